This is an optimization exercise on Yosys and OpenROAD, whose aim is small area, a short achievable clock period and few clock cycles per item, not a production implementation.
Where RTL was checked, it was by simulation tests only, not by an equivalence proof against the original.
Runs are listed by start time; runs that overlapped did not see each other's results, and the first one shown may already differ from the original design.
The series may have gaps, and a smaller design here may also do less where the tests do not look.
Only the layout flow was run in runs 2, 4, 7, 12 and 16; the RTL was not checked for function there.
Power figures rest on the tool's default switching activity, not on a simulated workload.

[flow/design.v]
package sia_pkg;
    localparam logic [2:0] CMD_ADD = 3'd0;
    localparam logic [2:0] CMD_SUB = 3'd1;
    localparam logic [2:0] CMD_DIV = 3'd2;
    localparam logic [2:0] CMD_MUL = 3'd3;
    localparam logic [2:0] CMD_REM = 3'd4;
endpackage
module signed_int_alu_div_mod_core (
    input  logic        i_clk,
    input  logic        i_rst_n,
    input  logic        i_valid,
    output logic        o_ready,
    input  logic [2:0]  i_command,
    input  logic [31:0] i_operand_a,
    input  logic [31:0] i_operand_b,
    output logic        o_valid,
    input  logic        i_ready,
    output logic [31:0] o_result,
    output logic        o_status
);
    logic        r_ov, r_sv, r_rdy;
    logic [32:0] r_od, r_sd;
    logic [5:0]  r_cnt;
    logic        w_rec, w_push, w_end_v, w_st;
    logic [31:0] w_res;
    logic        w_cmul, w_cdv, w_csub, w_cnone, w_cdiv, w_crem;
    assign w_cmul  = (i_command == 3'd3);
    assign w_cdiv  = (i_command == 3'd2);
    assign w_crem  = (i_command == 3'd4);
    assign w_cdv   = w_cdiv | w_crem;
    assign w_csub  = (i_command == 3'd1);
    assign w_cnone = i_command[2] & (i_command[1] | i_command[0]);
    logic [31:0] w_ora, w_orb, w_d0, w_n0;
    logic        w_na, w_nb, w_negb, w_neg0;
    logic [1:0]  w_t0;
    assign w_ora[0] = 1'b0;
    assign w_orb[0] = 1'b0;
    genvar gi;
    generate for (gi = 1; gi < 32; gi = gi + 1) begin : g_or
        assign w_ora[gi] = |i_operand_a[gi-1:0];
        assign w_orb[gi] = |i_operand_b[gi-1:0];
    end endgenerate
    assign w_na   = i_operand_a[31];
    assign w_nb   = i_operand_b[31];
    assign w_negb = w_csub | (w_cdv & !w_nb);
    assign w_d0   = w_cmul ? (i_operand_a ^ ~w_ora) : (w_cnone ? 32'd0 : (i_operand_b ^ (w_orb & {32{w_negb}})));
    assign w_n0   = w_cmul ? i_operand_b : w_cnone ? 32'd0 : (i_operand_a ^ (w_ora & {32{w_cdv & w_na}}));
    assign w_neg0 = (w_cdiv & (w_na ^ w_nb)) | (w_crem & w_na);
    assign w_t0   = w_cmul ? 2'd1 : w_cdiv ? 2'd2 : w_crem ? 2'd3 : 2'd0;
    logic        r_v0, r_g0;
    logic [1:0]  r_t0;
    logic [31:0] r_d0, r_n0;
    always_ff @(posedge i_clk) begin
        if (!i_rst_n) r_v0 <= 1'b0;
        else r_v0 <= w_rec ? w_end_v : (i_valid && r_rdy);
        r_t0 <= w_rec ? {w_st, 1'b0} : w_t0;
        r_g0 <= w_rec ? 1'b0 : w_neg0;
        r_d0 <= w_rec ? w_res : w_d0;
        r_n0 <= w_rec ? 32'd0 : w_n0;
    end
    logic w_m1, w_dv1, w_as1;
    assign w_m1  = !r_t0[1] & r_t0[0];
    assign w_dv1 = r_t0[1];
    assign w_as1 = !r_t0[1] & !r_t0[0];
    logic [0:0] w_x0, w_s0, w_r0;
    logic        w_c0, w_hz0, w_sel0;
    logic [31:0] w_q0;
    assign w_x0 = r_n0[31];
    assign {w_c0, w_s0} = {1'b0, w_x0} + {1'b0, r_d0[0:0]};
    assign w_hz0 = &r_d0[31:1];
    assign w_sel0 = (w_m1 & r_n0[31]) | (w_dv1 & w_hz0 & w_c0);
    assign w_r0 = w_sel0 ? w_s0 : w_x0;
    assign w_q0 = {r_n0[30:0], w_sel0};
    logic        r_v1, r_g1;
    logic [1:0]  r_t1;
    logic [31:0] r_d1, r_n1;
    logic [0:0] r_r1;
    always_ff @(posedge i_clk) begin
        if (!i_rst_n) r_v1 <= 1'b0;
        else r_v1 <= r_v0;
        r_t1 <= r_t0;
        r_g1 <= r_g0;
        r_d1 <= r_d0;
        r_n1 <= w_q0;
        r_r1 <= w_r0;
    end
    logic w_m2, w_dv2, w_as2;
    assign w_m2  = !r_t1[1] & r_t1[0];
    assign w_dv2 = r_t1[1];
    assign w_as2 = !r_t1[1] & !r_t1[0];
    logic [1:0] w_x1, w_s1, w_r1;
    logic        w_c1, w_hz1, w_sel1;
    logic [31:0] w_q1;
    assign w_x1 = {r_r1, r_n1[31]};
    assign {w_c1, w_s1} = {1'b0, w_x1} + {1'b0, r_d1[1:0]};
    assign w_hz1 = &r_d1[31:2];
    assign w_sel1 = (w_m2 & r_n1[31]) | (w_dv2 & w_hz1 & w_c1);
    assign w_r1 = w_sel1 ? w_s1 : w_x1;
    assign w_q1 = {r_n1[30:0], w_sel1};
    logic        r_v2, r_g2;
    logic [1:0]  r_t2;
    logic [31:0] r_d2, r_n2;
    logic [1:0] r_r2;
    always_ff @(posedge i_clk) begin
        if (!i_rst_n) r_v2 <= 1'b0;
        else r_v2 <= r_v1;
        r_t2 <= r_t1;
        r_g2 <= r_g1;
        r_d2 <= r_d1;
        r_n2 <= w_q1;
        r_r2 <= w_r1;
    end
    logic w_m3, w_dv3, w_as3;
    assign w_m3  = !r_t2[1] & r_t2[0];
    assign w_dv3 = r_t2[1];
    assign w_as3 = !r_t2[1] & !r_t2[0];
    logic [2:0] w_x2, w_s2, w_r2;
    logic        w_c2, w_hz2, w_sel2;
    logic [31:0] w_q2;
    assign w_x2 = {r_r2, r_n2[31]};
    assign {w_c2, w_s2} = {1'b0, w_x2} + {1'b0, r_d2[2:0]};
    assign w_hz2 = &r_d2[31:3];
    assign w_sel2 = (w_m3 & r_n2[31]) | (w_dv3 & w_hz2 & w_c2);
    assign w_r2 = w_sel2 ? w_s2 : w_x2;
    assign w_q2 = {r_n2[30:0], w_sel2};
    logic        r_v3, r_g3;
    logic [1:0]  r_t3;
    logic [31:0] r_d3, r_n3;
    logic [2:0] r_r3;
    always_ff @(posedge i_clk) begin
        if (!i_rst_n) r_v3 <= 1'b0;
        else r_v3 <= r_v2;
        r_t3 <= r_t2;
        r_g3 <= r_g2;
        r_d3 <= r_d2;
        r_n3 <= w_q2;
        r_r3 <= w_r2;
    end
    logic w_m4, w_dv4, w_as4;
    assign w_m4  = !r_t3[1] & r_t3[0];
    assign w_dv4 = r_t3[1];
    assign w_as4 = !r_t3[1] & !r_t3[0];
    logic [3:0] w_x3, w_s3, w_r3;
    logic        w_c3, w_hz3, w_sel3;
    logic [31:0] w_q3;
    assign w_x3 = {r_r3, r_n3[31]};
    assign {w_c3, w_s3} = {1'b0, w_x3} + {1'b0, r_d3[3:0]};
    assign w_hz3 = &r_d3[31:4];
    assign w_sel3 = (w_m4 & r_n3[31]) | (w_dv4 & w_hz3 & w_c3);
    assign w_r3 = w_sel3 ? w_s3 : w_x3;
    assign w_q3 = {r_n3[30:0], w_sel3};
    logic        r_v4, r_g4;
    logic [1:0]  r_t4;
    logic [31:0] r_d4, r_n4;
    logic [3:0] r_r4;
    always_ff @(posedge i_clk) begin
        if (!i_rst_n) r_v4 <= 1'b0;
        else r_v4 <= r_v3;
        r_t4 <= r_t3;
        r_g4 <= r_g3;
        r_d4 <= r_d3;
        r_n4 <= w_q3;
        r_r4 <= w_r3;
    end
    logic w_m5, w_dv5, w_as5;
    assign w_m5  = !r_t4[1] & r_t4[0];
    assign w_dv5 = r_t4[1];
    assign w_as5 = !r_t4[1] & !r_t4[0];
    logic [4:0] w_x4, w_s4, w_r4;
    logic        w_c4, w_hz4, w_sel4;
    logic [31:0] w_q4;
    assign w_x4 = {r_r4, r_n4[31]};
    assign {w_c4, w_s4} = {1'b0, w_x4} + {1'b0, r_d4[4:0]};
    assign w_hz4 = &r_d4[31:5];
    assign w_sel4 = (w_m5 & r_n4[31]) | (w_dv5 & w_hz4 & w_c4);
    assign w_r4 = w_sel4 ? w_s4 : w_x4;
    assign w_q4 = {r_n4[30:0], w_sel4};
    logic        r_v5, r_g5;
    logic [1:0]  r_t5;
    logic [31:0] r_d5, r_n5;
    logic [4:0] r_r5;
    always_ff @(posedge i_clk) begin
        if (!i_rst_n) r_v5 <= 1'b0;
        else r_v5 <= r_v4;
        r_t5 <= r_t4;
        r_g5 <= r_g4;
        r_d5 <= r_d4;
        r_n5 <= w_q4;
        r_r5 <= w_r4;
    end
    logic w_m6, w_dv6, w_as6;
    assign w_m6  = !r_t5[1] & r_t5[0];
    assign w_dv6 = r_t5[1];
    assign w_as6 = !r_t5[1] & !r_t5[0];
    logic [5:0] w_x5, w_s5, w_r5;
    logic        w_c5, w_hz5, w_sel5;
    logic [31:0] w_q5;
    assign w_x5 = {r_r5, r_n5[31]};
    assign {w_c5, w_s5} = {1'b0, w_x5} + {1'b0, r_d5[5:0]};
    assign w_hz5 = &r_d5[31:6];
    assign w_sel5 = (w_m6 & r_n5[31]) | (w_dv6 & w_hz5 & w_c5);
    assign w_r5 = w_sel5 ? w_s5 : w_x5;
    assign w_q5 = {r_n5[30:0], w_sel5};
    logic        r_v6, r_g6;
    logic [1:0]  r_t6;
    logic [31:0] r_d6, r_n6;
    logic [5:0] r_r6;
    always_ff @(posedge i_clk) begin
        if (!i_rst_n) r_v6 <= 1'b0;
        else r_v6 <= r_v5;
        r_t6 <= r_t5;
        r_g6 <= r_g5;
        r_d6 <= r_d5;
        r_n6 <= w_q5;
        r_r6 <= w_r5;
    end
    logic w_m7, w_dv7, w_as7;
    assign w_m7  = !r_t6[1] & r_t6[0];
    assign w_dv7 = r_t6[1];
    assign w_as7 = !r_t6[1] & !r_t6[0];
    logic [6:0] w_x6, w_s6, w_r6;
    logic        w_c6, w_hz6, w_sel6;
    logic [31:0] w_q6;
    assign w_x6 = {r_r6, r_n6[31]};
    assign {w_c6, w_s6} = {1'b0, w_x6} + {1'b0, r_d6[6:0]};
    assign w_hz6 = &r_d6[31:7];
    assign w_sel6 = (w_m7 & r_n6[31]) | (w_dv7 & w_hz6 & w_c6);
    assign w_r6 = w_sel6 ? w_s6 : w_x6;
    assign w_q6 = {r_n6[30:0], w_sel6};
    logic        r_v7, r_g7;
    logic [1:0]  r_t7;
    logic [31:0] r_d7, r_n7;
    logic [6:0] r_r7;
    always_ff @(posedge i_clk) begin
        if (!i_rst_n) r_v7 <= 1'b0;
        else r_v7 <= r_v6;
        r_t7 <= r_t6;
        r_g7 <= r_g6;
        r_d7 <= r_d6;
        r_n7 <= w_q6;
        r_r7 <= w_r6;
    end
    logic w_m8, w_dv8, w_as8;
    assign w_m8  = !r_t7[1] & r_t7[0];
    assign w_dv8 = r_t7[1];
    assign w_as8 = !r_t7[1] & !r_t7[0];
    logic [7:0] w_x7, w_s7, w_r7;
    logic        w_c7, w_hz7, w_sel7;
    logic [31:0] w_q7;
    assign w_x7 = {r_r7, r_n7[31]};
    assign {w_c7, w_s7} = {1'b0, w_x7} + {1'b0, r_d7[7:0]};
    assign w_hz7 = &r_d7[31:8];
    assign w_sel7 = (w_m8 & r_n7[31]) | (w_dv8 & w_hz7 & w_c7);
    assign w_r7 = w_sel7 ? w_s7 : w_x7;
    assign w_q7 = {r_n7[30:0], w_sel7};
    logic        r_v8, r_g8;
    logic [1:0]  r_t8;
    logic [31:0] r_d8, r_n8;
    logic [7:0] r_r8;
    always_ff @(posedge i_clk) begin
        if (!i_rst_n) r_v8 <= 1'b0;
        else r_v8 <= r_v7;
        r_t8 <= r_t7;
        r_g8 <= r_g7;
        r_d8 <= r_d7;
        r_n8 <= w_q7;
        r_r8 <= w_r7;
    end
    logic w_m9, w_dv9, w_as9;
    assign w_m9  = !r_t8[1] & r_t8[0];
    assign w_dv9 = r_t8[1];
    assign w_as9 = !r_t8[1] & !r_t8[0];
    logic [8:0] w_x8, w_s8, w_r8;
    logic        w_c8, w_hz8, w_sel8;
    logic [31:0] w_q8;
    assign w_x8 = {r_r8, r_n8[31]};
    assign {w_c8, w_s8} = {1'b0, w_x8} + {1'b0, r_d8[8:0]};
    assign w_hz8 = &r_d8[31:9];
    assign w_sel8 = (w_m9 & r_n8[31]) | (w_dv9 & w_hz8 & w_c8);
    assign w_r8 = w_sel8 ? w_s8 : w_x8;
    assign w_q8 = {r_n8[30:0], w_sel8};
    logic        r_v9, r_g9;
    logic [1:0]  r_t9;
    logic [31:0] r_d9, r_n9;
    logic [8:0] r_r9;
    always_ff @(posedge i_clk) begin
        if (!i_rst_n) r_v9 <= 1'b0;
        else r_v9 <= r_v8;
        r_t9 <= r_t8;
        r_g9 <= r_g8;
        r_d9 <= r_d8;
        r_n9 <= w_q8;
        r_r9 <= w_r8;
    end
    logic w_m10, w_dv10, w_as10;
    assign w_m10  = !r_t9[1] & r_t9[0];
    assign w_dv10 = r_t9[1];
    assign w_as10 = !r_t9[1] & !r_t9[0];
    logic [9:0] w_x9, w_s9, w_r9;
    logic        w_c9, w_hz9, w_sel9;
    logic [31:0] w_q9;
    assign w_x9 = {r_r9, r_n9[31]};
    assign {w_c9, w_s9} = {1'b0, w_x9} + {1'b0, r_d9[9:0]};
    assign w_hz9 = &r_d9[31:10];
    assign w_sel9 = (w_m10 & r_n9[31]) | (w_dv10 & w_hz9 & w_c9);
    assign w_r9 = w_sel9 ? w_s9 : w_x9;
    assign w_q9 = {r_n9[30:0], w_sel9};
    logic        r_v10, r_g10;
    logic [1:0]  r_t10;
    logic [31:0] r_d10, r_n10;
    logic [9:0] r_r10;
    always_ff @(posedge i_clk) begin
        if (!i_rst_n) r_v10 <= 1'b0;
        else r_v10 <= r_v9;
        r_t10 <= r_t9;
        r_g10 <= r_g9;
        r_d10 <= r_d9;
        r_n10 <= w_q9;
        r_r10 <= w_r9;
    end
    logic w_m11, w_dv11, w_as11;
    assign w_m11  = !r_t10[1] & r_t10[0];
    assign w_dv11 = r_t10[1];
    assign w_as11 = !r_t10[1] & !r_t10[0];
    logic [10:0] w_x10, w_s10, w_r10;
    logic        w_c10, w_hz10, w_sel10;
    logic [31:0] w_q10;
    assign w_x10 = {r_r10, r_n10[31]};
    assign {w_c10, w_s10} = {1'b0, w_x10} + {1'b0, r_d10[10:0]};
    assign w_hz10 = &r_d10[31:11];
    assign w_sel10 = (w_m11 & r_n10[31]) | (w_dv11 & w_hz10 & w_c10);
    assign w_r10 = w_sel10 ? w_s10 : w_x10;
    assign w_q10 = {r_n10[30:0], w_sel10};
    logic        r_v11, r_g11;
    logic [1:0]  r_t11;
    logic [31:0] r_d11, r_n11;
    logic [10:0] r_r11;
    always_ff @(posedge i_clk) begin
        if (!i_rst_n) r_v11 <= 1'b0;
        else r_v11 <= r_v10;
        r_t11 <= r_t10;
        r_g11 <= r_g10;
        r_d11 <= r_d10;
        r_n11 <= w_q10;
        r_r11 <= w_r10;
    end
    logic w_m12, w_dv12, w_as12;
    assign w_m12  = !r_t11[1] & r_t11[0];
    assign w_dv12 = r_t11[1];
    assign w_as12 = !r_t11[1] & !r_t11[0];
    logic [11:0] w_x11, w_s11, w_r11;
    logic        w_c11, w_hz11, w_sel11;
    logic [31:0] w_q11;
    assign w_x11 = {r_r11, r_n11[31]};
    assign {w_c11, w_s11} = {1'b0, w_x11} + {1'b0, r_d11[11:0]};
    assign w_hz11 = &r_d11[31:12];
    assign w_sel11 = (w_m12 & r_n11[31]) | (w_dv12 & w_hz11 & w_c11);
    assign w_r11 = w_sel11 ? w_s11 : w_x11;
    assign w_q11 = {r_n11[30:0], w_sel11};
    logic        r_v12, r_g12;
    logic [1:0]  r_t12;
    logic [31:0] r_d12, r_n12;
    logic [11:0] r_r12;
    always_ff @(posedge i_clk) begin
        if (!i_rst_n) r_v12 <= 1'b0;
        else r_v12 <= r_v11;
        r_t12 <= r_t11;
        r_g12 <= r_g11;
        r_d12 <= r_d11;
        r_n12 <= w_q11;
        r_r12 <= w_r11;
    end
    logic w_m13, w_dv13, w_as13;
    assign w_m13  = !r_t12[1] & r_t12[0];
    assign w_dv13 = r_t12[1];
    assign w_as13 = !r_t12[1] & !r_t12[0];
    logic [12:0] w_x12, w_s12, w_r12;
    logic        w_c12, w_hz12, w_sel12;
    logic [31:0] w_q12;
    assign w_x12 = {r_r12, r_n12[31]};
    assign {w_c12, w_s12} = {1'b0, w_x12} + {1'b0, r_d12[12:0]};
    assign w_hz12 = &r_d12[31:13];
    assign w_sel12 = (w_m13 & r_n12[31]) | (w_dv13 & w_hz12 & w_c12);
    assign w_r12 = w_sel12 ? w_s12 : w_x12;
    assign w_q12 = {r_n12[30:0], w_sel12};
    logic        r_v13, r_g13;
    logic [1:0]  r_t13;
    logic [31:0] r_d13, r_n13;
    logic [12:0] r_r13;
    always_ff @(posedge i_clk) begin
        if (!i_rst_n) r_v13 <= 1'b0;
        else r_v13 <= r_v12;
        r_t13 <= r_t12;
        r_g13 <= r_g12;
        r_d13 <= r_d12;
        r_n13 <= w_q12;
        r_r13 <= w_r12;
    end
    logic w_m14, w_dv14, w_as14;
    assign w_m14  = !r_t13[1] & r_t13[0];
    assign w_dv14 = r_t13[1];
    assign w_as14 = !r_t13[1] & !r_t13[0];
    logic [13:0] w_x13, w_s13, w_r13;
    logic        w_c13, w_hz13, w_sel13;
    logic [31:0] w_q13;
    assign w_x13 = {r_r13, r_n13[31]};
    assign {w_c13, w_s13} = {1'b0, w_x13} + {1'b0, r_d13[13:0]};
    assign w_hz13 = &r_d13[31:14];
    assign w_sel13 = (w_m14 & r_n13[31]) | (w_dv14 & w_hz13 & w_c13);
    assign w_r13 = w_sel13 ? w_s13 : w_x13;
    assign w_q13 = {r_n13[30:0], w_sel13};
    logic        r_v14, r_g14;
    logic [1:0]  r_t14;
    logic [31:0] r_d14, r_n14;
    logic [13:0] r_r14;
    always_ff @(posedge i_clk) begin
        if (!i_rst_n) r_v14 <= 1'b0;
        else r_v14 <= r_v13;
        r_t14 <= r_t13;
        r_g14 <= r_g13;
        r_d14 <= r_d13;
        r_n14 <= w_q13;
        r_r14 <= w_r13;
    end
    logic w_m15, w_dv15, w_as15;
    assign w_m15  = !r_t14[1] & r_t14[0];
    assign w_dv15 = r_t14[1];
    assign w_as15 = !r_t14[1] & !r_t14[0];
    logic [14:0] w_x14, w_s14, w_r14;
    logic        w_c14, w_hz14, w_sel14;
    logic [31:0] w_q14;
    assign w_x14 = {r_r14, r_n14[31]};
    assign {w_c14, w_s14} = {1'b0, w_x14} + {1'b0, r_d14[14:0]};
    assign w_hz14 = &r_d14[31:15];
    assign w_sel14 = (w_m15 & r_n14[31]) | (w_dv15 & w_hz14 & w_c14);
    assign w_r14 = w_sel14 ? w_s14 : w_x14;
    assign w_q14 = {r_n14[30:0], w_sel14};
    logic        r_v15, r_g15;
    logic [1:0]  r_t15;
    logic [31:0] r_d15, r_n15;
    logic [14:0] r_r15;
    always_ff @(posedge i_clk) begin
        if (!i_rst_n) r_v15 <= 1'b0;
        else r_v15 <= r_v14;
        r_t15 <= r_t14;
        r_g15 <= r_g14;
        r_d15 <= r_d14;
        r_n15 <= w_q14;
        r_r15 <= w_r14;
    end
    logic w_m16, w_dv16, w_as16;
    assign w_m16  = !r_t15[1] & r_t15[0];
    assign w_dv16 = r_t15[1];
    assign w_as16 = !r_t15[1] & !r_t15[0];
    logic [15:0] w_x15, w_s15, w_r15;
    logic        w_c15, w_hz15, w_sel15;
    logic [31:0] w_q15;
    assign w_x15 = {r_r15, r_n15[31]};
    assign {w_c15, w_s15} = {1'b0, w_x15} + {1'b0, r_d15[15:0]};
    assign w_hz15 = &r_d15[31:16];
    assign w_sel15 = (w_m16 & r_n15[31]) | (w_dv16 & w_hz15 & w_c15);
    assign w_r15 = w_sel15 ? w_s15 : w_x15;
    assign w_q15 = {r_n15[30:0], w_sel15};
    logic        r_v16, r_g16;
    logic [1:0]  r_t16;
    logic [31:0] r_d16, r_n16;
    logic [15:0] r_r16;
    always_ff @(posedge i_clk) begin
        if (!i_rst_n) r_v16 <= 1'b0;
        else r_v16 <= r_v15;
        r_t16 <= r_t15;
        r_g16 <= r_g15;
        r_d16 <= r_d15;
        r_n16 <= w_q15;
        r_r16 <= w_r15;
    end
    logic w_m17, w_dv17, w_as17;
    assign w_m17  = !r_t16[1] & r_t16[0];
    assign w_dv17 = r_t16[1];
    assign w_as17 = !r_t16[1] & !r_t16[0];
    logic [16:0] w_x16, w_s16, w_r16;
    logic        w_c16, w_hz16, w_sel16;
    logic [31:0] w_q16;
    assign w_x16 = {r_r16, r_n16[31]};
    assign {w_c16, w_s16} = {1'b0, w_x16} + {1'b0, r_d16[16:0]};
    assign w_hz16 = &r_d16[31:17];
    assign w_sel16 = (w_m17 & r_n16[31]) | (w_dv17 & w_hz16 & w_c16);
    assign w_r16 = w_sel16 ? w_s16 : w_x16;
    assign w_q16 = {r_n16[30:0], w_sel16};
    logic        r_v17, r_g17;
    logic [1:0]  r_t17;
    logic [31:0] r_d17, r_n17;
    logic [16:0] r_r17;
    always_ff @(posedge i_clk) begin
        if (!i_rst_n) r_v17 <= 1'b0;
        else r_v17 <= r_v16;
        r_t17 <= r_t16;
        r_g17 <= r_g16;
        r_d17 <= r_d16;
        r_n17 <= w_q16;
        r_r17 <= w_r16;
    end
    logic w_m18, w_dv18, w_as18;
    assign w_m18  = !r_t17[1] & r_t17[0];
    assign w_dv18 = r_t17[1];
    assign w_as18 = !r_t17[1] & !r_t17[0];
    logic [17:0] w_x17, w_s17, w_r17;
    logic        w_c17, w_hz17, w_sel17;
    logic [31:0] w_q17;
    assign w_x17 = {r_r17, r_n17[31]};
    assign {w_c17, w_s17} = {1'b0, w_x17} + {1'b0, r_d17[17:0]};
    assign w_hz17 = &r_d17[31:18];
    assign w_sel17 = (w_m18 & r_n17[31]) | (w_dv18 & w_hz17 & w_c17);
    assign w_r17 = w_sel17 ? w_s17 : w_x17;
    assign w_q17 = {r_n17[30:0], w_sel17};
    logic        r_v18, r_g18;
    logic [1:0]  r_t18;
    logic [31:0] r_d18, r_n18;
    logic [17:0] r_r18;
    always_ff @(posedge i_clk) begin
        if (!i_rst_n) r_v18 <= 1'b0;
        else r_v18 <= r_v17;
        r_t18 <= r_t17;
        r_g18 <= r_g17;
        r_d18 <= r_d17;
        r_n18 <= w_q17;
        r_r18 <= w_r17;
    end
    logic w_m19, w_dv19, w_as19;
    assign w_m19  = !r_t18[1] & r_t18[0];
    assign w_dv19 = r_t18[1];
    assign w_as19 = !r_t18[1] & !r_t18[0];
    logic [18:0] w_x18, w_s18, w_r18;
    logic        w_c18, w_hz18, w_sel18;
    logic [31:0] w_q18;
    assign w_x18 = {r_r18, r_n18[31]};
    assign {w_c18, w_s18} = {1'b0, w_x18} + {1'b0, r_d18[18:0]};
    assign w_hz18 = &r_d18[31:19];
    assign w_sel18 = (w_m19 & r_n18[31]) | (w_dv19 & w_hz18 & w_c18);
    assign w_r18 = w_sel18 ? w_s18 : w_x18;
    assign w_q18 = {r_n18[30:0], w_sel18};
    logic        r_v19, r_g19;
    logic [1:0]  r_t19;
    logic [31:0] r_d19, r_n19;
    logic [18:0] r_r19;
    always_ff @(posedge i_clk) begin
        if (!i_rst_n) r_v19 <= 1'b0;
        else r_v19 <= r_v18;
        r_t19 <= r_t18;
        r_g19 <= r_g18;
        r_d19 <= r_d18;
        r_n19 <= w_q18;
        r_r19 <= w_r18;
    end
    logic w_m20, w_dv20, w_as20;
    assign w_m20  = !r_t19[1] & r_t19[0];
    assign w_dv20 = r_t19[1];
    assign w_as20 = !r_t19[1] & !r_t19[0];
    logic [19:0] w_x19, w_s19, w_r19;
    logic        w_c19, w_hz19, w_sel19;
    logic [31:0] w_q19;
    assign w_x19 = {r_r19, r_n19[31]};
    assign {w_c19, w_s19} = {1'b0, w_x19} + {1'b0, r_d19[19:0]};
    assign w_hz19 = &r_d19[31:20];
    assign w_sel19 = (w_m20 & r_n19[31]) | (w_dv20 & w_hz19 & w_c19);
    assign w_r19 = w_sel19 ? w_s19 : w_x19;
    assign w_q19 = {r_n19[30:0], w_sel19};
    logic        r_v20, r_g20;
    logic [1:0]  r_t20;
    logic [31:0] r_d20, r_n20;
    logic [19:0] r_r20;
    always_ff @(posedge i_clk) begin
        if (!i_rst_n) r_v20 <= 1'b0;
        else r_v20 <= r_v19;
        r_t20 <= r_t19;
        r_g20 <= r_g19;
        r_d20 <= r_d19;
        r_n20 <= w_q19;
        r_r20 <= w_r19;
    end
    logic w_m21, w_dv21, w_as21;
    assign w_m21  = !r_t20[1] & r_t20[0];
    assign w_dv21 = r_t20[1];
    assign w_as21 = !r_t20[1] & !r_t20[0];
    logic [20:0] w_x20, w_s20, w_r20;
    logic        w_c20, w_hz20, w_sel20;
    logic [31:0] w_q20;
    assign w_x20 = {r_r20, r_n20[31]};
    assign {w_c20, w_s20} = {1'b0, w_x20} + {1'b0, r_d20[20:0]};
    assign w_hz20 = &r_d20[31:21];
    assign w_sel20 = (w_m21 & r_n20[31]) | (w_dv21 & w_hz20 & w_c20);
    assign w_r20 = w_sel20 ? w_s20 : w_x20;
    assign w_q20 = {r_n20[30:0], w_sel20};
    logic        r_v21, r_g21;
    logic [1:0]  r_t21;
    logic [31:0] r_d21, r_n21;
    logic [20:0] r_r21;
    always_ff @(posedge i_clk) begin
        if (!i_rst_n) r_v21 <= 1'b0;
        else r_v21 <= r_v20;
        r_t21 <= r_t20;
        r_g21 <= r_g20;
        r_d21 <= r_d20;
        r_n21 <= w_q20;
        r_r21 <= w_r20;
    end
    logic w_m22, w_dv22, w_as22;
    assign w_m22  = !r_t21[1] & r_t21[0];
    assign w_dv22 = r_t21[1];
    assign w_as22 = !r_t21[1] & !r_t21[0];
    logic [21:0] w_x21, w_s21, w_r21;
    logic        w_c21, w_hz21, w_sel21;
    logic [31:0] w_q21;
    assign w_x21 = {r_r21, r_n21[31]};
    assign {w_c21, w_s21} = {1'b0, w_x21} + {1'b0, r_d21[21:0]};
    assign w_hz21 = &r_d21[31:22];
    assign w_sel21 = (w_m22 & r_n21[31]) | (w_dv22 & w_hz21 & w_c21);
    assign w_r21 = w_sel21 ? w_s21 : w_x21;
    assign w_q21 = {r_n21[30:0], w_sel21};
    logic        r_v22, r_g22;
    logic [1:0]  r_t22;
    logic [31:0] r_d22, r_n22;
    logic [21:0] r_r22;
    always_ff @(posedge i_clk) begin
        if (!i_rst_n) r_v22 <= 1'b0;
        else r_v22 <= r_v21;
        r_t22 <= r_t21;
        r_g22 <= r_g21;
        r_d22 <= r_d21;
        r_n22 <= w_q21;
        r_r22 <= w_r21;
    end
    logic w_m23, w_dv23, w_as23;
    assign w_m23  = !r_t22[1] & r_t22[0];
    assign w_dv23 = r_t22[1];
    assign w_as23 = !r_t22[1] & !r_t22[0];
    logic [22:0] w_x22, w_s22, w_r22;
    logic        w_c22, w_hz22, w_sel22;
    logic [31:0] w_q22;
    assign w_x22 = {r_r22, r_n22[31]};
    assign {w_c22, w_s22} = {1'b0, w_x22} + {1'b0, r_d22[22:0]};
    assign w_hz22 = &r_d22[31:23];
    assign w_sel22 = (w_m23 & r_n22[31]) | (w_dv23 & w_hz22 & w_c22);
    assign w_r22 = w_sel22 ? w_s22 : w_x22;
    assign w_q22 = {r_n22[30:0], w_sel22};
    logic        r_v23, r_g23;
    logic [1:0]  r_t23;
    logic [31:0] r_d23, r_n23;
    logic [22:0] r_r23;
    always_ff @(posedge i_clk) begin
        if (!i_rst_n) r_v23 <= 1'b0;
        else r_v23 <= r_v22;
        r_t23 <= r_t22;
        r_g23 <= r_g22;
        r_d23 <= r_d22;
        r_n23 <= w_q22;
        r_r23 <= w_r22;
    end
    logic w_m24, w_dv24, w_as24;
    assign w_m24  = !r_t23[1] & r_t23[0];
    assign w_dv24 = r_t23[1];
    assign w_as24 = !r_t23[1] & !r_t23[0];
    logic [23:0] w_x23, w_s23, w_r23;
    logic        w_c23, w_hz23, w_sel23;
    logic [31:0] w_q23;
    assign w_x23 = {r_r23, r_n23[31]};
    assign {w_c23, w_s23} = {1'b0, w_x23} + {1'b0, r_d23[23:0]};
    assign w_hz23 = &r_d23[31:24];
    assign w_sel23 = (w_m24 & r_n23[31]) | (w_dv24 & w_hz23 & w_c23);
    assign w_r23 = w_sel23 ? w_s23 : w_x23;
    assign w_q23 = {r_n23[30:0], w_sel23};
    logic        r_v24, r_g24;
    logic [1:0]  r_t24;
    logic [31:0] r_d24, r_n24;
    logic [23:0] r_r24;
    always_ff @(posedge i_clk) begin
        if (!i_rst_n) r_v24 <= 1'b0;
        else r_v24 <= r_v23;
        r_t24 <= r_t23;
        r_g24 <= r_g23;
        r_d24 <= r_d23;
        r_n24 <= w_q23;
        r_r24 <= w_r23;
    end
    logic w_m25, w_dv25, w_as25;
    assign w_m25  = !r_t24[1] & r_t24[0];
    assign w_dv25 = r_t24[1];
    assign w_as25 = !r_t24[1] & !r_t24[0];
    logic [24:0] w_x24, w_s24, w_r24;
    logic        w_c24, w_hz24, w_sel24;
    logic [31:0] w_q24;
    assign w_x24 = {r_r24, r_n24[31]};
    assign {w_c24, w_s24} = {1'b0, w_x24} + {1'b0, r_d24[24:0]};
    assign w_hz24 = &r_d24[31:25];
    assign w_sel24 = (w_m25 & r_n24[31]) | (w_dv25 & w_hz24 & w_c24);
    assign w_r24 = w_sel24 ? w_s24 : w_x24;
    assign w_q24 = {r_n24[30:0], w_sel24};
    logic        r_v25, r_g25;
    logic [1:0]  r_t25;
    logic [31:0] r_d25, r_n25;
    logic [24:0] r_r25;
    always_ff @(posedge i_clk) begin
        if (!i_rst_n) r_v25 <= 1'b0;
        else r_v25 <= r_v24;
        r_t25 <= r_t24;
        r_g25 <= r_g24;
        r_d25 <= r_d24;
        r_n25 <= w_q24;
        r_r25 <= w_r24;
    end
    logic w_m26, w_dv26, w_as26;
    assign w_m26  = !r_t25[1] & r_t25[0];
    assign w_dv26 = r_t25[1];
    assign w_as26 = !r_t25[1] & !r_t25[0];
    logic [25:0] w_x25, w_s25, w_r25;
    logic        w_c25, w_hz25, w_sel25;
    logic [31:0] w_q25;
    assign w_x25 = {r_r25, r_n25[31]};
    assign {w_c25, w_s25} = {1'b0, w_x25} + {1'b0, r_d25[25:0]};
    assign w_hz25 = &r_d25[31:26];
    assign w_sel25 = (w_m26 & r_n25[31]) | (w_dv26 & w_hz25 & w_c25);
    assign w_r25 = w_sel25 ? w_s25 : w_x25;
    assign w_q25 = {r_n25[30:0], w_sel25};
    logic        r_v26, r_g26;
    logic [1:0]  r_t26;
    logic [31:0] r_d26, r_n26;
    logic [25:0] r_r26;
    always_ff @(posedge i_clk) begin
        if (!i_rst_n) r_v26 <= 1'b0;
        else r_v26 <= r_v25;
        r_t26 <= r_t25;
        r_g26 <= r_g25;
        r_d26 <= r_d25;
        r_n26 <= w_q25;
        r_r26 <= w_r25;
    end
    logic w_m27, w_dv27, w_as27;
    assign w_m27  = !r_t26[1] & r_t26[0];
    assign w_dv27 = r_t26[1];
    assign w_as27 = !r_t26[1] & !r_t26[0];
    logic [26:0] w_x26, w_s26, w_r26;
    logic        w_c26, w_hz26, w_sel26;
    logic [31:0] w_q26;
    assign w_x26 = {r_r26, r_n26[31]};
    assign {w_c26, w_s26} = {1'b0, w_x26} + {1'b0, r_d26[26:0]};
    assign w_hz26 = &r_d26[31:27];
    assign w_sel26 = (w_m27 & r_n26[31]) | (w_dv27 & w_hz26 & w_c26);
    assign w_r26 = w_sel26 ? w_s26 : w_x26;
    assign w_q26 = {r_n26[30:0], w_sel26};
    logic        r_v27, r_g27;
    logic [1:0]  r_t27;
    logic [31:0] r_d27, r_n27;
    logic [26:0] r_r27;
    always_ff @(posedge i_clk) begin
        if (!i_rst_n) r_v27 <= 1'b0;
        else r_v27 <= r_v26;
        r_t27 <= r_t26;
        r_g27 <= r_g26;
        r_d27 <= r_d26;
        r_n27 <= w_q26;
        r_r27 <= w_r26;
    end
    logic w_m28, w_dv28, w_as28;
    assign w_m28  = !r_t27[1] & r_t27[0];
    assign w_dv28 = r_t27[1];
    assign w_as28 = !r_t27[1] & !r_t27[0];
    logic [27:0] w_x27, w_s27, w_r27;
    logic        w_c27, w_hz27, w_sel27;
    logic [31:0] w_q27;
    assign w_x27 = {r_r27, r_n27[31]};
    assign {w_c27, w_s27} = {1'b0, w_x27} + {1'b0, r_d27[27:0]};
    assign w_hz27 = &r_d27[31:28];
    assign w_sel27 = (w_m28 & r_n27[31]) | (w_dv28 & w_hz27 & w_c27);
    assign w_r27 = w_sel27 ? w_s27 : w_x27;
    assign w_q27 = {r_n27[30:0], w_sel27};
    logic        r_v28, r_g28;
    logic [1:0]  r_t28;
    logic [31:0] r_d28, r_n28;
    logic [27:0] r_r28;
    always_ff @(posedge i_clk) begin
        if (!i_rst_n) r_v28 <= 1'b0;
        else r_v28 <= r_v27;
        r_t28 <= r_t27;
        r_g28 <= r_g27;
        r_d28 <= r_d27;
        r_n28 <= w_q27;
        r_r28 <= w_r27;
    end
    logic w_m29, w_dv29, w_as29;
    assign w_m29  = !r_t28[1] & r_t28[0];
    assign w_dv29 = r_t28[1];
    assign w_as29 = !r_t28[1] & !r_t28[0];
    logic [28:0] w_x28, w_s28, w_r28;
    logic        w_c28, w_hz28, w_sel28;
    logic [31:0] w_q28;
    assign w_x28 = {r_r28, r_n28[31]};
    assign {w_c28, w_s28} = {1'b0, w_x28} + {1'b0, r_d28[28:0]};
    assign w_hz28 = &r_d28[31:29];
    assign w_sel28 = (w_m29 & r_n28[31]) | (w_dv29 & w_hz28 & w_c28);
    assign w_r28 = w_sel28 ? w_s28 : w_x28;
    assign w_q28 = {r_n28[30:0], w_sel28};
    logic        r_v29, r_g29;
    logic [1:0]  r_t29;
    logic [31:0] r_d29, r_n29;
    logic [28:0] r_r29;
    always_ff @(posedge i_clk) begin
        if (!i_rst_n) r_v29 <= 1'b0;
        else r_v29 <= r_v28;
        r_t29 <= r_t28;
        r_g29 <= r_g28;
        r_d29 <= r_d28;
        r_n29 <= w_q28;
        r_r29 <= w_r28;
    end
    logic w_m30, w_dv30, w_as30;
    assign w_m30  = !r_t29[1] & r_t29[0];
    assign w_dv30 = r_t29[1];
    assign w_as30 = !r_t29[1] & !r_t29[0];
    logic [29:0] w_x29, w_s29, w_r29;
    logic        w_c29, w_hz29, w_sel29;
    logic [31:0] w_q29;
    assign w_x29 = {r_r29, r_n29[31]};
    assign {w_c29, w_s29} = {1'b0, w_x29} + {1'b0, r_d29[29:0]};
    assign w_hz29 = &r_d29[31:30];
    assign w_sel29 = (w_m30 & r_n29[31]) | (w_dv30 & w_hz29 & w_c29);
    assign w_r29 = w_sel29 ? w_s29 : w_x29;
    assign w_q29 = {r_n29[30:0], w_sel29};
    logic        r_v30, r_g30;
    logic [1:0]  r_t30;
    logic [31:0] r_d30, r_n30;
    logic [29:0] r_r30;
    always_ff @(posedge i_clk) begin
        if (!i_rst_n) r_v30 <= 1'b0;
        else r_v30 <= r_v29;
        r_t30 <= r_t29;
        r_g30 <= r_g29;
        r_d30 <= r_d29;
        r_n30 <= w_q29;
        r_r30 <= w_r29;
    end
    logic w_m31, w_dv31, w_as31;
    assign w_m31  = !r_t30[1] & r_t30[0];
    assign w_dv31 = r_t30[1];
    assign w_as31 = !r_t30[1] & !r_t30[0];
    logic [30:0] w_x30, w_s30, w_r30;
    logic        w_c30, w_hz30, w_sel30;
    logic [31:0] w_q30;
    assign w_x30 = {r_r30, r_n30[31]};
    assign {w_c30, w_s30} = {1'b0, w_x30} + {1'b0, r_d30[30:0]};
    assign w_hz30 = &r_d30[31:31];
    assign w_sel30 = (w_m31 & r_n30[31]) | (w_dv31 & w_hz30 & w_c30);
    assign w_r30 = w_sel30 ? w_s30 : w_x30;
    assign w_q30 = {r_n30[30:0], w_sel30};
    logic        r_v31, r_g31;
    logic [1:0]  r_t31;
    logic [31:0] r_d31, r_n31;
    logic [30:0] r_r31;
    always_ff @(posedge i_clk) begin
        if (!i_rst_n) r_v31 <= 1'b0;
        else r_v31 <= r_v30;
        r_t31 <= r_t30;
        r_g31 <= r_g30;
        r_d31 <= r_d30;
        r_n31 <= w_q30;
        r_r31 <= w_r30;
    end
    logic w_m32, w_dv32, w_as32;
    assign w_m32  = !r_t31[1] & r_t31[0];
    assign w_dv32 = r_t31[1];
    assign w_as32 = !r_t31[1] & !r_t31[0];
    logic [31:0] w_x31, w_s31, w_r31;
    logic        w_c31, w_hz31, w_sel31;
    logic [31:0] w_q31;
    assign w_x31 = {r_r31, r_n31[31]};
    assign {w_c31, w_s31} = {1'b0, w_x31} + {1'b0, r_d31[31:0]};
    assign w_sel31 = (w_m32 & r_n31[31]) | (w_dv32 & w_c31) | w_as32;
    assign w_r31 = w_sel31 ? w_s31 : w_x31;
    assign w_q31 = {r_n31[30:0], w_sel31};
    logic        r_v32, r_g32;
    logic [1:0]  r_t32;
    logic [31:0] r_d32, r_n32;
    logic [31:0] r_r32;
    always_ff @(posedge i_clk) begin
        if (!i_rst_n) r_v32 <= 1'b0;
        else r_v32 <= r_v31;
        r_t32 <= r_t31;
        r_g32 <= r_g31;
        r_d32 <= r_d31;
        r_n32 <= w_q31;
        r_r32 <= w_r31;
    end
    logic        w_dz;
    logic [31:0] w_mag, w_orm;
    assign w_dz  = ~|r_d32;
    assign w_st  = r_t32[1] & w_dz;
    assign w_mag = (r_t32 == 2'd2) ? r_n32 : r_r32;
    assign w_orm[0] = 1'b0;
    generate for (gi = 1; gi < 32; gi = gi + 1) begin : g_orm
        assign w_orm[gi] = |w_mag[gi-1:0];
    end endgenerate
    assign w_res = w_st ? 32'd0 : (w_mag ^ (w_orm & {32{r_g32}}));
    assign w_end_v = r_v32;
    assign w_rec   = w_end_v && (r_sv || (r_cnt != 6'd0));
    assign w_push  = w_end_v && !r_sv && (r_cnt == 6'd0);
    logic        n_ov, n_sv, n_end_v;
    logic [5:0]  n_cnt;
    always_comb begin
        n_ov = r_ov;
        n_sv = r_sv;
        if (!r_ov || i_ready) begin
            n_ov = r_sv || w_push;
            n_sv = 1'b0;
        end else if (w_push) begin
            n_sv = 1'b1;
        end
        if (w_rec && r_cnt == 6'd0) n_cnt = 6'd32;
        else if (r_cnt != 6'd0)     n_cnt = r_cnt - 6'd1;
        else                           n_cnt = r_cnt;
        n_end_v = r_v31;
    end
    always_ff @(posedge i_clk) begin
        if (!i_rst_n) begin
            r_ov  <= 1'b0;
            r_sv  <= 1'b0;
            r_cnt <= 6'd0;
            r_rdy <= 1'b1;
        end else begin
            r_ov  <= n_ov;
            r_sv  <= n_sv;
            r_cnt <= n_cnt;
            r_rdy <= (n_cnt == 6'd0) && !(n_end_v && n_sv);
        end
        if (!r_sv) r_sd <= {w_st, w_res};
        if (!r_ov || i_ready) r_od <= r_sv ? r_sd : {w_st, w_res};
    end
    assign o_ready  = r_rdy;
    assign o_valid  = r_ov;
    assign o_result = r_od[31:0];
    assign o_status = r_od[32];
endmodule
[flow/run.sh]
#!/bin/bash
# synth_recipe.tcl (not shown) runs the flow's synth.tcl, then flattens the netlist and writes it again
# the make line also repeats each setting of config.mk as NAME=value (left out here)
make -C /OpenROAD-flow-scripts/flow DESIGN_CONFIG=/design/flow/config.mk WORK_HOME=/design/flow/orfs CLKGATE_MAP_FILE= SYNTH_SCRIPT=/design/flow/synth_recipe.tcl finish
[flow/config.mk]
export PLATFORM = sky130hd
export DESIGN_NAME = signed_int_alu_div_mod_core
export DESIGN_NICKNAME = signed_int_alu_div_mod_core
export VERILOG_FILES = /design/flow/design.v
export SDC_FILE = /design/flow/constraint.sdc
export NUM_CORES = 4
export LEC_CHECK = 0
export ABC_AREA = 1
export CAP_MARGIN = 20
export CORE_MARGIN = 2
export CORE_UTILIZATION = 40
export SETUP_SLACK_MARGIN = 5
export SLEW_MARGIN = 20
[flow/constraint.sdc]
create_clock -name core_clock -period 10.0 [get_ports {i_clk}]
set_input_delay 2.0000 -clock core_clock [delete_from_list [all_inputs] [get_ports {i_clk}]]
set_output_delay 2.0000 -clock core_clock [all_outputs]
set_load 0.01 [all_outputs]
==> impl_metrics.tcl, run 1 <==
set metrics [dict create \
    cts.sinks 2847 \
    maxCapViolCount 0 \
    grt.busiest_layer "met2" \
    cts_tree "built" \
    timing_hold_violations_final 0 \
    grt_pass1_vias 71700 \
    clk_path_buf_depth 4 \
    synth_nets 11600 \
    finalCriticalPeriod_ns 4.20 \
    die_w_um 502 \
    async_reset_ff_frac 0 \
    irDropWorstVdd_v 0.000200 \
    grt_max_degree 59 \
    routed_wirelength_um 288000 \
    synth_simple_gate_area_frac 0.217 \
    drive_above_1_share 0.0485 \
    fin_setup_tns_ns 0 \
    setup_viol 0 \
    place_area_mm2 0.104 \
    finalWeightedCongestion 0.942 \
    firstDrtPassIters 6 \
    critPathKind "input port to register" \
    io_buffers 105 \
    ys_ff_latch 2847 \
    fin_crit_sh 0.420 \
    path_cells "clkdlybuf4s50_1, inv_1, ha_1, nand3_1, inv_1, nand3_1, nor2_1, nand2_1, nor2_2, ha_1, inv_1, a21oi_1, o21ai_0, o21ai_1, nand2_1, nand2_1" \
    status "finished clean" \
    leakagePower_nw 52.7 \
    final_common_cell "nand2_1" \
    max_freq_ghz 0.238 \
    grt_setup_unrepaired "no" \
    finalMaxSlewViolations 0 \
    ys_types 51 \
    grt_use_met1 0.286 \
    cp_top_family "simple AND/OR/NAND/NOR gates" \
    final_cell_mix "nand2_1, dfxtp_1, nand3_1, inv_1, nor2_1" \
    vias 73200 \
    fp.coreArea_mm2 0.246 \
    wl_per_cell_um 19.5 \
    clk_latency_ns 0.95 \
    cts_max_level 5 \
    arrival_ns 5.04 \
    drt-initial-drc-count 4908 \
    root_buffer "clkbuf_16" \
    grtUsageMet2 0.383 \
    synth-edff-count 33 \
    ios 106 \
    area_delta_synth_final_pct 14.4 \
    synth_adder_area_share 0.0735 \
    drt.antenna.violating_nets 0 \
    tightest_slew_ns 1.12 \
    dieArea_mm2 0.252 \
    via_per_inst 4.96 \
    fin_nets 11900 \
    cpPeakStageDelay_ns 0.50 \
    grt_pass1_wl_um 432000 \
    clock_skew_ns 0.0844 \
    slew_headroom 0.250 \
    start_util 0.403 \
    die_h_um 502 \
    crit_buf_inv 4 \
    final_area_mm2 0.114 \
    post-cts-setup-buffer-count 0 \
    postSynthAreaPerCell_um2 9.04 \
    end_kind "register" \
    track_usage 0.223 \
    dpl.hpwl_um 226000 \
    synth_cells 11000 \
    reg_top3 "r_od x33, r_sd x33" \
    power_mw 33.8 \
    post_cts_resized 0 \
    crit_required_ns 10.84 \
    antenna_found_initial 17 \
    ys.flop_type "dfxtp_1" \
    numCtsBuffers 299 \
    rows 182 \
    ys_warn_count 1 \
    finalCoreUtilization 0.462 \
    synth_area_mm2 0.0994 \
    synth_mux_area_frac 0 \
    clkTransAtPathRegs_ns 0.06 \
    ys_seq_area_frac 0.577 \
    grt.overflow.total 0 \
    hp-class "register to register" \
    synth_xor_xnor_area_share 0.0306 \
    worstSetupStartpointType "input port" \
    pwr_density_cell_mw_per_mm2 297 \
    drc 0 \
    synth_compound_area_frac 0.0642 \
    instances_no_fill 14800 \
    nFillCells 23500 \
    critical_path.max_fanout 5 \
    cp_slowest_cell "nor2_1" \
    grt_util_met3 0.0303 \
    cts_hold_buf 0 \
    synth_comb_area_leader "simple AND/OR/NAND/NOR gates" \
    dp_cells 14300 \
]
[worst paths after layout]
check,startpoint,endpoint,slack (ns),cells past startpoint
max,i_operand_a[0],r_d0[17],5.80,16
min,r_n23[5],r_n24[6],0.26,0
max reg2reg,r_n21[31],r_r22[14],6.34,12
min reg2reg,r_n23[5],r_n24[6],0.26,0
[per-stage QoR]
step / setup WS, ns / hold WS (ns)
floorplan: 6.35 / 0.310
global placement: 4.95 / 0.310
detailed placement: 4.93 / 0.312
CTS: 5.90 / 0.256
global route: 5.65 / 0.257
finish: 5.80 / 0.265
[cell usage after synthesis (all sizes together) (3+ instances only)]
cell / count / area [um2]
nand4: 210 / 1310
buf: 114 / 684
xnor2: 103 / 902
xor2: 244 / 2140
a21o: 66 / 495
o21ai: 381 / 1910
a21boi: 11 / 82.6
a21oi: 606 / 3030
inv: 742 / 2790
a211oi: 7 / 52.6
o31ai: 5 / 37.5
dfxtp: 2814 / 56300
a31oi: 10 / 62.6
o211ai: 23 / 173
o22ai: 7 / 50.1
or2: 14 / 87.6
and2: 6 / 37.5
nor2: 660 / 2510
ha: 534 / 6680
nor4: 42 / 263
nand3b: 48 / 360
nand3: 964 / 4830
o21bai: 46 / 345
nand2: 3058 / 11600
o21a: 13 / 97.6
fa: 31 / 621
o2111ai: 3 / 26.3
nor3: 116 / 586
edfxtp: 33 / 991
clkbuf: 77 / 289
[power by group]
group / switching, mW / internal (mW) / total, mW
Sequential: 1.35 / 13.1 / 14.5
Clock: 4.38 / 6.58 / 11.0
Combinational: 5.35 / 2.98 / 8.33
[per-layer routing]
layer | vias up | part of all wire
li1 | 36600 | -
met1 | 34300 | 0.44
met2 | 1816 | 0.48
met3 | 518 | 0.042
met4 | 8 | 0.036
met5 | - | 0.00017
[cells by family (layout without fill, tap and decap cells)]
logic type                 count (synthesis)  after routing
AOI/OAI and AO/OA                       1180           1180
xor gates and xnor gates                 347            347
adders and majority gates                565            565
buffers and inverters                    933           1390
DFF                                     2847           2847
other                                      0              1
and+or+nand+nor                         5124           5124
[final cells by class]
type / instances / area, um2 / share of cell area
flip-flops and latches: 2847 / 57300 / 0.504
inverters: 742 / 2790 / 0.0245
repair buffers: 142 / 1330 / 0.0117
clock buffers: 408 / 8520 / 0.0749
diodes: 1 / 2.50 / 0.0000220
clock inverters: 98 / 1260 / 0.0110
multi-input cells: 7216 / 38400 / 0.337
well taps: 3312 / 4140 / 0.0364
Testbench counts, summed over its fixed seeds: cycles 24,272, items 24,000.
==> run 2: changes to the inputs <==
--- a/flow/design.v
+++ b/flow/design.v
@@ -19,7 +19,7 @@
     output logic        o_status
 );
     logic        r_ov, r_sv, r_rdy;
-    logic [32:0] r_od, r_sd;
+    logic [32:0] r_od, r_oh, r_sd;
     logic [5:0]  r_cnt;
     logic        w_rec, w_push, w_end_v, w_st;
     logic [31:0] w_res;
@@ -931,7 +931,8 @@
             r_rdy <= (n_cnt == 6'd0) && !(n_end_v && n_sv);
         end
         if (!r_sv) r_sd <= {w_st, w_res};
-        if (!r_ov || i_ready) r_od <= r_sv ? r_sd : {w_st, w_res};
+        r_od <= (r_ov && !i_ready) ? r_oh : r_sv ? r_sd : {w_st, w_res};
+        r_oh <= (r_ov && !i_ready) ? r_od : r_sv ? r_sd : {w_st, w_res};
     end
     assign o_ready  = r_rdy;
     assign o_valid  = r_ov;
==> flow/flow/run.sh (new file) <==
#!/bin/bash
set -euo pipefail
bash standard.sh synth > standard_synth.log 2>&1
cat >> config.mk <<'EOM'
export DONT_USE_CELLS += sky130_fd_sc_hd__clkdlybuf4s15_1 sky130_fd_sc_hd__clkdlybuf4s15_2 sky130_fd_sc_hd__clkdlybuf4s18_1 sky130_fd_sc_hd__clkdlybuf4s18_2 sky130_fd_sc_hd__clkdlybuf4s25_1 sky130_fd_sc_hd__clkdlybuf4s25_2 sky130_fd_sc_hd__clkdlybuf4s50_1 sky130_fd_sc_hd__clkdlybuf4s50_2 sky130_fd_sc_hd__dlygate4sd1_1 sky130_fd_sc_hd__dlygate4sd2_1 sky130_fd_sc_hd__dlygate4sd3_1 sky130_fd_sc_hd__dlymetal6s2s_1 sky130_fd_sc_hd__dlymetal6s4s_1 sky130_fd_sc_hd__dlymetal6s6s_1
EOM
bash standard.sh place > standard_place.log 2>&1
echo "export SETUP_SLACK_MARGIN = ${FLOW_MARGIN_NS:-6.8}" >> config.mk
bash standard.sh finish > standard_finish.log 2>&1
==> flow/standard.sh (new file) <==
#!/bin/bash
# synth_recipe.tcl (not shown) runs the flow's synth.tcl, then flattens the netlist and writes it again
# the make line also repeats each setting of config.mk as NAME=value (left out here)
make -C /OpenROAD-flow-scripts/flow DESIGN_CONFIG=/design/flow/config.mk WORK_HOME=/design/flow/orfs CLKGATE_MAP_FILE= SYNTH_SCRIPT=/design/flow/synth_recipe.tcl "${@:-finish}"
--- a/flow/config.mk
+++ b/flow/config.mk
@@ -9,5 +9,6 @@
 export CAP_MARGIN = 20
 export CORE_MARGIN = 2
 export CORE_UTILIZATION = 40
-export SETUP_SLACK_MARGIN = 5
 export SLEW_MARGIN = 20
+export DONT_USE_CELLS += sky130_fd_sc_hd__clkdlybuf4s15_1 sky130_fd_sc_hd__clkdlybuf4s15_2 sky130_fd_sc_hd__clkdlybuf4s18_1 sky130_fd_sc_hd__clkdlybuf4s18_2 sky130_fd_sc_hd__clkdlybuf4s25_1 sky130_fd_sc_hd__clkdlybuf4s25_2 sky130_fd_sc_hd__clkdlybuf4s50_1 sky130_fd_sc_hd__clkdlybuf4s50_2 sky130_fd_sc_hd__dlygate4sd1_1 sky130_fd_sc_hd__dlygate4sd2_1 sky130_fd_sc_hd__dlygate4sd3_1 sky130_fd_sc_hd__dlymetal6s2s_1 sky130_fd_sc_hd__dlymetal6s4s_1 sky130_fd_sc_hd__dlymetal6s6s_1
+export SETUP_SLACK_MARGIN = 6.8
removed: flow/run.sh
==> impl_metrics.tcl, run 2 <==
set metrics [dict create \
    cpPeakStageDelay_ns 0.36 \
    synth_nets 11400 \
    synth_cells 10700 \
    synth_largest_area_cell "dfxtp_1" \
    reg2reg_depth 14 \
    crit_buf_inv 1 \
    rows 183 \
    leakagePower_nw 51.7 \
    grtUsageMet2 0.378 \
    pwr_density_cell_mw_per_mm2 303 \
    finalWeightedCongestion 0.928 \
    critical_path.max_fanout 2 \
    async_reset_ff_frac 0 \
    timing_hold_violations_final 0 \
    clkTransAtPathRegs_ns 0.06 \
    ys_ff_latch 2880 \
    tightest_slew_ns 1.26 \
    die_h_um 503 \
    hp-class "register to register" \
    slew_headroom 0.149 \
    track_usage 0.219 \
    min_from "r_n31[26]" \
    synth_area_mm2 0.0996 \
    clock_skew_ns 0.0840 \
    crit_required_ns 8.00 \
    grt_max_degree 58 \
    wl_per_cell_um 19.5 \
    drive_above_1_share 0.0706 \
    status "finished clean" \
    end_kind "output pin" \
    grt_pass1_vias 71600 \
    area_delta_synth_final_pct 15.5 \
    drt.antenna.violating_nets 0 \
    r2r-end "r_r24[21]" \
    synth_most_common_cell "dfxtp_1" \
    dpl.hpwl_um 219000 \
    cp_top_family "flip-flops" \
    p_clk_frac 0.327 \
    ys.flop_type "dfxtp_1" \
    synth_commonest_cells "dfxtp_1, nand2_1, nand3_1" \
    firstDrtPassIters 6 \
    fin_crit_sh 0.340 \
    final_cell_mix "dfxtp_1, nand2_1, nand3_1, a21oi_1, inv_1" \
    vias 72700 \
    finalCriticalPeriod_ns 3.40 \
    ys_warn_count 1 \
    cts.sinks 2880 \
    critPathKind "register to output pin" \
    p_sw_mw 11.4 \
    drc 0 \
    max_freq_ghz 0.294 \
    worstSetupStartpointType "register" \
    path_cells "buf_6" \
    hold_depth 0 \
    cp_slowest_cell "dfxtp_2" \
    swShare 0.328 \
    fin_setup_tns_ns 0 \
    start_util 0.401 \
    r2r_setup_slack_ns 6.94 \
    antenna_found_initial 29 \
    power_frac_comb 0.251 \
    root_buffer "clkbuf_16" \
    p_int_mw 23.4 \
    synth_top_area_share 0.579 \
    maxCapViolCount 0 \
    die_w_um 503 \
    grt.overflow.total 0 \
    cts_tree "built" \
    grt_util_met3 0.0275 \
    fin_nets 11700 \
    holdPathEnd "r_n32[27]" \
    crit_start "r_od[26]" \
    ios 106 \
    grt.busiest_layer "met2" \
    setup_viol 0 \
    synth-edff-count 0 \
    timing.rr.start "r_n23[31]" \
    dieArea_mm2 0.253 \
    yosys-top-cells-area "dfxtp_1, nand2_1, ha_1" \
    final_common_cell "dfxtp_1" \
    nFillCells 23500 \
    routed_wirelength_um 284000 \
    grt_use_met1 0.280 \
    grt_pass1_wl_um 425000 \
    ys_types 65 \
    via_per_inst 4.98 \
    clk_path_buf_depth 4 \
    numCtsBuffers 304 \
    arrival_ns 1.40 \
    grt_setup_unrepaired "yes" \
    postSynthAreaPerCell_um2 9.29 \
    fp.coreArea_mm2 0.248 \
    finalMaxSlewViolations 0 \
    drt-initial-drc-count 5010 \
    power_mw 34.8 \
    p_seq_frac 0.422 \
    reg_top3 "r_od x33, r_oh x33, r_sd x33" \
    io_buffers 105 \
    cts_max_level 5 \
    clk_latency_ns 0.94 \
    ys_seq_area_frac 0.579 \
    irDropWorstVdd_v 0.000177 \
]
==> run 2: routing by layer <==
layer,routed length [um],vias up
met5,13,-
met4,10300,2
met3,11500,518
met2,136000,1808
met1,126000,34200
li1,-,36200
==> run 2: timing repair <==
item | 4_1_cts | 5_1_grt
setup endpoints to repair | 521 | 465
hold buffers | 0 | 0
pin swaps | 9 | 15
gates cloned | 5 | 3
resized for setup | 205 | 75
setup buffers | 32 | 35
endpoints found under the hold margin | 0 | 0
==> run 2: power by group through the flow <==
stage	Sequential, mW	Clock, mW	Combinational, mW
floorplan	14.1	0	6.27
global placement	14.9	0	8.40
detailed placement	14.9	0	8.43
CTS	14.7	11.6	8.62
global route	14.8	12.1	9.78
finish	14.7	11.4	8.73
==> run 2: area by class of cell <==
cell class	instances	area, um2	share of cell area
Multi-Input combinational cell	6971	39100	0.340
Clock inverter	113	1570	0.0137
Tap cell	3330	4170	0.0363
Antenna cell	6	15.0	0.000131
Timing Repair inverter	3	20.0	0.000174
Sequential cell	2880	57700	0.502
Timing Repair Buffer	213	1220	0.0106
Inverter	671	2550	0.0222
Clock buffer	405	8630	0.0751
==> run 2: through the flow <==
stage               worst slack [ns]  instance area [um2]  hold slack (ns)   util  std cells
floorplan                       6.23                99600            0.310      -      10700
global placement                4.83               103000            0.309  0.417      14000
detailed placement              4.91               103000            0.312  0.417      14000
CTS                             6.53               114000            0.283  0.461      14500
global route                    6.53               115000            0.286  0.463      14600
finish                          6.60               115000            0.287  0.464      14600
==> run 2: cells by family (layout without fill, tap and decap cells) <==
kind of cell               Yosys count  after routing  share of synthesized area
and+or+nand+nor                   4514           4518                      0.194
DFF                               2880           2880                      0.579
AOI/OAI and AO/OA                 1447           1448                     0.0805
buffers and inverters              873           1405                     0.0347
adders and majority gates          565            565                     0.0733
xor gates and xnor gates           439            439                     0.0386
muxes                                1              1                   0.000113
other                                0              6                          0
==> run 2: worst max-delay path by stage <==
stage | endpoint | slack, ns | depth (start not counted)
6_report | o_result[26] | 6.60 | 1
5_1_grt | o_result[26] | 6.53 | 1
4_1_cts | o_result[26] | 6.53 | 1
3_5_place_dp | r_d0[8] | 4.91 | 12
3_3_place_gp | r_d0[23] | 4.83 | 14
2_1_floorplan | r_d0[17] | 6.23 | 13
==> run 3: changes to the inputs <==
--- a/flow/design.v
+++ b/flow/design.v
@@ -19,7 +19,7 @@
     output logic        o_status
 );
     logic        r_ov, r_sv, r_rdy;
-    logic [32:0] r_od, r_oh, r_sd;
+    logic [32:0] r_od, r_sd;
     logic [5:0]  r_cnt;
     logic        w_rec, w_push, w_end_v, w_st;
     logic [31:0] w_res;
@@ -931,8 +931,7 @@
             r_rdy <= (n_cnt == 6'd0) && !(n_end_v && n_sv);
         end
         if (!r_sv) r_sd <= {w_st, w_res};
-        r_od <= (r_ov && !i_ready) ? r_oh : r_sv ? r_sd : {w_st, w_res};
-        r_oh <= (r_ov && !i_ready) ? r_od : r_sv ? r_sd : {w_st, w_res};
+        if (!r_ov || i_ready) r_od <= r_sv ? r_sd : {w_st, w_res};
     end
     assign o_ready  = r_rdy;
     assign o_valid  = r_ov;
==> flow/flow/run.sh (replaced) <==
#!/bin/bash
set -euo pipefail
bash standard.sh place > standard_place.log 2>&1
echo "export SETUP_SLACK_MARGIN = 6.5" >> config.mk
bash standard.sh finish > standard_finish.log 2>&1
==> flow/config.mk (replaced) <==
export PLATFORM = sky130hd
export DESIGN_NAME = signed_int_alu_div_mod_core
export DESIGN_NICKNAME = signed_int_alu_div_mod_core
export VERILOG_FILES = /design/flow/design.v
export SDC_FILE = /design/flow/constraint.sdc
export NUM_CORES = 4
export LEC_CHECK = 0
export ABC_AREA = 1
export CAP_MARGIN = 20
export CORE_MARGIN = 2
export CORE_UTILIZATION = 40
export SLEW_MARGIN = 20
export SETUP_SLACK_MARGIN = 6.5
==> impl_metrics.tcl, run 3 <==
set metrics [dict create \
    status "finished clean" \
    clock_skew_ns 0.0804 \
    yosys-top-cells-area "dfxtp_1, nand2_1, ha_1" \
    fp.coreArea_mm2 0.246 \
    final_cell_mix "nand2_1, dfxtp_1, nand3_1, inv_1, nor2_1" \
    drt.antenna.violating_nets 0 \
    end_kind "output pin" \
    firstDrtPassIters 7 \
    worstSetupStartpointType "register" \
    ys_types 51 \
    start_util 0.403 \
    r2r_setup_slack_ns 6.68 \
    clk_latency_ns 0.94 \
    area_delta_synth_final_pct 14.5 \
    cpPeakStageDelay_ns 0.42 \
    via_per_inst 4.96 \
    synth_top_area_share 0.567 \
    synth-edff-count 33 \
    synth_area_mm2 0.0994 \
    finalMaxSlewViolations 0 \
    grt.overflow.total 0 \
    cp_slowest_cell "edfxtp_1" \
    final_common_cell "nand2_1" \
    critical_path.max_fanout 1 \
    final_area_mm2 0.114 \
    finalWeightedCongestion 0.942 \
    wl_per_cell_um 19.5 \
    clk_path_buf_depth 4 \
    timing_hold_violations_final 0 \
    fin_nets 11900 \
    grt_setup_unrepaired "yes" \
    slew_headroom 0.239 \
    arrival_ns 1.47 \
    cts_hold_buf 0 \
    irDropWorstVdd_v 0.000200 \
    ios 106 \
    routed_wirelength_um 288000 \
    leakagePower_nw 52.8 \
    drc 0 \
    crit_buf_inv 1 \
    max_freq_ghz 0.288 \
    fin_crit_sh 0.347 \
    rows 182 \
    io_buffers 105 \
    ys.flop_type "dfxtp_1" \
    grt_pass1_vias 71800 \
    synth_commonest_cells "nand2_1, dfxtp_1, nand3_1" \
    crit_required_ns 8.00 \
    ys_warn_count 1 \
    root_buffer "clkbuf_16" \
    die_h_um 502 \
    whs_ns 0.264 \
    cp_top_family "flip-flops" \
    synth_nets 11600 \
    finalCriticalPeriod_ns 3.47 \
    die_w_um 502 \
    reg_top3 "r_od x33, r_sd x33" \
    grt_max_degree 59 \
    tightest_slew_ns 1.14 \
    place_area_mm2 0.104 \
    clkTransAtPathRegs_ns 0.06 \
    cts_tree "built" \
    synth_largest_area_cell "dfxtp_1" \
    pwr_density_cell_mw_per_mm2 296 \
    maxCapViolCount 0 \
    setup_viol 0 \
    cts.sinks 2847 \
    synth_cells 11000 \
    finalCoreUtilization 0.462 \
    antenna_found_initial 20 \
    hp-class "register to register" \
    ys_seq_area_frac 0.577 \
    instances_no_fill 14800 \
    drt-initial-drc-count 4737 \
    dieArea_mm2 0.252 \
    dpl.hpwl_um 226000 \
    postSynthAreaPerCell_um2 9.04 \
    synth_most_common_cell "nand2_1" \
    async_reset_ff_frac 0 \
    cts_max_level 5 \
    dp_cells 14300 \
    grt_pass1_wl_um 433000 \
    ys_ff_latch 2847 \
    critPathKind "register to output pin" \
    drive_above_1_share 0.0547 \
    track_usage 0.223 \
    fin_setup_tns_ns 0 \
    vias 73300 \
    numCtsBuffers 299 \
    path_cells "buf_2" \
]
[run 3: power breakdown]
group          internal (mW)  total, mW  leakage, nW  switching [mW]
Sequential              13.1       14.5         23.8            1.34
Clock                   6.58       11.0         4.78            4.38
Combinational           2.94       8.30         24.2            5.36
[run 3: repair_timing]
item / in CTS / in global routing
pin swaps: 2 / 4
setup endpoints to repair: 108 / 92
setup buffers: 6 / 9
resized for setup: 164 / 24
[run 3: final cells by class]
| class | count | area (um2) |
|---|---|---|
| diodes | 5 | 12.5 |
| clock buffers | 408 | 8520 |
| clock inverters | 98 | 1260 |
| fillers | 23500 | 133000 |
| inverters | 742 | 2800 |
| multi-input cells | 7216 | 38500 |
| flip-flops and latches | 2847 | 57300 |
| well taps | 3312 | 4140 |
| repair buffers | 157 | 1330 |
[run 3: routing by layer]
layer / wire [um] / vias up / global-route usage
li1: - / 36700 / -
met1: 127000 / 34300 / 0.285
met2: 138000 / 1845 / 0.384
met3: 12700 / 513 / 0.0311
met4: 10500 / 6 / 0.0801
met5: 35 / - / 0
[run 3: cells by family (layout without fill, tap and decap cells)]
group,after synthesis,in the layout,synth area share
AO/OA/AOI/OAI,1180,1180,0.0642
XOR/XNOR,347,347,0.0306
adder cells (fa/ha/maj),565,565,0.0735
buffers and inverters,933,1405,0.0378
flip-flops,2847,2847,0.577
other,0,5,0
AND/OR/NAND/NOR,5124,5124,0.217
[run 3: final timing paths]
kind | start | endpoint | depth (start not counted)
min | r_n23[5] | r_n24[6] | 0
min reg2reg | r_n23[5] | r_n24[6] | 0
max | r_od[25] | o_result[25] | 1
max reg2reg | r_d20[12] | r_r21[14] | 11
[run 3: metrics by stage]
step	total power, mW	worst slack, ns
final	33.7	6.53
after global routing	35.6	6.47
after CTS	33.9	6.46
after detailed placement	22.9	4.93
after global placement	22.9	4.95
after floorplan	20.0	6.35
Testbench counts for the RTL of run 3, summed over its fixed seeds: cycles 24,272, items 24,000.
==> run 4: changes to the inputs <==
==> flow/design.v (replaced) <==
package sia_pkg;
    localparam logic [2:0] CMD_ADD = 3'd0;
    localparam logic [2:0] CMD_SUB = 3'd1;
    localparam logic [2:0] CMD_DIV = 3'd2;
    localparam logic [2:0] CMD_MUL = 3'd3;
    localparam logic [2:0] CMD_REM = 3'd4;
endpackage
module signed_int_alu_div_mod_core (
    input  logic        i_clk,
    input  logic        i_rst_n,
    input  logic        i_valid,
    output logic        o_ready,
    input  logic [2:0]  i_command,
    input  logic [31:0] i_operand_a,
    input  logic [31:0] i_operand_b,
    output logic        o_valid,
    input  logic        i_ready,
    output logic [31:0] o_result,
    output logic        o_status
);
    logic        r_ov, r_sv, r_rdy;
    logic [32:0] r_od, r_oh, r_sd;
    logic [4:0]  r_cnt;
    logic        w_rec, w_push, w_end_v, w_st;
    logic [31:0] w_res;
    logic        w_cmul, w_cdv, w_csub, w_cnone, w_cdiv, w_crem;
    assign w_cmul  = (i_command == 3'd3);
    assign w_cdiv  = (i_command == 3'd2);
    assign w_crem  = (i_command == 3'd4);
    assign w_cdv   = w_cdiv | w_crem;
    assign w_csub  = (i_command == 3'd1);
    assign w_cnone = i_command[2] & (i_command[1] | i_command[0]);
    logic [31:0] w_ora, w_orb, w_d0, w_n0;
    logic        w_na, w_nb, w_negb, w_neg0;
    logic [1:0]  w_t0;
    assign w_ora[0] = 1'b0;
    assign w_orb[0] = 1'b0;
    genvar gi;
    generate for (gi = 1; gi < 32; gi = gi + 1) begin : g_or
        assign w_ora[gi] = |i_operand_a[gi-1:0];
        assign w_orb[gi] = |i_operand_b[gi-1:0];
    end endgenerate
    assign w_na   = i_operand_a[31];
    assign w_nb   = i_operand_b[31];
    assign w_negb = w_csub | (w_cdv & !w_nb);
    assign w_d0   = w_cmul ? (i_operand_a ^ ~w_ora) : (w_cnone ? 32'd0 : (i_operand_b ^ (w_orb & {32{w_negb}})));
    assign w_n0   = w_cmul ? i_operand_b : w_cnone ? 32'd0 : (i_operand_a ^ (w_ora & {32{w_cdv & w_na}}));
    assign w_neg0 = (w_cdiv & (w_na ^ w_nb)) | (w_crem & w_na);
    assign w_t0   = w_cmul ? 2'd1 : w_cdiv ? 2'd2 : w_crem ? 2'd3 : 2'd0;
    logic        r_v0, r_g0;
    logic [1:0]  r_t0;
    logic [31:0] r_d0, r_n0;
    always_ff @(posedge i_clk) begin
        if (!i_rst_n) r_v0 <= 1'b0;
        else r_v0 <= w_rec ? w_end_v : (i_valid && r_rdy);
        r_t0 <= w_rec ? {w_st, 1'b0} : w_t0;
        r_g0 <= w_rec ? 1'b0 : w_neg0;
        r_d0 <= w_rec ? w_res : w_d0;
        r_n0 <= w_rec ? 32'd0 : w_n0;
    end
    logic w_m1, w_dv1, w_as1;
    assign w_m1  = !r_t0[1] & r_t0[0];
    assign w_dv1 = r_t0[1];
    assign w_as1 = !r_t0[1] & !r_t0[0];
    logic [0:0] w_x0, w_s0, w_r0;
    logic        w_c0, w_hz0, w_sel0;
    logic [31:0] w_q0;
    assign w_x0 = r_n0[31];
    assign {w_c0, w_s0} = {1'b0, w_x0} + {1'b0, r_d0[0:0]};
    assign w_hz0 = &r_d0[31:1];
    assign w_sel0 = (w_m1 & r_n0[31]) | (w_dv1 & w_hz0 & w_c0);
    assign w_r0 = w_sel0 ? w_s0 : w_x0;
    assign w_q0 = {r_n0[30:0], w_sel0};
    logic [1:0] w_x1, w_s1, w_r1;
    logic        w_c1, w_hz1, w_sel1;
    logic [31:0] w_q1;
    assign w_x1 = {w_r0, w_q0[31]};
    assign {w_c1, w_s1} = {1'b0, w_x1} + {1'b0, r_d0[1:0]};
    assign w_hz1 = &r_d0[31:2];
    assign w_sel1 = (w_m1 & w_q0[31]) | (w_dv1 & w_hz1 & w_c1);
    assign w_r1 = w_sel1 ? w_s1 : w_x1;
    assign w_q1 = {w_q0[30:0], w_sel1};
    logic [2:0] w_x2, w_s2, w_r2;
    logic        w_c2, w_hz2, w_sel2;
    logic [31:0] w_q2;
    assign w_x2 = {w_r1, w_q1[31]};
    assign {w_c2, w_s2} = {1'b0, w_x2} + {1'b0, r_d0[2:0]};
    assign w_hz2 = &r_d0[31:3];
    assign w_sel2 = (w_m1 & w_q1[31]) | (w_dv1 & w_hz2 & w_c2);
    assign w_r2 = w_sel2 ? w_s2 : w_x2;
    assign w_q2 = {w_q1[30:0], w_sel2};
    logic        r_v1, r_g1;
    logic [1:0]  r_t1;
    logic [31:0] r_d1, r_n1;
    logic [2:0] r_r1;
    always_ff @(posedge i_clk) begin
        if (!i_rst_n) r_v1 <= 1'b0;
        else r_v1 <= r_v0;
        r_t1 <= r_t0;
        r_g1 <= r_g0;
        r_d1 <= r_d0;
        r_n1 <= w_q2;
        r_r1 <= w_r2;
    end
    logic w_m2, w_dv2, w_as2;
    assign w_m2  = !r_t1[1] & r_t1[0];
    assign w_dv2 = r_t1[1];
    assign w_as2 = !r_t1[1] & !r_t1[0];
    logic [3:0] w_x3, w_s3, w_r3;
    logic        w_c3, w_hz3, w_sel3;
    logic [31:0] w_q3;
    assign w_x3 = {r_r1, r_n1[31]};
    assign {w_c3, w_s3} = {1'b0, w_x3} + {1'b0, r_d1[3:0]};
    assign w_hz3 = &r_d1[31:4];
    assign w_sel3 = (w_m2 & r_n1[31]) | (w_dv2 & w_hz3 & w_c3);
    assign w_r3 = w_sel3 ? w_s3 : w_x3;
    assign w_q3 = {r_n1[30:0], w_sel3};
    logic [4:0] w_x4, w_s4, w_r4;
    logic        w_c4, w_hz4, w_sel4;
    logic [31:0] w_q4;
    assign w_x4 = {w_r3, w_q3[31]};
    assign {w_c4, w_s4} = {1'b0, w_x4} + {1'b0, r_d1[4:0]};
    assign w_hz4 = &r_d1[31:5];
    assign w_sel4 = (w_m2 & w_q3[31]) | (w_dv2 & w_hz4 & w_c4);
    assign w_r4 = w_sel4 ? w_s4 : w_x4;
    assign w_q4 = {w_q3[30:0], w_sel4};
    logic        r_v2, r_g2;
    logic [1:0]  r_t2;
    logic [31:0] r_d2, r_n2;
    logic [4:0] r_r2;
    always_ff @(posedge i_clk) begin
        if (!i_rst_n) r_v2 <= 1'b0;
        else r_v2 <= r_v1;
        r_t2 <= r_t1;
        r_g2 <= r_g1;
        r_d2 <= r_d1;
        r_n2 <= w_q4;
        r_r2 <= w_r4;
    end
    logic w_m3, w_dv3, w_as3;
    assign w_m3  = !r_t2[1] & r_t2[0];
    assign w_dv3 = r_t2[1];
    assign w_as3 = !r_t2[1] & !r_t2[0];
    logic [5:0] w_x5, w_s5, w_r5;
    logic        w_c5, w_hz5, w_sel5;
    logic [31:0] w_q5;
    assign w_x5 = {r_r2, r_n2[31]};
    assign {w_c5, w_s5} = {1'b0, w_x5} + {1'b0, r_d2[5:0]};
    assign w_hz5 = &r_d2[31:6];
    assign w_sel5 = (w_m3 & r_n2[31]) | (w_dv3 & w_hz5 & w_c5);
    assign w_r5 = w_sel5 ? w_s5 : w_x5;
    assign w_q5 = {r_n2[30:0], w_sel5};
    logic [6:0] w_x6, w_s6, w_r6;
    logic        w_c6, w_hz6, w_sel6;
    logic [31:0] w_q6;
    assign w_x6 = {w_r5, w_q5[31]};
    assign {w_c6, w_s6} = {1'b0, w_x6} + {1'b0, r_d2[6:0]};
    assign w_hz6 = &r_d2[31:7];
    assign w_sel6 = (w_m3 & w_q5[31]) | (w_dv3 & w_hz6 & w_c6);
    assign w_r6 = w_sel6 ? w_s6 : w_x6;
    assign w_q6 = {w_q5[30:0], w_sel6};
    logic        r_v3, r_g3;
    logic [1:0]  r_t3;
    logic [31:0] r_d3, r_n3;
    logic [6:0] r_r3;
    always_ff @(posedge i_clk) begin
        if (!i_rst_n) r_v3 <= 1'b0;
        else r_v3 <= r_v2;
        r_t3 <= r_t2;
        r_g3 <= r_g2;
        r_d3 <= r_d2;
        r_n3 <= w_q6;
        r_r3 <= w_r6;
    end
    logic w_m4, w_dv4, w_as4;
    assign w_m4  = !r_t3[1] & r_t3[0];
    assign w_dv4 = r_t3[1];
    assign w_as4 = !r_t3[1] & !r_t3[0];
    logic [7:0] w_x7, w_s7, w_r7;
    logic        w_c7, w_hz7, w_sel7;
    logic [31:0] w_q7;
    assign w_x7 = {r_r3, r_n3[31]};
    assign {w_c7, w_s7} = {1'b0, w_x7} + {1'b0, r_d3[7:0]};
    assign w_hz7 = &r_d3[31:8];
    assign w_sel7 = (w_m4 & r_n3[31]) | (w_dv4 & w_hz7 & w_c7);
    assign w_r7 = w_sel7 ? w_s7 : w_x7;
    assign w_q7 = {r_n3[30:0], w_sel7};
    logic [8:0] w_x8, w_s8, w_r8;
    logic        w_c8, w_hz8, w_sel8;
    logic [31:0] w_q8;
    assign w_x8 = {w_r7, w_q7[31]};
    assign {w_c8, w_s8} = {1'b0, w_x8} + {1'b0, r_d3[8:0]};
    assign w_hz8 = &r_d3[31:9];
    assign w_sel8 = (w_m4 & w_q7[31]) | (w_dv4 & w_hz8 & w_c8);
    assign w_r8 = w_sel8 ? w_s8 : w_x8;
    assign w_q8 = {w_q7[30:0], w_sel8};
    logic        r_v4, r_g4;
    logic [1:0]  r_t4;
    logic [31:0] r_d4, r_n4;
    logic [8:0] r_r4;
    always_ff @(posedge i_clk) begin
        if (!i_rst_n) r_v4 <= 1'b0;
        else r_v4 <= r_v3;
        r_t4 <= r_t3;
        r_g4 <= r_g3;
        r_d4 <= r_d3;
        r_n4 <= w_q8;
        r_r4 <= w_r8;
    end
    logic w_m5, w_dv5, w_as5;
    assign w_m5  = !r_t4[1] & r_t4[0];
    assign w_dv5 = r_t4[1];
    assign w_as5 = !r_t4[1] & !r_t4[0];
    logic [9:0] w_x9, w_s9, w_r9;
    logic        w_c9, w_hz9, w_sel9;
    logic [31:0] w_q9;
    assign w_x9 = {r_r4, r_n4[31]};
    assign {w_c9, w_s9} = {1'b0, w_x9} + {1'b0, r_d4[9:0]};
    assign w_hz9 = &r_d4[31:10];
    assign w_sel9 = (w_m5 & r_n4[31]) | (w_dv5 & w_hz9 & w_c9);
    assign w_r9 = w_sel9 ? w_s9 : w_x9;
    assign w_q9 = {r_n4[30:0], w_sel9};
    logic [10:0] w_x10, w_s10, w_r10;
    logic        w_c10, w_hz10, w_sel10;
    logic [31:0] w_q10;
    assign w_x10 = {w_r9, w_q9[31]};
    assign {w_c10, w_s10} = {1'b0, w_x10} + {1'b0, r_d4[10:0]};
    assign w_hz10 = &r_d4[31:11];
    assign w_sel10 = (w_m5 & w_q9[31]) | (w_dv5 & w_hz10 & w_c10);
    assign w_r10 = w_sel10 ? w_s10 : w_x10;
    assign w_q10 = {w_q9[30:0], w_sel10};
    logic        r_v5, r_g5;
    logic [1:0]  r_t5;
    logic [31:0] r_d5, r_n5;
    logic [10:0] r_r5;
    always_ff @(posedge i_clk) begin
        if (!i_rst_n) r_v5 <= 1'b0;
        else r_v5 <= r_v4;
        r_t5 <= r_t4;
        r_g5 <= r_g4;
        r_d5 <= r_d4;
        r_n5 <= w_q10;
        r_r5 <= w_r10;
    end
    logic w_m6, w_dv6, w_as6;
    assign w_m6  = !r_t5[1] & r_t5[0];
    assign w_dv6 = r_t5[1];
    assign w_as6 = !r_t5[1] & !r_t5[0];
    logic [11:0] w_x11, w_s11, w_r11;
    logic        w_c11, w_hz11, w_sel11;
    logic [31:0] w_q11;
    assign w_x11 = {r_r5, r_n5[31]};
    assign {w_c11, w_s11} = {1'b0, w_x11} + {1'b0, r_d5[11:0]};
    assign w_hz11 = &r_d5[31:12];
    assign w_sel11 = (w_m6 & r_n5[31]) | (w_dv6 & w_hz11 & w_c11);
    assign w_r11 = w_sel11 ? w_s11 : w_x11;
    assign w_q11 = {r_n5[30:0], w_sel11};
    logic [12:0] w_x12, w_s12, w_r12;
    logic        w_c12, w_hz12, w_sel12;
    logic [31:0] w_q12;
    assign w_x12 = {w_r11, w_q11[31]};
    assign {w_c12, w_s12} = {1'b0, w_x12} + {1'b0, r_d5[12:0]};
    assign w_hz12 = &r_d5[31:13];
    assign w_sel12 = (w_m6 & w_q11[31]) | (w_dv6 & w_hz12 & w_c12);
    assign w_r12 = w_sel12 ? w_s12 : w_x12;
    assign w_q12 = {w_q11[30:0], w_sel12};
    logic        r_v6, r_g6;
    logic [1:0]  r_t6;
    logic [31:0] r_d6, r_n6;
    logic [12:0] r_r6;
    always_ff @(posedge i_clk) begin
        if (!i_rst_n) r_v6 <= 1'b0;
        else r_v6 <= r_v5;
        r_t6 <= r_t5;
        r_g6 <= r_g5;
        r_d6 <= r_d5;
        r_n6 <= w_q12;
        r_r6 <= w_r12;
    end
    logic w_m7, w_dv7, w_as7;
    assign w_m7  = !r_t6[1] & r_t6[0];
    assign w_dv7 = r_t6[1];
    assign w_as7 = !r_t6[1] & !r_t6[0];
    logic [13:0] w_x13, w_s13, w_r13;
    logic        w_c13, w_hz13, w_sel13;
    logic [31:0] w_q13;
    assign w_x13 = {r_r6, r_n6[31]};
    assign {w_c13, w_s13} = {1'b0, w_x13} + {1'b0, r_d6[13:0]};
    assign w_hz13 = &r_d6[31:14];
    assign w_sel13 = (w_m7 & r_n6[31]) | (w_dv7 & w_hz13 & w_c13);
    assign w_r13 = w_sel13 ? w_s13 : w_x13;
    assign w_q13 = {r_n6[30:0], w_sel13};
    logic [14:0] w_x14, w_s14, w_r14;
    logic        w_c14, w_hz14, w_sel14;
    logic [31:0] w_q14;
    assign w_x14 = {w_r13, w_q13[31]};
    assign {w_c14, w_s14} = {1'b0, w_x14} + {1'b0, r_d6[14:0]};
    assign w_hz14 = &r_d6[31:15];
    assign w_sel14 = (w_m7 & w_q13[31]) | (w_dv7 & w_hz14 & w_c14);
    assign w_r14 = w_sel14 ? w_s14 : w_x14;
    assign w_q14 = {w_q13[30:0], w_sel14};
    logic        r_v7, r_g7;
    logic [1:0]  r_t7;
    logic [31:0] r_d7, r_n7;
    logic [14:0] r_r7;
    always_ff @(posedge i_clk) begin
        if (!i_rst_n) r_v7 <= 1'b0;
        else r_v7 <= r_v6;
        r_t7 <= r_t6;
        r_g7 <= r_g6;
        r_d7 <= r_d6;
        r_n7 <= w_q14;
        r_r7 <= w_r14;
    end
    logic w_m8, w_dv8, w_as8;
    assign w_m8  = !r_t7[1] & r_t7[0];
    assign w_dv8 = r_t7[1];
    assign w_as8 = !r_t7[1] & !r_t7[0];
    logic [15:0] w_x15, w_s15, w_r15;
    logic        w_c15, w_hz15, w_sel15;
    logic [31:0] w_q15;
    assign w_x15 = {r_r7, r_n7[31]};
    assign {w_c15, w_s15} = {1'b0, w_x15} + {1'b0, r_d7[15:0]};
    assign w_hz15 = &r_d7[31:16];
    assign w_sel15 = (w_m8 & r_n7[31]) | (w_dv8 & w_hz15 & w_c15);
    assign w_r15 = w_sel15 ? w_s15 : w_x15;
    assign w_q15 = {r_n7[30:0], w_sel15};
    logic        r_v8, r_g8;
    logic [1:0]  r_t8;
    logic [31:0] r_d8, r_n8;
    logic [15:0] r_r8;
    always_ff @(posedge i_clk) begin
        if (!i_rst_n) r_v8 <= 1'b0;
        else r_v8 <= r_v7;
        r_t8 <= r_t7;
        r_g8 <= r_g7;
        r_d8 <= r_d7;
        r_n8 <= w_q15;
        r_r8 <= w_r15;
    end
    logic w_m9, w_dv9, w_as9;
    assign w_m9  = !r_t8[1] & r_t8[0];
    assign w_dv9 = r_t8[1];
    assign w_as9 = !r_t8[1] & !r_t8[0];
    logic [16:0] w_x16, w_s16, w_r16;
    logic        w_c16, w_hz16, w_sel16;
    logic [31:0] w_q16;
    assign w_x16 = {r_r8, r_n8[31]};
    assign {w_c16, w_s16} = {1'b0, w_x16} + {1'b0, r_d8[16:0]};
    assign w_hz16 = &r_d8[31:17];
    assign w_sel16 = (w_m9 & r_n8[31]) | (w_dv9 & w_hz16 & w_c16);
    assign w_r16 = w_sel16 ? w_s16 : w_x16;
    assign w_q16 = {r_n8[30:0], w_sel16};
    logic        r_v9, r_g9;
    logic [1:0]  r_t9;
    logic [31:0] r_d9, r_n9;
    logic [16:0] r_r9;
    always_ff @(posedge i_clk) begin
        if (!i_rst_n) r_v9 <= 1'b0;
        else r_v9 <= r_v8;
        r_t9 <= r_t8;
        r_g9 <= r_g8;
        r_d9 <= r_d8;
        r_n9 <= w_q16;
        r_r9 <= w_r16;
    end
    logic w_m10, w_dv10, w_as10;
    assign w_m10  = !r_t9[1] & r_t9[0];
    assign w_dv10 = r_t9[1];
    assign w_as10 = !r_t9[1] & !r_t9[0];
    logic [17:0] w_x17, w_s17, w_r17;
    logic        w_c17, w_hz17, w_sel17;
    logic [31:0] w_q17;
    assign w_x17 = {r_r9, r_n9[31]};
    assign {w_c17, w_s17} = {1'b0, w_x17} + {1'b0, r_d9[17:0]};
    assign w_hz17 = &r_d9[31:18];
    assign w_sel17 = (w_m10 & r_n9[31]) | (w_dv10 & w_hz17 & w_c17);
    assign w_r17 = w_sel17 ? w_s17 : w_x17;
    assign w_q17 = {r_n9[30:0], w_sel17};
    logic        r_v10, r_g10;
    logic [1:0]  r_t10;
    logic [31:0] r_d10, r_n10;
    logic [17:0] r_r10;
    always_ff @(posedge i_clk) begin
        if (!i_rst_n) r_v10 <= 1'b0;
        else r_v10 <= r_v9;
        r_t10 <= r_t9;
        r_g10 <= r_g9;
        r_d10 <= r_d9;
        r_n10 <= w_q17;
        r_r10 <= w_r17;
    end
    logic w_m11, w_dv11, w_as11;
    assign w_m11  = !r_t10[1] & r_t10[0];
    assign w_dv11 = r_t10[1];
    assign w_as11 = !r_t10[1] & !r_t10[0];
    logic [18:0] w_x18, w_s18, w_r18;
    logic        w_c18, w_hz18, w_sel18;
    logic [31:0] w_q18;
    assign w_x18 = {r_r10, r_n10[31]};
    assign {w_c18, w_s18} = {1'b0, w_x18} + {1'b0, r_d10[18:0]};
    assign w_hz18 = &r_d10[31:19];
    assign w_sel18 = (w_m11 & r_n10[31]) | (w_dv11 & w_hz18 & w_c18);
    assign w_r18 = w_sel18 ? w_s18 : w_x18;
    assign w_q18 = {r_n10[30:0], w_sel18};
    logic        r_v11, r_g11;
    logic [1:0]  r_t11;
    logic [31:0] r_d11, r_n11;
    logic [18:0] r_r11;
    always_ff @(posedge i_clk) begin
        if (!i_rst_n) r_v11 <= 1'b0;
        else r_v11 <= r_v10;
        r_t11 <= r_t10;
        r_g11 <= r_g10;
        r_d11 <= r_d10;
        r_n11 <= w_q18;
        r_r11 <= w_r18;
    end
    logic w_m12, w_dv12, w_as12;
    assign w_m12  = !r_t11[1] & r_t11[0];
    assign w_dv12 = r_t11[1];
    assign w_as12 = !r_t11[1] & !r_t11[0];
    logic [19:0] w_x19, w_s19, w_r19;
    logic        w_c19, w_hz19, w_sel19;
    logic [31:0] w_q19;
    assign w_x19 = {r_r11, r_n11[31]};
    assign {w_c19, w_s19} = {1'b0, w_x19} + {1'b0, r_d11[19:0]};
    assign w_hz19 = &r_d11[31:20];
    assign w_sel19 = (w_m12 & r_n11[31]) | (w_dv12 & w_hz19 & w_c19);
    assign w_r19 = w_sel19 ? w_s19 : w_x19;
    assign w_q19 = {r_n11[30:0], w_sel19};
    logic        r_v12, r_g12;
    logic [1:0]  r_t12;
    logic [31:0] r_d12, r_n12;
    logic [19:0] r_r12;
    always_ff @(posedge i_clk) begin
        if (!i_rst_n) r_v12 <= 1'b0;
        else r_v12 <= r_v11;
        r_t12 <= r_t11;
        r_g12 <= r_g11;
        r_d12 <= r_d11;
        r_n12 <= w_q19;
        r_r12 <= w_r19;
    end
    logic w_m13, w_dv13, w_as13;
    assign w_m13  = !r_t12[1] & r_t12[0];
    assign w_dv13 = r_t12[1];
    assign w_as13 = !r_t12[1] & !r_t12[0];
    logic [20:0] w_x20, w_s20, w_r20;
    logic        w_c20, w_hz20, w_sel20;
    logic [31:0] w_q20;
    assign w_x20 = {r_r12, r_n12[31]};
    assign {w_c20, w_s20} = {1'b0, w_x20} + {1'b0, r_d12[20:0]};
    assign w_hz20 = &r_d12[31:21];
    assign w_sel20 = (w_m13 & r_n12[31]) | (w_dv13 & w_hz20 & w_c20);
    assign w_r20 = w_sel20 ? w_s20 : w_x20;
    assign w_q20 = {r_n12[30:0], w_sel20};
    logic        r_v13, r_g13;
    logic [1:0]  r_t13;
    logic [31:0] r_d13, r_n13;
    logic [20:0] r_r13;
    always_ff @(posedge i_clk) begin
        if (!i_rst_n) r_v13 <= 1'b0;
        else r_v13 <= r_v12;
        r_t13 <= r_t12;
        r_g13 <= r_g12;
        r_d13 <= r_d12;
        r_n13 <= w_q20;
        r_r13 <= w_r20;
    end
    logic w_m14, w_dv14, w_as14;
    assign w_m14  = !r_t13[1] & r_t13[0];
    assign w_dv14 = r_t13[1];
    assign w_as14 = !r_t13[1] & !r_t13[0];
    logic [21:0] w_x21, w_s21, w_r21;
    logic        w_c21, w_hz21, w_sel21;
    logic [31:0] w_q21;
    assign w_x21 = {r_r13, r_n13[31]};
    assign {w_c21, w_s21} = {1'b0, w_x21} + {1'b0, r_d13[21:0]};
    assign w_hz21 = &r_d13[31:22];
    assign w_sel21 = (w_m14 & r_n13[31]) | (w_dv14 & w_hz21 & w_c21);
    assign w_r21 = w_sel21 ? w_s21 : w_x21;
    assign w_q21 = {r_n13[30:0], w_sel21};
    logic        r_v14, r_g14;
    logic [1:0]  r_t14;
    logic [31:0] r_d14, r_n14;
    logic [21:0] r_r14;
    always_ff @(posedge i_clk) begin
        if (!i_rst_n) r_v14 <= 1'b0;
        else r_v14 <= r_v13;
        r_t14 <= r_t13;
        r_g14 <= r_g13;
        r_d14 <= r_d13;
        r_n14 <= w_q21;
        r_r14 <= w_r21;
    end
    logic w_m15, w_dv15, w_as15;
    assign w_m15  = !r_t14[1] & r_t14[0];
    assign w_dv15 = r_t14[1];
    assign w_as15 = !r_t14[1] & !r_t14[0];
    logic [22:0] w_x22, w_s22, w_r22;
    logic        w_c22, w_hz22, w_sel22;
    logic [31:0] w_q22;
    assign w_x22 = {r_r14, r_n14[31]};
    assign {w_c22, w_s22} = {1'b0, w_x22} + {1'b0, r_d14[22:0]};
    assign w_hz22 = &r_d14[31:23];
    assign w_sel22 = (w_m15 & r_n14[31]) | (w_dv15 & w_hz22 & w_c22);
    assign w_r22 = w_sel22 ? w_s22 : w_x22;
    assign w_q22 = {r_n14[30:0], w_sel22};
    logic        r_v15, r_g15;
    logic [1:0]  r_t15;
    logic [31:0] r_d15, r_n15;
    logic [22:0] r_r15;
    always_ff @(posedge i_clk) begin
        if (!i_rst_n) r_v15 <= 1'b0;
        else r_v15 <= r_v14;
        r_t15 <= r_t14;
        r_g15 <= r_g14;
        r_d15 <= r_d14;
        r_n15 <= w_q22;
        r_r15 <= w_r22;
    end
    logic w_m16, w_dv16, w_as16;
    assign w_m16  = !r_t15[1] & r_t15[0];
    assign w_dv16 = r_t15[1];
    assign w_as16 = !r_t15[1] & !r_t15[0];
    logic [23:0] w_x23, w_s23, w_r23;
    logic        w_c23, w_hz23, w_sel23;
    logic [31:0] w_q23;
    assign w_x23 = {r_r15, r_n15[31]};
    assign {w_c23, w_s23} = {1'b0, w_x23} + {1'b0, r_d15[23:0]};
    assign w_hz23 = &r_d15[31:24];
    assign w_sel23 = (w_m16 & r_n15[31]) | (w_dv16 & w_hz23 & w_c23);
    assign w_r23 = w_sel23 ? w_s23 : w_x23;
    assign w_q23 = {r_n15[30:0], w_sel23};
    logic        r_v16, r_g16;
    logic [1:0]  r_t16;
    logic [31:0] r_d16, r_n16;
    logic [23:0] r_r16;
    always_ff @(posedge i_clk) begin
        if (!i_rst_n) r_v16 <= 1'b0;
        else r_v16 <= r_v15;
        r_t16 <= r_t15;
        r_g16 <= r_g15;
        r_d16 <= r_d15;
        r_n16 <= w_q23;
        r_r16 <= w_r23;
    end
    logic w_m17, w_dv17, w_as17;
    assign w_m17  = !r_t16[1] & r_t16[0];
    assign w_dv17 = r_t16[1];
    assign w_as17 = !r_t16[1] & !r_t16[0];
    logic [24:0] w_x24, w_s24, w_r24;
    logic        w_c24, w_hz24, w_sel24;
    logic [31:0] w_q24;
    assign w_x24 = {r_r16, r_n16[31]};
    assign {w_c24, w_s24} = {1'b0, w_x24} + {1'b0, r_d16[24:0]};
    assign w_hz24 = &r_d16[31:25];
    assign w_sel24 = (w_m17 & r_n16[31]) | (w_dv17 & w_hz24 & w_c24);
    assign w_r24 = w_sel24 ? w_s24 : w_x24;
    assign w_q24 = {r_n16[30:0], w_sel24};
    logic        r_v17, r_g17;
    logic [1:0]  r_t17;
    logic [31:0] r_d17, r_n17;
    logic [24:0] r_r17;
    always_ff @(posedge i_clk) begin
        if (!i_rst_n) r_v17 <= 1'b0;
        else r_v17 <= r_v16;
        r_t17 <= r_t16;
        r_g17 <= r_g16;
        r_d17 <= r_d16;
        r_n17 <= w_q24;
        r_r17 <= w_r24;
    end
    logic w_m18, w_dv18, w_as18;
    assign w_m18  = !r_t17[1] & r_t17[0];
    assign w_dv18 = r_t17[1];
    assign w_as18 = !r_t17[1] & !r_t17[0];
    logic [25:0] w_x25, w_s25, w_r25;
    logic        w_c25, w_hz25, w_sel25;
    logic [31:0] w_q25;
    assign w_x25 = {r_r17, r_n17[31]};
    assign {w_c25, w_s25} = {1'b0, w_x25} + {1'b0, r_d17[25:0]};
    assign w_hz25 = &r_d17[31:26];
    assign w_sel25 = (w_m18 & r_n17[31]) | (w_dv18 & w_hz25 & w_c25);
    assign w_r25 = w_sel25 ? w_s25 : w_x25;
    assign w_q25 = {r_n17[30:0], w_sel25};
    logic        r_v18, r_g18;
    logic [1:0]  r_t18;
    logic [31:0] r_d18, r_n18;
    logic [25:0] r_r18;
    always_ff @(posedge i_clk) begin
        if (!i_rst_n) r_v18 <= 1'b0;
        else r_v18 <= r_v17;
        r_t18 <= r_t17;
        r_g18 <= r_g17;
        r_d18 <= r_d17;
        r_n18 <= w_q25;
        r_r18 <= w_r25;
    end
    logic w_m19, w_dv19, w_as19;
    assign w_m19  = !r_t18[1] & r_t18[0];
    assign w_dv19 = r_t18[1];
    assign w_as19 = !r_t18[1] & !r_t18[0];
    logic [26:0] w_x26, w_s26, w_r26;
    logic        w_c26, w_hz26, w_sel26;
    logic [31:0] w_q26;
    assign w_x26 = {r_r18, r_n18[31]};
    assign {w_c26, w_s26} = {1'b0, w_x26} + {1'b0, r_d18[26:0]};
    assign w_hz26 = &r_d18[31:27];
    assign w_sel26 = (w_m19 & r_n18[31]) | (w_dv19 & w_hz26 & w_c26);
    assign w_r26 = w_sel26 ? w_s26 : w_x26;
    assign w_q26 = {r_n18[30:0], w_sel26};
    logic        r_v19, r_g19;
    logic [1:0]  r_t19;
    logic [31:0] r_d19, r_n19;
    logic [26:0] r_r19;
    always_ff @(posedge i_clk) begin
        if (!i_rst_n) r_v19 <= 1'b0;
        else r_v19 <= r_v18;
        r_t19 <= r_t18;
        r_g19 <= r_g18;
        r_d19 <= r_d18;
        r_n19 <= w_q26;
        r_r19 <= w_r26;
    end
    logic w_m20, w_dv20, w_as20;
    assign w_m20  = !r_t19[1] & r_t19[0];
    assign w_dv20 = r_t19[1];
    assign w_as20 = !r_t19[1] & !r_t19[0];
    logic [27:0] w_x27, w_s27, w_r27;
    logic        w_c27, w_hz27, w_sel27;
    logic [31:0] w_q27;
    assign w_x27 = {r_r19, r_n19[31]};
    assign {w_c27, w_s27} = {1'b0, w_x27} + {1'b0, r_d19[27:0]};
    assign w_hz27 = &r_d19[31:28];
    assign w_sel27 = (w_m20 & r_n19[31]) | (w_dv20 & w_hz27 & w_c27);
    assign w_r27 = w_sel27 ? w_s27 : w_x27;
    assign w_q27 = {r_n19[30:0], w_sel27};
    logic        r_v20, r_g20;
    logic [1:0]  r_t20;
    logic [31:0] r_d20, r_n20;
    logic [27:0] r_r20;
    always_ff @(posedge i_clk) begin
        if (!i_rst_n) r_v20 <= 1'b0;
        else r_v20 <= r_v19;
        r_t20 <= r_t19;
        r_g20 <= r_g19;
        r_d20 <= r_d19;
        r_n20 <= w_q27;
        r_r20 <= w_r27;
    end
    logic w_m21, w_dv21, w_as21;
    assign w_m21  = !r_t20[1] & r_t20[0];
    assign w_dv21 = r_t20[1];
    assign w_as21 = !r_t20[1] & !r_t20[0];
    logic [28:0] w_x28, w_s28, w_r28;
    logic        w_c28, w_hz28, w_sel28;
    logic [31:0] w_q28;
    assign w_x28 = {r_r20, r_n20[31]};
    assign {w_c28, w_s28} = {1'b0, w_x28} + {1'b0, r_d20[28:0]};
    assign w_hz28 = &r_d20[31:29];
    assign w_sel28 = (w_m21 & r_n20[31]) | (w_dv21 & w_hz28 & w_c28);
    assign w_r28 = w_sel28 ? w_s28 : w_x28;
    assign w_q28 = {r_n20[30:0], w_sel28};
    logic        r_v21, r_g21;
    logic [1:0]  r_t21;
    logic [31:0] r_d21, r_n21;
    logic [28:0] r_r21;
    always_ff @(posedge i_clk) begin
        if (!i_rst_n) r_v21 <= 1'b0;
        else r_v21 <= r_v20;
        r_t21 <= r_t20;
        r_g21 <= r_g20;
        r_d21 <= r_d20;
        r_n21 <= w_q28;
        r_r21 <= w_r28;
    end
    logic w_m22, w_dv22, w_as22;
    assign w_m22  = !r_t21[1] & r_t21[0];
    assign w_dv22 = r_t21[1];
    assign w_as22 = !r_t21[1] & !r_t21[0];
    logic [29:0] w_x29, w_s29, w_r29;
    logic        w_c29, w_hz29, w_sel29;
    logic [31:0] w_q29;
    assign w_x29 = {r_r21, r_n21[31]};
    assign {w_c29, w_s29} = {1'b0, w_x29} + {1'b0, r_d21[29:0]};
    assign w_hz29 = &r_d21[31:30];
    assign w_sel29 = (w_m22 & r_n21[31]) | (w_dv22 & w_hz29 & w_c29);
    assign w_r29 = w_sel29 ? w_s29 : w_x29;
    assign w_q29 = {r_n21[30:0], w_sel29};
    logic        r_v22, r_g22;
    logic [1:0]  r_t22;
    logic [31:0] r_d22, r_n22;
    logic [29:0] r_r22;
    always_ff @(posedge i_clk) begin
        if (!i_rst_n) r_v22 <= 1'b0;
        else r_v22 <= r_v21;
        r_t22 <= r_t21;
        r_g22 <= r_g21;
        r_d22 <= r_d21;
        r_n22 <= w_q29;
        r_r22 <= w_r29;
    end
    logic w_m23, w_dv23, w_as23;
    assign w_m23  = !r_t22[1] & r_t22[0];
    assign w_dv23 = r_t22[1];
    assign w_as23 = !r_t22[1] & !r_t22[0];
    logic [30:0] w_x30, w_s30, w_r30;
    logic        w_c30, w_hz30, w_sel30;
    logic [31:0] w_q30;
    assign w_x30 = {r_r22, r_n22[31]};
    assign {w_c30, w_s30} = {1'b0, w_x30} + {1'b0, r_d22[30:0]};
    assign w_hz30 = &r_d22[31:31];
    assign w_sel30 = (w_m23 & r_n22[31]) | (w_dv23 & w_hz30 & w_c30);
    assign w_r30 = w_sel30 ? w_s30 : w_x30;
    assign w_q30 = {r_n22[30:0], w_sel30};
    logic        r_v23, r_g23;
    logic [1:0]  r_t23;
    logic [31:0] r_d23, r_n23;
    logic [30:0] r_r23;
    always_ff @(posedge i_clk) begin
        if (!i_rst_n) r_v23 <= 1'b0;
        else r_v23 <= r_v22;
        r_t23 <= r_t22;
        r_g23 <= r_g22;
        r_d23 <= r_d22;
        r_n23 <= w_q30;
        r_r23 <= w_r30;
    end
    logic w_m24, w_dv24, w_as24;
    assign w_m24  = !r_t23[1] & r_t23[0];
    assign w_dv24 = r_t23[1];
    assign w_as24 = !r_t23[1] & !r_t23[0];
    logic [31:0] w_x31, w_s31, w_r31;
    logic        w_c31, w_hz31, w_sel31;
    logic [31:0] w_q31;
    assign w_x31 = {r_r23, r_n23[31]};
    assign {w_c31, w_s31} = {1'b0, w_x31} + {1'b0, r_d23[31:0]};
    assign w_sel31 = (w_m24 & r_n23[31]) | (w_dv24 & w_c31) | w_as24;
    assign w_r31 = w_sel31 ? w_s31 : w_x31;
    assign w_q31 = {r_n23[30:0], w_sel31};
    logic        r_v24, r_g24;
    logic [1:0]  r_t24;
    logic [31:0] r_d24, r_n24;
    logic [31:0] r_r24;
    always_ff @(posedge i_clk) begin
        if (!i_rst_n) r_v24 <= 1'b0;
        else r_v24 <= r_v23;
        r_t24 <= r_t23;
        r_g24 <= r_g23;
        r_d24 <= r_d23;
        r_n24 <= w_q31;
        r_r24 <= w_r31;
    end
    logic        w_dz;
    logic [31:0] w_mag, w_orm;
    assign w_dz  = ~|r_d24;
    assign w_st  = r_t24[1] & w_dz;
    assign w_mag = (r_t24 == 2'd2) ? r_n24 : r_r24;
    assign w_orm[0] = 1'b0;
    generate for (gi = 1; gi < 32; gi = gi + 1) begin : g_orm
        assign w_orm[gi] = |w_mag[gi-1:0];
    end endgenerate
    assign w_res = w_st ? 32'd0 : (w_mag ^ (w_orm & {32{r_g24}}));
    assign w_end_v = r_v24;
    assign w_rec   = w_end_v && (r_sv || (r_cnt != 5'd0));
    assign w_push  = w_end_v && !r_sv && (r_cnt == 5'd0);
    logic        n_ov, n_sv, n_end_v;
    logic [4:0]  n_cnt;
    always_comb begin
        n_ov = r_ov;
        n_sv = r_sv;
        if (!r_ov || i_ready) begin
            n_ov = r_sv || w_push;
            n_sv = 1'b0;
        end else if (w_push) begin
            n_sv = 1'b1;
        end
        if (w_rec && r_cnt == 5'd0) n_cnt = 5'd24;
        else if (r_cnt != 5'd0)     n_cnt = r_cnt - 5'd1;
        else                           n_cnt = r_cnt;
        n_end_v = r_v23;
    end
    always_ff @(posedge i_clk) begin
        if (!i_rst_n) begin
            r_ov  <= 1'b0;
            r_sv  <= 1'b0;
            r_cnt <= 5'd0;
            r_rdy <= 1'b1;
        end else begin
            r_ov  <= n_ov;
            r_sv  <= n_sv;
            r_cnt <= n_cnt;
            r_rdy <= (n_cnt == 5'd0) && !(n_end_v && n_sv);
        end
        if (!r_sv) r_sd <= {w_st, w_res};
        r_od <= (r_ov && !i_ready) ? r_oh : r_sv ? r_sd : {w_st, w_res};
        r_oh <= (r_ov && !i_ready) ? r_od : r_sv ? r_sd : {w_st, w_res};
    end
    assign o_ready  = r_rdy;
    assign o_valid  = r_ov;
    assign o_result = r_od[31:0];
    assign o_status = r_od[32];
endmodule
==> flow/flow/run.sh (replaced) <==
#!/bin/bash
set -euo pipefail
bash standard.sh synth > standard_synth.log 2>&1
cat >> config.mk <<'EOM'
export DONT_USE_CELLS += sky130_fd_sc_hd__clkdlybuf4s15_1 sky130_fd_sc_hd__clkdlybuf4s15_2 sky130_fd_sc_hd__clkdlybuf4s18_1 sky130_fd_sc_hd__clkdlybuf4s18_2 sky130_fd_sc_hd__clkdlybuf4s25_1 sky130_fd_sc_hd__clkdlybuf4s25_2 sky130_fd_sc_hd__clkdlybuf4s50_1 sky130_fd_sc_hd__clkdlybuf4s50_2 sky130_fd_sc_hd__dlygate4sd1_1 sky130_fd_sc_hd__dlygate4sd2_1 sky130_fd_sc_hd__dlygate4sd3_1 sky130_fd_sc_hd__dlymetal6s2s_1 sky130_fd_sc_hd__dlymetal6s4s_1 sky130_fd_sc_hd__dlymetal6s6s_1
EOM
bash standard.sh place > standard_place.log 2>&1
echo "export SETUP_SLACK_MARGIN = ${FLOW_MARGIN_NS:-6.8}" >> config.mk
bash standard.sh finish > standard_finish.log 2>&1
--- a/flow/config.mk
+++ b/flow/config.mk
@@ -10,4 +10,5 @@
 export CORE_MARGIN = 2
 export CORE_UTILIZATION = 40
 export SLEW_MARGIN = 20
-export SETUP_SLACK_MARGIN = 6.5
+export DONT_USE_CELLS += sky130_fd_sc_hd__clkdlybuf4s15_1 sky130_fd_sc_hd__clkdlybuf4s15_2 sky130_fd_sc_hd__clkdlybuf4s18_1 sky130_fd_sc_hd__clkdlybuf4s18_2 sky130_fd_sc_hd__clkdlybuf4s25_1 sky130_fd_sc_hd__clkdlybuf4s25_2 sky130_fd_sc_hd__clkdlybuf4s50_1 sky130_fd_sc_hd__clkdlybuf4s50_2 sky130_fd_sc_hd__dlygate4sd1_1 sky130_fd_sc_hd__dlygate4sd2_1 sky130_fd_sc_hd__dlygate4sd3_1 sky130_fd_sc_hd__dlymetal6s2s_1 sky130_fd_sc_hd__dlymetal6s4s_1 sky130_fd_sc_hd__dlymetal6s6s_1
+export SETUP_SLACK_MARGIN = 6.8
==> impl_metrics.tcl, run 4 <==
set metrics [dict create \
    status "finished clean" \
    nFillCells 20800 \
    fin_crit_sh 0.367 \
    routed_wirelength_um 282000 \
    numCtsBuffers 224 \
    ys.flop_type "dfxtp_1" \
    critical_path.max_fanout 6 \
    die_w_um 474 \
    grt.overflow.total 0 \
    async_reset_ff_frac 0 \
    drt-initial-drc-count 5142 \
    postSynthAreaPerCell_um2 8.63 \
    dpl.hpwl_um 216000 \
    cts.sinks 2278 \
    seq_area_mm2 0.0458 \
    drc 0 \
    multiInputGateArea_mm2 0.0417 \
    synth_commonest_cells "nand2_1, dfxtp_1, nand3_1" \
    grt_setup_unrepaired "yes" \
    timing_hold_violations_final 0 \
    synth_area_mm2 0.0883 \
    root_buffer "clkbuf_16" \
    maxCapViolCount 0 \
    via_per_inst 5.13 \
    fin_setup_tns_ns 0 \
    yosys-top-cells-area "dfxtp_1, nand2_1, ha_1" \
    synth_cells 10200 \
    area_delta_synth_final_pct 18.3 \
    hp-class "register to register" \
    pwr_density_cell_mw_per_mm2 287 \
    synth_top_area_share 0.517 \
    finalWeightedCongestion 0.972 \
    clk_latency_ns 0.87 \
    cts_max_level 4 \
    arrival_ns 4.43 \
    dieArea_mm2 0.224 \
    firstDrtPassIters 6 \
    end_kind "register" \
    clock_skew_ns 0.0434 \
    fp.coreArea_mm2 0.220 \
    clkTransAtPathRegs_ns 0.06 \
    synth_nets 10900 \
    grt_max_degree 71 \
    ys_ff_latch 2278 \
    clk_path_buf_depth 3 \
    cts_hold_buf 0 \
    final_common_cell "nand2_1" \
    tightest_slew_ns 1.25 \
    ys_seq_area_frac 0.517 \
    finalCriticalPeriod_ns 3.67 \
    fin_nets 11300 \
    finalMaxSlewViolations 0 \
    die_h_um 474 \
    cts_tree "built" \
    rows 172 \
    leakagePower_nw 46.8 \
    antenna_found_initial 33 \
    synth-edff-count 0 \
    drive_above_1_share 0.122 \
    grt_pass1_vias 68900 \
    track_usage 0.243 \
    setup_viol 0 \
    vias 70700 \
    crit_required_ns 10.75 \
    critPathKind "register to register" \
    synth_most_common_cell "nand2_1" \
    drt.antenna.violating_nets 0 \
    start_util 0.402 \
    worstSetupStartpointType "register" \
    io_buffers 105 \
    ios 106 \
    ys_warn_count 1 \
    irDropWorstVdd_v 0.000195 \
    grt_pass1_wl_um 416000 \
    wl_per_cell_um 20.5 \
    final_cell_mix "nand2_1, dfxtp_1, nand3_1, inv_1, a21oi_1" \
    reg_top3 "r_od x33, r_oh x33, r_sd x33" \
    slew_headroom 0.161 \
    synth_largest_area_cell "dfxtp_1" \
    ys_types 59 \
    max_freq_ghz 0.272 \
    power_mw 29.9 \
]
run 4: cell count changes after synthesis, sizes merged, moves of 44 or more:
cell / change
a21oi: +45
nand3: -128
nand4: -44
dfxtp: -536
o21ai: +142
nand2: -483
xnor2: +62
run 4: cell type report:
class                      instances  share of cell area
inverter                         745              0.0274
tap                             2871              0.0344
clock inverter                   111              0.0142
clock buffer                     299              0.0605
multi-input combinational       7016               0.399
timing repair buffer             430              0.0250
timing repair inverter             4            0.000324
sequential                      2278               0.438
antenna                           20            0.000479
run 4: path summary, 6_finish.rpt:
kind	start	end	slack, ns	depth (start not counted)
max	r_d5[0]	r_r6[3]	6.33	26
min	r_n20[9]	r_n21[10]	0.29	0
max reg2reg	r_d5[0]	r_r6[3]	6.33	26
min reg2reg	r_n20[9]	r_n21[10]	0.29	0
run 4: metrics by stage:
step,setup WS [ns],util,hold WS (ns),cells,area (um2)
after CTS,6.47,0.468,0.290,13700,103000
after floorplan,6.18,-,0.310,10200,88300
after detailed placement,4.62,0.417,0.312,13000,91500
after global placement,4.67,0.417,0.310,13000,91500
after global routing,6.18,0.476,0.296,13800,104000
final,6.33,0.476,0.289,13800,104000
run 4: routing by layer:
metal	global-route usage	vias up	part of all wire
met2	0.415	1922	0.48
met4	0.112	8	0.051
met1	0.302	33300	0.43
met5	0	-	0.00017
li1	-	34900	-
met3	0.0320	554	0.044
run 4: critical path, stage by stage, from the launching register on:
cell        delay, ns
dfxtp_4          0.36
ha_4             0.13
inv_2            0.04
fa_2             0.34
nand3b_1         0.18
nand2_2          0.10
a21oi_4          0.06
o21ai_2          0.11
nand2_1          0.07
nand2_2          0.08
nand3_4          0.09
nand2_4          0.12
buf_8            0.15
buf_1            0.12
nand2_1          0.08
and2_4           0.15
ha_4             0.29
nand2_4          0.05
inv_2            0.06
nand3_2          0.06
o21ai_1          0.14
nand2_1          0.11
nand2_4          0.15
clkinvlp_4       0.18
clkbuf_16        0.20
nand3_1          0.07
nand2_1          0.05
run 4: report_power, final:
group          internal, mW  total (mW)  switching [mW]
Combinational          3.45        9.29            5.83
Sequential             10.6        11.9            1.28
Clock                  5.09        8.73            3.64
Total                  19.2        29.9            10.8
run 4: repair_timing:
action,in CTS,in global routing
pin swaps,138,158
endpoints found under the setup margin,588,441
resized for setup,626,301
setup buffers,195,88
cloned,13,4
run 4: cells by family (layout without fill, tap and decap cells):
kind of cell | after synthesis | in the layout | synth area share
flops | 2278 | 2278 | 0.517
other cells | 0 | 20 | 0
compound gates | 1481 | 1482 | 0.0927
simple gates | 4526 | 4534 | 0.222
xor+xnor | 435 | 435 | 0.0432
fa+ha+maj | 565 | 565 | 0.0827
buf+inv | 940 | 1589 | 0.0426
==> run 5: changes to the inputs <==
==> flow/design.v (replaced) <==
package sia_pkg;
    localparam logic [2:0] CMD_ADD = 3'd0;
    localparam logic [2:0] CMD_SUB = 3'd1;
    localparam logic [2:0] CMD_DIV = 3'd2;
    localparam logic [2:0] CMD_MUL = 3'd3;
    localparam logic [2:0] CMD_REM = 3'd4;
endpackage
module signed_int_alu_div_mod_core (
    input  logic        i_clk,
    input  logic        i_rst_n,
    input  logic        i_valid,
    output logic        o_ready,
    input  logic [2:0]  i_command,
    input  logic [31:0] i_operand_a,
    input  logic [31:0] i_operand_b,
    output logic        o_valid,
    input  logic        i_ready,
    output logic [31:0] o_result,
    output logic        o_status
);
    logic        r_ov, r_sv, r_rdy;
    logic [32:0] r_od, r_oh, r_sd;
    logic [4:0]  r_cnt;
    logic        w_rec, w_push, w_end_v, w_st;
    logic [31:0] w_res;
    logic        w_cmul, w_cdv, w_csub, w_cnone, w_cdiv, w_crem;
    assign w_cmul  = (i_command == 3'd3);
    assign w_cdiv  = (i_command == 3'd2);
    assign w_crem  = (i_command == 3'd4);
    assign w_cdv   = w_cdiv | w_crem;
    assign w_csub  = (i_command == 3'd1);
    assign w_cnone = i_command[2] & (i_command[1] | i_command[0]);
    logic [31:0] w_ora, w_orb, w_d0, w_n0;
    logic        w_na, w_nb, w_negb, w_neg0;
    logic [1:0]  w_t0;
    assign w_ora[0] = 1'b0;
    assign w_orb[0] = 1'b0;
    genvar gi;
    generate for (gi = 1; gi < 32; gi = gi + 1) begin : g_or
        assign w_ora[gi] = |i_operand_a[gi-1:0];
        assign w_orb[gi] = |i_operand_b[gi-1:0];
    end endgenerate
    assign w_na   = i_operand_a[31];
    assign w_nb   = i_operand_b[31];
    assign w_negb = w_csub | (w_cdv & !w_nb);
    assign w_d0   = w_cmul ? (i_operand_a ^ ~w_ora) : (w_cnone ? 32'd0 : (i_operand_b ^ (w_orb & {32{w_negb}})));
    assign w_n0   = w_cmul ? i_operand_b : w_cnone ? 32'd0 : (i_operand_a ^ (w_ora & {32{w_cdv & w_na}}));
    assign w_neg0 = (w_cdiv & (w_na ^ w_nb)) | (w_crem & w_na);
    assign w_t0   = w_cmul ? 2'd1 : w_cdiv ? 2'd2 : w_crem ? 2'd3 : 2'd0;
    logic        r_v0, r_g0;
    logic [1:0]  r_t0;
    logic [31:0] r_d0, r_n0;
    always_ff @(posedge i_clk) begin
        if (!i_rst_n) r_v0 <= 1'b0;
        else r_v0 <= w_rec ? w_end_v : (i_valid && r_rdy);
        r_t0 <= w_rec ? {w_st, 1'b0} : w_t0;
        r_g0 <= w_rec ? 1'b0 : w_neg0;
        r_d0 <= w_rec ? w_res : w_d0;
        r_n0 <= w_rec ? 32'd0 : w_n0;
    end
    logic w_m1, w_dv1, w_as1;
    assign w_m1  = !r_t0[1] & r_t0[0];
    assign w_dv1 = r_t0[1];
    assign w_as1 = !r_t0[1] & !r_t0[0];
    logic [0:0] w_x0, w_s0, w_r0;
    logic        w_c0, w_hz0, w_sel0;
    logic [31:0] w_q0;
    assign w_x0 = r_n0[31];
    assign {w_c0, w_s0} = {1'b0, w_x0} + {1'b0, r_d0[0:0]};
    assign w_hz0 = &r_d0[31:1];
    assign w_sel0 = (w_m1 & r_n0[31]) | (w_dv1 & w_hz0 & w_c0);
    assign w_r0 = w_sel0 ? w_s0 : w_x0;
    assign w_q0 = {r_n0[30:0], w_sel0};
    logic [1:0] w_x1, w_s1, w_r1;
    logic        w_c1, w_hz1, w_sel1;
    logic [31:0] w_q1;
    assign w_x1 = {w_r0, w_q0[31]};
    assign {w_c1, w_s1} = {1'b0, w_x1} + {1'b0, r_d0[1:0]};
    assign w_hz1 = &r_d0[31:2];
    assign w_sel1 = (w_m1 & w_q0[31]) | (w_dv1 & w_hz1 & w_c1);
    assign w_r1 = w_sel1 ? w_s1 : w_x1;
    assign w_q1 = {w_q0[30:0], w_sel1};
    logic        r_v1, r_g1;
    logic [1:0]  r_t1;
    logic [31:0] r_d1, r_n1;
    logic [1:0] r_r1;
    always_ff @(posedge i_clk) begin
        if (!i_rst_n) r_v1 <= 1'b0;
        else r_v1 <= r_v0;
        r_t1 <= r_t0;
        r_g1 <= r_g0;
        r_d1 <= r_d0;
        r_n1 <= w_q1;
        r_r1 <= w_r1;
    end
    logic w_m2, w_dv2, w_as2;
    assign w_m2  = !r_t1[1] & r_t1[0];
    assign w_dv2 = r_t1[1];
    assign w_as2 = !r_t1[1] & !r_t1[0];
    logic [2:0] w_x2, w_s2, w_r2;
    logic        w_c2, w_hz2, w_sel2;
    logic [31:0] w_q2;
    assign w_x2 = {r_r1, r_n1[31]};
    assign {w_c2, w_s2} = {1'b0, w_x2} + {1'b0, r_d1[2:0]};
    assign w_hz2 = &r_d1[31:3];
    assign w_sel2 = (w_m2 & r_n1[31]) | (w_dv2 & w_hz2 & w_c2);
    assign w_r2 = w_sel2 ? w_s2 : w_x2;
    assign w_q2 = {r_n1[30:0], w_sel2};
    logic [3:0] w_x3, w_s3, w_r3;
    logic        w_c3, w_hz3, w_sel3;
    logic [31:0] w_q3;
    assign w_x3 = {w_r2, w_q2[31]};
    assign {w_c3, w_s3} = {1'b0, w_x3} + {1'b0, r_d1[3:0]};
    assign w_hz3 = &r_d1[31:4];
    assign w_sel3 = (w_m2 & w_q2[31]) | (w_dv2 & w_hz3 & w_c3);
    assign w_r3 = w_sel3 ? w_s3 : w_x3;
    assign w_q3 = {w_q2[30:0], w_sel3};
    logic        r_v2, r_g2;
    logic [1:0]  r_t2;
    logic [31:0] r_d2, r_n2;
    logic [3:0] r_r2;
    always_ff @(posedge i_clk) begin
        if (!i_rst_n) r_v2 <= 1'b0;
        else r_v2 <= r_v1;
        r_t2 <= r_t1;
        r_g2 <= r_g1;
        r_d2 <= r_d1;
        r_n2 <= w_q3;
        r_r2 <= w_r3;
    end
    logic w_m3, w_dv3, w_as3;
    assign w_m3  = !r_t2[1] & r_t2[0];
    assign w_dv3 = r_t2[1];
    assign w_as3 = !r_t2[1] & !r_t2[0];
    logic [4:0] w_x4, w_s4, w_r4;
    logic        w_c4, w_hz4, w_sel4;
    logic [31:0] w_q4;
    assign w_x4 = {r_r2, r_n2[31]};
    assign {w_c4, w_s4} = {1'b0, w_x4} + {1'b0, r_d2[4:0]};
    assign w_hz4 = &r_d2[31:5];
    assign w_sel4 = (w_m3 & r_n2[31]) | (w_dv3 & w_hz4 & w_c4);
    assign w_r4 = w_sel4 ? w_s4 : w_x4;
    assign w_q4 = {r_n2[30:0], w_sel4};
    logic [5:0] w_x5, w_s5, w_r5;
    logic        w_c5, w_hz5, w_sel5;
    logic [31:0] w_q5;
    assign w_x5 = {w_r4, w_q4[31]};
    assign {w_c5, w_s5} = {1'b0, w_x5} + {1'b0, r_d2[5:0]};
    assign w_hz5 = &r_d2[31:6];
    assign w_sel5 = (w_m3 & w_q4[31]) | (w_dv3 & w_hz5 & w_c5);
    assign w_r5 = w_sel5 ? w_s5 : w_x5;
    assign w_q5 = {w_q4[30:0], w_sel5};
    logic        r_v3, r_g3;
    logic [1:0]  r_t3;
    logic [31:0] r_d3, r_n3;
    logic [5:0] r_r3;
    always_ff @(posedge i_clk) begin
        if (!i_rst_n) r_v3 <= 1'b0;
        else r_v3 <= r_v2;
        r_t3 <= r_t2;
        r_g3 <= r_g2;
        r_d3 <= r_d2;
        r_n3 <= w_q5;
        r_r3 <= w_r5;
    end
    logic w_m4, w_dv4, w_as4;
    assign w_m4  = !r_t3[1] & r_t3[0];
    assign w_dv4 = r_t3[1];
    assign w_as4 = !r_t3[1] & !r_t3[0];
    logic [6:0] w_x6, w_s6, w_r6;
    logic        w_c6, w_hz6, w_sel6;
    logic [31:0] w_q6;
    assign w_x6 = {r_r3, r_n3[31]};
    assign {w_c6, w_s6} = {1'b0, w_x6} + {1'b0, r_d3[6:0]};
    assign w_hz6 = &r_d3[31:7];
    assign w_sel6 = (w_m4 & r_n3[31]) | (w_dv4 & w_hz6 & w_c6);
    assign w_r6 = w_sel6 ? w_s6 : w_x6;
    assign w_q6 = {r_n3[30:0], w_sel6};
    logic [7:0] w_x7, w_s7, w_r7;
    logic        w_c7, w_hz7, w_sel7;
    logic [31:0] w_q7;
    assign w_x7 = {w_r6, w_q6[31]};
    assign {w_c7, w_s7} = {1'b0, w_x7} + {1'b0, r_d3[7:0]};
    assign w_hz7 = &r_d3[31:8];
    assign w_sel7 = (w_m4 & w_q6[31]) | (w_dv4 & w_hz7 & w_c7);
    assign w_r7 = w_sel7 ? w_s7 : w_x7;
    assign w_q7 = {w_q6[30:0], w_sel7};
    logic        r_v4, r_g4;
    logic [1:0]  r_t4;
    logic [31:0] r_d4, r_n4;
    logic [7:0] r_r4;
    always_ff @(posedge i_clk) begin
        if (!i_rst_n) r_v4 <= 1'b0;
        else r_v4 <= r_v3;
        r_t4 <= r_t3;
        r_g4 <= r_g3;
        r_d4 <= r_d3;
        r_n4 <= w_q7;
        r_r4 <= w_r7;
    end
    logic w_m5, w_dv5, w_as5;
    assign w_m5  = !r_t4[1] & r_t4[0];
    assign w_dv5 = r_t4[1];
    assign w_as5 = !r_t4[1] & !r_t4[0];
    logic [8:0] w_x8, w_s8, w_r8;
    logic        w_c8, w_hz8, w_sel8;
    logic [31:0] w_q8;
    assign w_x8 = {r_r4, r_n4[31]};
    assign {w_c8, w_s8} = {1'b0, w_x8} + {1'b0, r_d4[8:0]};
    assign w_hz8 = &r_d4[31:9];
    assign w_sel8 = (w_m5 & r_n4[31]) | (w_dv5 & w_hz8 & w_c8);
    assign w_r8 = w_sel8 ? w_s8 : w_x8;
    assign w_q8 = {r_n4[30:0], w_sel8};
    logic [9:0] w_x9, w_s9, w_r9;
    logic        w_c9, w_hz9, w_sel9;
    logic [31:0] w_q9;
    assign w_x9 = {w_r8, w_q8[31]};
    assign {w_c9, w_s9} = {1'b0, w_x9} + {1'b0, r_d4[9:0]};
    assign w_hz9 = &r_d4[31:10];
    assign w_sel9 = (w_m5 & w_q8[31]) | (w_dv5 & w_hz9 & w_c9);
    assign w_r9 = w_sel9 ? w_s9 : w_x9;
    assign w_q9 = {w_q8[30:0], w_sel9};
    logic        r_v5, r_g5;
    logic [1:0]  r_t5;
    logic [31:0] r_d5, r_n5;
    logic [9:0] r_r5;
    always_ff @(posedge i_clk) begin
        if (!i_rst_n) r_v5 <= 1'b0;
        else r_v5 <= r_v4;
        r_t5 <= r_t4;
        r_g5 <= r_g4;
        r_d5 <= r_d4;
        r_n5 <= w_q9;
        r_r5 <= w_r9;
    end
    logic w_m6, w_dv6, w_as6;
    assign w_m6  = !r_t5[1] & r_t5[0];
    assign w_dv6 = r_t5[1];
    assign w_as6 = !r_t5[1] & !r_t5[0];
    logic [10:0] w_x10, w_s10, w_r10;
    logic        w_c10, w_hz10, w_sel10;
    logic [31:0] w_q10;
    assign w_x10 = {r_r5, r_n5[31]};
    assign {w_c10, w_s10} = {1'b0, w_x10} + {1'b0, r_d5[10:0]};
    assign w_hz10 = &r_d5[31:11];
    assign w_sel10 = (w_m6 & r_n5[31]) | (w_dv6 & w_hz10 & w_c10);
    assign w_r10 = w_sel10 ? w_s10 : w_x10;
    assign w_q10 = {r_n5[30:0], w_sel10};
    logic        r_v6, r_g6;
    logic [1:0]  r_t6;
    logic [31:0] r_d6, r_n6;
    logic [10:0] r_r6;
    always_ff @(posedge i_clk) begin
        if (!i_rst_n) r_v6 <= 1'b0;
        else r_v6 <= r_v5;
        r_t6 <= r_t5;
        r_g6 <= r_g5;
        r_d6 <= r_d5;
        r_n6 <= w_q10;
        r_r6 <= w_r10;
    end
    logic w_m7, w_dv7, w_as7;
    assign w_m7  = !r_t6[1] & r_t6[0];
    assign w_dv7 = r_t6[1];
    assign w_as7 = !r_t6[1] & !r_t6[0];
    logic [11:0] w_x11, w_s11, w_r11;
    logic        w_c11, w_hz11, w_sel11;
    logic [31:0] w_q11;
    assign w_x11 = {r_r6, r_n6[31]};
    assign {w_c11, w_s11} = {1'b0, w_x11} + {1'b0, r_d6[11:0]};
    assign w_hz11 = &r_d6[31:12];
    assign w_sel11 = (w_m7 & r_n6[31]) | (w_dv7 & w_hz11 & w_c11);
    assign w_r11 = w_sel11 ? w_s11 : w_x11;
    assign w_q11 = {r_n6[30:0], w_sel11};
    logic        r_v7, r_g7;
    logic [1:0]  r_t7;
    logic [31:0] r_d7, r_n7;
    logic [11:0] r_r7;
    always_ff @(posedge i_clk) begin
        if (!i_rst_n) r_v7 <= 1'b0;
        else r_v7 <= r_v6;
        r_t7 <= r_t6;
        r_g7 <= r_g6;
        r_d7 <= r_d6;
        r_n7 <= w_q11;
        r_r7 <= w_r11;
    end
    logic w_m8, w_dv8, w_as8;
    assign w_m8  = !r_t7[1] & r_t7[0];
    assign w_dv8 = r_t7[1];
    assign w_as8 = !r_t7[1] & !r_t7[0];
    logic [12:0] w_x12, w_s12, w_r12;
    logic        w_c12, w_hz12, w_sel12;
    logic [31:0] w_q12;
    assign w_x12 = {r_r7, r_n7[31]};
    assign {w_c12, w_s12} = {1'b0, w_x12} + {1'b0, r_d7[12:0]};
    assign w_hz12 = &r_d7[31:13];
    assign w_sel12 = (w_m8 & r_n7[31]) | (w_dv8 & w_hz12 & w_c12);
    assign w_r12 = w_sel12 ? w_s12 : w_x12;
    assign w_q12 = {r_n7[30:0], w_sel12};
    logic        r_v8, r_g8;
    logic [1:0]  r_t8;
    logic [31:0] r_d8, r_n8;
    logic [12:0] r_r8;
    always_ff @(posedge i_clk) begin
        if (!i_rst_n) r_v8 <= 1'b0;
        else r_v8 <= r_v7;
        r_t8 <= r_t7;
        r_g8 <= r_g7;
        r_d8 <= r_d7;
        r_n8 <= w_q12;
        r_r8 <= w_r12;
    end
    logic w_m9, w_dv9, w_as9;
    assign w_m9  = !r_t8[1] & r_t8[0];
    assign w_dv9 = r_t8[1];
    assign w_as9 = !r_t8[1] & !r_t8[0];
    logic [13:0] w_x13, w_s13, w_r13;
    logic        w_c13, w_hz13, w_sel13;
    logic [31:0] w_q13;
    assign w_x13 = {r_r8, r_n8[31]};
    assign {w_c13, w_s13} = {1'b0, w_x13} + {1'b0, r_d8[13:0]};
    assign w_hz13 = &r_d8[31:14];
    assign w_sel13 = (w_m9 & r_n8[31]) | (w_dv9 & w_hz13 & w_c13);
    assign w_r13 = w_sel13 ? w_s13 : w_x13;
    assign w_q13 = {r_n8[30:0], w_sel13};
    logic        r_v9, r_g9;
    logic [1:0]  r_t9;
    logic [31:0] r_d9, r_n9;
    logic [13:0] r_r9;
    always_ff @(posedge i_clk) begin
        if (!i_rst_n) r_v9 <= 1'b0;
        else r_v9 <= r_v8;
        r_t9 <= r_t8;
        r_g9 <= r_g8;
        r_d9 <= r_d8;
        r_n9 <= w_q13;
        r_r9 <= w_r13;
    end
    logic w_m10, w_dv10, w_as10;
    assign w_m10  = !r_t9[1] & r_t9[0];
    assign w_dv10 = r_t9[1];
    assign w_as10 = !r_t9[1] & !r_t9[0];
    logic [14:0] w_x14, w_s14, w_r14;
    logic        w_c14, w_hz14, w_sel14;
    logic [31:0] w_q14;
    assign w_x14 = {r_r9, r_n9[31]};
    assign {w_c14, w_s14} = {1'b0, w_x14} + {1'b0, r_d9[14:0]};
    assign w_hz14 = &r_d9[31:15];
    assign w_sel14 = (w_m10 & r_n9[31]) | (w_dv10 & w_hz14 & w_c14);
    assign w_r14 = w_sel14 ? w_s14 : w_x14;
    assign w_q14 = {r_n9[30:0], w_sel14};
    logic        r_v10, r_g10;
    logic [1:0]  r_t10;
    logic [31:0] r_d10, r_n10;
    logic [14:0] r_r10;
    always_ff @(posedge i_clk) begin
        if (!i_rst_n) r_v10 <= 1'b0;
        else r_v10 <= r_v9;
        r_t10 <= r_t9;
        r_g10 <= r_g9;
        r_d10 <= r_d9;
        r_n10 <= w_q14;
        r_r10 <= w_r14;
    end
    logic w_m11, w_dv11, w_as11;
    assign w_m11  = !r_t10[1] & r_t10[0];
    assign w_dv11 = r_t10[1];
    assign w_as11 = !r_t10[1] & !r_t10[0];
    logic [15:0] w_x15, w_s15, w_r15;
    logic        w_c15, w_hz15, w_sel15;
    logic [31:0] w_q15;
    assign w_x15 = {r_r10, r_n10[31]};
    assign {w_c15, w_s15} = {1'b0, w_x15} + {1'b0, r_d10[15:0]};
    assign w_hz15 = &r_d10[31:16];
    assign w_sel15 = (w_m11 & r_n10[31]) | (w_dv11 & w_hz15 & w_c15);
    assign w_r15 = w_sel15 ? w_s15 : w_x15;
    assign w_q15 = {r_n10[30:0], w_sel15};
    logic        r_v11, r_g11;
    logic [1:0]  r_t11;
    logic [31:0] r_d11, r_n11;
    logic [15:0] r_r11;
    always_ff @(posedge i_clk) begin
        if (!i_rst_n) r_v11 <= 1'b0;
        else r_v11 <= r_v10;
        r_t11 <= r_t10;
        r_g11 <= r_g10;
        r_d11 <= r_d10;
        r_n11 <= w_q15;
        r_r11 <= w_r15;
    end
    logic w_m12, w_dv12, w_as12;
    assign w_m12  = !r_t11[1] & r_t11[0];
    assign w_dv12 = r_t11[1];
    assign w_as12 = !r_t11[1] & !r_t11[0];
    logic [16:0] w_x16, w_s16, w_r16;
    logic        w_c16, w_hz16, w_sel16;
    logic [31:0] w_q16;
    assign w_x16 = {r_r11, r_n11[31]};
    assign {w_c16, w_s16} = {1'b0, w_x16} + {1'b0, r_d11[16:0]};
    assign w_hz16 = &r_d11[31:17];
    assign w_sel16 = (w_m12 & r_n11[31]) | (w_dv12 & w_hz16 & w_c16);
    assign w_r16 = w_sel16 ? w_s16 : w_x16;
    assign w_q16 = {r_n11[30:0], w_sel16};
    logic        r_v12, r_g12;
    logic [1:0]  r_t12;
    logic [31:0] r_d12, r_n12;
    logic [16:0] r_r12;
    always_ff @(posedge i_clk) begin
        if (!i_rst_n) r_v12 <= 1'b0;
        else r_v12 <= r_v11;
        r_t12 <= r_t11;
        r_g12 <= r_g11;
        r_d12 <= r_d11;
        r_n12 <= w_q16;
        r_r12 <= w_r16;
    end
    logic w_m13, w_dv13, w_as13;
    assign w_m13  = !r_t12[1] & r_t12[0];
    assign w_dv13 = r_t12[1];
    assign w_as13 = !r_t12[1] & !r_t12[0];
    logic [17:0] w_x17, w_s17, w_r17;
    logic        w_c17, w_hz17, w_sel17;
    logic [31:0] w_q17;
    assign w_x17 = {r_r12, r_n12[31]};
    assign {w_c17, w_s17} = {1'b0, w_x17} + {1'b0, r_d12[17:0]};
    assign w_hz17 = &r_d12[31:18];
    assign w_sel17 = (w_m13 & r_n12[31]) | (w_dv13 & w_hz17 & w_c17);
    assign w_r17 = w_sel17 ? w_s17 : w_x17;
    assign w_q17 = {r_n12[30:0], w_sel17};
    logic        r_v13, r_g13;
    logic [1:0]  r_t13;
    logic [31:0] r_d13, r_n13;
    logic [17:0] r_r13;
    always_ff @(posedge i_clk) begin
        if (!i_rst_n) r_v13 <= 1'b0;
        else r_v13 <= r_v12;
        r_t13 <= r_t12;
        r_g13 <= r_g12;
        r_d13 <= r_d12;
        r_n13 <= w_q17;
        r_r13 <= w_r17;
    end
    logic w_m14, w_dv14, w_as14;
    assign w_m14  = !r_t13[1] & r_t13[0];
    assign w_dv14 = r_t13[1];
    assign w_as14 = !r_t13[1] & !r_t13[0];
    logic [18:0] w_x18, w_s18, w_r18;
    logic        w_c18, w_hz18, w_sel18;
    logic [31:0] w_q18;
    assign w_x18 = {r_r13, r_n13[31]};
    assign {w_c18, w_s18} = {1'b0, w_x18} + {1'b0, r_d13[18:0]};
    assign w_hz18 = &r_d13[31:19];
    assign w_sel18 = (w_m14 & r_n13[31]) | (w_dv14 & w_hz18 & w_c18);
    assign w_r18 = w_sel18 ? w_s18 : w_x18;
    assign w_q18 = {r_n13[30:0], w_sel18};
    logic        r_v14, r_g14;
    logic [1:0]  r_t14;
    logic [31:0] r_d14, r_n14;
    logic [18:0] r_r14;
    always_ff @(posedge i_clk) begin
        if (!i_rst_n) r_v14 <= 1'b0;
        else r_v14 <= r_v13;
        r_t14 <= r_t13;
        r_g14 <= r_g13;
        r_d14 <= r_d13;
        r_n14 <= w_q18;
        r_r14 <= w_r18;
    end
    logic w_m15, w_dv15, w_as15;
    assign w_m15  = !r_t14[1] & r_t14[0];
    assign w_dv15 = r_t14[1];
    assign w_as15 = !r_t14[1] & !r_t14[0];
    logic [19:0] w_x19, w_s19, w_r19;
    logic        w_c19, w_hz19, w_sel19;
    logic [31:0] w_q19;
    assign w_x19 = {r_r14, r_n14[31]};
    assign {w_c19, w_s19} = {1'b0, w_x19} + {1'b0, r_d14[19:0]};
    assign w_hz19 = &r_d14[31:20];
    assign w_sel19 = (w_m15 & r_n14[31]) | (w_dv15 & w_hz19 & w_c19);
    assign w_r19 = w_sel19 ? w_s19 : w_x19;
    assign w_q19 = {r_n14[30:0], w_sel19};
    logic        r_v15, r_g15;
    logic [1:0]  r_t15;
    logic [31:0] r_d15, r_n15;
    logic [19:0] r_r15;
    always_ff @(posedge i_clk) begin
        if (!i_rst_n) r_v15 <= 1'b0;
        else r_v15 <= r_v14;
        r_t15 <= r_t14;
        r_g15 <= r_g14;
        r_d15 <= r_d14;
        r_n15 <= w_q19;
        r_r15 <= w_r19;
    end
    logic w_m16, w_dv16, w_as16;
    assign w_m16  = !r_t15[1] & r_t15[0];
    assign w_dv16 = r_t15[1];
    assign w_as16 = !r_t15[1] & !r_t15[0];
    logic [20:0] w_x20, w_s20, w_r20;
    logic        w_c20, w_hz20, w_sel20;
    logic [31:0] w_q20;
    assign w_x20 = {r_r15, r_n15[31]};
    assign {w_c20, w_s20} = {1'b0, w_x20} + {1'b0, r_d15[20:0]};
    assign w_hz20 = &r_d15[31:21];
    assign w_sel20 = (w_m16 & r_n15[31]) | (w_dv16 & w_hz20 & w_c20);
    assign w_r20 = w_sel20 ? w_s20 : w_x20;
    assign w_q20 = {r_n15[30:0], w_sel20};
    logic        r_v16, r_g16;
    logic [1:0]  r_t16;
    logic [31:0] r_d16, r_n16;
    logic [20:0] r_r16;
    always_ff @(posedge i_clk) begin
        if (!i_rst_n) r_v16 <= 1'b0;
        else r_v16 <= r_v15;
        r_t16 <= r_t15;
        r_g16 <= r_g15;
        r_d16 <= r_d15;
        r_n16 <= w_q20;
        r_r16 <= w_r20;
    end
    logic w_m17, w_dv17, w_as17;
    assign w_m17  = !r_t16[1] & r_t16[0];
    assign w_dv17 = r_t16[1];
    assign w_as17 = !r_t16[1] & !r_t16[0];
    logic [21:0] w_x21, w_s21, w_r21;
    logic        w_c21, w_hz21, w_sel21;
    logic [31:0] w_q21;
    assign w_x21 = {r_r16, r_n16[31]};
    assign {w_c21, w_s21} = {1'b0, w_x21} + {1'b0, r_d16[21:0]};
    assign w_hz21 = &r_d16[31:22];
    assign w_sel21 = (w_m17 & r_n16[31]) | (w_dv17 & w_hz21 & w_c21);
    assign w_r21 = w_sel21 ? w_s21 : w_x21;
    assign w_q21 = {r_n16[30:0], w_sel21};
    logic        r_v17, r_g17;
    logic [1:0]  r_t17;
    logic [31:0] r_d17, r_n17;
    logic [21:0] r_r17;
    always_ff @(posedge i_clk) begin
        if (!i_rst_n) r_v17 <= 1'b0;
        else r_v17 <= r_v16;
        r_t17 <= r_t16;
        r_g17 <= r_g16;
        r_d17 <= r_d16;
        r_n17 <= w_q21;
        r_r17 <= w_r21;
    end
    logic w_m18, w_dv18, w_as18;
    assign w_m18  = !r_t17[1] & r_t17[0];
    assign w_dv18 = r_t17[1];
    assign w_as18 = !r_t17[1] & !r_t17[0];
    logic [22:0] w_x22, w_s22, w_r22;
    logic        w_c22, w_hz22, w_sel22;
    logic [31:0] w_q22;
    assign w_x22 = {r_r17, r_n17[31]};
    assign {w_c22, w_s22} = {1'b0, w_x22} + {1'b0, r_d17[22:0]};
    assign w_hz22 = &r_d17[31:23];
    assign w_sel22 = (w_m18 & r_n17[31]) | (w_dv18 & w_hz22 & w_c22);
    assign w_r22 = w_sel22 ? w_s22 : w_x22;
    assign w_q22 = {r_n17[30:0], w_sel22};
    logic        r_v18, r_g18;
    logic [1:0]  r_t18;
    logic [31:0] r_d18, r_n18;
    logic [22:0] r_r18;
    always_ff @(posedge i_clk) begin
        if (!i_rst_n) r_v18 <= 1'b0;
        else r_v18 <= r_v17;
        r_t18 <= r_t17;
        r_g18 <= r_g17;
        r_d18 <= r_d17;
        r_n18 <= w_q22;
        r_r18 <= w_r22;
    end
    logic w_m19, w_dv19, w_as19;
    assign w_m19  = !r_t18[1] & r_t18[0];
    assign w_dv19 = r_t18[1];
    assign w_as19 = !r_t18[1] & !r_t18[0];
    logic [23:0] w_x23, w_s23, w_r23;
    logic        w_c23, w_hz23, w_sel23;
    logic [31:0] w_q23;
    assign w_x23 = {r_r18, r_n18[31]};
    assign {w_c23, w_s23} = {1'b0, w_x23} + {1'b0, r_d18[23:0]};
    assign w_hz23 = &r_d18[31:24];
    assign w_sel23 = (w_m19 & r_n18[31]) | (w_dv19 & w_hz23 & w_c23);
    assign w_r23 = w_sel23 ? w_s23 : w_x23;
    assign w_q23 = {r_n18[30:0], w_sel23};
    logic        r_v19, r_g19;
    logic [1:0]  r_t19;
    logic [31:0] r_d19, r_n19;
    logic [23:0] r_r19;
    always_ff @(posedge i_clk) begin
        if (!i_rst_n) r_v19 <= 1'b0;
        else r_v19 <= r_v18;
        r_t19 <= r_t18;
        r_g19 <= r_g18;
        r_d19 <= r_d18;
        r_n19 <= w_q23;
        r_r19 <= w_r23;
    end
    logic w_m20, w_dv20, w_as20;
    assign w_m20  = !r_t19[1] & r_t19[0];
    assign w_dv20 = r_t19[1];
    assign w_as20 = !r_t19[1] & !r_t19[0];
    logic [24:0] w_x24, w_s24, w_r24;
    logic        w_c24, w_hz24, w_sel24;
    logic [31:0] w_q24;
    assign w_x24 = {r_r19, r_n19[31]};
    assign {w_c24, w_s24} = {1'b0, w_x24} + {1'b0, r_d19[24:0]};
    assign w_hz24 = &r_d19[31:25];
    assign w_sel24 = (w_m20 & r_n19[31]) | (w_dv20 & w_hz24 & w_c24);
    assign w_r24 = w_sel24 ? w_s24 : w_x24;
    assign w_q24 = {r_n19[30:0], w_sel24};
    logic        r_v20, r_g20;
    logic [1:0]  r_t20;
    logic [31:0] r_d20, r_n20;
    logic [24:0] r_r20;
    always_ff @(posedge i_clk) begin
        if (!i_rst_n) r_v20 <= 1'b0;
        else r_v20 <= r_v19;
        r_t20 <= r_t19;
        r_g20 <= r_g19;
        r_d20 <= r_d19;
        r_n20 <= w_q24;
        r_r20 <= w_r24;
    end
    logic w_m21, w_dv21, w_as21;
    assign w_m21  = !r_t20[1] & r_t20[0];
    assign w_dv21 = r_t20[1];
    assign w_as21 = !r_t20[1] & !r_t20[0];
    logic [25:0] w_x25, w_s25, w_r25;
    logic        w_c25, w_hz25, w_sel25;
    logic [31:0] w_q25;
    assign w_x25 = {r_r20, r_n20[31]};
    assign {w_c25, w_s25} = {1'b0, w_x25} + {1'b0, r_d20[25:0]};
    assign w_hz25 = &r_d20[31:26];
    assign w_sel25 = (w_m21 & r_n20[31]) | (w_dv21 & w_hz25 & w_c25);
    assign w_r25 = w_sel25 ? w_s25 : w_x25;
    assign w_q25 = {r_n20[30:0], w_sel25};
    logic        r_v21, r_g21;
    logic [1:0]  r_t21;
    logic [31:0] r_d21, r_n21;
    logic [25:0] r_r21;
    always_ff @(posedge i_clk) begin
        if (!i_rst_n) r_v21 <= 1'b0;
        else r_v21 <= r_v20;
        r_t21 <= r_t20;
        r_g21 <= r_g20;
        r_d21 <= r_d20;
        r_n21 <= w_q25;
        r_r21 <= w_r25;
    end
    logic w_m22, w_dv22, w_as22;
    assign w_m22  = !r_t21[1] & r_t21[0];
    assign w_dv22 = r_t21[1];
    assign w_as22 = !r_t21[1] & !r_t21[0];
    logic [26:0] w_x26, w_s26, w_r26;
    logic        w_c26, w_hz26, w_sel26;
    logic [31:0] w_q26;
    assign w_x26 = {r_r21, r_n21[31]};
    assign {w_c26, w_s26} = {1'b0, w_x26} + {1'b0, r_d21[26:0]};
    assign w_hz26 = &r_d21[31:27];
    assign w_sel26 = (w_m22 & r_n21[31]) | (w_dv22 & w_hz26 & w_c26);
    assign w_r26 = w_sel26 ? w_s26 : w_x26;
    assign w_q26 = {r_n21[30:0], w_sel26};
    logic        r_v22, r_g22;
    logic [1:0]  r_t22;
    logic [31:0] r_d22, r_n22;
    logic [26:0] r_r22;
    always_ff @(posedge i_clk) begin
        if (!i_rst_n) r_v22 <= 1'b0;
        else r_v22 <= r_v21;
        r_t22 <= r_t21;
        r_g22 <= r_g21;
        r_d22 <= r_d21;
        r_n22 <= w_q26;
        r_r22 <= w_r26;
    end
    logic w_m23, w_dv23, w_as23;
    assign w_m23  = !r_t22[1] & r_t22[0];
    assign w_dv23 = r_t22[1];
    assign w_as23 = !r_t22[1] & !r_t22[0];
    logic [27:0] w_x27, w_s27, w_r27;
    logic        w_c27, w_hz27, w_sel27;
    logic [31:0] w_q27;
    assign w_x27 = {r_r22, r_n22[31]};
    assign {w_c27, w_s27} = {1'b0, w_x27} + {1'b0, r_d22[27:0]};
    assign w_hz27 = &r_d22[31:28];
    assign w_sel27 = (w_m23 & r_n22[31]) | (w_dv23 & w_hz27 & w_c27);
    assign w_r27 = w_sel27 ? w_s27 : w_x27;
    assign w_q27 = {r_n22[30:0], w_sel27};
    logic        r_v23, r_g23;
    logic [1:0]  r_t23;
    logic [31:0] r_d23, r_n23;
    logic [27:0] r_r23;
    always_ff @(posedge i_clk) begin
        if (!i_rst_n) r_v23 <= 1'b0;
        else r_v23 <= r_v22;
        r_t23 <= r_t22;
        r_g23 <= r_g22;
        r_d23 <= r_d22;
        r_n23 <= w_q27;
        r_r23 <= w_r27;
    end
    logic w_m24, w_dv24, w_as24;
    assign w_m24  = !r_t23[1] & r_t23[0];
    assign w_dv24 = r_t23[1];
    assign w_as24 = !r_t23[1] & !r_t23[0];
    logic [28:0] w_x28, w_s28, w_r28;
    logic        w_c28, w_hz28, w_sel28;
    logic [31:0] w_q28;
    assign w_x28 = {r_r23, r_n23[31]};
    assign {w_c28, w_s28} = {1'b0, w_x28} + {1'b0, r_d23[28:0]};
    assign w_hz28 = &r_d23[31:29];
    assign w_sel28 = (w_m24 & r_n23[31]) | (w_dv24 & w_hz28 & w_c28);
    assign w_r28 = w_sel28 ? w_s28 : w_x28;
    assign w_q28 = {r_n23[30:0], w_sel28};
    logic        r_v24, r_g24;
    logic [1:0]  r_t24;
    logic [31:0] r_d24, r_n24;
    logic [28:0] r_r24;
    always_ff @(posedge i_clk) begin
        if (!i_rst_n) r_v24 <= 1'b0;
        else r_v24 <= r_v23;
        r_t24 <= r_t23;
        r_g24 <= r_g23;
        r_d24 <= r_d23;
        r_n24 <= w_q28;
        r_r24 <= w_r28;
    end
    logic w_m25, w_dv25, w_as25;
    assign w_m25  = !r_t24[1] & r_t24[0];
    assign w_dv25 = r_t24[1];
    assign w_as25 = !r_t24[1] & !r_t24[0];
    logic [29:0] w_x29, w_s29, w_r29;
    logic        w_c29, w_hz29, w_sel29;
    logic [31:0] w_q29;
    assign w_x29 = {r_r24, r_n24[31]};
    assign {w_c29, w_s29} = {1'b0, w_x29} + {1'b0, r_d24[29:0]};
    assign w_hz29 = &r_d24[31:30];
    assign w_sel29 = (w_m25 & r_n24[31]) | (w_dv25 & w_hz29 & w_c29);
    assign w_r29 = w_sel29 ? w_s29 : w_x29;
    assign w_q29 = {r_n24[30:0], w_sel29};
    logic        r_v25, r_g25;
    logic [1:0]  r_t25;
    logic [31:0] r_d25, r_n25;
    logic [29:0] r_r25;
    always_ff @(posedge i_clk) begin
        if (!i_rst_n) r_v25 <= 1'b0;
        else r_v25 <= r_v24;
        r_t25 <= r_t24;
        r_g25 <= r_g24;
        r_d25 <= r_d24;
        r_n25 <= w_q29;
        r_r25 <= w_r29;
    end
    logic w_m26, w_dv26, w_as26;
    assign w_m26  = !r_t25[1] & r_t25[0];
    assign w_dv26 = r_t25[1];
    assign w_as26 = !r_t25[1] & !r_t25[0];
    logic [30:0] w_x30, w_s30, w_r30;
    logic        w_c30, w_hz30, w_sel30;
    logic [31:0] w_q30;
    assign w_x30 = {r_r25, r_n25[31]};
    assign {w_c30, w_s30} = {1'b0, w_x30} + {1'b0, r_d25[30:0]};
    assign w_hz30 = &r_d25[31:31];
    assign w_sel30 = (w_m26 & r_n25[31]) | (w_dv26 & w_hz30 & w_c30);
    assign w_r30 = w_sel30 ? w_s30 : w_x30;
    assign w_q30 = {r_n25[30:0], w_sel30};
    logic        r_v26, r_g26;
    logic [1:0]  r_t26;
    logic [31:0] r_d26, r_n26;
    logic [30:0] r_r26;
    always_ff @(posedge i_clk) begin
        if (!i_rst_n) r_v26 <= 1'b0;
        else r_v26 <= r_v25;
        r_t26 <= r_t25;
        r_g26 <= r_g25;
        r_d26 <= r_d25;
        r_n26 <= w_q30;
        r_r26 <= w_r30;
    end
    logic w_m27, w_dv27, w_as27;
    assign w_m27  = !r_t26[1] & r_t26[0];
    assign w_dv27 = r_t26[1];
    assign w_as27 = !r_t26[1] & !r_t26[0];
    logic [31:0] w_x31, w_s31, w_r31;
    logic        w_c31, w_hz31, w_sel31;
    logic [31:0] w_q31;
    assign w_x31 = {r_r26, r_n26[31]};
    assign {w_c31, w_s31} = {1'b0, w_x31} + {1'b0, r_d26[31:0]};
    assign w_sel31 = (w_m27 & r_n26[31]) | (w_dv27 & w_c31) | w_as27;
    assign w_r31 = w_sel31 ? w_s31 : w_x31;
    assign w_q31 = {r_n26[30:0], w_sel31};
    logic        r_v27, r_g27;
    logic [1:0]  r_t27;
    logic [31:0] r_d27, r_n27;
    logic [31:0] r_r27;
    always_ff @(posedge i_clk) begin
        if (!i_rst_n) r_v27 <= 1'b0;
        else r_v27 <= r_v26;
        r_t27 <= r_t26;
        r_g27 <= r_g26;
        r_d27 <= r_d26;
        r_n27 <= w_q31;
        r_r27 <= w_r31;
    end
    logic        w_dz;
    logic [31:0] w_mag, w_orm;
    assign w_dz  = ~|r_d27;
    assign w_st  = r_t27[1] & w_dz;
    assign w_mag = (r_t27 == 2'd2) ? r_n27 : r_r27;
    assign w_orm[0] = 1'b0;
    generate for (gi = 1; gi < 32; gi = gi + 1) begin : g_orm
        assign w_orm[gi] = |w_mag[gi-1:0];
    end endgenerate
    assign w_res = w_st ? 32'd0 : (w_mag ^ (w_orm & {32{r_g27}}));
    assign w_end_v = r_v27;
    assign w_rec   = w_end_v && (r_sv || (r_cnt != 5'd0));
    assign w_push  = w_end_v && !r_sv && (r_cnt == 5'd0);
    logic        n_ov, n_sv, n_end_v;
    logic [4:0]  n_cnt;
    always_comb begin
        n_ov = r_ov;
        n_sv = r_sv;
        if (!r_ov || i_ready) begin
            n_ov = r_sv || w_push;
            n_sv = 1'b0;
        end else if (w_push) begin
            n_sv = 1'b1;
        end
        if (w_rec && r_cnt == 5'd0) n_cnt = 5'd27;
        else if (r_cnt != 5'd0)     n_cnt = r_cnt - 5'd1;
        else                           n_cnt = r_cnt;
        n_end_v = r_v26;
    end
    always_ff @(posedge i_clk) begin
        if (!i_rst_n) begin
            r_ov  <= 1'b0;
            r_sv  <= 1'b0;
            r_cnt <= 5'd0;
            r_rdy <= 1'b1;
        end else begin
            r_ov  <= n_ov;
            r_sv  <= n_sv;
            r_cnt <= n_cnt;
            r_rdy <= (n_cnt == 5'd0) && !(n_end_v && n_sv);
        end
        if (!r_sv) r_sd <= {w_st, w_res};
        r_od <= (r_ov && !i_ready) ? r_oh : r_sv ? r_sd : {w_st, w_res};
        r_oh <= (r_ov && !i_ready) ? r_od : r_sv ? r_sd : {w_st, w_res};
    end
    assign o_ready  = r_rdy;
    assign o_valid  = r_ov;
    assign o_result = r_od[31:0];
    assign o_status = r_od[32];
endmodule
--- a/flow/config.mk
+++ b/flow/config.mk
@@ -8,7 +8,7 @@
 export ABC_AREA = 1
 export CAP_MARGIN = 20
 export CORE_MARGIN = 2
-export CORE_UTILIZATION = 40
+export CORE_UTILIZATION = 60
 export SLEW_MARGIN = 20
 export DONT_USE_CELLS += sky130_fd_sc_hd__clkdlybuf4s15_1 sky130_fd_sc_hd__clkdlybuf4s15_2 sky130_fd_sc_hd__clkdlybuf4s18_1 sky130_fd_sc_hd__clkdlybuf4s18_2 sky130_fd_sc_hd__clkdlybuf4s25_1 sky130_fd_sc_hd__clkdlybuf4s25_2 sky130_fd_sc_hd__clkdlybuf4s50_1 sky130_fd_sc_hd__clkdlybuf4s50_2 sky130_fd_sc_hd__dlygate4sd1_1 sky130_fd_sc_hd__dlygate4sd2_1 sky130_fd_sc_hd__dlygate4sd3_1 sky130_fd_sc_hd__dlymetal6s2s_1 sky130_fd_sc_hd__dlymetal6s4s_1 sky130_fd_sc_hd__dlymetal6s6s_1
 export SETUP_SLACK_MARGIN = 6.8
==> impl_metrics.tcl, run 5 <==
set metrics [dict create \
    timing_hold_violations_final 0 \
    grt_pass1_vias 70300 \
    ys_ff_latch 2514 \
    setup_slack_ns 6.59 \
    arrival_ns 1.41 \
    dpl.hpwl_um 188000 \
    fin_setup_tns_ns 0 \
    leakagePower_nw 47.9 \
    ys_seq_area_frac 0.545 \
    rows 143 \
    ios 106 \
    synth_commonest_cells "dfxtp_1, nand2_1, nand3_1" \
    swShare 0.347 \
    clk_latency_ns 0.89 \
    place_area_mm2 0.0945 \
    critPathKind "register to output pin" \
    hp-class "register to register" \
    drt.antenna.violating_nets 0 \
    fp.coreArea_mm2 0.152 \
    worstSetupStartpointType "register" \
    die_w_um 396 \
    path_cells "buf_6" \
    numCtsBuffers 226 \
    root_buffer "clkbuf_16" \
    clock_skew_ns 0.0763 \
    synth_top_area_share 0.545 \
    firstDrtPassIters 9 \
    reg_top3 "r_od x33, r_oh x33, r_sd x33" \
    grt_max_degree 58 \
    p_seq_frac 0.415 \
    ys_warn_count 1 \
    drc 0 \
    finalMaxSlewViolations 0 \
    postSynthAreaPerCell_um2 8.89 \
    routed_wirelength_um 257000 \
    cts_max_level 4 \
    cp_slowest_cell "dfxtp_4" \
    io_buffers 105 \
    slew_headroom 0.137 \
    nFillCells 11800 \
    power_frac_comb 0.282 \
    antenna_found_initial 17 \
    cts.sinks 2514 \
    cts_tree "built" \
    synth_cells 10400 \
    drt-initial-drc-count 5870 \
    vias 71800 \
    clk_path_buf_depth 3 \
    fin_nets 11300 \
    cpPeakStageDelay_ns 0.44 \
    maxCapViolCount 0 \
    clkTransAtPathRegs_ns 0.07 \
    drive_above_1_share 0.0799 \
    cp_top_family "flip-flops" \
    dieArea_mm2 0.157 \
    p_int_mw 20.3 \
    finalCriticalPeriod_ns 3.41 \
    grt_setup_unrepaired "yes" \
    finalWeightedCongestion 1.01 \
    crit_required_ns 8.00 \
    max_freq_ghz 0.293 \
    irDropWorstVdd_v 0.000251 \
    grt_pass1_wl_um 391000 \
    grt.overflow.total 0 \
    async_reset_ff_frac 0 \
    final_area_mm2 0.105 \
    track_usage 0.316 \
    die_h_um 396 \
    synth_most_common_cell "dfxtp_1" \
    tightest_slew_ns 1.28 \
    status "finished clean" \
    synth_largest_area_cell "dfxtp_1" \
    start_util 0.606 \
    critical_path.max_fanout 2 \
    area_delta_synth_final_pct 14.1 \
    p_sw_mw 10.8 \
    synth_area_mm2 0.0923 \
    dp_slack_ns 4.99 \
    seq_area_mm2 0.0505 \
    final_common_cell "dfxtp_1" \
    ys_types 60 \
    wl_per_cell_um 19.9 \
    synth-edff-count 0 \
    fin_crit_sh 0.341 \
    final_cell_mix "dfxtp_1, nand2_1, nand3_1, inv_1, a21oi_1" \
    multiInputGateArea_mm2 0.0395 \
    yosys-top-cells-area "dfxtp_1, nand2_1, ha_1" \
    synth_nets 11000 \
    crit_buf_inv 1 \
    pwr_density_cell_mw_per_mm2 295 \
    end_kind "output pin" \
    p_clk_frac 0.303 \
    setup_viol 0 \
    via_per_inst 5.55 \
    ys.flop_type "dfxtp_1" \
]
run 5: cell count changes after synthesis, moves of 24 or more:
cell and change:
nand3_2 -29, nand2_2 -24, nand2_1 -43, a21oi_1 +43
o21ai_0 -25, nand3_1 +32, dfxtp_1 +236
run 5: through the flow:
| step | hold WS, ns | instances | util | total power, mW |
|---|---|---|---|---|
| detailed placement | 0.312 | 12400 | 0.620 | 21.2 |
| finish | 0.281 | 12900 | 0.691 | 31.1 |
| global route | 0.312 | 12900 | 0.691 | 32.7 |
| global placement | 0.309 | 12400 | 0.620 | 21.2 |
| floorplan | 0.310 | 10400 | - | 18.7 |
| CTS | 0.293 | 12800 | 0.682 | 30.8 |
run 5: cell families after synthesis:
group / synth area share
AOI/OAI and AO/OA: 0.0893
xor gates and xnor gates: 0.0415
adders and majority gates: 0.0790
buffers and inverters: 0.0400
DFF: 0.545
and+or+nand+nor: 0.205
run 5: layout make-up:
type | instances | share of cell area
Clock buffer | 282 | 0.0595
Sequential cell | 2514 | 0.479
Multi-Input combinational cell | 6932 | 0.375
Timing Repair Buffer | 271 | 0.0148
Timing Repair inverter | 4 | 0.000285
Inverter | 741 | 0.0270
Clock inverter | 144 | 0.0196
Tap cell | 2030 | 0.0241
Antenna cell | 9 | 0.000214
run 5: power groups by stage:
stage,registers [mW],clock network (mW),logic (mW)
floorplan,12.4,0,6.30
global placement,13.0,0,8.16
detailed placement,13.0,0,8.21
CTS,12.9,9.52,8.42
global route,13.0,9.94,9.77
finish,12.9,9.41,8.77
run 5: path summary, 6_finish.rpt:
kind,slack [ns],to,start,depth (start not counted)
min reg2reg,0.28,r_n13[16],r_n12[15],0
max,6.59,o_result[20],r_od[20],1
min,0.28,r_n13[16],r_n12[15],0
max reg2reg,6.71,r_r5[9],r_d4[5],19
run 5: per-layer routing:
layer	part of all wire	up-vias	routed length, um	track usage
met1	0.42	33700	109000	0.408
li1	-	35000	-	-
met5	0.00026	-	66	0
met3	0.063	578	16100	0.0512
met2	0.48	2515	122000	0.535
met4	0.036	10	9170	0.114
run 5: what timing repair did:
action / CTS / global route
gates resized for setup: 247 / 231
hold buffers: 0 / 0
setup buffers: 52 / 77
setup endpoints to repair: 528 / 427
gates cloned: 7 / 3
pin swaps: 18 / 49
Testbench counts for the RTL of run 5, summed over its fixed seeds: cycles 24,232, items 24,000.
==> run 6: changes to the inputs <==
--- a/flow/config.mk
+++ b/flow/config.mk
@@ -8,7 +8,7 @@
 export ABC_AREA = 1
 export CAP_MARGIN = 20
 export CORE_MARGIN = 2
-export CORE_UTILIZATION = 60
+export CORE_UTILIZATION = 40
 export SLEW_MARGIN = 20
 export DONT_USE_CELLS += sky130_fd_sc_hd__clkdlybuf4s15_1 sky130_fd_sc_hd__clkdlybuf4s15_2 sky130_fd_sc_hd__clkdlybuf4s18_1 sky130_fd_sc_hd__clkdlybuf4s18_2 sky130_fd_sc_hd__clkdlybuf4s25_1 sky130_fd_sc_hd__clkdlybuf4s25_2 sky130_fd_sc_hd__clkdlybuf4s50_1 sky130_fd_sc_hd__clkdlybuf4s50_2 sky130_fd_sc_hd__dlygate4sd1_1 sky130_fd_sc_hd__dlygate4sd2_1 sky130_fd_sc_hd__dlygate4sd3_1 sky130_fd_sc_hd__dlymetal6s2s_1 sky130_fd_sc_hd__dlymetal6s4s_1 sky130_fd_sc_hd__dlymetal6s6s_1
 export SETUP_SLACK_MARGIN = 6.8
==> impl_metrics.tcl, run 6 <==
set metrics [dict create \
    dpl.hpwl_um 215000 \
    ys_ff_latch 2514 \
    io_buffers 105 \
    via_per_inst 5.02 \
    dr_wl_met2_um 133000 \
    irDropWorstVdd_v 0.000183 \
    drt.antenna.violating_nets 0 \
    track_usage 0.226 \
    path_cells "buf_6" \
    setup_viol 0 \
    firstDrtPassIters 7 \
    synth-edff-count 0 \
    finalWeightedCongestion 0.958 \
    nFillCells 22000 \
    cts_max_level 4 \
    async_reset_ff_frac 0 \
    hp-class "register to register" \
    ys_types 60 \
    maxCapViolCount 0 \
    fp.coreArea_mm2 0.230 \
    drc 0 \
    synth_top_area_share 0.545 \
    critical_path.max_fanout 2 \
    synth_cells 10400 \
    die_h_um 484 \
    postSynthAreaPerCell_um2 8.89 \
    grt_pass1_vias 68200 \
    finalMaxSlewViolations 0 \
    cp_top_family "flip-flops" \
    ios 106 \
    clock_skew_ns 0.0788 \
    final_common_cell "nand2_1" \
    synth_largest_area_cell "dfxtp_1" \
    multiInputGateArea_mm2 0.0392 \
    root_buffer "clkbuf_16" \
    ys_seq_area_frac 0.545 \
    wl_per_cell_um 19.6 \
    clk_latency_ns 0.91 \
    finalCriticalPeriod_ns 3.39 \
    synth_comb_area_leader "simple AND/OR/NAND/NOR gates" \
    clkTransAtPathRegs_ns 0.07 \
    synth_mux_area_frac 0 \
    top_layer "met5" \
    synth_most_common_cell "dfxtp_1" \
    fin_nets 11300 \
    rows 176 \
    synth_xor_xnor_area_share 0.0415 \
    grt_max_degree 50 \
    routed_wirelength_um 274000 \
    cts_hold_buf 0 \
    instances_no_fill 13900 \
    numCtsBuffers 237 \
    grt.overflow.total 0 \
    cpPeakStageDelay_ns 0.37 \
    synth_area_mm2 0.0923 \
    dp_cells 13400 \
    pwr_density_cell_mw_per_mm2 294 \
    cp_slowest_cell "dfxtp_2" \
    ys.flop_type "dfxtp_1" \
    cp_num_cells 1 \
    worstSetupStartpointType "register" \
    tightest_slew_ns 1.03 \
    fin_crit_sh 0.339 \
    final_cell_mix "nand2_1, dfxtp_1, nand3_1, inv_1, a21oi_1" \
    drt-initial-drc-count 4805 \
    synth_adder_area_share 0.0790 \
    leakagePower_nw 47.9 \
    cts_tree "built" \
    die_w_um 484 \
    end_kind "output pin" \
    grt_pass1_wl_um 409000 \
    ys_warn_count 1 \
    clk_path_buf_depth 3 \
    seq_area_mm2 0.0504 \
    hold_depth 0 \
    routed-wl-met3_um 11100 \
    arrival_ns 1.39 \
    synth_compound_area_frac 0.0893 \
    drive_above_1_share 0.0766 \
    start_util 0.402 \
    timing_hold_violations_final 0 \
    cts.sinks 2514 \
    vias 69900 \
    fin_setup_tns_ns 0 \
    synth_simple_gate_area_frac 0.205 \
    antenna_found_initial 28 \
    dieArea_mm2 0.235 \
    grt_setup_unrepaired "yes" \
    crit_required_ns 8.00 \
    synth_commonest_cells "dfxtp_1, nand2_1, nand3_1" \
    synth_nets 11000 \
    critPathKind "register to output pin" \
    drt-met1-wl_um 117000 \
    max_freq_ghz 0.295 \
    status "finished clean" \
    yosys-top-cells-area "dfxtp_1, nand2_1, ha_1" \
    reg_top3 "r_od x33, r_oh x33, r_sd x33" \
    slew_headroom 0.311 \
    reg2reg_depth 13 \
    area_delta_synth_final_pct 15.3 \
    crit_buf_inv 1 \
]
[run 6: changes by cell type in the layout (fill, tap and decap cells not counted), moves of 7 or more]
| cell | before | now |
|---|---|---|
| nand2_4 | 27 | 18 |
| clkbuf_16 | 228 | 237 |
| clkbuf_1 | 18 | 35 |
| nand3_2 | 17 | 24 |
| nand2_1 | 2446 | 2459 |
| clkinv_4 | 17 | 7 |
| dfxtp_4 | 19 | 12 |
| diode_2 | 9 | 16 |
| clkinvlp_4 | 35 | 28 |
| buf_1 | 142 | 130 |
| o21ai_0 | 435 | 442 |
[run 6: final cells by class]
class,instances,share of cell area
clock inverter,131,0.0181
inverter,741,0.0266
tap,3026,0.0356
timing repair inverter,3,0.000212
clock buffer,311,0.0620
multi-input combinational,6931,0.369
antenna,16,0.000376
sequential,2514,0.474
timing repair buffer,257,0.0144
[run 6: cell families (layout without fill, tap and decap cells)]
group | after synthesis | count (layout)
AO/OA/AOI/OAI | 1493 | 1493
XOR/XNOR | 437 | 437
adder cells (fa/ha/maj) | 564 | 564
buffers and inverters | 938 | 1443
flip-flops | 2514 | 2514
other | 0 | 16
AND/OR/NAND/NOR | 4433 | 4437
[run 6: path summary, 6_finish.rpt]
check                                from   endpoint  slack (ns)
worst min register to register  r_n17[26]  r_n18[27]        0.28
worst min-delay path            r_n17[26]  r_n18[27]        0.28
worst max-delay path                r_rdy    o_ready        6.61
worst max register to register   r_t27[1]   r_d0[18]        6.86
[run 6: stage by stage]
step | hold WS [ns] | cell area, um2 | setup slack, ns | total power, mW | utilization
6_report | 0.282 | 106000 | 6.61 | 31.3 | 0.463
5_1_grt | 0.291 | 106000 | 6.57 | 33.1 | 0.463
4_1_cts | 0.290 | 105000 | 6.54 | 31.4 | 0.458
3_5_place_dp | 0.312 | 95700 | 5.13 | 21.6 | 0.417
3_3_place_gp | 0.310 | 95700 | 5.07 | 21.6 | 0.417
2_1_floorplan | 0.310 | 92300 | 6.21 | 18.7 | -
[run 6: routing by layer]
| layer | GRT usage | vias up |
|---|---|---|
| met5 | 0 | - |
| met4 | 0.0967 | 4 |
| li1 | - | 35000 |
| met2 | 0.394 | 1724 |
| met1 | 0.280 | 32700 |
| met3 | 0.0259 | 508 |
[run 6: what timing repair did]
action,in CTS,in global routing
gates cloned,4,3
resized for setup,255,174
pin swaps,11,50
setup endpoints to repair,569,452
setup buffers,32,78
[run 6: where the power goes]
group	internal (mW)	total (mW)	leakage, nW	switching (mW)
Combinational	3.21	8.77	22.8	5.56
Clock	5.53	9.52	4.11	3.99
Sequential	11.7	13.0	21.0	1.33
Total	20.4	31.3	47.9	10.9
==> run 7: changes to the inputs <==
==> flow/design.v (replaced) <==
package sia_pkg;
    localparam logic [2:0] CMD_ADD = 3'd0;
    localparam logic [2:0] CMD_SUB = 3'd1;
    localparam logic [2:0] CMD_DIV = 3'd2;
    localparam logic [2:0] CMD_MUL = 3'd3;
    localparam logic [2:0] CMD_REM = 3'd4;
endpackage
module signed_int_alu_div_mod_core (
    input  logic        i_clk,
    input  logic        i_rst_n,
    input  logic        i_valid,
    output logic        o_ready,
    input  logic [2:0]  i_command,
    input  logic [31:0] i_operand_a,
    input  logic [31:0] i_operand_b,
    output logic        o_valid,
    input  logic        i_ready,
    output logic [31:0] o_result,
    output logic        o_status
);
    logic        r_ov, r_sv, r_rdy;
    logic [32:0] r_od, r_oh, r_sd;
    logic [4:0]  r_cnt;
    logic        w_rec, w_push, w_end_v, w_st;
    logic [31:0] w_res;
    logic        w_cmul, w_cdv, w_csub, w_cnone, w_cdiv, w_crem;
    assign w_cmul  = (i_command == 3'd3);
    assign w_cdiv  = (i_command == 3'd2);
    assign w_crem  = (i_command == 3'd4);
    assign w_cdv   = w_cdiv | w_crem;
    assign w_csub  = (i_command == 3'd1);
    assign w_cnone = i_command[2] & (i_command[1] | i_command[0]);
    logic [31:0] w_ora, w_orb, w_d0, w_n0;
    logic        w_na, w_nb, w_negb, w_neg0;
    logic [1:0]  w_t0;
    assign w_ora[0] = 1'b0;
    assign w_orb[0] = 1'b0;
    genvar gi;
    generate for (gi = 1; gi < 32; gi = gi + 1) begin : g_or
        assign w_ora[gi] = |i_operand_a[gi-1:0];
        assign w_orb[gi] = |i_operand_b[gi-1:0];
    end endgenerate
    assign w_na   = i_operand_a[31];
    assign w_nb   = i_operand_b[31];
    assign w_negb = w_csub | (w_cdv & !w_nb);
    assign w_d0   = w_cmul ? (i_operand_a ^ ~w_ora) : (w_cnone ? 32'd0 : (i_operand_b ^ (w_orb & {32{w_negb}})));
    assign w_n0   = w_cmul ? i_operand_b : w_cnone ? 32'd0 : (i_operand_a ^ (w_ora & {32{w_cdv & w_na}}));
    assign w_neg0 = (w_cdiv & (w_na ^ w_nb)) | (w_crem & w_na);
    assign w_t0   = w_cmul ? 2'd1 : w_cdiv ? 2'd2 : w_crem ? 2'd3 : 2'd0;
    logic        r_v0, r_g0;
    logic [1:0]  r_t0;
    logic [31:0] r_d0, r_n0;
    always_ff @(posedge i_clk) begin
        if (!i_rst_n) r_v0 <= 1'b0;
        else r_v0 <= w_rec ? w_end_v : (i_valid && r_rdy);
        r_t0 <= w_rec ? {w_st, 1'b0} : w_t0;
        r_g0 <= w_rec ? 1'b0 : w_neg0;
        r_d0 <= w_rec ? w_res : w_d0;
        r_n0 <= w_rec ? 32'd0 : w_n0;
    end
    logic w_m1, w_dv1, w_as1;
    assign w_m1  = !r_t0[1] & r_t0[0];
    assign w_dv1 = r_t0[1];
    assign w_as1 = !r_t0[1] & !r_t0[0];
    logic [0:0] w_x0, w_s0, w_r0;
    logic        w_c0, w_hz0, w_sel0;
    logic [31:0] w_q0;
    assign w_x0 = r_n0[31];
    assign {w_c0, w_s0} = {1'b0, w_x0} + {1'b0, r_d0[0:0]};
    assign w_hz0 = &r_d0[31:1];
    assign w_sel0 = (w_m1 & r_n0[31]) | (w_dv1 & w_hz0 & w_c0);
    assign w_r0 = w_sel0 ? w_s0 : w_x0;
    assign w_q0 = {r_n0[30:0], w_sel0};
    logic [1:0] w_x1, w_s1, w_r1;
    logic        w_c1, w_hz1, w_sel1;
    logic [31:0] w_q1;
    assign w_x1 = {w_r0, w_q0[31]};
    assign {w_c1, w_s1} = {1'b0, w_x1} + {1'b0, r_d0[1:0]};
    assign w_hz1 = &r_d0[31:2];
    assign w_sel1 = (w_m1 & w_q0[31]) | (w_dv1 & w_hz1 & w_c1);
    assign w_r1 = w_sel1 ? w_s1 : w_x1;
    assign w_q1 = {w_q0[30:0], w_sel1};
    logic        r_v1, r_g1;
    logic [1:0]  r_t1;
    logic [31:0] r_d1, r_n1;
    logic [1:0] r_r1;
    always_ff @(posedge i_clk) begin
        if (!i_rst_n) r_v1 <= 1'b0;
        else r_v1 <= r_v0;
        r_t1 <= r_t0;
        r_g1 <= r_g0;
        r_d1 <= r_d0;
        r_n1 <= w_q1;
        r_r1 <= w_r1;
    end
    logic w_m2, w_dv2, w_as2;
    assign w_m2  = !r_t1[1] & r_t1[0];
    assign w_dv2 = r_t1[1];
    assign w_as2 = !r_t1[1] & !r_t1[0];
    logic [2:0] w_x2, w_s2, w_r2;
    logic        w_c2, w_hz2, w_sel2;
    logic [31:0] w_q2;
    assign w_x2 = {r_r1, r_n1[31]};
    assign {w_c2, w_s2} = {1'b0, w_x2} + {1'b0, r_d1[2:0]};
    assign w_hz2 = &r_d1[31:3];
    assign w_sel2 = (w_m2 & r_n1[31]) | (w_dv2 & w_hz2 & w_c2);
    assign w_r2 = w_sel2 ? w_s2 : w_x2;
    assign w_q2 = {r_n1[30:0], w_sel2};
    logic [3:0] w_x3, w_s3, w_r3;
    logic        w_c3, w_hz3, w_sel3;
    logic [31:0] w_q3;
    assign w_x3 = {w_r2, w_q2[31]};
    assign {w_c3, w_s3} = {1'b0, w_x3} + {1'b0, r_d1[3:0]};
    assign w_hz3 = &r_d1[31:4];
    assign w_sel3 = (w_m2 & w_q2[31]) | (w_dv2 & w_hz3 & w_c3);
    assign w_r3 = w_sel3 ? w_s3 : w_x3;
    assign w_q3 = {w_q2[30:0], w_sel3};
    logic        r_v2, r_g2;
    logic [1:0]  r_t2;
    logic [31:0] r_d2, r_n2;
    logic [3:0] r_r2;
    always_ff @(posedge i_clk) begin
        if (!i_rst_n) r_v2 <= 1'b0;
        else r_v2 <= r_v1;
        r_t2 <= r_t1;
        r_g2 <= r_g1;
        r_d2 <= r_d1;
        r_n2 <= w_q3;
        r_r2 <= w_r3;
    end
    logic w_m3, w_dv3, w_as3;
    assign w_m3  = !r_t2[1] & r_t2[0];
    assign w_dv3 = r_t2[1];
    assign w_as3 = !r_t2[1] & !r_t2[0];
    logic [4:0] w_x4, w_s4, w_r4;
    logic        w_c4, w_hz4, w_sel4;
    logic [31:0] w_q4;
    assign w_x4 = {r_r2, r_n2[31]};
    assign {w_c4, w_s4} = {1'b0, w_x4} + {1'b0, r_d2[4:0]};
    assign w_hz4 = &r_d2[31:5];
    assign w_sel4 = (w_m3 & r_n2[31]) | (w_dv3 & w_hz4 & w_c4);
    assign w_r4 = w_sel4 ? w_s4 : w_x4;
    assign w_q4 = {r_n2[30:0], w_sel4};
    logic [5:0] w_x5, w_s5, w_r5;
    logic        w_c5, w_hz5, w_sel5;
    logic [31:0] w_q5;
    assign w_x5 = {w_r4, w_q4[31]};
    assign {w_c5, w_s5} = {1'b0, w_x5} + {1'b0, r_d2[5:0]};
    assign w_hz5 = &r_d2[31:6];
    assign w_sel5 = (w_m3 & w_q4[31]) | (w_dv3 & w_hz5 & w_c5);
    assign w_r5 = w_sel5 ? w_s5 : w_x5;
    assign w_q5 = {w_q4[30:0], w_sel5};
    logic        r_v3, r_g3;
    logic [1:0]  r_t3;
    logic [31:0] r_d3, r_n3;
    logic [5:0] r_r3;
    always_ff @(posedge i_clk) begin
        if (!i_rst_n) r_v3 <= 1'b0;
        else r_v3 <= r_v2;
        r_t3 <= r_t2;
        r_g3 <= r_g2;
        r_d3 <= r_d2;
        r_n3 <= w_q5;
        r_r3 <= w_r5;
    end
    logic w_m4, w_dv4, w_as4;
    assign w_m4  = !r_t3[1] & r_t3[0];
    assign w_dv4 = r_t3[1];
    assign w_as4 = !r_t3[1] & !r_t3[0];
    logic [6:0] w_x6, w_s6, w_r6;
    logic        w_c6, w_hz6, w_sel6;
    logic [31:0] w_q6;
    assign w_x6 = {r_r3, r_n3[31]};
    assign {w_c6, w_s6} = {1'b0, w_x6} + {1'b0, r_d3[6:0]};
    assign w_hz6 = &r_d3[31:7];
    assign w_sel6 = (w_m4 & r_n3[31]) | (w_dv4 & w_hz6 & w_c6);
    assign w_r6 = w_sel6 ? w_s6 : w_x6;
    assign w_q6 = {r_n3[30:0], w_sel6};
    logic [7:0] w_x7, w_s7, w_r7;
    logic        w_c7, w_hz7, w_sel7;
    logic [31:0] w_q7;
    assign w_x7 = {w_r6, w_q6[31]};
    assign {w_c7, w_s7} = {1'b0, w_x7} + {1'b0, r_d3[7:0]};
    assign w_hz7 = &r_d3[31:8];
    assign w_sel7 = (w_m4 & w_q6[31]) | (w_dv4 & w_hz7 & w_c7);
    assign w_r7 = w_sel7 ? w_s7 : w_x7;
    assign w_q7 = {w_q6[30:0], w_sel7};
    logic        r_v4, r_g4;
    logic [1:0]  r_t4;
    logic [31:0] r_d4, r_n4;
    logic [7:0] r_r4;
    always_ff @(posedge i_clk) begin
        if (!i_rst_n) r_v4 <= 1'b0;
        else r_v4 <= r_v3;
        r_t4 <= r_t3;
        r_g4 <= r_g3;
        r_d4 <= r_d3;
        r_n4 <= w_q7;
        r_r4 <= w_r7;
    end
    logic w_m5, w_dv5, w_as5;
    assign w_m5  = !r_t4[1] & r_t4[0];
    assign w_dv5 = r_t4[1];
    assign w_as5 = !r_t4[1] & !r_t4[0];
    logic [8:0] w_x8, w_s8, w_r8;
    logic        w_c8, w_hz8, w_sel8;
    logic [31:0] w_q8;
    assign w_x8 = {r_r4, r_n4[31]};
    assign {w_c8, w_s8} = {1'b0, w_x8} + {1'b0, r_d4[8:0]};
    assign w_hz8 = &r_d4[31:9];
    assign w_sel8 = (w_m5 & r_n4[31]) | (w_dv5 & w_hz8 & w_c8);
    assign w_r8 = w_sel8 ? w_s8 : w_x8;
    assign w_q8 = {r_n4[30:0], w_sel8};
    logic [9:0] w_x9, w_s9, w_r9;
    logic        w_c9, w_hz9, w_sel9;
    logic [31:0] w_q9;
    assign w_x9 = {w_r8, w_q8[31]};
    assign {w_c9, w_s9} = {1'b0, w_x9} + {1'b0, r_d4[9:0]};
    assign w_hz9 = &r_d4[31:10];
    assign w_sel9 = (w_m5 & w_q8[31]) | (w_dv5 & w_hz9 & w_c9);
    assign w_r9 = w_sel9 ? w_s9 : w_x9;
    assign w_q9 = {w_q8[30:0], w_sel9};
    logic        r_v5, r_g5;
    logic [1:0]  r_t5;
    logic [31:0] r_d5, r_n5;
    logic [9:0] r_r5;
    always_ff @(posedge i_clk) begin
        if (!i_rst_n) r_v5 <= 1'b0;
        else r_v5 <= r_v4;
        r_t5 <= r_t4;
        r_g5 <= r_g4;
        r_d5 <= r_d4;
        r_n5 <= w_q9;
        r_r5 <= w_r9;
    end
    logic w_m6, w_dv6, w_as6;
    assign w_m6  = !r_t5[1] & r_t5[0];
    assign w_dv6 = r_t5[1];
    assign w_as6 = !r_t5[1] & !r_t5[0];
    logic [10:0] w_x10, w_s10, w_r10;
    logic        w_c10, w_hz10, w_sel10;
    logic [31:0] w_q10;
    assign w_x10 = {r_r5, r_n5[31]};
    assign {w_c10, w_s10} = {1'b0, w_x10} + {1'b0, r_d5[10:0]};
    assign w_hz10 = &r_d5[31:11];
    assign w_sel10 = (w_m6 & r_n5[31]) | (w_dv6 & w_hz10 & w_c10);
    assign w_r10 = w_sel10 ? w_s10 : w_x10;
    assign w_q10 = {r_n5[30:0], w_sel10};
    logic [11:0] w_x11, w_s11, w_r11;
    logic        w_c11, w_hz11, w_sel11;
    logic [31:0] w_q11;
    assign w_x11 = {w_r10, w_q10[31]};
    assign {w_c11, w_s11} = {1'b0, w_x11} + {1'b0, r_d5[11:0]};
    assign w_hz11 = &r_d5[31:12];
    assign w_sel11 = (w_m6 & w_q10[31]) | (w_dv6 & w_hz11 & w_c11);
    assign w_r11 = w_sel11 ? w_s11 : w_x11;
    assign w_q11 = {w_q10[30:0], w_sel11};
    logic        r_v6, r_g6;
    logic [1:0]  r_t6;
    logic [31:0] r_d6, r_n6;
    logic [11:0] r_r6;
    always_ff @(posedge i_clk) begin
        if (!i_rst_n) r_v6 <= 1'b0;
        else r_v6 <= r_v5;
        r_t6 <= r_t5;
        r_g6 <= r_g5;
        r_d6 <= r_d5;
        r_n6 <= w_q11;
        r_r6 <= w_r11;
    end
    logic w_m7, w_dv7, w_as7;
    assign w_m7  = !r_t6[1] & r_t6[0];
    assign w_dv7 = r_t6[1];
    assign w_as7 = !r_t6[1] & !r_t6[0];
    logic [12:0] w_x12, w_s12, w_r12;
    logic        w_c12, w_hz12, w_sel12;
    logic [31:0] w_q12;
    assign w_x12 = {r_r6, r_n6[31]};
    assign {w_c12, w_s12} = {1'b0, w_x12} + {1'b0, r_d6[12:0]};
    assign w_hz12 = &r_d6[31:13];
    assign w_sel12 = (w_m7 & r_n6[31]) | (w_dv7 & w_hz12 & w_c12);
    assign w_r12 = w_sel12 ? w_s12 : w_x12;
    assign w_q12 = {r_n6[30:0], w_sel12};
    logic        r_v7, r_g7;
    logic [1:0]  r_t7;
    logic [31:0] r_d7, r_n7;
    logic [12:0] r_r7;
    always_ff @(posedge i_clk) begin
        if (!i_rst_n) r_v7 <= 1'b0;
        else r_v7 <= r_v6;
        r_t7 <= r_t6;
        r_g7 <= r_g6;
        r_d7 <= r_d6;
        r_n7 <= w_q12;
        r_r7 <= w_r12;
    end
    logic w_m8, w_dv8, w_as8;
    assign w_m8  = !r_t7[1] & r_t7[0];
    assign w_dv8 = r_t7[1];
    assign w_as8 = !r_t7[1] & !r_t7[0];
    logic [13:0] w_x13, w_s13, w_r13;
    logic        w_c13, w_hz13, w_sel13;
    logic [31:0] w_q13;
    assign w_x13 = {r_r7, r_n7[31]};
    assign {w_c13, w_s13} = {1'b0, w_x13} + {1'b0, r_d7[13:0]};
    assign w_hz13 = &r_d7[31:14];
    assign w_sel13 = (w_m8 & r_n7[31]) | (w_dv8 & w_hz13 & w_c13);
    assign w_r13 = w_sel13 ? w_s13 : w_x13;
    assign w_q13 = {r_n7[30:0], w_sel13};
    logic        r_v8, r_g8;
    logic [1:0]  r_t8;
    logic [31:0] r_d8, r_n8;
    logic [13:0] r_r8;
    always_ff @(posedge i_clk) begin
        if (!i_rst_n) r_v8 <= 1'b0;
        else r_v8 <= r_v7;
        r_t8 <= r_t7;
        r_g8 <= r_g7;
        r_d8 <= r_d7;
        r_n8 <= w_q13;
        r_r8 <= w_r13;
    end
    logic w_m9, w_dv9, w_as9;
    assign w_m9  = !r_t8[1] & r_t8[0];
    assign w_dv9 = r_t8[1];
    assign w_as9 = !r_t8[1] & !r_t8[0];
    logic [14:0] w_x14, w_s14, w_r14;
    logic        w_c14, w_hz14, w_sel14;
    logic [31:0] w_q14;
    assign w_x14 = {r_r8, r_n8[31]};
    assign {w_c14, w_s14} = {1'b0, w_x14} + {1'b0, r_d8[14:0]};
    assign w_hz14 = &r_d8[31:15];
    assign w_sel14 = (w_m9 & r_n8[31]) | (w_dv9 & w_hz14 & w_c14);
    assign w_r14 = w_sel14 ? w_s14 : w_x14;
    assign w_q14 = {r_n8[30:0], w_sel14};
    logic        r_v9, r_g9;
    logic [1:0]  r_t9;
    logic [31:0] r_d9, r_n9;
    logic [14:0] r_r9;
    always_ff @(posedge i_clk) begin
        if (!i_rst_n) r_v9 <= 1'b0;
        else r_v9 <= r_v8;
        r_t9 <= r_t8;
        r_g9 <= r_g8;
        r_d9 <= r_d8;
        r_n9 <= w_q14;
        r_r9 <= w_r14;
    end
    logic w_m10, w_dv10, w_as10;
    assign w_m10  = !r_t9[1] & r_t9[0];
    assign w_dv10 = r_t9[1];
    assign w_as10 = !r_t9[1] & !r_t9[0];
    logic [15:0] w_x15, w_s15, w_r15;
    logic        w_c15, w_hz15, w_sel15;
    logic [31:0] w_q15;
    assign w_x15 = {r_r9, r_n9[31]};
    assign {w_c15, w_s15} = {1'b0, w_x15} + {1'b0, r_d9[15:0]};
    assign w_hz15 = &r_d9[31:16];
    assign w_sel15 = (w_m10 & r_n9[31]) | (w_dv10 & w_hz15 & w_c15);
    assign w_r15 = w_sel15 ? w_s15 : w_x15;
    assign w_q15 = {r_n9[30:0], w_sel15};
    logic        r_v10, r_g10;
    logic [1:0]  r_t10;
    logic [31:0] r_d10, r_n10;
    logic [15:0] r_r10;
    always_ff @(posedge i_clk) begin
        if (!i_rst_n) r_v10 <= 1'b0;
        else r_v10 <= r_v9;
        r_t10 <= r_t9;
        r_g10 <= r_g9;
        r_d10 <= r_d9;
        r_n10 <= w_q15;
        r_r10 <= w_r15;
    end
    logic w_m11, w_dv11, w_as11;
    assign w_m11  = !r_t10[1] & r_t10[0];
    assign w_dv11 = r_t10[1];
    assign w_as11 = !r_t10[1] & !r_t10[0];
    logic [16:0] w_x16, w_s16, w_r16;
    logic        w_c16, w_hz16, w_sel16;
    logic [31:0] w_q16;
    assign w_x16 = {r_r10, r_n10[31]};
    assign {w_c16, w_s16} = {1'b0, w_x16} + {1'b0, r_d10[16:0]};
    assign w_hz16 = &r_d10[31:17];
    assign w_sel16 = (w_m11 & r_n10[31]) | (w_dv11 & w_hz16 & w_c16);
    assign w_r16 = w_sel16 ? w_s16 : w_x16;
    assign w_q16 = {r_n10[30:0], w_sel16};
    logic        r_v11, r_g11;
    logic [1:0]  r_t11;
    logic [31:0] r_d11, r_n11;
    logic [16:0] r_r11;
    always_ff @(posedge i_clk) begin
        if (!i_rst_n) r_v11 <= 1'b0;
        else r_v11 <= r_v10;
        r_t11 <= r_t10;
        r_g11 <= r_g10;
        r_d11 <= r_d10;
        r_n11 <= w_q16;
        r_r11 <= w_r16;
    end
    logic w_m12, w_dv12, w_as12;
    assign w_m12  = !r_t11[1] & r_t11[0];
    assign w_dv12 = r_t11[1];
    assign w_as12 = !r_t11[1] & !r_t11[0];
    logic [17:0] w_x17, w_s17, w_r17;
    logic        w_c17, w_hz17, w_sel17;
    logic [31:0] w_q17;
    assign w_x17 = {r_r11, r_n11[31]};
    assign {w_c17, w_s17} = {1'b0, w_x17} + {1'b0, r_d11[17:0]};
    assign w_hz17 = &r_d11[31:18];
    assign w_sel17 = (w_m12 & r_n11[31]) | (w_dv12 & w_hz17 & w_c17);
    assign w_r17 = w_sel17 ? w_s17 : w_x17;
    assign w_q17 = {r_n11[30:0], w_sel17};
    logic        r_v12, r_g12;
    logic [1:0]  r_t12;
    logic [31:0] r_d12, r_n12;
    logic [17:0] r_r12;
    always_ff @(posedge i_clk) begin
        if (!i_rst_n) r_v12 <= 1'b0;
        else r_v12 <= r_v11;
        r_t12 <= r_t11;
        r_g12 <= r_g11;
        r_d12 <= r_d11;
        r_n12 <= w_q17;
        r_r12 <= w_r17;
    end
    logic w_m13, w_dv13, w_as13;
    assign w_m13  = !r_t12[1] & r_t12[0];
    assign w_dv13 = r_t12[1];
    assign w_as13 = !r_t12[1] & !r_t12[0];
    logic [18:0] w_x18, w_s18, w_r18;
    logic        w_c18, w_hz18, w_sel18;
    logic [31:0] w_q18;
    assign w_x18 = {r_r12, r_n12[31]};
    assign {w_c18, w_s18} = {1'b0, w_x18} + {1'b0, r_d12[18:0]};
    assign w_hz18 = &r_d12[31:19];
    assign w_sel18 = (w_m13 & r_n12[31]) | (w_dv13 & w_hz18 & w_c18);
    assign w_r18 = w_sel18 ? w_s18 : w_x18;
    assign w_q18 = {r_n12[30:0], w_sel18};
    logic        r_v13, r_g13;
    logic [1:0]  r_t13;
    logic [31:0] r_d13, r_n13;
    logic [18:0] r_r13;
    always_ff @(posedge i_clk) begin
        if (!i_rst_n) r_v13 <= 1'b0;
        else r_v13 <= r_v12;
        r_t13 <= r_t12;
        r_g13 <= r_g12;
        r_d13 <= r_d12;
        r_n13 <= w_q18;
        r_r13 <= w_r18;
    end
    logic w_m14, w_dv14, w_as14;
    assign w_m14  = !r_t13[1] & r_t13[0];
    assign w_dv14 = r_t13[1];
    assign w_as14 = !r_t13[1] & !r_t13[0];
    logic [19:0] w_x19, w_s19, w_r19;
    logic        w_c19, w_hz19, w_sel19;
    logic [31:0] w_q19;
    assign w_x19 = {r_r13, r_n13[31]};
    assign {w_c19, w_s19} = {1'b0, w_x19} + {1'b0, r_d13[19:0]};
    assign w_hz19 = &r_d13[31:20];
    assign w_sel19 = (w_m14 & r_n13[31]) | (w_dv14 & w_hz19 & w_c19);
    assign w_r19 = w_sel19 ? w_s19 : w_x19;
    assign w_q19 = {r_n13[30:0], w_sel19};
    logic        r_v14, r_g14;
    logic [1:0]  r_t14;
    logic [31:0] r_d14, r_n14;
    logic [19:0] r_r14;
    always_ff @(posedge i_clk) begin
        if (!i_rst_n) r_v14 <= 1'b0;
        else r_v14 <= r_v13;
        r_t14 <= r_t13;
        r_g14 <= r_g13;
        r_d14 <= r_d13;
        r_n14 <= w_q19;
        r_r14 <= w_r19;
    end
    logic w_m15, w_dv15, w_as15;
    assign w_m15  = !r_t14[1] & r_t14[0];
    assign w_dv15 = r_t14[1];
    assign w_as15 = !r_t14[1] & !r_t14[0];
    logic [20:0] w_x20, w_s20, w_r20;
    logic        w_c20, w_hz20, w_sel20;
    logic [31:0] w_q20;
    assign w_x20 = {r_r14, r_n14[31]};
    assign {w_c20, w_s20} = {1'b0, w_x20} + {1'b0, r_d14[20:0]};
    assign w_hz20 = &r_d14[31:21];
    assign w_sel20 = (w_m15 & r_n14[31]) | (w_dv15 & w_hz20 & w_c20);
    assign w_r20 = w_sel20 ? w_s20 : w_x20;
    assign w_q20 = {r_n14[30:0], w_sel20};
    logic        r_v15, r_g15;
    logic [1:0]  r_t15;
    logic [31:0] r_d15, r_n15;
    logic [20:0] r_r15;
    always_ff @(posedge i_clk) begin
        if (!i_rst_n) r_v15 <= 1'b0;
        else r_v15 <= r_v14;
        r_t15 <= r_t14;
        r_g15 <= r_g14;
        r_d15 <= r_d14;
        r_n15 <= w_q20;
        r_r15 <= w_r20;
    end
    logic w_m16, w_dv16, w_as16;
    assign w_m16  = !r_t15[1] & r_t15[0];
    assign w_dv16 = r_t15[1];
    assign w_as16 = !r_t15[1] & !r_t15[0];
    logic [21:0] w_x21, w_s21, w_r21;
    logic        w_c21, w_hz21, w_sel21;
    logic [31:0] w_q21;
    assign w_x21 = {r_r15, r_n15[31]};
    assign {w_c21, w_s21} = {1'b0, w_x21} + {1'b0, r_d15[21:0]};
    assign w_hz21 = &r_d15[31:22];
    assign w_sel21 = (w_m16 & r_n15[31]) | (w_dv16 & w_hz21 & w_c21);
    assign w_r21 = w_sel21 ? w_s21 : w_x21;
    assign w_q21 = {r_n15[30:0], w_sel21};
    logic        r_v16, r_g16;
    logic [1:0]  r_t16;
    logic [31:0] r_d16, r_n16;
    logic [21:0] r_r16;
    always_ff @(posedge i_clk) begin
        if (!i_rst_n) r_v16 <= 1'b0;
        else r_v16 <= r_v15;
        r_t16 <= r_t15;
        r_g16 <= r_g15;
        r_d16 <= r_d15;
        r_n16 <= w_q21;
        r_r16 <= w_r21;
    end
    logic w_m17, w_dv17, w_as17;
    assign w_m17  = !r_t16[1] & r_t16[0];
    assign w_dv17 = r_t16[1];
    assign w_as17 = !r_t16[1] & !r_t16[0];
    logic [22:0] w_x22, w_s22, w_r22;
    logic        w_c22, w_hz22, w_sel22;
    logic [31:0] w_q22;
    assign w_x22 = {r_r16, r_n16[31]};
    assign {w_c22, w_s22} = {1'b0, w_x22} + {1'b0, r_d16[22:0]};
    assign w_hz22 = &r_d16[31:23];
    assign w_sel22 = (w_m17 & r_n16[31]) | (w_dv17 & w_hz22 & w_c22);
    assign w_r22 = w_sel22 ? w_s22 : w_x22;
    assign w_q22 = {r_n16[30:0], w_sel22};
    logic        r_v17, r_g17;
    logic [1:0]  r_t17;
    logic [31:0] r_d17, r_n17;
    logic [22:0] r_r17;
    always_ff @(posedge i_clk) begin
        if (!i_rst_n) r_v17 <= 1'b0;
        else r_v17 <= r_v16;
        r_t17 <= r_t16;
        r_g17 <= r_g16;
        r_d17 <= r_d16;
        r_n17 <= w_q22;
        r_r17 <= w_r22;
    end
    logic w_m18, w_dv18, w_as18;
    assign w_m18  = !r_t17[1] & r_t17[0];
    assign w_dv18 = r_t17[1];
    assign w_as18 = !r_t17[1] & !r_t17[0];
    logic [23:0] w_x23, w_s23, w_r23;
    logic        w_c23, w_hz23, w_sel23;
    logic [31:0] w_q23;
    assign w_x23 = {r_r17, r_n17[31]};
    assign {w_c23, w_s23} = {1'b0, w_x23} + {1'b0, r_d17[23:0]};
    assign w_hz23 = &r_d17[31:24];
    assign w_sel23 = (w_m18 & r_n17[31]) | (w_dv18 & w_hz23 & w_c23);
    assign w_r23 = w_sel23 ? w_s23 : w_x23;
    assign w_q23 = {r_n17[30:0], w_sel23};
    logic        r_v18, r_g18;
    logic [1:0]  r_t18;
    logic [31:0] r_d18, r_n18;
    logic [23:0] r_r18;
    always_ff @(posedge i_clk) begin
        if (!i_rst_n) r_v18 <= 1'b0;
        else r_v18 <= r_v17;
        r_t18 <= r_t17;
        r_g18 <= r_g17;
        r_d18 <= r_d17;
        r_n18 <= w_q23;
        r_r18 <= w_r23;
    end
    logic w_m19, w_dv19, w_as19;
    assign w_m19  = !r_t18[1] & r_t18[0];
    assign w_dv19 = r_t18[1];
    assign w_as19 = !r_t18[1] & !r_t18[0];
    logic [24:0] w_x24, w_s24, w_r24;
    logic        w_c24, w_hz24, w_sel24;
    logic [31:0] w_q24;
    assign w_x24 = {r_r18, r_n18[31]};
    assign {w_c24, w_s24} = {1'b0, w_x24} + {1'b0, r_d18[24:0]};
    assign w_hz24 = &r_d18[31:25];
    assign w_sel24 = (w_m19 & r_n18[31]) | (w_dv19 & w_hz24 & w_c24);
    assign w_r24 = w_sel24 ? w_s24 : w_x24;
    assign w_q24 = {r_n18[30:0], w_sel24};
    logic        r_v19, r_g19;
    logic [1:0]  r_t19;
    logic [31:0] r_d19, r_n19;
    logic [24:0] r_r19;
    always_ff @(posedge i_clk) begin
        if (!i_rst_n) r_v19 <= 1'b0;
        else r_v19 <= r_v18;
        r_t19 <= r_t18;
        r_g19 <= r_g18;
        r_d19 <= r_d18;
        r_n19 <= w_q24;
        r_r19 <= w_r24;
    end
    logic w_m20, w_dv20, w_as20;
    assign w_m20  = !r_t19[1] & r_t19[0];
    assign w_dv20 = r_t19[1];
    assign w_as20 = !r_t19[1] & !r_t19[0];
    logic [25:0] w_x25, w_s25, w_r25;
    logic        w_c25, w_hz25, w_sel25;
    logic [31:0] w_q25;
    assign w_x25 = {r_r19, r_n19[31]};
    assign {w_c25, w_s25} = {1'b0, w_x25} + {1'b0, r_d19[25:0]};
    assign w_hz25 = &r_d19[31:26];
    assign w_sel25 = (w_m20 & r_n19[31]) | (w_dv20 & w_hz25 & w_c25);
    assign w_r25 = w_sel25 ? w_s25 : w_x25;
    assign w_q25 = {r_n19[30:0], w_sel25};
    logic        r_v20, r_g20;
    logic [1:0]  r_t20;
    logic [31:0] r_d20, r_n20;
    logic [25:0] r_r20;
    always_ff @(posedge i_clk) begin
        if (!i_rst_n) r_v20 <= 1'b0;
        else r_v20 <= r_v19;
        r_t20 <= r_t19;
        r_g20 <= r_g19;
        r_d20 <= r_d19;
        r_n20 <= w_q25;
        r_r20 <= w_r25;
    end
    logic w_m21, w_dv21, w_as21;
    assign w_m21  = !r_t20[1] & r_t20[0];
    assign w_dv21 = r_t20[1];
    assign w_as21 = !r_t20[1] & !r_t20[0];
    logic [26:0] w_x26, w_s26, w_r26;
    logic        w_c26, w_hz26, w_sel26;
    logic [31:0] w_q26;
    assign w_x26 = {r_r20, r_n20[31]};
    assign {w_c26, w_s26} = {1'b0, w_x26} + {1'b0, r_d20[26:0]};
    assign w_hz26 = &r_d20[31:27];
    assign w_sel26 = (w_m21 & r_n20[31]) | (w_dv21 & w_hz26 & w_c26);
    assign w_r26 = w_sel26 ? w_s26 : w_x26;
    assign w_q26 = {r_n20[30:0], w_sel26};
    logic        r_v21, r_g21;
    logic [1:0]  r_t21;
    logic [31:0] r_d21, r_n21;
    logic [26:0] r_r21;
    always_ff @(posedge i_clk) begin
        if (!i_rst_n) r_v21 <= 1'b0;
        else r_v21 <= r_v20;
        r_t21 <= r_t20;
        r_g21 <= r_g20;
        r_d21 <= r_d20;
        r_n21 <= w_q26;
        r_r21 <= w_r26;
    end
    logic w_m22, w_dv22, w_as22;
    assign w_m22  = !r_t21[1] & r_t21[0];
    assign w_dv22 = r_t21[1];
    assign w_as22 = !r_t21[1] & !r_t21[0];
    logic [27:0] w_x27, w_s27, w_r27;
    logic        w_c27, w_hz27, w_sel27;
    logic [31:0] w_q27;
    assign w_x27 = {r_r21, r_n21[31]};
    assign {w_c27, w_s27} = {1'b0, w_x27} + {1'b0, r_d21[27:0]};
    assign w_hz27 = &r_d21[31:28];
    assign w_sel27 = (w_m22 & r_n21[31]) | (w_dv22 & w_hz27 & w_c27);
    assign w_r27 = w_sel27 ? w_s27 : w_x27;
    assign w_q27 = {r_n21[30:0], w_sel27};
    logic        r_v22, r_g22;
    logic [1:0]  r_t22;
    logic [31:0] r_d22, r_n22;
    logic [27:0] r_r22;
    always_ff @(posedge i_clk) begin
        if (!i_rst_n) r_v22 <= 1'b0;
        else r_v22 <= r_v21;
        r_t22 <= r_t21;
        r_g22 <= r_g21;
        r_d22 <= r_d21;
        r_n22 <= w_q27;
        r_r22 <= w_r27;
    end
    logic w_m23, w_dv23, w_as23;
    assign w_m23  = !r_t22[1] & r_t22[0];
    assign w_dv23 = r_t22[1];
    assign w_as23 = !r_t22[1] & !r_t22[0];
    logic [28:0] w_x28, w_s28, w_r28;
    logic        w_c28, w_hz28, w_sel28;
    logic [31:0] w_q28;
    assign w_x28 = {r_r22, r_n22[31]};
    assign {w_c28, w_s28} = {1'b0, w_x28} + {1'b0, r_d22[28:0]};
    assign w_hz28 = &r_d22[31:29];
    assign w_sel28 = (w_m23 & r_n22[31]) | (w_dv23 & w_hz28 & w_c28);
    assign w_r28 = w_sel28 ? w_s28 : w_x28;
    assign w_q28 = {r_n22[30:0], w_sel28};
    logic        r_v23, r_g23;
    logic [1:0]  r_t23;
    logic [31:0] r_d23, r_n23;
    logic [28:0] r_r23;
    always_ff @(posedge i_clk) begin
        if (!i_rst_n) r_v23 <= 1'b0;
        else r_v23 <= r_v22;
        r_t23 <= r_t22;
        r_g23 <= r_g22;
        r_d23 <= r_d22;
        r_n23 <= w_q28;
        r_r23 <= w_r28;
    end
    logic w_m24, w_dv24, w_as24;
    assign w_m24  = !r_t23[1] & r_t23[0];
    assign w_dv24 = r_t23[1];
    assign w_as24 = !r_t23[1] & !r_t23[0];
    logic [29:0] w_x29, w_s29, w_r29;
    logic        w_c29, w_hz29, w_sel29;
    logic [31:0] w_q29;
    assign w_x29 = {r_r23, r_n23[31]};
    assign {w_c29, w_s29} = {1'b0, w_x29} + {1'b0, r_d23[29:0]};
    assign w_hz29 = &r_d23[31:30];
    assign w_sel29 = (w_m24 & r_n23[31]) | (w_dv24 & w_hz29 & w_c29);
    assign w_r29 = w_sel29 ? w_s29 : w_x29;
    assign w_q29 = {r_n23[30:0], w_sel29};
    logic        r_v24, r_g24;
    logic [1:0]  r_t24;
    logic [31:0] r_d24, r_n24;
    logic [29:0] r_r24;
    always_ff @(posedge i_clk) begin
        if (!i_rst_n) r_v24 <= 1'b0;
        else r_v24 <= r_v23;
        r_t24 <= r_t23;
        r_g24 <= r_g23;
        r_d24 <= r_d23;
        r_n24 <= w_q29;
        r_r24 <= w_r29;
    end
    logic w_m25, w_dv25, w_as25;
    assign w_m25  = !r_t24[1] & r_t24[0];
    assign w_dv25 = r_t24[1];
    assign w_as25 = !r_t24[1] & !r_t24[0];
    logic [30:0] w_x30, w_s30, w_r30;
    logic        w_c30, w_hz30, w_sel30;
    logic [31:0] w_q30;
    assign w_x30 = {r_r24, r_n24[31]};
    assign {w_c30, w_s30} = {1'b0, w_x30} + {1'b0, r_d24[30:0]};
    assign w_hz30 = &r_d24[31:31];
    assign w_sel30 = (w_m25 & r_n24[31]) | (w_dv25 & w_hz30 & w_c30);
    assign w_r30 = w_sel30 ? w_s30 : w_x30;
    assign w_q30 = {r_n24[30:0], w_sel30};
    logic        r_v25, r_g25;
    logic [1:0]  r_t25;
    logic [31:0] r_d25, r_n25;
    logic [30:0] r_r25;
    always_ff @(posedge i_clk) begin
        if (!i_rst_n) r_v25 <= 1'b0;
        else r_v25 <= r_v24;
        r_t25 <= r_t24;
        r_g25 <= r_g24;
        r_d25 <= r_d24;
        r_n25 <= w_q30;
        r_r25 <= w_r30;
    end
    logic w_m26, w_dv26, w_as26;
    assign w_m26  = !r_t25[1] & r_t25[0];
    assign w_dv26 = r_t25[1];
    assign w_as26 = !r_t25[1] & !r_t25[0];
    logic [31:0] w_x31, w_s31, w_r31;
    logic        w_c31, w_hz31, w_sel31;
    logic [31:0] w_q31;
    assign w_x31 = {r_r25, r_n25[31]};
    assign {w_c31, w_s31} = {1'b0, w_x31} + {1'b0, r_d25[31:0]};
    assign w_sel31 = (w_m26 & r_n25[31]) | (w_dv26 & w_c31) | w_as26;
    assign w_r31 = w_sel31 ? w_s31 : w_x31;
    assign w_q31 = {r_n25[30:0], w_sel31};
    logic        r_v26, r_g26;
    logic [1:0]  r_t26;
    logic [31:0] r_d26, r_n26;
    logic [31:0] r_r26;
    always_ff @(posedge i_clk) begin
        if (!i_rst_n) r_v26 <= 1'b0;
        else r_v26 <= r_v25;
        r_t26 <= r_t25;
        r_g26 <= r_g25;
        r_d26 <= r_d25;
        r_n26 <= w_q31;
        r_r26 <= w_r31;
    end
    logic        w_dz;
    logic [31:0] w_mag, w_orm;
    assign w_dz  = ~|r_d26;
    assign w_st  = r_t26[1] & w_dz;
    assign w_mag = (r_t26 == 2'd2) ? r_n26 : r_r26;
    assign w_orm[0] = 1'b0;
    generate for (gi = 1; gi < 32; gi = gi + 1) begin : g_orm
        assign w_orm[gi] = |w_mag[gi-1:0];
    end endgenerate
    assign w_res = w_st ? 32'd0 : (w_mag ^ (w_orm & {32{r_g26}}));
    assign w_end_v = r_v26;
    assign w_rec   = w_end_v && (r_sv || (r_cnt != 5'd0));
    assign w_push  = w_end_v && !r_sv && (r_cnt == 5'd0);
    logic        n_ov, n_sv, n_end_v;
    logic [4:0]  n_cnt;
    always_comb begin
        n_ov = r_ov;
        n_sv = r_sv;
        if (!r_ov || i_ready) begin
            n_ov = r_sv || w_push;
            n_sv = 1'b0;
        end else if (w_push) begin
            n_sv = 1'b1;
        end
        if (w_rec && r_cnt == 5'd0) n_cnt = 5'd26;
        else if (r_cnt != 5'd0)     n_cnt = r_cnt - 5'd1;
        else                           n_cnt = r_cnt;
        n_end_v = r_v25;
    end
    always_ff @(posedge i_clk) begin
        if (!i_rst_n) begin
            r_ov  <= 1'b0;
            r_sv  <= 1'b0;
            r_cnt <= 5'd0;
            r_rdy <= 1'b1;
        end else begin
            r_ov  <= n_ov;
            r_sv  <= n_sv;
            r_cnt <= n_cnt;
            r_rdy <= (n_cnt == 5'd0) && !(n_end_v && n_sv);
        end
        if (!r_sv) r_sd <= {w_st, w_res};
        r_od <= (r_ov && !i_ready) ? r_oh : r_sv ? r_sd : {w_st, w_res};
        r_oh <= (r_ov && !i_ready) ? r_od : r_sv ? r_sd : {w_st, w_res};
    end
    assign o_ready  = r_rdy;
    assign o_valid  = r_ov;
    assign o_result = r_od[31:0];
    assign o_status = r_od[32];
endmodule
--- a/flow/config.mk
+++ b/flow/config.mk
@@ -9,6 +9,8 @@
 export CAP_MARGIN = 20
 export CORE_MARGIN = 2
 export CORE_UTILIZATION = 40
+export CTS_CLUSTER_DIAMETER = 120
+export CTS_CLUSTER_SIZE = 26
 export SLEW_MARGIN = 20
 export DONT_USE_CELLS += sky130_fd_sc_hd__clkdlybuf4s15_1 sky130_fd_sc_hd__clkdlybuf4s15_2 sky130_fd_sc_hd__clkdlybuf4s18_1 sky130_fd_sc_hd__clkdlybuf4s18_2 sky130_fd_sc_hd__clkdlybuf4s25_1 sky130_fd_sc_hd__clkdlybuf4s25_2 sky130_fd_sc_hd__clkdlybuf4s50_1 sky130_fd_sc_hd__clkdlybuf4s50_2 sky130_fd_sc_hd__dlygate4sd1_1 sky130_fd_sc_hd__dlygate4sd2_1 sky130_fd_sc_hd__dlygate4sd3_1 sky130_fd_sc_hd__dlymetal6s2s_1 sky130_fd_sc_hd__dlymetal6s4s_1 sky130_fd_sc_hd__dlymetal6s6s_1
 export SETUP_SLACK_MARGIN = 6.8
==> impl_metrics.tcl, run 7 <==
set metrics [dict create \
    status "finished clean" \
    hold_depth 0 \
    synth_commonest_cells "nand2_1, dfxtp_1, nand3_1" \
    reg_top3 "r_od x33, r_oh x33, r_sd x33" \
    grt.overflow.total 0 \
    clock_skew_ns 0.0649 \
    nFillCells 21900 \
    critical_path.max_fanout 7 \
    wl_per_cell_um 20.1 \
    finalMaxSlewViolations 0 \
    yosys-top-cells-area "dfxtp_1, nand2_1, ha_1" \
    multiInputGateArea_mm2 0.0406 \
    grt_setup_unrepaired "yes" \
    grt_max_degree 58 \
    area_delta_synth_final_pct 11.1 \
    timing.rr.start "r_d5[2]" \
    final_common_cell "nand2_1" \
    drt-initial-drc-count 5145 \
    drt.antenna.violating_nets 0 \
    instances_no_fill 13600 \
    track_usage 0.229 \
    clkTransAtPathRegs_ns 0.11 \
    finalCriticalPeriod_ns 3.46 \
    clk_path_buf_depth 3 \
    irDropWorstVdd_v 0.000153 \
    cpPeakStageDelay_ns 0.37 \
    pwr_density_cell_mw_per_mm2 262 \
    finalWeightedCongestion 0.977 \
    setup_viol 0 \
    start_util 0.403 \
    maxCapViolCount 0 \
    async_reset_ff_frac 0 \
    r2r-end "r_r6[1]" \
    ys_warn_count 1 \
    firstDrtPassIters 7 \
    arrival_ns 4.18 \
    critPathKind "register to register" \
    crit_required_ns 10.72 \
    whs_ns 0.291 \
    tightest_slew_ns 1.11 \
    fin_setup_tns_ns 0 \
    synth_largest_area_cell "dfxtp_1" \
    ys_types 58 \
    ys.flop_type "dfxtp_1" \
    r2r_setup_slack_ns 6.54 \
    die_h_um 481 \
    numCtsBuffers 104 \
    end_kind "register" \
    antenna_found_initial 31 \
    max_freq_ghz 0.289 \
    leakagePower_nw 45.2 \
    path_cells "ha_4, nand3_4, nand3_4, a21oi_4, o21ai_2, nand2_1, nand2_2, nand3_4, buf_8, nand3_2, and2_4, ha_4, inv_2, o21bai_4, a31oi_1, o211ai_1, nand2_1, nand2_4, clkinvlp_4, buf_6, nand3_1, nand2_1" \
    synth_area_mm2 0.0909 \
    die_w_um 481 \
    drc 0 \
    seq_area_mm2 0.0489 \
    vias 69200 \
    hp-class "register to register" \
    grt_pass1_vias 67500 \
    cts.sinks 2435 \
    final_cell_mix "nand2_1, dfxtp_1, nand3_1, inv_1, a21oi_1" \
    holdPathEnd "r_n18[2]" \
    io_buffers 105 \
    fin_nets 11200 \
    grt_pass1_wl_um 408000 \
    synth_cells 10300 \
    fin_crit_sh 0.346 \
    root_buffer "clkbuf_16" \
    slew_headroom 0.255 \
    synth_top_area_share 0.537 \
    postSynthAreaPerCell_um2 8.80 \
    timing_hold_violations_final 0 \
    synth-edff-count 0 \
    cp_slowest_cell "dfxtp_4" \
    min_from "r_n17[1]" \
    clk_latency_ns 0.80 \
    ys_ff_latch 2435 \
    synth_most_common_cell "nand2_1" \
    dp_cells 13300 \
    ys_seq_area_frac 0.537 \
    reg2reg_depth 22 \
    cts_tree "built" \
    fp.coreArea_mm2 0.225 \
    cts_max_level 3 \
    drive_above_1_share 0.0772 \
    dieArea_mm2 0.231 \
    routed_wirelength_um 274000 \
    via_per_inst 5.09 \
    power_mw 26.5 \
    dpl.hpwl_um 213000 \
    rows 174 \
    worstSetupStartpointType "register" \
    ios 106 \
    synth_nets 11000 \
]
run 7: critical path, delay by kind of cell, from the launching register on:
family                   cells  cell delay (ns)
AND/OR/NAND/NOR             11             1.18
AO/OA/AOI/OAI                5             0.74
flip-flops                   1             0.37
buffers and inverters        4             0.59
adder cells (fa/ha/maj)      2             0.52
run 7: repair_timing:
action / in CTS / in global routing
pin swaps: 78 / 132
resized for setup: 447 / 288
endpoints found under the setup margin: 554 / 454
setup buffers: 94 / 104
hold buffers: 0 / 0
gates cloned: 8 / 4
run 7: worst max-delay path by stage:
stage	depth (start not counted)	slack, ns	startpoint	to
floorplan	14	6.18	i_operand_a[0]	r_d0[17]
global placement	17	4.64	r_t5[1]	r_r6[1]
detailed placement	17	4.53	r_t5[1]	r_r6[1]
CTS	1	6.61	r_od[17]	o_result[17]
global route	22	6.39	r_d5[2]	r_r6[1]
finish	22	6.54	r_d5[2]	r_r6[1]
run 7: routing by layer:
layer	global-route usage	part of all wire	up-vias
met2	0.394	0.48	1589
met4	0.0877	0.044	0
met5	0	0	-
met1	0.296	0.44	32700
met3	0.0227	0.038	412
li1	-	-	34500
run 7: where the power goes:
part           switching (mW)  leakage (nW)  internal, mW  total, mW
logic                    5.68          23.5          3.31       8.99
registers                1.28          20.3          11.3       12.6
clock network            2.99          1.39          1.92       4.91
total                    9.95          45.2          16.5       26.5
run 7: final cells by class:
cell class / instances / share of cell area
clock inverters: 11 / 0.00206
flip-flops and latches: 2435 / 0.485
well taps: 2992 / 0.0371
repair buffers: 345 / 0.0202
repair inverters: 4 / 0.000285
clock buffers: 106 / 0.0261
multi-input cells: 6974 / 0.402
inverters: 721 / 0.0273
diodes: 14 / 0.000347
run 7: cells by family after synthesis:
logic type                 count (synthesis)  synth area share
AOI/OAI and AO/OA                       1449            0.0882
xor gates and xnor gates                 432            0.0416
DFF                                     2435             0.537
buffers and inverters                    921            0.0400
adders and majority gates                564            0.0802
and+or+nand+nor                         4522             0.213
run 7: stage by stage:
step	setup slack [ns]	instance area, um2	utilization
after floorplan	6.18	90900	-
after global placement	4.64	94300	0.418
after detailed placement	4.53	94300	0.418
after CTS	6.61	99200	0.440
after global routing	6.39	101000	0.448
final	6.54	101000	0.448
==> run 8: changes to the inputs <==
==> flow/design.v: back to that of run 5 <==
--- a/flow/config.mk
+++ b/flow/config.mk
@@ -5,7 +5,7 @@
 export SDC_FILE = /design/flow/constraint.sdc
 export NUM_CORES = 4
 export LEC_CHECK = 0
-export ABC_AREA = 1
+export ABC_AREA = 0
 export CAP_MARGIN = 20
 export CORE_MARGIN = 2
 export CORE_UTILIZATION = 40
==> impl_metrics.tcl, run 8 <==
set metrics [dict create \
    cp_slowest_cell "dfxtp_4" \
    ys_ff_latch 2514 \
    final_common_cell "dfxtp_1" \
    reg_top3 "r_od x33, r_oh x33, r_sd x33" \
    postSynthAreaPerCell_um2 11.1 \
    synth_area_mm2 0.0856 \
    grt.overflow.total 0 \
    reg2reg_depth 23 \
    synth_commonest_cells "dfxtp_1, nand2_1, ha_1" \
    drt-initial-drc-count 3663 \
    dp_cells 10500 \
    dpl.hpwl_um 157000 \
    area_delta_synth_final_pct 17.0 \
    dp_slack_ns 4.64 \
    routed_wirelength_um 220000 \
    grt_pass1_vias 56000 \
    ios 106 \
    die_w_um 467 \
    tightest_slew_ns 1.18 \
    worstSetupStartpointType "register" \
    critPathKind "register to register" \
    hp-class "register to register" \
    cts.sinks 2514 \
    vias 56900 \
    clkTransAtPathRegs_ns 0.10 \
    yosys-top-cells-area "dfxtp_1, ha_1, xnor2_1" \
    status "finished clean" \
    r2r_setup_slack_ns 6.01 \
    die_h_um 467 \
    dieArea_mm2 0.218 \
    rows 169 \
    crit_top_cell "buf_2" \
    wl_per_cell_um 19.7 \
    fin_crit_sh 0.399 \
    fin_setup_tns_ns 0 \
    cp_top_family "compound AO/OA/AOI/OAI gates" \
    ys_types 106 \
    cpPeakStageDelay_ns 0.36 \
    synth-edff-count 0 \
    setup_viol 0 \
    ys_seq_area_frac 0.588 \
    place_area_mm2 0.0891 \
    pwr_density_cell_mw_per_mm2 271 \
    crit_buf_inv 9 \
    root_buffer "clkbuf_16" \
    crit_required_ns 10.66 \
    slew_headroom 0.207 \
    cts_max_level 3 \
    clk_path_buf_depth 3 \
    cts_hold_buf 0 \
    r2r-end "r_r5[1]" \
    clk_latency_ns 0.83 \
    synth_largest_area_cell "dfxtp_1" \
    final_cell_mix "dfxtp_1, nand2_1, ha_1, a21oi_1, nor2_1" \
    leakagePower_nw 41.7 \
    finalMaxSlewViolations 0 \
    whs_ns 0.262 \
    synth_most_common_cell "dfxtp_1" \
    finalCriticalPeriod_ns 3.99 \
    hold_depth 0 \
    grt_pass1_wl_um 325000 \
    io_buffers 105 \
    numCtsBuffers 108 \
    synth_nets 8338 \
    timing.rr.start "r_d4[1]" \
    drc 0 \
    fin_nets 8950 \
    synth_cells 7703 \
    finalCoreUtilization 0.472 \
    ys_warn_count 1 \
    finalWeightedCongestion 0.902 \
    timing_hold_violations_final 0 \
    final_area_mm2 0.100 \
    drive_above_1_share 0.164 \
    instances_no_fill 11200 \
    critical_path.max_fanout 5 \
    grt_max_degree 85 \
    firstDrtPassIters 6 \
    arrival_ns 4.65 \
    synth_top_area_share 0.588 \
    async_reset_ff_frac 0 \
    via_per_inst 5.10 \
    max_freq_ghz 0.251 \
    power_mw 27.1 \
    irDropWorstVdd_v 0.000194 \
    grt_setup_unrepaired "yes" \
    maxCapViolCount 0 \
    setup_slack_ns 6.01 \
    cts_tree "built" \
    fp.coreArea_mm2 0.212 \
    start_util 0.403 \
    track_usage 0.192 \
    drt.antenna.violating_nets 0 \
    min_from "r_n23[20]" \
    holdPathEnd "r_n24[21]" \
    clock_skew_ns 0.110 \
    nFillCells 19300 \
    end_kind "register" \
    path_cells "ha_4, a21o_1, a21oi_2, o21bai_1, a21oi_2, o21bai_1, a21oi_2, buf_1, buf_2, buf_2, buf_2, buf_2, buf_2, buf_2, buf_2, buf_2, xnor2_1, mux2_4, ha_4, nand3_1, o211a_4, o21ai_4, mux2_4" \
    ys.flop_type "dfxtp_1" \
    antenna_found_initial 15 \
]
run 8: cell count changes in the layout (fill, tap and decap cells not counted), moves of 82 or more:
| cell | delta |
|---|---|
| a21o_1 | +111 |
| o21ai_0 | -121 |
| buf_2 | +107 |
| nand2_1 | -1958 |
| nor2_1 | -190 |
| buf_1 | +89 |
| inv_1 | -474 |
| nand3_1 | -735 |
| a21oi_1 | -174 |
| nand2b_1 | +82 |
| xnor2_1 | +135 |
run 8: cell families (layout without fill, tap and decap cells):
family	Yosys count	after routing	synth area share
AOI/OAI and AO/OA	1793	1810	0.132
xor gates and xnor gates	532	532	0.0545
adders and majority gates	564	564	0.0852
buffers and inverters	390	989	0.0176
DFF	2514	2514	0.588
muxes	218	218	0.0283
other	0	8	0
and+or+nand+nor	1692	1697	0.0940
run 8: worst max-delay path by stage:
stage              startpoint  cells after the start  endpoint  slack, ns
5_1_grt               r_r3[0]                     21   r_r4[1]       5.81
4_1_cts               r_d4[1]                     19   r_r5[9]       6.13
3_5_place_dp   i_operand_b[1]                     10  r_d0[30]       4.64
6_report              r_d4[1]                     23   r_r5[1]       6.01
2_1_floorplan         r_d4[1]                     21   r_r5[7]       5.61
3_3_place_gp   i_operand_b[1]                     10  r_d0[30]       4.65
run 8: power breakdown:
| group | internal (mW) | total [mW] | switching (mW) |
|---|---|---|---|
| combinational | 4.00 | 8.92 | 4.92 |
| sequential | 11.8 | 13.2 | 1.34 |
| clock | 2.01 | 5.05 | 3.05 |
run 8: layout make-up:
cell class | instances | area [um2] | area share
Antenna cell | 8 | 20.0 | 0.000200
Clock buffer | 111 | 2760 | 0.0275
Clock inverter | 8 | 226 | 0.00226
Inverter | 233 | 905 | 0.00903
Multi-Input combinational cell | 4821 | 38000 | 0.379
Sequential cell | 2514 | 50600 | 0.505
Tap cell | 2821 | 3530 | 0.0352
Timing Repair Buffer | 634 | 4120 | 0.0411
Timing Repair inverter | 3 | 33.8 | 0.000337
run 8: worst register-to-register path, stage by stage, from the launching register on:
cell	delay, ns
dfxtp_4	0.36
ha_4	0.25
a21o_1	0.11
a21oi_2	0.07
o21bai_1	0.16
a21oi_2	0.08
o21bai_1	0.17
a21oi_2	0.10
buf_1	0.11
buf_2	0.12
buf_2	0.11
buf_2	0.11
buf_2	0.10
buf_2	0.10
buf_2	0.10
buf_2	0.10
buf_2	0.11
xnor2_1	0.13
mux2_4	0.31
ha_4	0.30
nand3_1	0.10
o211a_4	0.27
o21ai_4	0.14
mux2_4	0.33
run 8: timing repair:
action,CTS,global route
resized for setup,771,572
pin swaps,227,295
setup buffers,311,173
gates cloned,25,15
setup endpoints to repair,681,584
run 8: layer usage:
layer / up-vias / GRT usage / wire length (um)
met4: 4 / 0.0773 / 10500
met5: - / 0 / 26
met1: 27300 / 0.240 / 94500
met2: 1131 / 0.338 / 107000
met3: 404 / 0.0210 / 7620
li1: 28000 / - / -
Testbench counts for the RTL of run 8, summed over its fixed seeds: cycles 24,232, items 24,000.
==> run 9: changes to the inputs <==
--- a/flow/config.mk
+++ b/flow/config.mk
@@ -5,7 +5,7 @@
 export SDC_FILE = /design/flow/constraint.sdc
 export NUM_CORES = 4
 export LEC_CHECK = 0
-export ABC_AREA = 0
+export ABC_AREA = 1
 export CAP_MARGIN = 20
 export CORE_MARGIN = 2
 export CORE_UTILIZATION = 40
==> impl_metrics.tcl, run 9 <==
set metrics [dict create \
    status "finished clean" \
    ios 106 \
    multiInputGateArea_mm2 0.0393 \
    end_kind "output pin" \
    cp_top_family "flip-flops" \
    ys_warn_count 1 \
    critPathKind "register to output pin" \
    firstDrtPassIters 6 \
    slew_headroom 0.318 \
    vias 68700 \
    cpPeakStageDelay_ns 0.37 \
    leakagePower_nw 45.3 \
    track_usage 0.222 \
    synth_most_common_cell "dfxtp_1" \
    synth_comb_area_leader "simple AND/OR/NAND/NOR gates" \
    tightest_slew_ns 1.02 \
    clkTransAtPathRegs_ns 0.10 \
    seq_area_mm2 0.0504 \
    irDropWorstVdd_v 0.000150 \
    cts.sinks 2514 \
    drt-initial-drc-count 5077 \
    synth-edff-count 0 \
    grt_pass1_wl_um 404000 \
    fin_nets 11200 \
    die_h_um 484 \
    via_per_inst 5.04 \
    power_mw 26.9 \
    grt_setup_unrepaired "yes" \
    clk_latency_ns 0.83 \
    synth_compound_area_frac 0.0893 \
    grt_pass1_vias 66500 \
    synth_nets 11000 \
    dp_cells 13400 \
    timing_hold_violations_final 0 \
    hp-class "register to register" \
    crit_buf_inv 1 \
    drc 0 \
    fin_setup_tns_ns 0 \
    cts_hold_buf 0 \
    pwr_density_cell_mw_per_mm2 266 \
    path_cells "buf_12" \
    cts_tree "built" \
    ys_types 60 \
    dpl.hpwl_um 215000 \
    fin_crit_sh 0.330 \
    die_w_um 484 \
    synth_cells 10400 \
    maxCapViolCount 0 \
    max_freq_ghz 0.303 \
    synth_adder_area_share 0.0790 \
    drive_above_1_share 0.0531 \
    synth_mux_area_frac 0 \
    arrival_ns 1.30 \
    finalWeightedCongestion 0.958 \
    start_util 0.402 \
    wl_per_cell_um 19.9 \
    synth_largest_area_cell "dfxtp_1" \
    fp.coreArea_mm2 0.230 \
    async_reset_ff_frac 0 \
    synth_commonest_cells "dfxtp_1, nand2_1, nand3_1" \
    clock_skew_ns 0.0637 \
    synth_simple_gate_area_frac 0.205 \
    setup_viol 0 \
    routed_wirelength_um 271000 \
    numCtsBuffers 107 \
    dieArea_mm2 0.235 \
    ys.flop_type "dfxtp_1" \
    ys_ff_latch 2514 \
    synth_top_area_share 0.545 \
    root_buffer "clkbuf_16" \
    synth_area_mm2 0.0923 \
    area_delta_synth_final_pct 9.42 \
    synth_xor_xnor_area_share 0.0415 \
    yosys-top-cells-area "dfxtp_1, nand2_1, ha_1" \
    crit_required_ns 8.00 \
    nFillCells 22500 \
    instances_no_fill 13600 \
    grt.overflow.total 0 \
    rows 176 \
    grt_max_degree 50 \
    ys_seq_area_frac 0.545 \
    final_cell_mix "nand2_1, dfxtp_1, nand3_1, inv_1, a21oi_1" \
    postSynthAreaPerCell_um2 8.89 \
    reg_top3 "r_od x33, r_oh x33, r_sd x33" \
    antenna_found_initial 29 \
    finalMaxSlewViolations 0 \
    clk_path_buf_depth 3 \
    finalCriticalPeriod_ns 3.30 \
    cts_max_level 3 \
    cp_slowest_cell "dfxtp_2" \
    worstSetupStartpointType "register" \
    final_common_cell "nand2_1" \
    drt.antenna.violating_nets 0 \
    io_buffers 105 \
    critical_path.max_fanout 2 \
]
-- run 9: cell types whose count changed after synthesis, moves of 90 or more --
cell	change
nand2b_1	-90
nand3_1	+748
mux2_2	-108
o21ai_0	+94
xnor2_1	-140
a21o_1	-115
a21oi_1	+176
inv_1	+506
nor2_1	+205
nand2_1	+1908
-- run 9: kinds of logic (layout without fill, tap and decap cells) --
kind of cell,after synthesis,count (layout)
DFF,2514,2514
adders and majority gates,564,564
AOI/OAI and AO/OA,1493,1493
xor gates and xnor gates,437,437
buffers and inverters,938,1133
other,0,15
and+or+nand+nor,4433,4437
-- run 9: power breakdown --
group          internal [mW]  leakage (nW)  switching (mW)
logic                   3.22          22.9            5.57
registers               11.7          21.0            1.33
clock network           2.05          1.45            3.05
total                   16.9          45.3            9.95
-- run 9: per-stage QoR --
| step | hold slack (ns) | area (um2) | util | setup slack [ns] |
|---|---|---|---|---|
| floorplan | 0.310 | 92300 | - | 6.21 |
| global placement | 0.310 | 95700 | 0.417 | 5.07 |
| detailed placement | 0.312 | 95700 | 0.417 | 5.13 |
| CTS | 0.287 | 99700 | 0.434 | 6.63 |
| global route | 0.288 | 101000 | 0.439 | 6.63 |
| finish | 0.293 | 101000 | 0.440 | 6.70 |
-- run 9: what timing repair did --
| item | 4_1_cts | 5_1_grt |
|---|---|---|
| hold endpoints to repair | 0 | 0 |
| gates cloned | 4 | 3 |
| gates resized for setup | 270 | 180 |
| setup buffers | 43 | 76 |
| pin swaps | 16 | 49 |
| setup endpoints to repair | 564 | 450 |
-- run 9: path summary, 6_finish.rpt --
check | start | endpoint | slack (ns) | depth (start not counted)
setup / recovery | r_od[21] | o_result[21] | 6.70 | 1
hold / removal | r_n21[3] | r_n22[4] | 0.29 | 0
setup reg to reg | r_r25[1] | r_r26[1] | 6.92 | 11
hold reg to reg | r_n21[3] | r_n22[4] | 0.29 | 0
-- run 9: metal layers --
layer  up-vias  GRT usage  wire (um)
met5         -          0         29
met2      1463      0.391     132000
met3       413     0.0205       9420
li1      34500          -          -
met1     32300      0.281     118000
met4         4     0.0857      11300
-- run 9: layout make-up --
cell class / instances / area share
repair buffers: 266 / 0.0156
flip-flops and latches: 2514 / 0.500
repair inverters: 3 / 0.000198
inverters: 741 / 0.0280
multi-input cells: 6931 / 0.389
diodes: 15 / 0.000372
well taps: 3026 / 0.0375
clock buffers: 110 / 0.0269
clock inverters: 13 / 0.00247
==> run 10: changes to the inputs <==
--- a/flow/config.mk
+++ b/flow/config.mk
@@ -11,6 +11,7 @@
 export CORE_UTILIZATION = 40
 export CTS_CLUSTER_DIAMETER = 120
 export CTS_CLUSTER_SIZE = 26
+export PLACE_DENSITY = 0.8
 export SLEW_MARGIN = 20
 export DONT_USE_CELLS += sky130_fd_sc_hd__clkdlybuf4s15_1 sky130_fd_sc_hd__clkdlybuf4s15_2 sky130_fd_sc_hd__clkdlybuf4s18_1 sky130_fd_sc_hd__clkdlybuf4s18_2 sky130_fd_sc_hd__clkdlybuf4s25_1 sky130_fd_sc_hd__clkdlybuf4s25_2 sky130_fd_sc_hd__clkdlybuf4s50_1 sky130_fd_sc_hd__clkdlybuf4s50_2 sky130_fd_sc_hd__dlygate4sd1_1 sky130_fd_sc_hd__dlygate4sd2_1 sky130_fd_sc_hd__dlygate4sd3_1 sky130_fd_sc_hd__dlymetal6s2s_1 sky130_fd_sc_hd__dlymetal6s4s_1 sky130_fd_sc_hd__dlymetal6s6s_1
 export SETUP_SLACK_MARGIN = 6.8
==> impl_metrics.tcl, run 10 <==
set metrics [dict create \
    dpl.hpwl_um 186000 \
    grt_pass1_vias 65300 \
    die_w_um 484 \
    vias 69800 \
    synth_area_mm2 0.0923 \
    drive_above_1_share 0.0529 \
    fin_crit_sh 0.329 \
    synth_cells 10400 \
    crit_buf_inv 1 \
    synth_commonest_cells "dfxtp_1, nand2_1, nand3_1" \
    finalMaxSlewViolations 0 \
    ios 106 \
    cts_tree "built" \
    grt.overflow.total 0 \
    synth_largest_area_cell "dfxtp_1" \
    path_cells "buf_6" \
    cts.sinks 2514 \
    routed_wirelength_um 246000 \
    postSynthAreaPerCell_um2 8.89 \
    cp_top_family "flip-flops" \
    hp-class "register to register" \
    grt_setup_unrepaired "yes" \
    die_h_um 484 \
    dp_cells 13300 \
    root_buffer "clkbuf_16" \
    clkTransAtPathRegs_ns 0.10 \
    cpPeakStageDelay_ns 0.37 \
    dp_slack_ns 5.28 \
    start_util 0.402 \
    grt_max_degree 58 \
    antenna_found_initial 34 \
    clk_path_buf_depth 3 \
    timing_hold_violations_final 0 \
    final_cell_mix "dfxtp_1, nand2_1, nand3_1, inv_1, a21oi_1" \
    track_usage 0.199 \
    nFillCells 21600 \
    numCtsBuffers 106 \
    pwr_density_cell_mw_per_mm2 263 \
    dieArea_mm2 0.235 \
    end_kind "output pin" \
    firstDrtPassIters 6 \
    place_area_mm2 0.0957 \
    cts_max_level 3 \
    setup_slack_ns 6.71 \
    arrival_ns 1.29 \
    async_reset_ff_frac 0 \
    finalWeightedCongestion 1.03 \
    max_freq_ghz 0.304 \
    drt.antenna.violating_nets 0 \
    ys_types 60 \
    critical_path.max_fanout 2 \
    status "finished clean" \
    area_delta_synth_final_pct 9.18 \
    drc 0 \
    ys_warn_count 1 \
    ys_ff_latch 2514 \
    multiInputGateArea_mm2 0.0392 \
    crit_required_ns 8.00 \
    synth_nets 11000 \
    final_area_mm2 0.101 \
    synth_most_common_cell "dfxtp_1" \
    cp_slowest_cell "dfxtp_2" \
    instances_no_fill 13600 \
    synth-edff-count 0 \
    drt-initial-drc-count 5994 \
    whs_ns 0.295 \
    tightest_slew_ns 1.16 \
    fin_setup_tns_ns 0 \
    ys_seq_area_frac 0.545 \
    reg_top3 "r_od x33, r_oh x33, r_sd x33" \
    finalCriticalPeriod_ns 3.29 \
    finalCoreUtilization 0.439 \
    fin_nets 11200 \
    wl_per_cell_um 18.1 \
    power_mw 26.5 \
    final_common_cell "dfxtp_1" \
    clock_skew_ns 0.0627 \
    ys.flop_type "dfxtp_1" \
    setup_viol 0 \
    fp.coreArea_mm2 0.230 \
    leakagePower_nw 45.2 \
    clk_latency_ns 0.81 \
    critPathKind "register to output pin" \
    yosys-top-cells-area "dfxtp_1, nand2_1, ha_1" \
    worstSetupStartpointType "register" \
    io_buffers 105 \
    irDropWorstVdd_v 0.000184 \
    rows 176 \
    maxCapViolCount 0 \
    synth_top_area_share 0.545 \
    slew_headroom 0.226 \
    seq_area_mm2 0.0504 \
    via_per_inst 5.12 \
    grt_pass1_wl_um 370000 \
]
## run 10: cell counts after synthesis
No cell type changed its count.
## run 10: cell type report
cell class,count,share of cell area
Antenna cell,31,0.000770
Inverter,741,0.0280
Timing Repair Buffer,262,0.0151
Timing Repair inverter,4,0.000286
Clock inverter,7,0.00178
Multi-Input combinational cell,6931,0.390
Sequential cell,2514,0.501
Clock buffer,106,0.0263
Tap cell,3026,0.0376
## run 10: kinds of logic (layout without fill, tap and decap cells)
| family | count (synthesis) | in the layout | synth area share |
|---|---|---|---|
| compound gates | 1493 | 1493 | 0.0893 |
| xor+xnor | 437 | 437 | 0.0415 |
| fa+ha+maj | 564 | 564 | 0.0790 |
| buf+inv | 938 | 1120 | 0.0400 |
| flops | 2514 | 2514 | 0.545 |
| other cells | 0 | 31 | 0 |
| simple gates | 4433 | 4437 | 0.205 |
## run 10: worst paths after layout
| kind | startpoint | endpoint | slack, ns | cells after the start |
|---|---|---|---|---|
| max | r_od[25] | o_result[25] | 6.71 | 1 |
| min | r_n7[1] | r_n8[2] | 0.30 | 0 |
| min reg2reg | r_n7[1] | r_n8[2] | 0.30 | 0 |
| max reg2reg | r_d4[3] | r_r5[3] | 6.74 | 20 |
## run 10: layer usage
layer	global-route usage	part of all wire
met3	0.0314	0.069
met5	0	0.00010
met4	0.0901	0.049
met2	0.317	0.45
met1	0.265	0.43
## run 10: repair_timing
item / 4_1_cts / 5_1_grt
setup buffers: 37 / 82
hold buffers: 0 / 0
gates resized for setup: 225 / 196
cloned: 6 / 3
pin swaps: 15 / 64
setup endpoints to repair: 466 / 503
## run 10: power by group
part	switching (mW)	total (mW)	internal [mW]
sequential	1.25	12.9	11.7
clock	3.00	4.93	1.93
combinational	5.40	8.61	3.21
total	9.65	26.5	16.8
==> run 11: too many edits to list; what changed since run 10 <==
flow/design.v: 856 -> 4429 lines; modules unchanged: 0
  signed_int_alu_div_mod_core: edited, 849 -> 4422 lines, shown in part
==> module signed_int_alu_div_mod_core, changes in run 11, first 41 of 3771 lines <==
@@ -234,7 +234,73 @@
     logic        w_c10, w_hz10, w_sel10;
     logic [31:0] w_q10;
     assign w_x10 = {r_r5, r_n5[31]};
-    assign {w_c10, w_s10} = {1'b0, w_x10} + {1'b0, r_d5[10:0]};
+    logic [10:0] w_g10, w_p10, w_cy10;
+    assign w_g10 = w_x10 & r_d5[10:0];
+    assign w_p10 = w_x10 ^ r_d5[10:0];
+    logic w_gg10_1, w_pp10_1;
+    assign w_gg10_1 = w_g10[1] | (w_p10[1] & w_g10[0]);
+    assign w_pp10_1 = w_p10[1] & w_p10[0];
+    logic w_gg10_2, w_pp10_2;
+    assign w_gg10_2 = w_g10[3] | (w_p10[3] & w_g10[2]);
+    assign w_pp10_2 = w_p10[3] & w_p10[2];
+    logic w_gg10_3, w_pp10_3;
+    assign w_gg10_3 = w_g10[5] | (w_p10[5] & w_g10[4]);
+    assign w_pp10_3 = w_p10[5] & w_p10[4];
+    logic w_gg10_4, w_pp10_4;
+    assign w_gg10_4 = w_g10[7] | (w_p10[7] & w_g10[6]);
+    assign w_pp10_4 = w_p10[7] & w_p10[6];
+    logic w_gg10_5, w_pp10_5;
+    assign w_gg10_5 = w_g10[9] | (w_p10[9] & w_g10[8]);
+    assign w_pp10_5 = w_p10[9] & w_p10[8];
+    logic w_gg10_6, w_pp10_6;
+    assign w_gg10_6 = w_g10[2] | (w_p10[2] & w_gg10_1);
+    assign w_pp10_6 = w_p10[2] & w_pp10_1;
+    logic w_gg10_7, w_pp10_7;
+    assign w_gg10_7 = w_gg10_2 | (w_pp10_2 & w_gg10_1);
+    assign w_pp10_7 = w_pp10_2 & w_pp10_1;
+    logic w_gg10_8, w_pp10_8;
+    assign w_gg10_8 = w_g10[6] | (w_p10[6] & w_gg10_3);
+    assign w_pp10_8 = w_p10[6] & w_pp10_3;
+    logic w_gg10_9, w_pp10_9;
+    assign w_gg10_9 = w_gg10_4 | (w_pp10_4 & w_gg10_3);
+    assign w_pp10_9 = w_pp10_4 & w_pp10_3;
+    logic w_gg10_10, w_pp10_10;
+    assign w_gg10_10 = w_g10[10] | (w_p10[10] & w_gg10_5);
+    assign w_pp10_10 = w_p10[10] & w_pp10_5;
+    logic w_gg10_11, w_pp10_11;
+    assign w_gg10_11 = w_g10[4] | (w_p10[4] & w_gg10_7);
+    assign w_pp10_11 = w_p10[4] & w_pp10_7;
--- a/flow/config.mk
+++ b/flow/config.mk
@@ -11,7 +11,6 @@
 export CORE_UTILIZATION = 40
 export CTS_CLUSTER_DIAMETER = 120
 export CTS_CLUSTER_SIZE = 26
-export PLACE_DENSITY = 0.8
 export SLEW_MARGIN = 20
 export DONT_USE_CELLS += sky130_fd_sc_hd__clkdlybuf4s15_1 sky130_fd_sc_hd__clkdlybuf4s15_2 sky130_fd_sc_hd__clkdlybuf4s18_1 sky130_fd_sc_hd__clkdlybuf4s18_2 sky130_fd_sc_hd__clkdlybuf4s25_1 sky130_fd_sc_hd__clkdlybuf4s25_2 sky130_fd_sc_hd__clkdlybuf4s50_1 sky130_fd_sc_hd__clkdlybuf4s50_2 sky130_fd_sc_hd__dlygate4sd1_1 sky130_fd_sc_hd__dlygate4sd2_1 sky130_fd_sc_hd__dlygate4sd3_1 sky130_fd_sc_hd__dlymetal6s2s_1 sky130_fd_sc_hd__dlymetal6s4s_1 sky130_fd_sc_hd__dlymetal6s6s_1
 export SETUP_SLACK_MARGIN = 6.8
==> impl_metrics.tcl, run 11 <==
set metrics [dict create \
    ios 106 \
    path_cells "buf_6" \
    reg_top3 "r_od x33, r_oh x33, r_sd x33" \
    hp-class "register to register" \
    firstDrtPassIters 6 \
    instances_no_fill 12600 \
    ys_warn_count 1 \
    drt-initial-drc-count 4058 \
    synth_largest_area_cell "dfxtp_1" \
    grt_setup_unrepaired "yes" \
    worstSetupStartpointType "register" \
    critPathKind "register to output pin" \
    drc 0 \
    io_buffers 105 \
    synth_area_mm2 0.0877 \
    status "finished clean" \
    seq_area_mm2 0.0505 \
    clk_path_buf_depth 3 \
    wl_per_cell_um 17.5 \
    grt_pass1_wl_um 334000 \
    pwr_density_cell_mw_per_mm2 255 \
    tightest_slew_ns 1.36 \
    cp_num_cells 1 \
    synth_most_common_cell "nand2_1" \
    whs_ns 0.296 \
    ys_ff_latch 2514 \
    hold_depth 0 \
    ys.flop_type "dfxtp_1" \
    routed_wirelength_um 221000 \
    vias 61600 \
    dpl.hpwl_um 165000 \
    reg2reg_depth 23 \
    synth_cells 9487 \
    cp_top_family "flip-flops" \
    final_cell_mix "nand2_1, dfxtp_1, nand3_1, inv_1, ha_1" \
    synth_nets 10200 \
    start_util 0.403 \
    final_common_cell "nand2_1" \
    finalCriticalPeriod_ns 3.27 \
    dieArea_mm2 0.223 \
    grt_pass1_vias 59200 \
    fin_nets 10400 \
    numCtsBuffers 107 \
    arrival_ns 1.27 \
    min_from "r_n15[16]" \
    postSynthAreaPerCell_um2 9.25 \
    rows 171 \
    cpPeakStageDelay_ns 0.37 \
    finalMaxSlewViolations 0 \
    track_usage 0.190 \
    slew_headroom 0.0933 \
    timing.rr.start "r_d4[3]" \
    async_reset_ff_frac 0 \
    synth_commonest_cells "nand2_1, dfxtp_1, nand3_1" \
    antenna_found_initial 12 \
    fin_crit_sh 0.327 \
    r2r-end "r_r5[1]" \
    ys_types 53 \
    clk_latency_ns 0.81 \
    yosys-top-cells-area "dfxtp_1, nand2_1, ha_1" \
    cts_tree "built" \
    cts_hold_buf 0 \
    drive_above_1_share 0.0713 \
    power_mw 24.7 \
    die_w_um 472 \
    dp_cells 12300 \
    root_buffer "clkbuf_16" \
    synth-edff-count 0 \
    setup_viol 0 \
    grt_max_degree 56 \
    ys_seq_area_frac 0.574 \
    maxCapViolCount 0 \
    max_freq_ghz 0.306 \
    clock_skew_ns 0.0580 \
    finalWeightedCongestion 0.889 \
    crit_required_ns 8.00 \
    leakagePower_nw 45.9 \
    area_delta_synth_final_pct 10.6 \
    grt.overflow.total 0 \
    die_h_um 472 \
    timing_hold_violations_final 0 \
    crit_buf_inv 1 \
    nFillCells 20500 \
    fp.coreArea_mm2 0.218 \
    multiInputGateArea_mm2 0.0350 \
    drt.antenna.violating_nets 0 \
    cts_max_level 3 \
    end_kind "output pin" \
    r2r_setup_slack_ns 6.73 \
    synth_top_area_share 0.574 \
    via_per_inst 4.88 \
    fin_setup_tns_ns 0 \
    cts.sinks 2514 \
    irDropWorstVdd_v 0.000159 \
    cp_slowest_cell "dfxtp_4" \
    holdPathEnd "r_n16[17]" \
    clkTransAtPathRegs_ns 0.10 \
    critical_path.max_fanout 2 \
]
run 11: changes by cell type in the layout (fill, tap and decap cells not counted), sizes merged, moves of 48 or more:
| cell | before | now |
|---|---|---|
| inv | 738 | 786 |
| xnor2 | 158 | 58 |
| o21ai | 496 | 217 |
| fa | 31 | 113 |
| nor2 | 646 | 299 |
| xor2 | 279 | 170 |
| buf | 248 | 329 |
| nand2 | 2508 | 2800 |
| a21oi | 698 | 413 |
run 11: report_power, final:
group	leakage (nW)	switching, mW	internal (mW)
combinational	23.6	4.16	2.66
sequential	21.0	1.29	11.7
clock	1.41	3.00	1.97
total	45.9	8.45	16.3
run 11: cell families (layout without fill, tap and decap cells):
group                    Yosys count  in the layout  synth area share
AND/OR/NAND/NOR                 4306           4321             0.208
flip-flops                      2514           2514             0.574
buffers and inverters           1001           1253            0.0451
AO/OA/AOI/OAI                    815            815            0.0515
adder cells (fa/ha/maj)          623            623            0.0985
XOR/XNOR                         228            228            0.0228
other                              0             10                 0
run 11: worst max path at each step:
stage	startpoint	endpoint	slack (ns)
2_1_floorplan	i_operand_a[0]	r_d0[17]	6.19
3_3_place_gp	i_command[1]	r_d0[21]	4.82
3_5_place_dp	i_command[1]	r_d0[21]	4.78
4_1_cts	r_od[22]	o_result[22]	6.66
5_1_grt	r_r4[2]	r_r5[9]	6.54
6_report	r_od[22]	o_result[22]	6.73
run 11: cell type report:
cell class | count | share of cell area
Antenna cell | 10 | 0.000258
Clock buffer | 109 | 0.0280
Clock inverter | 9 | 0.00156
Inverter | 791 | 0.0312
Multi-Input combinational cell | 5987 | 0.361
Sequential cell | 2514 | 0.520
Tap cell | 2854 | 0.0368
Timing Repair Buffer | 339 | 0.0214
Timing Repair inverter | 5 | 0.000361
run 11: repair_timing:
| item | 4_1_cts | 5_1_grt |
|---|---|---|
| setup buffers | 99 | 92 |
| gates resized for setup | 372 | 237 |
| endpoints found under the setup margin | 640 | 610 |
| gates cloned | 11 | 10 |
| hold endpoints to repair | 0 | 0 |
| pin swaps | 62 | 71 |
run 11: layer usage:
layer,vias to the layer above,global-route usage,share of wire
met2,1319,0.335,0.49
met1,28900,0.233,0.42
met5,-,0,0.000059
li1,30900,-,-
met4,2,0.0901,0.052
met3,409,0.0200,0.036
run 11: stage by stage:
step	setup WS [ns]	utilization	cell area (um2)
after floorplan	6.19	-	87700
after global placement	4.82	0.418	90900
after detailed placement	4.78	0.418	90900
after CTS	6.66	0.439	95500
after global routing	6.54	0.446	97000
final	6.73	0.446	97100
Testbench counts for the RTL of run 11, summed over its fixed seeds: cycles 24,232, items 24,000.
==> run 12: changes to the inputs <==
--- a/flow/design.v
+++ b/flow/design.v
@@ -4364,30 +4364,25 @@
     assign w_sel31 = (w_m27 & r_n26[31]) | (w_dv27 & w_c31) | w_as27;
     assign w_r31 = w_sel31 ? w_s31 : w_x31;
     assign w_q31 = {r_n26[30:0], w_sel31};
-    logic        r_v27, r_g27;
-    logic [1:0]  r_t27;
-    logic [31:0] r_d27, r_n27;
-    logic [31:0] r_r27;
+    logic        w_stp, r_vf, r_stf, r_gf;
+    logic [31:0] w_magp, r_magf;
+    assign w_stp  = r_t26[1] & ~|r_d26;
+    assign w_magp = (r_t26 == 2'd2) ? w_q31 : w_r31;
     always_ff @(posedge i_clk) begin
-        if (!i_rst_n) r_v27 <= 1'b0;
-        else r_v27 <= r_v26;
-        r_t27 <= r_t26;
-        r_g27 <= r_g26;
-        r_d27 <= r_d26;
-        r_n27 <= w_q31;
-        r_r27 <= w_r31;
+        if (!i_rst_n) r_vf <= 1'b0;
+        else r_vf <= r_v26;
+        r_stf  <= w_stp;
+        r_gf   <= r_g26;
+        r_magf <= w_magp;
     end
-    logic        w_dz;
-    logic [31:0] w_mag, w_orm;
-    assign w_dz  = ~|r_d27;
-    assign w_st  = r_t27[1] & w_dz;
-    assign w_mag = (r_t27 == 2'd2) ? r_n27 : r_r27;
+    logic [31:0] w_orm;
+    assign w_st  = r_stf;
     assign w_orm[0] = 1'b0;
     generate for (gi = 1; gi < 32; gi = gi + 1) begin : g_orm
-        assign w_orm[gi] = |w_mag[gi-1:0];
+        assign w_orm[gi] = |r_magf[gi-1:0];
     end endgenerate
-    assign w_res = w_st ? 32'd0 : (w_mag ^ (w_orm & {32{r_g27}}));
-    assign w_end_v = r_v27;
+    assign w_res = w_st ? 32'd0 : (r_magf ^ (w_orm & {32{r_gf}}));
+    assign w_end_v = r_vf;
     assign w_rec   = w_end_v && (r_sv || (r_cnt != 5'd0));
     assign w_push  = w_end_v && !r_sv && (r_cnt == 5'd0);
     logic        n_ov, n_sv, n_end_v;
==> impl_metrics.tcl, run 12 <==
set metrics [dict create \
    rows 171 \
    ys_warn_count 1 \
    fin_crit_sh 0.333 \
    cp_slowest_cell "dfxtp_4" \
    ys.flop_type "dfxtp_1" \
    end_kind "output pin" \
    cts_max_level 3 \
    cpPeakStageDelay_ns 0.42 \
    leakagePower_nw 45.4 \
    irDropWorstVdd_v 0.000150 \
    drc 0 \
    dp_cells 12300 \
    grt_pass1_wl_um 325000 \
    finalMaxSlewViolations 0 \
    crit_required_ns 8.00 \
    fin_setup_tns_ns 0 \
    clk_path_buf_depth 3 \
    tightest_slew_ns 1.15 \
    ys_types 56 \
    antenna_found_initial 13 \
    root_buffer "clkbuf_16" \
    synth-edff-count 0 \
    max_freq_ghz 0.301 \
    crit_buf_inv 1 \
    io_buffers 105 \
    hp-class "register to register" \
    clkTransAtPathRegs_ns 0.09 \
    synth_commonest_cells "nand2_1, dfxtp_1, nand3_1" \
    die_h_um 470 \
    cts.sinks 2449 \
    fin_nets 10300 \
    final_cell_mix "nand2_1, dfxtp_1, nand3_1, inv_1, ha_1" \
    reg_top3 "r_od x33, r_oh x33, r_sd x33" \
    drt.antenna.violating_nets 0 \
    setup_slack_ns 6.67 \
    finalWeightedCongestion 0.894 \
    clock_skew_ns 0.0546 \
    drive_above_1_share 0.0571 \
    start_util 0.401 \
    timing_hold_violations_final 0 \
    grt.overflow.total 0 \
    maxCapViolCount 0 \
    finalCriticalPeriod_ns 3.33 \
    dp_slack_ns 5.28 \
    grt_setup_unrepaired "yes" \
    die_w_um 470 \
    firstDrtPassIters 6 \
    synth_largest_area_cell "dfxtp_1" \
    synth_most_common_cell "nand2_1" \
    critical_path.max_fanout 2 \
    ys_ff_latch 2449 \
    setup_viol 0 \
    synth_top_area_share 0.564 \
    grt_pass1_vias 58800 \
    grt_max_degree 50 \
    cp_top_family "flip-flops" \
    instances_no_fill 12500 \
    dieArea_mm2 0.221 \
    dpl.hpwl_um 160000 \
    async_reset_ff_frac 0 \
    arrival_ns 1.33 \
    synth_nets 10200 \
    slew_headroom 0.233 \
    synth_cells 9501 \
    yosys-top-cells-area "dfxtp_1, nand2_1, ha_1" \
    track_usage 0.185 \
    synth_area_mm2 0.0869 \
    cts_tree "built" \
    wl_per_cell_um 16.9 \
    pwr_density_cell_mw_per_mm2 258 \
    via_per_inst 4.86 \
    whs_ns 0.303 \
    area_delta_synth_final_pct 9.16 \
    drt-initial-drc-count 4207 \
    path_cells "buf_6" \
    cts_hold_buf 0 \
    numCtsBuffers 105 \
    ys_seq_area_frac 0.564 \
    ios 106 \
    critPathKind "register to output pin" \
    vias 61000 \
    postSynthAreaPerCell_um2 9.15 \
    routed_wirelength_um 212000 \
    clk_latency_ns 0.79 \
    fp.coreArea_mm2 0.217 \
    status "finished clean" \
    final_common_cell "nand2_1" \
    worstSetupStartpointType "register" \
]
-- run 12: changes by cell type after synthesis, moves of 16 or more --
cell and change:
a21o_1 +25, buf_6 +16, clkbuf_1 -31, dfxtp_1 -65, nand2_1 +67, nand3_1 +89, nand3b_1 +23, nand4_1 +20
nor3_1 -34, o21ai_0 -105, o21ai_1 +35, or2_2 -24, xnor2_1 -25
-- run 12: stage by stage --
| step | power (mW) | area (um2) | utilization |
|---|---|---|---|
| after floorplan | 17.4 | 86900 | - |
| after global placement | 19.2 | 89900 | 0.415 |
| after detailed placement | 19.5 | 89900 | 0.415 |
| after CTS | 24.5 | 93600 | 0.432 |
| after global routing | 26.2 | 94800 | 0.438 |
| final | 24.5 | 94800 | 0.438 |
-- run 12: kinds of logic (layout without fill, tap and decap cells) --
kind of cell / count (synthesis) / after routing / synth area share
other: 0 / 12 / 0
AOI/OAI and AO/OA: 747 / 748 / 0.0489
muxes: 1 / 1 / 0.000130
buffers and inverters: 1002 / 1152 / 0.0472
and+or+nand+nor: 4485 / 4496 / 0.220
DFF: 2449 / 2449 / 0.564
xor gates and xnor gates: 194 / 194 / 0.0196
adders and majority gates: 623 / 623 / 0.0995
-- run 12: per-layer routing --
metal	routed length [um]	GRT usage	up-vias
li1	-	-	30900
met1	91300	0.229	28400
met2	102000	0.324	1315
met3	8090	0.0221	411
met4	10300	0.0803	2
met5	13	0	-
-- run 12: path summary, 6_finish.rpt --
check | slack [ns] | end | startpoint | cells after the start
setup reg to reg | 6.72 | r_r4[7] | r_d3[2] | 19
hold / removal | 0.30 | r_n22[2] | r_n21[1] | 0
hold reg to reg | 0.30 | r_n22[2] | r_n21[1] | 0
setup / recovery | 6.67 | o_result[21] | r_od[21] | 1
-- run 12: worst reg2reg max path, delay by kind of cell (launching register included) --
kind	cells	cell delay, ns
and+or+nand+nor	9	1.24
buffers and inverters	5	0.58
adders and majority gates	2	0.53
AOI/OAI and AO/OA	3	0.50
DFF	1	0.36
-- run 12: final cells by class --
cell class	instances	area, um2
fillers	20800	122000
flip-flops and latches	2449	49100
multi-input cells	6062	34900
well taps	2854	3570
inverters	804	3040
clock buffers	105	2630
repair buffers	231	1360
clock inverters	11	184
diodes	12	30.0
repair inverters	1	7.51
-- run 12: timing repair --
| action | 4_1_cts | 5_1_grt |
|---|---|---|
| pin swaps | 12 | 44 |
| setup buffers | 40 | 50 |
| gates resized for setup | 205 | 196 |
| gates cloned | 5 | 9 |
| endpoints found under the setup margin | 386 | 535 |
-- run 12: power breakdown --
group | internal [mW] | switching, mW
registers | 11.4 | 1.23
logic | 2.71 | 4.32
clock network | 1.91 | 2.92
==> run 13: changes to the inputs <==
--- a/flow/design.v
+++ b/flow/design.v
@@ -206,44 +206,172 @@
     logic        w_c8, w_hz8, w_sel8;
     logic [31:0] w_q8;
     assign w_x8 = {r_r4, r_n4[31]};
-    assign {w_c8, w_s8} = {1'b0, w_x8} + {1'b0, r_d4[8:0]};
+    logic [8:0] w_g8, w_p8, w_cy8;
+    assign w_g8 = w_x8 & r_d4[8:0];
+    assign w_p8 = w_x8 ^ r_d4[8:0];
+    logic w_gg8_1, w_pp8_1;
+    assign w_gg8_1 = w_g8[1] | (w_p8[1] & w_g8[0]);
+    assign w_pp8_1 = w_p8[1] & w_p8[0];
+    logic w_gg8_2, w_pp8_2;
+    assign w_gg8_2 = w_g8[3] | (w_p8[3] & w_g8[2]);
+    assign w_pp8_2 = w_p8[3] & w_p8[2];
+    logic w_gg8_3, w_pp8_3;
+    assign w_gg8_3 = w_g8[5] | (w_p8[5] & w_g8[4]);
+    assign w_pp8_3 = w_p8[5] & w_p8[4];
+    logic w_gg8_4, w_pp8_4;
+    assign w_gg8_4 = w_g8[7] | (w_p8[7] & w_g8[6]);
+    assign w_pp8_4 = w_p8[7] & w_p8[6];
+    logic w_gg8_5, w_pp8_5;
+    assign w_gg8_5 = w_g8[2] | (w_p8[2] & w_gg8_1);
+    assign w_pp8_5 = w_p8[2] & w_pp8_1;
+    logic w_gg8_6, w_pp8_6;
+    assign w_gg8_6 = w_gg8_2 | (w_pp8_2 & w_gg8_1);
+    assign w_pp8_6 = w_pp8_2 & w_pp8_1;
+    logic w_gg8_7, w_pp8_7;
+    assign w_gg8_7 = w_g8[6] | (w_p8[6] & w_gg8_3);
+    assign w_pp8_7 = w_p8[6] & w_pp8_3;
+    logic w_gg8_8, w_pp8_8;
+    assign w_gg8_8 = w_gg8_4 | (w_pp8_4 & w_gg8_3);
+    assign w_pp8_8 = w_pp8_4 & w_pp8_3;
+    logic w_gg8_9, w_pp8_9;
+    assign w_gg8_9 = w_g8[4] | (w_p8[4] & w_gg8_6);
+    assign w_pp8_9 = w_p8[4] & w_pp8_6;
+    logic w_gg8_10, w_pp8_10;
+    assign w_gg8_10 = w_gg8_3 | (w_pp8_3 & w_gg8_6);
+    assign w_pp8_10 = w_pp8_3 & w_pp8_6;
+    logic w_gg8_11, w_pp8_11;
+    assign w_gg8_11 = w_gg8_7 | (w_pp8_7 & w_gg8_6);
+    assign w_pp8_11 = w_pp8_7 & w_pp8_6;
+    logic w_gg8_12, w_pp8_12;
+    assign w_gg8_12 = w_gg8_8 | (w_pp8_8 & w_gg8_6);
+    assign w_pp8_12 = w_pp8_8 & w_pp8_6;
+    logic w_gg8_13, w_pp8_13;
+    assign w_gg8_13 = w_g8[8] | (w_p8[8] & w_gg8_12);
+    assign w_pp8_13 = w_p8[8] & w_pp8_12;
+    assign w_cy8[0] = 1'b0;
+    assign w_cy8[1] = w_g8[0];
+    assign w_cy8[2] = w_gg8_1;
+    assign w_cy8[3] = w_gg8_5;
+    assign w_cy8[4] = w_gg8_6;
+    assign w_cy8[5] = w_gg8_9;
+    assign w_cy8[6] = w_gg8_10;
+    assign w_cy8[7] = w_gg8_11;
+    assign w_cy8[8] = w_gg8_12;
+    assign w_c8 = w_gg8_13;
+    assign w_s8 = w_p8 ^ w_cy8;
     assign w_hz8 = &r_d4[31:9];
     assign w_sel8 = (w_m5 & r_n4[31]) | (w_dv5 & w_hz8 & w_c8);
     assign w_r8 = w_sel8 ? w_s8 : w_x8;
     assign w_q8 = {r_n4[30:0], w_sel8};
-    logic [9:0] w_x9, w_s9, w_r9;
-    logic        w_c9, w_hz9, w_sel9;
-    logic [31:0] w_q9;
-    assign w_x9 = {w_r8, w_q8[31]};
-    assign {w_c9, w_s9} = {1'b0, w_x9} + {1'b0, r_d4[9:0]};
-    assign w_hz9 = &r_d4[31:10];
-    assign w_sel9 = (w_m5 & w_q8[31]) | (w_dv5 & w_hz9 & w_c9);
-    assign w_r9 = w_sel9 ? w_s9 : w_x9;
-    assign w_q9 = {w_q8[30:0], w_sel9};
     logic        r_v5, r_g5;
     logic [1:0]  r_t5;
     logic [31:0] r_d5, r_n5;
-    logic [9:0] r_r5;
+    logic [8:0] r_r5;
     always_ff @(posedge i_clk) begin
         if (!i_rst_n) r_v5 <= 1'b0;
         else r_v5 <= r_v4;
         r_t5 <= r_t4;
         r_g5 <= r_g4;
         r_d5 <= r_d4;
-        r_n5 <= w_q9;
-        r_r5 <= w_r9;
+        r_n5 <= w_q8;
+        r_r5 <= w_r8;
     end
     logic w_m6, w_dv6, w_as6;
     assign w_m6  = !r_t5[1] & r_t5[0];
     assign w_dv6 = r_t5[1];
     assign w_as6 = !r_t5[1] & !r_t5[0];
+    logic [9:0] w_x9, w_s9, w_r9;
+    logic        w_c9, w_hz9, w_sel9;
+    logic [31:0] w_q9;
+    assign w_x9 = {r_r5, r_n5[31]};
+    logic [9:0] w_g9, w_p9, w_cy9;
+    assign w_g9 = w_x9 & r_d5[9:0];
+    assign w_p9 = w_x9 ^ r_d5[9:0];
+    logic w_gg9_1, w_pp9_1;
+    assign w_gg9_1 = w_g9[1] | (w_p9[1] & w_g9[0]);
+    assign w_pp9_1 = w_p9[1] & w_p9[0];
+    logic w_gg9_2, w_pp9_2;
+    assign w_gg9_2 = w_g9[3] | (w_p9[3] & w_g9[2]);
+    assign w_pp9_2 = w_p9[3] & w_p9[2];
+    logic w_gg9_3, w_pp9_3;
+    assign w_gg9_3 = w_g9[5] | (w_p9[5] & w_g9[4]);
+    assign w_pp9_3 = w_p9[5] & w_p9[4];
+    logic w_gg9_4, w_pp9_4;
+    assign w_gg9_4 = w_g9[7] | (w_p9[7] & w_g9[6]);
+    assign w_pp9_4 = w_p9[7] & w_p9[6];
+    logic w_gg9_5, w_pp9_5;
+    assign w_gg9_5 = w_g9[9] | (w_p9[9] & w_g9[8]);
+    assign w_pp9_5 = w_p9[9] & w_p9[8];
+    logic w_gg9_6, w_pp9_6;
+    assign w_gg9_6 = w_g9[2] | (w_p9[2] & w_gg9_1);
+    assign w_pp9_6 = w_p9[2] & w_pp9_1;
+    logic w_gg9_7, w_pp9_7;
+    assign w_gg9_7 = w_gg9_2 | (w_pp9_2 & w_gg9_1);
+    assign w_pp9_7 = w_pp9_2 & w_pp9_1;
+    logic w_gg9_8, w_pp9_8;
+    assign w_gg9_8 = w_g9[6] | (w_p9[6] & w_gg9_3);
+    assign w_pp9_8 = w_p9[6] & w_pp9_3;
+    logic w_gg9_9, w_pp9_9;
+    assign w_gg9_9 = w_gg9_4 | (w_pp9_4 & w_gg9_3);
+    assign w_pp9_9 = w_pp9_4 & w_pp9_3;
+    logic w_gg9_10, w_pp9_10;
+    assign w_gg9_10 = w_g9[4] | (w_p9[4] & w_gg9_7);
+    assign w_pp9_10 = w_p9[4] & w_pp9_7;
+    logic w_gg9_11, w_pp9_11;
+    assign w_gg9_11 = w_gg9_3 | (w_pp9_3 & w_gg9_7);
+    assign w_pp9_11 = w_pp9_3 & w_pp9_7;
+    logic w_gg9_12, w_pp9_12;
+    assign w_gg9_12 = w_gg9_8 | (w_pp9_8 & w_gg9_7);
+    assign w_pp9_12 = w_pp9_8 & w_pp9_7;
+    logic w_gg9_13, w_pp9_13;
+    assign w_gg9_13 = w_gg9_9 | (w_pp9_9 & w_gg9_7);
+    assign w_pp9_13 = w_pp9_9 & w_pp9_7;
+    logic w_gg9_14, w_pp9_14;
+    assign w_gg9_14 = w_g9[8] | (w_p9[8] & w_gg9_13);
+    assign w_pp9_14 = w_p9[8] & w_pp9_13;
+    logic w_gg9_15, w_pp9_15;
+    assign w_gg9_15 = w_gg9_5 | (w_pp9_5 & w_gg9_13);
+    assign w_pp9_15 = w_pp9_5 & w_pp9_13;
+    assign w_cy9[0] = 1'b0;
+    assign w_cy9[1] = w_g9[0];
+    assign w_cy9[2] = w_gg9_1;
+    assign w_cy9[3] = w_gg9_6;
+    assign w_cy9[4] = w_gg9_7;
+    assign w_cy9[5] = w_gg9_10;
+    assign w_cy9[6] = w_gg9_11;
+    assign w_cy9[7] = w_gg9_12;
+    assign w_cy9[8] = w_gg9_13;
+    assign w_cy9[9] = w_gg9_14;
+    assign w_c9 = w_gg9_15;
+    assign w_s9 = w_p9 ^ w_cy9;
+    assign w_hz9 = &r_d5[31:10];
+    assign w_sel9 = (w_m6 & r_n5[31]) | (w_dv6 & w_hz9 & w_c9);
+    assign w_r9 = w_sel9 ? w_s9 : w_x9;
+    assign w_q9 = {r_n5[30:0], w_sel9};
+    logic        r_v6, r_g6;
+    logic [1:0]  r_t6;
+    logic [31:0] r_d6, r_n6;
+    logic [9:0] r_r6;
+    always_ff @(posedge i_clk) begin
+        if (!i_rst_n) r_v6 <= 1'b0;
+        else r_v6 <= r_v5;
+        r_t6 <= r_t5;
+        r_g6 <= r_g5;
+        r_d6 <= r_d5;
+        r_n6 <= w_q9;
+        r_r6 <= w_r9;
+    end
+    logic w_m7, w_dv7, w_as7;
+    assign w_m7  = !r_t6[1] & r_t6[0];
+    assign w_dv7 = r_t6[1];
+    assign w_as7 = !r_t6[1] & !r_t6[0];
     logic [10:0] w_x10, w_s10, w_r10;
     logic        w_c10, w_hz10, w_sel10;
     logic [31:0] w_q10;
-    assign w_x10 = {r_r5, r_n5[31]};
+    assign w_x10 = {r_r6, r_n6[31]};
     logic [10:0] w_g10, w_p10, w_cy10;
-    assign w_g10 = w_x10 & r_d5[10:0];
-    assign w_p10 = w_x10 ^ r_d5[10:0];
+    assign w_g10 = w_x10 & r_d6[10:0];
+    assign w_p10 = w_x10 ^ r_d6[10:0];
     logic w_gg10_1, w_pp10_1;
     assign w_gg10_1 = w_g10[1] | (w_p10[1] & w_g10[0]);
     assign w_pp10_1 = w_p10[1] & w_p10[0];
@@ -308,34 +436,34 @@
     assign w_cy10[10] = w_gg10_16;
     assign w_c10 = w_gg10_17;
     assign w_s10 = w_p10 ^ w_cy10;
-    assign w_hz10 = &r_d5[31:11];
-    assign w_sel10 = (w_m6 & r_n5[31]) | (w_dv6 & w_hz10 & w_c10);
+    assign w_hz10 = &r_d6[31:11];
+    assign w_sel10 = (w_m7 & r_n6[31]) | (w_dv7 & w_hz10 & w_c10);
     assign w_r10 = w_sel10 ? w_s10 : w_x10;
-    assign w_q10 = {r_n5[30:0], w_sel10};
-    logic        r_v6, r_g6;
-    logic [1:0]  r_t6;
-    logic [31:0] r_d6, r_n6;
-    logic [10:0] r_r6;
+    assign w_q10 = {r_n6[30:0], w_sel10};
+    logic        r_v7, r_g7;
+    logic [1:0]  r_t7;
+    logic [31:0] r_d7, r_n7;
+    logic [10:0] r_r7;
     always_ff @(posedge i_clk) begin
-        if (!i_rst_n) r_v6 <= 1'b0;
-        else r_v6 <= r_v5;
-        r_t6 <= r_t5;
-        r_g6 <= r_g5;
-        r_d6 <= r_d5;
-        r_n6 <= w_q10;
-        r_r6 <= w_r10;
+        if (!i_rst_n) r_v7 <= 1'b0;
+        else r_v7 <= r_v6;
+        r_t7 <= r_t6;
+        r_g7 <= r_g6;
+        r_d7 <= r_d6;
+        r_n7 <= w_q10;
+        r_r7 <= w_r10;
     end
-    logic w_m7, w_dv7, w_as7;
-    assign w_m7  = !r_t6[1] & r_t6[0];
-    assign w_dv7 = r_t6[1];
-    assign w_as7 = !r_t6[1] & !r_t6[0];
+    logic w_m8, w_dv8, w_as8;
+    assign w_m8  = !r_t7[1] & r_t7[0];
+    assign w_dv8 = r_t7[1];
+    assign w_as8 = !r_t7[1] & !r_t7[0];
     logic [11:0] w_x11, w_s11, w_r11;
     logic        w_c11, w_hz11, w_sel11;
     logic [31:0] w_q11;
-    assign w_x11 = {r_r6, r_n6[31]};
+    assign w_x11 = {r_r7, r_n7[31]};
     logic [11:0] w_g11, w_p11, w_cy11;
-    assign w_g11 = w_x11 & r_d6[11:0];
-    assign w_p11 = w_x11 ^ r_d6[11:0];
+    assign w_g11 = w_x11 & r_d7[11:0];
+    assign w_p11 = w_x11 ^ r_d7[11:0];
     logic w_gg11_1, w_pp11_1;
     assign w_gg11_1 = w_g11[1] | (w_p11[1] & w_g11[0]);
     assign w_pp11_1 = w_p11[1] & w_p11[0];
@@ -410,34 +538,34 @@
     assign w_cy11[11] = w_gg11_19;
     assign w_c11 = w_gg11_20;
     assign w_s11 = w_p11 ^ w_cy11;
-    assign w_hz11 = &r_d6[31:12];
-    assign w_sel11 = (w_m7 & r_n6[31]) | (w_dv7 & w_hz11 & w_c11);
+    assign w_hz11 = &r_d7[31:12];
+    assign w_sel11 = (w_m8 & r_n7[31]) | (w_dv8 & w_hz11 & w_c11);
     assign w_r11 = w_sel11 ? w_s11 : w_x11;
-    assign w_q11 = {r_n6[30:0], w_sel11};
-    logic        r_v7, r_g7;
-    logic [1:0]  r_t7;
-    logic [31:0] r_d7, r_n7;
-    logic [11:0] r_r7;
+    assign w_q11 = {r_n7[30:0], w_sel11};
+    logic        r_v8, r_g8;
+    logic [1:0]  r_t8;
+    logic [31:0] r_d8, r_n8;
+    logic [11:0] r_r8;
     always_ff @(posedge i_clk) begin
-        if (!i_rst_n) r_v7 <= 1'b0;
-        else r_v7 <= r_v6;
-        r_t7 <= r_t6;
-        r_g7 <= r_g6;
-        r_d7 <= r_d6;
-        r_n7 <= w_q11;
-        r_r7 <= w_r11;
+        if (!i_rst_n) r_v8 <= 1'b0;
+        else r_v8 <= r_v7;
+        r_t8 <= r_t7;
+        r_g8 <= r_g7;
+        r_d8 <= r_d7;
+        r_n8 <= w_q11;
+        r_r8 <= w_r11;
     end
-    logic w_m8, w_dv8, w_as8;
-    assign w_m8  = !r_t7[1] & r_t7[0];
-    assign w_dv8 = r_t7[1];
-    assign w_as8 = !r_t7[1] & !r_t7[0];
+    logic w_m9, w_dv9, w_as9;
+    assign w_m9  = !r_t8[1] & r_t8[0];
+    assign w_dv9 = r_t8[1];
+    assign w_as9 = !r_t8[1] & !r_t8[0];
     logic [12:0] w_x12, w_s12, w_r12;
     logic        w_c12, w_hz12, w_sel12;
     logic [31:0] w_q12;
-    assign w_x12 = {r_r7, r_n7[31]};
+    assign w_x12 = {r_r8, r_n8[31]};
     logic [12:0] w_g12, w_p12, w_cy12;
-    assign w_g12 = w_x12 & r_d7[12:0];
-    assign w_p12 = w_x12 ^ r_d7[12:0];
+    assign w_g12 = w_x12 & r_d8[12:0];
+    assign w_p12 = w_x12 ^ r_d8[12:0];
     logic w_gg12_1, w_pp12_1;
     assign w_gg12_1 = w_g12[1] | (w_p12[1] & w_g12[0]);
     assign w_pp12_1 = w_p12[1] & w_p12[0];
@@ -519,34 +647,34 @@
     assign w_cy12[12] = w_gg12_21;
     assign w_c12 = w_gg12_22;
     assign w_s12 = w_p12 ^ w_cy12;
-    assign w_hz12 = &r_d7[31:13];
-    assign w_sel12 = (w_m8 & r_n7[31]) | (w_dv8 & w_hz12 & w_c12);
+    assign w_hz12 = &r_d8[31:13];
+    assign w_sel12 = (w_m9 & r_n8[31]) | (w_dv9 & w_hz12 & w_c12);
     assign w_r12 = w_sel12 ? w_s12 : w_x12;
-    assign w_q12 = {r_n7[30:0], w_sel12};
-    logic        r_v8, r_g8;
-    logic [1:0]  r_t8;
-    logic [31:0] r_d8, r_n8;
-    logic [12:0] r_r8;
+    assign w_q12 = {r_n8[30:0], w_sel12};
+    logic        r_v9, r_g9;
+    logic [1:0]  r_t9;
+    logic [31:0] r_d9, r_n9;
+    logic [12:0] r_r9;
     always_ff @(posedge i_clk) begin
-        if (!i_rst_n) r_v8 <= 1'b0;
-        else r_v8 <= r_v7;
-        r_t8 <= r_t7;
-        r_g8 <= r_g7;
-        r_d8 <= r_d7;
-        r_n8 <= w_q12;
-        r_r8 <= w_r12;
+        if (!i_rst_n) r_v9 <= 1'b0;
+        else r_v9 <= r_v8;
+        r_t9 <= r_t8;
+        r_g9 <= r_g8;
+        r_d9 <= r_d8;
+        r_n9 <= w_q12;
+        r_r9 <= w_r12;
     end
-    logic w_m9, w_dv9, w_as9;
-    assign w_m9  = !r_t8[1] & r_t8[0];
-    assign w_dv9 = r_t8[1];
-    assign w_as9 = !r_t8[1] & !r_t8[0];
+    logic w_m10, w_dv10, w_as10;
+    assign w_m10  = !r_t9[1] & r_t9[0];
+    assign w_dv10 = r_t9[1];
+    assign w_as10 = !r_t9[1] & !r_t9[0];
     logic [13:0] w_x13, w_s13, w_r13;
     logic        w_c13, w_hz13, w_sel13;
     logic [31:0] w_q13;
-    assign w_x13 = {r_r8, r_n8[31]};
+    assign w_x13 = {r_r9, r_n9[31]};
     logic [13:0] w_g13, w_p13, w_cy13;
-    assign w_g13 = w_x13 & r_d8[13:0];
-    assign w_p13 = w_x13 ^ r_d8[13:0];
+    assign w_g13 = w_x13 & r_d9[13:0];
+    assign w_p13 = w_x13 ^ r_d9[13:0];
     logic w_gg13_1, w_pp13_1;
     assign w_gg13_1 = w_g13[1] | (w_p13[1] & w_g13[0]);
     assign w_pp13_1 = w_p13[1] & w_p13[0];
@@ -638,34 +766,34 @@
     assign w_cy13[13] = w_gg13_24;
     assign w_c13 = w_gg13_25;
     assign w_s13 = w_p13 ^ w_cy13;
-    assign w_hz13 = &r_d8[31:14];
-    assign w_sel13 = (w_m9 & r_n8[31]) | (w_dv9 & w_hz13 & w_c13);
+    assign w_hz13 = &r_d9[31:14];
+    assign w_sel13 = (w_m10 & r_n9[31]) | (w_dv10 & w_hz13 & w_c13);
     assign w_r13 = w_sel13 ? w_s13 : w_x13;
-    assign w_q13 = {r_n8[30:0], w_sel13};
-    logic        r_v9, r_g9;
-    logic [1:0]  r_t9;
-    logic [31:0] r_d9, r_n9;
-    logic [13:0] r_r9;
+    assign w_q13 = {r_n9[30:0], w_sel13};
+    logic        r_v10, r_g10;
+    logic [1:0]  r_t10;
+    logic [31:0] r_d10, r_n10;
+    logic [13:0] r_r10;
     always_ff @(posedge i_clk) begin
-        if (!i_rst_n) r_v9 <= 1'b0;
-        else r_v9 <= r_v8;
-        r_t9 <= r_t8;
-        r_g9 <= r_g8;
-        r_d9 <= r_d8;
-        r_n9 <= w_q13;
-        r_r9 <= w_r13;
+        if (!i_rst_n) r_v10 <= 1'b0;
+        else r_v10 <= r_v9;
+        r_t10 <= r_t9;
+        r_g10 <= r_g9;
+        r_d10 <= r_d9;
+        r_n10 <= w_q13;
+        r_r10 <= w_r13;
     end
-    logic w_m10, w_dv10, w_as10;
-    assign w_m10  = !r_t9[1] & r_t9[0];
-    assign w_dv10 = r_t9[1];
-    assign w_as10 = !r_t9[1] & !r_t9[0];
+    logic w_m11, w_dv11, w_as11;
+    assign w_m11  = !r_t10[1] & r_t10[0];
+    assign w_dv11 = r_t10[1];
+    assign w_as11 = !r_t10[1] & !r_t10[0];
     logic [14:0] w_x14, w_s14, w_r14;
     logic        w_c14, w_hz14, w_sel14;
     logic [31:0] w_q14;
-    assign w_x14 = {r_r9, r_n9[31]};
+    assign w_x14 = {r_r10, r_n10[31]};
     logic [14:0] w_g14, w_p14, w_cy14;
-    assign w_g14 = w_x14 & r_d9[14:0];
-    assign w_p14 = w_x14 ^ r_d9[14:0];
+    assign w_g14 = w_x14 & r_d10[14:0];
+    assign w_p14 = w_x14 ^ r_d10[14:0];
     logic w_gg14_1, w_pp14_1;
     assign w_gg14_1 = w_g14[1] | (w_p14[1] & w_g14[0]);
     assign w_pp14_1 = w_p14[1] & w_p14[0];
@@ -767,34 +895,34 @@
     assign w_cy14[14] = w_gg14_27;
     assign w_c14 = w_gg14_28;
     assign w_s14 = w_p14 ^ w_cy14;
-    assign w_hz14 = &r_d9[31:15];
-    assign w_sel14 = (w_m10 & r_n9[31]) | (w_dv10 & w_hz14 & w_c14);
+    assign w_hz14 = &r_d10[31:15];
+    assign w_sel14 = (w_m11 & r_n10[31]) | (w_dv11 & w_hz14 & w_c14);
     assign w_r14 = w_sel14 ? w_s14 : w_x14;
-    assign w_q14 = {r_n9[30:0], w_sel14};
-    logic        r_v10, r_g10;
-    logic [1:0]  r_t10;
-    logic [31:0] r_d10, r_n10;
-    logic [14:0] r_r10;
+    assign w_q14 = {r_n10[30:0], w_sel14};
+    logic        r_v11, r_g11;
+    logic [1:0]  r_t11;
+    logic [31:0] r_d11, r_n11;
+    logic [14:0] r_r11;
     always_ff @(posedge i_clk) begin
-        if (!i_rst_n) r_v10 <= 1'b0;
-        else r_v10 <= r_v9;
-        r_t10 <= r_t9;
-        r_g10 <= r_g9;
-        r_d10 <= r_d9;
-        r_n10 <= w_q14;
-        r_r10 <= w_r14;
+        if (!i_rst_n) r_v11 <= 1'b0;
+        else r_v11 <= r_v10;
+        r_t11 <= r_t10;
+        r_g11 <= r_g10;
+        r_d11 <= r_d10;
+        r_n11 <= w_q14;
+        r_r11 <= w_r14;
     end
-    logic w_m11, w_dv11, w_as11;
-    assign w_m11  = !r_t10[1] & r_t10[0];
-    assign w_dv11 = r_t10[1];
-    assign w_as11 = !r_t10[1] & !r_t10[0];
+    logic w_m12, w_dv12, w_as12;
+    assign w_m12  = !r_t11[1] & r_t11[0];
+    assign w_dv12 = r_t11[1];
+    assign w_as12 = !r_t11[1] & !r_t11[0];
     logic [15:0] w_x15, w_s15, w_r15;
     logic        w_c15, w_hz15, w_sel15;
     logic [31:0] w_q15;
-    assign w_x15 = {r_r10, r_n10[31]};
+    assign w_x15 = {r_r11, r_n11[31]};
     logic [15:0] w_g15, w_p15, w_cy15;
-    assign w_g15 = w_x15 & r_d10[15:0];
-    assign w_p15 = w_x15 ^ r_d10[15:0];
+    assign w_g15 = w_x15 & r_d11[15:0];
+    assign w_p15 = w_x15 ^ r_d11[15:0];
     logic w_gg15_1, w_pp15_1;
     assign w_gg15_1 = w_g15[1] | (w_p15[1] & w_g15[0]);
     assign w_pp15_1 = w_p15[1] & w_p15[0];
@@ -909,34 +1037,34 @@
     assign w_cy15[15] = w_gg15_31;
     assign w_c15 = w_gg15_32;
     assign w_s15 = w_p15 ^ w_cy15;
-    assign w_hz15 = &r_d10[31:16];
-    assign w_sel15 = (w_m11 & r_n10[31]) | (w_dv11 & w_hz15 & w_c15);
+    assign w_hz15 = &r_d11[31:16];
+    assign w_sel15 = (w_m12 & r_n11[31]) | (w_dv12 & w_hz15 & w_c15);
     assign w_r15 = w_sel15 ? w_s15 : w_x15;
-    assign w_q15 = {r_n10[30:0], w_sel15};
-    logic        r_v11, r_g11;
-    logic [1:0]  r_t11;
-    logic [31:0] r_d11, r_n11;
-    logic [15:0] r_r11;
+    assign w_q15 = {r_n11[30:0], w_sel15};
+    logic        r_v12, r_g12;
+    logic [1:0]  r_t12;
+    logic [31:0] r_d12, r_n12;
+    logic [15:0] r_r12;
     always_ff @(posedge i_clk) begin
-        if (!i_rst_n) r_v11 <= 1'b0;
-        else r_v11 <= r_v10;
-        r_t11 <= r_t10;
-        r_g11 <= r_g10;
-        r_d11 <= r_d10;
-        r_n11 <= w_q15;
-        r_r11 <= w_r15;
+        if (!i_rst_n) r_v12 <= 1'b0;
+        else r_v12 <= r_v11;
+        r_t12 <= r_t11;
+        r_g12 <= r_g11;
+        r_d12 <= r_d11;
+        r_n12 <= w_q15;
+        r_r12 <= w_r15;
     end
-    logic w_m12, w_dv12, w_as12;
-    assign w_m12  = !r_t11[1] & r_t11[0];
-    assign w_dv12 = r_t11[1];
-    assign w_as12 = !r_t11[1] & !r_t11[0];
+    logic w_m13, w_dv13, w_as13;
+    assign w_m13  = !r_t12[1] & r_t12[0];
+    assign w_dv13 = r_t12[1];
+    assign w_as13 = !r_t12[1] & !r_t12[0];
     logic [16:0] w_x16, w_s16, w_r16;
     logic        w_c16, w_hz16, w_sel16;
     logic [31:0] w_q16;
-    assign w_x16 = {r_r11, r_n11[31]};
+    assign w_x16 = {r_r12, r_n12[31]};
     logic [16:0] w_g16, w_p16, w_cy16;
-    assign w_g16 = w_x16 & r_d11[16:0];
-    assign w_p16 = w_x16 ^ r_d11[16:0];
+    assign w_g16 = w_x16 & r_d12[16:0];
+    assign w_p16 = w_x16 ^ r_d12[16:0];
     logic w_gg16_1, w_pp16_1;
     assign w_gg16_1 = w_g16[1] | (w_p16[1] & w_g16[0]);
     assign w_pp16_1 = w_p16[1] & w_p16[0];
@@ -1055,34 +1183,34 @@
     assign w_cy16[16] = w_gg16_32;
     assign w_c16 = w_gg16_33;
     assign w_s16 = w_p16 ^ w_cy16;
-    assign w_hz16 = &r_d11[31:17];
-    assign w_sel16 = (w_m12 & r_n11[31]) | (w_dv12 & w_hz16 & w_c16);
+    assign w_hz16 = &r_d12[31:17];
+    assign w_sel16 = (w_m13 & r_n12[31]) | (w_dv13 & w_hz16 & w_c16);
     assign w_r16 = w_sel16 ? w_s16 : w_x16;
-    assign w_q16 = {r_n11[30:0], w_sel16};
-    logic        r_v12, r_g12;
-    logic [1:0]  r_t12;
-    logic [31:0] r_d12, r_n12;
-    logic [16:0] r_r12;
+    assign w_q16 = {r_n12[30:0], w_sel16};
+    logic        r_v13, r_g13;
+    logic [1:0]  r_t13;
+    logic [31:0] r_d13, r_n13;
+    logic [16:0] r_r13;
     always_ff @(posedge i_clk) begin
-        if (!i_rst_n) r_v12 <= 1'b0;
-        else r_v12 <= r_v11;
-        r_t12 <= r_t11;
-        r_g12 <= r_g11;
-        r_d12 <= r_d11;
-        r_n12 <= w_q16;
-        r_r12 <= w_r16;
+        if (!i_rst_n) r_v13 <= 1'b0;
+        else r_v13 <= r_v12;
+        r_t13 <= r_t12;
+        r_g13 <= r_g12;
+        r_d13 <= r_d12;
+        r_n13 <= w_q16;
+        r_r13 <= w_r16;
     end
-    logic w_m13, w_dv13, w_as13;
-    assign w_m13  = !r_t12[1] & r_t12[0];
-    assign w_dv13 = r_t12[1];
-    assign w_as13 = !r_t12[1] & !r_t12[0];
+    logic w_m14, w_dv14, w_as14;
+    assign w_m14  = !r_t13[1] & r_t13[0];
+    assign w_dv14 = r_t13[1];
+    assign w_as14 = !r_t13[1] & !r_t13[0];
     logic [17:0] w_x17, w_s17, w_r17;
     logic        w_c17, w_hz17, w_sel17;
     logic [31:0] w_q17;
-    assign w_x17 = {r_r12, r_n12[31]};
+    assign w_x17 = {r_r13, r_n13[31]};
     logic [17:0] w_g17, w_p17, w_cy17;
-    assign w_g17 = w_x17 & r_d12[17:0];
-    assign w_p17 = w_x17 ^ r_d12[17:0];
+    assign w_g17 = w_x17 & r_d13[17:0];
+    assign w_p17 = w_x17 ^ r_d13[17:0];
     logic w_gg17_1, w_pp17_1;
     assign w_gg17_1 = w_g17[1] | (w_p17[1] & w_g17[0]);
     assign w_pp17_1 = w_p17[1] & w_p17[0];
@@ -1208,34 +1336,34 @@
     assign w_cy17[17] = w_gg17_34;
     assign w_c17 = w_gg17_35;
     assign w_s17 = w_p17 ^ w_cy17;
-    assign w_hz17 = &r_d12[31:18];
-    assign w_sel17 = (w_m13 & r_n12[31]) | (w_dv13 & w_hz17 & w_c17);
+    assign w_hz17 = &r_d13[31:18];
+    assign w_sel17 = (w_m14 & r_n13[31]) | (w_dv14 & w_hz17 & w_c17);
     assign w_r17 = w_sel17 ? w_s17 : w_x17;
-    assign w_q17 = {r_n12[30:0], w_sel17};
-    logic        r_v13, r_g13;
-    logic [1:0]  r_t13;
-    logic [31:0] r_d13, r_n13;
-    logic [17:0] r_r13;
+    assign w_q17 = {r_n13[30:0], w_sel17};
+    logic        r_v14, r_g14;
+    logic [1:0]  r_t14;
+    logic [31:0] r_d14, r_n14;
+    logic [17:0] r_r14;
     always_ff @(posedge i_clk) begin
-        if (!i_rst_n) r_v13 <= 1'b0;
-        else r_v13 <= r_v12;
-        r_t13 <= r_t12;
-        r_g13 <= r_g12;
-        r_d13 <= r_d12;
-        r_n13 <= w_q17;
-        r_r13 <= w_r17;
+        if (!i_rst_n) r_v14 <= 1'b0;
+        else r_v14 <= r_v13;
+        r_t14 <= r_t13;
+        r_g14 <= r_g13;
+        r_d14 <= r_d13;
+        r_n14 <= w_q17;
+        r_r14 <= w_r17;
     end
-    logic w_m14, w_dv14, w_as14;
-    assign w_m14  = !r_t13[1] & r_t13[0];
-    assign w_dv14 = r_t13[1];
-    assign w_as14 = !r_t13[1] & !r_t13[0];
+    logic w_m15, w_dv15, w_as15;
+    assign w_m15  = !r_t14[1] & r_t14[0];
+    assign w_dv15 = r_t14[1];
+    assign w_as15 = !r_t14[1] & !r_t14[0];
     logic [18:0] w_x18, w_s18, w_r18;
     logic        w_c18, w_hz18, w_sel18;
     logic [31:0] w_q18;
-    assign w_x18 = {r_r13, r_n13[31]};
+    assign w_x18 = {r_r14, r_n14[31]};
     logic [18:0] w_g18, w_p18, w_cy18;
-    assign w_g18 = w_x18 & r_d13[18:0];
-    assign w_p18 = w_x18 ^ r_d13[18:0];
+    assign w_g18 = w_x18 & r_d14[18:0];
+    assign w_p18 = w_x18 ^ r_d14[18:0];
     logic w_gg18_1, w_pp18_1;
     assign w_gg18_1 = w_g18[1] | (w_p18[1] & w_g18[0]);
     assign w_pp18_1 = w_p18[1] & w_p18[0];
@@ -1368,34 +1496,34 @@
     assign w_cy18[18] = w_gg18_36;
     assign w_c18 = w_gg18_37;
     assign w_s18 = w_p18 ^ w_cy18;
-    assign w_hz18 = &r_d13[31:19];
-    assign w_sel18 = (w_m14 & r_n13[31]) | (w_dv14 & w_hz18 & w_c18);
+    assign w_hz18 = &r_d14[31:19];
+    assign w_sel18 = (w_m15 & r_n14[31]) | (w_dv15 & w_hz18 & w_c18);
     assign w_r18 = w_sel18 ? w_s18 : w_x18;
-    assign w_q18 = {r_n13[30:0], w_sel18};
-    logic        r_v14, r_g14;
-    logic [1:0]  r_t14;
-    logic [31:0] r_d14, r_n14;
-    logic [18:0] r_r14;
+    assign w_q18 = {r_n14[30:0], w_sel18};
+    logic        r_v15, r_g15;
+    logic [1:0]  r_t15;
+    logic [31:0] r_d15, r_n15;
+    logic [18:0] r_r15;
     always_ff @(posedge i_clk) begin
-        if (!i_rst_n) r_v14 <= 1'b0;
-        else r_v14 <= r_v13;
-        r_t14 <= r_t13;
-        r_g14 <= r_g13;
-        r_d14 <= r_d13;
-        r_n14 <= w_q18;
-        r_r14 <= w_r18;
+        if (!i_rst_n) r_v15 <= 1'b0;
+        else r_v15 <= r_v14;
+        r_t15 <= r_t14;
+        r_g15 <= r_g14;
+        r_d15 <= r_d14;
+        r_n15 <= w_q18;
+        r_r15 <= w_r18;
     end
-    logic w_m15, w_dv15, w_as15;
-    assign w_m15  = !r_t14[1] & r_t14[0];
-    assign w_dv15 = r_t14[1];
-    assign w_as15 = !r_t14[1] & !r_t14[0];
+    logic w_m16, w_dv16, w_as16;
+    assign w_m16  = !r_t15[1] & r_t15[0];
+    assign w_dv16 = r_t15[1];
+    assign w_as16 = !r_t15[1] & !r_t15[0];
     logic [19:0] w_x19, w_s19, w_r19;
     logic        w_c19, w_hz19, w_sel19;
     logic [31:0] w_q19;
-    assign w_x19 = {r_r14, r_n14[31]};
+    assign w_x19 = {r_r15, r_n15[31]};
     logic [19:0] w_g19, w_p19, w_cy19;
-    assign w_g19 = w_x19 & r_d14[19:0];
-    assign w_p19 = w_x19 ^ r_d14[19:0];
+    assign w_g19 = w_x19 & r_d15[19:0];
+    assign w_p19 = w_x19 ^ r_d15[19:0];
     logic w_gg19_1, w_pp19_1;
     assign w_gg19_1 = w_g19[1] | (w_p19[1] & w_g19[0]);
     assign w_pp19_1 = w_p19[1] & w_p19[0];
@@ -1538,34 +1666,34 @@
     assign w_cy19[19] = w_gg19_39;
     assign w_c19 = w_gg19_40;
     assign w_s19 = w_p19 ^ w_cy19;
-    assign w_hz19 = &r_d14[31:20];
-    assign w_sel19 = (w_m15 & r_n14[31]) | (w_dv15 & w_hz19 & w_c19);
+    assign w_hz19 = &r_d15[31:20];
+    assign w_sel19 = (w_m16 & r_n15[31]) | (w_dv16 & w_hz19 & w_c19);
     assign w_r19 = w_sel19 ? w_s19 : w_x19;
-    assign w_q19 = {r_n14[30:0], w_sel19};
-    logic        r_v15, r_g15;
-    logic [1:0]  r_t15;
-    logic [31:0] r_d15, r_n15;
-    logic [19:0] r_r15;
+    assign w_q19 = {r_n15[30:0], w_sel19};
+    logic        r_v16, r_g16;
+    logic [1:0]  r_t16;
+    logic [31:0] r_d16, r_n16;
+    logic [19:0] r_r16;
     always_ff @(posedge i_clk) begin
-        if (!i_rst_n) r_v15 <= 1'b0;
-        else r_v15 <= r_v14;
-        r_t15 <= r_t14;
-        r_g15 <= r_g14;
-        r_d15 <= r_d14;
-        r_n15 <= w_q19;
-        r_r15 <= w_r19;
+        if (!i_rst_n) r_v16 <= 1'b0;
+        else r_v16 <= r_v15;
+        r_t16 <= r_t15;
+        r_g16 <= r_g15;
+        r_d16 <= r_d15;
+        r_n16 <= w_q19;
+        r_r16 <= w_r19;
     end
-    logic w_m16, w_dv16, w_as16;
-    assign w_m16  = !r_t15[1] & r_t15[0];
-    assign w_dv16 = r_t15[1];
-    assign w_as16 = !r_t15[1] & !r_t15[0];
+    logic w_m17, w_dv17, w_as17;
+    assign w_m17  = !r_t16[1] & r_t16[0];
+    assign w_dv17 = r_t16[1];
+    assign w_as17 = !r_t16[1] & !r_t16[0];
     logic [20:0] w_x20, w_s20, w_r20;
     logic        w_c20, w_hz20, w_sel20;
     logic [31:0] w_q20;
-    assign w_x20 = {r_r15, r_n15[31]};
+    assign w_x20 = {r_r16, r_n16[31]};
     logic [20:0] w_g20, w_p20, w_cy20;
-    assign w_g20 = w_x20 & r_d15[20:0];
-    assign w_p20 = w_x20 ^ r_d15[20:0];
+    assign w_g20 = w_x20 & r_d16[20:0];
+    assign w_p20 = w_x20 ^ r_d16[20:0];
     logic w_gg20_1, w_pp20_1;
     assign w_gg20_1 = w_g20[1] | (w_p20[1] & w_g20[0]);
     assign w_pp20_1 = w_p20[1] & w_p20[0];
@@ -1715,34 +1843,34 @@
     assign w_cy20[20] = w_gg20_41;
     assign w_c20 = w_gg20_42;
     assign w_s20 = w_p20 ^ w_cy20;
-    assign w_hz20 = &r_d15[31:21];
-    assign w_sel20 = (w_m16 & r_n15[31]) | (w_dv16 & w_hz20 & w_c20);
+    assign w_hz20 = &r_d16[31:21];
+    assign w_sel20 = (w_m17 & r_n16[31]) | (w_dv17 & w_hz20 & w_c20);
     assign w_r20 = w_sel20 ? w_s20 : w_x20;
-    assign w_q20 = {r_n15[30:0], w_sel20};
-    logic        r_v16, r_g16;
-    logic [1:0]  r_t16;
-    logic [31:0] r_d16, r_n16;
-    logic [20:0] r_r16;
+    assign w_q20 = {r_n16[30:0], w_sel20};
+    logic        r_v17, r_g17;
+    logic [1:0]  r_t17;
+    logic [31:0] r_d17, r_n17;
+    logic [20:0] r_r17;
     always_ff @(posedge i_clk) begin
-        if (!i_rst_n) r_v16 <= 1'b0;
-        else r_v16 <= r_v15;
-        r_t16 <= r_t15;
-        r_g16 <= r_g15;
-        r_d16 <= r_d15;
-        r_n16 <= w_q20;
-        r_r16 <= w_r20;
+        if (!i_rst_n) r_v17 <= 1'b0;
+        else r_v17 <= r_v16;
+        r_t17 <= r_t16;
+        r_g17 <= r_g16;
+        r_d17 <= r_d16;
+        r_n17 <= w_q20;
+        r_r17 <= w_r20;
     end
-    logic w_m17, w_dv17, w_as17;
-    assign w_m17  = !r_t16[1] & r_t16[0];
-    assign w_dv17 = r_t16[1];
-    assign w_as17 = !r_t16[1] & !r_t16[0];
+    logic w_m18, w_dv18, w_as18;
+    assign w_m18  = !r_t17[1] & r_t17[0];
+    assign w_dv18 = r_t17[1];
+    assign w_as18 = !r_t17[1] & !r_t17[0];
     logic [21:0] w_x21, w_s21, w_r21;
     logic        w_c21, w_hz21, w_sel21;
     logic [31:0] w_q21;
-    assign w_x21 = {r_r16, r_n16[31]};
+    assign w_x21 = {r_r17, r_n17[31]};
     logic [21:0] w_g21, w_p21, w_cy21;
-    assign w_g21 = w_x21 & r_d16[21:0];
-    assign w_p21 = w_x21 ^ r_d16[21:0];
+    assign w_g21 = w_x21 & r_d17[21:0];
+    assign w_p21 = w_x21 ^ r_d17[21:0];
     logic w_gg21_1, w_pp21_1;
     assign w_gg21_1 = w_g21[1] | (w_p21[1] & w_g21[0]);
     assign w_pp21_1 = w_p21[1] & w_p21[0];
@@ -1902,34 +2030,34 @@
     assign w_cy21[21] = w_gg21_44;
     assign w_c21 = w_gg21_45;
     assign w_s21 = w_p21 ^ w_cy21;
-    assign w_hz21 = &r_d16[31:22];
-    assign w_sel21 = (w_m17 & r_n16[31]) | (w_dv17 & w_hz21 & w_c21);
+    assign w_hz21 = &r_d17[31:22];
+    assign w_sel21 = (w_m18 & r_n17[31]) | (w_dv18 & w_hz21 & w_c21);
     assign w_r21 = w_sel21 ? w_s21 : w_x21;
-    assign w_q21 = {r_n16[30:0], w_sel21};
-    logic        r_v17, r_g17;
-    logic [1:0]  r_t17;
-    logic [31:0] r_d17, r_n17;
-    logic [21:0] r_r17;
+    assign w_q21 = {r_n17[30:0], w_sel21};
+    logic        r_v18, r_g18;
+    logic [1:0]  r_t18;
+    logic [31:0] r_d18, r_n18;
+    logic [21:0] r_r18;
     always_ff @(posedge i_clk) begin
-        if (!i_rst_n) r_v17 <= 1'b0;
-        else r_v17 <= r_v16;
-        r_t17 <= r_t16;
-        r_g17 <= r_g16;
-        r_d17 <= r_d16;
-        r_n17 <= w_q21;
-        r_r17 <= w_r21;
+        if (!i_rst_n) r_v18 <= 1'b0;
+        else r_v18 <= r_v17;
+        r_t18 <= r_t17;
+        r_g18 <= r_g17;
+        r_d18 <= r_d17;
+        r_n18 <= w_q21;
+        r_r18 <= w_r21;
     end
-    logic w_m18, w_dv18, w_as18;
-    assign w_m18  = !r_t17[1] & r_t17[0];
-    assign w_dv18 = r_t17[1];
-    assign w_as18 = !r_t17[1] & !r_t17[0];
+    logic w_m19, w_dv19, w_as19;
+    assign w_m19  = !r_t18[1] & r_t18[0];
+    assign w_dv19 = r_t18[1];
+    assign w_as19 = !r_t18[1] & !r_t18[0];
     logic [22:0] w_x22, w_s22, w_r22;
     logic        w_c22, w_hz22, w_sel22;
     logic [31:0] w_q22;
-    assign w_x22 = {r_r17, r_n17[31]};
+    assign w_x22 = {r_r18, r_n18[31]};
     logic [22:0] w_g22, w_p22, w_cy22;
-    assign w_g22 = w_x22 & r_d17[22:0];
-    assign w_p22 = w_x22 ^ r_d17[22:0];
+    assign w_g22 = w_x22 & r_d18[22:0];
+    assign w_p22 = w_x22 ^ r_d18[22:0];
     logic w_gg22_1, w_pp22_1;
     assign w_gg22_1 = w_g22[1] | (w_p22[1] & w_g22[0]);
     assign w_pp22_1 = w_p22[1] & w_p22[0];
@@ -2099,34 +2227,34 @@
     assign w_cy22[22] = w_gg22_47;
     assign w_c22 = w_gg22_48;
     assign w_s22 = w_p22 ^ w_cy22;
-    assign w_hz22 = &r_d17[31:23];
-    assign w_sel22 = (w_m18 & r_n17[31]) | (w_dv18 & w_hz22 & w_c22);
+    assign w_hz22 = &r_d18[31:23];
+    assign w_sel22 = (w_m19 & r_n18[31]) | (w_dv19 & w_hz22 & w_c22);
     assign w_r22 = w_sel22 ? w_s22 : w_x22;
-    assign w_q22 = {r_n17[30:0], w_sel22};
-    logic        r_v18, r_g18;
-    logic [1:0]  r_t18;
-    logic [31:0] r_d18, r_n18;
-    logic [22:0] r_r18;
+    assign w_q22 = {r_n18[30:0], w_sel22};
+    logic        r_v19, r_g19;
+    logic [1:0]  r_t19;
+    logic [31:0] r_d19, r_n19;
+    logic [22:0] r_r19;
     always_ff @(posedge i_clk) begin
-        if (!i_rst_n) r_v18 <= 1'b0;
-        else r_v18 <= r_v17;
-        r_t18 <= r_t17;
-        r_g18 <= r_g17;
-        r_d18 <= r_d17;
-        r_n18 <= w_q22;
-        r_r18 <= w_r22;
+        if (!i_rst_n) r_v19 <= 1'b0;
+        else r_v19 <= r_v18;
+        r_t19 <= r_t18;
+        r_g19 <= r_g18;
+        r_d19 <= r_d18;
+        r_n19 <= w_q22;
+        r_r19 <= w_r22;
     end
-    logic w_m19, w_dv19, w_as19;
-    assign w_m19  = !r_t18[1] & r_t18[0];
-    assign w_dv19 = r_t18[1];
-    assign w_as19 = !r_t18[1] & !r_t18[0];
+    logic w_m20, w_dv20, w_as20;
+    assign w_m20  = !r_t19[1] & r_t19[0];
+    assign w_dv20 = r_t19[1];
+    assign w_as20 = !r_t19[1] & !r_t19[0];
     logic [23:0] w_x23, w_s23, w_r23;
     logic        w_c23, w_hz23, w_sel23;
     logic [31:0] w_q23;
-    assign w_x23 = {r_r18, r_n18[31]};
+    assign w_x23 = {r_r19, r_n19[31]};
     logic [23:0] w_g23, w_p23, w_cy23;
-    assign w_g23 = w_x23 & r_d18[23:0];
-    assign w_p23 = w_x23 ^ r_d18[23:0];
+    assign w_g23 = w_x23 & r_d19[23:0];
+    assign w_p23 = w_x23 ^ r_d19[23:0];
     logic w_gg23_1, w_pp23_1;
     assign w_gg23_1 = w_g23[1] | (w_p23[1] & w_g23[0]);
     assign w_pp23_1 = w_p23[1] & w_p23[0];
@@ -2309,34 +2437,34 @@
     assign w_cy23[23] = w_gg23_51;
     assign w_c23 = w_gg23_52;
     assign w_s23 = w_p23 ^ w_cy23;
-    assign w_hz23 = &r_d18[31:24];
-    assign w_sel23 = (w_m19 & r_n18[31]) | (w_dv19 & w_hz23 & w_c23);
+    assign w_hz23 = &r_d19[31:24];
+    assign w_sel23 = (w_m20 & r_n19[31]) | (w_dv20 & w_hz23 & w_c23);
     assign w_r23 = w_sel23 ? w_s23 : w_x23;
-    assign w_q23 = {r_n18[30:0], w_sel23};
-    logic        r_v19, r_g19;
-    logic [1:0]  r_t19;
-    logic [31:0] r_d19, r_n19;
-    logic [23:0] r_r19;
+    assign w_q23 = {r_n19[30:0], w_sel23};
+    logic        r_v20, r_g20;
+    logic [1:0]  r_t20;
+    logic [31:0] r_d20, r_n20;
+    logic [23:0] r_r20;
     always_ff @(posedge i_clk) begin
-        if (!i_rst_n) r_v19 <= 1'b0;
-        else r_v19 <= r_v18;
-        r_t19 <= r_t18;
-        r_g19 <= r_g18;
-        r_d19 <= r_d18;
-        r_n19 <= w_q23;
-        r_r19 <= w_r23;
+        if (!i_rst_n) r_v20 <= 1'b0;
+        else r_v20 <= r_v19;
+        r_t20 <= r_t19;
+        r_g20 <= r_g19;
+        r_d20 <= r_d19;
+        r_n20 <= w_q23;
+        r_r20 <= w_r23;
     end
-    logic w_m20, w_dv20, w_as20;
-    assign w_m20  = !r_t19[1] & r_t19[0];
-    assign w_dv20 = r_t19[1];
-    assign w_as20 = !r_t19[1] & !r_t19[0];
+    logic w_m21, w_dv21, w_as21;
+    assign w_m21  = !r_t20[1] & r_t20[0];
+    assign w_dv21 = r_t20[1];
+    assign w_as21 = !r_t20[1] & !r_t20[0];
     logic [24:0] w_x24, w_s24, w_r24;
     logic        w_c24, w_hz24, w_sel24;
     logic [31:0] w_q24;
-    assign w_x24 = {r_r19, r_n19[31]};
+    assign w_x24 = {r_r20, r_n20[31]};
     logic [24:0] w_g24, w_p24, w_cy24;
-    assign w_g24 = w_x24 & r_d19[24:0];
-    assign w_p24 = w_x24 ^ r_d19[24:0];
+    assign w_g24 = w_x24 & r_d20[24:0];
+    assign w_p24 = w_x24 ^ r_d20[24:0];
     logic w_gg24_1, w_pp24_1;
     assign w_gg24_1 = w_g24[1] | (w_p24[1] & w_g24[0]);
     assign w_pp24_1 = w_p24[1] & w_p24[0];
@@ -2526,34 +2654,34 @@
     assign w_cy24[24] = w_gg24_53;
     assign w_c24 = w_gg24_54;
     assign w_s24 = w_p24 ^ w_cy24;
-    assign w_hz24 = &r_d19[31:25];
-    assign w_sel24 = (w_m20 & r_n19[31]) | (w_dv20 & w_hz24 & w_c24);
+    assign w_hz24 = &r_d20[31:25];
+    assign w_sel24 = (w_m21 & r_n20[31]) | (w_dv21 & w_hz24 & w_c24);
     assign w_r24 = w_sel24 ? w_s24 : w_x24;
-    assign w_q24 = {r_n19[30:0], w_sel24};
-    logic        r_v20, r_g20;
-    logic [1:0]  r_t20;
-    logic [31:0] r_d20, r_n20;
-    logic [24:0] r_r20;
+    assign w_q24 = {r_n20[30:0], w_sel24};
+    logic        r_v21, r_g21;
+    logic [1:0]  r_t21;
+    logic [31:0] r_d21, r_n21;
+    logic [24:0] r_r21;
     always_ff @(posedge i_clk) begin
-        if (!i_rst_n) r_v20 <= 1'b0;
-        else r_v20 <= r_v19;
-        r_t20 <= r_t19;
-        r_g20 <= r_g19;
-        r_d20 <= r_d19;
-        r_n20 <= w_q24;
-        r_r20 <= w_r24;
+        if (!i_rst_n) r_v21 <= 1'b0;
+        else r_v21 <= r_v20;
+        r_t21 <= r_t20;
+        r_g21 <= r_g20;
+        r_d21 <= r_d20;
+        r_n21 <= w_q24;
+        r_r21 <= w_r24;
     end
-    logic w_m21, w_dv21, w_as21;
-    assign w_m21  = !r_t20[1] & r_t20[0];
-    assign w_dv21 = r_t20[1];
-    assign w_as21 = !r_t20[1] & !r_t20[0];
+    logic w_m22, w_dv22, w_as22;
+    assign w_m22  = !r_t21[1] & r_t21[0];
+    assign w_dv22 = r_t21[1];
+    assign w_as22 = !r_t21[1] & !r_t21[0];
     logic [25:0] w_x25, w_s25, w_r25;
     logic        w_c25, w_hz25, w_sel25;
     logic [31:0] w_q25;
-    assign w_x25 = {r_r20, r_n20[31]};
+    assign w_x25 = {r_r21, r_n21[31]};
     logic [25:0] w_g25, w_p25, w_cy25;
-    assign w_g25 = w_x25 & r_d20[25:0];
-    assign w_p25 = w_x25 ^ r_d20[25:0];
+    assign w_g25 = w_x25 & r_d21[25:0];
+    assign w_p25 = w_x25 ^ r_d21[25:0];
     logic w_gg25_1, w_pp25_1;
     assign w_gg25_1 = w_g25[1] | (w_p25[1] & w_g25[0]);
     assign w_pp25_1 = w_p25[1] & w_p25[0];
@@ -2753,34 +2881,34 @@
     assign w_cy25[25] = w_gg25_56;
     assign w_c25 = w_gg25_57;
     assign w_s25 = w_p25 ^ w_cy25;
-    assign w_hz25 = &r_d20[31:26];
-    assign w_sel25 = (w_m21 & r_n20[31]) | (w_dv21 & w_hz25 & w_c25);
+    assign w_hz25 = &r_d21[31:26];
+    assign w_sel25 = (w_m22 & r_n21[31]) | (w_dv22 & w_hz25 & w_c25);
     assign w_r25 = w_sel25 ? w_s25 : w_x25;
-    assign w_q25 = {r_n20[30:0], w_sel25};
-    logic        r_v21, r_g21;
-    logic [1:0]  r_t21;
-    logic [31:0] r_d21, r_n21;
-    logic [25:0] r_r21;
+    assign w_q25 = {r_n21[30:0], w_sel25};
+    logic        r_v22, r_g22;
+    logic [1:0]  r_t22;
+    logic [31:0] r_d22, r_n22;
+    logic [25:0] r_r22;
     always_ff @(posedge i_clk) begin
-        if (!i_rst_n) r_v21 <= 1'b0;
-        else r_v21 <= r_v20;
-        r_t21 <= r_t20;
-        r_g21 <= r_g20;
-        r_d21 <= r_d20;
-        r_n21 <= w_q25;
-        r_r21 <= w_r25;
+        if (!i_rst_n) r_v22 <= 1'b0;
+        else r_v22 <= r_v21;
+        r_t22 <= r_t21;
+        r_g22 <= r_g21;
+        r_d22 <= r_d21;
+        r_n22 <= w_q25;
+        r_r22 <= w_r25;
     end
-    logic w_m22, w_dv22, w_as22;
-    assign w_m22  = !r_t21[1] & r_t21[0];
-    assign w_dv22 = r_t21[1];
-    assign w_as22 = !r_t21[1] & !r_t21[0];
+    logic w_m23, w_dv23, w_as23;
+    assign w_m23  = !r_t22[1] & r_t22[0];
+    assign w_dv23 = r_t22[1];
+    assign w_as23 = !r_t22[1] & !r_t22[0];
     logic [26:0] w_x26, w_s26, w_r26;
     logic        w_c26, w_hz26, w_sel26;
     logic [31:0] w_q26;
-    assign w_x26 = {r_r21, r_n21[31]};
+    assign w_x26 = {r_r22, r_n22[31]};
     logic [26:0] w_g26, w_p26, w_cy26;
-    assign w_g26 = w_x26 & r_d21[26:0];
-    assign w_p26 = w_x26 ^ r_d21[26:0];
+    assign w_g26 = w_x26 & r_d22[26:0];
+    assign w_p26 = w_x26 ^ r_d22[26:0];
     logic w_gg26_1, w_pp26_1;
     assign w_gg26_1 = w_g26[1] | (w_p26[1] & w_g26[0]);
     assign w_pp26_1 = w_p26[1] & w_p26[0];
@@ -2990,34 +3118,34 @@
     assign w_cy26[26] = w_gg26_59;
     assign w_c26 = w_gg26_60;
     assign w_s26 = w_p26 ^ w_cy26;
-    assign w_hz26 = &r_d21[31:27];
-    assign w_sel26 = (w_m22 & r_n21[31]) | (w_dv22 & w_hz26 & w_c26);
+    assign w_hz26 = &r_d22[31:27];
+    assign w_sel26 = (w_m23 & r_n22[31]) | (w_dv23 & w_hz26 & w_c26);
     assign w_r26 = w_sel26 ? w_s26 : w_x26;
-    assign w_q26 = {r_n21[30:0], w_sel26};
-    logic        r_v22, r_g22;
-    logic [1:0]  r_t22;
-    logic [31:0] r_d22, r_n22;
-    logic [26:0] r_r22;
+    assign w_q26 = {r_n22[30:0], w_sel26};
+    logic        r_v23, r_g23;
+    logic [1:0]  r_t23;
+    logic [31:0] r_d23, r_n23;
+    logic [26:0] r_r23;
     always_ff @(posedge i_clk) begin
-        if (!i_rst_n) r_v22 <= 1'b0;
-        else r_v22 <= r_v21;
-        r_t22 <= r_t21;
-        r_g22 <= r_g21;
-        r_d22 <= r_d21;
-        r_n22 <= w_q26;
-        r_r22 <= w_r26;
+        if (!i_rst_n) r_v23 <= 1'b0;
+        else r_v23 <= r_v22;
+        r_t23 <= r_t22;
+        r_g23 <= r_g22;
+        r_d23 <= r_d22;
+        r_n23 <= w_q26;
+        r_r23 <= w_r26;
     end
-    logic w_m23, w_dv23, w_as23;
-    assign w_m23  = !r_t22[1] & r_t22[0];
-    assign w_dv23 = r_t22[1];
-    assign w_as23 = !r_t22[1] & !r_t22[0];
+    logic w_m24, w_dv24, w_as24;
+    assign w_m24  = !r_t23[1] & r_t23[0];
+    assign w_dv24 = r_t23[1];
+    assign w_as24 = !r_t23[1] & !r_t23[0];
     logic [27:0] w_x27, w_s27, w_r27;
     logic        w_c27, w_hz27, w_sel27;
     logic [31:0] w_q27;
-    assign w_x27 = {r_r22, r_n22[31]};
+    assign w_x27 = {r_r23, r_n23[31]};
     logic [27:0] w_g27, w_p27, w_cy27;
-    assign w_g27 = w_x27 & r_d22[27:0];
-    assign w_p27 = w_x27 ^ r_d22[27:0];
+    assign w_g27 = w_x27 & r_d23[27:0];
+    assign w_p27 = w_x27 ^ r_d23[27:0];
     logic w_gg27_1, w_pp27_1;
     assign w_gg27_1 = w_g27[1] | (w_p27[1] & w_g27[0]);
     assign w_pp27_1 = w_p27[1] & w_p27[0];
@@ -3240,34 +3368,34 @@
     assign w_cy27[27] = w_gg27_63;
     assign w_c27 = w_gg27_64;
     assign w_s27 = w_p27 ^ w_cy27;
-    assign w_hz27 = &r_d22[31:28];
-    assign w_sel27 = (w_m23 & r_n22[31]) | (w_dv23 & w_hz27 & w_c27);
+    assign w_hz27 = &r_d23[31:28];
+    assign w_sel27 = (w_m24 & r_n23[31]) | (w_dv24 & w_hz27 & w_c27);
     assign w_r27 = w_sel27 ? w_s27 : w_x27;
-    assign w_q27 = {r_n22[30:0], w_sel27};
-    logic        r_v23, r_g23;
-    logic [1:0]  r_t23;
-    logic [31:0] r_d23, r_n23;
-    logic [27:0] r_r23;
+    assign w_q27 = {r_n23[30:0], w_sel27};
+    logic        r_v24, r_g24;
+    logic [1:0]  r_t24;
+    logic [31:0] r_d24, r_n24;
+    logic [27:0] r_r24;
     always_ff @(posedge i_clk) begin
-        if (!i_rst_n) r_v23 <= 1'b0;
-        else r_v23 <= r_v22;
-        r_t23 <= r_t22;
-        r_g23 <= r_g22;
-        r_d23 <= r_d22;
-        r_n23 <= w_q27;
-        r_r23 <= w_r27;
+        if (!i_rst_n) r_v24 <= 1'b0;
+        else r_v24 <= r_v23;
+        r_t24 <= r_t23;
+        r_g24 <= r_g23;
+        r_d24 <= r_d23;
+        r_n24 <= w_q27;
+        r_r24 <= w_r27;
     end
-    logic w_m24, w_dv24, w_as24;
-    assign w_m24  = !r_t23[1] & r_t23[0];
-    assign w_dv24 = r_t23[1];
-    assign w_as24 = !r_t23[1] & !r_t23[0];
+    logic w_m25, w_dv25, w_as25;
+    assign w_m25  = !r_t24[1] & r_t24[0];
+    assign w_dv25 = r_t24[1];
+    assign w_as25 = !r_t24[1] & !r_t24[0];
     logic [28:0] w_x28, w_s28, w_r28;
     logic        w_c28, w_hz28, w_sel28;
     logic [31:0] w_q28;
-    assign w_x28 = {r_r23, r_n23[31]};
+    assign w_x28 = {r_r24, r_n24[31]};
     logic [28:0] w_g28, w_p28, w_cy28;
-    assign w_g28 = w_x28 & r_d23[28:0];
-    assign w_p28 = w_x28 ^ r_d23[28:0];
+    assign w_g28 = w_x28 & r_d24[28:0];
+    assign w_p28 = w_x28 ^ r_d24[28:0];
     logic w_gg28_1, w_pp28_1;
     assign w_gg28_1 = w_g28[1] | (w_p28[1] & w_g28[0]);
     assign w_pp28_1 = w_p28[1] & w_p28[0];
@@ -3500,34 +3628,34 @@
     assign w_cy28[28] = w_gg28_66;
     assign w_c28 = w_gg28_67;
     assign w_s28 = w_p28 ^ w_cy28;
-    assign w_hz28 = &r_d23[31:29];
-    assign w_sel28 = (w_m24 & r_n23[31]) | (w_dv24 & w_hz28 & w_c28);
+    assign w_hz28 = &r_d24[31:29];
+    assign w_sel28 = (w_m25 & r_n24[31]) | (w_dv25 & w_hz28 & w_c28);
     assign w_r28 = w_sel28 ? w_s28 : w_x28;
-    assign w_q28 = {r_n23[30:0], w_sel28};
-    logic        r_v24, r_g24;
-    logic [1:0]  r_t24;
-    logic [31:0] r_d24, r_n24;
-    logic [28:0] r_r24;
+    assign w_q28 = {r_n24[30:0], w_sel28};
+    logic        r_v25, r_g25;
+    logic [1:0]  r_t25;
+    logic [31:0] r_d25, r_n25;
+    logic [28:0] r_r25;
     always_ff @(posedge i_clk) begin
-        if (!i_rst_n) r_v24 <= 1'b0;
-        else r_v24 <= r_v23;
-        r_t24 <= r_t23;
-        r_g24 <= r_g23;
-        r_d24 <= r_d23;
-        r_n24 <= w_q28;
-        r_r24 <= w_r28;
+        if (!i_rst_n) r_v25 <= 1'b0;
+        else r_v25 <= r_v24;
+        r_t25 <= r_t24;
+        r_g25 <= r_g24;
+        r_d25 <= r_d24;
+        r_n25 <= w_q28;
+        r_r25 <= w_r28;
     end
-    logic w_m25, w_dv25, w_as25;
-    assign w_m25  = !r_t24[1] & r_t24[0];
-    assign w_dv25 = r_t24[1];
-    assign w_as25 = !r_t24[1] & !r_t24[0];
+    logic w_m26, w_dv26, w_as26;
+    assign w_m26  = !r_t25[1] & r_t25[0];
+    assign w_dv26 = r_t25[1];
+    assign w_as26 = !r_t25[1] & !r_t25[0];
     logic [29:0] w_x29, w_s29, w_r29;
     logic        w_c29, w_hz29, w_sel29;
     logic [31:0] w_q29;
-    assign w_x29 = {r_r24, r_n24[31]};
+    assign w_x29 = {r_r25, r_n25[31]};
     logic [29:0] w_g29, w_p29, w_cy29;
-    assign w_g29 = w_x29 & r_d24[29:0];
-    assign w_p29 = w_x29 ^ r_d24[29:0];
+    assign w_g29 = w_x29 & r_d25[29:0];
+    assign w_p29 = w_x29 ^ r_d25[29:0];
     logic w_gg29_1, w_pp29_1;
     assign w_gg29_1 = w_g29[1] | (w_p29[1] & w_g29[0]);
     assign w_pp29_1 = w_p29[1] & w_p29[0];
@@ -3773,34 +3901,34 @@
     assign w_cy29[29] = w_gg29_70;
     assign w_c29 = w_gg29_71;
     assign w_s29 = w_p29 ^ w_cy29;
-    assign w_hz29 = &r_d24[31:30];
-    assign w_sel29 = (w_m25 & r_n24[31]) | (w_dv25 & w_hz29 & w_c29);
+    assign w_hz29 = &r_d25[31:30];
+    assign w_sel29 = (w_m26 & r_n25[31]) | (w_dv26 & w_hz29 & w_c29);
     assign w_r29 = w_sel29 ? w_s29 : w_x29;
-    assign w_q29 = {r_n24[30:0], w_sel29};
-    logic        r_v25, r_g25;
-    logic [1:0]  r_t25;
-    logic [31:0] r_d25, r_n25;
-    logic [29:0] r_r25;
+    assign w_q29 = {r_n25[30:0], w_sel29};
+    logic        r_v26, r_g26;
+    logic [1:0]  r_t26;
+    logic [31:0] r_d26, r_n26;
+    logic [29:0] r_r26;
     always_ff @(posedge i_clk) begin
-        if (!i_rst_n) r_v25 <= 1'b0;
-        else r_v25 <= r_v24;
-        r_t25 <= r_t24;
-        r_g25 <= r_g24;
-        r_d25 <= r_d24;
-        r_n25 <= w_q29;
-        r_r25 <= w_r29;
+        if (!i_rst_n) r_v26 <= 1'b0;
+        else r_v26 <= r_v25;
+        r_t26 <= r_t25;
+        r_g26 <= r_g25;
+        r_d26 <= r_d25;
+        r_n26 <= w_q29;
+        r_r26 <= w_r29;
     end
-    logic w_m26, w_dv26, w_as26;
-    assign w_m26  = !r_t25[1] & r_t25[0];
-    assign w_dv26 = r_t25[1];
-    assign w_as26 = !r_t25[1] & !r_t25[0];
+    logic w_m27, w_dv27, w_as27;
+    assign w_m27  = !r_t26[1] & r_t26[0];
+    assign w_dv27 = r_t26[1];
+    assign w_as27 = !r_t26[1] & !r_t26[0];
     logic [30:0] w_x30, w_s30, w_r30;
     logic        w_c30, w_hz30, w_sel30;
     logic [31:0] w_q30;
-    assign w_x30 = {r_r25, r_n25[31]};
+    assign w_x30 = {r_r26, r_n26[31]};
     logic [30:0] w_g30, w_p30, w_cy30;
-    assign w_g30 = w_x30 & r_d25[30:0];
-    assign w_p30 = w_x30 ^ r_d25[30:0];
+    assign w_g30 = w_x30 & r_d26[30:0];
+    assign w_p30 = w_x30 ^ r_d26[30:0];
     logic w_gg30_1, w_pp30_1;
     assign w_gg30_1 = w_g30[1] | (w_p30[1] & w_g30[0]);
     assign w_pp30_1 = w_p30[1] & w_p30[0];
@@ -4059,34 +4187,34 @@
     assign w_cy30[30] = w_gg30_74;
     assign w_c30 = w_gg30_75;
     assign w_s30 = w_p30 ^ w_cy30;
-    assign w_hz30 = &r_d25[31:31];
-    assign w_sel30 = (w_m26 & r_n25[31]) | (w_dv26 & w_hz30 & w_c30);
+    assign w_hz30 = &r_d26[31:31];
+    assign w_sel30 = (w_m27 & r_n26[31]) | (w_dv27 & w_hz30 & w_c30);
     assign w_r30 = w_sel30 ? w_s30 : w_x30;
-    assign w_q30 = {r_n25[30:0], w_sel30};
-    logic        r_v26, r_g26;
-    logic [1:0]  r_t26;
-    logic [31:0] r_d26, r_n26;
-    logic [30:0] r_r26;
+    assign w_q30 = {r_n26[30:0], w_sel30};
+    logic        r_v27, r_g27;
+    logic [1:0]  r_t27;
+    logic [31:0] r_d27, r_n27;
+    logic [30:0] r_r27;
     always_ff @(posedge i_clk) begin
-        if (!i_rst_n) r_v26 <= 1'b0;
-        else r_v26 <= r_v25;
-        r_t26 <= r_t25;
-        r_g26 <= r_g25;
-        r_d26 <= r_d25;
-        r_n26 <= w_q30;
-        r_r26 <= w_r30;
+        if (!i_rst_n) r_v27 <= 1'b0;
+        else r_v27 <= r_v26;
+        r_t27 <= r_t26;
+        r_g27 <= r_g26;
+        r_d27 <= r_d26;
+        r_n27 <= w_q30;
+        r_r27 <= w_r30;
     end
-    logic w_m27, w_dv27, w_as27;
-    assign w_m27  = !r_t26[1] & r_t26[0];
-    assign w_dv27 = r_t26[1];
-    assign w_as27 = !r_t26[1] & !r_t26[0];
+    logic w_m28, w_dv28, w_as28;
+    assign w_m28  = !r_t27[1] & r_t27[0];
+    assign w_dv28 = r_t27[1];
+    assign w_as28 = !r_t27[1] & !r_t27[0];
     logic [31:0] w_x31, w_s31, w_r31;
     logic        w_c31, w_hz31, w_sel31;
     logic [31:0] w_q31;
-    assign w_x31 = {r_r26, r_n26[31]};
+    assign w_x31 = {r_r27, r_n27[31]};
     logic [31:0] w_g31, w_p31, w_cy31;
-    assign w_g31 = w_x31 & r_d26[31:0];
-    assign w_p31 = w_x31 ^ r_d26[31:0];
+    assign w_g31 = w_x31 & r_d27[31:0];
+    assign w_p31 = w_x31 ^ r_d27[31:0];
     logic w_gg31_1, w_pp31_1;
     assign w_gg31_1 = w_g31[1] | (w_p31[1] & w_g31[0]);
     assign w_pp31_1 = w_p31[1] & w_p31[0];
@@ -4361,28 +4489,33 @@
     assign w_cy31[31] = w_gg31_79;
     assign w_c31 = w_gg31_80;
     assign w_s31 = w_p31 ^ w_cy31;
-    assign w_sel31 = (w_m27 & r_n26[31]) | (w_dv27 & w_c31) | w_as27;
+    assign w_sel31 = (w_m28 & r_n27[31]) | (w_dv28 & w_c31) | w_as28;
     assign w_r31 = w_sel31 ? w_s31 : w_x31;
-    assign w_q31 = {r_n26[30:0], w_sel31};
-    logic        w_stp, r_vf, r_stf, r_gf;
-    logic [31:0] w_magp, r_magf;
-    assign w_stp  = r_t26[1] & ~|r_d26;
-    assign w_magp = (r_t26 == 2'd2) ? w_q31 : w_r31;
+    assign w_q31 = {r_n27[30:0], w_sel31};
+    logic        r_v28, r_g28;
+    logic [1:0]  r_t28;
+    logic [31:0] r_d28, r_n28;
+    logic [31:0] r_r28;
     always_ff @(posedge i_clk) begin
-        if (!i_rst_n) r_vf <= 1'b0;
-        else r_vf <= r_v26;
-        r_stf  <= w_stp;
-        r_gf   <= r_g26;
-        r_magf <= w_magp;
+        if (!i_rst_n) r_v28 <= 1'b0;
+        else r_v28 <= r_v27;
+        r_t28 <= r_t27;
+        r_g28 <= r_g27;
+        r_d28 <= r_d27;
+        r_n28 <= w_q31;
+        r_r28 <= w_r31;
     end
-    logic [31:0] w_orm;
-    assign w_st  = r_stf;
+    logic        w_dz;
+    logic [31:0] w_mag, w_orm;
+    assign w_dz  = ~|r_d28;
+    assign w_st  = r_t28[1] & w_dz;
+    assign w_mag = (r_t28 == 2'd2) ? r_n28 : r_r28;
     assign w_orm[0] = 1'b0;
     generate for (gi = 1; gi < 32; gi = gi + 1) begin : g_orm
-        assign w_orm[gi] = |r_magf[gi-1:0];
+        assign w_orm[gi] = |w_mag[gi-1:0];
     end endgenerate
-    assign w_res = w_st ? 32'd0 : (r_magf ^ (w_orm & {32{r_gf}}));
-    assign w_end_v = r_vf;
+    assign w_res = w_st ? 32'd0 : (w_mag ^ (w_orm & {32{r_g28}}));
+    assign w_end_v = r_v28;
     assign w_rec   = w_end_v && (r_sv || (r_cnt != 5'd0));
     assign w_push  = w_end_v && !r_sv && (r_cnt == 5'd0);
     logic        n_ov, n_sv, n_end_v;
@@ -4396,10 +4529,10 @@
         end else if (w_push) begin
             n_sv = 1'b1;
         end
-        if (w_rec && r_cnt == 5'd0) n_cnt = 5'd27;
+        if (w_rec && r_cnt == 5'd0) n_cnt = 5'd28;
         else if (r_cnt != 5'd0)     n_cnt = r_cnt - 5'd1;
         else                           n_cnt = r_cnt;
-        n_end_v = r_v26;
+        n_end_v = r_v27;
     end
     always_ff @(posedge i_clk) begin
         if (!i_rst_n) begin
==> impl_metrics.tcl, run 13 <==
set metrics [dict create \
    antenna_found_initial 10 \
    fp.coreArea_mm2 0.222 \
    synth_cells 9462 \
    ys_ff_latch 2591 \
    track_usage 0.168 \
    reg_top3 "r_od x33, r_oh x33, r_sd x33" \
    final_common_cell "nand2_1" \
    synth_most_common_cell "nand2_1" \
    r2r_setup_slack_ns 6.80 \
    vias 60400 \
    cts_max_level 3 \
    dp_cells 12400 \
    grt.busiest_layer "met2" \
    cp_top_family "flip-flops" \
    crit_required_ns 8.00 \
    tightest_slew_ns 1.20 \
    yosys-top-cells-area "dfxtp_1, nand2_1, ha_1" \
    finalWeightedCongestion 0.860 \
    async_reset_ff_frac 0 \
    ys_warn_count 1 \
    synth_area_mm2 0.0892 \
    io_buffers 105 \
    crit_start "r_od[17]" \
    start_util 0.402 \
    synth_nets 10200 \
    grt_pass1_wl_um 310000 \
    grt.overflow.total 0 \
    hp-class "register to register" \
    multiInputGateArea_mm2 0.0345 \
    ys_types 55 \
    instances_no_fill 12600 \
    die_w_um 476 \
    worstSetupStartpointType "register" \
    arrival_ns 1.30 \
    drc 0 \
    path_cells "buf_6" \
    cts_tree "built" \
    wl_per_cell_um 15.5 \
    max_freq_ghz 0.303 \
    fin_nets 10400 \
    die_h_um 476 \
    ys.flop_type "dfxtp_1" \
    area_delta_synth_final_pct 9.70 \
    cts.sinks 2591 \
    via_per_inst 4.77 \
    crit_buf_inv 1 \
    nFillCells 20900 \
    numCtsBuffers 110 \
    grt_pass1_vias 58700 \
    dpl.hpwl_um 147000 \
    fin_crit_sh 0.330 \
    clk_latency_ns 0.81 \
    r2r-end "r_r4[6]" \
    clk_path_buf_depth 3 \
    power_mw 24.8 \
    rows 173 \
    synth_largest_area_cell "dfxtp_1" \
    timing.rr.start "r_r3[1]" \
    firstDrtPassIters 6 \
    synth_top_area_share 0.581 \
    grt_util_met3 0.0194 \
    slew_headroom 0.201 \
    synth_commonest_cells "nand2_1, dfxtp_1, nand3_1" \
    grt_use_met1 0.217 \
    grt_setup_unrepaired "yes" \
    grt_max_degree 58 \
    root_buffer "clkbuf_16" \
    critPathKind "register to output pin" \
    clkTransAtPathRegs_ns 0.10 \
    clock_skew_ns 0.0890 \
    setup_viol 0 \
    dieArea_mm2 0.227 \
    postSynthAreaPerCell_um2 9.43 \
    final_cell_mix "nand2_1, dfxtp_1, nand3_1, inv_1, ha_1" \
    irDropWorstVdd_v 0.000160 \
    cp_slowest_cell "dfxtp_4" \
    crit_end "o_result[17]" \
    status "finished clean" \
    end_kind "output pin" \
    finalCriticalPeriod_ns 3.30 \
    maxCapViolCount 0 \
    cp_num_cells 1 \
    grtUsageMet2 0.294 \
    drt.antenna.violating_nets 0 \
    routed_wirelength_um 197000 \
    reg2reg_depth 17 \
    drive_above_1_share 0.0674 \
    finalMaxSlewViolations 0 \
    seq_area_mm2 0.0520 \
    ys_seq_area_frac 0.581 \
    leakagePower_nw 46.4 \
    pwr_density_cell_mw_per_mm2 253 \
    synth-edff-count 0 \
    ios 106 \
    timing_hold_violations_final 0 \
    drt-initial-drc-count 3325 \
    fin_setup_tns_ns 0 \
    critical_path.max_fanout 2 \
    cpPeakStageDelay_ns 0.38 \
]
-- run 13: changes by cell type after synthesis, sizes merged, moves of 19 or more --
cell,delta
xnor2,+19
inv,-20
a21o,-22
or2,+19
nand3,-78
nand3b,-19
clkbuf,+22
o21ai,+51
nand2,-114
nand4,-24
nor2,-20
dfxtp,+142
-- run 13: final cells by class --
class	count	share of cell area
well taps	2975	0.0380
clock inverters	11	0.00220
diodes	5	0.000128
multi-input cells	5895	0.352
repair inverters	7	0.000537
repair buffers	275	0.0171
inverters	778	0.0305
clock buffers	111	0.0283
flip-flops and latches	2591	0.531
-- run 13: metal layers --
metal | share of wire | up-vias
met5 | 0.00026 | -
met1 | 0.46 | 28300
met2 | 0.48 | 1007
met4 | 0.028 | 8
li1 | - | 30700
met3 | 0.035 | 306
-- run 13: metrics by stage --
| step | setup WS (ns) | hold slack (ns) | utilization | cell area [um2] |
|---|---|---|---|---|
| after detailed placement | 5.14 | 0.312 | 0.417 | 92500 |
| after floorplan | 6.27 | 0.310 | - | 89200 |
| after global placement | 5.08 | 0.310 | 0.417 | 92400 |
| after CTS | 6.60 | 0.261 | 0.435 | 96600 |
| after global routing | 6.62 | 0.277 | 0.441 | 97800 |
| final | 6.70 | 0.273 | 0.441 | 97900 |
-- run 13: cells by family (layout without fill, tap and decap cells) --
kind of cell | Yosys count | count (layout) | share of synthesized area
xor+xnor | 220 | 220 | 0.0216
fa+ha+maj | 626 | 626 | 0.0978
buf+inv | 987 | 1182 | 0.0445
other cells | 0 | 5 | 0
compound gates | 779 | 781 | 0.0484
simple gates | 4259 | 4268 | 0.206
flops | 2591 | 2591 | 0.581
-- run 13: repair_timing --
item                                    4_1_cts  5_1_grt
hold buffers                                  0        0
pin swaps                                    21       43
resized for setup                           261      190
endpoints found under the setup margin      619      571
endpoints found under the hold margin         0        0
gates cloned                                  9       10
setup buffers                                60       69
-- run 13: where the power goes --
part	internal (mW)	switching [mW]	total (mW)
logic	2.59	4.01	6.60
clock network	2.01	3.06	5.08
registers	12.0	1.09	13.1
-- run 13: worst min path at each step --
stage | cells after the start | start | slack, ns | endpoint
after floorplan | 0 | r_g0 | 0.31 | r_g1
after global placement | 0 | r_n14[16] | 0.31 | r_n15[17]
after detailed placement | 0 | r_n9[19] | 0.31 | r_n10[20]
after CTS | 0 | r_n25[2] | 0.26 | r_n26[3]
after global routing | 0 | r_n21[30] | 0.28 | r_n22[31]
final | 0 | r_n25[2] | 0.27 | r_n26[3]
Testbench counts for the RTL of run 13, summed over its fixed seeds: cycles 24,240, items 24,000.
==> run 14: changes to the inputs <==
--- a/flow/design.v
+++ b/flow/design.v
@@ -4492,30 +4492,25 @@
     assign w_sel31 = (w_m28 & r_n27[31]) | (w_dv28 & w_c31) | w_as28;
     assign w_r31 = w_sel31 ? w_s31 : w_x31;
     assign w_q31 = {r_n27[30:0], w_sel31};
-    logic        r_v28, r_g28;
-    logic [1:0]  r_t28;
-    logic [31:0] r_d28, r_n28;
-    logic [31:0] r_r28;
+    logic        w_stp, r_vf, r_stf, r_gf;
+    logic [31:0] w_magp, r_magf;
+    assign w_stp  = r_t27[1] & ~|r_d27;
+    assign w_magp = (r_t27 == 2'd2) ? w_q31 : w_r31;
     always_ff @(posedge i_clk) begin
-        if (!i_rst_n) r_v28 <= 1'b0;
-        else r_v28 <= r_v27;
-        r_t28 <= r_t27;
-        r_g28 <= r_g27;
-        r_d28 <= r_d27;
-        r_n28 <= w_q31;
-        r_r28 <= w_r31;
+        if (!i_rst_n) r_vf <= 1'b0;
+        else r_vf <= r_v27;
+        r_stf  <= w_stp;
+        r_gf   <= r_g27;
+        r_magf <= w_magp;
     end
-    logic        w_dz;
-    logic [31:0] w_mag, w_orm;
-    assign w_dz  = ~|r_d28;
-    assign w_st  = r_t28[1] & w_dz;
-    assign w_mag = (r_t28 == 2'd2) ? r_n28 : r_r28;
+    logic [31:0] w_orm;
+    assign w_st  = r_stf;
     assign w_orm[0] = 1'b0;
     generate for (gi = 1; gi < 32; gi = gi + 1) begin : g_orm
-        assign w_orm[gi] = |w_mag[gi-1:0];
+        assign w_orm[gi] = |r_magf[gi-1:0];
     end endgenerate
-    assign w_res = w_st ? 32'd0 : (w_mag ^ (w_orm & {32{r_g28}}));
-    assign w_end_v = r_v28;
+    assign w_res = w_st ? 32'd0 : (r_magf ^ (w_orm & {32{r_gf}}));
+    assign w_end_v = r_vf;
     assign w_rec   = w_end_v && (r_sv || (r_cnt != 5'd0));
     assign w_push  = w_end_v && !r_sv && (r_cnt == 5'd0);
     logic        n_ov, n_sv, n_end_v;
==> impl_metrics.tcl, run 14 <==
set metrics [dict create \
    drt-initial-drc-count 3747 \
    vias 60300 \
    track_usage 0.171 \
    synth_nets 10200 \
    cts_tree "built" \
    multiInputGateArea_mm2 0.0343 \
    top_layer "met5" \
    grt_pass1_wl_um 311000 \
    status "finished clean" \
    setup_slack_ns 6.76 \
    clkTransAtPathRegs_ns 0.11 \
    die_h_um 473 \
    synth_largest_area_cell "dfxtp_1" \
    cpPeakStageDelay_ns 0.37 \
    drt-met1-wl_um 87800 \
    wl_per_cell_um 15.6 \
    hold_depth 0 \
    cp_slowest_cell "dfxtp_2" \
    grt_setup_unrepaired "yes" \
    drc 0 \
    ys_warn_count 1 \
    synth_commonest_cells "nand2_1, dfxtp_1, nand3_1" \
    finalCoreUtilization 0.437 \
    end_kind "output pin" \
    finalWeightedCongestion 0.858 \
    dpl.hpwl_um 147000 \
    timing_hold_violations_final 0 \
    numCtsBuffers 109 \
    ys_types 55 \
    critPathKind "register to output pin" \
    cts_max_level 3 \
    synth_most_common_cell "nand2_1" \
    setup_viol 0 \
    yosys-top-cells-area "dfxtp_1, nand2_1, ha_1" \
    hp-class "register to register" \
    clock_skew_ns 0.0357 \
    dieArea_mm2 0.224 \
    reg2reg_depth 18 \
    min_from "r_n17[18]" \
    worstSetupStartpointType "register" \
    leakagePower_nw 46.0 \
    routed_wirelength_um 196000 \
    irDropWorstVdd_v 0.000148 \
    via_per_inst 4.81 \
    cts_hold_buf 0 \
    drive_above_1_share 0.0488 \
    seq_area_mm2 0.0506 \
    io_buffers 105 \
    holdPathEnd "r_n18[19]" \
    ios 106 \
    grt.overflow.total 0 \
    root_buffer "clkbuf_16" \
    critical_path.max_fanout 2 \
    r2r-end "r_r4[5]" \
    routed-wl-met3_um 7240 \
    async_reset_ff_frac 0 \
    crit_buf_inv 1 \
    ys.flop_type "dfxtp_1" \
    final_cell_mix "nand2_1, dfxtp_1, nand3_1, inv_1, ha_1" \
    drt.antenna.violating_nets 0 \
    pwr_density_cell_mw_per_mm2 257 \
    postSynthAreaPerCell_um2 9.26 \
    reg_top3 "r_od x33, r_oh x33, r_sd x33" \
    timing.rr.start "r_d3[2]" \
    synth_cells 9513 \
    nFillCells 20700 \
    max_freq_ghz 0.308 \
    cts.sinks 2526 \
    arrival_ns 1.24 \
    finalMaxSlewViolations 0 \
    antenna_found_initial 8 \
    maxCapViolCount 0 \
    slew_headroom 0.233 \
    dp_slack_ns 5.28 \
    tightest_slew_ns 1.15 \
    ys_seq_area_frac 0.574 \
    final_common_cell "nand2_1" \
    start_util 0.402 \
    fin_setup_tns_ns 0 \
    clk_path_buf_depth 3 \
    clk_latency_ns 0.78 \
    fp.coreArea_mm2 0.219 \
    fin_nets 10300 \
    crit_start "r_od[8]" \
    grt_max_degree 48 \
    ys_ff_latch 2526 \
    dr_wl_met2_um 95300 \
    fin_crit_sh 0.324 \
    cp_top_family "flip-flops" \
    synth_top_area_share 0.574 \
    finalCriticalPeriod_ns 3.24 \
    r2r_setup_slack_ns 6.92 \
    path_cells "buf_6" \
    synth-edff-count 0 \
    rows 172 \
    area_delta_synth_final_pct 8.83 \
    grt_pass1_vias 59200 \
    die_w_um 473 \
    synth_area_mm2 0.0881 \
    firstDrtPassIters 8 \
    crit_required_ns 8.00 \
]
==> run 14: cell types whose count changed in the layout (fill, tap and decap cells not counted), sizes merged, moves of 11 or more <==
cell / previous run / this run
buf: 265 / 200
nand3b: 38 / 50
nor3: 70 / 57
a21o: 24 / 43
or2: 36 / 20
inv: 769 / 795
nand2: 2768 / 2860
nand3: 874 / 945
dfxtp: 2591 / 2526
nand4: 125 / 141
and2: 26 / 15
o21ai: 206 / 154
xnor2: 52 / 26
nor2: 301 / 313
==> run 14: cell type report <==
type                       count  area share
inverter                     798      0.0316
sequential                  2526       0.528
timing repair buffer         207      0.0130
antenna                        3   0.0000783
timing repair inverter         5    0.000366
tap                         2871      0.0375
clock inverter                13     0.00239
multi-input combinational   5998       0.358
clock buffer                 111      0.0290
==> run 14: where the power goes <==
part | switching [mW] | internal, mW | leakage (nW) | total, mW
clock network | 3.00 | 2.02 | 1.47 | 5.03
logic | 4.09 | 2.63 | 23.5 | 6.73
registers | 1.11 | 11.7 | 21.1 | 12.9
total | 8.21 | 16.4 | 46.0 | 24.6
==> run 14: routing by layer <==
layer  up-vias  track usage
met3       292       0.0204
met5         -            0
met2      1100        0.303
met4         8       0.0463
met1     28100        0.219
li1      30800            -
==> run 14: worst max-delay path by stage <==
stage	endpoint	cells past startpoint
6_report	o_result[8]	1
5_1_grt	o_result[8]	1
4_1_cts	o_result[8]	1
3_5_place_dp	r_n0[2]	10
3_3_place_gp	r_n0[2]	10
2_1_floorplan	r_d0[17]	15
==> run 14: repair_timing <==
item,in CTS,in global routing
cloned,7,6
pin swaps,12,27
endpoints found under the setup margin,457,496
hold endpoints to repair,0,0
resized for setup,199,114
setup buffers,54,22
==> run 14: metrics by stage <==
step           power (mW)  instances  instance area, um2  hold slack, ns
5_1_grt              26.4      12500               95800           0.319
3_5_place_dp         19.5      12300               91200           0.312
3_3_place_gp         19.2      12300               91100           0.310
2_1_floorplan        17.7       9513               88100           0.310
6_report             24.6      12500               95800           0.311
4_1_cts              24.7      12500               95100           0.310
==> run 14: kinds of logic (layout without fill, tap and decap cells) <==
logic type / count (synthesis) / after routing / share of synthesized area
AND/OR/NAND/NOR: 4430 / 4437 / 0.214
flip-flops: 2526 / 2526 / 0.574
buffers and inverters: 997 / 1134 / 0.0457
AO/OA/AOI/OAI: 742 / 743 / 0.0480
adder cells (fa/ha/maj): 626 / 626 / 0.0991
XOR/XNOR: 191 / 191 / 0.0190
multiplexers: 1 / 1 / 0.000128
other: 0 / 3 / 0
Testbench counts for the RTL of run 14, summed over its fixed seeds: cycles 24,240, items 24,000.
==> run 15: changes to the inputs <==
==> flow/flow/run.sh (replaced) <==
#!/bin/bash
set -euo pipefail
bash standard.sh synth > standard_synth.log 2>&1
cat >> config.mk <<'EOM'
export DONT_USE_CELLS += sky130_fd_sc_hd__clkdlybuf4s15_1 sky130_fd_sc_hd__clkdlybuf4s15_2 sky130_fd_sc_hd__clkdlybuf4s18_1 sky130_fd_sc_hd__clkdlybuf4s18_2 sky130_fd_sc_hd__clkdlybuf4s25_1 sky130_fd_sc_hd__clkdlybuf4s25_2 sky130_fd_sc_hd__clkdlybuf4s50_1 sky130_fd_sc_hd__clkdlybuf4s50_2 sky130_fd_sc_hd__dlygate4sd1_1 sky130_fd_sc_hd__dlygate4sd2_1 sky130_fd_sc_hd__dlygate4sd3_1 sky130_fd_sc_hd__dlymetal6s2s_1 sky130_fd_sc_hd__dlymetal6s4s_1 sky130_fd_sc_hd__dlymetal6s6s_1
EOM
bash standard.sh place > standard_place.log 2>&1
echo "export SETUP_SLACK_MARGIN = ${FLOW_MARGIN_NS:-7.0}" >> config.mk
bash standard.sh finish > standard_finish.log 2>&1
--- a/flow/config.mk
+++ b/flow/config.mk
@@ -9,8 +9,8 @@
 export CAP_MARGIN = 20
 export CORE_MARGIN = 2
 export CORE_UTILIZATION = 40
-export CTS_CLUSTER_DIAMETER = 120
-export CTS_CLUSTER_SIZE = 26
+export CTS_CLUSTER_DIAMETER = 110
+export CTS_CLUSTER_SIZE = 28
 export SLEW_MARGIN = 20
 export DONT_USE_CELLS += sky130_fd_sc_hd__clkdlybuf4s15_1 sky130_fd_sc_hd__clkdlybuf4s15_2 sky130_fd_sc_hd__clkdlybuf4s18_1 sky130_fd_sc_hd__clkdlybuf4s18_2 sky130_fd_sc_hd__clkdlybuf4s25_1 sky130_fd_sc_hd__clkdlybuf4s25_2 sky130_fd_sc_hd__clkdlybuf4s50_1 sky130_fd_sc_hd__clkdlybuf4s50_2 sky130_fd_sc_hd__dlygate4sd1_1 sky130_fd_sc_hd__dlygate4sd2_1 sky130_fd_sc_hd__dlygate4sd3_1 sky130_fd_sc_hd__dlymetal6s2s_1 sky130_fd_sc_hd__dlymetal6s4s_1 sky130_fd_sc_hd__dlymetal6s6s_1
-export SETUP_SLACK_MARGIN = 6.8
+export SETUP_SLACK_MARGIN = 7.0
==> impl_metrics.tcl, run 15 <==
set metrics [dict create \
    status "finished clean" \
    leakagePower_nw 46.4 \
    grt_setup_unrepaired "yes" \
    max_freq_ghz 0.308 \
    antenna_found_initial 7 \
    ys_seq_area_frac 0.574 \
    drt-initial-drc-count 3689 \
    rows 172 \
    fin_nets 10400 \
    hold_depth 0 \
    die_h_um 473 \
    swShare 0.337 \
    io_buffers 105 \
    fin_setup_tns_ns 0 \
    fin_crit_sh 0.325 \
    start_util 0.402 \
    r2r_setup_slack_ns 6.90 \
    clk_path_buf_depth 3 \
    timing_hold_violations_final 0 \
    synth_nets 10200 \
    drc 0 \
    irDropWorstVdd_v 0.000153 \
    hp-class "register to register" \
    grt_pass1_vias 59500 \
    wl_per_cell_um 15.8 \
    holdPathEnd "r_n22[31]" \
    synth_commonest_cells "nand2_1, dfxtp_1, nand3_1" \
    cts_hold_buf 0 \
    crit_buf_inv 1 \
    maxCapViolCount 0 \
    ios 106 \
    firstDrtPassIters 6 \
    async_reset_ff_frac 0 \
    drt.antenna.violating_nets 0 \
    fp.coreArea_mm2 0.219 \
    grt_max_degree 48 \
    grt.busiest_layer "met2" \
    final_common_cell "nand2_1" \
    cp_top_family "flip-flops" \
    slew_headroom 0.0939 \
    tightest_slew_ns 1.35 \
    finalMaxSlewViolations 0 \
    yosys-top-cells-area "dfxtp_1, nand2_1, ha_1" \
    ys_warn_count 1 \
    cp_slowest_cell "dfxtp_2" \
    synth_most_common_cell "nand2_1" \
    synth_cells 9513 \
    cpPeakStageDelay_ns 0.37 \
    grt_util_met3 0.0209 \
    cts.sinks 2526 \
    clock_skew_ns 0.0436 \
    reg2reg_depth 19 \
    power_mw 24.6 \
    area_delta_synth_final_pct 10.1 \
    p_seq_frac 0.522 \
    root_buffer "clkbuf_16" \
    synth_largest_area_cell "dfxtp_1" \
    final_cell_mix "nand2_1, dfxtp_1, nand3_1, inv_1, ha_1" \
    power_frac_comb 0.280 \
    ys_ff_latch 2526 \
    finalCriticalPeriod_ns 3.25 \
    grt_use_met1 0.219 \
    whs_ns 0.308 \
    vias 60900 \
    synth_top_area_share 0.574 \
    nFillCells 20600 \
    grtUsageMet2 0.305 \
    min_from "r_n21[30]" \
    reg_top3 "r_od x33, r_oh x33, r_sd x33" \
    dpl.hpwl_um 147000 \
    via_per_inst 4.83 \
    track_usage 0.172 \
    end_kind "output pin" \
    grt_pass1_wl_um 313000 \
    clkTransAtPathRegs_ns 0.11 \
    arrival_ns 1.25 \
    crit_required_ns 8.00 \
    multiInputGateArea_mm2 0.0350 \
    ys_types 55 \
    p_sw_mw 8.30 \
    critPathKind "register to output pin" \
    routed_wirelength_um 200000 \
    dieArea_mm2 0.224 \
    numCtsBuffers 102 \
    p_int_mw 16.3 \
    cts_max_level 3 \
    ys.flop_type "dfxtp_1" \
    synth-edff-count 0 \
    r2r-end "r_r4[6]" \
    setup_viol 0 \
    p_clk_frac 0.198 \
    timing.rr.start "r_d3[2]" \
    synth_area_mm2 0.0881 \
    cts_tree "built" \
    pwr_density_cell_mw_per_mm2 254 \
    critical_path.max_fanout 2 \
    seq_area_mm2 0.0507 \
    drive_above_1_share 0.0646 \
    finalWeightedCongestion 0.858 \
    grt.overflow.total 0 \
    die_w_um 473 \
    worstSetupStartpointType "register" \
    path_cells "buf_6" \
    postSynthAreaPerCell_um2 9.26 \
    clk_latency_ns 0.78 \
]
-- run 15: cell counts after synthesis --
No cell type changed its count.
-- run 15: per-stage QoR --
step,area (um2),instances,util,setup WS (ns)
after floorplan,88100,9513,-,6.41
after global placement,91100,12300,0.416,5.27
after detailed placement,91200,12300,0.416,5.28
after CTS,95600,12500,0.436,6.67
after global routing,96900,12600,0.442,6.68
final,96900,12600,0.442,6.75
-- run 15: worst max-delay path by stage --
stage	cells past startpoint	slack, ns	endpoint	startpoint
floorplan	15	6.41	r_d0[17]	i_operand_a[0]
CTS	1	6.67	o_result[9]	r_od[9]
detailed placement	10	5.28	r_n0[2]	i_command[1]
finish	1	6.75	o_result[9]	r_od[9]
global placement	10	5.27	r_n0[2]	i_command[1]
global route	1	6.68	o_result[9]	r_od[9]
-- run 15: logic make-up after synthesis --
logic type	after synthesis	synth area share
and+or+nand+nor	4430	0.214
DFF	2526	0.574
buffers and inverters	997	0.0457
AOI/OAI and AO/OA	742	0.0480
adders and majority gates	626	0.0991
xor gates and xnor gates	191	0.0190
muxes	1	0.000128
-- run 15: layer usage --
metal  vias up  wire length (um)
li1      31000                 -
met1     28400             88800
met2      1203             97400
met3       323              7970
met4         4              5580
met5         -                29
-- run 15: final cells by class --
| cell class | instances | share of cell area |
|---|---|---|
| Clock buffer | 104 | 0.0264 |
| Tap cell | 2871 | 0.0371 |
| Multi-Input combinational cell | 6011 | 0.361 |
| Sequential cell | 2526 | 0.523 |
| Timing Repair Buffer | 279 | 0.0179 |
| Timing Repair inverter | 5 | 0.000362 |
| Inverter | 798 | 0.0313 |
| Clock inverter | 16 | 0.00266 |
| Antenna cell | 2 | 0.0000516 |
-- run 15: timing repair --
action,4_1_cts,5_1_grt
setup buffers,91,55
resized for setup,283,231
setup endpoints to repair,504,640
gates cloned,9,18
pin swaps,33,85
-- run 15: power groups by stage --
stage	Sequential, mW	Combinational [mW]	Clock (mW)
global placement	13.1	6.18	0
global route	13.0	7.91	5.44
floorplan	12.6	5.07	0
detailed placement	13.1	6.45	0
CTS	12.9	6.68	5.08
finish	12.9	6.89	4.89
--- run 16: outline of the changes from run 15 ---
flow/design.v: 4552 -> 4655 lines; modules unchanged: 0
  signed_int_alu_div_mod_core: edited, 4545 -> 4648 lines, shown in part
==> module signed_int_alu_div_mod_core, changes in run 16, first 46 of 1490 lines <==
@@ -164,44 +164,147 @@
     logic        w_c6, w_hz6, w_sel6;
     logic [31:0] w_q6;
     assign w_x6 = {r_r3, r_n3[31]};
-    assign {w_c6, w_s6} = {1'b0, w_x6} + {1'b0, r_d3[6:0]};
+    logic [6:0] w_g6, w_p6, w_cy6;
+    assign w_g6 = w_x6 & r_d3[6:0];
+    assign w_p6 = w_x6 ^ r_d3[6:0];
+    logic w_gg6_1, w_pp6_1;
+    assign w_gg6_1 = w_g6[1] | (w_p6[1] & w_g6[0]);
+    assign w_pp6_1 = w_p6[1] & w_p6[0];
+    logic w_gg6_2, w_pp6_2;
+    assign w_gg6_2 = w_g6[3] | (w_p6[3] & w_g6[2]);
+    assign w_pp6_2 = w_p6[3] & w_p6[2];
+    logic w_gg6_3, w_pp6_3;
+    assign w_gg6_3 = w_g6[5] | (w_p6[5] & w_g6[4]);
+    assign w_pp6_3 = w_p6[5] & w_p6[4];
+    logic w_gg6_4, w_pp6_4;
+    assign w_gg6_4 = w_g6[2] | (w_p6[2] & w_gg6_1);
+    assign w_pp6_4 = w_p6[2] & w_pp6_1;
+    logic w_gg6_5, w_pp6_5;
+    assign w_gg6_5 = w_gg6_2 | (w_pp6_2 & w_gg6_1);
+    assign w_pp6_5 = w_pp6_2 & w_pp6_1;
+    logic w_gg6_6, w_pp6_6;
+    assign w_gg6_6 = w_g6[6] | (w_p6[6] & w_gg6_3);
+    assign w_pp6_6 = w_p6[6] & w_pp6_3;
+    logic w_gg6_7, w_pp6_7;
+    assign w_gg6_7 = w_g6[4] | (w_p6[4] & w_gg6_5);
+    assign w_pp6_7 = w_p6[4] & w_pp6_5;
+    logic w_gg6_8, w_pp6_8;
+    assign w_gg6_8 = w_gg6_3 | (w_pp6_3 & w_gg6_5);
+    assign w_pp6_8 = w_pp6_3 & w_pp6_5;
+    logic w_gg6_9, w_pp6_9;
+    assign w_gg6_9 = w_gg6_6 | (w_pp6_6 & w_gg6_5);
+    assign w_pp6_9 = w_pp6_6 & w_pp6_5;
+    assign w_cy6[0] = 1'b0;
+    assign w_cy6[1] = w_g6[0];
+    assign w_cy6[2] = w_gg6_1;
+    assign w_cy6[3] = w_gg6_4;
+    assign w_cy6[4] = w_gg6_5;
+    assign w_cy6[5] = w_gg6_7;
+    assign w_cy6[6] = w_gg6_8;
+    assign w_c6 = w_gg6_9;
+    assign w_s6 = w_p6 ^ w_cy6;
     assign w_hz6 = &r_d3[31:7];
     assign w_sel6 = (w_m4 & r_n3[31]) | (w_dv4 & w_hz6 & w_c6);
==> flow/flow/run.sh (replaced) <==
#!/bin/bash
set -euo pipefail
bash standard.sh synth > standard_synth.log 2>&1
cat >> config.mk <<'EOM'
export DONT_USE_CELLS += sky130_fd_sc_hd__clkdlybuf4s15_1 sky130_fd_sc_hd__clkdlybuf4s15_2 sky130_fd_sc_hd__clkdlybuf4s18_1 sky130_fd_sc_hd__clkdlybuf4s18_2 sky130_fd_sc_hd__clkdlybuf4s25_1 sky130_fd_sc_hd__clkdlybuf4s25_2 sky130_fd_sc_hd__clkdlybuf4s50_1 sky130_fd_sc_hd__clkdlybuf4s50_2 sky130_fd_sc_hd__dlygate4sd1_1 sky130_fd_sc_hd__dlygate4sd2_1 sky130_fd_sc_hd__dlygate4sd3_1 sky130_fd_sc_hd__dlymetal6s2s_1 sky130_fd_sc_hd__dlymetal6s4s_1 sky130_fd_sc_hd__dlymetal6s6s_1
EOM
bash standard.sh place > standard_place.log 2>&1
echo "export SETUP_SLACK_MARGIN = ${FLOW_MARGIN_NS:-6.8}" >> config.mk
bash standard.sh finish > standard_finish.log 2>&1
--- a/flow/config.mk
+++ b/flow/config.mk
@@ -9,8 +9,8 @@
 export CAP_MARGIN = 20
 export CORE_MARGIN = 2
 export CORE_UTILIZATION = 40
-export CTS_CLUSTER_DIAMETER = 110
-export CTS_CLUSTER_SIZE = 28
+export CTS_CLUSTER_DIAMETER = 120
+export CTS_CLUSTER_SIZE = 26
 export SLEW_MARGIN = 20
 export DONT_USE_CELLS += sky130_fd_sc_hd__clkdlybuf4s15_1 sky130_fd_sc_hd__clkdlybuf4s15_2 sky130_fd_sc_hd__clkdlybuf4s18_1 sky130_fd_sc_hd__clkdlybuf4s18_2 sky130_fd_sc_hd__clkdlybuf4s25_1 sky130_fd_sc_hd__clkdlybuf4s25_2 sky130_fd_sc_hd__clkdlybuf4s50_1 sky130_fd_sc_hd__clkdlybuf4s50_2 sky130_fd_sc_hd__dlygate4sd1_1 sky130_fd_sc_hd__dlygate4sd2_1 sky130_fd_sc_hd__dlygate4sd3_1 sky130_fd_sc_hd__dlymetal6s2s_1 sky130_fd_sc_hd__dlymetal6s4s_1 sky130_fd_sc_hd__dlymetal6s6s_1
-export SETUP_SLACK_MARGIN = 7.0
+export SETUP_SLACK_MARGIN = 6.8
==> impl_metrics.tcl, run 16 <==
set metrics [dict create \
    status "finished clean" \
    maxCapViolCount 0 \
    fin_setup_tns_ns 0 \
    synth_top_area_share 0.584 \
    root_buffer "clkbuf_16" \
    arrival_ns 1.24 \
    wl_per_cell_um 15.5 \
    p_int_mw 16.7 \
    synth_nets 10200 \
    clkTransAtPathRegs_ns 0.10 \
    async_reset_ff_frac 0 \
    setup_slack_ns 6.76 \
    fp.coreArea_mm2 0.222 \
    timing_hold_violations_final 0 \
    clock_skew_ns 0.0470 \
    area_delta_synth_final_pct 8.30 \
    synth-edff-count 0 \
    final_common_cell "nand2_1" \
    end_kind "output pin" \
    setup_viol 0 \
    crit_buf_inv 1 \
    grt.overflow.total 0 \
    antenna_found_initial 14 \
    swShare 0.330 \
    synth_largest_area_cell "dfxtp_1" \
    cts_tree "built" \
    p_seq_frac 0.529 \
    dpl.hpwl_um 147000 \
    cpPeakStageDelay_ns 0.37 \
    fin_nets 10300 \
    finalCoreUtilization 0.435 \
    io_buffers 105 \
    p_clk_frac 0.205 \
    max_freq_ghz 0.309 \
    finalWeightedCongestion 0.873 \
    drt.antenna.violating_nets 0 \
    irDropWorstVdd_v 0.000166 \
    grt_max_degree 54 \
    postSynthAreaPerCell_um2 9.40 \
    tightest_slew_ns 1.09 \
    clk_latency_ns 0.80 \
    numCtsBuffers 111 \
    power_frac_comb 0.266 \
    drive_above_1_share 0.0442 \
    drc 0 \
    num_antenna_cells 0 \
    cp_top_family "flip-flops" \
    ys.flop_type "dfxtp_1" \
    path_cells "buf_6" \
    synth_commonest_cells "nand2_1, dfxtp_1, nand3_1" \
    worstSetupStartpointType "register" \
    grt_pass1_wl_um 311000 \
    ys_warn_count 1 \
    drt-initial-drc-count 3945 \
    synth_most_common_cell "nand2_1" \
    reg_top3 "r_od x33, r_oh x33, r_sd x33" \
    hp-class "register to register" \
    clk_path_buf_depth 3 \
    final_cell_mix "nand2_1, dfxtp_1, nand3_1, inv_1, ha_1" \
    cts_max_level 3 \
    firstDrtPassIters 8 \
    leakagePower_nw 46.1 \
    crit_required_ns 8.00 \
    finalCriticalPeriod_ns 3.24 \
    cp_slowest_cell "dfxtp_2" \
    critPathKind "register to output pin" \
    vias 60200 \
    routed_wirelength_um 195000 \
    rows 173 \
    finalMaxSlewViolations 0 \
    synth_area_mm2 0.0892 \
    slew_headroom 0.273 \
    yosys-top-cells-area "dfxtp_1, nand2_1, ha_1" \
    track_usage 0.168 \
    dieArea_mm2 0.227 \
    p_sw_mw 8.23 \
    start_util 0.402 \
    die_h_um 476 \
    grt_pass1_vias 59300 \
    critical_path.max_fanout 2 \
    grt_setup_unrepaired "yes" \
    die_w_um 476 \
    cts.sinks 2601 \
    ys_seq_area_frac 0.584 \
    pwr_density_cell_mw_per_mm2 258 \
    dp_slack_ns 5.35 \
    ys_ff_latch 2601 \
    ys_types 52 \
    power_mw 25.0 \
    synth_cells 9486 \
    fin_crit_sh 0.324 \
    via_per_inst 4.78 \
    ios 106 \
]
## run 16: changes by cell type in the layout (fill, tap and decap cells not counted), sizes merged, moves of 11 or more
cell    previous run  this run
nand3            945       926
inv              799       716
dfxtp           2526      2601
buf              266       190
or2               20        31
nand4            141       124
a21boi            41        29
nand2           2872      2851
xnor2             26        40
nor2             314       348
o21bai            43        58
## run 16: kinds of logic (layout without fill, tap and decap cells)
family	count (synthesis)	in the layout	synth area share
AND/OR/NAND/NOR	4423	4426	0.211
flip-flops	2601	2601	0.584
buffers and inverters	918	1044	0.0421
AO/OA/AOI/OAI	720	721	0.0454
adder cells (fa/ha/maj)	628	628	0.0984
XOR/XNOR	196	196	0.0192
## run 16: final timing paths
check | start | to | slack [ns] | cells past startpoint
min | r_n11[7] | r_n12[8] | 0.31 | 0
max | r_od[8] | o_result[8] | 6.76 | 1
min reg2reg | r_n11[7] | r_n12[8] | 0.31 | 0
max reg2reg | r_d2[1] | r_r3[5] | 6.99 | 19
## run 16: power groups by stage
stage | logic (mW) | registers, mW | clock network (mW)
after floorplan | 5.02 | 13.0 | 0
after global placement | 6.10 | 13.4 | 0
after detailed placement | 6.39 | 13.4 | 0
after CTS | 6.56 | 13.2 | 5.32
after global routing | 7.64 | 13.4 | 5.68
final | 6.64 | 13.2 | 5.11
## run 16: area by class of cell
class,instances,area [um2]
clock inverters,11,179
fillers,21200,125000
repair buffers,196,1150
multi-input cells,5971,33800
repair inverters,4,30.0
clock buffers,114,2820
flip-flops and latches,2601,52100
inverters,719,2730
well taps,2975,3720
## run 16: what timing repair did
item / in CTS / in global routing
setup buffers: 39 / 23
cloned: 5 / 3
pin swaps: 4 / 6
gates resized for setup: 160 / 80
hold buffers: 0 / 0
setup endpoints to repair: 354 / 487
## run 16: worst reg2reg max path, stage by stage (launching register included)
cell and delay [ns]:
dfxtp_4 0.41, ha_1 0.22, a21o_1 0.19, nand2_1 0.06, nand3_1 0.09, nand4_1 0.16
buf_4 0.15, nand3b_1 0.08, and2_1 0.17, ha_1 0.34, a21oi_2 0.13, nand2_1 0.09
a21oi_2 0.12, nor2_1 0.04, o21ai_1 0.14, nand2_2 0.13, buf_6 0.15, buf_2 0.11
nand2_1 0.04, nand2_1 0.05
## run 16: layer usage
metal  global-route usage  routed length (um)  vias to the layer above  share of wire
li1                     -                   -                    30700              -
met2                0.293               93000                     1087           0.48
met5                    0                  84                        -        0.00043
met4               0.0473                5320                       12          0.027
met3               0.0215                7460                      325          0.038
met1                0.217               89000                    28100           0.46
## run 16: through the flow
stage                     std cells  hold WS, ns  cell area (um2)
after floorplan                9486        0.310            89200
after global placement        12400        0.310            92400
after detailed placement      12400        0.312            92400
after CTS                     12600        0.309            96100
after global routing          12600        0.315            96600
final                         12600        0.308            96600

[static timing again, ports no longer ideal]
The results above use ideal ports. As a check the final layouts listed here were re-extracted and re-timed, cells and wires unchanged. Step 1, drivers: a clkbuf_16 drives i_clk and a buf_2 each remaining input, both assumed. Step 2, shift: input delay + t, output delay - t, t = (earliest + latest rising clock arrival at the registers) / 2. This alone moves slack from input paths to output paths. a / b / c = ideal ports / drivers / drivers and shift; a / b = the first two.
| run | shift t [ns] | setup slack, ns | worst setup path after step 2 | clock arrival spread, ns | pins driven straight from the clock port |
|---|---|---|---|---|---|
| run 1 | 0.988 | 5.798 / 5.865 / 4.877 | input to register | 0.108 / 0.108 | 1 |
| run 2 | 0.991 | 6.604 / 6.509 / 5.864 | input to register | 0.098 / 0.098 | 1 |
| run 3 | 0.988 | 6.528 / 6.435 / 5.655 | input to register | 0.106 / 0.107 | 1 |
| run 4 | 0.936 | 6.327 / 6.327 / 5.957 | input to register | 0.051 / 0.052 | 1 |
| run 5 | 0.938 | 6.587 / 6.497 / 5.953 | input to register | 0.080 / 0.080 | 1 |
| run 6 | 0.957 | 6.610 / 6.521 / 5.931 | input to register | 0.083 / 0.083 | 1 |
| run 7 | 0.881 | 6.540 / 6.540 / 5.956 | input to register | 0.098 / 0.099 | 1 |
| run 8 | 0.860 | 6.012 / 6.012 / 5.478 | input to register | 0.119 / 0.120 | 1 |
| run 9 | 0.881 | 6.701 / 6.616 / 6.030 | input to register | 0.073 / 0.074 | 1 |
| run 10 | 0.871 | 6.706 / 6.621 / 6.059 | input to register | 0.077 / 0.077 | 1 |
| run 11 | 0.869 | 6.728 / 6.642 / 5.989 | input to register | 0.064 / 0.064 | 1 |
| run 12 | 0.851 | 6.673 / 6.588 / 6.062 | input to register | 0.066 / 0.065 | 1 |
| run 13 | 0.854 | 6.701 / 6.614 / 6.016 | input to register | 0.089 / 0.090 | 1 |
| run 14 | 0.839 | 6.756 / 6.675 / 6.058 | input to register | 0.042 / 0.042 | 1 |
| run 15 | 0.847 | 6.755 / 6.671 / 6.190 | input to register | 0.066 / 0.065 | 1 |
| run 16 | 0.859 | 6.759 / 6.675 / 6.066 | input to register | 0.057 / 0.057 | 1 |
After both steps setup and hold are still met in every run listed. For run 1, which loses most, drivers alone change the setup slack by +0.067 ns; drivers and shift together by -0.921 ns.
